From an optimization exercise on the open Yosys and OpenROAD flow, aimed at small area and a short achievable clock period; shortcuts taken in it are not production practice.
At most, simulation tests tie the RTL to the original design; equivalence was not proved.
Runs are listed by start time; runs that overlapped did not see each other's results, and the first one shown may already differ from the original design.
Not every run is shown, and edits may drop behaviour that the tests do not exercise.
The RTL of runs 2 to 7, 17, 18, 20, 26 to 28, 40, 42, 43, 47, 48 and 50 was laid out without a check of its function.
Power is estimated from default activity; no workload was simulated.

==> flow/config.mk <==
export PLATFORM = sky130hd
export DESIGN_NAME = executeStage
export DESIGN_NICKNAME = executeStage
export VERILOG_FILES = /design/flow/design.v
export SDC_FILE = /design/flow/constraint.sdc
export NUM_CORES = 4
export LEC_CHECK = 0
export CAP_MARGIN = 20
export CORE_MARGIN = 2
export CORE_UTILIZATION = 40
export SLEW_MARGIN = 20
==> flow/constraint.sdc <==
create_clock -name core_clock -period 7.2 [get_ports {clk_i}]
set_input_delay 1.4400 -clock core_clock [delete_from_list [all_inputs] [get_ports {clk_i}]]
set_output_delay 1.4400 -clock core_clock [all_outputs]
set_load 0.01 [all_outputs]
==> flow/design.v <==
package y86Pkg;
    localparam int WORD_W = 64;                              
    localparam logic [3:0] REG_NONE = 4'hF;                  
    localparam logic [WORD_W-1:0] STACK_STEP = 64'd8;        
    localparam int ZF_BIT = 2;
    localparam int SF_BIT = 1;
    localparam int OF_BIT = 0;
    localparam logic [2:0] CC_RESET = 3'b100;                
    typedef enum logic [3:0] {
        HALT   = 4'h0,
        NOP    = 4'h1,
        CMOVXX = 4'h2,                                       
        IRMOVQ = 4'h3,
        RMMOVQ = 4'h4,
        MRMOVQ = 4'h5,
        OPQ    = 4'h6,
        JXX    = 4'h7,
        CALL   = 4'h8,
        RET    = 4'h9,
        PUSHQ  = 4'hA,
        POPQ   = 4'hB
    } icodeE;
    typedef enum logic [3:0] {
        ADD = 4'h0,
        SUB = 4'h1,
        AND = 4'h2,
        XOR = 4'h3
    } aluFunE;
    typedef enum logic [3:0] {
        YES = 4'h0,
        LE  = 4'h1,
        L   = 4'h2,
        E   = 4'h3,
        NE  = 4'h4,
        GE  = 4'h5,
        G   = 4'h6
    } condE;
    typedef enum logic [2:0] {
        BUBBLE = 3'd0,
        OK     = 3'd1,
        STALL  = 3'd4
    } statE;
endpackage
`timescale 1ns/1ps
module executeRegister (
    input  logic                         clk_i,
    input  logic                         rst_n_i,
    input  logic                         stall_i,
    input  logic                         bubble_i,
    input  logic [3:0]                   icode_i,
    input  logic [3:0]                   ifun_i,
    input  logic [2:0]                   stat_i,
    input  logic [y86Pkg::WORD_W-1:0]    valA_i,
    input  logic [y86Pkg::WORD_W-1:0]    valB_i,
    input  logic [y86Pkg::WORD_W-1:0]    valC_i,
    input  logic [3:0]                   dstE_i,
    input  logic [3:0]                   dstM_i,
    output logic [3:0]                   icode_o,
    output logic [2:0]                   cfun_o,      
    output logic                         setCc_o,
    output logic [2:0]                   stat_o,
    output logic [y86Pkg::WORD_W-1:0]    valA_o,
    output logic [y86Pkg::WORD_W-1:0]    opX_o,
    output logic [y86Pkg::WORD_W-1:0]    opY_o,
    output logic                         cin_o,
    output logic [3:0]                   dstE_o,
    output logic [3:0]                   dstM_o
);
    localparam int W = y86Pkg::WORD_W;
    logic kill;
    logic load;
    assign kill = !rst_n_i || bubble_i;
    assign load = !rst_n_i || !stall_i;
    logic isOpq, isCmov, isIrmov, isMem, isPush, isPop, isJxx;
    assign isOpq   = (icode_i == y86Pkg::OPQ);
    assign isCmov  = (icode_i == y86Pkg::CMOVXX);
    assign isIrmov = (icode_i == y86Pkg::IRMOVQ);
    assign isMem   = (icode_i == y86Pkg::RMMOVQ) || (icode_i == y86Pkg::MRMOVQ);
    assign isPush  = (icode_i == y86Pkg::CALL)   || (icode_i == y86Pkg::PUSHQ);
    assign isPop   = (icode_i == y86Pkg::RET)    || (icode_i == y86Pkg::POPQ);
    assign isJxx   = (icode_i == y86Pkg::JXX);
    logic opAdd, opSub, opAnd, opXor;
    assign opAdd = isOpq && (ifun_i == 4'h0);
    assign opSub = isOpq && (ifun_i == 4'h1);
    assign opAnd = isOpq && (ifun_i == 4'h2);
    assign opXor = isOpq && (ifun_i == 4'h3);
    logic xB, xAnd, xXor;
    assign xB   = !kill && (opAdd || opSub || isMem || isPush || isPop);
    assign xAnd = !kill && opAnd;
    assign xXor = !kill && opXor;
    logic yA, yNA, yC, yM8, yP8;
    assign yA  = !kill && (opAdd || isCmov);
    assign yNA = !kill && opSub;
    assign yC  = !kill && (isIrmov || isMem);
    assign yM8 = !kill && isPush;
    assign yP8 = !kill && isPop;
    logic [W-1:0] xNext, yNext;
    assign xNext = ({W{xB}}   & valB_i)
                 | ({W{xAnd}} & (valA_i & valB_i))
                 | ({W{xXor}} & (valA_i ^ valB_i));
    assign yNext = ({W{yA}}   & valA_i)
                 | ({W{yNA}}  & ~valA_i)
                 | ({W{yC}}   & valC_i)
                 | ({W{yM8}}  & (-y86Pkg::STACK_STEP))
                 | ({W{yP8}}  & y86Pkg::STACK_STEP);
    logic [2:0] cfunNext;
    assign cfunNext = (!kill && (isJxx || isCmov) && (ifun_i < 4'd7)) ? ifun_i[2:0] : 3'd7;
    always_ff @(posedge clk_i) begin
        if (load) begin
            icode_o <= kill ? y86Pkg::NOP    : icode_i;
            stat_o  <= kill ? y86Pkg::BUBBLE : stat_i;
            dstE_o  <= kill ? y86Pkg::REG_NONE : dstE_i;
            dstM_o  <= kill ? y86Pkg::REG_NONE : dstM_i;
            valA_o  <= kill ? '0 : valA_i;
            cfun_o  <= cfunNext;
            setCc_o <= !kill && isOpq;
            opX_o   <= xNext;
            opY_o   <= yNext;
            cin_o   <= yNA;
        end
    end
endmodule
`timescale 1ns/1ps
module aluUnit (
    input  logic [y86Pkg::WORD_W-1:0]    opX_i,
    input  logic [y86Pkg::WORD_W-1:0]    opY_i,
    input  logic                         cin_i,
    output logic [y86Pkg::WORD_W-1:0]    valE_o,
    output logic [2:0]                   newCc_o
);
    localparam int W   = y86Pkg::WORD_W;
    localparam int MSB = W - 1;
    logic [W:0] sum;
    assign sum    = ({opX_i, cin_i} + {opY_i, cin_i});
    assign valE_o = sum[W:1];
    logic [W-1:0] half;
    logic [W-1:0] carryIfZero;
    assign half        = opX_i ^ opY_i;
    assign carryIfZero = {opX_i[W-2:0] | opY_i[W-2:0], cin_i};
    assign newCc_o[y86Pkg::ZF_BIT] = (half == carryIfZero);
    assign newCc_o[y86Pkg::SF_BIT] = valE_o[MSB];
    assign newCc_o[y86Pkg::OF_BIT] = (opX_i[MSB] == opY_i[MSB]) && (valE_o[MSB] != opX_i[MSB]);
endmodule
`timescale 1ns/1ps
module condUnit (
    input  logic          clk_i,
    input  logic          rst_n_i,
    input  logic          stall_i,
    input  logic          setCc_i,
    input  logic [2:0]    newCc_i,
    input  logic [2:0]    cfun_i,
    output logic          cnd_o
);
    logic [2:0] cc;
    logic       zf;
    logic       sf;
    logic       of;
    always_ff @(posedge clk_i) begin
        if (!rst_n_i) begin
            cc <= y86Pkg::CC_RESET;
        end else if (setCc_i && !stall_i) begin
            cc <= newCc_i;
        end
    end
    assign zf = cc[y86Pkg::ZF_BIT];
    assign sf = cc[y86Pkg::SF_BIT];
    assign of = cc[y86Pkg::OF_BIT];
    always_comb begin
        case (cfun_i)
            3'd0:    cnd_o = 1'b1;
            3'd1:    cnd_o = (sf ^ of) | zf;
            3'd2:    cnd_o = sf ^ of;
            3'd3:    cnd_o = zf;
            3'd4:    cnd_o = !zf;
            3'd5:    cnd_o = !(sf ^ of);
            3'd6:    cnd_o = !(sf ^ of) && !zf;
            default: cnd_o = 1'b0;
        endcase
    end
endmodule
`timescale 1ns/1ps
module memoryRegister (
    input  logic                         clk_i,
    input  logic                         rst_n_i,
    input  logic                         stall_i,
    input  logic [3:0]                   icode_i,
    input  logic [2:0]                   stat_i,
    input  logic [y86Pkg::WORD_W-1:0]    valE_i,
    input  logic [y86Pkg::WORD_W-1:0]    valA_i,
    input  logic [3:0]                   dstE_i,
    input  logic [3:0]                   dstM_i,
    input  logic                         cnd_i,
    output logic [3:0]                   icode_o,
    output logic [2:0]                   stat_o,
    output logic [y86Pkg::WORD_W-1:0]    valE_o,
    output logic [y86Pkg::WORD_W-1:0]    valA_o,
    output logic [3:0]                   dstE_o,
    output logic [3:0]                   dstM_o,
    output logic                         cnd_o
);
    logic [3:0] dstESel;
    assign dstESel = (icode_i == y86Pkg::CMOVXX && !cnd_i) ? y86Pkg::REG_NONE : dstE_i;
    always_ff @(posedge clk_i) begin
        if (!rst_n_i || stall_i) begin                   
            icode_o <= y86Pkg::NOP;
            stat_o  <= y86Pkg::BUBBLE;
            valE_o  <= '0;
            valA_o  <= '0;
            dstE_o  <= y86Pkg::REG_NONE;
            dstM_o  <= y86Pkg::REG_NONE;
            cnd_o   <= 1'b0;
        end else begin
            icode_o <= icode_i;
            stat_o  <= stat_i;
            valE_o  <= valE_i;
            valA_o  <= valA_i;
            dstE_o  <= dstESel;
            dstM_o  <= dstM_i;
            cnd_o   <= cnd_i;
        end
    end
endmodule
`timescale 1ns/1ps
module executeStage (
    input  logic                         clk_i,
    input  logic                         rst_n_i,
    input  logic                         stall_i,
    input  logic                         bubble_i,
    input  logic [3:0]                   icode_i,
    input  logic [3:0]                   ifun_i,
    input  logic [2:0]                   stat_i,
    input  logic [y86Pkg::WORD_W-1:0]    valA_i,
    input  logic [y86Pkg::WORD_W-1:0]    valB_i,
    input  logic [y86Pkg::WORD_W-1:0]    valC_i,
    input  logic [3:0]                   dstE_i,
    input  logic [3:0]                   dstM_i,
    input  logic [3:0]                   srcA_i,      
    input  logic [3:0]                   srcB_i,
    output logic [3:0]                   icode_o,
    output logic [2:0]                   stat_o,
    output logic [y86Pkg::WORD_W-1:0]    valE_o,
    output logic [y86Pkg::WORD_W-1:0]    valA_o,
    output logic [3:0]                   dstE_o,
    output logic [3:0]                   dstM_o,
    output logic                         cnd_o
);
    logic [3:0]                eIcode;
    logic [2:0]                eCfun;
    logic                      eSetCc;
    logic [2:0]                eStat;
    logic [y86Pkg::WORD_W-1:0] eValA;
    logic [y86Pkg::WORD_W-1:0] eOpX;
    logic [y86Pkg::WORD_W-1:0] eOpY;
    logic                      eCin;
    logic [3:0]                eDstE;
    logic [3:0]                eDstM;
    logic [y86Pkg::WORD_W-1:0] aluValE;
    logic [2:0]                aluNewCc;
    logic                      eCnd;
    executeRegister u_executeRegister (
        .clk_i   (clk_i),   .rst_n_i (rst_n_i), .stall_i (stall_i), .bubble_i (bubble_i),
        .icode_i (icode_i), .ifun_i  (ifun_i),  .stat_i  (stat_i),
        .valA_i  (valA_i),  .valB_i  (valB_i),  .valC_i  (valC_i),
        .dstE_i  (dstE_i),  .dstM_i  (dstM_i),
        .icode_o (eIcode),  .cfun_o  (eCfun),   .setCc_o (eSetCc), .stat_o (eStat),
        .valA_o  (eValA),   .opX_o   (eOpX),    .opY_o   (eOpY),   .cin_o  (eCin),
        .dstE_o  (eDstE),   .dstM_o  (eDstM)
    );
    aluUnit u_aluUnit (
        .opX_i  (eOpX),    .opY_i   (eOpY),    .cin_i (eCin),
        .valE_o (aluValE), .newCc_o (aluNewCc)
    );
    condUnit u_condUnit (
        .clk_i   (clk_i),  .rst_n_i (rst_n_i), .stall_i (stall_i),
        .setCc_i (eSetCc), .newCc_i (aluNewCc), .cfun_i (eCfun), .cnd_o (eCnd)
    );
    memoryRegister u_memoryRegister (
        .clk_i   (clk_i),   .rst_n_i (rst_n_i), .stall_i (stall_i),
        .icode_i (eIcode),  .stat_i  (eStat),   .valE_i  (aluValE), .valA_i (eValA),
        .dstE_i  (eDstE),   .dstM_i  (eDstM),   .cnd_i   (eCnd),
        .icode_o (icode_o), .stat_o  (stat_o),  .valE_o  (valE_o),  .valA_o (valA_o),
        .dstE_o  (dstE_o),  .dstM_o  (dstM_o),  .cnd_o   (cnd_o)
    );
endmodule
==> flow/run.sh <==
#!/bin/bash
# synth_recipe.tcl (not shown) runs the flow's synth.tcl, then flattens the netlist and writes it again
# the make line also repeats each setting of config.mk as NAME=value (left out here)
make -C /OpenROAD-flow-scripts/flow DESIGN_CONFIG=/design/flow/config.mk WORK_HOME=/design/flow/orfs CLKGATE_MAP_FILE= SYNTH_SCRIPT=/design/flow/synth_recipe.tcl finish
==> results.json, run 1 <==
{
  "multi_input_area_um2": 9640,
  "crit_start": "rst_n_i",
  "busiest_layer": "met2",
  "design.core.area_um2": 49100,
  "leakage_nw": 10.4,
  "cp-end-kind": "register",
  "grt_pass1_wl_mm": 90.4,
  "cts_sinks": 359,
  "fillers": 4495,
  "cp_slowest_cell": "and3_2",
  "status": "complete, no violations",
  "r2r-start": "u_executeRegister.opX_o[4]$_DFFE_PP_",
  "synth.distinct_cells": 69,
  "use_met2_pct": 36.1,
  "synth-main-ff-cell": "edfxtp_1",
  "die_area_um2": 51500,
  "ioPinCount": 367,
  "finalHoldViolCount": 0,
  "clock_latency_ns": 0.56,
  "path_cells": "clkdlybuf4s50_1 -> nor2b_4 -> nand2b_1 -> nor2_1 -> nor3b_1 -> and3_2 -> buf_4 -> a22oi_1 -> nand2_1",
  "wire_per_inst_um": 19.8,
  "antenna_found_initial": 2,
  "hpwl_mm": 44.6,
  "numCtsBuffers": 41,
  "path_max_fanout": 33,
  "synth_warnings": 3,
  "synth_seq_cells": 359,
  "max_cap_viol_count": 0,
  "timing.final.ws_setup_ns": 3.00,
  "crit_type": "input port to register",
  "cts-resized-gates": 0,
  "grt_pass1_vias": 15336,
  "rr_endpoint": "u_memoryRegister.valE_o[60]$_SDFF_PP0_",
  "hold_buffers": 0,
  "numPortBuffers": 358,
  "instances_no_fill": 3016,
  "drv_slew": 0,
  "viasPerCell": 5.16,
  "grt-ovfl-total": 0,
  "power_w": 0.00562,
  "post_cts_buffers": 0,
  "synth_area_um2": 19900,
  "period_share_pct": 58.3,
  "synth_fp_nets": 2433,
  "cts_tree": "done",
  "peakVddDrop_v": 0.000210,
  "syn2layout_area_growth_pct": 28.2,
  "clockRootBuffer": "clkbuf_16",
  "grt_max_degree": 109,
  "max-slew-margin-rel_pct": 24.4,
  "grt_util_met1_pct": 32.4,
  "totalWireLength_mm": 59.6,
  "synth-async-reset-ratio_pct": 0,
  "worst_ep_required_time_ns": 7.62,
  "fin_setup_tns_ns": 0,
  "rsz0062_at_grt": "false",
  "clock.fmax_mhz": 238,
  "power-per-cell-area_nw_per_um2": 220,
  "post-place-ws_ns": 2.54,
  "clock_skew_ns": 0.0145,
  "path_clk_slew_ns": 0.06,
  "layout_common_cells": "358 x clkdlybuf4s50_1, 254 x nand2_1, 212 x edfxtp_1",
  "rows": 81,
  "cts_buffer_depth": 3,
  "period_minus_slack_ns": 4.20,
  "synth-edff-count": 212,
  "final_common_cell": "clkdlybuf4s50_1",
  "worst_pin_slew_ns": 1.13,
  "critPathLaunchType": "input port",
  "fin_nets": 2731,
  "final_core_util_pct": 52.0,
  "num_vias": 15563,
  "yosysSeqAreaShare_pct": 46.8,
  "worstHoldPathType": "register to register",
  "synthCells": 2019,
  "die_x_um": 227,
  "drc_errors": 0,
  "drt_iter0_markers": 988,
  "post-place-cells": 2937,
  "r2r_cells": 12,
  "antenna_left": 0,
  "setup_violations": 0,
  "dr.pass1.iters": 5,
  "final_layout_size_suffix_gt1_share_pct": 4.60,
  "critPathCapture": "u_executeRegister.opX_o[16]$_DFFE_PP_",
  "grt_util_all_layers_pct": 23.0,
  "routabilityCongestion": 0.896,
  "die_h_um": 227,
  "htreeDepth": 2,
  "max_stage_delay_ns": 0.83,
  "seq_area_um2": 9310,
  "start_util_pct": 40.5,
  "gr-usage-met3_pct": 4.26,
  "cp.arrival_ns": 4.62,
  "r2r_slack_ns": 3.05,
  "avgSynthCellArea_um2": 9.85
}
-- layer usage --
metal  share of wire [%]  vias up
met5               0.022        -
met4                 2.5        2
met3                 6.0       76
met2                  45      441
met1                  47     7409
li1                    -     7635
-- stage by stage --
stage                     area [µm²]  hold WS [ns]
after floorplan                19900         0.401
after global placement         24000         0.404
after detailed placement       24000         0.408
after CTS                      25500         0.422
after global routing           25500         0.436
final                          25500         0.418
-- sequential cells by signal, indices dropped and copies added (netlist names), 3 cells and up --
signal / count
u_executeRegister.cfun_o: 3
u_executeRegister.dstM_o: 4
u_memoryRegister.icode_o: 4
u_executeRegister.stat_o: 3
u_memoryRegister.valA_o: 64
u_memoryRegister.dstE_o: 4
u_executeRegister.valA_o: 64
u_executeRegister.icode_o: 4
u_executeRegister.opX_o: 64
u_executeRegister.opY_o: 64
u_memoryRegister.stat_o: 3
u_executeRegister.dstE_o: 4
u_memoryRegister.valE_o: 64
u_memoryRegister.dstM_o: 4
u_condUnit.cc: 3
-- how the worst min path moves through the flow --
stage / end / slack, ns / cells after the start / from
2_1_floorplan: u_memoryRegister.dstE_o[0]$_SDFF_PP1_ / 0.40 / 1 / u_executeRegister.dstE_o[0]$_SDFFCE_PN1P_
3_3_place_gp: u_memoryRegister.dstM_o[3]$_SDFF_PP1_ / 0.40 / 1 / u_executeRegister.dstM_o[3]$_SDFFCE_PN1P_
3_5_place_dp: u_memoryRegister.dstM_o[0]$_SDFF_PP1_ / 0.41 / 1 / u_executeRegister.dstM_o[0]$_SDFFCE_PN1P_
4_1_cts: u_memoryRegister.dstM_o[0]$_SDFF_PP1_ / 0.42 / 1 / u_executeRegister.dstM_o[0]$_SDFFCE_PN1P_
5_1_grt: u_memoryRegister.dstE_o[0]$_SDFF_PP1_ / 0.44 / 1 / u_executeRegister.dstE_o[0]$_SDFFCE_PN1P_
6_report: u_memoryRegister.dstM_o[0]$_SDFF_PP1_ / 0.42 / 1 / u_executeRegister.dstM_o[0]$_SDFFCE_PN1P_
-- cell families after synthesis --
group	Yosys count	synth area share (%)
simple gates	647	15.8
compound gates	437	14.9
flops	359	46.8
buf+inv	263	5.01
fa+ha+maj	191	12.1
xor+xnor	117	5.15
mux	5	0.258
-- cell usage after synthesis, types with 11 or more instances --
cell type | instances | area [µm²]
inv_1 | 144 | 541
edfxtp_1 | 212 | 6370
nand4_1 | 26 | 163
a31oi_1 | 11 | 68.8
nand3_1 | 15 | 75.1
nand2_1 | 255 | 957
nor3_1 | 17 | 85.1
and2_1 | 146 | 913
o21ai_0 | 32 | 160
a21o_1 | 47 | 353
nand2b_1 | 29 | 181
ha_1 | 190 | 2380
a22oi_1 | 64 | 480
xnor2_1 | 77 | 674
a21oi_1 | 142 | 711
dfxtp_1 | 147 | 2940
nor4_1 | 19 | 119
xor2_1 | 40 | 350
o211ai_1 | 65 | 488
clkbuf_1 | 103 | 387
and3_1 | 12 | 75.1
nor2_1 | 100 | 375
o21bai_1 | 16 | 120
-- layout make-up --
class                   instances  area share (%)
well taps                     664            3.26
inverters                     144            2.12
multi-input cells            1397            37.8
clock buffers                  55            4.80
clock inverters                21           0.805
diodes                          2          0.0196
repair buffers                374            14.7
flip-flops and latches        359            36.5
-- power by group --
group,switching [W],internal [W]
clock,0.000856,0.00131
sequential,0.0000612,0.00232
combinational,0.000600,0.000469
-- critical path: cells and delay by family --
| kind | cells | cell delay [ns] |
|---|---|---|
| simple gates | 6 | 1.75 |
| buf+inv | 2 | 1.22 |
| compound gates | 1 | 0.15 |
==> inputs of run 2 (changes only) <==
--- a/flow/design.v
+++ b/flow/design.v
@@ -125,46 +125,56 @@
     input  logic [y86Pkg::WORD_W-1:0]    opX_i,
     input  logic [y86Pkg::WORD_W-1:0]    opY_i,
     input  logic                         cin_i,
-    output logic [y86Pkg::WORD_W-1:0]    valE_o,
-    output logic [2:0]                   newCc_o
-);
-    localparam int W   = y86Pkg::WORD_W;
-    localparam int MSB = W - 1;
+    output logic [y86Pkg::WORD_W-1:0]    valE_o
+);
+    localparam int W = y86Pkg::WORD_W;
     logic [W:0] sum;
     assign sum    = ({opX_i, cin_i} + {opY_i, cin_i});
     assign valE_o = sum[W:1];
-    logic [W-1:0] half;
-    logic [W-1:0] carryIfZero;
-    assign half        = opX_i ^ opY_i;
-    assign carryIfZero = {opX_i[W-2:0] | opY_i[W-2:0], cin_i};
-    assign newCc_o[y86Pkg::ZF_BIT] = (half == carryIfZero);
-    assign newCc_o[y86Pkg::SF_BIT] = valE_o[MSB];
-    assign newCc_o[y86Pkg::OF_BIT] = (opX_i[MSB] == opY_i[MSB]) && (valE_o[MSB] != opX_i[MSB]);
 endmodule
 `timescale 1ns/1ps
 module condUnit (
-    input  logic          clk_i,
-    input  logic          rst_n_i,
-    input  logic          stall_i,
-    input  logic          setCc_i,
-    input  logic [2:0]    newCc_i,
-    input  logic [2:0]    cfun_i,
-    output logic          cnd_o
-);
+    input  logic                         clk_i,
+    input  logic                         rst_n_i,
+    input  logic                         stall_i,
+    input  logic                         setCc_i,      
+    input  logic                         xSign_i,      
+    input  logic                         ySign_i,      
+    input  logic [y86Pkg::WORD_W-1:0]    mValE_i,      
+    input  logic [2:0]                   cfun_i,
+    output logic                         cnd_o
+);
+    localparam int MSB = y86Pkg::WORD_W - 1;
+    logic [2:0] ccSaved;
+    logic       fromM;         
+    logic       mSignSame;     
+    logic       mXSign;        
     logic [2:0] cc;
     logic       zf;
     logic       sf;
     logic       of;
+    assign zf = fromM ? (mValE_i == '0) : ccSaved[y86Pkg::ZF_BIT];
+    assign sf = fromM ? mValE_i[MSB]    : ccSaved[y86Pkg::SF_BIT];
+    assign of = fromM ? (mSignSame && (mValE_i[MSB] != mXSign)) : ccSaved[y86Pkg::OF_BIT];
+    always_comb begin
+        cc = '0;
+        cc[y86Pkg::ZF_BIT] = zf;
+        cc[y86Pkg::SF_BIT] = sf;
+        cc[y86Pkg::OF_BIT] = of;
+    end
     always_ff @(posedge clk_i) begin
         if (!rst_n_i) begin
-            cc <= y86Pkg::CC_RESET;
-        end else if (setCc_i && !stall_i) begin
-            cc <= newCc_i;
+            ccSaved <= y86Pkg::CC_RESET;
+            fromM   <= 1'b0;
+        end else begin
+            ccSaved <= cc;
+            fromM   <= setCc_i && !stall_i;
         end
     end
-    assign zf = cc[y86Pkg::ZF_BIT];
-    assign sf = cc[y86Pkg::SF_BIT];
-    assign of = cc[y86Pkg::OF_BIT];
+    always_ff @(posedge clk_i) begin
+        mSignSame <= (xSign_i == ySign_i);
+        mXSign    <= xSign_i;
+    end
     always_comb begin
         case (cfun_i)
             3'd0:    cnd_o = 1'b1;
@@ -255,7 +265,6 @@
     logic [3:0]                eDstE;
     logic [3:0]                eDstM;
     logic [y86Pkg::WORD_W-1:0] aluValE;
-    logic [2:0]                aluNewCc;
     logic                      eCnd;
     executeRegister u_executeRegister (
         .clk_i   (clk_i),   .rst_n_i (rst_n_i), .stall_i (stall_i), .bubble_i (bubble_i),
@@ -268,11 +277,12 @@
     );
     aluUnit u_aluUnit (
         .opX_i  (eOpX),    .opY_i   (eOpY),    .cin_i (eCin),
-        .valE_o (aluValE), .newCc_o (aluNewCc)
+        .valE_o (aluValE)
     );
     condUnit u_condUnit (
         .clk_i   (clk_i),  .rst_n_i (rst_n_i), .stall_i (stall_i),
-        .setCc_i (eSetCc), .newCc_i (aluNewCc), .cfun_i (eCfun), .cnd_o (eCnd)
+        .setCc_i (eSetCc), .xSign_i (eOpX[y86Pkg::WORD_W-1]), .ySign_i (eOpY[y86Pkg::WORD_W-1]),
+        .mValE_i (valE_o), .cfun_i (eCfun), .cnd_o (eCnd)
     );
     memoryRegister u_memoryRegister (
         .clk_i   (clk_i),   .rst_n_i (rst_n_i), .stall_i (stall_i),
==> flow/flow/run.sh (new file) <==
#!/bin/bash
set -euo pipefail
export BUFFER_PORTS_ARGS="-buffer_cell sky130_fd_sc_hd__buf_1"
export SETUP_SLACK_MARGIN=3.7
bash standard.sh finish > make_finish.log 2>&1
==> flow/standard.sh (new file) <==
#!/bin/bash
# synth_recipe.tcl (not shown) runs the flow's synth.tcl, then flattens the netlist and writes it again
# the make line also repeats each setting of config.mk as NAME=value (left out here)
make -C /OpenROAD-flow-scripts/flow DESIGN_CONFIG=/design/flow/config.mk WORK_HOME=/design/flow/orfs CLKGATE_MAP_FILE= SYNTH_SCRIPT=/design/flow/synth_recipe.tcl "${@:-finish}"
removed: flow/run.sh
==> results.json, run 2 <==
{
  "postLayoutCellArea_um2": 21700,
  "antenna_found_initial": 0,
  "synth.distinct_cells": 80,
  "peakVddDrop_v": 0.000194,
  "clock_skew_ns": 0.0240,
  "synth_area_um2": 18300,
  "final_common_cell": "buf_1",
  "worstHoldPathType": "register to register",
  "grt_max_degree": 114,
  "htreeDepth": 2,
  "cp.arrival_ns": 3.69,
  "yosys-top-cells-area": "edfxtp_1 35%, dfxtp_1 16%, ha_1 8.7%",
  "r2r_cells": 11,
  "synth_comb_area_leader": "simple AND/OR/NAND/NOR gates",
  "rows": 78,
  "die_x_um": 218,
  "start_util_pct": 40.5,
  "hpwl_mm": 36.4,
  "dr.pass1.iters": 5,
  "yosysSeqAreaShare_pct": 51.1,
  "synthMuxAreaShare_pct": 3.89,
  "yosysTopAreaCell": "edfxtp_1",
  "grt-ovfl-total": 0,
  "post_cts_buffers": 0,
  "synth_fp_nets": 2097,
  "synth_warnings": 3,
  "synth-xor-area-share_pct": 2.68,
  "viasPerCell": 5.29,
  "clock_latency_ns": 0.57,
  "power-per-cell-area_nw_per_um2": 246,
  "layout_common_cells": "356 x buf_1, 212 x edfxtp_1, 187 x nand2_1",
  "max-slew-margin-rel_pct": 31.4,
  "worst_ep_required_time_ns": 7.50,
  "design.core.area_um2": 45300,
  "fin_setup_tns_ns": 0,
  "whs_ns": 0.389,
  "num_vias": 14298,
  "drc_errors": 0,
  "max_cap_viol_count": 0,
  "crit_type": "input port to register",
  "numPortBuffers": 358,
  "synth_common_cells": "212 x edfxtp_1, 188 x nand2_1, 153 x and2_1",
  "power_w": 0.00533,
  "cts_sinks": 362,
  "rsz0062_at_grt": "false",
  "hold_depth": 0,
  "synth_top_area_share_pct": 34.7,
  "ioPinCount": 367,
  "cp-end-kind": "register",
  "synth-edff-count": 212,
  "wire_per_inst_um": 19.0,
  "period_share_pct": 47.1,
  "final_core_util_pct": 47.9,
  "antenna_left": 0,
  "worst_pin_slew_ns": 1.03,
  "routabilityCongestion": 0.882,
  "synth-main-ff-cell": "edfxtp_1",
  "grt_util_all_layers_pct": 21.0,
  "drt_iter0_markers": 769,
  "yosysMostFrequentCell": "edfxtp_1",
  "synth-adder-area-share_pct": 8.84,
  "status": "complete, no violations",
  "grt_pass1_vias": 14105,
  "grt_pass1_wl_mm": 78.1,
  "yosys.area_share.simple_pct": 15.8,
  "finalHoldViolCount": 0,
  "placedInstanceArea_um2": 20200,
  "cts_tree": "done",
  "period_minus_slack_ns": 3.39,
  "die_area_um2": 47500,
  "cts_buffer_depth": 3,
  "drv_slew": 0,
  "clockRootBuffer": "clkbuf_16",
  "leakage_nw": 8.31,
  "hold_buffers": 0,
  "synthCells": 1746,
  "totalWireLength_mm": 51.4,
  "clock.fmax_mhz": 295,
  "synth_seq_cells": 362,
  "fin_nets": 2419,
  "final_layout_size_suffix_gt1_share_pct": 5.80,
  "synth_compound_area_share_pct": 15.3,
  "path_clk_slew_ns": 0.06,
  "path_max_fanout": 64,
  "setup_violations": 0,
  "syn2layout_area_growth_pct": 18.4,
  "synth-async-reset-ratio_pct": 0,
  "die_h_um": 218,
  "critPathLaunchType": "input port",
  "numCtsBuffers": 42,
  "avgSynthCellArea_um2": 10.5
}
[run 2: power by group]
| part | total, W | internal (W) | switching [W] |
|---|---|---|---|
| Combinational | 0.000764 | 0.000287 | 0.000478 |
| Sequential | 0.00239 | 0.00234 | 0.0000568 |
| Clock | 0.00217 | 0.00130 | 0.000866 |
[run 2: cell type report]
type	count	area [µm²]
diodes	1	2.50
fillers	4266	23600
repair buffers	369	1440
multi-input cells	1271	8600
flip-flops and latches	362	9370
clock inverters	19	100
clock buffers	59	1340
well taps	600	751
inverters	22	82.6
[run 2: kinds of logic (layout without fill, tap and decap cells)]
| family | after synthesis | in the layout |
|---|---|---|
| compound gates | 437 | 437 |
| xor+xnor | 56 | 56 |
| flops | 362 | 362 |
| fa+ha+maj | 129 | 129 |
| mux | 71 | 71 |
| simple gates | 577 | 578 |
| other cells | 0 | 1 |
| buf+inv | 114 | 469 |
[run 2: worst paths after layout]
kind / from / to / slack (ns)
setup / recovery: rst_n_i / u_executeRegister.opY_o[1]$_DFFE_PP_ / 3.81
hold / removal: u_executeRegister.opX_o[63]$_DFFE_PP_ / u_condUnit.mXSign$_DFF_P_ / 0.39
setup reg to reg: u_executeRegister.opX_o[0]$_DFFE_PP_ / u_memoryRegister.valE_o[61]$_SDFF_PP0_ / 3.88
hold reg to reg: u_executeRegister.opX_o[63]$_DFFE_PP_ / u_condUnit.mXSign$_DFF_P_ / 0.39
[run 2: per-layer routing]
metal | track usage (%) | part of all wire, % | up-vias
li1 | - | - | 6976
met1 | 27.8 | 45 | 6821
met2 | 34.1 | 47 | 405
met3 | 4.37 | 5.7 | 96
met4 | 7.30 | 2.8 | 0
met5 | 0 | 0 | -
[run 2: repair_timing]
item | CTS | global route
endpoints found under the hold margin | 0 | 0
gates resized for setup | 1 | 3
cloned | 0 | 1
pin swaps | 0 | 1
endpoints found under the setup margin | 4 | 15
[run 2: metrics by stage]
stage | cells | worst slack [ns]
after global routing | 2702 | 3.71
after floorplan | 1746 | 3.91
after CTS | 2701 | 3.73
final | 2703 | 3.81
after global placement | 2623 | 3.20
after detailed placement | 2623 | 3.20
[run 2: worst max-delay path, stage by stage]
cell and delay (ns):
clkbuf_2 0.22, nor2b_4 0.19, nand2b_1 0.29, nor2_1 0.11, and2_1 0.21, nand4b_1 0.13
buf_4 0.68, nor2_1 0.10, a221o_1 0.29
==> inputs of run 3 (changes only) <==
--- a/flow/design.v
+++ b/flow/design.v
@@ -55,6 +55,7 @@
     input  logic [y86Pkg::WORD_W-1:0]    valC_i,
     input  logic [3:0]                   dstE_i,
     input  logic [3:0]                   dstM_i,
+    output logic                         bubble_o,
     output logic [3:0]                   icode_o,
     output logic [2:0]                   cfun_o,      
     output logic                         setCc_o,
@@ -85,15 +86,15 @@
     assign opAnd = isOpq && (ifun_i == 4'h2);
     assign opXor = isOpq && (ifun_i == 4'h3);
     logic xB, xAnd, xXor;
-    assign xB   = !kill && (opAdd || opSub || isMem || isPush || isPop);
-    assign xAnd = !kill && opAnd;
-    assign xXor = !kill && opXor;
+    assign xB   = opAdd || opSub || isMem || isPush || isPop;
+    assign xAnd = opAnd;
+    assign xXor = opXor;
     logic yA, yNA, yC, yM8, yP8;
-    assign yA  = !kill && (opAdd || isCmov);
-    assign yNA = !kill && opSub;
-    assign yC  = !kill && (isIrmov || isMem);
-    assign yM8 = !kill && isPush;
-    assign yP8 = !kill && isPop;
+    assign yA  = opAdd || isCmov;
+    assign yNA = opSub;
+    assign yC  = isIrmov || isMem;
+    assign yM8 = isPush;
+    assign yP8 = isPop;
     logic [W-1:0] xNext, yNext;
     assign xNext = ({W{xB}}   & valB_i)
                  | ({W{xAnd}} & (valA_i & valB_i))
@@ -104,19 +105,20 @@
                  | ({W{yM8}}  & (-y86Pkg::STACK_STEP))
                  | ({W{yP8}}  & y86Pkg::STACK_STEP);
     logic [2:0] cfunNext;
-    assign cfunNext = (!kill && (isJxx || isCmov) && (ifun_i < 4'd7)) ? ifun_i[2:0] : 3'd7;
+    assign cfunNext = ((isJxx || isCmov) && (ifun_i < 4'd7)) ? ifun_i[2:0] : 3'd7;
     always_ff @(posedge clk_i) begin
         if (load) begin
-            icode_o <= kill ? y86Pkg::NOP    : icode_i;
-            stat_o  <= kill ? y86Pkg::BUBBLE : stat_i;
-            dstE_o  <= kill ? y86Pkg::REG_NONE : dstE_i;
-            dstM_o  <= kill ? y86Pkg::REG_NONE : dstM_i;
-            valA_o  <= kill ? '0 : valA_i;
-            cfun_o  <= cfunNext;
-            setCc_o <= !kill && isOpq;
-            opX_o   <= xNext;
-            opY_o   <= yNext;
-            cin_o   <= yNA;
+            bubble_o <= kill;
+            setCc_o  <= !kill && isOpq;
+            icode_o  <= icode_i;
+            stat_o   <= stat_i;
+            dstE_o   <= dstE_i;
+            dstM_o   <= dstM_i;
+            valA_o   <= valA_i;
+            cfun_o   <= cfunNext;
+            opX_o    <= xNext;
+            opY_o    <= yNext;
+            cin_o    <= yNA;
         end
     end
 endmodule
@@ -193,6 +195,7 @@
     input  logic                         clk_i,
     input  logic                         rst_n_i,
     input  logic                         stall_i,
+    input  logic                         bubble_i,    
     input  logic [3:0]                   icode_i,
     input  logic [2:0]                   stat_i,
     input  logic [y86Pkg::WORD_W-1:0]    valE_i,
@@ -211,7 +214,7 @@
     logic [3:0] dstESel;
     assign dstESel = (icode_i == y86Pkg::CMOVXX && !cnd_i) ? y86Pkg::REG_NONE : dstE_i;
     always_ff @(posedge clk_i) begin
-        if (!rst_n_i || stall_i) begin                   
+        if (!rst_n_i || stall_i || bubble_i) begin       
             icode_o <= y86Pkg::NOP;
             stat_o  <= y86Pkg::BUBBLE;
             valE_o  <= '0;
@@ -254,6 +257,7 @@
     output logic [3:0]                   dstM_o,
     output logic                         cnd_o
 );
+    logic                      eBubble;
     logic [3:0]                eIcode;
     logic [2:0]                eCfun;
     logic                      eSetCc;
@@ -271,6 +275,7 @@
         .icode_i (icode_i), .ifun_i  (ifun_i),  .stat_i  (stat_i),
         .valA_i  (valA_i),  .valB_i  (valB_i),  .valC_i  (valC_i),
         .dstE_i  (dstE_i),  .dstM_i  (dstM_i),
+        .bubble_o (eBubble),
         .icode_o (eIcode),  .cfun_o  (eCfun),   .setCc_o (eSetCc), .stat_o (eStat),
         .valA_o  (eValA),   .opX_o   (eOpX),    .opY_o   (eOpY),   .cin_o  (eCin),
         .dstE_o  (eDstE),   .dstM_o  (eDstM)
@@ -285,7 +290,7 @@
         .mValE_i (valE_o), .cfun_i (eCfun), .cnd_o (eCnd)
     );
     memoryRegister u_memoryRegister (
-        .clk_i   (clk_i),   .rst_n_i (rst_n_i), .stall_i (stall_i),
+        .clk_i   (clk_i),   .rst_n_i (rst_n_i), .stall_i (stall_i), .bubble_i (eBubble),
         .icode_i (eIcode),  .stat_i  (eStat),   .valE_i  (aluValE), .valA_i (eValA),
         .dstE_i  (eDstE),   .dstM_i  (eDstM),   .cnd_i   (eCnd),
         .icode_o (icode_o), .stat_o  (stat_o),  .valE_o  (valE_o),  .valA_o (valA_o),
==> results.json, run 3 <==
{
  "peakVddDrop_v": 0.000173,
  "rows": 76,
  "viasPerCell": 5.36,
  "synth_fp_nets": 1933,
  "critPathLaunchType": "register",
  "clockRootBuffer": "clkbuf_16",
  "cp-end-kind": "register",
  "antenna_left": 0,
  "final_layout_size_suffix_gt1_share_pct": 5.74,
  "worstHoldPathType": "register to register",
  "synthCells": 1582,
  "yosysTopAreaCell": "edfxtp_1",
  "grt_util_all_layers_pct": 21.1,
  "yosysSeqAreaShare_pct": 54.1,
  "timing.final.ws_setup_ns": 3.78,
  "antenna_found_initial": 0,
  "fillers": 4075,
  "power-per-cell-area_nw_per_um2": 262,
  "crit_start": "u_executeRegister.opX_o[0]$_DFFE_PP_",
  "final_common_cell": "buf_1",
  "fin_nets": 2271,
  "numCtsBuffers": 42,
  "post-place-ws_ns": 2.86,
  "die_h_um": 212,
  "clock.fmax_mhz": 293,
  "synth_area_um2": 17400,
  "crit_buf_inv": 0,
  "ioPinCount": 367,
  "synth-edff-count": 213,
  "crit_type": "register to register",
  "cts_sinks": 363,
  "clock_latency_ns": 0.56,
  "finalHoldViolCount": 0,
  "antenna_cells": 0,
  "hold_buffers": 0,
  "period_minus_slack_ns": 3.42,
  "dr.pass1.iters": 7,
  "syn2layout_area_growth_pct": 19.3,
  "critPathCapture": "u_memoryRegister.valE_o[59]$_SDFF_PP0_",
  "cp_slowest_cell": "edfxtp_1",
  "wire_per_inst_um": 18.9,
  "numPortBuffers": 358,
  "whs_ns": 0.392,
  "die_area_um2": 45100,
  "yosys-top-cells-area": "edfxtp_1 37%, dfxtp_1 17%, ha_1 9.1%",
  "htreeDepth": 2,
  "r2r-start": "u_executeRegister.opX_o[0]$_DFFE_PP_",
  "clock_skew_ns": 0.0169,
  "layout_common_cells": "358 x buf_1, 213 x edfxtp_1, 150 x dfxtp_1",
  "cts_tree": "done",
  "r2r_cells": 10,
  "leakage_nw": 8.23,
  "num_vias": 13601,
  "yosysMostFrequentCell": "edfxtp_1",
  "final_core_util_pct": 48.2,
  "synth-async-reset-ratio_pct": 0,
  "rr_endpoint": "u_memoryRegister.valE_o[59]$_SDFF_PP0_",
  "drv_slew": 0,
  "start_util_pct": 40.4,
  "synth.distinct_cells": 69,
  "synth_common_cells": "213 x edfxtp_1, 150 x dfxtp_1, 137 x a21oi_1",
  "grt-ovfl-total": 0,
  "status": "complete, no violations",
  "cts_buffer_depth": 3,
  "setup_violations": 0,
  "synth_seq_cells": 363,
  "grt_pass1_wl_mm": 73.8,
  "path_max_fanout": 4,
  "path_cells": "fa_2 -> a21oi_2 -> o211a_1 -> o41a_1 -> nand3_4 -> a211o_2 -> and4_4 -> o311a_4 -> o41ai_4 -> mux2i_1",
  "rsz0062_at_grt": "false",
  "r2r_slack_ns": 3.78,
  "worst_pin_slew_ns": 0.840,
  "max_stage_delay_ns": 0.43,
  "synth_warnings": 3,
  "cp_top_family": "compound AO/OA/AOI/OAI gates",
  "routabilityCongestion": 0.905,
  "totalWireLength_mm": 47.9,
  "synth-main-ff-cell": "edfxtp_1",
  "die_x_um": 212,
  "crit_cells": 10,
  "design.core.area_um2": 43000,
  "cp.arrival_ns": 3.89,
  "avgSynthCellArea_um2": 11.0,
  "worst_ep_required_time_ns": 7.67,
  "path_clk_slew_ns": 0.06,
  "fin_setup_tns_ns": 0,
  "drt_iter0_markers": 1187,
  "synth_top_area_share_pct": 36.8,
  "hpwl_mm": 34.2,
  "drc_errors": 0,
  "max-slew-margin-rel_pct": 44.0,
  "grt_max_degree": 115,
  "period_share_pct": 47.5,
  "grt_pass1_vias": 13022,
  "max_cap_viol_count": 0
}
run 3: cells by family (layout without fill, tap and decap cells):
| kind of cell | after synthesis | after routing | share of synthesized area, % |
|---|---|---|---|
| xor+xnor | 51 | 51 | 2.57 |
| mux | 9 | 9 | 0.519 |
| simple gates | 427 | 428 | 12.4 |
| flops | 363 | 363 | 54.1 |
| buf+inv | 171 | 539 | 3.72 |
| fa+ha+maj | 129 | 129 | 9.32 |
| compound gates | 432 | 432 | 17.4 |
run 3: power breakdown:
part / internal, W / switching [W] / total, W
sequential: 0.00237 / 0.0000563 / 0.00243
clock: 0.00122 / 0.000817 / 0.00204
combinational: 0.000364 / 0.000590 / 0.000954
run 3: final cells by class:
type	count	area [µm²]	area share (%)
flip-flops and latches	363	9400	45.4
clock inverters	10	105	0.507
clock buffers	65	1210	5.84
inverters	92	345	1.67
well taps	585	732	3.53
multi-input cells	1049	7450	36.0
repair buffers	372	1470	7.11
run 3: worst min-delay path by stage:
stage                                          start                   endpoint  slack [ns]  depth (start not counted)
2_1_floorplan  u_executeRegister.opX_o[63]$_DFFE_PP_  u_condUnit.mXSign$_DFF_P_        0.37                          0
3_3_place_gp   u_executeRegister.opX_o[63]$_DFFE_PP_  u_condUnit.mXSign$_DFF_P_        0.38                          0
3_5_place_dp   u_executeRegister.opX_o[63]$_DFFE_PP_  u_condUnit.mXSign$_DFF_P_        0.38                          0
4_1_cts        u_executeRegister.opX_o[63]$_DFFE_PP_  u_condUnit.mXSign$_DFF_P_        0.39                          0
5_1_grt        u_executeRegister.opX_o[63]$_DFFE_PP_  u_condUnit.mXSign$_DFF_P_        0.40                          0
6_report       u_executeRegister.opX_o[63]$_DFFE_PP_  u_condUnit.mXSign$_DFF_P_        0.39                          0
run 3: stage by stage:
step | cell area (µm²) | cells | total power [W]
2_1_floorplan | 17400 | 1582 | 0.00310
3_3_place_gp | 19300 | 2458 | 0.00339
3_5_place_dp | 19300 | 2458 | 0.00341
4_1_cts | 20700 | 2536 | 0.00547
5_1_grt | 20700 | 2536 | 0.00569
6_report | 20700 | 2536 | 0.00542
run 3: timing repair:
item | CTS | global route
cloned | 1 | 0
gates resized for setup | 6 | 9
endpoints found under the setup margin | 49 | 134
pin swaps | 3 | 2
setup buffers | 2 | 0
run 3: layer usage:
metal / track usage, % / up-vias / routed length, µm
li1: - / 6602 / -
met1: 29.0 / 6451 / 21400
met2: 32.9 / 483 / 21700
met3: 4.76 / 65 / 3610
met4: 7.19 / 0 / 1170
met5: 0 / - / 0
==> inputs of run 4 (changes only) <==
==> flow/flow/run.sh (replaced) <==
#!/bin/bash
set -euo pipefail
export BUFFER_PORTS_ARGS="-buffer_cell sky130_fd_sc_hd__buf_1"
export SETUP_SLACK_MARGIN=4.2
bash standard.sh finish > make_finish.log 2>&1
==> results.json, run 4 <==
{
  "r2r_cells": 10,
  "grt_util_all_layers_pct": 22.1,
  "antenna_found_initial": 1,
  "cts-resized-gates": 80,
  "path_clk_slew_ns": 0.06,
  "hold_buffers": 0,
  "max_cap_viol_count": 0,
  "num_vias": 14007,
  "antenna_cells": 0,
  "whs_endpoint": "u_condUnit.mXSign$_DFF_P_",
  "cp.arrival_ns": 3.61,
  "drc_errors": 0,
  "wire_per_inst_um": 20.2,
  "path_max_fanout": 3,
  "hp-start": "u_executeRegister.opX_o[63]$_DFFE_PP_",
  "gr-usage-met3_pct": 4.22,
  "yosysTopAreaCell": "edfxtp_1",
  "max-slew-margin-rel_pct": 32.3,
  "die_x_um": 212,
  "viasPerCell": 5.42,
  "fin_setup_tns_ns": 0,
  "clock_latency_ns": 0.56,
  "layout_common_cells": "356 x buf_1, 213 x edfxtp_1, 150 x dfxtp_1",
  "synth-async-reset-ratio_pct": 0,
  "ioPinCount": 367,
  "synth-main-ff-cell": "edfxtp_1",
  "yosysMostFrequentCell": "edfxtp_1",
  "yosysSeqAreaShare_pct": 54.1,
  "crit_type": "register to register",
  "busiest_layer": "met2",
  "period_share_pct": 43.4,
  "final_layout_size_suffix_gt1_share_pct": 11.9,
  "start_util_pct": 40.4,
  "power-per-cell-area_nw_per_um2": 263,
  "highest_layer": "met4",
  "die_area_um2": 45100,
  "fin_nets": 2318,
  "hpwl_mm": 34.6,
  "clockRootBuffer": "clkbuf_16",
  "final_common_cell": "buf_1",
  "crit_start": "u_executeRegister.cin_o$_DFFE_PP_",
  "worst_ep_required_time_ns": 7.69,
  "r2r-start": "u_executeRegister.cin_o$_DFFE_PP_",
  "critPathLaunchType": "register",
  "syn2layout_area_growth_pct": 26.2,
  "grt_pass1_vias": 13566,
  "synth_warnings": 3,
  "use_met2_pct": 35.0,
  "met1Wirelength_mm": 23.9,
  "met3_length_mm": 3.59,
  "avgSynthCellArea_um2": 11.0,
  "antenna_left": 0,
  "rsz0062_at_grt": "true",
  "postLayoutCellArea_um2": 21900,
  "htreeDepth": 2,
  "numCtsBuffers": 41,
  "grt_max_degree": 108,
  "die_h_um": 212,
  "r2r_slack_ns": 4.07,
  "yosys-top-cells-area": "edfxtp_1 37%, dfxtp_1 17%, ha_1 9.1%",
  "cts_buffer_depth": 3,
  "worstHoldPathType": "register to register",
  "synth_fp_nets": 1933,
  "cp-end-kind": "register",
  "clock.fmax_mhz": 320,
  "dr.pass1.iters": 8,
  "cts_sinks": 363,
  "cts_tree": "done",
  "numPortBuffers": 358,
  "hold_depth": 0,
  "leakage_nw": 8.65,
  "rr_endpoint": "u_memoryRegister.valE_o[59]$_SDFF_PP0_",
  "period_minus_slack_ns": 3.13,
  "clock_skew_ns": 0.0169,
  "synth_common_cells": "213 x edfxtp_1, 150 x dfxtp_1, 137 x a21oi_1",
  "drt_iter0_markers": 1180,
  "finalHoldViolCount": 0,
  "instances_no_fill": 2585,
  "grt_util_met1_pct": 30.6,
  "routabilityCongestion": 0.883,
  "synth_top_area_share_pct": 36.8,
  "status": "complete, no violations",
  "synth_seq_cells": 363,
  "post-place-cells": 2457,
  "worst_pin_slew_ns": 1.02,
  "grt-ovfl-total": 0,
  "synth.distinct_cells": 69,
  "synth_area_um2": 17400,
  "fillers": 4008,
  "synthCells": 1582,
  "totalWireLength_mm": 52.3,
  "synth-edff-count": 213,
  "post_cts_buffers": 22,
  "grt_pass1_wl_mm": 77.0,
  "route.met2.wl_mm": 23.7,
  "peakVddDrop_v": 0.000177,
  "rows": 76,
  "placedInstanceArea_um2": 19300,
  "drv_slew": 0,
  "setup_violations": 0,
  "design.core.area_um2": 43000
}
run 4: cell count changes in the layout (fill, tap and decap cells not counted), sizes merged:
cell / before / now
clkinv: 7 / 9
and3: 9 / 10
bufinv: 2 / 5
a21oi: 140 / 141
clkbuf: 65 / 63
buf: 372 / 416
run 4: where the power goes:
group / switching, W / leakage (nW) / total, W / internal, W
Combinational: 0.000658 / 4.50 / 0.00112 / 0.000459
Sequential: 0.0000688 / 3.45 / 0.00244 / 0.00237
Clock: 0.000837 / 0.706 / 0.00220 / 0.00136
run 4: worst max-delay path by stage:
stage                                             end  slack, ns  depth (start not counted)
3_3_place_gp     u_executeRegister.opX_o[6]$_DFFE_PP_       2.91                          9
2_1_floorplan   u_executeRegister.opX_o[13]$_DFFE_PP_       4.18                          8
4_1_cts        u_memoryRegister.valE_o[59]$_SDFF_PP0_       4.09                         10
6_report       u_memoryRegister.valE_o[59]$_SDFF_PP0_       4.07                         10
3_5_place_dp    u_executeRegister.opX_o[11]$_DFFE_PP_       2.77                          9
5_1_grt        u_memoryRegister.valE_o[56]$_SDFF_PP0_       4.00                         12
run 4: worst max-delay path, stage by stage (launching register included):
cell	delay (ns)
edfxtp_1	0.42
fa_2	0.44
a21oi_4	0.15
o211a_4	0.19
o41a_1	0.25
nand3_2	0.16
a211o_4	0.38
and4_4	0.20
o311a_4	0.35
o41ai_4	0.30
mux2i_1	0.21
run 4: cells by family after synthesis:
| kind of cell | after synthesis | synth area share, % |
|---|---|---|
| compound gates | 432 | 17.4 |
| simple gates | 427 | 12.4 |
| flops | 363 | 54.1 |
| buf+inv | 171 | 3.72 |
| fa+ha+maj | 129 | 9.32 |
| xor+xnor | 51 | 2.57 |
| mux | 9 | 0.519 |
run 4: area by class of cell:
| type | count | area [µm²] | share of cell area [%] |
|---|---|---|---|
| Inverter | 92 | 345 | 1.58 |
| Tap cell | 585 | 732 | 3.34 |
| Clock buffer | 61 | 1230 | 5.63 |
| Timing Repair Buffer | 418 | 1910 | 8.72 |
| Clock inverter | 15 | 199 | 0.907 |
| Multi-Input combinational cell | 1051 | 8100 | 37.0 |
| Sequential cell | 363 | 9400 | 42.9 |
run 4: through the flow:
step	total power, W	setup WS (ns)	hold slack (ns)	util, %
4_1_cts	0.00571	4.09	0.413	49.8
3_3_place_gp	0.00340	2.91	0.380	44.9
3_5_place_dp	0.00341	2.77	0.386	44.9
6_report	0.00576	4.07	0.406	51.0
5_1_grt	0.00601	4.00	0.435	51.0
2_1_floorplan	0.00310	4.18	0.369	-
==> inputs of run 5 (changes only) <==
--- a/flow/design.v
+++ b/flow/design.v
@@ -61,8 +61,8 @@
     output logic                         setCc_o,
     output logic [2:0]                   stat_o,
     output logic [y86Pkg::WORD_W-1:0]    valA_o,
-    output logic [y86Pkg::WORD_W-1:0]    opX_o,
-    output logic [y86Pkg::WORD_W-1:0]    opY_o,
+    output logic [y86Pkg::WORD_W-1:0]    gen_o,       
+    output logic [y86Pkg::WORD_W-1:0]    prop_o,      
     output logic                         cin_o,
     output logic [3:0]                   dstE_o,
     output logic [3:0]                   dstM_o
@@ -116,23 +116,40 @@
             dstM_o   <= dstM_i;
             valA_o   <= valA_i;
             cfun_o   <= cfunNext;
-            opX_o    <= xNext;
-            opY_o    <= yNext;
+            gen_o    <= xNext & yNext;
+            prop_o   <= xNext ^ yNext;
             cin_o    <= yNA;
         end
     end
 endmodule
 `timescale 1ns/1ps
 module aluUnit (
-    input  logic [y86Pkg::WORD_W-1:0]    opX_i,
-    input  logic [y86Pkg::WORD_W-1:0]    opY_i,
+    input  logic [y86Pkg::WORD_W-1:0]    gen_i,
+    input  logic [y86Pkg::WORD_W-1:0]    prop_i,
     input  logic                         cin_i,
     output logic [y86Pkg::WORD_W-1:0]    valE_o
 );
-    localparam int W = y86Pkg::WORD_W;
-    logic [W:0] sum;
-    assign sum    = ({opX_i, cin_i} + {opY_i, cin_i});
-    assign valE_o = sum[W:1];
+    localparam int W      = y86Pkg::WORD_W;
+    localparam int LEVELS = $clog2(W);
+    logic [W-1:0] gk [0:LEVELS];
+    logic [W-1:0] pk [0:LEVELS];
+    always_comb begin
+        gk[0]    = gen_i;
+        pk[0]    = prop_i;
+        gk[0][0] = gen_i[0] | (prop_i[0] & cin_i);
+        for (int l = 0; l < LEVELS; l++) begin
+            for (int i = 0; i < W; i++) begin
+                if (i >= (1 << l)) begin
+                    gk[l+1][i] = gk[l][i] | (pk[l][i] & gk[l][i - (1 << l)]);
+                    pk[l+1][i] = pk[l][i] & pk[l][i - (1 << l)];
+                end else begin
+                    gk[l+1][i] = gk[l][i];
+                    pk[l+1][i] = pk[l][i];
+                end
+            end
+        end
+    end
+    assign valE_o = prop_i ^ {gk[LEVELS][W-2:0], cin_i};
 endmodule
 `timescale 1ns/1ps
 module condUnit (
@@ -263,8 +280,8 @@
     logic                      eSetCc;
     logic [2:0]                eStat;
     logic [y86Pkg::WORD_W-1:0] eValA;
-    logic [y86Pkg::WORD_W-1:0] eOpX;
-    logic [y86Pkg::WORD_W-1:0] eOpY;
+    logic [y86Pkg::WORD_W-1:0] eGen;
+    logic [y86Pkg::WORD_W-1:0] eProp;
     logic                      eCin;
     logic [3:0]                eDstE;
     logic [3:0]                eDstM;
@@ -277,16 +294,17 @@
         .dstE_i  (dstE_i),  .dstM_i  (dstM_i),
         .bubble_o (eBubble),
         .icode_o (eIcode),  .cfun_o  (eCfun),   .setCc_o (eSetCc), .stat_o (eStat),
-        .valA_o  (eValA),   .opX_o   (eOpX),    .opY_o   (eOpY),   .cin_o  (eCin),
+        .valA_o  (eValA),   .gen_o   (eGen),    .prop_o  (eProp),   .cin_o  (eCin),
         .dstE_o  (eDstE),   .dstM_o  (eDstM)
     );
     aluUnit u_aluUnit (
-        .opX_i  (eOpX),    .opY_i   (eOpY),    .cin_i (eCin),
+        .gen_i  (eGen),    .prop_i  (eProp),    .cin_i (eCin),
         .valE_o (aluValE)
     );
     condUnit u_condUnit (
         .clk_i   (clk_i),  .rst_n_i (rst_n_i), .stall_i (stall_i),
-        .setCc_i (eSetCc), .xSign_i (eOpX[y86Pkg::WORD_W-1]), .ySign_i (eOpY[y86Pkg::WORD_W-1]),
+        .setCc_i (eSetCc), .xSign_i (eGen[y86Pkg::WORD_W-1]),
+        .ySign_i (eGen[y86Pkg::WORD_W-1] ^ eProp[y86Pkg::WORD_W-1]),
         .mValE_i (valE_o), .cfun_i (eCfun), .cnd_o (eCnd)
     );
     memoryRegister u_memoryRegister (
==> results.json, run 5 <==
{
  "path_max_fanout": 5,
  "leakage_nw": 9.09,
  "finalHoldViolCount": 0,
  "fillers": 3878,
  "power-per-cell-area_nw_per_um2": 246,
  "setup_violations": 0,
  "synth-main-ff-cell": "edfxtp_1",
  "synth_fp_nets": 1939,
  "crit_type": "register to register",
  "max-slew-margin-rel_pct": 48.9,
  "critPathLaunchType": "register",
  "htreeDepth": 2,
  "grt_pass1_vias": 13754,
  "yosysTopAreaCell": "edfxtp_1",
  "r2r_cells": 14,
  "r2r_slack_ns": 4.05,
  "critPathCapture": "u_memoryRegister.valE_o[50]$_SDFF_PP0_",
  "synthCells": 1586,
  "final_common_cell": "buf_1",
  "synth-edff-count": 213,
  "period_share_pct": 43.8,
  "dr.pass1.iters": 9,
  "fin_nets": 2354,
  "synth_seq_cells": 363,
  "drv_slew": 0,
  "drc_errors": 0,
  "numCtsBuffers": 43,
  "cp_top_family": "compound AO/OA/AOI/OAI gates",
  "grt_max_degree": 105,
  "layout_common_cells": "355 x buf_1, 213 x edfxtp_1, 150 x dfxtp_1",
  "die_h_um": 213,
  "cp.arrival_ns": 3.62,
  "wire_per_inst_um": 22.2,
  "power_w": 0.00554,
  "design.core.area_um2": 43100,
  "clock.fmax_mhz": 317,
  "met1Wirelength_mm": 24.3,
  "met3_length_mm": 4.81,
  "syn2layout_area_growth_pct": 29.1,
  "synth-async-reset-ratio_pct": 0,
  "num_vias": 14548,
  "crit_buf_inv": 1,
  "multi_input_area_um2": 8000,
  "route.met2.wl_mm": 27.0,
  "ioPinCount": 367,
  "totalWireLength_mm": 58.1,
  "rsz0062_at_grt": "true",
  "synth_area_um2": 17400,
  "crit_cells": 14,
  "status": "complete, no violations",
  "antenna_found_initial": 1,
  "highest_layer": "met5",
  "period_minus_slack_ns": 3.15,
  "antenna_cells": 0,
  "cts_tree": "done",
  "grt_pass1_wl_mm": 80.4,
  "cp_slowest_cell": "edfxtp_1",
  "synth.distinct_cells": 73,
  "seq_area_um2": 9400,
  "rr_endpoint": "u_memoryRegister.valE_o[50]$_SDFF_PP0_",
  "cts_buffer_depth": 3,
  "worst_ep_required_time_ns": 7.66,
  "antenna_left": 0,
  "start_util_pct": 40.5,
  "path_clk_slew_ns": 0.06,
  "hold_buffers": 0,
  "clockRootBuffer": "clkbuf_16",
  "path_cells": "ha_2 -> or2_4 -> ha_4 -> o211ai_1 -> a21boi_2 -> a31o_4 -> buf_4 -> a21oi_4 -> o21bai_4 -> a21o_1 -> o21ba_4 -> and3_4 -> o21a_1 -> nor3_4",
  "routabilityCongestion": 0.859,
  "yosysSeqAreaShare_pct": 53.9,
  "crit_start": "u_executeRegister.cin_o$_DFFE_PP_",
  "max_stage_delay_ns": 0.37,
  "avgSynthCellArea_um2": 11.0,
  "cp-end-kind": "register",
  "clock_latency_ns": 0.57,
  "synth_warnings": 6,
  "peakVddDrop_v": 0.000199,
  "die_area_um2": 45300,
  "worstHoldPathType": "register to register",
  "drt_iter0_markers": 1458,
  "cts_sinks": 363,
  "fin_setup_tns_ns": 0,
  "r2r-start": "u_executeRegister.cin_o$_DFFE_PP_",
  "numPortBuffers": 358,
  "final_layout_size_suffix_gt1_share_pct": 12.7,
  "max_cap_viol_count": 0,
  "die_x_um": 213,
  "grt_util_all_layers_pct": 23.5,
  "clock_skew_ns": 0.0136,
  "grt-ovfl-total": 0,
  "yosys-top-cells-area": "edfxtp_1 37%, dfxtp_1 17%, ha_1 9.3%",
  "hpwl_mm": 34.6,
  "rows": 76,
  "synth_top_area_share_pct": 36.7,
  "worst_pin_slew_ns": 0.765,
  "viasPerCell": 5.55,
  "yosysMostFrequentCell": "edfxtp_1",
  "synth_common_cells": "213 x edfxtp_1, 150 x dfxtp_1, 137 x a21oi_1"
}
==> run 5: cell types whose count changed in the layout (fill, tap and decap cells not counted), moves of 8 or more <==
cell,delta
nor2_1,+15
ha_4,-16
ha_1,+23
buf_12,+12
nand2_2,+20
nand2_1,-30
clkbuf_16,+11
buf_16,+8
==> run 5: worst min path at each step <==
stage / end / slack, ns / depth (start not counted) / startpoint
finish: u_condUnit.mXSign$_DFF_P_ / 0.34 / 0 / u_executeRegister.gen_o[63]$_DFFE_PP_
global route: u_condUnit.mXSign$_DFF_P_ / 0.35 / 0 / u_executeRegister.gen_o[63]$_DFFE_PP_
CTS: u_condUnit.mXSign$_DFF_P_ / 0.34 / 0 / u_executeRegister.gen_o[63]$_DFFE_PP_
detailed placement: u_condUnit.mXSign$_DFF_P_ / 0.33 / 0 / u_executeRegister.gen_o[63]$_DFFE_PP_
global placement: u_condUnit.mXSign$_DFF_P_ / 0.34 / 0 / u_executeRegister.gen_o[63]$_DFFE_PP_
floorplan: u_condUnit.mXSign$_DFF_P_ / 0.32 / 0 / u_executeRegister.gen_o[63]$_DFFE_PP_
==> run 5: where the power goes <==
part           internal, W  leakage [nW]  switching (W)
registers          0.00239          3.45       0.000167
clock network      0.00128         0.669       0.000855
logic             0.000358          4.98       0.000491
total              0.00402          9.09        0.00151
==> run 5: cell type report <==
cell class / instances / area share, %
clock buffer: 67 / 5.64
sequential: 363 / 41.8
clock inverter: 12 / 0.489
timing repair buffer: 449 / 11.8
tap: 585 / 3.25
multi-input combinational: 1054 / 35.5
inverter: 90 / 1.51
==> run 5: metrics by stage <==
stage / utilization, % / area (µm²) / hold slack [ns] / setup slack [ns] / instances
after floorplan: - / 17600 / 0.323 / 4.05 / 1586
after global placement: 45.0 / 19400 / 0.335 / 2.76 / 2458
after detailed placement: 45.0 / 19400 / 0.327 / 2.65 / 2458
after CTS: 50.1 / 21600 / 0.340 / 4.11 / 2577
after global routing: 52.3 / 22500 / 0.352 / 3.98 / 2620
final: 52.3 / 22500 / 0.340 / 4.05 / 2620
==> run 5: logic make-up after synthesis <==
logic type | share of synthesized area (%)
fa+ha+maj | 9.38
xor+xnor | 2.76
flops | 53.9
compound gates | 17.6
buf+inv | 3.81
mux | 0.230
simple gates | 12.3
==> run 5: repair_timing <==
item                       CTS  global route
gates cloned                12            13
pin swaps                   45           103
gates resized for setup     72            88
setup endpoints to repair  164           258
setup buffers               28            30
==> run 5: routing by layer <==
layer  vias up  track usage [%]
met5         -                0
met4         2             8.56
met3       100             5.27
met2       668             38.2
met1      6979             30.8
li1       6799                -
==> inputs of run 6 (changes only) <==
==> flow/flow/run.sh (replaced) <==
#!/bin/bash
set -euo pipefail
export BUFFER_PORTS_ARGS="-buffer_cell sky130_fd_sc_hd__buf_1"
export SETUP_SLACK_MARGIN=4.5
bash standard.sh finish > make_finish.log 2>&1
==> results.json, run 6 <==
{
  "whs_ns": 0.359,
  "routabilityCongestion": 0.893,
  "yosysSeqAreaShare_pct": 53.9,
  "synth_common_cells": "213 x edfxtp_1, 150 x dfxtp_1, 137 x a21oi_1",
  "die_area_um2": 45300,
  "hp-start": "u_executeRegister.gen_o[63]$_DFFE_PP_",
  "antenna_left": 0,
  "finalHoldViolCount": 0,
  "crit_type": "input port to register",
  "synth_warnings": 6,
  "grt_max_degree": 120,
  "cts_tree": "done",
  "drt_iter0_markers": 1465,
  "path_max_fanout": 5,
  "yosysMostFrequentCell": "edfxtp_1",
  "totalWireLength_mm": 58.5,
  "drv_slew": 0,
  "synth_area_um2": 17400,
  "cts_sinks": 363,
  "yosysTopAreaCell": "edfxtp_1",
  "layout_common_cells": "352 x buf_1, 213 x edfxtp_1, 147 x dfxtp_1",
  "max-slew-margin-rel_pct": 44.9,
  "synth-edff-count": 213,
  "worst_pin_slew_ns": 0.827,
  "numPortBuffers": 358,
  "grt_pass1_vias": 14240,
  "max_stage_delay_ns": 0.30,
  "die_x_um": 213,
  "post-place-cells": 2457,
  "avgSynthCellArea_um2": 11.0,
  "r2r-start": "u_executeRegister.prop_o[0]$_DFFE_PP_",
  "dr.pass1.iters": 7,
  "grt-ovfl-total": 0,
  "clock_latency_ns": 0.58,
  "fin_setup_tns_ns": 0,
  "wire_per_inst_um": 22.0,
  "clock_skew_ns": 0.0285,
  "final_layout_size_suffix_gt1_share_pct": 16.1,
  "cp-end-kind": "register",
  "cp.arrival_ns": 3.49,
  "synth-main-ff-cell": "edfxtp_1",
  "ioPinCount": 367,
  "path_cells": "buf_12 -> nor3b_4 -> nand2_2 -> nor3_4 -> buf_4 -> buf_6 -> nand3b_1 -> buf_8 -> buf_6 -> buf_12 -> buf_16 -> o211ai_1 -> ha_2",
  "crit_start": "icode_i[0]",
  "hold_buffers": 0,
  "rsz0062_at_grt": "true",
  "grt_util_all_layers_pct": 25.2,
  "status": "complete, no violations",
  "clock.fmax_mhz": 315,
  "synth.distinct_cells": 73,
  "htreeDepth": 2,
  "power-per-cell-area_nw_per_um2": 237,
  "rows": 76,
  "worstHoldPathType": "register to register",
  "period_share_pct": 44.0,
  "viasPerCell": 5.58,
  "max_cap_viol_count": 0,
  "numCtsBuffers": 42,
  "yosys-top-cells-area": "edfxtp_1 37%, dfxtp_1 17%, ha_1 9.3%",
  "period_minus_slack_ns": 3.17,
  "antenna_found_initial": 4,
  "final_common_cell": "buf_1",
  "peakVddDrop_v": 0.000176,
  "die_h_um": 213,
  "hpwl_mm": 35.7,
  "drc_errors": 0,
  "num_vias": 14833,
  "cts_buffer_depth": 3,
  "path_clk_slew_ns": 0.06,
  "fin_nets": 2389,
  "synth_top_area_share_pct": 36.7,
  "setup_violations": 0,
  "start_util_pct": 40.5,
  "leakage_nw": 9.28,
  "synth_fp_nets": 1939,
  "grt_pass1_wl_mm": 85.3,
  "critPathLaunchType": "input port",
  "cp_slowest_cell": "ha_2",
  "instances_no_fill": 2658,
  "synth_seq_cells": 363,
  "synth-async-reset-ratio_pct": 0,
  "syn2layout_area_growth_pct": 33.0,
  "synthCells": 1586,
  "design.core.area_um2": 43100,
  "worst_ep_required_time_ns": 7.52,
  "power_w": 0.00549,
  "clockRootBuffer": "clkbuf_16"
}
## run 6: kinds of logic after synthesis
logic type,share of synthesized area [%]
XOR/XNOR,2.76
AO/OA/AOI/OAI,17.6
adder cells (fa/ha/maj),9.38
multiplexers,0.230
flip-flops,53.9
AND/OR/NAND/NOR,12.3
buffers and inverters,3.81
## run 6: worst max-delay path: cells and delay by family
kind	cells	cell delay (ns)
compound gates	1	0.21
fa+ha+maj	1	0.30
buf+inv	7	0.92
simple gates	4	0.60
## run 6: metal layers
layer  track usage [%]  part of all wire (%)  vias up
met5                 0                     0        -
met4              9.91                   3.7        0
met3              5.22                   7.8      117
met2              39.6                    45      612
met1              34.1                    43     7236
li1                  -                     -     6868
## run 6: worst paths after layout
kind / cells after the start / endpoint / slack, ns
worst max register to register: 13 / u_memoryRegister.valE_o[52]$_SDFF_PP0_ / 4.08
worst max-delay path: 13 / u_executeRegister.prop_o[7]$_DFFE_PP_ / 4.03
worst min register to register: 0 / u_condUnit.mXSign$_DFF_P_ / 0.36
worst min-delay path: 0 / u_condUnit.mXSign$_DFF_P_ / 0.36
## run 6: where the power goes
group / switching (W) / internal (W)
clock network: 0.000877 / 0.00118
logic: 0.000499 / 0.000381
registers: 0.000169 / 0.00239
total: 0.00154 / 0.00395
## run 6: what timing repair did
| item | in CTS | in global routing |
|---|---|---|
| setup buffers | 62 | 32 |
| pin swaps | 106 | 95 |
| hold endpoints to repair | 0 | 0 |
| gates resized for setup | 168 | 73 |
| cloned | 24 | 2 |
| endpoints found under the setup margin | 291 | 287 |
## run 6: layout make-up
type	instances	area (µm²)
Clock buffer	60	1180
Fill cell	3765	19900
Multi-Input combinational cell	1056	8330
Antenna cell	3	7.51
Tap cell	585	732
Clock inverter	18	135
Sequential cell	363	9400
Inverter	90	338
Timing Repair Buffer	483	3060
## run 6: metrics by stage
stage	utilization [%]	setup slack [ns]	area, µm²
after floorplan	-	4.05	17700
after global placement	45.1	2.75	19400
after detailed placement	45.1	2.59	19400
after CTS	52.2	4.04	22500
after global routing	53.8	3.95	23200
final	53.8	4.03	23200
--- run 7: outline of the changes from run 6 ---
flow/design.v: 317 -> 1203 lines; modules unchanged: 4
  aluUnit: edited, 28 -> 914 lines, shown in part
==> module aluUnit, changes in run 7, first 61 of 933 lines <==
@@ -4,25 +4,911 @@
     input  logic                         cin_i,
     output logic [y86Pkg::WORD_W-1:0]    valE_o
 );
-    localparam int W      = y86Pkg::WORD_W;
-    localparam int LEVELS = $clog2(W);
-    logic [W-1:0] gk [0:LEVELS];
-    logic [W-1:0] pk [0:LEVELS];
-    always_comb begin
-        gk[0]    = gen_i;
-        pk[0]    = prop_i;
-        gk[0][0] = gen_i[0] | (prop_i[0] & cin_i);
-        for (int l = 0; l < LEVELS; l++) begin
-            for (int i = 0; i < W; i++) begin
-                if (i >= (1 << l)) begin
-                    gk[l+1][i] = gk[l][i] | (pk[l][i] & gk[l][i - (1 << l)]);
-                    pk[l+1][i] = pk[l][i] & pk[l][i - (1 << l)];
-                end else begin
-                    gk[l+1][i] = gk[l][i];
-                    pk[l+1][i] = pk[l][i];
-                end
-            end
-        end
-    end
-    assign valE_o = prop_i ^ {gk[LEVELS][W-2:0], cin_i};
+    logic [63:0] g0;
+    logic [63:0] p0;
+    logic [63:0] carry;
+    assign p0 = prop_i;
+    assign g0 = {gen_i[63:1], gen_i[0] | (prop_i[0] & cin_i)};
+    logic gn1, pn1;
+    logic gn2, pn2;
+    logic gn3, pn3;
+    logic gn4, pn4;
+    logic gn5, pn5;
+    logic gn6, pn6;
+    logic gn7, pn7;
+    logic gn8, pn8;
+    logic gn9, pn9;
+    logic gn10, pn10;
+    logic gn11, pn11;
+    logic gn12, pn12;
+    logic gn13, pn13;
+    logic gn14, pn14;
+    logic gn15, pn15;
+    logic gn16, pn16;
+    logic gn17, pn17;
+    logic gn18, pn18;
+    logic gn19, pn19;
+    logic gn20, pn20;
+    logic gn21, pn21;
+    logic gn22, pn22;
+    logic gn23, pn23;
+    logic gn24, pn24;
+    logic gn25, pn25;
+    logic gn26, pn26;
+    logic gn27, pn27;
+    logic gn28, pn28;
+    logic gn29, pn29;
+    logic gn30, pn30;
+    logic gn31, pn31;
==> flow/flow/run.sh (replaced) <==
#!/bin/bash
set -euo pipefail
export BUFFER_PORTS_ARGS="-buffer_cell sky130_fd_sc_hd__buf_1"
export SETUP_SLACK_MARGIN=4.2
bash standard.sh finish > make_finish.log 2>&1
==> results.json, run 7 <==
{
  "layout_common_cells": "352 x buf_1, 213 x edfxtp_1, 150 x a21oi_1, 150 x dfxtp_1",
  "hold_depth": 0,
  "met3_length_mm": 5.31,
  "synth_area_um2": 17400,
  "period_minus_slack_ns": 3.00,
  "synth_compound_area_share_pct": 16.9,
  "start_util_pct": 40.5,
  "synth_comb_area_leader": "compound AO/OA/AOI/OAI gates",
  "design.core.area_um2": 43100,
  "rows": 76,
  "post-place-ws_ns": 2.58,
  "power-per-cell-area_nw_per_um2": 251,
  "yosys-top-cells-area": "edfxtp_1 37%, dfxtp_1 17%, ha_1 9.3%",
  "htreeDepth": 2,
  "max_stage_delay_ns": 0.39,
  "clock_skew_ns": 0.0296,
  "grt_max_degree": 84,
  "cp.arrival_ns": 3.32,
  "synth-xor-area-share_pct": 2.86,
  "synth-adder-area-share_pct": 9.39,
  "route.met2.wl_mm": 25.7,
  "fin_nets": 2365,
  "drc_errors": 0,
  "peakVddDrop_v": 0.000172,
  "leakage_nw": 8.83,
  "antenna_left": 0,
  "synth_top_area_share_pct": 36.7,
  "cp_slowest_cell": "buf_1",
  "cts_tree": "done",
  "setup_violations": 0,
  "yosys.area_share.simple_pct": 12.9,
  "antenna_found_initial": 3,
  "timing.final.ws_setup_ns": 4.20,
  "clockRootBuffer": "clkbuf_16",
  "synth_common_cells": "213 x edfxtp_1, 154 x a21oi_1, 150 x dfxtp_1",
  "num_vias": 14660,
  "clock.fmax_mhz": 334,
  "r2r_cells": 12,
  "synthMuxAreaShare_pct": 0.172,
  "ioPinCount": 367,
  "synth-edff-count": 213,
  "highest_layer": "met4",
  "hpwl_mm": 36.1,
  "numPortBuffers": 358,
  "viasPerCell": 5.56,
  "worst_ep_required_time_ns": 7.52,
  "die_h_um": 213,
  "max_cap_viol_count": 0,
  "numCtsBuffers": 43,
  "cp-end-kind": "register",
  "path_cells": "buf_1 -> nand2b_4 -> nand3_4 -> buf_4 -> clkbuf_16 -> a222oi_1 -> inv_1 -> ha_1",
  "worst_pin_slew_ns": 0.841,
  "synth_warnings": 3,
  "cts_buffer_depth": 3,
  "avgSynthCellArea_um2": 10.8,
  "synth_seq_cells": 363,
  "rsz0062_at_grt": "true",
  "syn2layout_area_growth_pct": 26.5,
  "fillers": 3951,
  "synth-main-ff-cell": "edfxtp_1",
  "clock_latency_ns": 0.58,
  "grt_pass1_vias": 14198,
  "synth-async-reset-ratio_pct": 0,
  "status": "complete, no violations",
  "cts_sinks": 363,
  "period_share_pct": 41.6,
  "grt_pass1_wl_mm": 82.7,
  "grt_util_all_layers_pct": 24.1,
  "max-slew-margin-rel_pct": 43.9,
  "routabilityCongestion": 0.904,
  "post-place-cells": 2492,
  "yosysTopAreaCell": "edfxtp_1",
  "yosysSeqAreaShare_pct": 53.9,
  "worstHoldPathType": "register to register",
  "path_clk_slew_ns": 0.06,
  "synth.distinct_cells": 66,
  "drt_iter0_markers": 1323,
  "final_layout_size_suffix_gt1_share_pct": 9.82,
  "whs_ns": 0.343,
  "die_x_um": 213,
  "finalHoldViolCount": 0,
  "grt-ovfl-total": 0,
  "power_w": 0.00555,
  "yosysMostFrequentCell": "edfxtp_1",
  "instances_no_fill": 2635,
  "critPathLaunchType": "input port",
  "final_common_cell": "buf_1",
  "path_max_fanout": 17,
  "crit_type": "input port to register",
  "met1Wirelength_mm": 24.7,
  "dr.pass1.iters": 10,
  "wire_per_inst_um": 21.9,
  "totalWireLength_mm": 57.8,
  "die_area_um2": 45300,
  "fin_setup_tns_ns": 0,
  "synthCells": 1621,
  "drv_slew": 0,
  "synth_fp_nets": 1974
}
-- run 7: cell count changes after synthesis, sizes merged, moves of 6 or more --
cell,delta
a21oi,+14
o21ai,+8
xor2,-6
xnor2,+8
a21o,-13
nand2,+8
nor2,+17
-- run 7: routing by layer --
metal  global-route usage, %  vias up
li1                        -     6832
met1                    32.7     7076
met2                    37.5      644
met3                    5.27      108
met4                    9.79        0
met5                       0        -
-- run 7: power breakdown --
group          switching [W]  internal [W]
registers           0.000164       0.00239
logic               0.000466      0.000319
clock network       0.000876       0.00134
-- run 7: worst paths after layout --
check / startpoint / endpoint / slack, ns
max: ifun_i[1] / u_executeRegister.prop_o[47]$_DFFE_PP_ / 4.20
min: u_executeRegister.gen_o[63]$_DFFE_PP_ / u_condUnit.mXSign$_DFF_P_ / 0.34
max reg2reg: u_executeRegister.prop_o[0]$_DFFE_PP_ / u_memoryRegister.valE_o[62]$_SDFF_PP0_ / 4.23
min reg2reg: u_executeRegister.gen_o[63]$_DFFE_PP_ / u_condUnit.mXSign$_DFF_P_ / 0.34
-- run 7: critical path: cells and delay by family --
family / cells / cell delay, ns
buf+inv: 4 / 0.88
fa+ha+maj: 1 / 0.29
compound gates: 1 / 0.31
simple gates: 2 / 0.37
-- run 7: metrics by stage --
step	util (%)	area, µm²
after floorplan	-	17600
after global placement	45.0	19400
after detailed placement	45.0	19400
after CTS	50.1	21600
after global routing	51.2	22100
final	51.2	22100
-- run 7: cell type report --
class / count / area (µm²) / area share [%]
Multi-Input combinational cell: 1087 / 7770 / 35.2
Inverter: 94 / 353 / 1.60
Sequential cell: 363 / 9400 / 42.6
Clock buffer: 62 / 1230 / 5.58
Timing Repair Buffer: 423 / 2360 / 10.7
Tap cell: 585 / 732 / 3.32
Clock inverter: 17 / 206 / 0.936
Antenna cell: 4 / 10.0 / 0.0454
-- run 7: cells by family (layout without fill, tap and decap cells) --
| kind of cell | Yosys count | after routing |
|---|---|---|
| adder cells (fa/ha/maj) | 131 | 131 |
| AND/OR/NAND/NOR | 459 | 465 |
| buffers and inverters | 179 | 596 |
| flip-flops | 363 | 363 |
| AO/OA/AOI/OAI | 429 | 431 |
| XOR/XNOR | 57 | 57 |
| other | 0 | 4 |
| multiplexers | 3 | 3 |
-- run 7: what timing repair did --
| item | CTS | global route |
|---|---|---|
| setup buffers | 32 | 7 |
| endpoints found under the setup margin | 224 | 154 |
| hold endpoints to repair | 0 | 0 |
| pin swaps | 28 | 19 |
| hold buffers | 0 | 0 |
| gates resized for setup | 76 | 29 |
| cloned | 10 | 11 |
--- run 8: outline of the changes from run 7 ---
flow/design.v: 1203 -> 879 lines; modules unchanged: 4
  aluUnit: edited, 914 -> 590 lines, shown in part
==> module aluUnit as of run 8, first 76 of 590 lines <==
module aluUnit (
    input  logic [y86Pkg::WORD_W-1:0]    gen_i,
    input  logic [y86Pkg::WORD_W-1:0]    prop_i,
    input  logic                         cin_i,
    output logic [y86Pkg::WORD_W-1:0]    valE_o
);
    logic [63:0] g0;
    logic [63:0] p0;
    logic [63:0] carry;
    assign p0 = prop_i;
    assign g0 = {gen_i[63:1], gen_i[0] | (prop_i[0] & cin_i)};
    logic gn1, pn1;
    logic gn2, pn2;
    logic gn3, pn3;
    logic gn4, pn4;
    logic gn5, pn5;
    logic gn6, pn6;
    logic gn7, pn7;
    logic gn8, pn8;
    logic gn9, pn9;
    logic gn10, pn10;
    logic gn11, pn11;
    logic gn12, pn12;
    logic gn13, pn13;
    logic gn14, pn14;
    logic gn15, pn15;
    logic gn16, pn16;
    logic gn17, pn17;
    logic gn18, pn18;
    logic gn19, pn19;
    logic gn20, pn20;
    logic gn21, pn21;
    logic gn22, pn22;
    logic gn23, pn23;
    logic gn24, pn24;
    logic gn25, pn25;
    logic gn26, pn26;
    logic gn27, pn27;
    logic gn28, pn28;
    logic gn29, pn29;
    logic gn30, pn30;
    logic gn31, pn31;
    logic gn32, pn32;
    logic gn33, pn33;
    logic gn34, pn34;
    logic gn35, pn35;
    logic gn36, pn36;
    logic gn37, pn37;
    logic gn38, pn38;
    logic gn39, pn39;
    logic gn40, pn40;
    logic gn41, pn41;
    logic gn42, pn42;
    logic gn43, pn43;
    logic gn44, pn44;
    logic gn45, pn45;
    logic gn46, pn46;
    logic gn47, pn47;
    logic gn48, pn48;
    logic gn49, pn49;
    logic gn50, pn50;
    logic gn51, pn51;
    logic gn52, pn52;
    logic gn53, pn53;
    logic gn54, pn54;
    logic gn55, pn55;
    logic gn56, pn56;
    logic gn57, pn57;
    logic gn58, pn58;
    logic gn59, pn59;
    logic gn60, pn60;
    logic gn61, pn61;
    logic gn62, pn62;
    logic gn63, pn63;
    logic gn64, pn64;
    logic gn65, pn65;
==> flow/flow/run.sh (replaced) <==
#!/bin/bash
set -euo pipefail
export BUFFER_PORTS_ARGS="-buffer_cell sky130_fd_sc_hd__buf_1"
export CTS_BUF_LIST="sky130_fd_sc_hd__clkbuf_4 sky130_fd_sc_hd__clkbuf_8"
export SETUP_SLACK_MARGIN=4.2
bash standard.sh finish > make_finish.log 2>&1
==> results.json, run 8 <==
{
  "clockRootBuffer": "clkbuf_8",
  "yosysTopAreaCell": "edfxtp_1",
  "cp_slowest_cell": "nor3b_4",
  "yosysMostFrequentCell": "edfxtp_1",
  "start_util_pct": 40.8,
  "power_switching_w": 0.00136,
  "max_stage_delay_ns": 0.23,
  "grt_max_degree": 77,
  "power_w": 0.00529,
  "p_clk_share_pct": 40.9,
  "hpwl_mm": 29.3,
  "clock_skew_ns": 0.0260,
  "path_cells": "buf_12 -> nor3b_4 -> nand2_2 -> nor3_4 -> buf_6 -> nand2b_4 -> buf_6 -> o2bb2ai_4 -> buf_6 -> buf_12 -> buf_16 -> a221o_1 -> ha_1",
  "finalHoldViolCount": 0,
  "period_minus_slack_ns": 3.08,
  "internal_power_w": 0.00393,
  "worstHoldPathType": "register to register",
  "cp.arrival_ns": 3.43,
  "synth_area_um2": 16300,
  "totalWireLength_mm": 49.8,
  "num_vias": 12758,
  "synth-async-reset-ratio_pct": 0,
  "worst_ep_required_time_ns": 7.55,
  "grt_pass1_wl_mm": 69.7,
  "final_layout_size_suffix_gt1_share_pct": 13.8,
  "path_max_fanout": 8,
  "synth_fp_nets": 1733,
  "synth_top_area_share_pct": 39.2,
  "peakVddDrop_v": 0.000147,
  "path_clk_slew_ns": 0.06,
  "antenna_found_initial": 0,
  "status": "complete, no violations",
  "routabilityCongestion": 0.820,
  "ioPinCount": 367,
  "syn2layout_area_growth_pct": 27.1,
  "power_switching_share_pct": 25.7,
  "critPathLaunchType": "input port",
  "layout_common_cells": "353 x buf_1, 213 x edfxtp_1, 150 x dfxtp_1",
  "viasPerCell": 5.37,
  "max_cap_viol_count": 0,
  "drc_errors": 0,
  "wire_per_inst_um": 21.0,
  "clock_latency_ns": 0.61,
  "comb_power_share_pct": 11.9,
  "cts_buffer_depth": 3,
  "hold_buffers": 0,
  "drt_iter0_markers": 975,
  "fin_setup_tns_ns": 0,
  "die_h_um": 206,
  "crit_type": "input port to register",
  "design.core.area_um2": 40000,
  "avgSynthCellArea_um2": 11.9,
  "grt_pass1_vias": 12486,
  "max-slew-margin-rel_pct": 35.6,
  "numPortBuffers": 358,
  "rows": 73,
  "synth-main-ff-cell": "edfxtp_1",
  "grt-ovfl-total": 0,
  "power-per-cell-area_nw_per_um2": 255,
  "fin_nets": 2156,
  "cp-end-kind": "register",
  "period_share_pct": 42.7,
  "numCtsBuffers": 66,
  "synth_warnings": 3,
  "cts_sinks": 363,
  "leakage_nw": 8.46,
  "path_common_cell": "buf_6",
  "drv_slew": 0,
  "synth_common_cells": "213 x edfxtp_1, 150 x dfxtp_1, 135 x ha_1",
  "rsz0062_at_grt": "true",
  "htreeDepth": 3,
  "setup_violations": 0,
  "antenna_left": 0,
  "cts_tree": "done",
  "dr.pass1.iters": 7,
  "crit_buf_inv": 6,
  "seqPwrFrac_pct": 47.2,
  "final_common_cell": "buf_1",
  "grt_util_all_layers_pct": 21.6,
  "clock.fmax_mhz": 325,
  "yosys-top-cells-area": "edfxtp_1 39%, dfxtp_1 18%, ha_1 10%",
  "post_cts_buffers": 18,
  "cp_top_family": "buffers and inverters",
  "whs_ns": 0.355,
  "synthCells": 1375,
  "synth.distinct_cells": 67,
  "worst_pin_slew_ns": 0.966,
  "die_area_um2": 42400,
  "synth-edff-count": 213,
  "antenna_cells": 0,
  "synth_seq_cells": 363,
  "die_x_um": 206,
  "cts-resized-gates": 48,
  "yosysSeqAreaShare_pct": 57.6
}
-- run 8: cell count changes after synthesis, sizes merged, moves of 9 or more --
cell | before | now
xnor2 | 34 | 13
inv | 94 | 75
clkbuf | 77 | 60
o21ai | 48 | 18
and2 | 75 | 84
a21oi | 155 | 101
o21bai | 15 | 4
nand2 | 132 | 93
nand4 | 27 | 5
nor2 | 112 | 68
-- run 8: cell type report --
| type | count | area, µm² |
|---|---|---|
| clock buffers | 103 | 1290 |
| clock inverters | 18 | 190 |
| fillers | 3572 | 19300 |
| inverters | 75 | 282 |
| multi-input cells | 878 | 6750 |
| flip-flops and latches | 363 | 9400 |
| well taps | 525 | 657 |
| repair buffers | 414 | 2160 |
-- run 8: metal layers --
layer  global-route usage, %  vias up  wire (µm)
li1                        -     6052          -
met1                    28.2     6065      21200
met2                    34.2      528      22500
met3                    5.52      113       4320
met4                    8.78        0       1740
met5                       0        -          0
-- run 8: worst paths after layout --
| check | from | to | slack (ns) | cells after the start |
|---|---|---|---|---|
| max | icode_i[0] | u_executeRegister.prop_o[1]$_DFFE_PP_ | 4.12 | 13 |
| min | u_executeRegister.gen_o[63]$_DFFE_PP_ | u_condUnit.mXSign$_DFF_P_ | 0.36 | 0 |
| max reg2reg | u_executeRegister.cin_o$_DFFE_PP_ | u_memoryRegister.valE_o[60]$_SDFF_PP0_ | 4.22 | 12 |
| min reg2reg | u_executeRegister.gen_o[63]$_DFFE_PP_ | u_condUnit.mXSign$_DFF_P_ | 0.36 | 0 |
-- run 8: kinds of logic (layout without fill, tap and decap cells) --
group | after synthesis | after routing | synth area share [%]
AOI/OAI and AO/OA | 320 | 322 | 14.4
and+or+nand+nor | 373 | 374 | 11.7
xor gates and xnor gates | 41 | 41 | 2.20
DFF | 363 | 363 | 57.6
muxes | 5 | 5 | 0.307
adders and majority gates | 136 | 136 | 10.4
buffers and inverters | 137 | 610 | 3.32
-- run 8: through the flow --
step,utilization [%],cells,setup slack (ns),area [µm²]
final,51.8,2376,4.12,20700
after global routing,51.8,2376,4.06,20700
after CTS,50.5,2353,4.20,20200
after detailed placement,45.6,2209,2.61,18200
after global placement,45.6,2209,2.66,18200
after floorplan,-,1375,4.05,16500
-- run 8: power by group through the flow --
stage	combinational (W)	clock, W	sequential [W]
5_1_grt	0.000706	0.00231	0.00252
3_3_place_gp	0.000549	0	0.00253
3_5_place_dp	0.000563	0	0.00253
6_report	0.000628	0.00216	0.00250
4_1_cts	0.000594	0.00221	0.00249
2_1_floorplan	0.000353	0	0.00252
==> inputs of run 9 (changes only) <==
==> flow/flow/run.sh (replaced) <==
#!/bin/bash
set -euo pipefail
export BUFFER_PORTS_ARGS="-buffer_cell sky130_fd_sc_hd__buf_1"
export SETUP_SLACK_MARGIN=4.2
bash standard.sh finish > make_finish.log 2>&1
==> results.json, run 9 <==
{
  "hp-start": "u_executeRegister.gen_o[63]$_DFFE_PP_",
  "synth_warnings": 3,
  "die_area_um2": 42400,
  "period_minus_slack_ns": 3.17,
  "synthCells": 1375,
  "synth_area_um2": 16300,
  "internal_power_w": 0.00383,
  "worst_pin_slew_ns": 0.972,
  "r2r_cells": 12,
  "rows": 73,
  "synth_seq_cells": 363,
  "whs_ns": 0.356,
  "fillers": 3517,
  "cts_tree": "done",
  "antenna_left": 0,
  "design.core.area_um2": 40000,
  "synth_top_area_share_pct": 39.2,
  "cp-end-kind": "register",
  "drc_errors": 0,
  "gr-usage-met3_pct": 6.13,
  "worstHoldPathType": "register to register",
  "seqPwrFrac_pct": 48.5,
  "synth.distinct_cells": 67,
  "postLayoutCellArea_um2": 20800,
  "viasPerCell": 5.43,
  "htreeDepth": 2,
  "clock_latency_ns": 0.55,
  "rr_endpoint": "u_memoryRegister.valE_o[60]$_SDFF_PP0_",
  "cts_buffer_depth": 3,
  "power_w": 0.00516,
  "yosys-top-cells-area": "edfxtp_1 39%, dfxtp_1 18%, ha_1 10%",
  "max-slew-margin-rel_pct": 35.2,
  "routabilityCongestion": 0.820,
  "timing.final.ws_setup_ns": 4.03,
  "die_h_um": 206,
  "setup_violations": 0,
  "numPortBuffers": 358,
  "max_cap_viol_count": 0,
  "antenna_found_initial": 1,
  "path_common_cell": "buf_6",
  "grt_util_all_layers_pct": 22.4,
  "clock_skew_ns": 0.0144,
  "worst_ep_required_time_ns": 7.50,
  "yosysMostFrequentCell": "edfxtp_1",
  "path_clk_slew_ns": 0.06,
  "cp.arrival_ns": 3.47,
  "status": "complete, no violations",
  "yosysSeqAreaShare_pct": 57.6,
  "finalHoldViolCount": 0,
  "peakVddDrop_v": 0.000188,
  "yosysTopAreaCell": "edfxtp_1",
  "critPathLaunchType": "input port",
  "avgSynthCellArea_um2": 11.9,
  "dr.pass1.iters": 8,
  "rsz0062_at_grt": "true",
  "fin_setup_tns_ns": 0,
  "instances_no_fill": 2342,
  "post-place-cells": 2209,
  "final_layout_size_suffix_gt1_share_pct": 11.8,
  "post-place-ws_ns": 2.61,
  "drt_iter0_markers": 1013,
  "final_core_util_pct": 52.1,
  "hold_depth": 0,
  "cts_sinks": 363,
  "placedInstanceArea_um2": 18200,
  "path_cells": "buf_12 -> nor3b_4 -> nand2_2 -> nor3_4 -> buf_6 -> buf_6 -> buf_6 -> nand3b_1 -> buf_6 -> buf_6 -> o2111ai_2 -> ha_2",
  "cp_slowest_cell": "ha_2",
  "antenna_cells": 0,
  "synth_fp_nets": 1733,
  "comb_power_share_pct": 12.6,
  "clockRootBuffer": "clkbuf_16",
  "power_switching_share_pct": 25.8,
  "period_share_pct": 44.0,
  "r2r_slack_ns": 4.21,
  "path_max_fanout": 8,
  "synth-main-ff-cell": "edfxtp_1",
  "grt_max_degree": 77,
  "drv_slew": 0,
  "max_stage_delay_ns": 0.29,
  "crit_type": "input port to register",
  "r2r-start": "u_executeRegister.prop_o[0]$_DFFE_PP_",
  "synth-async-reset-ratio_pct": 0,
  "power-per-cell-area_nw_per_um2": 247,
  "fin_nets": 2145,
  "num_vias": 12726,
  "grt_util_met1_pct": 28.7,
  "grt_pass1_vias": 12421,
  "wire_per_inst_um": 21.7,
  "grt_pass1_wl_mm": 71.6,
  "synth_common_cells": "213 x edfxtp_1, 150 x dfxtp_1, 135 x ha_1",
  "whs_endpoint": "u_condUnit.mXSign$_DFF_P_",
  "leakage_nw": 8.41,
  "final_common_cell": "buf_1",
  "die_x_um": 206,
  "power_switching_w": 0.00133,
  "syn2layout_area_growth_pct": 27.8,
  "use_met2_pct": 35.8,
  "totalWireLength_mm": 50.7,
  "layout_common_cells": "353 x buf_1, 213 x edfxtp_1, 150 x dfxtp_1",
  "numCtsBuffers": 41,
  "clock.fmax_mhz": 316,
  "grt-ovfl-total": 0,
  "start_util_pct": 40.8,
  "ioPinCount": 367,
  "busiest_layer": "met2",
  "hpwl_mm": 29.3,
  "hold_buffers": 0,
  "p_clk_share_pct": 38.9,
  "synth-edff-count": 213
}
[run 9: cell counts after synthesis]
No cell type changed its count.
[run 9: area by class of cell]
| class | count | area [µm²] | share of cell area (%) |
|---|---|---|---|
| Clock buffer | 56 | 1120 | 5.39 |
| Timing Repair Buffer | 428 | 2420 | 11.6 |
| Inverter | 75 | 282 | 1.35 |
| Clock inverter | 17 | 146 | 0.703 |
| Sequential cell | 363 | 9400 | 45.1 |
| Multi-Input combinational cell | 878 | 6810 | 32.7 |
| Tap cell | 525 | 657 | 3.15 |
[run 9: power groups by stage]
| stage | clock, W | combinational, W | sequential (W) |
|---|---|---|---|
| floorplan | 0 | 0.000353 | 0.00252 |
| global placement | 0 | 0.000549 | 0.00253 |
| detailed placement | 0 | 0.000563 | 0.00253 |
| CTS | 0.00206 | 0.000622 | 0.00249 |
| global route | 0.00213 | 0.000728 | 0.00252 |
| finish | 0.00201 | 0.000650 | 0.00250 |
[run 9: logic make-up after synthesis]
group                    share of synthesized area (%)
XOR/XNOR                                          2.20
multiplexers                                     0.307
buffers and inverters                             3.32
AND/OR/NAND/NOR                                   11.7
flip-flops                                        57.6
adder cells (fa/ha/maj)                           10.4
AO/OA/AOI/OAI                                     14.4
[run 9: worst max-delay path by stage]
| stage | startpoint | end | slack (ns) | cells past startpoint |
|---|---|---|---|---|
| floorplan | icode_i[0] | u_executeRegister.prop_o[13]$_DFFE_PP_ | 4.05 | 9 |
| global placement | icode_i[0] | u_executeRegister.prop_o[2]$_DFFE_PP_ | 2.66 | 9 |
| detailed placement | icode_i[0] | u_executeRegister.prop_o[2]$_DFFE_PP_ | 2.61 | 9 |
| CTS | icode_i[1] | u_executeRegister.prop_o[17]$_DFFE_PP_ | 4.21 | 13 |
| global route | icode_i[3] | u_executeRegister.prop_o[24]$_DFFE_PP_ | 3.98 | 12 |
| finish | icode_i[3] | u_executeRegister.prop_o[3]$_DFFE_PP_ | 4.03 | 12 |
[run 9: metal layers]
layer  vias up  wire, µm
met5         -         0
met4         0      1900
met3       107      4360
met2       512     22900
met1      6088     21600
li1       6019         -
[run 9: critical path: cells and delay by family]
kind,cells,cell delay [ns]
and+or+nand+nor,4,0.73
buffers and inverters,6,0.81
adders and majority gates,1,0.29
AOI/OAI and AO/OA,1,0.18
[run 9: repair_timing]
item                       CTS  global route
pin swaps                   29            34
gates cloned                11             9
setup endpoints to repair  176           127
gates resized for setup     72            52
setup buffers               30            10
==> inputs of run 10 (changes only) <==
--- a/flow/design.v
+++ b/flow/design.v
@@ -61,9 +61,10 @@
     output logic                         setCc_o,
     output logic [2:0]                   stat_o,
     output logic [y86Pkg::WORD_W-1:0]    valA_o,
-    output logic [y86Pkg::WORD_W-1:0]    gen_o,       
-    output logic [y86Pkg::WORD_W-1:0]    prop_o,      
+    output logic [y86Pkg::WORD_W-1:0]    opX_o,
+    output logic [y86Pkg::WORD_W-1:0]    opY_o,
     output logic                         cin_o,
+    output logic                         noCarry_o,
     output logic [3:0]                   dstE_o,
     output logic [3:0]                   dstM_o
 );
@@ -85,22 +86,20 @@
     assign opSub = isOpq && (ifun_i == 4'h1);
     assign opAnd = isOpq && (ifun_i == 4'h2);
     assign opXor = isOpq && (ifun_i == 4'h3);
-    logic xB, xAnd, xXor;
-    assign xB   = opAdd || opSub || isMem || isPush || isPop;
-    assign xAnd = opAnd;
-    assign xXor = opXor;
-    logic yA, yNA, yC, yM8, yP8;
-    assign yA  = opAdd || isCmov;
-    assign yNA = opSub;
-    assign yC  = isIrmov || isMem;
-    assign yM8 = isPush;
-    assign yP8 = isPop;
+    logic xB;
+    assign xB = opAdd || opSub || opAnd || opXor || isMem || isPush || isPop;
+    logic yA, yNA, yNAB, yC, yM8, yP8;
+    assign yA   = opAdd || opXor || isCmov;
+    assign yNA  = opSub;
+    assign yNAB = opAnd;
+    assign yC   = isIrmov || isMem;
+    assign yM8  = isPush;
+    assign yP8  = isPop;
     logic [W-1:0] xNext, yNext;
-    assign xNext = ({W{xB}}   & valB_i)
-                 | ({W{xAnd}} & (valA_i & valB_i))
-                 | ({W{xXor}} & (valA_i ^ valB_i));
+    assign xNext = {W{xB}} & valB_i;
     assign yNext = ({W{yA}}   & valA_i)
                  | ({W{yNA}}  & ~valA_i)
+                 | ({W{yNAB}} & (~valA_i & valB_i))
                  | ({W{yC}}   & valC_i)
                  | ({W{yM8}}  & (-y86Pkg::STACK_STEP))
                  | ({W{yP8}}  & y86Pkg::STACK_STEP);
@@ -116,22 +115,28 @@
             dstM_o   <= dstM_i;
             valA_o   <= valA_i;
             cfun_o   <= cfunNext;
-            gen_o    <= xNext & yNext;
-            prop_o   <= xNext ^ yNext;
+            opX_o    <= xNext;
+            opY_o    <= yNext;
             cin_o    <= yNA;
+            noCarry_o <= opAnd || opXor;
         end
     end
 endmodule
 `timescale 1ns/1ps
 module aluUnit (
-    input  logic [y86Pkg::WORD_W-1:0]    gen_i,
-    input  logic [y86Pkg::WORD_W-1:0]    prop_i,
+    input  logic [y86Pkg::WORD_W-1:0]    opX_i,
+    input  logic [y86Pkg::WORD_W-1:0]    opY_i,
     input  logic                         cin_i,
+    input  logic                         noCarry_i,   
     output logic [y86Pkg::WORD_W-1:0]    valE_o
 );
     logic [63:0] g0;
     logic [63:0] p0;
     logic [63:0] carry;
+    logic [63:0] gen_i;
+    logic [63:0] prop_i;
+    assign gen_i  = opX_i & opY_i;
+    assign prop_i = opX_i ^ opY_i;
     assign p0 = prop_i;
     assign g0 = {gen_i[63:1], gen_i[0] | (prop_i[0] & cin_i)};
     logic gn1, pn1;
@@ -711,7 +716,7 @@
     assign gn192 = gn160 | (pn160 & gn144);
     assign pn192 = pn160 & pn144;
     assign carry = {gn191, gn190, gn189, gn188, gn187, gn186, gn185, gn184, gn183, gn182, gn181, gn180, gn179, gn178, gn177, gn176, gn175, gn174, gn173, gn172, gn171, gn170, gn169, gn168, gn167, gn166, gn165, gn164, gn163, gn162, gn161, gn144, gn143, gn142, gn141, gn140, gn139, gn138, gn137, gn136, gn135, gn134, gn133, gn132, gn131, gn130, gn129, gn104, gn103, gn102, gn101, gn100, gn99, gn98, gn97, gn68, gn67, gn66, gn65, gn34, gn33, gn1, g0[0], cin_i};
-    assign valE_o = prop_i ^ carry;
+    assign valE_o = prop_i ^ (carry & {64{!noCarry_i}});
 endmodule
 `timescale 1ns/1ps
 module condUnit (
@@ -721,6 +726,7 @@
     input  logic                         setCc_i,      
     input  logic                         xSign_i,      
     input  logic                         ySign_i,      
+    input  logic                         noCarry_i,    
     input  logic [y86Pkg::WORD_W-1:0]    mValE_i,      
     input  logic [2:0]                   cfun_i,
     output logic                         cnd_o
@@ -753,7 +759,7 @@
         end
     end
     always_ff @(posedge clk_i) begin
-        mSignSame <= (xSign_i == ySign_i);
+        mSignSame <= (xSign_i == ySign_i) && !noCarry_i;
         mXSign    <= xSign_i;
     end
     always_comb begin
@@ -842,9 +848,10 @@
     logic                      eSetCc;
     logic [2:0]                eStat;
     logic [y86Pkg::WORD_W-1:0] eValA;
-    logic [y86Pkg::WORD_W-1:0] eGen;
-    logic [y86Pkg::WORD_W-1:0] eProp;
+    logic [y86Pkg::WORD_W-1:0] eOpX;
+    logic [y86Pkg::WORD_W-1:0] eOpY;
     logic                      eCin;
+    logic                      eNoCarry;
     logic [3:0]                eDstE;
     logic [3:0]                eDstM;
     logic [y86Pkg::WORD_W-1:0] aluValE;
@@ -856,17 +863,18 @@
         .dstE_i  (dstE_i),  .dstM_i  (dstM_i),
         .bubble_o (eBubble),
         .icode_o (eIcode),  .cfun_o  (eCfun),   .setCc_o (eSetCc), .stat_o (eStat),
-        .valA_o  (eValA),   .gen_o   (eGen),    .prop_o  (eProp),   .cin_o  (eCin),
+        .valA_o  (eValA),   .opX_o   (eOpX),    .opY_o   (eOpY),   .cin_o  (eCin),
+        .noCarry_o (eNoCarry),
         .dstE_o  (eDstE),   .dstM_o  (eDstM)
     );
     aluUnit u_aluUnit (
-        .gen_i  (eGen),    .prop_i  (eProp),    .cin_i (eCin),
+        .opX_i  (eOpX),    .opY_i   (eOpY),    .cin_i (eCin), .noCarry_i (eNoCarry),
         .valE_o (aluValE)
     );
     condUnit u_condUnit (
         .clk_i   (clk_i),  .rst_n_i (rst_n_i), .stall_i (stall_i),
-        .setCc_i (eSetCc), .xSign_i (eGen[y86Pkg::WORD_W-1]),
-        .ySign_i (eGen[y86Pkg::WORD_W-1] ^ eProp[y86Pkg::WORD_W-1]),
+        .setCc_i (eSetCc), .xSign_i (eOpX[y86Pkg::WORD_W-1]), .ySign_i (eOpY[y86Pkg::WORD_W-1]),
+        .noCarry_i (eNoCarry),
         .mValE_i (valE_o), .cfun_i (eCfun), .cnd_o (eCnd)
     );
     memoryRegister u_memoryRegister (
==> flow/flow/run.sh (replaced) <==
#!/bin/bash
set -euo pipefail
export BUFFER_PORTS_ARGS="-buffer_cell sky130_fd_sc_hd__buf_1"
export CTS_BUF_LIST="sky130_fd_sc_hd__clkbuf_4 sky130_fd_sc_hd__clkbuf_8"
export SETUP_SLACK_MARGIN=4.2
bash standard.sh finish > make_finish.log 2>&1
==> results.json, run 10 <==
{
  "path_cells": "buf_2 -> nor2b_1 -> nor2b_4 -> buf_4 -> a221oi_1 -> o21ai_0",
  "cp-end-kind": "register",
  "synth_seq_cells": 364,
  "yosysSeqAreaShare_pct": 60.4,
  "yosys.area_share.simple_pct": 13.3,
  "max-slew-margin-rel_pct": 32.9,
  "peakVddDrop_v": 0.000141,
  "clock_latency_ns": 0.66,
  "leakage_nw": 7.05,
  "drt_iter0_markers": 764,
  "synthCells": 1330,
  "max_stage_delay_ns": 0.70,
  "grt_util_all_layers_pct": 21.4,
  "fin_nets": 1995,
  "grt-ovfl-total": 0,
  "hold_buffers": 0,
  "max_cap_viol_count": 0,
  "yosys-top-cells-area": "edfxtp_1 41%, dfxtp_1 19%, ha_1 5.0%",
  "synth-xor-area-share_pct": 2.58,
  "yosysTopAreaCell": "edfxtp_1",
  "dr.pass1.iters": 4,
  "status": "complete, no violations",
  "ioPinCount": 367,
  "synth_top_area_share_pct": 41.1,
  "post-place-ws_ns": 2.84,
  "die_area_um2": 40700,
  "synthMuxAreaShare_pct": 0.264,
  "antenna_left": 0,
  "power_switching_w": 0.00136,
  "timing.final.ws_setup_ns": 4.19,
  "critPathLaunchType": "input port",
  "viasPerCell": 5.30,
  "drc_errors": 0,
  "fin_setup_tns_ns": 0,
  "synth_area_um2": 15600,
  "power-per-cell-area_nw_per_um2": 270,
  "whs_ns": 0.389,
  "clockRootBuffer": "clkbuf_8",
  "worst_ep_required_time_ns": 7.67,
  "drv_slew": 0,
  "path_max_fanout": 34,
  "internal_power_w": 0.00387,
  "syn2layout_area_growth_pct": 23.8,
  "path_clk_slew_ns": 0.06,
  "post-place-cells": 2147,
  "grt_pass1_wl_mm": 67.4,
  "synth_common_cells": "214 x edfxtp_1, 150 x dfxtp_1, 118 x a21oi_1",
  "grt_max_degree": 104,
  "rows": 72,
  "totalWireLength_mm": 45.0,
  "start_util_pct": 40.5,
  "wire_per_inst_um": 19.7,
  "seqPwrFrac_pct": 46.7,
  "design.core.area_um2": 38600,
  "synth-adder-area-share_pct": 5.11,
  "power_switching_share_pct": 25.9,
  "synth-async-reset-ratio_pct": 0,
  "num_vias": 12072,
  "instances_no_fill": 2279,
  "comb_power_share_pct": 14.6,
  "worst_pin_slew_ns": 0.998,
  "synth-edff-count": 214,
  "cts_sinks": 364,
  "cts_buffer_depth": 3,
  "synth_comb_area_leader": "compound AO/OA/AOI/OAI gates",
  "setup_violations": 0,
  "die_x_um": 202,
  "grt_pass1_vias": 11881,
  "cp_slowest_cell": "nor2b_1",
  "yosysMostFrequentCell": "edfxtp_1",
  "final_layout_size_suffix_gt1_share_pct": 10.7,
  "synth_compound_area_share_pct": 16.1,
  "synth.distinct_cells": 64,
  "layout_common_cells": "355 x buf_1, 214 x edfxtp_1, 150 x dfxtp_1",
  "final_common_cell": "buf_1",
  "finalHoldViolCount": 0,
  "cp.arrival_ns": 3.48,
  "worstHoldPathType": "register to register",
  "synth-main-ff-cell": "edfxtp_1",
  "synth_warnings": 3,
  "htreeDepth": 2,
  "synth_fp_nets": 1616,
  "routabilityCongestion": 0.825,
  "cts_tree": "done",
  "crit_type": "input port to register",
  "rsz0062_at_grt": "true",
  "hpwl_mm": 28.8,
  "period_minus_slack_ns": 3.01,
  "period_share_pct": 41.8,
  "clock_skew_ns": 0.0260,
  "p_clk_share_pct": 38.8,
  "clock.fmax_mhz": 332,
  "numPortBuffers": 358,
  "die_h_um": 202,
  "antenna_found_initial": 1,
  "avgSynthCellArea_um2": 11.7,
  "numCtsBuffers": 61
}
## run 10: cell types whose count changed after synthesis, moves of 18 or more
cell,before,now
o21ai_0,17,95
ha_1,135,63
nor2b_1,4,76
a222oi_1,64,0
a221oi_1,1,61
nand2_1,93,39
inv_1,75,22
o211ai_1,62,12
a21oi_1,100,118
## run 10: final cells by class
class / count / area, µm²
Multi-Input combinational cell: 878 / 6230
Inverter: 22 / 82.6
Sequential cell: 364 / 9430
Timing Repair Buffer: 382 / 1580
Tap cell: 518 / 648
Fill cell: 3590 / 19200
Clock inverter: 19 / 215
Antenna cell: 1 / 2.50
Clock buffer: 95 / 1150
## run 10: per-stage QoR
step	utilization (%)	cell area, µm²	power (W)
5_1_grt	50.2	19300	0.00547
3_5_place_dp	45.4	17500	0.00319
4_1_cts	49.5	19100	0.00524
3_3_place_gp	45.4	17500	0.00317
6_report	50.2	19300	0.00523
2_1_floorplan	-	15700	0.00294
## run 10: power by group through the flow
| stage | clock network (W) | logic (W) | registers, W |
|---|---|---|---|
| 2_1_floorplan | 0 | 0.000470 | 0.00247 |
| 3_3_place_gp | 0 | 0.000697 | 0.00248 |
| 5_1_grt | 0.00217 | 0.000843 | 0.00246 |
| 3_5_place_dp | 0 | 0.000708 | 0.00248 |
| 6_report | 0.00203 | 0.000761 | 0.00244 |
| 4_1_cts | 0.00208 | 0.000729 | 0.00244 |
## run 10: what timing repair did
item / CTS / global route
cloned: 4 / 1
gates resized for setup: 24 / 39
setup buffers: 7 / 5
setup endpoints to repair: 163 / 98
pin swaps: 5 / 8
## run 10: worst paths after layout
path | from | end | slack [ns] | cells past startpoint
max reg2reg | u_executeRegister.opX_o[25]$_DFFE_PP_ | u_memoryRegister.valE_o[58]$_SDFF_PP0_ | 4.26 | 10
min reg2reg | u_executeRegister.opX_o[63]$_DFFE_PP_ | u_condUnit.mXSign$_DFF_P_ | 0.39 | 0
min | u_executeRegister.opX_o[63]$_DFFE_PP_ | u_condUnit.mXSign$_DFF_P_ | 0.39 | 0
max | icode_i[3] | u_executeRegister.opY_o[34]$_DFFE_PP_ | 4.19 | 6
## run 10: layer usage
layer | track usage, % | part of all wire (%) | up-vias | wire length (µm)
li1 | - | - | 5791 | -
met1 | 28.8 | 44 | 5770 | 19700
met2 | 33.5 | 45 | 437 | 20300
met3 | 5.99 | 7.9 | 74 | 3560
met4 | 6.80 | 3.2 | 0 | 1450
met5 | 0 | 0 | - | 0
## run 10: critical path, delay by kind of cell
family	cells	cell delay, ns
compound gates	2	0.22
buf+inv	2	0.71
simple gates	2	1.10
==> run 11: too many edits to list; what changed since run 10 <==
flow/design.v: 887 -> 824 lines; modules unchanged: 2
  executeRegister: edited, 80 -> 82 lines
  aluUnit: edited, 595 -> 529 lines, shown in part
  executeStage: edited, 66 -> 67 lines, not shown
==> module executeRegister, changes in run 11 <==
@@ -17,9 +17,10 @@
     output logic                         setCc_o,
     output logic [2:0]                   stat_o,
     output logic [y86Pkg::WORD_W-1:0]    valA_o,
-    output logic [y86Pkg::WORD_W-1:0]    opX_o,
-    output logic [y86Pkg::WORD_W-1:0]    opY_o,
-    output logic                         cin_o,
+    output logic [y86Pkg::WORD_W-1:1]    opX_o,
+    output logic [y86Pkg::WORD_W-1:1]    opY_o,
+    output logic                         sum0_o,      
+    output logic                         carry1_o,    
     output logic                         noCarry_o,
     output logic [3:0]                   dstE_o,
     output logic [3:0]                   dstM_o
@@ -71,9 +72,10 @@
             dstM_o   <= dstM_i;
             valA_o   <= valA_i;
             cfun_o   <= cfunNext;
-            opX_o    <= xNext;
-            opY_o    <= yNext;
-            cin_o    <= yNA;
+            opX_o    <= xNext[W-1:1];
+            opY_o    <= yNext[W-1:1];
+            sum0_o   <= xNext[0] ^ yNext[0] ^ yNA;
+            carry1_o <= (xNext[0] & yNext[0]) | ((xNext[0] ^ yNext[0]) & yNA);
             noCarry_o <= opAnd || opXor;
         end
     end
==> module aluUnit, changes in run 11, first 51 of 499 lines <==
@@ -1,19 +1,16 @@
 module aluUnit (
-    input  logic [y86Pkg::WORD_W-1:0]    opX_i,
-    input  logic [y86Pkg::WORD_W-1:0]    opY_i,
-    input  logic                         cin_i,
-    input  logic                         noCarry_i,   
+    input  logic [y86Pkg::WORD_W-1:1]    opX_i,
+    input  logic [y86Pkg::WORD_W-1:1]    opY_i,
+    input  logic                         sum0_i,
+    input  logic                         carry1_i,
+    input  logic                         noCarry_i,
     output logic [y86Pkg::WORD_W-1:0]    valE_o
 );
-    logic [63:0] g0;
-    logic [63:0] p0;
-    logic [63:0] carry;
-    logic [63:0] gen_i;
-    logic [63:0] prop_i;
-    assign gen_i  = opX_i & opY_i;
-    assign prop_i = opX_i ^ opY_i;
-    assign p0 = prop_i;
-    assign g0 = {gen_i[63:1], gen_i[0] | (prop_i[0] & cin_i)};
+    logic [63:1] gen;
+    logic [63:1] prop;
+    logic [63:1] carry;
+    assign gen  = opX_i & opY_i;
+    assign prop = opX_i ^ opY_i;
     logic gn1, pn1;
     logic gn2, pn2;
     logic gn3, pn3;
@@ -206,216 +203,201 @@
     logic gn190, pn190;
     logic gn191, pn191;
     logic gn192, pn192;
-    assign gn1 = g0[1] | (p0[1] & g0[0]);
-    assign pn1 = p0[1] & p0[0];
-    assign gn2 = g0[3] | (p0[3] & g0[2]);
-    assign pn2 = p0[3] & p0[2];
-    assign gn3 = g0[5] | (p0[5] & g0[4]);
-    assign pn3 = p0[5] & p0[4];
-    assign gn4 = g0[7] | (p0[7] & g0[6]);
-    assign pn4 = p0[7] & p0[6];
-    assign gn5 = g0[9] | (p0[9] & g0[8]);
-    assign pn5 = p0[9] & p0[8];
-    assign gn6 = g0[11] | (p0[11] & g0[10]);
-    assign pn6 = p0[11] & p0[10];
-    assign gn7 = g0[13] | (p0[13] & g0[12]);
-    assign pn7 = p0[13] & p0[12];
-    assign gn8 = g0[15] | (p0[15] & g0[14]);
-    assign pn8 = p0[15] & p0[14];
-    assign gn9 = g0[17] | (p0[17] & g0[16]);
==> results.json, run 11 <==
{
  "status": "complete, no violations",
  "synth-edff-count": 213,
  "die_h_um": 201,
  "seqPwrFrac_pct": 45.8,
  "numPortBuffers": 358,
  "yosysTopAreaCell": "edfxtp_1",
  "synth-async-reset-ratio_pct": 0,
  "postLayoutCellArea_um2": 19400,
  "finalHoldViolCount": 0,
  "die_x_um": 201,
  "r2r_cells": 11,
  "timing.final.ws_setup_ns": 4.22,
  "hpwl_mm": 29.1,
  "synth_warnings": 3,
  "gr-usage-met3_pct": 5.44,
  "drt_iter0_markers": 605,
  "htreeDepth": 3,
  "crit_type": "input port to register",
  "worst_ep_required_time_ns": 7.60,
  "cts_tree": "done",
  "totalWireLength_mm": 45.3,
  "post-place-ws_ns": 3.06,
  "synth_fp_nets": 1610,
  "critPathLaunchType": "input port",
  "die_area_um2": 40600,
  "viasPerCell": 5.24,
  "grt-ovfl-total": 0,
  "synth_common_cells": "213 x edfxtp_1, 150 x dfxtp_1, 108 x a21oi_1",
  "power_w": 0.00530,
  "hold_depth": 0,
  "peakVddDrop_v": 0.000155,
  "synth_seq_cells": 363,
  "clock_latency_ns": 0.61,
  "yosysMostFrequentCell": "edfxtp_1",
  "worst_pin_slew_ns": 0.834,
  "internal_power_w": 0.00390,
  "r2r_slack_ns": 4.26,
  "rr_endpoint": "u_memoryRegister.valE_o[58]$_SDFF_PP0_",
  "numCtsBuffers": 66,
  "wire_per_inst_um": 19.7,
  "placedInstanceArea_um2": 17500,
  "routabilityCongestion": 0.838,
  "max-slew-margin-rel_pct": 44.4,
  "antenna_left": 0,
  "whs_endpoint": "u_condUnit.mXSign$_DFF_P_",
  "worstHoldPathType": "register to register",
  "instances_no_fill": 2299,
  "synth.distinct_cells": 75,
  "power_switching_w": 0.00140,
  "comb_power_share_pct": 15.1,
  "syn2layout_area_growth_pct": 24.5,
  "cts-resized-gates": 18,
  "busiest_layer": "met2",
  "layout_common_cells": "356 x buf_1, 213 x edfxtp_1, 150 x dfxtp_1",
  "synth_area_um2": 15600,
  "fin_setup_tns_ns": 0,
  "final_common_cell": "buf_1",
  "setup_violations": 0,
  "power_switching_share_pct": 26.4,
  "cp-end-kind": "register",
  "cp.arrival_ns": 3.38,
  "hold_buffers": 0,
  "fillers": 3562,
  "reg_top3": "u_executeRegister.valA_o (64), u_memoryRegister.valA_o (64), u_memoryRegister.valE_o (64)",
  "path_max_fanout": 38,
  "max_cap_viol_count": 0,
  "power-per-cell-area_nw_per_um2": 273,
  "grt_max_degree": 88,
  "ioPinCount": 367,
  "p_clk_share_pct": 39.0,
  "design.core.area_um2": 38600,
  "use_met2_pct": 34.9,
  "yosysSeqAreaShare_pct": 60.3,
  "r2r-start": "u_executeRegister.opY_o[24]$_DFFE_PP_",
  "grt_util_met1_pct": 26.7,
  "final_layout_size_suffix_gt1_share_pct": 12.1,
  "grt_util_all_layers_pct": 21.2,
  "period_minus_slack_ns": 2.98,
  "clock_skew_ns": 0.0177,
  "cts_sinks": 363,
  "grt_pass1_wl_mm": 66.6,
  "final_core_util_pct": 50.3,
  "drv_slew": 0,
  "num_vias": 12051,
  "path_clk_slew_ns": 0.06,
  "grt_pass1_vias": 11905,
  "synthCells": 1324,
  "clockRootBuffer": "clkbuf_8",
  "avgSynthCellArea_um2": 11.8,
  "rsz0062_at_grt": "true",
  "synth_top_area_share_pct": 41.0,
  "hp-start": "u_executeRegister.opX_o[63]$_DFFE_PP_",
  "dr.pass1.iters": 5,
  "fin_nets": 2013,
  "whs_ns": 0.388,
  "antenna_found_initial": 4,
  "leakage_nw": 7.09,
  "post-place-cells": 2146,
  "cts_buffer_depth": 3,
  "yosys-top-cells-area": "edfxtp_1 41%, dfxtp_1 19%, ha_1 5.0%",
  "drc_errors": 0,
  "synth-main-ff-cell": "edfxtp_1",
  "start_util_pct": 40.4,
  "clock.fmax_mhz": 335,
  "period_share_pct": 41.4,
  "rows": 72,
  "post_cts_buffers": 9
}
[run 11: cell count changes in the layout (fill, tap and decap cells not counted), moves of 9 or more]
cell      before  now
o21ai_0       88   46
o21ai_1       10   51
buf_4         16   31
o211ai_1      12    1
nor2_1        63   77
ha_4          12    3
a21o_1        17    7
a21oi_1      116  103
[run 11: power groups by stage]
stage | Sequential (W) | Combinational (W) | Clock (W)
floorplan | 0.00247 | 0.000488 | 0
global placement | 0.00247 | 0.000729 | 0
detailed placement | 0.00247 | 0.000739 | 0
CTS | 0.00243 | 0.000753 | 0.00212
global route | 0.00245 | 0.000884 | 0.00221
finish | 0.00243 | 0.000802 | 0.00207
[run 11: worst max path at each step]
stage          slack [ns]                                     end  depth (start not counted)                            startpoint
6_report             4.22   u_executeRegister.opY_o[40]$_DFFE_PP_                         12                            icode_i[3]
5_1_grt              4.16  u_memoryRegister.valE_o[58]$_SDFF_PP0_                         11  u_executeRegister.opX_o[1]$_DFFE_PP_
4_1_cts              4.14  u_memoryRegister.valE_o[30]$_SDFF_PP0_                         11  u_executeRegister.opX_o[1]$_DFFE_PP_
3_5_place_dp         3.06   u_executeRegister.opY_o[40]$_DFFE_PP_                          9                            icode_i[3]
3_3_place_gp         3.04   u_executeRegister.opY_o[40]$_DFFE_PP_                          9                            icode_i[3]
2_1_floorplan        3.87      u_executeRegister.sum0_o$_DFFE_PP_                         12                            icode_i[3]
[run 11: critical path, stage by stage]
cell and delay [ns]:
buf_6 0.11, nand2b_4 0.14, nor2_4 0.12, nand2_2 0.08, nor3_4 0.18, buf_6 0.14, buf_4 0.10, and3b_4 0.23
buf_12 0.12, buf_6 0.34, a21oi_1 0.08, o21ai_0 0.27
[run 11: cell families after synthesis]
family          share of synthesized area [%]
simple gates                             13.6
flops                                    60.3
compound gates                           15.1
buf+inv                                  2.38
fa+ha+maj                                5.17
xor+xnor                                 2.92
mux                                     0.578
[run 11: final cells by class]
cell class / count / area, µm² / area share, %
Timing Repair Buffer: 403 / 1790 / 9.21
Tap cell: 518 / 648 / 3.34
Multi-Input combinational cell: 869 / 6080 / 31.3
Clock buffer: 96 / 1190 / 6.13
Sequential cell: 363 / 9400 / 48.4
Inverter: 24 / 90.1 / 0.464
Antenna cell: 2 / 5.00 / 0.0258
Clock inverter: 24 / 214 / 1.10
[run 11: per-layer routing]
layer  vias up  routed length [µm]
met1      5794               19200
met2       407               21700
met5         -                  22
li1       5750                   -
met3        96                2920
met4         4                1430
==> inputs of run 12 (changes only) <==
==> flow/flow/run.sh (replaced) <==
#!/bin/bash
set -euo pipefail
export BUFFER_PORTS_ARGS="-buffer_cell sky130_fd_sc_hd__buf_1"
export CTS_BUF_LIST="sky130_fd_sc_hd__clkbuf_4 sky130_fd_sc_hd__clkbuf_8"
export SETUP_SLACK_MARGIN=4.5
bash standard.sh finish > make_finish.log 2>&1
==> results.json, run 12 <==
{
  "status": "complete, no violations",
  "clockRootBuffer": "clkbuf_8",
  "hp-start": "u_executeRegister.opX_o[63]$_DFFE_PP_",
  "reg_top3": "u_executeRegister.valA_o (64), u_memoryRegister.valA_o (64), u_memoryRegister.valE_o (64)",
  "antenna_found_initial": 0,
  "syn2layout_area_growth_pct": 31.4,
  "cp_slowest_cell": "fa_1",
  "antenna_left": 0,
  "grt_pass1_wl_mm": 69.0,
  "r2r_cells": 10,
  "drt_iter0_markers": 659,
  "drv_slew": 0,
  "r2r-start": "u_executeRegister.opX_o[33]$_DFFE_PP_",
  "clock_latency_ns": 0.64,
  "die_x_um": 201,
  "ioPinCount": 367,
  "die_h_um": 201,
  "viasPerCell": 5.26,
  "totalWireLength_mm": 46.7,
  "max_stage_delay_ns": 0.51,
  "crit_buf_inv": 3,
  "worst_ep_required_time_ns": 7.58,
  "worstHoldPathType": "register to register",
  "yosysSeqAreaShare_pct": 60.3,
  "r2r_slack_ns": 4.39,
  "fillers": 3451,
  "synthCells": 1324,
  "cts_buffer_depth": 3,
  "grt_max_degree": 75,
  "postLayoutCellArea_um2": 20500,
  "timing.final.ws_setup_ns": 4.35,
  "worst_pin_slew_ns": 0.772,
  "cp-end-kind": "register",
  "cts_tree": "done",
  "final_core_util_pct": 53.1,
  "yosysTopAreaCell": "edfxtp_1",
  "cts_sinks": 363,
  "final_common_cell": "buf_1",
  "period_minus_slack_ns": 2.85,
  "synth-edff-count": 213,
  "rows": 72,
  "synth_area_um2": 15600,
  "max-slew-margin-rel_pct": 48.6,
  "grt_pass1_vias": 12067,
  "synth-async-reset-ratio_pct": 0,
  "synth_fp_nets": 1610,
  "rsz0062_at_grt": "true",
  "crit_type": "input port to register",
  "wire_per_inst_um": 20.1,
  "multi_input_area_um2": 6820,
  "layout_common_cells": "343 x buf_1, 213 x edfxtp_1, 138 x dfxtp_1",
  "grt_util_all_layers_pct": 21.8,
  "whs_ns": 0.395,
  "yosysMostFrequentCell": "edfxtp_1",
  "period_share_pct": 39.5,
  "synth-main-ff-cell": "edfxtp_1",
  "num_vias": 12251,
  "final_layout_size_suffix_gt1_share_pct": 19.4,
  "path_cells": "buf_8 -> nand2b_4 -> nor2_4 -> nand2_2 -> nor3_4 -> and2_4 -> nor2b_4 -> buf_6 -> a21oi_2 -> nor2_1 -> a221oi_2 -> fa_1 -> inv_1",
  "synth.distinct_cells": 75,
  "fin_setup_tns_ns": 0,
  "synth_warnings": 3,
  "yosys-top-cells-area": "edfxtp_1 41%, dfxtp_1 19%, ha_1 5.0%",
  "seq_area_um2": 9420,
  "antenna_cells": 0,
  "post-place-ws_ns": 2.71,
  "power-per-cell-area_nw_per_um2": 260,
  "cp.arrival_ns": 3.23,
  "cp_top_family": "simple AND/OR/NAND/NOR gates",
  "hold_depth": 0,
  "finalHoldViolCount": 0,
  "peakVddDrop_v": 0.000146,
  "htreeDepth": 2,
  "fin_nets": 2049,
  "path_max_fanout": 4,
  "max_cap_viol_count": 0,
  "clock.fmax_mhz": 351,
  "dr.pass1.iters": 7,
  "path_clk_slew_ns": 0.06,
  "grt-ovfl-total": 0,
  "hold_buffers": 0,
  "synth_top_area_share_pct": 41.0,
  "drc_errors": 0,
  "hpwl_mm": 28.7,
  "routabilityCongestion": 0.827,
  "setup_violations": 0,
  "die_area_um2": 40600,
  "leakage_nw": 7.41,
  "clock_skew_ns": 0.0262,
  "critPathLaunchType": "input port",
  "numPortBuffers": 358,
  "synth_common_cells": "213 x edfxtp_1, 150 x dfxtp_1, 108 x a21oi_1",
  "whs_endpoint": "u_condUnit.mXSign$_DFF_P_",
  "placedInstanceArea_um2": 17500,
  "avgSynthCellArea_um2": 11.8,
  "synth_seq_cells": 363,
  "design.core.area_um2": 38600,
  "rr_endpoint": "u_memoryRegister.valE_o[58]$_SDFF_PP0_",
  "start_util_pct": 40.4,
  "numCtsBuffers": 61
}
run 12: how the worst max path moves through the flow:
stage / start / endpoint / slack [ns] / depth (start not counted)
after floorplan: icode_i[3] / u_executeRegister.sum0_o$_DFFE_PP_ / 3.87 / 12
after global placement: icode_i[3] / u_executeRegister.sum0_o$_DFFE_PP_ / 2.78 / 10
after detailed placement: icode_i[3] / u_executeRegister.sum0_o$_DFFE_PP_ / 2.71 / 10
after CTS: icode_i[3] / u_executeRegister.sum0_o$_DFFE_PP_ / 4.31 / 13
after global routing: icode_i[3] / u_executeRegister.sum0_o$_DFFE_PP_ / 4.29 / 13
final: icode_i[3] / u_executeRegister.sum0_o$_DFFE_PP_ / 4.35 / 13
run 12: repair_timing:
item | 4_1_cts | 5_1_grt
setup buffers | 39 | 26
setup endpoints to repair | 276 | 231
gates resized for setup | 125 | 88
cloned | 4 | 2
pin swaps | 34 | 47
run 12: cell type report:
| cell class | count | share of cell area, % |
|---|---|---|
| clock inverter | 13 | 0.538 |
| tap | 518 | 3.16 |
| inverter | 24 | 0.440 |
| clock buffer | 97 | 5.88 |
| multi-input combinational | 871 | 33.3 |
| sequential | 363 | 46.0 |
| timing repair buffer | 442 | 10.7 |
run 12: logic make-up after synthesis:
group	Yosys count	synth area share [%]
compound gates	356	15.1
flops	363	60.3
xor+xnor	52	2.92
fa+ha+maj	64	5.17
simple gates	387	13.6
mux	9	0.578
buf+inv	93	2.38
run 12: report_power, final:
group	internal, W	leakage, nW	total [W]	switching [W]
clock	0.00112	0.705	0.00196	0.000831
sequential	0.00237	3.45	0.00245	0.0000734
combinational	0.000410	3.25	0.000934	0.000524
run 12: layer usage:
metal / up-vias / track usage [%] / part of all wire, %
met2: 456 / 35.7 / 48
met5: - / 0 / 0
li1: 5825 / - / -
met1: 5897 / 28.6 / 43
met3: 73 / 4.26 / 6.5
met4: 0 / 8.59 / 2.7
run 12: stage by stage:
step / instances / total power, W
floorplan: 1324 / 0.00296
global placement: 2147 / 0.00319
detailed placement: 2147 / 0.00320
CTS: 2300 / 0.00529
global route: 2328 / 0.00558
finish: 2328 / 0.00533
==> inputs of run 13 (changes only) <==
==> flow/flow/run.sh (replaced) <==
#!/bin/bash
set -euo pipefail
export BUFFER_PORTS_ARGS="-buffer_cell sky130_fd_sc_hd__buf_1"
export CTS_BUF_LIST="sky130_fd_sc_hd__clkbuf_8 sky130_fd_sc_hd__clkbuf_16"
export CTS_CLUSTER_SIZE=30
export CTS_CLUSTER_DIAMETER=100
export SETUP_SLACK_MARGIN=4.2
bash standard.sh finish > make_finish.log 2>&1
==> results.json, run 13 <==
{
  "status": "complete, no violations",
  "max_cap_viol_count": 0,
  "clock_latency_ns": 0.54,
  "peakVddDrop_v": 0.000187,
  "rows": 72,
  "max_stage_delay_ns": 0.57,
  "htreeDepth": 1,
  "yosysMostFrequentCell": "edfxtp_1",
  "numCtsBuffers": 17,
  "drv_slew": 0,
  "grt_util_all_layers_pct": 20.9,
  "synth_area_um2": 15600,
  "postLayoutCellArea_um2": 18500,
  "critPathLaunchType": "input port",
  "cts_tree": "done",
  "hpwl_mm": 29.1,
  "gr-usage-met3_pct": 3.45,
  "busiest_layer": "met2",
  "die_x_um": 201,
  "grt_util_met1_pct": 27.6,
  "cp-end-kind": "register",
  "crit_type": "input port to register",
  "leakage_nw": 6.60,
  "grt_pass1_vias": 11558,
  "grt_pass1_wl_mm": 66.2,
  "final_layout_size_suffix_gt1_share_pct": 6.98,
  "grt_max_degree": 88,
  "numPortBuffers": 358,
  "crit_buf_inv": 3,
  "cts_buffer_depth": 3,
  "post-place-ws_ns": 3.06,
  "drt_iter0_markers": 630,
  "yosysTopAreaCell": "edfxtp_1",
  "path_cells": "buf_1 -> nor2b_1 -> a211oi_4 -> buf_12 -> nand2b_1 -> fa_1 -> inv_1",
  "max-slew-margin-rel_pct": 44.4,
  "reg_top3": "u_executeRegister.valA_o (64), u_memoryRegister.valA_o (64), u_memoryRegister.valE_o (64)",
  "rsz0062_at_grt": "true",
  "avgSynthCellArea_um2": 11.8,
  "synth_seq_cells": 363,
  "yosysSeqAreaShare_pct": 60.3,
  "path_max_fanout": 6,
  "worst_ep_required_time_ns": 7.51,
  "cp.arrival_ns": 3.29,
  "dr.pass1.iters": 5,
  "period_minus_slack_ns": 2.97,
  "cts_sinks": 363,
  "routabilityCongestion": 0.838,
  "placedInstanceArea_um2": 17500,
  "totalWireLength_mm": 44.0,
  "worst_pin_slew_ns": 0.834,
  "yosys-top-cells-area": "edfxtp_1 41%, dfxtp_1 19%, ha_1 5.0%",
  "worstHoldPathType": "register to register",
  "layout_common_cells": "355 x buf_1, 213 x edfxtp_1, 150 x dfxtp_1",
  "die_h_um": 201,
  "num_vias": 11685,
  "drc_errors": 0,
  "synth_top_area_share_pct": 41.0,
  "antenna_left": 0,
  "setup_violations": 0,
  "viasPerCell": 5.32,
  "path_clk_slew_ns": 0.11,
  "cp_top_family": "simple AND/OR/NAND/NOR gates",
  "synth.distinct_cells": 75,
  "ioPinCount": 367,
  "synth_common_cells": "213 x edfxtp_1, 150 x dfxtp_1, 108 x a21oi_1",
  "use_met2_pct": 35.3,
  "synth-async-reset-ratio_pct": 0,
  "design.core.area_um2": 38600,
  "synth_fp_nets": 1610,
  "cp_slowest_cell": "nor2b_1",
  "syn2layout_area_growth_pct": 18.6,
  "power-per-cell-area_nw_per_um2": 237,
  "clock_skew_ns": 0.0251,
  "synth-main-ff-cell": "edfxtp_1",
  "synth-edff-count": 213,
  "die_area_um2": 40600,
  "finalHoldViolCount": 0,
  "fin_nets": 1953,
  "start_util_pct": 40.4,
  "clockRootBuffer": "clkbuf_16",
  "synth_warnings": 3,
  "grt-ovfl-total": 0,
  "fin_setup_tns_ns": 0,
  "synthCells": 1324,
  "wire_per_inst_um": 20.0,
  "antenna_found_initial": 3,
  "timing.final.ws_setup_ns": 4.23,
  "clock.fmax_mhz": 336,
  "final_common_cell": "buf_1",
  "hold_buffers": 0,
  "period_share_pct": 41.3
}
## run 13: logic make-up after synthesis
| kind of cell | synth area share [%] |
|---|---|
| AOI/OAI and AO/OA | 15.1 |
| xor gates and xnor gates | 2.92 |
| and+or+nand+nor | 13.6 |
| adders and majority gates | 5.17 |
| buffers and inverters | 2.38 |
| muxes | 0.578 |
| DFF | 60.3 |
## run 13: metal layers
layer  share of wire [%]  up-vias  routed length [µm]
met5               0.050        -                  22
met4                 2.7        4                1190
met3                 6.2       69                2730
met2                  48      407               21200
met1                  43     5606               18900
li1                    -     5599                   -
## run 13: power breakdown
group / internal [W] / switching [W] / leakage [nW]
logic: 0.000317 / 0.000473 / 2.87
registers: 0.00237 / 0.0000578 / 3.45
clock network: 0.000493 / 0.000684 / 0.289
total: 0.00318 / 0.00121 / 6.60
## run 13: final cells by class
type / instances / area, µm²
antenna: 1 / 2.50
multi-input combinational: 869 / 6080
sequential: 363 / 9400
timing repair buffer: 392 / 1730
tap: 518 / 648
clock buffer: 17 / 425
inverter: 24 / 90.1
clock inverter: 12 / 118
fill: 3618 / 20100
## run 13: what timing repair did
action	in CTS	in global routing
cloned	3	0
setup buffers	10	7
resized for setup	22	30
endpoints found under the setup margin	86	208
pin swaps	7	9
## run 13: path summary, 6_finish.rpt
kind,to,depth (start not counted),slack [ns],startpoint
setup reg to reg,u_memoryRegister.valE_o[58]$_SDFF_PP0_,11,4.24,u_executeRegister.opX_o[24]$_DFFE_PP_
setup / recovery,u_executeRegister.sum0_o$_DFFE_PP_,7,4.23,icode_i[2]
hold / removal,u_condUnit.mXSign$_DFF_P_,0,0.40,u_executeRegister.opX_o[63]$_DFFE_PP_
hold reg to reg,u_condUnit.mXSign$_DFF_P_,0,0.40,u_executeRegister.opX_o[63]$_DFFE_PP_
## run 13: per-stage QoR
step,instances,total power [W],util [%],hold slack (ns)
2_1_floorplan,1324,0.00296,-,0.367
3_5_place_dp,2146,0.00321,45.4,0.378
4_1_cts,2188,0.00440,47.4,0.406
6_report,2196,0.00439,48.0,0.402
5_1_grt,2196,0.00459,48.0,0.431
3_3_place_gp,2146,0.00320,45.4,0.378
## run 13: worst reg2reg max path, delay by kind of cell (launching register included)
family / cells / cell delay, ns
flops: 1 / 0.44
fa+ha+maj: 1 / 0.28
buf+inv: 1 / 0.18
simple gates: 5 / 1.03
compound gates: 4 / 0.92
==> inputs of run 14 (changes only) <==
==> flow/flow/run.sh (replaced) <==
#!/bin/bash
set -euo pipefail
export BUFFER_PORTS_ARGS="-buffer_cell sky130_fd_sc_hd__buf_1"
export CTS_BUF_LIST="sky130_fd_sc_hd__clkbuf_8 sky130_fd_sc_hd__clkbuf_16"
export CTS_CLUSTER_SIZE=30
export CTS_CLUSTER_DIAMETER=100
export SETUP_SLACK_MARGIN=3.9
bash standard.sh finish > make_finish.log 2>&1
==> results.json, run 14 <==
{
  "status": "complete, no violations",
  "rsz0062_at_grt": "false",
  "max-slew-margin-rel_pct": 34.0,
  "cp_slowest_cell": "fa_1",
  "totalWireLength_mm": 44.5,
  "cts_buffer_depth": 3,
  "wire_per_inst_um": 20.3,
  "crit_cells": 12,
  "worst_ep_required_time_ns": 7.52,
  "die_x_um": 201,
  "placedInstanceArea_um2": 17500,
  "final_common_cell": "buf_1",
  "dr.pass1.iters": 5,
  "layout_common_cells": "355 x buf_1, 213 x edfxtp_1, 150 x dfxtp_1",
  "finalHoldViolCount": 0,
  "path_clk_slew_ns": 0.12,
  "drv_slew": 0,
  "synth_top_area_share_pct": 41.0,
  "start_util_pct": 40.4,
  "cts_tree": "done",
  "yosysMostFrequentCell": "edfxtp_1",
  "fin_nets": 1946,
  "grt_max_degree": 86,
  "setup_violations": 0,
  "postLayoutCellArea_um2": 18200,
  "yosysSeqAreaShare_pct": 60.3,
  "synth-main-ff-cell": "edfxtp_1",
  "path_cells": "clkbuf_2 -> nand2b_4 -> nor2_2 -> nand2_1 -> nor3_4 -> and2_4 -> nor2b_4 -> a21oi_1 -> nor2_1 -> a221oi_1 -> fa_1 -> inv_1",
  "power-per-cell-area_nw_per_um2": 237,
  "die_area_um2": 40600,
  "final_core_util_pct": 47.3,
  "hold_depth": 0,
  "reg_top3": "u_executeRegister.valA_o (64), u_memoryRegister.valA_o (64), u_memoryRegister.valE_o (64)",
  "synth_area_um2": 15600,
  "cp-end-kind": "register",
  "cp_top_family": "simple AND/OR/NAND/NOR gates",
  "htreeDepth": 1,
  "synth.distinct_cells": 75,
  "worstHoldPathType": "register to register",
  "synth-async-reset-ratio_pct": 0,
  "period_minus_slack_ns": 3.22,
  "viasPerCell": 5.33,
  "synth_common_cells": "213 x edfxtp_1, 150 x dfxtp_1, 108 x a21oi_1",
  "synthCells": 1324,
  "rows": 72,
  "worst_pin_slew_ns": 0.985,
  "max_cap_viol_count": 0,
  "grt_pass1_vias": 11403,
  "synth_seq_cells": 363,
  "ioPinCount": 367,
  "grt_util_all_layers_pct": 21.2,
  "numPortBuffers": 358,
  "clockRootBuffer": "clkbuf_16",
  "drc_errors": 0,
  "hpwl_mm": 30.1,
  "hold_buffers": 0,
  "yosysTopAreaCell": "edfxtp_1",
  "power_w": 0.00432,
  "crit_type": "input port to register",
  "clock.fmax_mhz": 310,
  "timing.final.ws_setup_ns": 3.98,
  "design.core.area_um2": 38600,
  "post-place-ws_ns": 2.89,
  "clock_skew_ns": 0.0165,
  "cp.arrival_ns": 3.54,
  "fin_setup_tns_ns": 0,
  "die_h_um": 201,
  "numCtsBuffers": 16,
  "max_stage_delay_ns": 0.53,
  "drt_iter0_markers": 805,
  "grt_pass1_wl_mm": 66.4,
  "cts_sinks": 363,
  "routabilityCongestion": 0.829,
  "synth_warnings": 3,
  "grt-ovfl-total": 0,
  "critPathLaunchType": "input port",
  "leakage_nw": 6.46,
  "period_share_pct": 44.8,
  "crit_buf_inv": 2,
  "final_layout_size_suffix_gt1_share_pct": 5.51,
  "path_max_fanout": 5,
  "antenna_found_initial": 3,
  "peakVddDrop_v": 0.000176,
  "yosys-top-cells-area": "edfxtp_1 41%, dfxtp_1 19%, ha_1 5.0%",
  "synth-edff-count": 213,
  "r2r_cells": 9,
  "syn2layout_area_growth_pct": 16.9,
  "avgSynthCellArea_um2": 11.8,
  "antenna_left": 0,
  "clock_latency_ns": 0.54,
  "synth_fp_nets": 1610,
  "num_vias": 11678
}
## run 14: cell count changes in the layout (fill, tap and decap cells not counted), moves of 3 or more
| cell | delta |
|---|---|
| nor4_2 | -4 |
| nor4_1 | +6 |
| buf_6 | -3 |
| buf_4 | -3 |
| ha_1 | +5 |
| ha_4 | -3 |
## run 14: layout make-up
cell class | count | area [µm²]
clock inverters | 8 | 42.5
clock buffers | 19 | 464
repair buffers | 385 | 1620
well taps | 518 | 648
inverters | 24 | 92.6
flip-flops and latches | 363 | 9400
multi-input cells | 870 | 5950
diodes | 3 | 7.51
fillers | 3685 | 20300
## run 14: power breakdown
group	internal, W	switching [W]
registers	0.00237	0.0000567
clock network	0.000472	0.000659
logic	0.000295	0.000467
## run 14: per-stage QoR
stage / instances / hold WS, ns
6_report: 2190 / 0.413
3_5_place_dp: 2148 / 0.386
2_1_floorplan: 1324 / 0.367
5_1_grt: 2188 / 0.426
3_3_place_gp: 2148 / 0.388
4_1_cts: 2182 / 0.414
## run 14: what timing repair did
item	in CTS	in global routing
pin swaps	3	2
setup endpoints to repair	77	80
gates resized for setup	14	13
cloned	2	0
setup buffers	5	5
## run 14: worst paths after layout
| path | startpoint | endpoint | slack, ns |
|---|---|---|---|
| worst min-delay path | u_executeRegister.opX_o[63]$_DFFE_PP_ | u_condUnit.mXSign$_DFF_P_ | 0.41 |
| worst max-delay path | icode_i[3] | u_executeRegister.sum0_o$_DFFE_PP_ | 3.98 |
| worst max register to register | u_executeRegister.opX_o[38]$_DFFE_PP_ | u_memoryRegister.valE_o[58]$_SDFF_PP0_ | 4.09 |
| worst min register to register | u_executeRegister.opX_o[63]$_DFFE_PP_ | u_condUnit.mXSign$_DFF_P_ | 0.41 |
## run 14: cell families after synthesis
logic type               Yosys count  share of synthesized area (%)
adder cells (fa/ha/maj)           64                           5.17
multiplexers                       9                          0.578
AO/OA/AOI/OAI                    356                           15.1
AND/OR/NAND/NOR                  387                           13.6
flip-flops                       363                           60.3
buffers and inverters             93                           2.38
XOR/XNOR                          52                           2.92
## run 14: routing by layer
layer | vias to the layer above | wire, µm | track usage, %
met3 | 58 | 2970 | 4.02
met2 | 422 | 20200 | 34.1
met5 | - | 0 | 0
met1 | 5628 | 19900 | 28.7
met4 | 0 | 1420 | 7.64
li1 | 5570 | - | -
==> inputs of run 15 (changes only) <==
==> flow/flow/run.sh (replaced) <==
#!/bin/bash
set -euo pipefail
export BUFFER_PORTS_ARGS="-buffer_cell sky130_fd_sc_hd__buf_1"
export CTS_BUF_LIST="sky130_fd_sc_hd__clkbuf_8 sky130_fd_sc_hd__clkbuf_16"
export CTS_CLUSTER_SIZE=24
export CTS_CLUSTER_DIAMETER=100
export SETUP_SLACK_MARGIN=4.2
bash standard.sh finish > make_finish.log 2>&1
==> results.json, run 15 <==
{
  "synth-main-ff-cell": "edfxtp_1",
  "die_area_um2": 40600,
  "cp_top_family": "simple AND/OR/NAND/NOR gates",
  "yosysMostFrequentCell": "edfxtp_1",
  "path_max_fanout": 4,
  "period_share_pct": 41.3,
  "clock_latency_ns": 0.53,
  "cts_buffer_depth": 3,
  "antenna_left": 0,
  "routabilityCongestion": 0.838,
  "synth_seq_cells": 363,
  "whs_endpoint": "u_condUnit.mXSign$_DFF_P_",
  "totalWireLength_mm": 44.2,
  "worstHoldPathType": "register to register",
  "finalHoldViolCount": 0,
  "r2r_slack_ns": 4.24,
  "hold_depth": 0,
  "r2r-start": "u_executeRegister.opX_o[24]$_DFFE_PP_",
  "rsz0062_at_grt": "true",
  "antenna_found_initial": 4,
  "viasPerCell": 5.33,
  "hold_buffers": 0,
  "max-slew-margin-rel_pct": 45.6,
  "peakVddDrop_v": 0.000203,
  "max_stage_delay_ns": 0.55,
  "clock.fmax_mhz": 337,
  "crit_start": "icode_i[3]",
  "grt_pass1_vias": 11622,
  "htreeDepth": 1,
  "numCtsBuffers": 19,
  "synth_top_area_share_pct": 41.0,
  "design.core.area_um2": 38600,
  "ioPinCount": 367,
  "grt_pass1_wl_mm": 66.3,
  "die_h_um": 201,
  "drc_errors": 0,
  "numPortBuffers": 358,
  "setup_violations": 0,
  "grt_max_degree": 88,
  "period_minus_slack_ns": 2.97,
  "synth_common_cells": "213 x edfxtp_1, 150 x dfxtp_1, 108 x a21oi_1",
  "leakage_nw": 6.67,
  "synth-async-reset-ratio_pct": 0,
  "synthCells": 1324,
  "drv_slew": 0,
  "grt_util_all_layers_pct": 21.0,
  "final_common_cell": "buf_1",
  "r2r_cells": 11,
  "reg_top3": "u_executeRegister.valA_o (64), u_memoryRegister.valA_o (64), u_memoryRegister.valE_o (64)",
  "critPathCapture": "u_executeRegister.sum0_o$_DFFE_PP_",
  "cts_sinks": 363,
  "cp.arrival_ns": 3.27,
  "dr.pass1.iters": 5,
  "post-place-cells": 2146,
  "fillers": 3612,
  "path_common_cell": "buf_4",
  "synth.distinct_cells": 75,
  "critPathLaunchType": "input port",
  "crit_type": "input port to register",
  "die_x_um": 201,
  "clockRootBuffer": "clkbuf_16",
  "power-per-cell-area_nw_per_um2": 235,
  "crit_buf_inv": 5,
  "clock_skew_ns": 0.0181,
  "cts_tree": "done",
  "cp-end-kind": "register",
  "cp_slowest_cell": "fa_1",
  "drt_iter0_markers": 688,
  "hp-start": "u_executeRegister.opX_o[63]$_DFFE_PP_",
  "status": "complete, no violations",
  "instances_no_fill": 2209,
  "crit_cells": 12,
  "fin_nets": 1965,
  "layout_common_cells": "354 x buf_1, 213 x edfxtp_1, 150 x dfxtp_1",
  "path_cells": "buf_8 -> nand2b_4 -> nor2_4 -> nand2_2 -> nor3_4 -> buf_4 -> buf_4 -> a211oi_4 -> buf_12 -> nand2b_1 -> fa_1 -> inv_1",
  "postLayoutCellArea_um2": 18600,
  "start_util_pct": 40.4,
  "fin_setup_tns_ns": 0,
  "avgSynthCellArea_um2": 11.8,
  "synth_warnings": 3,
  "synth_fp_nets": 1610,
  "rows": 72,
  "hpwl_mm": 29.1,
  "num_vias": 11783,
  "max_cap_viol_count": 0,
  "worst_pin_slew_ns": 0.816,
  "rr_endpoint": "u_memoryRegister.valE_o[58]$_SDFF_PP0_",
  "synth-edff-count": 213,
  "path_clk_slew_ns": 0.09,
  "grt-ovfl-total": 0,
  "wire_per_inst_um": 20.0,
  "worst_ep_required_time_ns": 7.50,
  "syn2layout_area_growth_pct": 19.2,
  "yosys-top-cells-area": "edfxtp_1 41%, dfxtp_1 19%, ha_1 5.0%",
  "synth_area_um2": 15600,
  "yosysTopAreaCell": "edfxtp_1",
  "final_layout_size_suffix_gt1_share_pct": 7.34,
  "placedInstanceArea_um2": 17500,
  "yosysSeqAreaShare_pct": 60.3
}
run 15: changes by cell type in the layout (fill, tap and decap cells not counted), sizes merged:
cell      before  now
clkinvlp       2    0
diode          3    1
inv           29   36
buf          382  398
nor2b         75   74
clkbuf        22   21
bufbuf         0    2
run 15: worst reg2reg max path, delay by kind of cell (launching register included):
kind	cells	cell delay, ns
compound gates	4	0.94
simple gates	5	1.05
buf+inv	1	0.17
fa+ha+maj	1	0.28
flops	1	0.43
run 15: per-stage QoR:
stage | hold WS, ns | utilization (%) | total power [W] | setup WS (ns)
after detailed placement | 0.378 | 45.4 | 0.00321 | 3.06
after CTS | 0.400 | 47.4 | 0.00439 | 4.12
after global placement | 0.378 | 45.4 | 0.00320 | 3.04
after global routing | 0.427 | 48.2 | 0.00459 | 4.10
final | 0.397 | 48.2 | 0.00437 | 4.23
after floorplan | 0.367 | - | 0.00296 | 3.87
run 15: per-layer routing:
layer  part of all wire (%)  track usage (%)
met1                     43             27.2
met4                    3.1             6.91
met2                     48             35.1
met3                    6.0             4.34
met5                  0.079                0
run 15: power breakdown:
| part | switching, W | internal [W] | leakage [nW] | total, W |
|---|---|---|---|---|
| clock | 0.000662 | 0.000490 | 0.304 | 0.00115 |
| sequential | 0.0000577 | 0.00237 | 3.45 | 0.00242 |
| combinational | 0.000475 | 0.000323 | 2.92 | 0.000798 |
run 15: kinds of logic (layout without fill, tap and decap cells):
| logic type | count (synthesis) | count (layout) | synth area share, % |
|---|---|---|---|
| adder cells (fa/ha/maj) | 64 | 64 | 5.17 |
| AND/OR/NAND/NOR | 387 | 388 | 13.6 |
| flip-flops | 363 | 363 | 60.3 |
| AO/OA/AOI/OAI | 356 | 356 | 15.1 |
| XOR/XNOR | 52 | 52 | 2.92 |
| other | 0 | 1 | 0 |
| buffers and inverters | 93 | 458 | 2.38 |
| multiplexers | 9 | 9 | 0.578 |
run 15: cell type report:
type,instances,area [µm²],area share [%]
Timing Repair Buffer,402,1820,9.77
Sequential cell,363,9400,50.6
Clock buffer,19,475,2.56
Inverter,24,90.1,0.485
Tap cell,518,648,3.49
Multi-Input combinational cell,869,6080,32.7
Antenna cell,1,2.50,0.0135
Clock inverter,13,66.3,0.357
run 15: timing repair:
| item | 4_1_cts | 5_1_grt |
|---|---|---|
| cloned | 3 | 0 |
| pin swaps | 8 | 13 |
| setup endpoints to repair | 86 | 213 |
| gates resized for setup | 23 | 31 |
| setup buffers | 11 | 16 |
==> inputs of run 16 (changes only) <==
--- a/flow/design.v
+++ b/flow/design.v
@@ -104,6 +104,9 @@
                  | ({W{yC}}   & valC_i)
                  | ({W{yM8}}  & (-y86Pkg::STACK_STEP))
                  | ({W{yP8}}  & y86Pkg::STACK_STEP);
+    logic sum0Next, carry1Next;
+    assign sum0Next   = xNext[0] ^ (yNA ? valA_i[0] : yNext[0]);
+    assign carry1Next = yNA ? (valB_i[0] | ~valA_i[0]) : (xNext[0] & yNext[0]);
     logic [2:0] cfunNext;
     assign cfunNext = ((isJxx || isCmov) && (ifun_i < 4'd7)) ? ifun_i[2:0] : 3'd7;
     always_ff @(posedge clk_i) begin
@@ -118,8 +121,8 @@
             cfun_o   <= cfunNext;
             opX_o    <= xNext[W-1:1];
             opY_o    <= yNext[W-1:1];
-            sum0_o   <= xNext[0] ^ yNext[0] ^ yNA;
-            carry1_o <= (xNext[0] & yNext[0]) | ((xNext[0] ^ yNext[0]) & yNA);
+            sum0_o   <= sum0Next;
+            carry1_o <= carry1Next;
             noCarry_o <= opAnd || opXor;
         end
     end
--- a/flow/config.mk
+++ b/flow/config.mk
@@ -7,5 +7,5 @@
 export LEC_CHECK = 0
 export CAP_MARGIN = 20
 export CORE_MARGIN = 2
-export CORE_UTILIZATION = 40
+export CORE_UTILIZATION = 60
 export SLEW_MARGIN = 20
==> results.json, run 16 <==
{
  "status": "complete, no violations",
  "seqPwrFrac_pct": 56.0,
  "yosysTopAreaCell": "edfxtp_1",
  "setup_violations": 0,
  "synth_comb_area_leader": "compound AO/OA/AOI/OAI gates",
  "cp_slowest_cell": "ha_1",
  "grt_pass1_wl_mm": 62.8,
  "comb_power_share_pct": 17.7,
  "max_stage_delay_ns": 0.40,
  "grt_util_met1_pct": 39.7,
  "synth-main-ff-cell": "edfxtp_1",
  "design.core.area_um2": 25900,
  "gr-usage-met3_pct": 6.77,
  "viasPerCell": 5.93,
  "max_cap_viol_count": 0,
  "cts_buffer_depth": 3,
  "antenna_left": 0,
  "worst_ep_required_time_ns": 7.58,
  "path_max_fanout": 7,
  "route.met2.wl_mm": 18.3,
  "highest_layer": "met5",
  "antenna_found_initial": 5,
  "die_x_um": 166,
  "busiest_layer": "met2",
  "hold_buffers": 0,
  "met1Wirelength_mm": 17.3,
  "drt_iter0_markers": 1046,
  "routabilityCongestion": 0.866,
  "synth_compound_area_share_pct": 15.5,
  "yosysSeqAreaShare_pct": 59.8,
  "period_minus_slack_ns": 2.93,
  "power_switching_w": 0.00117,
  "grt_pass1_vias": 11475,
  "synth_fp_nets": 1615,
  "cts_sinks": 363,
  "cp_top_family": "compound AO/OA/AOI/OAI gates",
  "synth_warnings": 3,
  "finalHoldViolCount": 0,
  "synth-adder-area-share_pct": 5.00,
  "power-per-cell-area_nw_per_um2": 237,
  "cp.arrival_ns": 3.31,
  "reg_top3": "u_executeRegister.valA_o (64), u_memoryRegister.valA_o (64), u_memoryRegister.valE_o (64)",
  "grt-ovfl-total": 0,
  "internal_power_w": 0.00316,
  "path_clk_slew_ns": 0.10,
  "leakage_nw": 6.64,
  "start_util_pct": 60.6,
  "yosys-top-cells-area": "edfxtp_1 41%, dfxtp_1 19%, ha_1 4.9%",
  "fin_setup_tns_ns": 0,
  "critPathLaunchType": "register",
  "avgSynthCellArea_um2": 11.8,
  "synthMuxAreaShare_pct": 0.446,
  "peakVddDrop_v": 0.000227,
  "totalWireLength_mm": 40.7,
  "synth_seq_cells": 363,
  "drv_slew": 0,
  "cp-end-kind": "register",
  "die_area_um2": 27500,
  "synth_area_um2": 15700,
  "ioPinCount": 367,
  "num_vias": 11993,
  "grt_max_degree": 106,
  "syn2layout_area_growth_pct": 16.1,
  "die_h_um": 166,
  "worstHoldPathType": "register to register",
  "rows": 59,
  "wire_per_inst_um": 20.1,
  "rsz0062_at_grt": "true",
  "final_layout_size_suffix_gt1_share_pct": 6.05,
  "crit_buf_inv": 1,
  "period_share_pct": 40.6,
  "synth-async-reset-ratio_pct": 0,
  "p_clk_share_pct": 26.3,
  "fillers": 2005,
  "whs_ns": 0.414,
  "clockRootBuffer": "clkbuf_16",
  "synth-edff-count": 213,
  "worst_pin_slew_ns": 0.922,
  "power_switching_share_pct": 27.0,
  "clock_latency_ns": 0.51,
  "synth.distinct_cells": 84,
  "crit_type": "register to register",
  "clock.fmax_mhz": 342,
  "synth_top_area_share_pct": 40.7,
  "yosysMostFrequentCell": "edfxtp_1",
  "path_cells": "ha_1 -> and3_1 -> a221o_1 -> o41ai_4 -> o32ai_4 -> a211oi_4 -> buf_4 -> o32ai_1 -> xnor2_1 -> nor2_1",
  "synthCells": 1330,
  "numCtsBuffers": 19,
  "cts_tree": "done",
  "met3_length_mm": 3.72,
  "htreeDepth": 1,
  "yosys.area_share.simple_pct": 13.9,
  "final_common_cell": "buf_1",
  "use_met2_pct": 45.4,
  "synth-xor-area-share_pct": 3.01,
  "fin_nets": 1961,
  "numPortBuffers": 358,
  "dr.pass1.iters": 5,
  "synth_common_cells": "213 x edfxtp_1, 150 x dfxtp_1, 105 x a21oi_1",
  "max-slew-margin-rel_pct": 38.2,
  "hpwl_mm": 27.0,
  "clock_skew_ns": 0.0188,
  "drc_errors": 0,
  "grt_util_all_layers_pct": 28.9,
  "layout_common_cells": "353 x buf_1, 213 x edfxtp_1, 150 x dfxtp_1"
}
[run 16: final cells by class]
| cell class | count | area, µm² | share of cell area (%) |
|---|---|---|---|
| multi-input cells | 877 | 6150 | 33.7 |
| well taps | 335 | 419 | 2.30 |
| flip-flops and latches | 363 | 9400 | 51.5 |
| clock buffers | 19 | 475 | 2.61 |
| repair buffers | 387 | 1620 | 8.85 |
| inverters | 28 | 105 | 0.576 |
| diodes | 2 | 5.00 | 0.0274 |
| clock inverters | 13 | 75.1 | 0.411 |
[run 16: kinds of logic (layout without fill, tap and decap cells)]
| family | after synthesis | count (layout) |
|---|---|---|
| and+or+nand+nor | 394 | 397 |
| xor gates and xnor gates | 54 | 54 |
| other | 0 | 2 |
| muxes | 7 | 7 |
| DFF | 363 | 363 |
| adders and majority gates | 63 | 63 |
| buffers and inverters | 94 | 447 |
| AOI/OAI and AO/OA | 355 | 356 |
[run 16: path summary, 6_finish.rpt]
| path | startpoint | endpoint | slack, ns | cells after the start |
|---|---|---|---|---|
| worst max-delay path | u_executeRegister.opX_o[42]$_DFFE_PP_ | u_memoryRegister.valE_o[51]$_SDFF_PP0_ | 4.27 | 10 |
| worst min-delay path | u_executeRegister.opX_o[63]$_DFFE_PP_ | u_condUnit.mXSign$_DFF_P_ | 0.41 | 0 |
| worst max register to register | u_executeRegister.opX_o[42]$_DFFE_PP_ | u_memoryRegister.valE_o[51]$_SDFF_PP0_ | 4.27 | 10 |
| worst min register to register | u_executeRegister.opX_o[63]$_DFFE_PP_ | u_condUnit.mXSign$_DFF_P_ | 0.41 | 0 |
[run 16: power groups by stage]
stage	clock network [W]	registers [W]	logic (W)
after detailed placement	0	0.00247	0.000729
final	0.00114	0.00242	0.000767
after floorplan	0	0.00247	0.000495
after global placement	0	0.00247	0.000713
after CTS	0.00116	0.00242	0.000751
after global routing	0.00123	0.00244	0.000845
[run 16: repair_timing]
item                                    CTS  global route
cloned                                    4             0
pin swaps                                 3             7
endpoints found under the setup margin  137           116
setup buffers                            12             3
gates resized for setup                  16            20
endpoints found under the hold margin     0             0
[run 16: stage by stage]
step | area (µm²) | power, W | worst slack (ns) | cells | util [%]
final | 18200 | 0.00433 | 4.27 | 2024 | 70.4
after global routing | 18200 | 0.00451 | 4.18 | 2023 | 70.4
after CTS | 18100 | 0.00434 | 4.20 | 2019 | 70.0
after detailed placement | 17400 | 0.00320 | 2.74 | 1971 | 67.2
after global placement | 17400 | 0.00318 | 2.82 | 1971 | 67.2
after floorplan | 15700 | 0.00296 | 4.17 | 1330 | -
==> inputs of run 17 (changes only) <==
--- a/flow/design.v
+++ b/flow/design.v
@@ -66,6 +66,7 @@
     output logic                         sum0_o,      
     output logic                         carry1_o,    
     output logic                         noCarry_o,
+    output logic                         zeroE_o,     
     output logic [3:0]                   dstE_o,
     output logic [3:0]                   dstM_o
 );
@@ -88,7 +89,9 @@
     assign opAnd = isOpq && (ifun_i == 4'h2);
     assign opXor = isOpq && (ifun_i == 4'h3);
     logic xB;
-    assign xB = opAdd || opSub || opAnd || opXor || isMem || isPush || isPop;
+    assign xB = isOpq || isMem || isPush || isPop;
+    logic opNone;
+    assign opNone = isOpq && (ifun_i[3:2] != 2'b00);
     logic yA, yNA, yNAB, yC, yM8, yP8;
     assign yA   = opAdd || opXor || isCmov;
     assign yNA  = opSub;
@@ -123,7 +126,8 @@
             opY_o    <= yNext[W-1:1];
             sum0_o   <= sum0Next;
             carry1_o <= carry1Next;
-            noCarry_o <= opAnd || opXor;
+            noCarry_o <= opAnd || opXor || opNone;
+            zeroE_o   <= opNone;
         end
     end
 endmodule
@@ -720,6 +724,7 @@
     input  logic                         rst_n_i,
     input  logic                         stall_i,
     input  logic                         bubble_i,    
+    input  logic                         zeroE_i,     
     input  logic [3:0]                   icode_i,
     input  logic [2:0]                   stat_i,
     input  logic [y86Pkg::WORD_W-1:0]    valE_i,
@@ -749,7 +754,7 @@
         end else begin
             icode_o <= icode_i;
             stat_o  <= stat_i;
-            valE_o  <= valE_i;
+            valE_o  <= zeroE_i ? '0 : valE_i;
             valA_o  <= valA_i;
             dstE_o  <= dstESel;
             dstM_o  <= dstM_i;
@@ -792,6 +797,7 @@
     logic                      eSum0;
     logic                      eCarry1;
     logic                      eNoCarry;
+    logic                      eZeroE;
     logic [3:0]                eDstE;
     logic [3:0]                eDstM;
     logic [y86Pkg::WORD_W-1:0] aluValE;
@@ -804,7 +810,7 @@
         .bubble_o (eBubble),
         .icode_o (eIcode),  .cfun_o  (eCfun),   .setCc_o (eSetCc), .stat_o (eStat),
         .valA_o  (eValA),   .opX_o   (eOpX),    .opY_o   (eOpY),   .sum0_o (eSum0), .carry1_o (eCarry1),
-        .noCarry_o (eNoCarry),
+        .noCarry_o (eNoCarry), .zeroE_o (eZeroE),
         .dstE_o  (eDstE),   .dstM_o  (eDstM)
     );
     aluUnit u_aluUnit (
@@ -819,6 +825,7 @@
     );
     memoryRegister u_memoryRegister (
         .clk_i   (clk_i),   .rst_n_i (rst_n_i), .stall_i (stall_i), .bubble_i (eBubble),
+        .zeroE_i (eZeroE),
         .icode_i (eIcode),  .stat_i  (eStat),   .valE_i  (aluValE), .valA_i (eValA),
         .dstE_i  (eDstE),   .dstM_i  (eDstM),   .cnd_i   (eCnd),
         .icode_o (icode_o), .stat_o  (stat_o),  .valE_o  (valE_o),  .valA_o (valA_o),
--- a/flow/config.mk
+++ b/flow/config.mk
@@ -7,5 +7,5 @@
 export LEC_CHECK = 0
 export CAP_MARGIN = 20
 export CORE_MARGIN = 2
-export CORE_UTILIZATION = 60
+export CORE_UTILIZATION = 40
 export SLEW_MARGIN = 20
==> results.json, run 17 <==
{
  "yosysSeqAreaShare_pct": 61.5,
  "worst_pin_slew_ns": 1.05,
  "cts_sinks": 364,
  "worstHoldPathType": "register to register",
  "wire_per_inst_um": 20.8,
  "rsz0062_at_grt": "true",
  "die_area_um2": 39900,
  "yosysMostFrequentCell": "edfxtp_1",
  "clock.fmax_mhz": 331,
  "hp-start": "u_executeRegister.opX_o[63]$_DFFE_PP_",
  "synth-async-reset-ratio_pct": 0,
  "grt_max_degree": 123,
  "highest_layer": "met4",
  "seq_area_um2": 9430,
  "r2r_slack_ns": 4.26,
  "whs_endpoint": "u_condUnit.mXSign$_DFF_P_",
  "hold_buffers": 0,
  "num_vias": 11503,
  "drc_errors": 0,
  "placedInstanceArea_um2": 17200,
  "path_max_fanout": 8,
  "drt_iter0_markers": 662,
  "final_layout_size_suffix_gt1_share_pct": 8.09,
  "numPortBuffers": 358,
  "synth_top_area_share_pct": 41.9,
  "grt_pass1_wl_mm": 64.7,
  "clockRootBuffer": "clkbuf_16",
  "rr_endpoint": "u_memoryRegister.valE_o[58]$_SDFF_PP0_",
  "synth_seq_cells": 364,
  "grt_pass1_vias": 10927,
  "die_h_um": 200,
  "fillers": 3527,
  "avgSynthCellArea_um2": 11.9,
  "power-per-cell-area_nw_per_um2": 235,
  "met3_length_mm": 3.32,
  "routabilityCongestion": 0.810,
  "power_w": 0.00435,
  "synth-main-ff-cell": "edfxtp_1",
  "grt-ovfl-total": 0,
  "route.met2.wl_mm": 20.5,
  "period_share_pct": 42.0,
  "cts_buffer_depth": 3,
  "antenna_left": 0,
  "fin_nets": 1930,
  "hpwl_mm": 28.5,
  "setup_violations": 0,
  "path_clk_slew_ns": 0.10,
  "syn2layout_area_growth_pct": 20.8,
  "cp-end-kind": "register",
  "leakage_nw": 6.66,
  "viasPerCell": 5.31,
  "synth_common_cells": "214 x edfxtp_1, 150 x dfxtp_1, 116 x a21oi_1",
  "yosysTopAreaCell": "edfxtp_1",
  "numCtsBuffers": 19,
  "r2r_cells": 11,
  "crit_type": "input port to register",
  "grt_util_all_layers_pct": 21.4,
  "peakVddDrop_v": 0.000168,
  "synth_warnings": 3,
  "cp.arrival_ns": 3.36,
  "multi_input_area_um2": 6010,
  "max_cap_viol_count": 0,
  "layout_common_cells": "353 x buf_1, 214 x edfxtp_1, 150 x dfxtp_1",
  "final_core_util_pct": 49.1,
  "status": "complete, no violations",
  "fin_setup_tns_ns": 0,
  "synth_area_um2": 15300,
  "final_common_cell": "buf_1",
  "synth_fp_nets": 1572,
  "drv_slew": 0,
  "critPathLaunchType": "input port",
  "htreeDepth": 1,
  "synthCells": 1287,
  "yosys-top-cells-area": "edfxtp_1 42%, dfxtp_1 20%, ha_1 5.1%",
  "antenna_cells": 0,
  "hold_depth": 0,
  "whs_ns": 0.406,
  "finalHoldViolCount": 0,
  "totalWireLength_mm": 45.2,
  "antenna_found_initial": 0,
  "rows": 71,
  "met1Wirelength_mm": 20.1,
  "clock_latency_ns": 0.55,
  "max-slew-margin-rel_pct": 29.9,
  "period_minus_slack_ns": 3.02,
  "worst_ep_required_time_ns": 7.53,
  "design.core.area_um2": 37700,
  "dr.pass1.iters": 5,
  "cts_tree": "done",
  "ioPinCount": 367,
  "die_x_um": 200,
  "start_util_pct": 40.7,
  "reg_top3": "u_executeRegister.valA_o (64), u_memoryRegister.valA_o (64), u_memoryRegister.valE_o (64)",
  "clock_skew_ns": 0.0314,
  "synth.distinct_cells": 61,
  "r2r-start": "u_executeRegister.opY_o[25]$_DFFE_PP_",
  "synth-edff-count": 214,
  "postLayoutCellArea_um2": 18500
}
run 17: kinds of logic (layout without fill, tap and decap cells):
logic type	count (synthesis)	count (layout)	synth area share, %
AOI/OAI and AO/OA	355	357	14.8
xor gates and xnor gates	60	60	3.43
adders and majority gates	63	63	5.13
buffers and inverters	80	446	1.96
DFF	364	364	61.5
muxes	3	3	0.196
and+or+nand+nor	362	364	12.9
run 17: worst max-delay path, stage by stage:
cell      delay, ns
buf_2          0.20
nand2b_1       0.23
nor2_4         0.15
nand3_4        0.19
nor3b_4        0.29
buf_4          0.17
buf_12         0.10
buf_4          0.20
a21oi_1        0.06
o21ai_0        0.31
run 17: how the worst max path moves through the flow:
stage                                          start                                endpoint  slack (ns)
2_1_floorplan                             icode_i[3]   u_executeRegister.opY_o[15]$_DFFE_PP_        4.24
3_3_place_gp                                 rst_n_i  u_memoryRegister.valE_o[63]$_SDFF_PP0_        2.96
3_5_place_dp                                 rst_n_i  u_memoryRegister.valE_o[63]$_SDFF_PP0_        2.90
4_1_cts                                   icode_i[3]      u_executeRegister.sum0_o$_DFFE_PP_        4.20
5_1_grt        u_executeRegister.opX_o[21]$_DFFE_PP_  u_memoryRegister.valE_o[58]$_SDFF_PP0_        4.07
6_report                                  icode_i[3]   u_executeRegister.opY_o[23]$_DFFE_PP_        4.18
run 17: area by class of cell:
class                           count  area share [%]
Tap cell                          511            3.45
Clock inverter                     13           0.345
Inverter                           16           0.345
Multi-Input combinational cell    847            32.5
Timing Repair Buffer              397            9.78
Sequential cell                   364            50.9
Clock buffer                       20            2.64
run 17: power breakdown:
group | internal (W) | switching [W] | leakage [nW]
clock network | 0.000500 | 0.000671 | 0.311
logic | 0.000302 | 0.000451 | 2.89
registers | 0.00237 | 0.0000556 | 3.45
total | 0.00317 | 0.00118 | 6.66
run 17: layer usage:
metal | vias up | GRT usage, %
met5 | - | 0
met4 | 0 | 6.64
met3 | 62 | 3.98
met2 | 413 | 34.2
met1 | 5538 | 29.6
li1 | 5490 | -
run 17: per-stage QoR:
step	worst slack, ns	cells
global placement	2.96	2104
global route	4.07	2168
floorplan	4.24	1287
CTS	4.20	2156
finish	4.18	2168
detailed placement	2.90	2104
run 17: what timing repair did:
item	CTS	global route
cloned	5	2
resized for setup	42	36
pin swaps	16	10
setup endpoints to repair	168	63
setup buffers	14	10
endpoints found under the hold margin	0	0
==> inputs of run 18 (changes only) <==
==> flow/flow/run.sh (replaced) <==
#!/bin/bash
set -euo pipefail
export BUFFER_PORTS_ARGS="-buffer_cell sky130_fd_sc_hd__buf_1"
export CTS_BUF_LIST="sky130_fd_sc_hd__clkbuf_8 sky130_fd_sc_hd__clkbuf_16"
export CTS_CLUSTER_SIZE=24
export CTS_CLUSTER_DIAMETER=100
export SETUP_SLACK_MARGIN=4.4
bash standard.sh finish > make_finish.log 2>&1
==> results.json, run 18 <==
{
  "status": "complete, no violations",
  "period_share_pct": 40.5,
  "synth_fp_nets": 1572,
  "route.met2.wl_mm": 21.5,
  "seq_area_um2": 9430,
  "r2r_cells": 11,
  "crit_type": "register to register",
  "cts_sinks": 364,
  "use_met2_pct": 34.4,
  "synth-async-reset-ratio_pct": 0,
  "grt_max_degree": 124,
  "r2r_slack_ns": 4.28,
  "grt_pass1_vias": 10883,
  "die_area_um2": 39900,
  "path_max_fanout": 4,
  "highest_layer": "met4",
  "clockRootBuffer": "clkbuf_16",
  "num_vias": 11635,
  "design.core.area_um2": 37700,
  "wire_per_inst_um": 21.3,
  "clock_latency_ns": 0.54,
  "critPathLaunchType": "register",
  "final_common_cell": "buf_1",
  "max_cap_viol_count": 0,
  "hold_depth": 0,
  "synth.distinct_cells": 61,
  "worst_pin_slew_ns": 0.992,
  "antenna_found_initial": 0,
  "yosys-top-cells-area": "edfxtp_1 42%, dfxtp_1 20%, ha_1 5.1%",
  "start_util_pct": 40.7,
  "worstHoldPathType": "register to register",
  "synth-edff-count": 214,
  "r2r-start": "u_executeRegister.opX_o[19]$_DFFE_PP_",
  "synth_common_cells": "214 x edfxtp_1, 150 x dfxtp_1, 116 x a21oi_1",
  "final_layout_size_suffix_gt1_share_pct": 10.4,
  "power-per-cell-area_nw_per_um2": 232,
  "drt_iter0_markers": 662,
  "dr.pass1.iters": 5,
  "numCtsBuffers": 19,
  "antenna_left": 0,
  "yosysMostFrequentCell": "edfxtp_1",
  "rows": 71,
  "peakVddDrop_v": 0.000156,
  "ioPinCount": 367,
  "fin_setup_tns_ns": 0,
  "totalWireLength_mm": 46.5,
  "synth_top_area_share_pct": 41.9,
  "max-slew-margin-rel_pct": 33.8,
  "busiest_layer": "met2",
  "setup_violations": 0,
  "worst_ep_required_time_ns": 7.60,
  "die_x_um": 200,
  "cp.arrival_ns": 3.31,
  "finalHoldViolCount": 0,
  "met3_length_mm": 3.66,
  "routabilityCongestion": 0.798,
  "synth_area_um2": 15300,
  "die_h_um": 200,
  "multi_input_area_um2": 6220,
  "grt-ovfl-total": 0,
  "grt_pass1_wl_mm": 63.9,
  "rr_endpoint": "u_memoryRegister.valE_o[58]$_SDFF_PP0_",
  "leakage_nw": 6.81,
  "hold_buffers": 0,
  "drc_errors": 0,
  "path_cells": "ha_1 -> a21oi_1 -> o22ai_2 -> a22o_1 -> a221o_1 -> o211ai_4 -> buf_12 -> nand2_8 -> a222oi_1 -> xor2_1 -> nor2_1",
  "reg_top3": "u_executeRegister.valA_o (64), u_memoryRegister.valA_o (64), u_memoryRegister.valE_o (64)",
  "clock_skew_ns": 0.0211,
  "clock.fmax_mhz": 343,
  "instances_no_fill": 2185,
  "whs_endpoint": "u_condUnit.mXSign$_DFF_P_",
  "grt_util_met1_pct": 28.8,
  "cp_slowest_cell": "a221o_1",
  "fillers": 3433,
  "layout_common_cells": "351 x buf_1, 214 x edfxtp_1, 149 x dfxtp_1",
  "numPortBuffers": 358,
  "met1Wirelength_mm": 19.9,
  "synth_seq_cells": 364,
  "avgSynthCellArea_um2": 11.9,
  "period_minus_slack_ns": 2.92,
  "max_stage_delay_ns": 0.44,
  "grt_util_all_layers_pct": 21.3,
  "hp-start": "u_executeRegister.opX_o[63]$_DFFE_PP_",
  "viasPerCell": 5.32,
  "syn2layout_area_growth_pct": 23.4,
  "synthCells": 1287,
  "post-place-cells": 2103,
  "rsz0062_at_grt": "true",
  "htreeDepth": 1,
  "fin_nets": 1946,
  "synth-main-ff-cell": "edfxtp_1",
  "hpwl_mm": 27.8,
  "cp-end-kind": "register",
  "path_clk_slew_ns": 0.11,
  "drv_slew": 0,
  "cts_tree": "done",
  "cts_buffer_depth": 3,
  "yosysTopAreaCell": "edfxtp_1",
  "final_core_util_pct": 50.2,
  "yosysSeqAreaShare_pct": 61.5,
  "synth_warnings": 3,
  "gr-usage-met3_pct": 4.47
}
run 18: worst max-delay path: cells and delay by family, from the launching register on:
kind	cells	cell delay, ns
adder cells (fa/ha/maj)	1	0.37
buffers and inverters	1	0.15
AO/OA/AOI/OAI	6	1.58
flip-flops	1	0.38
XOR/XNOR	1	0.19
AND/OR/NAND/NOR	2	0.11
run 18: stage by stage:
stage	power (W)	area, µm²	hold slack (ns)	setup WS, ns
after floorplan	0.00293	15400	0.369	4.39
after global placement	0.00315	17300	0.375	2.97
after detailed placement	0.00317	17300	0.379	2.96
after CTS	0.00439	18400	0.403	4.27
after global routing	0.00459	18900	0.435	4.16
final	0.00439	18900	0.400	4.28
run 18: repair_timing:
action,in CTS,in global routing
cloned,6,4
pin swaps,28,31
setup endpoints to repair,168,96
setup buffers,18,20
gates resized for setup,73,53
run 18: worst max path at each step:
stage                                           from                                endpoint  slack, ns  cells past startpoint
6_report       u_executeRegister.opX_o[19]$_DFFE_PP_  u_memoryRegister.valE_o[58]$_SDFF_PP0_       4.28                     11
5_1_grt        u_executeRegister.opX_o[11]$_DFFE_PP_  u_memoryRegister.valE_o[61]$_SDFF_PP0_       4.16                     11
4_1_cts        u_executeRegister.opY_o[25]$_DFFE_PP_  u_memoryRegister.valE_o[58]$_SDFF_PP0_       4.27                     11
3_5_place_dp                              icode_i[0]      u_executeRegister.sum0_o$_DFFE_PP_       2.96                      8
3_3_place_gp                              icode_i[0]      u_executeRegister.sum0_o$_DFFE_PP_       2.97                      8
2_1_floorplan                             icode_i[3]      u_executeRegister.sum0_o$_DFFE_PP_       4.39                      9
run 18: cell families (layout without fill, tap and decap cells):
group	after synthesis	count (layout)	share of synthesized area, %
mux	3	3	0.196
buf+inv	80	462	1.96
fa+ha+maj	63	63	5.13
simple gates	362	364	12.9
xor+xnor	60	60	3.43
compound gates	355	357	14.8
other cells	0	1	0
flops	364	364	61.5
run 18: report_power, final:
part | internal (W) | switching, W
registers | 0.00237 | 0.0000569
logic | 0.000331 | 0.000465
clock network | 0.000493 | 0.000672
run 18: final cells by class:
| type | count | share of cell area, % |
|---|---|---|
| Tap cell | 511 | 3.38 |
| Timing Repair Buffer | 413 | 10.7 |
| Antenna cell | 1 | 0.0132 |
| Clock inverter | 14 | 0.370 |
| Multi-Input combinational cell | 847 | 32.9 |
| Inverter | 16 | 0.337 |
| Clock buffer | 19 | 2.51 |
| Sequential cell | 364 | 49.9 |
==> inputs of run 19 (changes only) <==
==> flow/design.v: back to that of run 16 <==
==> results.json, run 19 <==
{
  "fin_setup_tns_ns": 0,
  "finalHoldViolCount": 0,
  "layout_common_cells": "351 x buf_1, 213 x edfxtp_1, 150 x dfxtp_1",
  "max_cap_viol_count": 0,
  "dr.pass1.iters": 5,
  "totalWireLength_mm": 46.6,
  "max-slew-margin-rel_pct": 38.4,
  "synthCells": 1330,
  "die_area_um2": 40900,
  "whs_ns": 0.402,
  "power_switching_w": 0.00123,
  "drv_slew": 0,
  "cts_tree": "done",
  "reg_top3": "u_executeRegister.valA_o (64), u_memoryRegister.valA_o (64), u_memoryRegister.valE_o (64)",
  "htreeDepth": 1,
  "critPathLaunchType": "register",
  "max_stage_delay_ns": 0.44,
  "status": "complete, no violations",
  "synth-async-reset-ratio_pct": 0,
  "grt-ovfl-total": 0,
  "yosysSeqAreaShare_pct": 59.8,
  "die_h_um": 202,
  "grt_pass1_wl_mm": 69.7,
  "hp-start": "u_executeRegister.opX_o[63]$_DFFE_PP_",
  "cp_slowest_cell": "edfxtp_1",
  "final_common_cell": "buf_1",
  "start_util_pct": 40.6,
  "yosysMostFrequentCell": "edfxtp_1",
  "r2r_cells": 11,
  "design.core.area_um2": 38700,
  "antenna_found_initial": 0,
  "antenna_left": 0,
  "rsz0062_at_grt": "true",
  "clock.fmax_mhz": 350,
  "grt_max_degree": 108,
  "power_w": 0.00447,
  "synth_top_area_share_pct": 40.7,
  "post-place-cells": 2153,
  "rows": 72,
  "cts_sinks": 363,
  "synth_seq_cells": 363,
  "ioPinCount": 367,
  "crit_start": "u_executeRegister.opX_o[41]$_DFFE_PP_",
  "power_switching_share_pct": 27.5,
  "routabilityCongestion": 0.838,
  "postLayoutCellArea_um2": 19300,
  "final_core_util_pct": 49.9,
  "peakVddDrop_v": 0.000187,
  "worst_ep_required_time_ns": 7.61,
  "leakage_nw": 6.94,
  "fin_nets": 2003,
  "clockRootBuffer": "clkbuf_16",
  "die_x_um": 202,
  "cp.arrival_ns": 3.27,
  "p_clk_share_pct": 26.3,
  "synth.distinct_cells": 84,
  "yosysTopAreaCell": "edfxtp_1",
  "grt_pass1_vias": 11913,
  "hold_depth": 0,
  "avgSynthCellArea_um2": 11.8,
  "crit_type": "register to register",
  "synth-main-ff-cell": "edfxtp_1",
  "worstHoldPathType": "register to register",
  "timing.final.ws_setup_ns": 4.34,
  "period_share_pct": 39.7,
  "path_max_fanout": 7,
  "clock_skew_ns": 0.0249,
  "drc_errors": 0,
  "syn2layout_area_growth_pct": 23.0,
  "power-per-cell-area_nw_per_um2": 231,
  "comb_power_share_pct": 19.3,
  "synth_common_cells": "213 x edfxtp_1, 150 x dfxtp_1, 105 x a21oi_1",
  "yosys-top-cells-area": "edfxtp_1 41%, dfxtp_1 19%, ha_1 4.9%",
  "synth_area_um2": 15700,
  "instances_no_fill": 2250,
  "viasPerCell": 5.39,
  "drt_iter0_markers": 638,
  "wire_per_inst_um": 20.7,
  "synth_warnings": 3,
  "hpwl_mm": 29.4,
  "numCtsBuffers": 19,
  "clock_latency_ns": 0.54,
  "r2r-start": "u_executeRegister.opX_o[41]$_DFFE_PP_",
  "setup_violations": 0,
  "grt_util_all_layers_pct": 22.0,
  "worst_pin_slew_ns": 0.924,
  "cts_buffer_depth": 3,
  "path_cells": "ha_4 -> buf_6 -> and4_4 -> and4_4 -> a21oi_4 -> o32ai_4 -> buf_6 -> nor2b_4 -> nor2_4 -> a311oi_1 -> or3_1",
  "synth_fp_nets": 1615,
  "period_minus_slack_ns": 2.86,
  "path_clk_slew_ns": 0.10,
  "numPortBuffers": 358,
  "seqPwrFrac_pct": 54.4,
  "post-place-ws_ns": 2.61,
  "cp-end-kind": "register",
  "placedInstanceArea_um2": 17600,
  "synth-edff-count": 213,
  "final_layout_size_suffix_gt1_share_pct": 10.7,
  "internal_power_w": 0.00324,
  "num_vias": 12131,
  "hold_buffers": 0
}
==> run 19: cell count changes in the layout (fill, tap and decap cells not counted), sizes merged, moves of 9 or more <==
cell and delta:
a21oi -9, inv +15, xor2 -18, buf +19, nand2 +18, xnor2 +12
==> run 19: path summary, 6_finish.rpt <==
check	to	slack (ns)
min reg2reg	u_condUnit.mXSign$_DFF_P_	0.40
min	u_condUnit.mXSign$_DFF_P_	0.40
max reg2reg	u_memoryRegister.valE_o[55]$_SDFF_PP0_	4.34
max	u_memoryRegister.valE_o[55]$_SDFF_PP0_	4.34
==> run 19: repair_timing <==
item,in CTS,in global routing
endpoints found under the setup margin,169,105
resized for setup,63,51
pin swaps,21,33
setup buffers,28,27
gates cloned,6,1
==> run 19: cells by family after synthesis <==
| group | Yosys count | synth area share [%] |
|---|---|---|
| and+or+nand+nor | 394 | 13.9 |
| AOI/OAI and AO/OA | 355 | 15.5 |
| DFF | 363 | 59.8 |
| buffers and inverters | 94 | 2.31 |
| muxes | 7 | 0.446 |
| adders and majority gates | 63 | 5.00 |
| xor gates and xnor gates | 54 | 3.01 |
==> run 19: power by group through the flow <==
stage	logic (W)	clock network (W)	registers (W)
final	0.000861	0.00118	0.00243
after global routing	0.000946	0.00129	0.00245
after CTS	0.000802	0.00123	0.00243
after detailed placement	0.000745	0	0.00247
after global placement	0.000734	0	0.00247
after floorplan	0.000497	0	0.00247
==> run 19: routing by layer <==
layer	wire length [µm]	vias to the layer above	global-route usage (%)
met5	0	-	0
met4	1220	0	6.10
met3	3150	70	4.14
met2	21700	447	36.5
met1	20500	5879	29.4
li1	-	5735	-
==> run 19: area by class of cell <==
| cell class | count | area, µm² |
|---|---|---|
| Multi-Input combinational cell | 878 | 6490 |
| Clock inverter | 14 | 73.8 |
| Timing Repair Buffer | 428 | 2120 |
| Sequential cell | 363 | 9400 |
| Tap cell | 518 | 648 |
| Antenna cell | 1 | 2.50 |
| Inverter | 28 | 105 |
| Clock buffer | 20 | 489 |
| Fill cell | 3552 | 19400 |
==> run 19: critical path, delay by kind of cell, from the launching register on <==
family / cells / cell delay, ns
AO/OA/AOI/OAI: 3 / 0.63
flip-flops: 1 / 0.44
AND/OR/NAND/NOR: 5 / 1.12
buffers and inverters: 2 / 0.26
adder cells (fa/ha/maj): 1 / 0.29
==> inputs of run 20 (changes only) <==
==> flow/design.v: back to that of run 17 <==
==> flow/flow/run.sh (replaced) <==
#!/bin/bash
set -euo pipefail
export BUFFER_PORTS_ARGS="-buffer_cell sky130_fd_sc_hd__buf_1"
export CTS_BUF_LIST="sky130_fd_sc_hd__clkbuf_8 sky130_fd_sc_hd__clkbuf_16"
export CTS_CLUSTER_SIZE=24
export CTS_CLUSTER_DIAMETER=100
export SETUP_SLACK_MARGIN=4.2
export TNS_END_PERCENT=5
bash standard.sh finish > make_finish.log 2>&1
==> results.json, run 20 <==
{
  "synth-main-ff-cell": "edfxtp_1",
  "clockRootBuffer": "clkbuf_16",
  "synth_seq_cells": 364,
  "yosys-top-cells-area": "edfxtp_1 42%, dfxtp_1 20%, ha_1 5.1%",
  "highest_layer": "met4",
  "grt_util_met1_pct": 28.6,
  "dr.pass1.iters": 5,
  "synth_common_cells": "214 x edfxtp_1, 150 x dfxtp_1, 116 x a21oi_1",
  "synth_area_um2": 15300,
  "synth-edff-count": 214,
  "gr-usage-met3_pct": 3.97,
  "drv_slew": 0,
  "clock_skew_ns": 0.0275,
  "numCtsBuffers": 19,
  "syn2layout_area_growth_pct": 19.5,
  "worst_pin_slew_ns": 1.07,
  "cts_tree": "done",
  "die_x_um": 200,
  "synth_top_area_share_pct": 41.9,
  "rr_endpoint": "u_memoryRegister.dstE_o[0]$_SDFF_PP1_",
  "viasPerCell": 5.28,
  "max-slew-margin-rel_pct": 28.4,
  "worstHoldPathType": "register to register",
  "hold_depth": 1,
  "whs_ns": 0.417,
  "crit_type": "input port to register",
  "antenna_left": 0,
  "status": "complete, no violations",
  "hpwl_mm": 28.7,
  "antenna_cells": 0,
  "drt_iter0_markers": 623,
  "hold_buffers": 0,
  "path_clk_slew_ns": 0.10,
  "grt_max_degree": 124,
  "period_share_pct": 43.1,
  "power-per-cell-area_nw_per_um2": 237,
  "ioPinCount": 367,
  "design.core.area_um2": 37700,
  "final_core_util_pct": 48.6,
  "route.met2.wl_mm": 19.7,
  "die_h_um": 200,
  "rows": 71,
  "start_util_pct": 40.7,
  "synth_compound_area_share_pct": 14.8,
  "setup_violations": 0,
  "synth-async-reset-ratio_pct": 0,
  "max_cap_viol_count": 0,
  "grt_util_all_layers_pct": 20.8,
  "postLayoutCellArea_um2": 18300,
  "final_layout_size_suffix_gt1_share_pct": 6.98,
  "synth-xor-area-share_pct": 3.43,
  "grt-ovfl-total": 0,
  "wire_per_inst_um": 20.0,
  "rsz0062_at_grt": "true",
  "placedInstanceArea_um2": 17300,
  "yosysMostFrequentCell": "edfxtp_1",
  "drc_errors": 0,
  "avgSynthCellArea_um2": 11.9,
  "period_minus_slack_ns": 3.11,
  "met1Wirelength_mm": 19.7,
  "cts_sinks": 364,
  "yosysSeqAreaShare_pct": 61.5,
  "r2r-start": "u_memoryRegister.valE_o[20]$_SDFF_PP0_",
  "totalWireLength_mm": 43.3,
  "r2r_slack_ns": 4.19,
  "path_max_fanout": 28,
  "synth_comb_area_leader": "compound AO/OA/AOI/OAI gates",
  "synth_fp_nets": 1572,
  "cts_buffer_depth": 3,
  "critPathCapture": "u_executeRegister.opY_o[23]$_DFFE_PP_",
  "routabilityCongestion": 0.827,
  "final_common_cell": "buf_1",
  "crit_start": "icode_i[3]",
  "peakVddDrop_v": 0.000159,
  "worst_ep_required_time_ns": 7.53,
  "use_met2_pct": 33.7,
  "leakage_nw": 6.58,
  "grt_pass1_wl_mm": 63.6,
  "busiest_layer": "met2",
  "cp.arrival_ns": 3.43,
  "cp-end-kind": "register",
  "yosysTopAreaCell": "edfxtp_1",
  "fin_setup_tns_ns": 0,
  "numPortBuffers": 358,
  "layout_common_cells": "353 x buf_1, 214 x edfxtp_1, 150 x dfxtp_1",
  "clock.fmax_mhz": 322,
  "met3_length_mm": 2.60,
  "synth.distinct_cells": 61,
  "yosys.area_share.simple_pct": 12.9,
  "synthCells": 1287,
  "clock_latency_ns": 0.53,
  "finalHoldViolCount": 0,
  "reg_top3": "u_executeRegister.valA_o (64), u_memoryRegister.valA_o (64), u_memoryRegister.valE_o (64)",
  "num_vias": 11390,
  "grt_pass1_vias": 11178,
  "synth-adder-area-share_pct": 5.13,
  "critPathLaunchType": "input port",
  "synthMuxAreaShare_pct": 0.196,
  "htreeDepth": 1,
  "synth_warnings": 3,
  "antenna_found_initial": 0,
  "r2r_cells": 9,
  "fin_nets": 1921,
  "die_area_um2": 39900
}
run 20: cell count changes after synthesis, sizes merged, moves of 6 or more:
| cell | change |
|---|---|
| nand2 | -18 |
| xor2 | +18 |
| inv | -12 |
| xnor2 | -12 |
| a21oi | +9 |
| a22oi | +7 |
| o32ai | -7 |
| buf | -6 |
| nand3 | -6 |
| nor2 | +6 |
run 20: kinds of logic after synthesis:
group,after synthesis
xor gates and xnor gates,60
adders and majority gates,63
buffers and inverters,80
DFF,364
AOI/OAI and AO/OA,355
and+or+nand+nor,362
muxes,3
run 20: report_power, final:
| part | internal (W) | switching, W | total [W] |
|---|---|---|---|
| combinational | 0.000304 | 0.000447 | 0.000751 |
| sequential | 0.00237 | 0.0000557 | 0.00243 |
| clock | 0.000492 | 0.000674 | 0.00117 |
run 20: per-stage QoR:
stage                     std cells  total power, W  setup WS [ns]
after floorplan                1287         0.00293           4.16
after global placement         2105         0.00316           2.98
after detailed placement       2105         0.00317           2.92
after CTS                      2146         0.00436           4.14
after global routing           2158         0.00455           4.08
final                          2158         0.00434           4.09
run 20: critical path, cell delays in order:
cell	delay [ns]
buf_2	0.19
nand2b_1	0.23
nor2_4	0.17
nand3_4	0.21
nor3b_4	0.36
buf_4	0.17
buf_6	0.23
a21oi_1	0.10
o21ai_0	0.28
run 20: worst min path at each step:
stage / from / to / slack, ns
2_1_floorplan: u_executeRegister.opX_o[63]$_DFFE_PP_ / u_condUnit.mXSign$_DFF_P_ / 0.37
3_3_place_gp: u_executeRegister.opX_o[63]$_DFFE_PP_ / u_condUnit.mXSign$_DFF_P_ / 0.37
3_5_place_dp: u_executeRegister.opX_o[63]$_DFFE_PP_ / u_condUnit.mXSign$_DFF_P_ / 0.39
4_1_cts: u_executeRegister.opX_o[63]$_DFFE_PP_ / u_condUnit.mXSign$_DFF_P_ / 0.42
5_1_grt: u_executeRegister.opX_o[63]$_DFFE_PP_ / u_condUnit.mXSign$_DFF_P_ / 0.44
6_report: u_executeRegister.valA_o[50]$_DFFE_PP_ / u_memoryRegister.valA_o[50]$_SDFF_PP0_ / 0.42
run 20: timing repair:
action / in CTS / in global routing
endpoints found under the setup margin: 167 / 92
gates cloned: 4 / 1
gates resized for setup: 39 / 26
hold endpoints to repair: 0 / 0
setup buffers: 5 / 11
pin swaps: 6 / 11
run 20: area by class of cell:
type,count,area [µm²]
clock buffers,19,475
clock inverters,13,65.1
fillers,3504,19400
inverters,16,63.8
multi-input cells,847,5970
flip-flops and latches,364,9430
well taps,511,639
repair buffers,388,1670
==> inputs of run 21 (changes only) <==
==> flow/design.v: back to that of run 16 <==
==> results.json, run 21 <==
{
  "status": "complete, no violations",
  "grt_util_all_layers_pct": 21.4,
  "crit_start": "icode_i[0]",
  "cts_buffer_depth": 3,
  "antenna_left": 0,
  "cp.arrival_ns": 3.51,
  "max_cap_viol_count": 0,
  "hpwl_mm": 29.9,
  "antenna_found_initial": 2,
  "peakVddDrop_v": 0.000155,
  "synth_top_area_share_pct": 40.7,
  "finalHoldViolCount": 0,
  "power_w": 0.00436,
  "numPortBuffers": 358,
  "drt_iter0_markers": 724,
  "clock.fmax_mhz": 320,
  "yosysTopAreaCell": "edfxtp_1",
  "synth.distinct_cells": 84,
  "timing.final.ws_setup_ns": 4.07,
  "worst_pin_slew_ns": 1.21,
  "path_clk_slew_ns": 0.10,
  "layout_common_cells": "355 x buf_1, 213 x edfxtp_1, 150 x dfxtp_1",
  "synth_area_um2": 15700,
  "numCtsBuffers": 19,
  "period_minus_slack_ns": 3.13,
  "cp_slowest_cell": "a21oi_2",
  "synth-main-ff-cell": "edfxtp_1",
  "design.core.area_um2": 38700,
  "wire_per_inst_um": 20.2,
  "dr.pass1.iters": 6,
  "yosysMostFrequentCell": "edfxtp_1",
  "clock_latency_ns": 0.54,
  "viasPerCell": 5.30,
  "fin_nets": 1965,
  "whs_ns": 0.419,
  "grt-ovfl-total": 0,
  "grt_max_degree": 74,
  "start_util_pct": 40.6,
  "max_stage_delay_ns": 1.03,
  "synth_fp_nets": 1615,
  "cp_top_family": "compound AO/OA/AOI/OAI gates",
  "yosys-top-cells-area": "edfxtp_1 41%, dfxtp_1 19%, ha_1 4.9%",
  "critPathCapture": "u_executeRegister.opY_o[3]$_DFFE_PP_",
  "synth-edff-count": 213,
  "yosysSeqAreaShare_pct": 59.8,
  "final_core_util_pct": 47.7,
  "rsz0062_at_grt": "true",
  "grt_pass1_vias": 11479,
  "crit_buf_inv": 1,
  "crit_type": "input port to register",
  "die_area_um2": 40900,
  "die_h_um": 202,
  "drc_errors": 0,
  "fillers": 3633,
  "post-place-ws_ns": 2.58,
  "fin_setup_tns_ns": 0,
  "cp-end-kind": "register",
  "worstHoldPathType": "register to register",
  "crit_cells": 5,
  "critPathLaunchType": "input port",
  "synth-async-reset-ratio_pct": 0,
  "htreeDepth": 1,
  "period_share_pct": 43.5,
  "die_x_um": 202,
  "rr_endpoint": "u_memoryRegister.valE_o[61]$_SDFF_PP0_",
  "clockRootBuffer": "clkbuf_16",
  "grt_pass1_wl_mm": 67.3,
  "ioPinCount": 367,
  "reg_top3": "u_executeRegister.valA_o (64), u_memoryRegister.valA_o (64), u_memoryRegister.valE_o (64)",
  "synth_common_cells": "213 x edfxtp_1, 150 x dfxtp_1, 105 x a21oi_1",
  "cts_tree": "done",
  "r2r_slack_ns": 4.18,
  "synthCells": 1330,
  "leakage_nw": 6.66,
  "final_common_cell": "buf_1",
  "routabilityCongestion": 0.813,
  "syn2layout_area_growth_pct": 17.5,
  "rows": 72,
  "setup_violations": 0,
  "clock_skew_ns": 0.0227,
  "cts_sinks": 363,
  "worst_ep_required_time_ns": 7.58,
  "path_cells": "buf_2 -> nand3b_1 -> a21oi_2 -> a221oi_1 -> o21ai_0",
  "synth_seq_cells": 363,
  "r2r_cells": 11,
  "max-slew-margin-rel_pct": 19.1,
  "avgSynthCellArea_um2": 11.8,
  "path_max_fanout": 14,
  "final_layout_size_suffix_gt1_share_pct": 5.85,
  "totalWireLength_mm": 44.7,
  "synth_warnings": 3,
  "drv_slew": 0,
  "hold_buffers": 0,
  "power-per-cell-area_nw_per_um2": 236,
  "num_vias": 11732,
  "r2r-start": "u_executeRegister.opX_o[1]$_DFFE_PP_"
}
-- run 21: kinds of logic after synthesis --
group	Yosys count	share of synthesized area, %
xor gates and xnor gates	54	3.01
adders and majority gates	63	5.00
DFF	363	59.8
muxes	7	0.446
buffers and inverters	94	2.31
and+or+nand+nor	394	13.9
AOI/OAI and AO/OA	355	15.5
-- run 21: final cells by class --
| class | count | area, µm² | share of cell area, % |
|---|---|---|---|
| sequential | 363 | 9400 | 50.9 |
| clock inverter | 14 | 75.1 | 0.407 |
| antenna | 2 | 5.00 | 0.0271 |
| clock buffer | 19 | 475 | 2.57 |
| tap | 518 | 648 | 3.51 |
| inverter | 28 | 105 | 0.569 |
| multi-input combinational | 878 | 6120 | 33.2 |
| timing repair buffer | 390 | 1640 | 8.86 |
-- run 21: power by group --
group | internal, W | switching, W
Combinational | 0.000303 | 0.000468
Clock | 0.000494 | 0.000669
Sequential | 0.00237 | 0.0000576
-- run 21: through the flow --
step,std cells,instance area (µm²)
2_1_floorplan,1330,15700
3_3_place_gp,2154,17600
3_5_place_dp,2154,17600
4_1_cts,2208,18400
5_1_grt,2210,18500
6_report,2212,18500
-- run 21: what timing repair did --
action                                  CTS  global route
cloned                                    5             0
setup buffers                            16             2
gates resized for setup                  19             4
endpoints found under the setup margin  193           134
pin swaps                                 3             3
-- run 21: layer usage --
layer | part of all wire, % | vias to the layer above | track usage (%)
met3 | 6.6 | 72 | 3.87
met4 | 3.3 | 2 | 7.87
met5 | 0.029 | - | 0
li1 | - | 5664 | -
met1 | 46 | 5587 | 29.8
met2 | 44 | 407 | 33.6
-- run 21: how the worst min path moves through the flow --
| stage | startpoint | endpoint | slack, ns | cells after the start |
|---|---|---|---|---|
| final | u_executeRegister.opX_o[63]$_DFFE_PP_ | u_condUnit.mXSign$_DFF_P_ | 0.42 | 0 |
| after floorplan | u_executeRegister.opX_o[63]$_DFFE_PP_ | u_condUnit.mXSign$_DFF_P_ | 0.37 | 0 |
| after CTS | u_executeRegister.opX_o[63]$_DFFE_PP_ | u_condUnit.mXSign$_DFF_P_ | 0.42 | 0 |
| after global routing | u_executeRegister.opX_o[63]$_DFFE_PP_ | u_condUnit.mXSign$_DFF_P_ | 0.44 | 0 |
| after detailed placement | u_executeRegister.opX_o[63]$_DFFE_PP_ | u_condUnit.mXSign$_DFF_P_ | 0.39 | 0 |
| after global placement | u_executeRegister.opX_o[63]$_DFFE_PP_ | u_condUnit.mXSign$_DFF_P_ | 0.40 | 0 |
==> inputs of run 22 (changes only) <==
--- a/flow/flow/run.sh
+++ b/flow/flow/run.sh
@@ -5,5 +5,4 @@
 export CTS_CLUSTER_SIZE=24
 export CTS_CLUSTER_DIAMETER=100
 export SETUP_SLACK_MARGIN=4.2
-export TNS_END_PERCENT=5
 bash standard.sh finish > make_finish.log 2>&1
==> results.json, run 22 <==
{
  "crit_buf_inv": 3,
  "fillers": 3589,
  "start_util_pct": 40.6,
  "synth_seq_cells": 363,
  "clockRootBuffer": "clkbuf_16",
  "drt_iter0_markers": 802,
  "synth_area_um2": 15700,
  "hpwl_mm": 29.0,
  "synth-edff-count": 213,
  "cp_top_family": "buffers and inverters",
  "yosysMostFrequentCell": "edfxtp_1",
  "synth_fp_nets": 1615,
  "timing.final.ws_setup_ns": 4.31,
  "synth_top_area_share_pct": 40.7,
  "synthCells": 1330,
  "max-slew-margin-rel_pct": 34.3,
  "path_clk_slew_ns": 0.10,
  "yosysTopAreaCell": "edfxtp_1",
  "cp_slowest_cell": "buf_12",
  "design.core.area_um2": 38700,
  "reg_top3": "u_executeRegister.valA_o (64), u_memoryRegister.valA_o (64), u_memoryRegister.valE_o (64)",
  "antenna_left": 0,
  "fin_setup_tns_ns": 0,
  "postLayoutCellArea_um2": 18600,
  "ioPinCount": 367,
  "status": "complete, no violations",
  "synth-async-reset-ratio_pct": 0,
  "setup_violations": 0,
  "die_x_um": 202,
  "crit_cells": 11,
  "cts_buffer_depth": 3,
  "die_h_um": 202,
  "hold_buffers": 0,
  "cp-end-kind": "register",
  "num_vias": 11835,
  "path_max_fanout": 64,
  "clock_latency_ns": 0.53,
  "placedInstanceArea_um2": 17600,
  "syn2layout_area_growth_pct": 18.6,
  "viasPerCell": 5.36,
  "path_cells": "buf_2 -> nand4bb_4 -> nor3_4 -> buf_4 -> nand2_1 -> o41ai_4 -> buf_12 -> nand2_1 -> o211ai_1 -> nand2_1 -> xor2_1",
  "hold_depth": 0,
  "seqPwrFrac_pct": 55.1,
  "synth_common_cells": "213 x edfxtp_1, 150 x dfxtp_1, 105 x a21oi_1",
  "grt_util_all_layers_pct": 20.2,
  "max_cap_viol_count": 0,
  "die_area_um2": 40900,
  "fin_nets": 1963,
  "wire_per_inst_um": 19.7,
  "leakage_nw": 6.70,
  "internal_power_w": 0.00321,
  "clock.fmax_mhz": 346,
  "cts_sinks": 363,
  "numPortBuffers": 358,
  "finalHoldViolCount": 0,
  "peakVddDrop_v": 0.000193,
  "crit_type": "input port to register",
  "worst_pin_slew_ns": 0.985,
  "dr.pass1.iters": 5,
  "post-place-ws_ns": 2.64,
  "avgSynthCellArea_um2": 11.8,
  "period_share_pct": 40.2,
  "grt_pass1_wl_mm": 64.6,
  "critPathLaunchType": "input port",
  "antenna_found_initial": 4,
  "yosysSeqAreaShare_pct": 59.8,
  "final_layout_size_suffix_gt1_share_pct": 6.51,
  "post-place-cells": 2153,
  "drc_errors": 0,
  "r2r_cells": 9,
  "routabilityCongestion": 0.823,
  "path_common_cell": "nand2_1",
  "worstHoldPathType": "register to register",
  "numCtsBuffers": 19,
  "totalWireLength_mm": 43.5,
  "worst_ep_required_time_ns": 7.49,
  "period_minus_slack_ns": 2.89,
  "synth_warnings": 3,
  "power_switching_share_pct": 27.0,
  "p_clk_share_pct": 27.0,
  "clock_skew_ns": 0.0275,
  "synth-main-ff-cell": "edfxtp_1",
  "power_switching_w": 0.00119,
  "drv_slew": 0,
  "htreeDepth": 1,
  "whs_ns": 0.403,
  "instances_no_fill": 2209,
  "layout_common_cells": "354 x buf_1, 213 x edfxtp_1, 150 x dfxtp_1",
  "grt_pass1_vias": 11243,
  "comb_power_share_pct": 17.9,
  "cp.arrival_ns": 3.19,
  "rows": 72,
  "grt_max_degree": 113,
  "grt-ovfl-total": 0,
  "final_common_cell": "buf_1",
  "cts_tree": "done",
  "rsz0062_at_grt": "true",
  "max_stage_delay_ns": 0.35,
  "synth.distinct_cells": 84,
  "power-per-cell-area_nw_per_um2": 236,
  "yosys-top-cells-area": "edfxtp_1 41%, dfxtp_1 19%, ha_1 4.9%"
}
[run 22: cell counts after synthesis]
Identical to the previous run, type by type.
[run 22: metrics by stage]
stage	util (%)	power [W]
5_1_grt	48.1	0.00461
2_1_floorplan	-	0.00296
3_5_place_dp	45.5	0.00322
6_report	48.1	0.00440
3_3_place_gp	45.5	0.00320
4_1_cts	47.5	0.00442
[run 22: final timing paths]
| path | from | endpoint | slack [ns] |
|---|---|---|---|
| max reg2reg | u_executeRegister.opX_o[13]$_DFFE_PP_ | u_memoryRegister.valE_o[55]$_SDFF_PP0_ | 4.31 |
| max | icode_i[0] | u_executeRegister.sum0_o$_DFFE_PP_ | 4.31 |
| min reg2reg | u_executeRegister.opX_o[63]$_DFFE_PP_ | u_condUnit.mXSign$_DFF_P_ | 0.40 |
| min | u_executeRegister.opX_o[63]$_DFFE_PP_ | u_condUnit.mXSign$_DFF_P_ | 0.40 |
[run 22: area by class of cell]
| class | count | area, µm² | area share [%] |
|---|---|---|---|
| Inverter | 28 | 105 | 0.564 |
| Clock buffer | 19 | 475 | 2.55 |
| Multi-Input combinational cell | 877 | 6220 | 33.4 |
| Tap cell | 518 | 648 | 3.48 |
| Clock inverter | 14 | 91.3 | 0.490 |
| Timing Repair Buffer | 389 | 1690 | 9.07 |
| Sequential cell | 363 | 9400 | 50.4 |
| Antenna cell | 1 | 2.50 | 0.0134 |
[run 22: cells by family after synthesis]
| logic type | after synthesis | share of synthesized area (%) |
|---|---|---|
| buffers and inverters | 94 | 2.31 |
| AO/OA/AOI/OAI | 355 | 15.5 |
| flip-flops | 363 | 59.8 |
| multiplexers | 7 | 0.446 |
| XOR/XNOR | 54 | 3.01 |
| adder cells (fa/ha/maj) | 63 | 5.00 |
| AND/OR/NAND/NOR | 394 | 13.9 |
[run 22: layer usage]
metal | wire length (µm) | track usage [%] | up-vias
li1 | - | - | 5648
met1 | 19300 | 27.9 | 5733
met2 | 20200 | 33.1 | 401
met3 | 3250 | 4.14 | 51
met4 | 833 | 3.94 | 2
met5 | 12 | 0 | -
[run 22: what timing repair did]
action | CTS | global route
resized for setup | 25 | 31
setup endpoints to repair | 93 | 76
gates cloned | 3 | 2
setup buffers | 10 | 7
pin swaps | 3 | 7
[run 22: power by group through the flow]
stage	clock network, W	registers, W	logic [W]
3_5_place_dp	0	0.00247	0.000747
2_1_floorplan	0	0.00247	0.000495
5_1_grt	0.00129	0.00244	0.000874
3_3_place_gp	0	0.00247	0.000734
4_1_cts	0.00123	0.00242	0.000765
6_report	0.00119	0.00242	0.000787
==> inputs of run 23 (changes only) <==
==> flow/flow/run.sh (replaced) <==
#!/bin/bash
set -euo pipefail
export BUFFER_PORTS_ARGS="-buffer_cell sky130_fd_sc_hd__buf_1"
export CTS_BUF_LIST="sky130_fd_sc_hd__clkbuf_4 sky130_fd_sc_hd__clkbuf_8"
export CTS_CLUSTER_SIZE=16
export CTS_CLUSTER_DIAMETER=100
export SETUP_SLACK_MARGIN=4.2
bash standard.sh finish > make_finish.log 2>&1
==> results.json, run 23 <==
{
  "grt_pass1_vias": 11291,
  "syn2layout_area_growth_pct": 18.1,
  "start_util_pct": 40.6,
  "yosys.area_share.simple_pct": 13.9,
  "synth_compound_area_share_pct": 15.5,
  "max_cap_viol_count": 0,
  "drt_iter0_markers": 812,
  "grt_max_degree": 113,
  "worstHoldPathType": "register to register",
  "die_x_um": 202,
  "synth-adder-area-share_pct": 5.00,
  "postLayoutCellArea_um2": 18600,
  "post-place-ws_ns": 2.64,
  "layout_common_cells": "356 x buf_1, 213 x edfxtp_1, 150 x dfxtp_1",
  "die_h_um": 202,
  "final_core_util_pct": 47.9,
  "finalHoldViolCount": 0,
  "totalWireLength_mm": 43.5,
  "htreeDepth": 1,
  "max-slew-margin-rel_pct": 34.1,
  "grt_pass1_wl_mm": 64.9,
  "fin_setup_tns_ns": 0,
  "viasPerCell": 5.36,
  "final_layout_size_suffix_gt1_share_pct": 7.75,
  "numPortBuffers": 358,
  "synth-xor-area-share_pct": 3.01,
  "num_vias": 11898,
  "avgSynthCellArea_um2": 11.8,
  "status": "complete, no violations",
  "synth_area_um2": 15700,
  "cts_tree": "done",
  "synthMuxAreaShare_pct": 0.446,
  "synth_warnings": 3,
  "drc_errors": 0,
  "drv_slew": 0,
  "antenna_left": 0,
  "timing.final.ws_setup_ns": 4.27,
  "crit_type": "register to register",
  "setup_violations": 0,
  "cts_buffer_depth": 3,
  "synth_fp_nets": 1615,
  "synth-edff-count": 213,
  "synth-async-reset-ratio_pct": 0,
  "grt_util_all_layers_pct": 20.3,
  "worst_ep_required_time_ns": 7.76,
  "synth_common_cells": "213 x edfxtp_1, 150 x dfxtp_1, 105 x a21oi_1",
  "whs_ns": 0.402,
  "synth.distinct_cells": 84,
  "clock_skew_ns": 0.0289,
  "rows": 72,
  "hold_buffers": 0,
  "hold_depth": 0,
  "synthCells": 1330,
  "synth_seq_cells": 363,
  "cp.arrival_ns": 3.48,
  "wire_per_inst_um": 19.6,
  "ioPinCount": 367,
  "period_minus_slack_ns": 2.93,
  "antenna_cells": 0,
  "yosysTopAreaCell": "edfxtp_1",
  "fin_nets": 1970,
  "antenna_found_initial": 4,
  "peakVddDrop_v": 0.000209,
  "synth-main-ff-cell": "edfxtp_1",
  "final_common_cell": "buf_1",
  "synth_comb_area_leader": "compound AO/OA/AOI/OAI gates",
  "clock.fmax_mhz": 342,
  "path_max_fanout": 5,
  "synth_top_area_share_pct": 40.7,
  "numCtsBuffers": 26,
  "design.core.area_um2": 38700,
  "cts_sinks": 363,
  "die_area_um2": 40900,
  "period_share_pct": 40.7,
  "worst_pin_slew_ns": 0.988,
  "power-per-cell-area_nw_per_um2": 232,
  "yosys-top-cells-area": "edfxtp_1 41%, dfxtp_1 19%, ha_1 4.9%",
  "yosysMostFrequentCell": "edfxtp_1",
  "path_clk_slew_ns": 0.10,
  "clockRootBuffer": "clkbuf_8",
  "reg_top3": "u_executeRegister.valA_o (64), u_memoryRegister.valA_o (64), u_memoryRegister.valE_o (64)",
  "r2r_cells": 9,
  "critPathLaunchType": "register",
  "yosysSeqAreaShare_pct": 59.8,
  "hpwl_mm": 29.0,
  "rsz0062_at_grt": "true",
  "leakage_nw": 6.64,
  "routabilityCongestion": 0.823,
  "grt-ovfl-total": 0,
  "placedInstanceArea_um2": 17600,
  "cp-end-kind": "register",
  "dr.pass1.iters": 5,
  "clock_latency_ns": 0.63
}
run 23: kinds of logic (layout without fill, tap and decap cells):
kind of cell	Yosys count	after routing
buf+inv	94	464
fa+ha+maj	63	63
flops	363	363
xor+xnor	54	54
compound gates	355	355
simple gates	394	397
mux	7	7
run 23: layout make-up:
type | instances | area [µm²]
Multi-Input combinational cell | 876 | 6200
Tap cell | 518 | 648
Inverter | 28 | 105
Fill cell | 3587 | 20200
Clock inverter | 1 | 6.26
Sequential cell | 363 | 9400
Clock buffer | 45 | 507
Timing Repair Buffer | 390 | 1690
run 23: path summary, 6_finish.rpt:
| kind | start | to | slack, ns |
|---|---|---|---|
| worst max-delay path | u_executeRegister.opY_o[17]$_DFFE_PP_ | u_memoryRegister.valE_o[45]$_SDFF_PP0_ | 4.27 |
| worst min-delay path | u_executeRegister.opX_o[63]$_DFFE_PP_ | u_condUnit.mXSign$_DFF_P_ | 0.40 |
| worst max register to register | u_executeRegister.opY_o[17]$_DFFE_PP_ | u_memoryRegister.valE_o[45]$_SDFF_PP0_ | 4.27 |
| worst min register to register | u_executeRegister.opX_o[63]$_DFFE_PP_ | u_condUnit.mXSign$_DFF_P_ | 0.40 |
run 23: timing repair:
action,4_1_cts,5_1_grt
endpoints found under the setup margin,99,52
gates cloned,3,0
setup buffers,7,12
pin swaps,4,8
hold endpoints to repair,0,0
gates resized for setup,18,26
run 23: worst max-delay path, stage by stage (launching register included):
cell       delay [ns]
edfxtp_1         0.39
ha_1             0.37
a21oi_1          0.11
o21ai_0          0.47
a32oi_2          0.24
o2111ai_4        0.23
a21o_2           0.24
a41oi_2          0.20
or4b_1           0.51
nand3_1          0.10
run 23: power breakdown:
group / leakage (nW) / switching (W) / internal, W / total [W]
Clock: 0.281 / 0.000653 / 0.000442 / 0.00110
Combinational: 2.91 / 0.000467 / 0.000318 / 0.000785
Sequential: 3.45 / 0.0000581 / 0.00237 / 0.00242
Total: 6.64 / 0.00118 / 0.00313 / 0.00430
run 23: per-layer routing:
layer	part of all wire (%)	global-route usage, %	vias up
li1	-	-	5667
met1	44	27.9	5786
met2	46	33.2	385
met3	7.3	4.48	58
met4	1.8	4.17	2
met5	0.030	0	-
run 23: through the flow:
stage | power (W) | instances
global placement | 0.00320 | 2153
floorplan | 0.00296 | 1330
detailed placement | 0.00322 | 2153
finish | 0.00430 | 2221
CTS | 0.00432 | 2209
global route | 0.00451 | 2221
==> inputs of run 24 (changes only) <==
==> flow/flow/run.sh (replaced) <==
#!/bin/bash
set -euo pipefail
export BUFFER_PORTS_ARGS="-buffer_cell sky130_fd_sc_hd__buf_1"
export CTS_BUF_LIST="sky130_fd_sc_hd__clkbuf_8 sky130_fd_sc_hd__clkbuf_16"
export CTS_CLUSTER_SIZE=24
export CTS_CLUSTER_DIAMETER=100
export SETUP_SLACK_MARGIN=4.3
bash standard.sh finish > make_finish.log 2>&1
==> results.json, run 24 <==
{
  "status": "complete, no violations",
  "numCtsBuffers": 19,
  "cts_sinks": 363,
  "antenna_found_initial": 3,
  "synth-async-reset-ratio_pct": 0,
  "yosys-top-cells-area": "edfxtp_1 41%, dfxtp_1 19%, ha_1 4.9%",
  "ioPinCount": 367,
  "path_max_fanout": 34,
  "synth-adder-area-share_pct": 5.00,
  "avgSynthCellArea_um2": 11.8,
  "multi_input_area_um2": 6330,
  "max_stage_delay_ns": 0.30,
  "syn2layout_area_growth_pct": 19.6,
  "final_common_cell": "buf_1",
  "drv_slew": 0,
  "worst_pin_slew_ns": 0.911,
  "drc_errors": 0,
  "rows": 72,
  "cts_buffer_depth": 3,
  "synth_seq_cells": 363,
  "die_area_um2": 40900,
  "peakVddDrop_v": 0.000181,
  "power_w": 0.00440,
  "clock_latency_ns": 0.53,
  "routabilityCongestion": 0.842,
  "synth_warnings": 3,
  "clock_skew_ns": 0.0212,
  "synth_top_area_share_pct": 40.7,
  "grt-ovfl-total": 0,
  "synth_common_cells": "213 x edfxtp_1, 150 x dfxtp_1, 105 x a21oi_1",
  "hpwl_mm": 29.4,
  "grt_pass1_wl_mm": 66.0,
  "synth_compound_area_share_pct": 15.5,
  "seq_area_um2": 9400,
  "leakage_nw": 6.72,
  "path_cells": "buf_4 -> nand4bb_4 -> nor3_4 -> and2_4 -> nor2b_4 -> buf_8 -> a21oi_1 -> o21ai_0",
  "worst_ep_required_time_ns": 7.52,
  "worstHoldPathType": "register to register",
  "cts_tree": "done",
  "max_cap_viol_count": 0,
  "cp.arrival_ns": 3.28,
  "synth-xor-area-share_pct": 3.01,
  "dr.pass1.iters": 5,
  "synth-main-ff-cell": "edfxtp_1",
  "yosysMostFrequentCell": "edfxtp_1",
  "start_util_pct": 40.6,
  "synth_fp_nets": 1615,
  "finalHoldViolCount": 0,
  "period_minus_slack_ns": 2.95,
  "crit_type": "input port to register",
  "cp-end-kind": "register",
  "r2r_slack_ns": 4.28,
  "antenna_left": 0,
  "wire_per_inst_um": 20.0,
  "num_vias": 11948,
  "critPathLaunchType": "input port",
  "totalWireLength_mm": 44.4,
  "synth.distinct_cells": 84,
  "grt_pass1_vias": 11575,
  "synthMuxAreaShare_pct": 0.446,
  "clock.fmax_mhz": 339,
  "crit_buf_inv": 2,
  "max-slew-margin-rel_pct": 39.3,
  "yosys.area_share.simple_pct": 13.9,
  "fin_setup_tns_ns": 0,
  "die_h_um": 202,
  "htreeDepth": 1,
  "layout_common_cells": "353 x buf_1, 213 x edfxtp_1, 150 x dfxtp_1",
  "final_layout_size_suffix_gt1_share_pct": 7.84,
  "fillers": 3611,
  "power-per-cell-area_nw_per_um2": 234,
  "synth-edff-count": 213,
  "cp_top_family": "simple AND/OR/NAND/NOR gates",
  "setup_violations": 0,
  "viasPerCell": 5.39,
  "clockRootBuffer": "clkbuf_16",
  "synthCells": 1330,
  "reg_top3": "u_executeRegister.valA_o (64), u_memoryRegister.valA_o (64), u_memoryRegister.valE_o (64)",
  "yosysSeqAreaShare_pct": 59.8,
  "die_x_um": 202,
  "period_share_pct": 41.0,
  "design.core.area_um2": 38700,
  "grt_max_degree": 109,
  "path_clk_slew_ns": 0.10,
  "yosysTopAreaCell": "edfxtp_1",
  "fin_nets": 1971,
  "grt_util_all_layers_pct": 20.8,
  "drt_iter0_markers": 818,
  "cp_slowest_cell": "buf_8",
  "numPortBuffers": 358,
  "hold_buffers": 0,
  "synth_area_um2": 15700,
  "rsz0062_at_grt": "true",
  "synth_comb_area_leader": "compound AO/OA/AOI/OAI gates"
}
run 24: changes by cell type in the layout (fill, tap and decap cells not counted), sizes merged:
cell    before  now
clkbuf      45   21
inv         29   40
buf        390  396
a21oi      108  109
clkinv       0    1
diode        0    1
nor2b       73   72
run 24: cell type report:
type	count	area share, %
clock inverter	13	0.399
clock buffer	19	2.53
antenna	1	0.0133
multi-input combinational	876	33.7
timing repair buffer	398	9.37
tap	518	3.45
inverter	28	0.559
sequential	363	50.0
run 24: metal layers:
layer / track usage [%] / share of wire (%)
met1: 28.4 / 43
met5: 0 / 0
met2: 33.1 / 46
met3: 5.05 / 8.2
met4: 5.71 / 2.7
run 24: kinds of logic after synthesis:
family,Yosys count
DFF,363
muxes,7
buffers and inverters,94
AOI/OAI and AO/OA,355
xor gates and xnor gates,54
adders and majority gates,63
and+or+nand+nor,394
run 24: path summary, 6_finish.rpt:
kind | start | end | cells after the start
setup / recovery | icode_i[3] | u_executeRegister.opY_o[63]$_DFFE_PP_ | 8
hold / removal | u_executeRegister.opX_o[63]$_DFFE_PP_ | u_condUnit.mXSign$_DFF_P_ | 0
setup reg to reg | u_executeRegister.opY_o[41]$_DFFE_PP_ | u_memoryRegister.valE_o[54]$_SDFF_PP0_ | 10
hold reg to reg | u_executeRegister.opX_o[63]$_DFFE_PP_ | u_condUnit.mXSign$_DFF_P_ | 0
run 24: metrics by stage:
stage / worst slack, ns / instances / util, % / cell area (µm²) / hold WS (ns)
2_1_floorplan: 4.18 / 1330 / - / 15800 / 0.367
3_3_place_gp: 2.65 / 2153 / 45.5 / 17600 / 0.374
3_5_place_dp: 2.62 / 2153 / 45.5 / 17600 / 0.392
4_1_cts: 4.30 / 2201 / 47.6 / 18400 / 0.416
5_1_grt: 4.18 / 2216 / 48.5 / 18800 / 0.432
6_report: 4.25 / 2216 / 48.5 / 18800 / 0.411
run 24: power breakdown:
part	internal [W]	switching, W
registers	0.00237	0.0000619
clock network	0.000492	0.000665
logic	0.000332	0.000483
total	0.00319	0.00121
run 24: what timing repair did:
action | 4_1_cts | 5_1_grt
resized for setup | 29 | 48
pin swaps | 10 | 20
endpoints found under the setup margin | 81 | 98
cloned | 3 | 0
setup buffers | 13 | 14
run 24: worst register-to-register path, delay by kind of cell (launching register included):
| family | cells | cell delay (ns) |
|---|---|---|
| buffers and inverters | 1 | 0.15 |
| DFF | 1 | 0.43 |
| AOI/OAI and AO/OA | 6 | 1.69 |
| muxes | 1 | 0.20 |
| and+or+nand+nor | 1 | 0.11 |
| adders and majority gates | 1 | 0.27 |
==> inputs of run 25 (changes only) <==
==> flow/flow/run.sh (replaced) <==
#!/bin/bash
set -euo pipefail
export BUFFER_PORTS_ARGS="-buffer_cell sky130_fd_sc_hd__buf_1"
export CTS_BUF_LIST="sky130_fd_sc_hd__clkbuf_8 sky130_fd_sc_hd__clkbuf_16"
export CTS_CLUSTER_SIZE=24
export CTS_CLUSTER_DIAMETER=100
export SETUP_SLACK_MARGIN=4.2
bash standard.sh finish > make_finish.log 2>&1
--- a/flow/config.mk
+++ b/flow/config.mk
@@ -5,7 +5,7 @@
 export SDC_FILE = /design/flow/constraint.sdc
 export NUM_CORES = 4
 export LEC_CHECK = 0
-export CAP_MARGIN = 20
+export CAP_MARGIN = 10
 export CORE_MARGIN = 2
 export CORE_UTILIZATION = 40
-export SLEW_MARGIN = 20
+export SLEW_MARGIN = 10
==> results.json, run 25 <==
{
  "hold_buffers": 0,
  "synth_seq_cells": 363,
  "power-per-cell-area_nw_per_um2": 236,
  "gr-usage-met3_pct": 4.14,
  "viasPerCell": 5.36,
  "num_vias": 11835,
  "status": "complete, no violations",
  "reg_top3": "u_executeRegister.valA_o (64), u_memoryRegister.valA_o (64), u_memoryRegister.valE_o (64)",
  "peakVddDrop_v": 0.000193,
  "yosysMostFrequentCell": "edfxtp_1",
  "numCtsBuffers": 19,
  "finalHoldViolCount": 0,
  "totalWireLength_mm": 43.5,
  "die_area_um2": 40900,
  "clock_latency_ns": 0.53,
  "grt-ovfl-total": 0,
  "layout_common_cells": "354 x buf_1, 213 x edfxtp_1, 150 x dfxtp_1",
  "final_layout_size_suffix_gt1_share_pct": 6.51,
  "drc_errors": 0,
  "clock.fmax_mhz": 346,
  "path_max_fanout": 64,
  "period_share_pct": 40.2,
  "worstHoldPathType": "register to register",
  "hpwl_mm": 29.0,
  "fin_nets": 1963,
  "start_util_pct": 40.6,
  "cp.arrival_ns": 3.19,
  "synth_area_um2": 15700,
  "antenna_left": 0,
  "busiest_layer": "met2",
  "cts-resized-gates": 25,
  "crit_type": "input port to register",
  "synth_top_area_share_pct": 40.7,
  "max-slew-margin-rel_pct": 34.3,
  "use_met2_pct": 33.1,
  "max_cap_viol_count": 0,
  "synth.distinct_cells": 84,
  "max_stage_delay_ns": 0.35,
  "fillers": 3589,
  "period_minus_slack_ns": 2.89,
  "drv_slew": 0,
  "numPortBuffers": 358,
  "routabilityCongestion": 0.823,
  "cp_slowest_cell": "buf_12",
  "yosys-top-cells-area": "edfxtp_1 41%, dfxtp_1 19%, ha_1 4.9%",
  "seq_area_um2": 9400,
  "final_common_cell": "buf_1",
  "power_w": 0.00440,
  "critPathLaunchType": "input port",
  "syn2layout_area_growth_pct": 18.6,
  "grt_util_all_layers_pct": 20.2,
  "die_x_um": 202,
  "dr.pass1.iters": 5,
  "fin_setup_tns_ns": 0,
  "clockRootBuffer": "clkbuf_16",
  "grt_util_met1_pct": 27.9,
  "worst_ep_required_time_ns": 7.49,
  "design.core.area_um2": 38700,
  "clock_skew_ns": 0.0275,
  "path_common_cell": "nand2_1",
  "cts_buffer_depth": 3,
  "drt_iter0_markers": 802,
  "synth-edff-count": 213,
  "wire_per_inst_um": 19.7,
  "cts_tree": "done",
  "die_h_um": 202,
  "yosysTopAreaCell": "edfxtp_1",
  "avgSynthCellArea_um2": 11.8,
  "setup_violations": 0,
  "path_clk_slew_ns": 0.10,
  "leakage_nw": 6.70,
  "yosysSeqAreaShare_pct": 59.8,
  "worst_pin_slew_ns": 0.985,
  "synth_warnings": 3,
  "multi_input_area_um2": 6220,
  "grt_max_degree": 113,
  "grt_pass1_vias": 11243,
  "ioPinCount": 367,
  "cp-end-kind": "register",
  "cts_sinks": 363,
  "rsz0062_at_grt": "true",
  "rows": 72,
  "synth-main-ff-cell": "edfxtp_1",
  "synth-async-reset-ratio_pct": 0,
  "synth_common_cells": "213 x edfxtp_1, 150 x dfxtp_1, 105 x a21oi_1",
  "post_cts_buffers": 10,
  "antenna_found_initial": 4,
  "synthCells": 1330,
  "grt_pass1_wl_mm": 64.6,
  "synth_fp_nets": 1615,
  "path_cells": "buf_2 -> nand4bb_4 -> nor3_4 -> buf_4 -> nand2_1 -> o41ai_4 -> buf_12 -> nand2_1 -> o211ai_1 -> nand2_1 -> xor2_1",
  "htreeDepth": 1
}
run 25: cells by family (layout without fill, tap and decap cells):
group | Yosys count | after routing | synth area share [%]
adder cells (fa/ha/maj) | 63 | 63 | 5.00
buffers and inverters | 94 | 450 | 2.31
flip-flops | 363 | 363 | 59.8
XOR/XNOR | 54 | 54 | 3.01
other | 0 | 1 | 0
AND/OR/NAND/NOR | 394 | 397 | 13.9
AO/OA/AOI/OAI | 355 | 356 | 15.5
multiplexers | 7 | 7 | 0.446
run 25: per-stage QoR:
step           hold WS (ns)  cell area [µm²]  std cells  util, %  setup WS (ns)
2_1_floorplan         0.367            15700       1330        -           4.17
3_3_place_gp          0.374            17600       2153     45.5           2.69
3_5_place_dp          0.385            17600       2153     45.5           2.64
4_1_cts               0.407            18400       2199     47.5           4.11
5_1_grt               0.412            18600       2208     48.1           4.16
6_report              0.403            18600       2209     48.1           4.31
run 25: critical path: cells and delay by family:
| family | cells | cell delay, ns |
|---|---|---|
| AO/OA/AOI/OAI | 2 | 0.19 |
| buffers and inverters | 3 | 0.70 |
| AND/OR/NAND/NOR | 5 | 0.70 |
| XOR/XNOR | 1 | 0.15 |
run 25: area by class of cell:
class	instances	area share, %
clock buffer	19	2.55
sequential	363	50.4
clock inverter	14	0.490
tap	518	3.48
inverter	28	0.564
antenna	1	0.0134
timing repair buffer	389	9.07
multi-input combinational	877	33.4
run 25: power by group:
| part | leakage (nW) | total [W] | switching, W | internal (W) |
|---|---|---|---|---|
| Combinational | 2.94 | 0.000787 | 0.000468 | 0.000320 |
| Sequential | 3.45 | 0.00242 | 0.0000581 | 0.00237 |
| Clock | 0.319 | 0.00119 | 0.000659 | 0.000527 |
run 25: path summary, 6_finish.rpt:
| path | from | end | slack (ns) | cells past startpoint |
|---|---|---|---|---|
| setup / recovery | icode_i[0] | u_executeRegister.sum0_o$_DFFE_PP_ | 4.31 | 11 |
| setup reg to reg | u_executeRegister.opX_o[13]$_DFFE_PP_ | u_memoryRegister.valE_o[55]$_SDFF_PP0_ | 4.31 | 9 |
| hold / removal | u_executeRegister.opX_o[63]$_DFFE_PP_ | u_condUnit.mXSign$_DFF_P_ | 0.40 | 0 |
| hold reg to reg | u_executeRegister.opX_o[63]$_DFFE_PP_ | u_condUnit.mXSign$_DFF_P_ | 0.40 | 0 |
run 25: routing by layer:
metal	routed length, µm	up-vias
met5	12	-
li1	-	5648
met3	3250	51
met1	19300	5733
met4	833	2
met2	20200	401
==> inputs of run 26 (changes only) <==
--- a/flow/design.v
+++ b/flow/design.v
@@ -105,8 +105,15 @@
                  | ({W{yM8}}  & (-y86Pkg::STACK_STEP))
                  | ({W{yP8}}  & y86Pkg::STACK_STEP);
     logic sum0Next, carry1Next;
-    assign sum0Next   = xNext[0] ^ (yNA ? valA_i[0] : yNext[0]);
-    assign carry1Next = yNA ? (valB_i[0] | ~valA_i[0]) : (xNext[0] & yNext[0]);
+    assign sum0Next   = ((opAdd || opSub || opXor) && (valA_i[0] ^ valB_i[0]))
+                      | (opAnd && (valA_i[0] & valB_i[0]))
+                      | (isCmov && valA_i[0])
+                      | (isIrmov && valC_i[0])
+                      | (isMem && (valB_i[0] ^ valC_i[0]))
+                      | ((isPush || isPop) && valB_i[0]);
+    assign carry1Next = (opAdd && (valA_i[0] & valB_i[0]))
+                      | (opSub && (valB_i[0] | ~valA_i[0]))
+                      | (isMem && (valB_i[0] & valC_i[0]));
     logic [2:0] cfunNext;
     assign cfunNext = ((isJxx || isCmov) && (ifun_i < 4'd7)) ? ifun_i[2:0] : 3'd7;
     always_ff @(posedge clk_i) begin
--- a/flow/config.mk
+++ b/flow/config.mk
@@ -5,7 +5,7 @@
 export SDC_FILE = /design/flow/constraint.sdc
 export NUM_CORES = 4
 export LEC_CHECK = 0
-export CAP_MARGIN = 10
+export CAP_MARGIN = 20
 export CORE_MARGIN = 2
 export CORE_UTILIZATION = 40
-export SLEW_MARGIN = 10
+export SLEW_MARGIN = 20
==> results.json, run 26 <==
{
  "status": "complete, no violations",
  "max_stage_delay_ns": 0.43,
  "worstHoldPathType": "register to register",
  "crit_type": "register to register",
  "r2r-start": "u_executeRegister.opX_o[12]$_DFFE_PP_",
  "synth_fp_nets": 1578,
  "antenna_cells": 0,
  "critPathLaunchType": "register",
  "path_cells": "ha_4 -> and4_4 -> and3_4 -> a32oi_4 -> a21oi_4 -> o21ai_4 -> a2111oi_4 -> buf_6 -> a31oi_2 -> xor2_1 -> nor2_1",
  "synth-edff-count": 213,
  "setup_violations": 0,
  "hold_buffers": 0,
  "start_util_pct": 40.6,
  "max-slew-margin-rel_pct": 38.7,
  "cts_tree": "done",
  "synth-async-reset-ratio_pct": 0,
  "viasPerCell": 5.27,
  "worst_pin_slew_ns": 0.915,
  "die_h_um": 200,
  "peakVddDrop_v": 0.000175,
  "synth_area_um2": 15300,
  "synth_warnings": 3,
  "num_vias": 11439,
  "period_share_pct": 41.8,
  "drt_iter0_markers": 666,
  "finalHoldViolCount": 0,
  "whs_ns": 0.413,
  "die_area_um2": 39900,
  "yosysTopAreaCell": "edfxtp_1",
  "synth_seq_cells": 363,
  "numPortBuffers": 358,
  "fin_nets": 1936,
  "path_clk_slew_ns": 0.11,
  "rsz0062_at_grt": "true",
  "syn2layout_area_growth_pct": 19.5,
  "grt_pass1_vias": 10910,
  "clock_latency_ns": 0.54,
  "final_common_cell": "buf_1",
  "antenna_left": 0,
  "design.core.area_um2": 37800,
  "dr.pass1.iters": 4,
  "routabilityCongestion": 0.860,
  "totalWireLength_mm": 43.6,
  "htreeDepth": 1,
  "cts_sinks": 363,
  "fin_setup_tns_ns": 0,
  "crit_buf_inv": 1,
  "cp-end-kind": "register",
  "timing.final.ws_setup_ns": 4.19,
  "cts_buffer_depth": 3,
  "rows": 71,
  "numCtsBuffers": 19,
  "path_max_fanout": 5,
  "cp.arrival_ns": 3.41,
  "clock_skew_ns": 0.0228,
  "synth-main-ff-cell": "edfxtp_1",
  "cp_slowest_cell": "edfxtp_1",
  "clock.fmax_mhz": 332,
  "synthCells": 1290,
  "synth.distinct_cells": 66,
  "layout_common_cells": "354 x buf_1, 213 x edfxtp_1, 150 x dfxtp_1",
  "worst_ep_required_time_ns": 7.60,
  "synth_top_area_share_pct": 41.7,
  "grt_util_all_layers_pct": 20.9,
  "yosys-top-cells-area": "edfxtp_1 42%, dfxtp_1 20%, ha_1 5.3%",
  "yosysSeqAreaShare_pct": 61.3,
  "ioPinCount": 367,
  "antenna_found_initial": 0,
  "hp-start": "u_executeRegister.opX_o[63]$_DFFE_PP_",
  "avgSynthCellArea_um2": 11.9,
  "leakage_nw": 6.55,
  "drv_slew": 0,
  "synth_common_cells": "213 x edfxtp_1, 150 x dfxtp_1, 111 x a21oi_1",
  "grt_max_degree": 116,
  "yosysMostFrequentCell": "edfxtp_1",
  "wire_per_inst_um": 20.1,
  "period_minus_slack_ns": 3.01,
  "hpwl_mm": 29.1,
  "crit_start": "u_executeRegister.opX_o[12]$_DFFE_PP_",
  "grt-ovfl-total": 0,
  "power-per-cell-area_nw_per_um2": 237,
  "reg_top3": "u_executeRegister.valA_o (64), u_memoryRegister.valA_o (64), u_memoryRegister.valE_o (64)",
  "drc_errors": 0,
  "fillers": 3542,
  "clockRootBuffer": "clkbuf_16",
  "die_x_um": 200,
  "cp_top_family": "compound AO/OA/AOI/OAI gates",
  "grt_pass1_wl_mm": 63.5,
  "final_layout_size_suffix_gt1_share_pct": 7.05,
  "max_cap_viol_count": 0,
  "post-place-ws_ns": 2.89
}
==> run 26: cell types whose count changed after synthesis, sizes merged, moves of 5 or more <==
cell and delta:
and4 -5, xnor2 -11, o32ai -5, a22oi +5, nand3 -11, o21ai +11
xor2 +14, inv -11, buf -8
==> run 26: path summary, 6_finish.rpt <==
path	slack, ns	cells past startpoint	to
setup reg to reg	4.19	11	u_memoryRegister.valE_o[60]$_SDFF_PP0_
hold / removal	0.41	0	u_condUnit.mXSign$_DFF_P_
hold reg to reg	0.41	0	u_condUnit.mXSign$_DFF_P_
setup / recovery	4.19	11	u_memoryRegister.valE_o[60]$_SDFF_PP0_
==> run 26: what timing repair did <==
action                                  4_1_cts  5_1_grt
setup buffers                                11        8
resized for setup                            25       35
pin swaps                                     8       14
endpoints found under the setup margin       77       77
gates cloned                                  5        3
==> run 26: kinds of logic (layout without fill, tap and decap cells) <==
family / after synthesis / count (layout) / share of synthesized area [%]
AOI/OAI and AO/OA: 355 / 355 / 15.1
and+or+nand+nor: 367 / 371 / 12.9
buffers and inverters: 79 / 445 / 1.93
xor gates and xnor gates: 57 / 57 / 3.26
DFF: 363 / 363 / 61.3
muxes: 3 / 3 / 0.196
adders and majority gates: 66 / 66 / 5.37
==> run 26: layer usage <==
| layer | track usage (%) | up-vias | wire (µm) |
|---|---|---|---|
| met1 | 29.1 | 5483 | 19600 |
| li1 | - | 5501 | - |
| met3 | 4.25 | 66 | 2870 |
| met4 | 7.38 | 0 | 1500 |
| met2 | 32.4 | 389 | 19700 |
| met5 | 0 | - | 0 |
==> run 26: where the power goes <==
group,total (W),internal (W),switching [W]
clock network,0.00117,0.000495,0.000678
registers,0.00243,0.00237,0.0000607
logic,0.000750,0.000303,0.000447
==> run 26: cell type report <==
type,count,area (µm²),share of cell area (%)
timing repair buffer,395,1750,9.56
multi-input combinational,852,5920,32.3
clock buffer,19,475,2.59
sequential,363,9400,51.3
clock inverter,14,75.1,0.410
inverter,17,68.8,0.375
tap,511,639,3.49
==> run 26: through the flow <==
stage / util, % / cells / power, W / instance area (µm²)
final: 48.6 / 2171 / 0.00435 / 18300
after global routing: 48.6 / 2171 / 0.00456 / 18300
after CTS: 48.0 / 2160 / 0.00438 / 18100
after detailed placement: 45.8 / 2111 / 0.00318 / 17300
after global placement: 45.8 / 2110 / 0.00317 / 17300
after floorplan: - / 1290 / 0.00293 / 15400
==> inputs of run 27 (changes only) <==
==> flow/flow/run.sh (replaced) <==
#!/bin/bash
set -euo pipefail
export BUFFER_PORTS_ARGS="-buffer_cell sky130_fd_sc_hd__buf_1"
export CTS_BUF_LIST="sky130_fd_sc_hd__clkbuf_8 sky130_fd_sc_hd__clkbuf_16"
export CTS_CLUSTER_SIZE=24
export CTS_CLUSTER_DIAMETER=100
export SETUP_SLACK_MARGIN=4.1
bash standard.sh finish > make_finish.log 2>&1
==> results.json, run 27 <==
{
  "clock_skew_ns": 0.0238,
  "rr_endpoint": "u_memoryRegister.valE_o[58]$_SDFF_PP0_",
  "synth-edff-count": 213,
  "hold_depth": 1,
  "path_clk_slew_ns": 0.10,
  "comb_power_w": 0.000733,
  "start_util_pct": 40.6,
  "synth_fp_nets": 1578,
  "grt_max_degree": 115,
  "layout_common_cells": "354 x buf_1, 213 x edfxtp_1, 150 x dfxtp_1",
  "fin_nets": 1924,
  "yosysTopAreaCell": "edfxtp_1",
  "drt_iter0_markers": 639,
  "status": "complete, no violations",
  "rows": 71,
  "grt_util_all_layers_pct": 20.9,
  "internal_power_w": 0.00315,
  "design.core.area_um2": 37800,
  "clock.fmax_mhz": 329,
  "r2r_cells": 12,
  "drc_errors": 0,
  "totalWireLength_mm": 43.7,
  "ioPinCount": 367,
  "hold_buffers": 0,
  "synth_top_area_share_pct": 41.7,
  "power-per-cell-area_nw_per_um2": 238,
  "finalHoldViolCount": 0,
  "synth_area_um2": 15300,
  "seqPwrFrac_pct": 56.1,
  "period_minus_slack_ns": 3.04,
  "fin_setup_tns_ns": 0,
  "hpwl_mm": 28.8,
  "clockRootBuffer": "clkbuf_16",
  "path_max_fanout": 16,
  "die_area_um2": 39900,
  "worstHoldPathType": "register to register",
  "yosys-top-cells-area": "edfxtp_1 42%, dfxtp_1 20%, ha_1 5.3%",
  "cp-end-kind": "register",
  "synth_common_cells": "213 x edfxtp_1, 150 x dfxtp_1, 111 x a21oi_1",
  "critPathLaunchType": "input port",
  "cp.arrival_ns": 3.41,
  "antenna_cells": 0,
  "cts_tree": "done",
  "r2r_slack_ns": 4.22,
  "power_switching_w": 0.00117,
  "comb_power_share_pct": 17.0,
  "synthCells": 1290,
  "numCtsBuffers": 19,
  "p_clk_share_pct": 26.9,
  "numPortBuffers": 358,
  "r2r-start": "u_executeRegister.opY_o[15]$_DFFE_PP_",
  "worst_pin_slew_ns": 0.873,
  "max_cap_viol_count": 0,
  "reg_top3": "u_executeRegister.valA_o (64), u_memoryRegister.valA_o (64), u_memoryRegister.valE_o (64)",
  "worst_ep_required_time_ns": 7.56,
  "power_switching_share_pct": 27.1,
  "drv_slew": 0,
  "period_share_pct": 42.3,
  "crit_type": "input port to register",
  "wire_per_inst_um": 20.2,
  "rsz0062_at_grt": "false",
  "syn2layout_area_growth_pct": 18.3,
  "die_x_um": 200,
  "htreeDepth": 1,
  "leakage_nw": 6.48,
  "cts_buffer_depth": 3,
  "dr.pass1.iters": 5,
  "synth.distinct_cells": 66,
  "final_common_cell": "buf_1",
  "peakVddDrop_v": 0.000194,
  "grt-ovfl-total": 0,
  "antenna_found_initial": 0,
  "top_power_group": "registers",
  "max-slew-margin-rel_pct": 41.8,
  "yosysSeqAreaShare_pct": 61.3,
  "synth_seq_cells": 363,
  "whs_endpoint": "u_memoryRegister.valA_o[21]$_SDFF_PP0_",
  "yosysMostFrequentCell": "edfxtp_1",
  "power_w": 0.00432,
  "pg_clk_w": 0.00116,
  "avgSynthCellArea_um2": 11.9,
  "hp-start": "u_executeRegister.valA_o[21]$_DFFE_PP_",
  "grt_pass1_wl_mm": 63.6,
  "synth_warnings": 3,
  "viasPerCell": 5.30,
  "pg_seq_w": 0.00243,
  "num_vias": 11449,
  "grt_pass1_vias": 10946,
  "synth-main-ff-cell": "edfxtp_1",
  "cts_sinks": 363,
  "routabilityCongestion": 0.820,
  "setup_violations": 0,
  "die_h_um": 200,
  "synth-async-reset-ratio_pct": 0,
  "final_layout_size_suffix_gt1_share_pct": 5.89,
  "antenna_left": 0,
  "clock_latency_ns": 0.54
}
-- run 27: cell counts after synthesis --
Identical to the previous run, type by type.
-- run 27: worst max-delay path by stage --
stage                                     startpoint                                endpoint  depth (start not counted)
2_1_floorplan                             icode_i[3]   u_executeRegister.opY_o[15]$_DFFE_PP_                          9
3_3_place_gp                              icode_i[3]   u_executeRegister.opY_o[19]$_DFFE_PP_                         10
3_5_place_dp                              icode_i[3]   u_executeRegister.opY_o[11]$_DFFE_PP_                         10
4_1_cts        u_executeRegister.opX_o[12]$_DFFE_PP_  u_memoryRegister.valE_o[54]$_SDFF_PP0_                         10
5_1_grt        u_executeRegister.opY_o[15]$_DFFE_PP_  u_memoryRegister.valE_o[57]$_SDFF_PP0_                         12
6_report                                  icode_i[3]    u_executeRegister.opY_o[4]$_DFFE_PP_                          9
-- run 27: metal layers --
layer / global-route usage (%) / part of all wire, % / routed length, µm
met5: 0 / 0 / 0
met4: 4.88 / 2.2 / 945
met3: 3.88 / 6.7 / 2940
met2: 34.2 / 47 / 20400
met1: 28.9 / 44 / 19400
-- run 27: final cells by class --
class | instances | area (µm²)
fill | 3558 | 19600
sequential | 363 | 9400
multi-input combinational | 852 | 5880
timing repair buffer | 383 | 1610
tap | 511 | 639
clock buffer | 19 | 475
clock inverter | 14 | 68.8
inverter | 17 | 67.6
-- run 27: critical path, cell delays in order --
cell      delay [ns]
buf_2           0.18
nand2b_4        0.19
nor2_1          0.13
nand2_1         0.10
or3_4           0.41
buf_4           0.19
nor2_4          0.42
a21oi_1         0.13
o21ai_0         0.21
-- run 27: logic make-up after synthesis --
kind of cell    share of synthesized area [%]
mux                                     0.196
compound gates                           15.1
fa+ha+maj                                5.37
simple gates                             12.9
buf+inv                                  1.93
xor+xnor                                 3.26
flops                                    61.3
-- run 27: what timing repair did --
item                                    4_1_cts  5_1_grt
pin swaps                                     4        7
gates resized for setup                      16       28
setup buffers                                 9        2
cloned                                        4        1
endpoints found under the setup margin       74       79
-- run 27: per-stage QoR --
| step | utilization (%) | hold slack (ns) | setup slack [ns] | instance area [µm²] | instances |
|---|---|---|---|---|---|
| 2_1_floorplan | - | 0.367 | 3.98 | 15400 | 1290 |
| 3_3_place_gp | 45.7 | 0.383 | 2.91 | 17300 | 2110 |
| 3_5_place_dp | 45.7 | 0.398 | 2.76 | 17300 | 2110 |
| 4_1_cts | 47.6 | 0.426 | 4.08 | 18000 | 2156 |
| 5_1_grt | 48.1 | 0.433 | 4.09 | 18100 | 2159 |
| 6_report | 48.1 | 0.425 | 4.16 | 18100 | 2159 |
==> inputs of run 28 (changes only) <==
==> flow/flow/run.sh (replaced) <==
#!/bin/bash
set -euo pipefail
export BUFFER_PORTS_ARGS="-buffer_cell sky130_fd_sc_hd__buf_1"
export CTS_BUF_LIST="sky130_fd_sc_hd__clkbuf_8 sky130_fd_sc_hd__clkbuf_16"
export CTS_CLUSTER_SIZE=24
export CTS_CLUSTER_DIAMETER=100
export SETUP_SLACK_MARGIN=4.3
bash standard.sh finish > make_finish.log 2>&1
==> results.json, run 28 <==
{
  "comb_power_share_pct": 17.3,
  "htreeDepth": 1,
  "synth_seq_cells": 363,
  "numCtsBuffers": 19,
  "critPathLaunchType": "register",
  "synth_area_um2": 15300,
  "avgSynthCellArea_um2": 11.9,
  "crit_type": "register to register",
  "totalWireLength_mm": 44.1,
  "dr.pass1.iters": 5,
  "max_cap_viol_count": 0,
  "power-per-cell-area_nw_per_um2": 235,
  "path_clk_slew_ns": 0.10,
  "die_area_um2": 39900,
  "routabilityCongestion": 0.870,
  "pg_clk_w": 0.00117,
  "synth-edff-count": 213,
  "cp-end-kind": "register",
  "numPortBuffers": 358,
  "power_switching_share_pct": 27.0,
  "placedInstanceArea_um2": 17300,
  "clock_latency_ns": 0.55,
  "power_switching_w": 0.00118,
  "grt_pass1_vias": 11064,
  "synthCells": 1290,
  "syn2layout_area_growth_pct": 20.5,
  "p_clk_share_pct": 26.9,
  "cts_sinks": 363,
  "antenna_left": 0,
  "synth_top_area_share_pct": 41.7,
  "leakage_nw": 6.61,
  "final_common_cell": "buf_1",
  "grt-ovfl-total": 0,
  "internal_power_w": 0.00317,
  "peakVddDrop_v": 0.000193,
  "drt_iter0_markers": 678,
  "max-slew-margin-rel_pct": 48.5,
  "grt_max_degree": 108,
  "top_power_group": "registers",
  "synth_common_cells": "213 x edfxtp_1, 150 x dfxtp_1, 111 x a21oi_1",
  "hpwl_mm": 28.9,
  "postLayoutCellArea_um2": 18500,
  "final_layout_size_suffix_gt1_share_pct": 7.39,
  "start_util_pct": 40.6,
  "cts_buffer_depth": 3,
  "worst_ep_required_time_ns": 7.62,
  "pg_seq_w": 0.00242,
  "layout_common_cells": "354 x buf_1, 213 x edfxtp_1, 150 x dfxtp_1",
  "wire_per_inst_um": 20.3,
  "hold_buffers": 0,
  "yosys-top-cells-area": "edfxtp_1 42%, dfxtp_1 20%, ha_1 5.3%",
  "design.core.area_um2": 37800,
  "clock.fmax_mhz": 341,
  "yosysMostFrequentCell": "edfxtp_1",
  "cts-resized-gates": 63,
  "ioPinCount": 367,
  "worst_pin_slew_ns": 0.769,
  "clockRootBuffer": "clkbuf_16",
  "grt_util_all_layers_pct": 21.4,
  "path_max_fanout": 9,
  "die_h_um": 200,
  "period_minus_slack_ns": 2.93,
  "drv_slew": 0,
  "status": "complete, no violations",
  "synth_fp_nets": 1578,
  "synth_warnings": 3,
  "yosysSeqAreaShare_pct": 61.3,
  "setup_violations": 0,
  "rsz0062_at_grt": "true",
  "worstHoldPathType": "register to register",
  "synth-main-ff-cell": "edfxtp_1",
  "comb_power_w": 0.000753,
  "period_share_pct": 40.7,
  "yosysTopAreaCell": "edfxtp_1",
  "cp.arrival_ns": 3.35,
  "finalHoldViolCount": 0,
  "synth.distinct_cells": 66,
  "fin_nets": 1940,
  "cts_tree": "done",
  "antenna_found_initial": 0,
  "clock_skew_ns": 0.0219,
  "fillers": 3492,
  "die_x_um": 200,
  "grt_pass1_wl_mm": 64.4,
  "drc_errors": 0,
  "rows": 71,
  "synth-async-reset-ratio_pct": 0,
  "viasPerCell": 5.29,
  "reg_top3": "u_executeRegister.valA_o (64), u_memoryRegister.valA_o (64), u_memoryRegister.valE_o (64)",
  "post_cts_buffers": 14,
  "seqPwrFrac_pct": 55.7,
  "num_vias": 11527,
  "fin_setup_tns_ns": 0
}
-- run 28: cell counts after synthesis --
No cell type changed its count.
-- run 28: worst paths after layout --
kind,slack [ns],depth (start not counted),to,from
max,4.27,11,u_memoryRegister.valE_o[60]$_SDFF_PP0_,u_executeRegister.opY_o[15]$_DFFE_PP_
min,0.41,0,u_condUnit.mXSign$_DFF_P_,u_executeRegister.opX_o[63]$_DFFE_PP_
max reg2reg,4.27,11,u_memoryRegister.valE_o[60]$_SDFF_PP0_,u_executeRegister.opY_o[15]$_DFFE_PP_
min reg2reg,0.41,0,u_condUnit.mXSign$_DFF_P_,u_executeRegister.opX_o[63]$_DFFE_PP_
-- run 28: cells by family after synthesis --
family | Yosys count | share of synthesized area, %
and+or+nand+nor | 367 | 12.9
DFF | 363 | 61.3
AOI/OAI and AO/OA | 355 | 15.1
buffers and inverters | 79 | 1.93
adders and majority gates | 66 | 5.37
xor gates and xnor gates | 57 | 3.26
muxes | 3 | 0.196
-- run 28: critical path, stage by stage (launching register included) --
cell       delay, ns
edfxtp_1        0.43
ha_4            0.32
and4_4          0.24
and3_4          0.23
a32oi_4         0.18
a21oi_4         0.35
o21ai_4         0.14
a2111oi_4       0.34
buf_6           0.19
a31oi_1         0.10
xor2_1          0.21
nor2_1          0.06
-- run 28: area by class of cell --
type / instances / area [µm²] / share of cell area [%]
multi-input cells: 854 / 5960 / 32.2
diodes: 2 / 5.00 / 0.0271
repair buffers: 397 / 1850 / 10.0
flip-flops and latches: 363 / 9400 / 50.9
inverters: 17 / 68.8 / 0.372
well taps: 511 / 639 / 3.46
clock buffers: 20 / 489 / 2.65
clock inverters: 13 / 70.1 / 0.379
-- run 28: metal layers --
metal / vias to the layer above / routed length [µm] / track usage [%]
met3: 68 / 2890 / 3.81
met1: 5524 / 19400 / 29.0
met2: 407 / 20300 / 34.4
met4: 0 / 1510 / 7.57
met5: - / 0 / 0
li1: 5528 / - / -
-- run 28: metrics by stage --
stage | util [%] | worst slack [ns] | total power (W) | cells | hold WS, ns
floorplan | - | 4.04 | 0.00293 | 1290 | 0.367
global route | 48.9 | 4.17 | 0.00456 | 2175 | 0.428
CTS | 48.6 | 4.29 | 0.00439 | 2166 | 0.410
detailed placement | 45.7 | 2.80 | 0.00318 | 2111 | 0.382
global placement | 45.7 | 2.85 | 0.00317 | 2111 | 0.383
finish | 48.9 | 4.27 | 0.00435 | 2177 | 0.409
==> inputs of run 29 (changes only) <==
--- a/flow/design.v
+++ b/flow/design.v
@@ -105,15 +105,8 @@
                  | ({W{yM8}}  & (-y86Pkg::STACK_STEP))
                  | ({W{yP8}}  & y86Pkg::STACK_STEP);
     logic sum0Next, carry1Next;
-    assign sum0Next   = ((opAdd || opSub || opXor) && (valA_i[0] ^ valB_i[0]))
-                      | (opAnd && (valA_i[0] & valB_i[0]))
-                      | (isCmov && valA_i[0])
-                      | (isIrmov && valC_i[0])
-                      | (isMem && (valB_i[0] ^ valC_i[0]))
-                      | ((isPush || isPop) && valB_i[0]);
-    assign carry1Next = (opAdd && (valA_i[0] & valB_i[0]))
-                      | (opSub && (valB_i[0] | ~valA_i[0]))
-                      | (isMem && (valB_i[0] & valC_i[0]));
+    assign sum0Next   = xNext[0] ^ (yNA ? valA_i[0] : yNext[0]);
+    assign carry1Next = yNA ? (valB_i[0] | ~valA_i[0]) : (xNext[0] & yNext[0]);
     logic [2:0] cfunNext;
     assign cfunNext = ((isJxx || isCmov) && (ifun_i < 4'd7)) ? ifun_i[2:0] : 3'd7;
     always_ff @(posedge clk_i) begin
==> flow/flow/run.sh (replaced) <==
#!/bin/bash
set -euo pipefail
export BUFFER_PORTS_ARGS="-buffer_cell sky130_fd_sc_hd__buf_1"
export CTS_BUF_LIST="sky130_fd_sc_hd__clkbuf_8 sky130_fd_sc_hd__clkbuf_16"
export CTS_CLUSTER_SIZE=24
export CTS_CLUSTER_DIAMETER=100
export SETUP_SLACK_MARGIN=4.2
bash standard.sh finish > make_finish.log 2>&1
--- a/flow/config.mk
+++ b/flow/config.mk
@@ -8,4 +8,5 @@
 export CAP_MARGIN = 20
 export CORE_MARGIN = 2
 export CORE_UTILIZATION = 40
+export GPL_ROUTABILITY_DRIVEN = 0
 export SLEW_MARGIN = 20
==> results.json, run 29 <==
{
  "status": "complete, no violations",
  "cts_sinks": 363,
  "period_share_pct": 40.2,
  "finalHoldViolCount": 0,
  "numCtsBuffers": 19,
  "postLayoutCellArea_um2": 18600,
  "hold_buffers": 0,
  "max_stage_delay_ns": 0.35,
  "r2r_slack_ns": 4.31,
  "avgSynthCellArea_um2": 11.8,
  "power-per-cell-area_nw_per_um2": 236,
  "die_h_um": 202,
  "grt-ovfl-total": 0,
  "htreeDepth": 1,
  "fin_setup_tns_ns": 0,
  "synth_area_um2": 15700,
  "path_cells": "buf_2 -> nand4bb_4 -> nor3_4 -> buf_4 -> nand2_1 -> o41ai_4 -> buf_12 -> nand2_1 -> o211ai_1 -> nand2_1 -> xor2_1",
  "grt_pass1_wl_mm": 64.6,
  "drt_iter0_markers": 802,
  "r2r-start": "u_executeRegister.opX_o[13]$_DFFE_PP_",
  "path_max_fanout": 64,
  "totalWireLength_mm": 43.5,
  "clockRootBuffer": "clkbuf_16",
  "path_common_cell": "nand2_1",
  "worst_pin_slew_ns": 0.985,
  "clock_latency_ns": 0.53,
  "worstHoldPathType": "register to register",
  "syn2layout_area_growth_pct": 18.6,
  "grt_util_all_layers_pct": 20.2,
  "synth_common_cells": "213 x edfxtp_1, 150 x dfxtp_1, 105 x a21oi_1",
  "final_common_cell": "buf_1",
  "synth_warnings": 3,
  "hp-start": "u_executeRegister.opX_o[63]$_DFFE_PP_",
  "yosysMostFrequentCell": "edfxtp_1",
  "dr.pass1.iters": 5,
  "cp-end-kind": "register",
  "clock.fmax_mhz": 346,
  "ioPinCount": 367,
  "final_layout_size_suffix_gt1_share_pct": 6.51,
  "setup_violations": 0,
  "die_x_um": 202,
  "fin_nets": 1963,
  "numPortBuffers": 358,
  "reg_top3": "u_executeRegister.valA_o (64), u_memoryRegister.valA_o (64), u_memoryRegister.valE_o (64)",
  "crit_type": "input port to register",
  "path_clk_slew_ns": 0.10,
  "whs_ns": 0.403,
  "worst_ep_required_time_ns": 7.49,
  "antenna_left": 0,
  "placedInstanceArea_um2": 17600,
  "r2r_cells": 9,
  "power_w": 0.00440,
  "synth-main-ff-cell": "edfxtp_1",
  "whs_endpoint": "u_condUnit.mXSign$_DFF_P_",
  "synth-edff-count": 213,
  "viasPerCell": 5.36,
  "grt_pass1_vias": 11243,
  "seq_area_um2": 9400,
  "rr_endpoint": "u_memoryRegister.valE_o[55]$_SDFF_PP0_",
  "grt_max_degree": 113,
  "design.core.area_um2": 38700,
  "yosysTopAreaCell": "edfxtp_1",
  "rows": 72,
  "synth.distinct_cells": 84,
  "cts_buffer_depth": 3,
  "period_minus_slack_ns": 2.89,
  "max_cap_viol_count": 0,
  "num_vias": 11835,
  "cts_tree": "done",
  "clock_skew_ns": 0.0275,
  "rsz0062_at_grt": "true",
  "die_area_um2": 40900,
  "hold_depth": 0,
  "synth-async-reset-ratio_pct": 0,
  "synth_fp_nets": 1615,
  "critPathLaunchType": "input port",
  "cp.arrival_ns": 3.19,
  "fillers": 3589,
  "multi_input_area_um2": 6220,
  "leakage_nw": 6.70,
  "cp_slowest_cell": "buf_12",
  "wire_per_inst_um": 19.7,
  "synth_seq_cells": 363,
  "drv_slew": 0,
  "start_util_pct": 40.6,
  "yosys-top-cells-area": "edfxtp_1 41%, dfxtp_1 19%, ha_1 4.9%",
  "antenna_found_initial": 4,
  "yosysSeqAreaShare_pct": 59.8,
  "synthCells": 1330,
  "final_core_util_pct": 48.1,
  "peakVddDrop_v": 0.000193,
  "max-slew-margin-rel_pct": 34.3,
  "synth_top_area_share_pct": 40.7,
  "hpwl_mm": 29.0,
  "drc_errors": 0,
  "layout_common_cells": "354 x buf_1, 213 x edfxtp_1, 150 x dfxtp_1"
}
==> run 29: per-stage QoR <==
stage,instances,setup WS [ns]
after floorplan,1330,4.17
after global placement,2153,2.69
after detailed placement,2153,2.64
after CTS,2199,4.11
after global routing,2208,4.16
final,2209,4.31
==> run 29: final cells by class <==
type	instances	area share [%]
multi-input cells	877	33.4
inverters	28	0.564
well taps	518	3.48
clock inverters	14	0.490
diodes	1	0.0134
repair buffers	389	9.07
clock buffers	19	2.55
flip-flops and latches	363	50.4
==> run 29: routing by layer <==
layer	global-route usage, %	share of wire, %	vias to the layer above
li1	-	-	5648
met1	27.9	44	5733
met2	33.1	46	401
met3	4.14	7.5	51
met4	3.94	1.9	2
met5	0	0.028	-
==> run 29: power breakdown <==
part	total, W	internal [W]	switching [W]
clock	0.00119	0.000527	0.000659
sequential	0.00242	0.00237	0.0000581
combinational	0.000787	0.000320	0.000468
==> run 29: logic make-up after synthesis <==
family / share of synthesized area (%)
AO/OA/AOI/OAI: 15.5
XOR/XNOR: 3.01
adder cells (fa/ha/maj): 5.00
buffers and inverters: 2.31
flip-flops: 59.8
multiplexers: 0.446
AND/OR/NAND/NOR: 13.9
==> run 29: what timing repair did <==
action | in CTS | in global routing
hold endpoints to repair | 0 | 0
cloned | 3 | 2
pin swaps | 3 | 7
endpoints found under the setup margin | 93 | 76
gates resized for setup | 25 | 31
setup buffers | 10 | 7
==> run 29: worst max-delay path, delay by kind of cell <==
kind	cells	cell delay [ns]
AO/OA/AOI/OAI	2	0.19
buffers and inverters	3	0.70
AND/OR/NAND/NOR	5	0.70
XOR/XNOR	1	0.15
==> run 29: how the worst max path moves through the flow <==
stage / start / end / slack [ns] / depth (start not counted)
final: icode_i[0] / u_executeRegister.sum0_o$_DFFE_PP_ / 4.31 / 11
after global routing: u_executeRegister.opX_o[15]$_DFFE_PP_ / u_memoryRegister.valE_o[42]$_SDFF_PP0_ / 4.16 / 10
after CTS: icode_i[0] / u_executeRegister.opY_o[63]$_DFFE_PP_ / 4.11 / 8
after detailed placement: icode_i[2] / u_executeRegister.opY_o[63]$_DFFE_PP_ / 2.64 / 8
after global placement: icode_i[2] / u_executeRegister.opY_o[63]$_DFFE_PP_ / 2.69 / 8
after floorplan: icode_i[2] / u_executeRegister.sum0_o$_DFFE_PP_ / 4.17 / 10
==> inputs of run 30 (changes only) <==
--- a/flow/config.mk
+++ b/flow/config.mk
@@ -8,5 +8,5 @@
 export CAP_MARGIN = 20
 export CORE_MARGIN = 2
 export CORE_UTILIZATION = 40
-export GPL_ROUTABILITY_DRIVEN = 0
+export PLACE_DENSITY = 0.75
 export SLEW_MARGIN = 20
==> results.json, run 30 <==
{
  "drc_errors": 0,
  "fillers": 3515,
  "synth_top_area_share_pct": 40.7,
  "comb_power_share_pct": 18.2,
  "cts-resized-gates": 24,
  "crit_type": "register to register",
  "critPathLaunchType": "register",
  "period_minus_slack_ns": 2.99,
  "antenna_found_initial": 5,
  "hpwl_mm": 30.4,
  "crit_cells": 10,
  "power_switching_w": 0.00122,
  "dr.pass1.iters": 5,
  "cts_tree": "done",
  "synth-edff-count": 213,
  "critPathCapture": "u_memoryRegister.valE_o[51]$_SDFF_PP0_",
  "grt-ovfl-total": 0,
  "antenna_left": 0,
  "synth-main-ff-cell": "edfxtp_1",
  "finalHoldViolCount": 0,
  "drt_iter0_markers": 856,
  "placedInstanceArea_um2": 17600,
  "seq_area_um2": 9400,
  "postLayoutCellArea_um2": 18700,
  "layout_common_cells": "354 x buf_1, 213 x edfxtp_1, 150 x dfxtp_1",
  "setup_violations": 0,
  "totalWireLength_mm": 46.1,
  "die_x_um": 202,
  "max-slew-margin-rel_pct": 41.6,
  "post-place-cells": 2154,
  "yosysSeqAreaShare_pct": 59.8,
  "path_clk_slew_ns": 0.10,
  "grt_pass1_vias": 12066,
  "final_core_util_pct": 48.2,
  "post_cts_buffers": 14,
  "final_layout_size_suffix_gt1_share_pct": 7.04,
  "synth_warnings": 3,
  "num_vias": 12213,
  "cts_sinks": 363,
  "r2r_slack_ns": 4.21,
  "synth_common_cells": "213 x edfxtp_1, 150 x dfxtp_1, 105 x a21oi_1",
  "cp_top_family": "compound AO/OA/AOI/OAI gates",
  "synth-async-reset-ratio_pct": 0,
  "drv_slew": 0,
  "synth_area_um2": 15700,
  "cp.arrival_ns": 3.38,
  "reg_top3": "u_executeRegister.valA_o (64), u_memoryRegister.valA_o (64), u_memoryRegister.valE_o (64)",
  "leakage_nw": 6.69,
  "clock_skew_ns": 0.0165,
  "rows": 72,
  "grt_util_all_layers_pct": 21.6,
  "die_area_um2": 40900,
  "ioPinCount": 367,
  "synth_seq_cells": 363,
  "worst_pin_slew_ns": 0.872,
  "crit_buf_inv": 1,
  "yosysTopAreaCell": "edfxtp_1",
  "rr_endpoint": "u_memoryRegister.valE_o[51]$_SDFF_PP0_",
  "status": "complete, no violations",
  "synth_fp_nets": 1615,
  "cp_slowest_cell": "o41ai_4",
  "r2r_cells": 10,
  "syn2layout_area_growth_pct": 18.8,
  "p_clk_share_pct": 27.5,
  "fin_setup_tns_ns": 0,
  "fin_nets": 1966,
  "avgSynthCellArea_um2": 11.8,
  "path_max_fanout": 5,
  "synth.distinct_cells": 84,
  "r2r-start": "u_executeRegister.opY_o[41]$_DFFE_PP_",
  "worst_ep_required_time_ns": 7.59,
  "wire_per_inst_um": 20.9,
  "hp-start": "u_executeRegister.opX_o[63]$_DFFE_PP_",
  "max_stage_delay_ns": 0.45,
  "grt_pass1_wl_mm": 68.4,
  "seqPwrFrac_pct": 54.3,
  "power_switching_share_pct": 27.3,
  "clock_latency_ns": 0.54,
  "peakVddDrop_v": 0.000207,
  "hold_buffers": 0,
  "die_h_um": 202,
  "worstHoldPathType": "register to register",
  "yosysMostFrequentCell": "edfxtp_1",
  "htreeDepth": 1,
  "final_common_cell": "buf_1",
  "crit_start": "u_executeRegister.opY_o[41]$_DFFE_PP_",
  "synthCells": 1330,
  "yosys-top-cells-area": "edfxtp_1 41%, dfxtp_1 19%, ha_1 4.9%",
  "routabilityCongestion": 0.819,
  "numPortBuffers": 358,
  "clock.fmax_mhz": 335,
  "period_share_pct": 41.5,
  "multi_input_area_um2": 6250,
  "start_util_pct": 40.6,
  "design.core.area_um2": 38700,
  "cts_buffer_depth": 3,
  "cp-end-kind": "register",
  "rsz0062_at_grt": "true",
  "instances_no_fill": 2211,
  "max_cap_viol_count": 0,
  "clockRootBuffer": "clkbuf_16",
  "internal_power_w": 0.00325,
  "path_cells": "ha_4 -> a21o_1 -> a221o_1 -> o41ai_4 -> o32ai_4 -> buf_12 -> a211oi_4 -> o32ai_1 -> xnor2_1 -> nor2_1",
  "viasPerCell": 5.52,
  "power-per-cell-area_nw_per_um2": 239,
  "numCtsBuffers": 19,
  "grt_max_degree": 97
}
[run 30: cell counts after synthesis]
Identical to the previous run, type by type.
[run 30: layer usage]
| layer | part of all wire, % | wire [µm] | GRT usage [%] | vias to the layer above |
|---|---|---|---|---|
| met5 | 0.056 | 26 | 0 | - |
| met3 | 8.3 | 3840 | 5.01 | 104 |
| met1 | 43 | 19700 | 28.9 | 5901 |
| met4 | 3.2 | 1480 | 7.04 | 4 |
| met2 | 46 | 21100 | 34.8 | 549 |
| li1 | - | - | - | 5655 |
[run 30: cell type report]
type	count	area share [%]
Multi-Input combinational cell	877	33.5
Inverter	28	0.563
Sequential cell	363	50.3
Clock inverter	12	0.563
Tap cell	518	3.47
Clock buffer	19	2.55
Timing Repair Buffer	392	8.98
Antenna cell	2	0.0268
[run 30: cells by family after synthesis]
| group | count (synthesis) | share of synthesized area [%] |
|---|---|---|
| fa+ha+maj | 63 | 5.00 |
| buf+inv | 94 | 2.31 |
| mux | 7 | 0.446 |
| flops | 363 | 59.8 |
| compound gates | 355 | 15.5 |
| simple gates | 394 | 13.9 |
| xor+xnor | 54 | 3.01 |
[run 30: metrics by stage]
step | setup slack, ns | total power (W) | hold slack, ns
6_report | 4.21 | 0.00447 | 0.400
5_1_grt | 4.13 | 0.00466 | 0.416
4_1_cts | 4.20 | 0.00447 | 0.400
3_5_place_dp | 2.82 | 0.00323 | 0.376
3_3_place_gp | 2.90 | 0.00319 | 0.371
2_1_floorplan | 4.17 | 0.00296 | 0.367
[run 30: how the worst min path moves through the flow]
| stage | depth (start not counted) | slack [ns] | end |
|---|---|---|---|
| 2_1_floorplan | 0 | 0.37 | u_condUnit.mXSign$_DFF_P_ |
| 3_3_place_gp | 0 | 0.37 | u_condUnit.mXSign$_DFF_P_ |
| 3_5_place_dp | 0 | 0.38 | u_condUnit.mXSign$_DFF_P_ |
| 4_1_cts | 0 | 0.40 | u_condUnit.mXSign$_DFF_P_ |
| 5_1_grt | 0 | 0.42 | u_condUnit.mXSign$_DFF_P_ |
| 6_report | 0 | 0.40 | u_condUnit.mXSign$_DFF_P_ |
[run 30: power by group through the flow]
stage	registers, W	logic (W)	clock network [W]
after floorplan	0.00247	0.000495	0
after global placement	0.00247	0.000726	0
after detailed placement	0.00248	0.000751	0
after CTS	0.00243	0.000775	0.00126
after global routing	0.00244	0.000890	0.00133
final	0.00243	0.000812	0.00123
==> inputs of run 31 (changes only) <==
--- a/flow/design.v
+++ b/flow/design.v
@@ -58,7 +58,6 @@
     output logic                         bubble_o,
     output logic [3:0]                   icode_o,
     output logic [2:0]                   cfun_o,      
-    output logic                         setCc_o,
     output logic [2:0]                   stat_o,
     output logic [y86Pkg::WORD_W-1:0]    valA_o,
     output logic [y86Pkg::WORD_W-1:1]    opX_o,
@@ -66,6 +65,7 @@
     output logic                         sum0_o,      
     output logic                         carry1_o,    
     output logic                         noCarry_o,
+    output logic                         zeroE_o,     
     output logic [3:0]                   dstE_o,
     output logic [3:0]                   dstM_o
 );
@@ -88,7 +88,9 @@
     assign opAnd = isOpq && (ifun_i == 4'h2);
     assign opXor = isOpq && (ifun_i == 4'h3);
     logic xB;
-    assign xB = opAdd || opSub || opAnd || opXor || isMem || isPush || isPop;
+    assign xB = isOpq || isMem || isPush || isPop;
+    logic opNone;
+    assign opNone = isOpq && (ifun_i[3:2] != 2'b00);
     logic yA, yNA, yNAB, yC, yM8, yP8;
     assign yA   = opAdd || opXor || isCmov;
     assign yNA  = opSub;
@@ -105,14 +107,20 @@
                  | ({W{yM8}}  & (-y86Pkg::STACK_STEP))
                  | ({W{yP8}}  & y86Pkg::STACK_STEP);
     logic sum0Next, carry1Next;
-    assign sum0Next   = xNext[0] ^ (yNA ? valA_i[0] : yNext[0]);
-    assign carry1Next = yNA ? (valB_i[0] | ~valA_i[0]) : (xNext[0] & yNext[0]);
+    assign sum0Next   = ((opAdd || opSub || opXor) && (valA_i[0] ^ valB_i[0]))
+                      | (opAnd && (valA_i[0] & valB_i[0]))
+                      | (isCmov && valA_i[0])
+                      | (isIrmov && valC_i[0])
+                      | (isMem && (valB_i[0] ^ valC_i[0]))
+                      | ((isPush || isPop) && valB_i[0]);
+    assign carry1Next = (opAdd && (valA_i[0] & valB_i[0]))
+                      | (opSub && (valB_i[0] | ~valA_i[0]))
+                      | (isMem && (valB_i[0] & valC_i[0]));
     logic [2:0] cfunNext;
     assign cfunNext = ((isJxx || isCmov) && (ifun_i < 4'd7)) ? ifun_i[2:0] : 3'd7;
     always_ff @(posedge clk_i) begin
         if (load) begin
             bubble_o <= kill;
-            setCc_o  <= !kill && isOpq;
             icode_o  <= icode_i;
             stat_o   <= stat_i;
             dstE_o   <= dstE_i;
@@ -123,7 +131,8 @@
             opY_o    <= yNext[W-1:1];
             sum0_o   <= sum0Next;
             carry1_o <= carry1Next;
-            noCarry_o <= opAnd || opXor;
+            noCarry_o <= opAnd || opXor || opNone;
+            zeroE_o   <= opNone;
         end
     end
 endmodule
@@ -720,6 +729,7 @@
     input  logic                         rst_n_i,
     input  logic                         stall_i,
     input  logic                         bubble_i,    
+    input  logic                         zeroE_i,     
     input  logic [3:0]                   icode_i,
     input  logic [2:0]                   stat_i,
     input  logic [y86Pkg::WORD_W-1:0]    valE_i,
@@ -749,7 +759,7 @@
         end else begin
             icode_o <= icode_i;
             stat_o  <= stat_i;
-            valE_o  <= valE_i;
+            valE_o  <= zeroE_i ? '0 : valE_i;
             valA_o  <= valA_i;
             dstE_o  <= dstESel;
             dstM_o  <= dstM_i;
@@ -792,6 +802,8 @@
     logic                      eSum0;
     logic                      eCarry1;
     logic                      eNoCarry;
+    assign eSetCc = (eIcode == y86Pkg::OPQ) && !eBubble;
+    logic                      eZeroE;
     logic [3:0]                eDstE;
     logic [3:0]                eDstM;
     logic [y86Pkg::WORD_W-1:0] aluValE;
@@ -802,9 +814,9 @@
         .valA_i  (valA_i),  .valB_i  (valB_i),  .valC_i  (valC_i),
         .dstE_i  (dstE_i),  .dstM_i  (dstM_i),
         .bubble_o (eBubble),
-        .icode_o (eIcode),  .cfun_o  (eCfun),   .setCc_o (eSetCc), .stat_o (eStat),
+        .icode_o (eIcode),  .cfun_o  (eCfun),   .stat_o (eStat),
         .valA_o  (eValA),   .opX_o   (eOpX),    .opY_o   (eOpY),   .sum0_o (eSum0), .carry1_o (eCarry1),
-        .noCarry_o (eNoCarry),
+        .noCarry_o (eNoCarry), .zeroE_o (eZeroE),
         .dstE_o  (eDstE),   .dstM_o  (eDstM)
     );
     aluUnit u_aluUnit (
@@ -819,6 +831,7 @@
     );
     memoryRegister u_memoryRegister (
         .clk_i   (clk_i),   .rst_n_i (rst_n_i), .stall_i (stall_i), .bubble_i (eBubble),
+        .zeroE_i (eZeroE),
         .icode_i (eIcode),  .stat_i  (eStat),   .valE_i  (aluValE), .valA_i (eValA),
         .dstE_i  (eDstE),   .dstM_i  (eDstM),   .cnd_i   (eCnd),
         .icode_o (icode_o), .stat_o  (stat_o),  .valE_o  (valE_o),  .valA_o (valA_o),
--- a/flow/config.mk
+++ b/flow/config.mk
@@ -8,5 +8,4 @@
 export CAP_MARGIN = 20
 export CORE_MARGIN = 2
 export CORE_UTILIZATION = 40
-export PLACE_DENSITY = 0.75
 export SLEW_MARGIN = 20
==> results.json, run 31 <==
{
  "max-slew-margin-rel_pct": 41.5,
  "power_w": 0.00438,
  "synth_top_area_share_pct": 41.1,
  "power-per-cell-area_nw_per_um2": 235,
  "fillers": 3648,
  "layout_common_cells": "354 x buf_1, 213 x edfxtp_1, 150 x dfxtp_1",
  "postLayoutCellArea_um2": 18600,
  "multi_input_area_um2": 6340,
  "rsz0062_at_grt": "true",
  "synth_seq_cells": 363,
  "path_clk_slew_ns": 0.10,
  "final_core_util_pct": 48.3,
  "antenna_found_initial": 0,
  "wire_per_inst_um": 19.4,
  "rows": 72,
  "routabilityCongestion": 0.839,
  "p_clk_share_pct": 26.8,
  "instances_no_fill": 2212,
  "finalHoldViolCount": 0,
  "worstHoldPathType": "register to register",
  "cts_sinks": 363,
  "yosysMostFrequentCell": "edfxtp_1",
  "die_x_um": 201,
  "status": "complete, no violations",
  "clock_skew_ns": 0.0373,
  "leakage_nw": 6.46,
  "worst_ep_required_time_ns": 7.54,
  "fin_setup_tns_ns": 0,
  "cts_buffer_depth": 3,
  "power_switching_share_pct": 27.4,
  "num_vias": 11791,
  "placedInstanceArea_um2": 17500,
  "synthCells": 1339,
  "post-place-cells": 2166,
  "final_common_cell": "buf_1",
  "die_area_um2": 40500,
  "grt_pass1_vias": 11622,
  "crit_type": "input port to register",
  "synth_warnings": 3,
  "drc_errors": 0,
  "grt-ovfl-total": 0,
  "cp.arrival_ns": 3.30,
  "crit_start": "icode_i[0]",
  "power_switching_w": 0.00120,
  "cts_tree": "done",
  "period_share_pct": 41.1,
  "design.core.area_um2": 38600,
  "yosysSeqAreaShare_pct": 60.4,
  "path_max_fanout": 27,
  "reg_top3": "u_executeRegister.valA_o (64), u_memoryRegister.valA_o (64), u_memoryRegister.valE_o (64)",
  "grt_util_all_layers_pct": 20.4,
  "max_cap_viol_count": 0,
  "hp-start": "u_executeRegister.opX_o[63]$_DFFE_PP_",
  "synth-async-reset-ratio_pct": 0,
  "cp-end-kind": "register",
  "totalWireLength_mm": 43.0,
  "period_minus_slack_ns": 2.96,
  "comb_power_share_pct": 17.9,
  "internal_power_w": 0.00318,
  "htreeDepth": 1,
  "setup_violations": 0,
  "syn2layout_area_growth_pct": 19.6,
  "synth_common_cells": "213 x edfxtp_1, 150 x dfxtp_1, 108 x a21oi_1",
  "peakVddDrop_v": 0.000204,
  "fin_nets": 1971,
  "synth_fp_nets": 1627,
  "drv_slew": 0,
  "clock_latency_ns": 0.56,
  "avgSynthCellArea_um2": 11.6,
  "synth-main-ff-cell": "edfxtp_1",
  "antenna_left": 0,
  "ioPinCount": 367,
  "start_util_pct": 40.4,
  "die_h_um": 201,
  "numCtsBuffers": 19,
  "grt_max_degree": 114,
  "r2r-start": "u_executeRegister.opX_o[14]$_DFFE_PP_",
  "grt_pass1_wl_mm": 65.4,
  "worst_pin_slew_ns": 0.877,
  "critPathLaunchType": "input port",
  "clock.fmax_mhz": 338,
  "synth_area_um2": 15600,
  "dr.pass1.iters": 5,
  "hpwl_mm": 29.2,
  "synth-edff-count": 213,
  "seqPwrFrac_pct": 55.4,
  "antenna_cells": 0,
  "final_layout_size_suffix_gt1_share_pct": 7.08,
  "yosysTopAreaCell": "edfxtp_1",
  "yosys-top-cells-area": "edfxtp_1 41%, dfxtp_1 19%, ha_1 5.2%",
  "clockRootBuffer": "clkbuf_16",
  "seq_area_um2": 9400,
  "numPortBuffers": 358,
  "drt_iter0_markers": 744,
  "synth.distinct_cells": 63,
  "viasPerCell": 5.33
}
==> run 31: cell types whose count changed in the layout (fill, tap and decap cells not counted), moves of 8 or more <==
cell	before	now
ha_1	58	50
ha_4	4	12
nor2_1	79	70
nor2b_1	67	75
nor3_1	6	36
o21a_1	4	18
o21ai_0	82	91
xor2_1	17	9
==> run 31: worst max-delay path, cell delays in order <==
cell,delay [ns]
clkdlybuf4s15_2,0.37
nor2_2,0.30
nand3_4,0.24
nor3b_4,0.39
buf_8,0.25
a21oi_1,0.06
o21ai_0,0.24
==> run 31: cell type report <==
cell class | instances | share of cell area [%]
Sequential cell | 363 | 50.5
Clock buffer | 19 | 2.55
Inverter | 19 | 0.383
Multi-Input combinational cell | 895 | 34.1
Timing Repair Buffer | 385 | 8.64
Clock inverter | 13 | 0.430
Tap cell | 518 | 3.48
==> run 31: repair_timing <==
item	in CTS	in global routing
setup buffers	4	6
hold buffers	0	0
gates cloned	3	1
setup endpoints to repair	146	93
pin swaps	5	11
resized for setup	32	50
==> run 31: stage by stage <==
step / setup slack, ns / hold WS (ns)
after global routing: 4.12 / 0.430
after detailed placement: 3.01 / 0.392
final: 4.24 / 0.409
after global placement: 3.07 / 0.384
after CTS: 4.21 / 0.415
after floorplan: 4.23 / 0.367
==> run 31: power by group through the flow <==
stage | clock network, W | logic [W] | registers (W)
2_1_floorplan | 0 | 0.000479 | 0.00246
3_3_place_gp | 0 | 0.000710 | 0.00246
3_5_place_dp | 0 | 0.000718 | 0.00246
4_1_cts | 0.00121 | 0.000745 | 0.00242
5_1_grt | 0.00129 | 0.000871 | 0.00244
6_report | 0.00117 | 0.000782 | 0.00242
==> run 31: cell families after synthesis <==
logic type	Yosys count	share of synthesized area, %
flops	363	60.4
fa+ha+maj	66	5.29
simple gates	406	14.1
mux	4	0.257
xor+xnor	41	2.31
compound gates	375	15.6
buf+inv	84	2.08
==> run 31: per-layer routing <==
layer	wire length [µm]	GRT usage, %
met5	0	0
met1	19900	29.1
met4	1250	5.88
met3	2240	2.93
met2	19600	32.6
==> run 31: worst paths after layout <==
kind                                                                to  slack [ns]  cells after the start
worst max register to register  u_memoryRegister.valE_o[62]$_SDFF_PP0_        4.27                     10
worst min register to register               u_condUnit.mXSign$_DFF_P_        0.41                      0
worst min-delay path                         u_condUnit.mXSign$_DFF_P_        0.41                      0
worst max-delay path             u_executeRegister.opY_o[63]$_DFFE_PP_        4.24                      7
==> inputs of run 32 (changes only) <==
==> flow/flow/run.sh (replaced) <==
#!/bin/bash
set -euo pipefail
export BUFFER_PORTS_ARGS="-buffer_cell sky130_fd_sc_hd__buf_1"
export CTS_BUF_LIST="sky130_fd_sc_hd__clkbuf_8 sky130_fd_sc_hd__clkbuf_16"
export CTS_CLUSTER_SIZE=24
export CTS_CLUSTER_DIAMETER=100
export SETUP_SLACK_MARGIN=4.3
bash standard.sh finish > make_finish.log 2>&1
==> results.json, run 32 <==
{
  "htreeDepth": 1,
  "instances_no_fill": 2223,
  "numPortBuffers": 358,
  "rows": 72,
  "max_stage_delay_ns": 0.27,
  "path_common_cell": "buf_12",
  "synth_common_cells": "213 x edfxtp_1, 150 x dfxtp_1, 108 x a21oi_1",
  "post-place-cells": 2166,
  "start_util_pct": 40.4,
  "grt_pass1_wl_mm": 65.9,
  "status": "complete, no violations",
  "dr.pass1.iters": 5,
  "setup_violations": 0,
  "numCtsBuffers": 19,
  "power_w": 0.00438,
  "power_switching_w": 0.00120,
  "synth_fp_nets": 1627,
  "grt_util_all_layers_pct": 20.8,
  "hpwl_mm": 29.4,
  "hold_buffers": 0,
  "die_x_um": 201,
  "synth.distinct_cells": 63,
  "synth-main-ff-cell": "edfxtp_1",
  "power_switching_share_pct": 27.3,
  "seqPwrFrac_pct": 55.3,
  "fin_setup_tns_ns": 0,
  "path_clk_slew_ns": 0.10,
  "clock_skew_ns": 0.0198,
  "routabilityCongestion": 0.830,
  "internal_power_w": 0.00318,
  "ioPinCount": 367,
  "totalWireLength_mm": 44.4,
  "wire_per_inst_um": 20.0,
  "timing.final.ws_setup_ns": 4.34,
  "path_max_fanout": 19,
  "clock_latency_ns": 0.53,
  "synth_top_area_share_pct": 41.1,
  "path_cells": "clkbuf_4 -> nand2b_2 -> nor2_2 -> nand3_4 -> nor3b_4 -> buf_12 -> buf_12 -> a21oi_1 -> o21ai_0",
  "synth_warnings": 3,
  "drc_errors": 0,
  "antenna_cells": 0,
  "yosysTopAreaCell": "edfxtp_1",
  "synth_seq_cells": 363,
  "cp-end-kind": "register",
  "route.met2.wl_mm": 20.0,
  "rsz0062_at_grt": "true",
  "layout_common_cells": "353 x buf_1, 213 x edfxtp_1, 150 x dfxtp_1",
  "peakVddDrop_v": 0.000147,
  "fin_nets": 1981,
  "num_vias": 11970,
  "design.core.area_um2": 38600,
  "synthCells": 1339,
  "antenna_found_initial": 0,
  "crit_type": "input port to register",
  "grt_max_degree": 114,
  "cts_sinks": 363,
  "synth-async-reset-ratio_pct": 0,
  "max_cap_viol_count": 0,
  "clockRootBuffer": "clkbuf_16",
  "synth-edff-count": 213,
  "met1Wirelength_mm": 20.4,
  "synth_area_um2": 15600,
  "yosys-top-cells-area": "edfxtp_1 41%, dfxtp_1 19%, ha_1 5.2%",
  "period_share_pct": 39.7,
  "avgSynthCellArea_um2": 11.6,
  "p_clk_share_pct": 26.4,
  "whs_ns": 0.413,
  "yosysSeqAreaShare_pct": 60.4,
  "cp_slowest_cell": "nor3b_4",
  "period_minus_slack_ns": 2.86,
  "leakage_nw": 6.55,
  "yosysMostFrequentCell": "edfxtp_1",
  "grt-ovfl-total": 0,
  "max-slew-margin-rel_pct": 38.7,
  "worstHoldPathType": "register to register",
  "crit_buf_inv": 3,
  "worst_pin_slew_ns": 0.920,
  "highest_layer": "met4",
  "die_h_um": 201,
  "final_common_cell": "buf_1",
  "syn2layout_area_growth_pct": 20.7,
  "final_layout_size_suffix_gt1_share_pct": 7.86,
  "cp_top_family": "simple AND/OR/NAND/NOR gates",
  "reg_top3": "u_executeRegister.valA_o (64), u_memoryRegister.valA_o (64), u_memoryRegister.valE_o (64)",
  "drv_slew": 0,
  "critPathLaunchType": "input port",
  "power-per-cell-area_nw_per_um2": 233,
  "cp.arrival_ns": 3.18,
  "antenna_left": 0,
  "clock.fmax_mhz": 350,
  "viasPerCell": 5.38,
  "drt_iter0_markers": 794,
  "comb_power_share_pct": 18.3,
  "finalHoldViolCount": 0,
  "cts_tree": "done",
  "grt_pass1_vias": 11390,
  "die_area_um2": 40500,
  "fillers": 3619,
  "cts_buffer_depth": 3,
  "worst_ep_required_time_ns": 7.53,
  "post-place-ws_ns": 2.89,
  "met3_length_mm": 2.55
}
[run 32: cell counts after synthesis]
No cell type changed its count.
[run 32: worst reg2reg max path: stages (launching register included)]
cell and delay, ns:
edfxtp_1 0.43, ha_4 0.33, and4_1 0.22, nand3_1 0.13
or2_4 0.29, a211oi_4 0.31, o211ai_1 0.15, buf_6 0.19
a2111oi_4 0.41, o21ai_1 0.09, nor3b_2 0.16
[run 32: cell families (layout without fill, tap and decap cells)]
family                   Yosys count  count (layout)  share of synthesized area (%)
flip-flops                       363             363                           60.4
AND/OR/NAND/NOR                  406             409                           14.1
AO/OA/AOI/OAI                    375             376                           15.6
multiplexers                       4               4                          0.257
XOR/XNOR                          41              41                           2.31
adder cells (fa/ha/maj)           66              66                           5.29
buffers and inverters             84             446                           2.08
[run 32: path summary, 6_finish.rpt]
kind	startpoint	endpoint	slack (ns)	cells after the start
setup reg to reg	u_executeRegister.opY_o[25]$_DFFE_PP_	u_memoryRegister.valE_o[62]$_SDFF_PP0_	4.37	10
hold / removal	u_executeRegister.opX_o[63]$_DFFE_PP_	u_condUnit.mXSign$_DFF_P_	0.41	0
hold reg to reg	u_executeRegister.opX_o[63]$_DFFE_PP_	u_condUnit.mXSign$_DFF_P_	0.41	0
setup / recovery	icode_i[3]	u_executeRegister.opY_o[23]$_DFFE_PP_	4.34	9
[run 32: power by group through the flow]
stage	Clock [W]	Combinational [W]	Sequential, W
finish	0.00115	0.000800	0.00242
global placement	0	0.000712	0.00246
global route	0.00127	0.000884	0.00244
floorplan	0	0.000480	0.00246
detailed placement	0	0.000718	0.00246
CTS	0.00120	0.000752	0.00242
[run 32: stage by stage]
step                      area (µm²)  util (%)
after floorplan                15600         -
final                          18800      48.8
after CTS                      18400      47.6
after global routing           18800      48.8
after detailed placement       17500      45.5
after global placement         17500      45.4
[run 32: metal layers]
layer / track usage (%) / vias to the layer above
met2: 32.4 / 425
met4: 8.17 / 0
met3: 2.74 / 66
li1: - / 5699
met5: 0 / -
met1: 29.6 / 5780
[run 32: layout make-up]
class	count	area, µm²	area share (%)
Sequential cell	363	9400	50.0
Multi-Input combinational cell	896	6370	33.9
Timing Repair Buffer	394	1760	9.38
Tap cell	518	648	3.45
Clock buffer	19	475	2.53
Inverter	19	71.3	0.379
Clock inverter	14	70.1	0.373
[run 32: what timing repair did]
action	4_1_cts	5_1_grt
setup endpoints to repair	160	97
resized for setup	44	56
setup buffers	7	11
endpoints found under the hold margin	0	0
cloned	4	2
pin swaps	8	21
==> inputs of run 33 (changes only) <==
--- a/flow/config.mk
+++ b/flow/config.mk
@@ -5,6 +5,7 @@
 export SDC_FILE = /design/flow/constraint.sdc
 export NUM_CORES = 4
 export LEC_CHECK = 0
+export ABC_AREA = 1
 export CAP_MARGIN = 20
 export CORE_MARGIN = 2
 export CORE_UTILIZATION = 40
==> results.json, run 33 <==
{
  "avgSynthCellArea_um2": 8.72,
  "fillers": 4175,
  "yosys.area_share.simple_pct": 22.6,
  "path_cells": "buf_2 -> nand2_1 -> inv_1 -> nand3_1 -> nand2_8 -> buf_6 -> a21oi_1 -> nand3_1",
  "worst_pin_slew_ns": 0.959,
  "synth.distinct_cells": 45,
  "path_max_fanout": 34,
  "crit_type": "input port to register",
  "cp.arrival_ns": 3.22,
  "cts_tree": "done",
  "synthMuxAreaShare_pct": 0,
  "placedInstanceArea_um2": 19000,
  "finalHoldViolCount": 0,
  "synth_warnings": 3,
  "worst_ep_required_time_ns": 7.58,
  "max_stage_delay_ns": 0.35,
  "post-place-cells": 2831,
  "drv_slew": 0,
  "synth_compound_area_share_pct": 9.59,
  "grt_pass1_vias": 13500,
  "viasPerCell": 4.97,
  "start_util_pct": 40.3,
  "syn2layout_area_growth_pct": 14.9,
  "numCtsBuffers": 19,
  "clockRootBuffer": "clkbuf_16",
  "hold_buffers": 0,
  "clock_skew_ns": 0.0234,
  "postLayoutCellArea_um2": 19800,
  "yosysTopAreaCell": "edfxtp_1",
  "yosysMostFrequentCell": "nand2_1",
  "synth_area_um2": 17300,
  "htreeDepth": 1,
  "post-place-ws_ns": 3.05,
  "path_common_cell": "nand3_1",
  "whs_ns": 0.421,
  "instances_no_fill": 2876,
  "yosys-top-cells-area": "edfxtp_1 37%, dfxtp_1 17%, nand2_1 8.6%",
  "dr.pass1.iters": 6,
  "synth-xor-area-share_pct": 0.203,
  "final_core_util_pct": 46.3,
  "cp-end-kind": "register",
  "synth_seq_cells": 363,
  "path_clk_slew_ns": 0.10,
  "grt_util_all_layers_pct": 21.1,
  "design.core.area_um2": 42800,
  "yosysSeqAreaShare_pct": 54.5,
  "final_common_cell": "nand2_1",
  "timing.final.ws_setup_ns": 4.37,
  "ioPinCount": 367,
  "antenna_found_initial": 8,
  "clock.fmax_mhz": 353,
  "clock_latency_ns": 0.54,
  "fin_nets": 2604,
  "numPortBuffers": 358,
  "die_x_um": 212,
  "drc_errors": 0,
  "synth-adder-area-share_pct": 4.71,
  "reg_top3": "u_executeRegister.valA_o (64), u_memoryRegister.valA_o (64), u_memoryRegister.valE_o (64)",
  "period_share_pct": 39.4,
  "period_minus_slack_ns": 2.83,
  "hpwl_mm": 33.7,
  "num_vias": 14301,
  "die_h_um": 212,
  "synth_top_area_share_pct": 37.1,
  "peakVddDrop_v": 0.000166,
  "layout_common_cells": "394 x nand2_1, 356 x buf_1, 298 x nor2_1",
  "antenna_left": 0,
  "setup_violations": 0,
  "synthCells": 1979,
  "rsz0062_at_grt": "false",
  "critPathLaunchType": "input port",
  "rows": 76,
  "status": "complete, no violations",
  "synth_comb_area_leader": "simple AND/OR/NAND/NOR gates",
  "synth-main-ff-cell": "edfxtp_1",
  "drt_iter0_markers": 1015,
  "grt_max_degree": 76,
  "routabilityCongestion": 0.845,
  "synth-edff-count": 213,
  "worstHoldPathType": "register to register",
  "max_cap_viol_count": 0,
  "final_layout_size_suffix_gt1_share_pct": 5.76,
  "synth_fp_nets": 2267,
  "grt-ovfl-total": 0,
  "fin_setup_tns_ns": 0,
  "max-slew-margin-rel_pct": 36.1,
  "grt_pass1_wl_mm": 73.0,
  "wire_per_inst_um": 17.1,
  "cp_slowest_cell": "buf_6",
  "synth-async-reset-ratio_pct": 0,
  "cts_buffer_depth": 3,
  "leakage_nw": 9.19,
  "cts_sinks": 363,
  "totalWireLength_mm": 49.2,
  "synth_common_cells": "397 x nand2_1, 302 x nor2_1, 273 x inv_1",
  "die_area_um2": 44800,
  "power_w": 0.00442,
  "power-per-cell-area_nw_per_um2": 223
}
-- run 33: cell types whose count changed in the layout (fill, tap and decap cells not counted), sizes merged, moves of 64 or more --
cell / change
nor2b: -80
inv: +262
o21ai: -69
nand2: +380
a21oi: +64
and2: -76
nor2: +239
nand3: +119
-- run 33: power breakdown --
group / internal (W) / switching [W] / leakage [nW]
sequential: 0.00236 / 0.0000517 / 3.44
clock: 0.000492 / 0.000693 / 0.307
combinational: 0.000269 / 0.000550 / 5.44
total: 0.00312 / 0.00129 / 9.19
-- run 33: final timing paths --
check                                                            from                                     end  slack, ns  cells after the start
worst max-delay path                                       icode_i[0]   u_executeRegister.opY_o[61]$_DFFE_PP_       4.37                      8
worst min-delay path            u_executeRegister.opX_o[63]$_DFFE_PP_               u_condUnit.mXSign$_DFF_P_       0.42                      0
worst max register to register  u_executeRegister.noCarry_o$_DFFE_PP_  u_memoryRegister.valE_o[39]$_SDFF_PP0_       4.49                      8
worst min register to register  u_executeRegister.opX_o[63]$_DFFE_PP_               u_condUnit.mXSign$_DFF_P_       0.42                      0
-- run 33: logic make-up after synthesis --
group	count (synthesis)
compound gates	283
xor+xnor	4
fa+ha+maj	65
buf+inv	346
flops	363
simple gates	918
-- run 33: metal layers --
layer,share of wire [%],GRT usage [%]
met4,1.5,4.93
met3,7.0,4.35
met2,48,36.3
met1,43,27.4
met5,0.16,0
-- run 33: repair_timing --
item                                    in CTS  in global routing
gates resized for setup                     23                 13
pin swaps                                    3                  2
setup buffers                                4                  1
endpoints found under the setup margin     286                157
cloned                                       3                  2
-- run 33: worst max-delay path: cells and delay by family --
| family | cells | cell delay [ns] |
|---|---|---|
| compound gates | 1 | 0.11 |
| buf+inv | 3 | 0.70 |
| simple gates | 4 | 0.89 |
-- run 33: final cells by class --
| cell class | instances | area, µm² | area share (%) |
|---|---|---|---|
| Sequential cell | 363 | 9400 | 47.4 |
| Multi-Input combinational cell | 1273 | 6560 | 33.1 |
| Timing Repair Buffer | 376 | 1550 | 7.81 |
| Inverter | 282 | 1080 | 5.47 |
| Tap cell | 546 | 683 | 3.45 |
| Clock buffer | 19 | 475 | 2.40 |
| Clock inverter | 14 | 66.3 | 0.335 |
| Timing Repair inverter | 1 | 6.26 | 0.0316 |
| Antenna cell | 2 | 5.00 | 0.0252 |
==> inputs of run 34 (changes only) <==
==> flow/flow/run.sh (replaced) <==
#!/bin/bash
set -euo pipefail
export BUFFER_PORTS_ARGS="-buffer_cell sky130_fd_sc_hd__buf_1"
export CTS_BUF_LIST="sky130_fd_sc_hd__clkbuf_8 sky130_fd_sc_hd__clkbuf_16"
export CTS_CLUSTER_SIZE=24
export CTS_CLUSTER_DIAMETER=100
export SETUP_SLACK_MARGIN=4.5
bash standard.sh finish > make_finish.log 2>&1
==> results.json, run 34 <==
{
  "status": "complete, no violations",
  "dr.pass1.iters": 6,
  "clock_latency_ns": 0.54,
  "synth-main-ff-cell": "edfxtp_1",
  "wire_per_inst_um": 16.7,
  "viasPerCell": 4.96,
  "avgSynthCellArea_um2": 8.72,
  "ioPinCount": 367,
  "synth_top_area_share_pct": 37.1,
  "final_common_cell": "nand2_1",
  "numCtsBuffers": 19,
  "antenna_found_initial": 10,
  "antenna_left": 0,
  "cts_buffer_depth": 3,
  "die_h_um": 212,
  "grt_max_degree": 108,
  "grt_pass1_vias": 13459,
  "rows": 76,
  "synth_fp_nets": 2267,
  "path_clk_slew_ns": 0.10,
  "whs_ns": 0.419,
  "grt_pass1_wl_mm": 71.3,
  "synth-edff-count": 213,
  "fin_setup_tns_ns": 0,
  "synth_seq_cells": 363,
  "power_switching_share_pct": 29.0,
  "drc_errors": 0,
  "power_w": 0.00445,
  "rr_endpoint": "u_memoryRegister.valE_o[33]$_SDFF_PP0_",
  "start_util_pct": 40.3,
  "die_x_um": 212,
  "yosysTopAreaCell": "edfxtp_1",
  "crit_type": "input port to register",
  "clock_skew_ns": 0.0377,
  "rsz0062_at_grt": "true",
  "critPathLaunchType": "input port",
  "fin_nets": 2607,
  "clock.fmax_mhz": 381,
  "leakage_nw": 9.23,
  "worst_ep_required_time_ns": 7.59,
  "p_clk_share_pct": 27.3,
  "drt_iter0_markers": 1123,
  "reg_top3": "u_executeRegister.valA_o (64), u_memoryRegister.valA_o (64), u_memoryRegister.valE_o (64)",
  "timing.final.ws_setup_ns": 4.58,
  "finalHoldViolCount": 0,
  "comb_power_share_pct": 18.5,
  "clockRootBuffer": "clkbuf_16",
  "post-place-ws_ns": 3.10,
  "final_layout_size_suffix_gt1_share_pct": 5.83,
  "routabilityCongestion": 0.840,
  "totalWireLength_mm": 48.2,
  "drv_slew": 0,
  "synth.distinct_cells": 45,
  "worstHoldPathType": "register to register",
  "grt-ovfl-total": 0,
  "layout_common_cells": "394 x nand2_1, 355 x buf_1, 299 x nor2_1",
  "synth_common_cells": "397 x nand2_1, 302 x nor2_1, 273 x inv_1",
  "design.core.area_um2": 42800,
  "hp-start": "u_executeRegister.opX_o[63]$_DFFE_PP_",
  "power_switching_w": 0.00129,
  "synth_warnings": 3,
  "hold_depth": 0,
  "yosysMostFrequentCell": "nand2_1",
  "die_area_um2": 44800,
  "instances_no_fill": 2881,
  "synthCells": 1979,
  "grt_util_all_layers_pct": 20.5,
  "r2r_cells": 15,
  "cts_sinks": 363,
  "synth-async-reset-ratio_pct": 0,
  "post-place-cells": 2830,
  "htreeDepth": 1,
  "seqPwrFrac_pct": 54.2,
  "max-slew-margin-rel_pct": 51.0,
  "hpwl_mm": 32.9,
  "yosysSeqAreaShare_pct": 54.5,
  "cp-end-kind": "register",
  "postLayoutCellArea_um2": 19900,
  "power-per-cell-area_nw_per_um2": 224,
  "final_core_util_pct": 46.5,
  "period_share_pct": 36.4,
  "synth_area_um2": 17300,
  "num_vias": 14291,
  "syn2layout_area_growth_pct": 15.3,
  "peakVddDrop_v": 0.000189,
  "r2r-start": "u_executeRegister.opY_o[1]$_DFFE_PP_",
  "internal_power_w": 0.00316,
  "r2r_slack_ns": 4.74,
  "worst_pin_slew_ns": 0.735,
  "whs_endpoint": "u_condUnit.mXSign$_DFF_P_",
  "setup_violations": 0,
  "placedInstanceArea_um2": 19000,
  "cp.arrival_ns": 3.01,
  "max_cap_viol_count": 0,
  "period_minus_slack_ns": 2.62,
  "yosys-top-cells-area": "edfxtp_1 37%, dfxtp_1 17%, nand2_1 8.6%",
  "numPortBuffers": 358,
  "cts_tree": "done",
  "path_max_fanout": 30
}
-- run 34: cell counts after synthesis --
No cell type changed its count.
-- run 34: cells by family after synthesis --
family,share of synthesized area [%]
compound gates,9.59
xor+xnor,0.203
fa+ha+maj,4.71
buf+inv,8.38
flops,54.5
simple gates,22.6
-- run 34: per-layer routing --
metal / vias up / global-route usage [%] / share of wire [%]
met5: - / 0 / 0.20
met4: 14 / 7.07 / 2.9
met3: 80 / 4.95 / 7.7
met2: 473 / 33.4 / 46
met1: 6639 / 26.6 / 43
li1: 7085 / - / -
-- run 34: layout make-up --
| class | count | area (µm²) |
|---|---|---|
| diodes | 4 | 10.0 |
| clock buffers | 19 | 475 |
| clock inverters | 14 | 92.6 |
| fillers | 4213 | 22900 |
| inverters | 282 | 1090 |
| multi-input cells | 1274 | 6580 |
| flip-flops and latches | 363 | 9400 |
| well taps | 546 | 683 |
| repair buffers | 378 | 1570 |
| repair inverters | 1 | 8.76 |
-- run 34: power by group through the flow --
stage / sequential, W / combinational [W] / clock [W]
final: 0.00241 / 0.000823 / 0.00122
after global routing: 0.00243 / 0.000935 / 0.00132
after detailed placement: 0.00246 / 0.000793 / 0
after CTS: 0.00241 / 0.000802 / 0.00126
after global placement: 0.00246 / 0.000774 / 0
after floorplan: 0.00246 / 0.000552 / 0
-- run 34: worst max path at each step --
stage / start / slack [ns] / end
after global routing: icode_i[2] / 4.48 / u_executeRegister.opY_o[1]$_DFFE_PP_
after CTS: stall_i / 4.40 / u_executeRegister.opX_o[19]$_DFFE_PP_
final: ifun_i[3] / 4.58 / u_executeRegister.opY_o[62]$_DFFE_PP_
after global placement: icode_i[2] / 3.18 / u_executeRegister.opY_o[62]$_DFFE_PP_
after floorplan: rst_n_i / 4.54 / u_executeRegister.bubble_o$_DFFE_PP_
after detailed placement: icode_i[2] / 3.10 / u_executeRegister.opY_o[62]$_DFFE_PP_
-- run 34: worst max-delay path: stages --
cell,delay [ns]
buf_1,0.10
nor2_1,0.26
inv_1,0.16
nor2_1,0.15
nand3_1,0.19
o311ai_4,0.16
buf_8,0.30
nand2_1,0.09
nand3_1,0.13
-- run 34: repair_timing --
action / in CTS / in global routing
hold endpoints to repair: 0 / 0
setup buffers: 3 / 6
resized for setup: 15 / 19
gates cloned: 2 / 3
pin swaps: 2 / 5
setup endpoints to repair: 311 / 217
hold buffers: 0 / 0
==> inputs of run 35 (changes only) <==
==> flow/flow/run.sh (replaced) <==
#!/bin/bash
set -euo pipefail
export BUFFER_PORTS_ARGS="-buffer_cell sky130_fd_sc_hd__buf_1"
export CTS_BUF_LIST="sky130_fd_sc_hd__clkbuf_8 sky130_fd_sc_hd__clkbuf_16"
export CTS_CLUSTER_SIZE=24
export CTS_CLUSTER_DIAMETER=100
export SETUP_SLACK_MARGIN=4.8
bash standard.sh finish > make_finish.log 2>&1
==> results.json, run 35 <==
{
  "num_vias": 14834,
  "cts_tree": "done",
  "yosys-top-cells-area": "edfxtp_1 37%, dfxtp_1 17%, nand2_1 8.6%",
  "synth-async-reset-ratio_pct": 0,
  "crit_type": "register to output port",
  "grt_max_degree": 77,
  "grt-ovfl-total": 0,
  "cts_buffer_depth": 3,
  "r2r-start": "u_executeRegister.noCarry_o$_DFFE_PP_",
  "max_cap_viol_count": 0,
  "fillers": 3989,
  "cp_slowest_cell": "dfxtp_4",
  "dr.pass1.iters": 5,
  "met3_length_mm": 3.47,
  "worst_pin_slew_ns": 0.720,
  "path_clk_slew_ns": 0.10,
  "layout_common_cells": "385 x nand2_1, 295 x nor2_1, 275 x inv_1",
  "grt_pass1_wl_mm": 77.2,
  "numPortBuffers": 358,
  "synth_common_cells": "397 x nand2_1, 302 x nor2_1, 273 x inv_1",
  "synth-main-ff-cell": "edfxtp_1",
  "design.core.area_um2": 42800,
  "power-per-cell-area_nw_per_um2": 209,
  "cp.arrival_ns": 1.03,
  "die_h_um": 212,
  "synth.distinct_cells": 45,
  "syn2layout_area_growth_pct": 25.3,
  "path_cells": "buf_6",
  "antenna_left": 0,
  "synth_top_area_share_pct": 37.1,
  "grt_util_all_layers_pct": 22.3,
  "post-place-cells": 2829,
  "ioPinCount": 367,
  "avgSynthCellArea_um2": 8.72,
  "worstHoldPathType": "register to register",
  "setup_violations": 0,
  "peakVddDrop_v": 0.000172,
  "power_switching_w": 0.00133,
  "die_area_um2": 44800,
  "whs_endpoint": "u_condUnit.mXSign$_DFF_P_",
  "worst_ep_required_time_ns": 5.76,
  "route.met2.wl_mm": 26.0,
  "grt_pass1_vias": 14314,
  "final_common_cell": "nand2_1",
  "period_share_pct": 34.3,
  "rsz0062_at_grt": "true",
  "fin_nets": 2645,
  "internal_power_w": 0.00320,
  "antenna_found_initial": 1,
  "cp-end-kind": "output port",
  "clock_latency_ns": 0.55,
  "rows": 76,
  "comb_power_share_pct": 20.3,
  "die_x_um": 212,
  "crit_buf_inv": 1,
  "clock_skew_ns": 0.0208,
  "synth_fp_nets": 2267,
  "yosysSeqAreaShare_pct": 54.5,
  "status": "complete, no violations",
  "cts_sinks": 363,
  "r2r_slack_ns": 4.90,
  "drv_slew": 0,
  "hold_buffers": 0,
  "fin_setup_tns_ns": 0,
  "hp-start": "u_executeRegister.opX_o[63]$_DFFE_PP_",
  "synth_warnings": 3,
  "hold_depth": 0,
  "drc_errors": 0,
  "yosysMostFrequentCell": "nand2_1",
  "met1Wirelength_mm": 21.9,
  "power_switching_share_pct": 29.3,
  "yosysTopAreaCell": "edfxtp_1",
  "hpwl_mm": 32.7,
  "synthCells": 1979,
  "max-slew-margin-rel_pct": 52.0,
  "viasPerCell": 5.09,
  "max_stage_delay_ns": 0.37,
  "finalHoldViolCount": 0,
  "synth_area_um2": 17300,
  "post_cts_buffers": 27,
  "clockRootBuffer": "clkbuf_16",
  "path_max_fanout": 2,
  "reg_top3": "u_executeRegister.valA_o (64), u_memoryRegister.valA_o (64), u_memoryRegister.valE_o (64)",
  "drt_iter0_markers": 1039,
  "seqPwrFrac_pct": 53.5,
  "cts-resized-gates": 390,
  "final_layout_size_suffix_gt1_share_pct": 19.2,
  "synth_seq_cells": 363,
  "instances_no_fill": 2917,
  "start_util_pct": 40.3,
  "totalWireLength_mm": 53.0,
  "period_minus_slack_ns": 2.47,
  "rr_endpoint": "u_memoryRegister.valE_o[7]$_SDFF_PP0_",
  "htreeDepth": 1,
  "p_clk_share_pct": 26.1,
  "critPathLaunchType": "register",
  "r2r_cells": 10,
  "highest_layer": "met5",
  "leakage_nw": 10.3,
  "routabilityCongestion": 0.800,
  "wire_per_inst_um": 18.2,
  "numCtsBuffers": 19,
  "clock.fmax_mhz": 405,
  "cp_top_family": "flip-flops",
  "synth-edff-count": 213
}
run 35: metal layers:
metal	GRT usage, %	vias to the layer above
met5	0	-
met4	6.14	2
met3	3.90	85
met2	39.4	523
met1	27.9	7052
li1	-	7172
run 35: stage by stage:
step | area (µm²) | hold slack, ns | util (%) | worst slack, ns | power (W)
finish | 21600 | 0.403 | 50.5 | 4.73 | 0.00452
global route | 21600 | 0.418 | 50.5 | 4.69 | 0.00475
detailed placement | 19100 | 0.383 | 44.6 | 3.03 | 0.00326
global placement | 19100 | 0.376 | 44.6 | 3.08 | 0.00323
CTS | 21100 | 0.406 | 49.2 | 4.69 | 0.00452
floorplan | 17400 | 0.367 | - | 4.54 | 0.00302
run 35: how the worst max path moves through the flow:
stage	cells past startpoint	slack, ns	startpoint	to
after floorplan	1	4.54	rst_n_i	u_executeRegister.bubble_o$_DFFE_PP_
after global placement	4	3.08	rst_n_i	u_executeRegister.valA_o[35]$_DFFE_PP_
after detailed placement	4	3.03	rst_n_i	u_executeRegister.opX_o[35]$_DFFE_PP_
after CTS	1	4.69	u_memoryRegister.valE_o[47]$_SDFF_PP0_	valE_o[47]
after global routing	1	4.69	u_memoryRegister.valE_o[47]$_SDFF_PP0_	valE_o[47]
final	1	4.73	u_memoryRegister.valE_o[47]$_SDFF_PP0_	valE_o[47]
run 35: area by class of cell:
type | instances | area (µm²) | share of cell area, %
antenna | 1 | 2.50 | 0.0116
clock buffer | 19 | 475 | 2.20
clock inverter | 15 | 78.8 | 0.364
inverter | 282 | 1130 | 5.22
multi-input combinational | 1279 | 6800 | 31.5
sequential | 363 | 9530 | 44.0
tap | 546 | 683 | 3.16
timing repair buffer | 410 | 2900 | 13.4
timing repair inverter | 2 | 28.8 | 0.133
run 35: power groups by stage:
| stage | combinational [W] | clock, W | sequential, W |
|---|---|---|---|
| after floorplan | 0.000558 | 0 | 0.00246 |
| after global placement | 0.000775 | 0 | 0.00246 |
| after detailed placement | 0.000794 | 0 | 0.00246 |
| after CTS | 0.000880 | 0.00122 | 0.00242 |
| after global routing | 0.00103 | 0.00129 | 0.00244 |
| final | 0.000920 | 0.00118 | 0.00242 |
run 35: cells by family after synthesis:
| group | after synthesis | synth area share [%] |
|---|---|---|
| xor+xnor | 4 | 0.203 |
| compound gates | 283 | 9.59 |
| flops | 363 | 54.5 |
| simple gates | 918 | 22.6 |
| fa+ha+maj | 65 | 4.71 |
| buf+inv | 346 | 8.38 |
==> inputs of run 36 (changes only) <==
==> flow/flow/run.sh (replaced) <==
#!/bin/bash
set -euo pipefail
export BUFFER_PORTS_ARGS="-buffer_cell sky130_fd_sc_hd__buf_1"
export CTS_BUF_LIST="sky130_fd_sc_hd__clkbuf_8 sky130_fd_sc_hd__clkbuf_16"
export CTS_CLUSTER_SIZE=24
export CTS_CLUSTER_DIAMETER=100
export SETUP_SLACK_MARGIN=5.0
bash standard.sh finish > make_finish.log 2>&1
==> results.json, run 36 <==
{
  "grt_max_degree": 77,
  "die_h_um": 212,
  "reg_top3": "u_executeRegister.valA_o (64), u_memoryRegister.valA_o (64), u_memoryRegister.valE_o (64)",
  "drt_iter0_markers": 1085,
  "yosysSeqAreaShare_pct": 54.5,
  "hp-start": "u_executeRegister.opX_o[63]$_DFFE_PP_",
  "crit_type": "input port to register",
  "grt-ovfl-total": 0,
  "drc_errors": 0,
  "synth-edff-count": 213,
  "htreeDepth": 1,
  "max-slew-margin-rel_pct": 49.1,
  "synth_common_cells": "397 x nand2_1, 302 x nor2_1, 273 x inv_1",
  "synth_area_um2": 17300,
  "clock_skew_ns": 0.0330,
  "path_cells": "buf_12 -> inv_12 -> nor2_4 -> nand2_4 -> buf_6 -> inv_4 -> nand4_1 -> buf_12 -> clkinv_16 -> o21bai_1 -> nand3_2",
  "timing.final.ws_setup_ns": 4.69,
  "totalWireLength_mm": 59.7,
  "final_layout_size_suffix_gt1_share_pct": 34.3,
  "ioPinCount": 367,
  "post-place-ws_ns": 3.19,
  "synth_seq_cells": 363,
  "synth_comb_area_leader": "simple AND/OR/NAND/NOR gates",
  "yosysTopAreaCell": "edfxtp_1",
  "period_share_pct": 34.9,
  "fillers": 3545,
  "instances_no_fill": 2978,
  "setup_violations": 0,
  "cts_buffer_depth": 3,
  "final_common_cell": "nand2_1",
  "design.core.area_um2": 42800,
  "finalHoldViolCount": 0,
  "grt_util_all_layers_pct": 24.4,
  "post-place-cells": 2830,
  "synth_fp_nets": 2267,
  "hpwl_mm": 32.2,
  "yosys-top-cells-area": "edfxtp_1 37%, dfxtp_1 17%, nand2_1 8.6%",
  "rr_endpoint": "u_memoryRegister.valE_o[35]$_SDFF_PP0_",
  "synth.distinct_cells": 45,
  "antenna_left": 0,
  "critPathLaunchType": "input port",
  "start_util_pct": 40.3,
  "final_core_util_pct": 58.0,
  "power-per-cell-area_nw_per_um2": 193,
  "synth-adder-area-share_pct": 4.71,
  "max_stage_delay_ns": 0.28,
  "fin_nets": 2705,
  "whs_ns": 0.409,
  "leakage_nw": 11.6,
  "yosys.area_share.simple_pct": 22.6,
  "worstHoldPathType": "register to register",
  "r2r_cells": 13,
  "clock_latency_ns": 0.55,
  "rows": 76,
  "wire_per_inst_um": 20.0,
  "synth_top_area_share_pct": 37.1,
  "num_vias": 15384,
  "synth_warnings": 3,
  "cp.arrival_ns": 2.81,
  "cts_sinks": 363,
  "fin_setup_tns_ns": 0,
  "syn2layout_area_growth_pct": 43.8,
  "dr.pass1.iters": 5,
  "path_max_fanout": 8,
  "synth_compound_area_share_pct": 9.59,
  "period_minus_slack_ns": 2.51,
  "drv_slew": 0,
  "die_x_um": 212,
  "synth-main-ff-cell": "edfxtp_1",
  "cp-end-kind": "register",
  "worst_ep_required_time_ns": 7.50,
  "cts_tree": "done",
  "whs_endpoint": "u_condUnit.mXSign$_DFF_P_",
  "synth-xor-area-share_pct": 0.203,
  "synthMuxAreaShare_pct": 0,
  "synth-async-reset-ratio_pct": 0,
  "path_common_cell": "buf_12",
  "postLayoutCellArea_um2": 24800,
  "antenna_found_initial": 4,
  "layout_common_cells": "291 x nand2_1, 274 x inv_1, 249 x nor2_1",
  "grt_pass1_wl_mm": 83.1,
  "clockRootBuffer": "clkbuf_16",
  "r2r_slack_ns": 5.01,
  "power_w": 0.00479,
  "max_cap_viol_count": 0,
  "cp_slowest_cell": "buf_12",
  "numCtsBuffers": 19,
  "routabilityCongestion": 0.840,
  "r2r-start": "u_executeRegister.opY_o[13]$_DFFE_PP_",
  "avgSynthCellArea_um2": 8.72,
  "viasPerCell": 5.17,
  "die_area_um2": 44800,
  "path_clk_slew_ns": 0.10,
  "numPortBuffers": 358,
  "worst_pin_slew_ns": 0.763,
  "rsz0062_at_grt": "true",
  "placedInstanceArea_um2": 19300,
  "seq_area_um2": 9520,
  "hold_depth": 0,
  "synthCells": 1979,
  "yosysMostFrequentCell": "nand2_1",
  "clock.fmax_mhz": 398,
  "grt_pass1_vias": 14782,
  "status": "complete, no violations",
  "peakVddDrop_v": 0.000146,
  "multi_input_area_um2": 8870
}
[run 36: cell counts after synthesis]
Identical to the previous run, type by type.
[run 36: per-layer routing]
| metal | share of wire (%) | routed length (µm) | global-route usage, % | vias up |
|---|---|---|---|---|
| met5 | 0.045 | 27 | 0.445 | - |
| met2 | 49 | 29300 | 40.8 | 589 |
| met4 | 3.6 | 2170 | 9.20 | 4 |
| met3 | 7.9 | 4690 | 6.25 | 116 |
| li1 | - | - | - | 7302 |
| met1 | 39 | 23500 | 30.4 | 7373 |
[run 36: critical path: cells and delay by family]
| family | cells | cell delay [ns] |
|---|---|---|
| compound gates | 1 | 0.21 |
| buf+inv | 6 | 0.73 |
| simple gates | 4 | 0.40 |
[run 36: cell type report]
class / count / share of cell area [%]
Antenna cell: 2 / 0.0202
Clock buffer: 20 / 1.97
Clock inverter: 14 / 0.297
Inverter: 282 / 4.81
Multi-Input combinational cell: 1278 / 35.7
Sequential cell: 363 / 38.4
Tap cell: 546 / 2.75
Timing Repair Buffer: 465 / 15.3
Timing Repair inverter: 8 / 0.771
[run 36: cell families (layout without fill, tap and decap cells)]
logic type | Yosys count | after routing
adders and majority gates | 65 | 65
and+or+nand+nor | 918 | 926
xor gates and xnor gates | 4 | 4
AOI/OAI and AO/OA | 283 | 283
other | 0 | 2
buffers and inverters | 346 | 789
DFF | 363 | 363
[run 36: power breakdown]
part / switching, W / internal, W / leakage (nW)
clock network: 0.000697 / 0.000506 / 0.320
logic: 0.000691 / 0.000458 / 7.78
registers: 0.0000744 / 0.00237 / 3.48
[run 36: how the worst max path moves through the flow]
stage | from | endpoint | slack, ns | depth (start not counted)
2_1_floorplan | rst_n_i | u_executeRegister.bubble_o$_DFFE_PP_ | 4.54 | 1
3_3_place_gp | icode_i[2] | u_executeRegister.opY_o[62]$_DFFE_PP_ | 3.28 | 9
3_5_place_dp | icode_i[2] | u_executeRegister.opY_o[62]$_DFFE_PP_ | 3.19 | 9
4_1_cts | u_memoryRegister.valE_o[47]$_SDFF_PP0_ | valE_o[47] | 4.71 | 1
5_1_grt | icode_i[2] | u_executeRegister.opY_o[16]$_DFFE_PP_ | 4.66 | 11
6_report | icode_i[2] | u_executeRegister.opY_o[16]$_DFFE_PP_ | 4.69 | 11
[run 36: repair_timing]
action,CTS,global route
resized for setup,632,304
pin swaps,61,81
setup buffers,48,28
hold buffers,0,0
cloned,27,9
setup endpoints to repair,625,363
==> inputs of run 37 (changes only) <==
==> flow/flow/run.sh (replaced) <==
#!/bin/bash
set -euo pipefail
export BUFFER_PORTS_ARGS="-buffer_cell sky130_fd_sc_hd__buf_1"
export CTS_BUF_LIST="sky130_fd_sc_hd__clkbuf_8 sky130_fd_sc_hd__clkbuf_16"
export CTS_CLUSTER_SIZE=24
export CTS_CLUSTER_DIAMETER=100
export SETUP_SLACK_MARGIN=4.6
bash standard.sh finish > make_finish.log 2>&1
==> results.json, run 37 <==
{
  "cp_slowest_cell": "dfxtp_1",
  "status": "complete, no violations",
  "cts_tree": "done",
  "totalWireLength_mm": 51.0,
  "hpwl_mm": 33.0,
  "worstHoldPathType": "register to register",
  "power-per-cell-area_nw_per_um2": 221,
  "synth_common_cells": "397 x nand2_1, 302 x nor2_1, 273 x inv_1",
  "synth_fp_nets": 2267,
  "drc_errors": 0,
  "cp_top_family": "flip-flops",
  "antenna_left": 0,
  "finalHoldViolCount": 0,
  "synth_top_area_share_pct": 37.1,
  "final_layout_size_suffix_gt1_share_pct": 6.72,
  "leakage_nw": 9.34,
  "start_util_pct": 40.3,
  "synthCells": 1979,
  "die_area_um2": 44800,
  "clock.fmax_mhz": 390,
  "clock_latency_ns": 0.55,
  "final_core_util_pct": 46.9,
  "antenna_found_initial": 2,
  "highest_layer": "met5",
  "cp.arrival_ns": 1.13,
  "fillers": 4143,
  "grt_pass1_vias": 13414,
  "seqPwrFrac_pct": 54.6,
  "grt-ovfl-total": 0,
  "critPathLaunchType": "register",
  "met1Wirelength_mm": 22.1,
  "drv_slew": 0,
  "synth_seq_cells": 363,
  "die_h_um": 212,
  "ioPinCount": 367,
  "avgSynthCellArea_um2": 8.72,
  "synth.distinct_cells": 45,
  "peakVddDrop_v": 0.000151,
  "power_switching_w": 0.00130,
  "post-place-cells": 2828,
  "design.core.area_um2": 42800,
  "syn2layout_area_growth_pct": 16.4,
  "clockRootBuffer": "clkbuf_16",
  "hold_buffers": 0,
  "postLayoutCellArea_um2": 20100,
  "period_share_pct": 35.6,
  "yosysTopAreaCell": "edfxtp_1",
  "yosys-top-cells-area": "edfxtp_1 37%, dfxtp_1 17%, nand2_1 8.6%",
  "grt_pass1_wl_mm": 73.3,
  "max-slew-margin-rel_pct": 33.8,
  "reg_top3": "u_executeRegister.valA_o (64), u_memoryRegister.valA_o (64), u_memoryRegister.valE_o (64)",
  "period_minus_slack_ns": 2.57,
  "cts_buffer_depth": 3,
  "internal_power_w": 0.00314,
  "viasPerCell": 5.00,
  "routabilityCongestion": 0.825,
  "layout_common_cells": "393 x nand2_1, 348 x buf_1, 297 x nor2_1",
  "placedInstanceArea_um2": 19000,
  "grt_util_all_layers_pct": 21.2,
  "wire_per_inst_um": 17.7,
  "met3_length_mm": 3.70,
  "dr.pass1.iters": 6,
  "htreeDepth": 1,
  "final_common_cell": "nand2_1",
  "numPortBuffers": 358,
  "fin_nets": 2612,
  "synth-edff-count": 213,
  "worst_ep_required_time_ns": 5.76,
  "synth-main-ff-cell": "edfxtp_1",
  "route.met2.wl_mm": 23.7,
  "path_max_fanout": 2,
  "max_cap_viol_count": 0,
  "crit_buf_inv": 1,
  "drt_iter0_markers": 1066,
  "cp-end-kind": "output port",
  "synth_warnings": 3,
  "clock_skew_ns": 0.0185,
  "whs_ns": 0.408,
  "synth_area_um2": 17300,
  "synth-async-reset-ratio_pct": 0,
  "yosysSeqAreaShare_pct": 54.5,
  "max_stage_delay_ns": 0.36,
  "path_clk_slew_ns": 0.10,
  "yosysMostFrequentCell": "nand2_1",
  "num_vias": 14422,
  "comb_power_share_pct": 19.0,
  "die_x_um": 212,
  "grt_max_degree": 117,
  "rows": 76,
  "crit_type": "register to output port",
  "power_switching_share_pct": 29.3,
  "cts_sinks": 363,
  "worst_pin_slew_ns": 0.992,
  "path_cells": "buf_1",
  "numCtsBuffers": 19,
  "fin_setup_tns_ns": 0,
  "setup_violations": 0,
  "instances_no_fill": 2883,
  "r2r_slack_ns": 4.67,
  "rsz0062_at_grt": "true",
  "p_clk_share_pct": 26.4
}
[run 37: power groups by stage]
stage               Clock [W]  Sequential (W)  Combinational (W)
CTS                   0.00122         0.00242           0.000810
floorplan                   0         0.00246           0.000554
finish                0.00117         0.00242           0.000843
detailed placement          0         0.00247           0.000795
global placement            0         0.00246           0.000780
global route          0.00128         0.00243           0.000952
[run 37: path summary, 6_finish.rpt]
check	startpoint	to	cells after the start
max	u_memoryRegister.valE_o[34]$_SDFF_PP0_	valE_o[34]	1
min	u_executeRegister.opX_o[63]$_DFFE_PP_	u_condUnit.mXSign$_DFF_P_	0
max reg2reg	u_executeRegister.noCarry_o$_DFFE_PP_	u_memoryRegister.valE_o[42]$_SDFF_PP0_	8
min reg2reg	u_executeRegister.opX_o[63]$_DFFE_PP_	u_condUnit.mXSign$_DFF_P_	0
[run 37: per-stage QoR]
step           total power (W)  setup WS (ns)
2_1_floorplan          0.00301           4.54
3_3_place_gp           0.00324           3.24
3_5_place_dp           0.00326           3.20
4_1_cts                0.00445           4.57
5_1_grt                0.00467           4.55
6_report               0.00443           4.63
[run 37: worst register-to-register path, delay by kind of cell (launching register included)]
kind / cells / cell delay, ns
flops: 1 / 0.63
compound gates: 1 / 0.13
buf+inv: 2 / 0.82
simple gates: 5 / 0.86
[run 37: layout make-up]
class	count	area, µm²	share of cell area (%)
multi-input combinational	1275	6610	32.9
tap	546	683	3.40
timing repair inverter	2	25.0	0.125
antenna	1	2.50	0.0125
inverter	282	1100	5.50
clock buffer	19	475	2.37
timing repair buffer	381	1710	8.52
clock inverter	14	70.1	0.349
sequential	363	9400	46.8
[run 37: cells by family after synthesis]
group / after synthesis / synth area share [%]
AO/OA/AOI/OAI: 283 / 9.59
XOR/XNOR: 4 / 0.203
adder cells (fa/ha/maj): 65 / 4.71
buffers and inverters: 346 / 8.38
flip-flops: 363 / 54.5
AND/OR/NAND/NOR: 918 / 22.6
[run 37: what timing repair did]
| item | in CTS | in global routing |
|---|---|---|
| setup buffers | 3 | 8 |
| cloned | 3 | 7 |
| endpoints found under the setup margin | 242 | 223 |
| pin swaps | 2 | 8 |
| resized for setup | 29 | 33 |
[run 37: layer usage]
metal	GRT usage, %	vias up
li1	-	7098
met5	0	-
met1	28.8	6742
met4	6.58	2
met3	3.68	81
met2	34.5	499
==> inputs of run 38 (changes only) <==
==> flow/flow/run.sh (replaced) <==
#!/bin/bash
set -euo pipefail
export BUFFER_PORTS_ARGS="-buffer_cell sky130_fd_sc_hd__buf_1"
export CTS_BUF_LIST="sky130_fd_sc_hd__clkbuf_8 sky130_fd_sc_hd__clkbuf_16"
export CTS_CLUSTER_SIZE=24
export CTS_CLUSTER_DIAMETER=100
export SETUP_SLACK_MARGIN=4.7
bash standard.sh finish > make_finish.log 2>&1
==> results.json, run 38 <==
{
  "clock_skew_ns": 0.0309,
  "grt_pass1_vias": 13654,
  "viasPerCell": 4.97,
  "fin_setup_tns_ns": 0,
  "synth_comb_area_leader": "simple AND/OR/NAND/NOR gates",
  "htreeDepth": 1,
  "synth-adder-area-share_pct": 4.71,
  "grt_util_all_layers_pct": 21.3,
  "antenna_left": 0,
  "num_vias": 14381,
  "seq_area_um2": 9470,
  "wire_per_inst_um": 17.3,
  "crit_buf_inv": 1,
  "max_cap_viol_count": 0,
  "yosys.area_share.simple_pct": 22.6,
  "rows": 76,
  "status": "complete, no violations",
  "fin_nets": 2626,
  "synth-xor-area-share_pct": 0.203,
  "cp-end-kind": "output port",
  "drt_iter0_markers": 1053,
  "power-per-cell-area_nw_per_um2": 218,
  "setup_violations": 0,
  "yosysSeqAreaShare_pct": 54.5,
  "r2r_cells": 12,
  "power_switching_w": 0.00130,
  "max_stage_delay_ns": 0.38,
  "critPathLaunchType": "register",
  "crit_cells": 1,
  "design.core.area_um2": 42800,
  "leakage_nw": 9.78,
  "cp_top_family": "flip-flops",
  "placedInstanceArea_um2": 19100,
  "antenna_found_initial": 1,
  "synth_seq_cells": 363,
  "cts_buffer_depth": 3,
  "hold_depth": 0,
  "final_common_cell": "nand2_1",
  "rsz0062_at_grt": "true",
  "clock_latency_ns": 0.54,
  "synth-async-reset-ratio_pct": 0,
  "path_max_fanout": 2,
  "die_area_um2": 44800,
  "totalWireLength_mm": 50.2,
  "numPortBuffers": 358,
  "fillers": 4159,
  "worst_ep_required_time_ns": 5.76,
  "yosysTopAreaCell": "edfxtp_1",
  "yosys-top-cells-area": "edfxtp_1 37%, dfxtp_1 17%, nand2_1 8.6%",
  "yosysMostFrequentCell": "nand2_1",
  "synth_area_um2": 17300,
  "instances_no_fill": 2896,
  "worstHoldPathType": "register to register",
  "numCtsBuffers": 19,
  "comb_power_share_pct": 19.5,
  "synthCells": 1979,
  "reg_top3": "u_executeRegister.valA_o (64), u_memoryRegister.valA_o (64), u_memoryRegister.valE_o (64)",
  "path_clk_slew_ns": 0.10,
  "layout_common_cells": "389 x nand2_1, 296 x nor2_1, 278 x inv_1",
  "cp.arrival_ns": 1.03,
  "synth-edff-count": 213,
  "synth.distinct_cells": 45,
  "peakVddDrop_v": 0.000170,
  "worst_pin_slew_ns": 0.772,
  "period_minus_slack_ns": 2.47,
  "p_clk_share_pct": 26.6,
  "start_util_pct": 40.3,
  "power_w": 0.00448,
  "post-place-cells": 2831,
  "postLayoutCellArea_um2": 20600,
  "avgSynthCellArea_um2": 8.72,
  "synth_top_area_share_pct": 37.1,
  "power_switching_share_pct": 28.9,
  "cts_sinks": 363,
  "grt_max_degree": 109,
  "clockRootBuffer": "clkbuf_16",
  "period_share_pct": 34.3,
  "drv_slew": 0,
  "seqPwrFrac_pct": 53.9,
  "routabilityCongestion": 0.884,
  "internal_power_w": 0.00319,
  "crit_type": "register to output port",
  "drc_errors": 0,
  "clock.fmax_mhz": 405,
  "dr.pass1.iters": 5,
  "synthMuxAreaShare_pct": 0,
  "syn2layout_area_growth_pct": 19.3,
  "synth_warnings": 3,
  "synth_fp_nets": 2267,
  "path_cells": "buf_6",
  "ioPinCount": 367,
  "synth_compound_area_share_pct": 9.59,
  "finalHoldViolCount": 0,
  "cp_slowest_cell": "dfxtp_2",
  "final_layout_size_suffix_gt1_share_pct": 13.3,
  "grt-ovfl-total": 0,
  "die_x_um": 212,
  "synth_common_cells": "397 x nand2_1, 302 x nor2_1, 273 x inv_1",
  "synth-main-ff-cell": "edfxtp_1",
  "die_h_um": 212,
  "max-slew-margin-rel_pct": 48.5,
  "cts_tree": "done",
  "hpwl_mm": 32.3,
  "grt_pass1_wl_mm": 74.2,
  "multi_input_area_um2": 6670
}
==> run 38: cell counts after synthesis <==
Identical to the previous run, type by type.
==> run 38: path summary, 6_finish.rpt <==
check	from	end	slack, ns
worst max-delay path	u_memoryRegister.valE_o[24]$_SDFF_PP0_	valE_o[24]	4.73
worst min-delay path	u_executeRegister.opX_o[63]$_DFFE_PP_	u_condUnit.mXSign$_DFF_P_	0.40
worst max register to register	u_executeRegister.opX_o[22]$_DFFE_PP_	u_memoryRegister.valE_o[50]$_SDFF_PP0_	4.87
worst min register to register	u_executeRegister.opX_o[63]$_DFFE_PP_	u_condUnit.mXSign$_DFF_P_	0.40
==> run 38: per-layer routing <==
metal,track usage (%),wire length (µm),up-vias
met5,0,0,-
met1,27.7,21600,6785
li1,-,-,7121
met4,5.76,1130,0
met2,37.0,24300,415
met3,3.23,3110,60
==> run 38: layout make-up <==
cell class                 instances  share of cell area [%]
clock inverter                    12                   0.279
timing repair inverter             2                  0.0972
clock buffer                      20                    2.43
multi-input combinational       1273                    32.4
tap                              546                    3.32
sequential                       363                    46.0
timing repair buffer             397                    10.1
antenna                            1                  0.0122
inverter                         282                    5.44
==> run 38: what timing repair did <==
| item | 4_1_cts | 5_1_grt |
|---|---|---|
| endpoints found under the setup margin | 432 | 260 |
| gates resized for setup | 159 | 83 |
| pin swaps | 6 | 6 |
| hold buffers | 0 | 0 |
| hold endpoints to repair | 0 | 0 |
| cloned | 5 | 2 |
| setup buffers | 8 | 17 |
==> run 38: through the flow <==
step	utilization, %	hold WS, ns	worst slack [ns]
after floorplan	-	0.367	4.54
after global placement	44.6	0.376	3.29
after detailed placement	44.6	0.384	3.23
after CTS	47.1	0.403	4.70
after global routing	48.1	0.410	4.65
final	48.1	0.401	4.73
==> run 38: power by group through the flow <==
| stage | combinational [W] | sequential, W | clock, W |
|---|---|---|---|
| final | 0.000875 | 0.00242 | 0.00119 |
| after global routing | 0.000988 | 0.00243 | 0.00129 |
| after CTS | 0.000836 | 0.00241 | 0.00123 |
| after detailed placement | 0.000799 | 0.00246 | 0 |
| after global placement | 0.000780 | 0.00246 | 0 |
| after floorplan | 0.000556 | 0.00246 | 0 |
==> run 38: worst reg2reg max path, delay by kind of cell (launching register included) <==
kind            cells  cell delay (ns)
fa+ha+maj           1             0.36
simple gates        5             0.61
flops               1             0.38
compound gates      4             0.60
buf+inv             2             0.28
## Run 39: large edit since run 38, in outline
flow/design.v: 840 -> 624 lines; modules unchanged: 4
  aluUnit: edited, 529 -> 313 lines, shown in part
==> module aluUnit as of run 39, first 75 of 313 lines <==
module aluUnit (
    input  logic [y86Pkg::WORD_W-1:1]    opX_i,
    input  logic [y86Pkg::WORD_W-1:1]    opY_i,
    input  logic                         sum0_i,
    input  logic                         carry1_i,
    input  logic                         noCarry_i,
    output logic [y86Pkg::WORD_W-1:0]    valE_o
);
    logic [63:1] gen;
    logic [63:1] prop;
    logic [63:1] carry;
    assign gen  = opX_i & opY_i;
    assign prop = opX_i ^ opY_i;
    logic gn1, pn1;
    logic gn2, pn2;
    logic gn3, pn3;
    logic gn4, pn4;
    logic gn5, pn5;
    logic gn6, pn6;
    logic gn7, pn7;
    logic gn8, pn8;
    logic gn9, pn9;
    logic gn10, pn10;
    logic gn11, pn11;
    logic gn12, pn12;
    logic gn13, pn13;
    logic gn14, pn14;
    logic gn15, pn15;
    logic gn16, pn16;
    logic gn17, pn17;
    logic gn18, pn18;
    logic gn19, pn19;
    logic gn20, pn20;
    logic gn21, pn21;
    logic gn22, pn22;
    logic gn23, pn23;
    logic gn24, pn24;
    logic gn25, pn25;
    logic gn26, pn26;
    logic gn27, pn27;
    logic gn28, pn28;
    logic gn29, pn29;
    logic gn30, pn30;
    logic gn31, pn31;
    logic gn32, pn32;
    logic gn33, pn33;
    logic gn34, pn34;
    logic gn35, pn35;
    logic gn36, pn36;
    logic gn37, pn37;
    logic gn38, pn38;
    logic gn39, pn39;
    logic gn40, pn40;
    logic gn41, pn41;
    logic gn42, pn42;
    logic gn43, pn43;
    logic gn44, pn44;
    logic gn45, pn45;
    logic gn46, pn46;
    logic gn47, pn47;
    logic gn48, pn48;
    logic gn49, pn49;
    logic gn50, pn50;
    logic gn51, pn51;
    logic gn52, pn52;
    logic gn53, pn53;
    logic gn54, pn54;
    logic gn55, pn55;
    logic gn56, pn56;
    logic gn57, pn57;
    logic gn58, pn58;
    logic gn59, pn59;
    logic gn60, pn60;
    logic gn61, pn61;
    logic gn62, pn62;
==> results.json, run 39 <==
{
  "r2r_slack_ns": 4.74,
  "die_area_um2": 41400,
  "gr-usage-met3_pct": 3.52,
  "numPortBuffers": 358,
  "clockRootBuffer": "clkbuf_16",
  "path_clk_slew_ns": 0.10,
  "power-per-cell-area_nw_per_um2": 219,
  "post-place-ws_ns": 3.07,
  "synth_seq_cells": 363,
  "synth-edff-count": 213,
  "highest_layer": "met4",
  "r2r-start": "u_executeRegister.opY_o[12]$_DFFE_PP_",
  "design.core.area_um2": 39500,
  "synth_common_cells": "287 x inv_1, 246 x nand2_1, 213 x edfxtp_1",
  "rr_endpoint": "u_memoryRegister.valE_o[63]$_SDFF_PP0_",
  "rsz0062_at_grt": "true",
  "hold_buffers": 0,
  "fin_setup_tns_ns": 0,
  "setup_violations": 0,
  "cp-end-kind": "register",
  "synth_fp_nets": 1972,
  "cts_tree": "done",
  "grt_pass1_wl_mm": 64.1,
  "grt_max_degree": 77,
  "crit_start": "ifun_i[3]",
  "synth.distinct_cells": 46,
  "drt_iter0_markers": 585,
  "num_vias": 12800,
  "die_h_um": 203,
  "fillers": 3701,
  "numCtsBuffers": 19,
  "routabilityCongestion": 0.820,
  "clock_skew_ns": 0.0189,
  "final_layout_size_suffix_gt1_share_pct": 19.4,
  "busiest_layer": "met2",
  "cp.arrival_ns": 2.88,
  "path_max_fanout": 64,
  "totalWireLength_mm": 44.9,
  "cts_sinks": 363,
  "viasPerCell": 4.93,
  "leakage_nw": 8.75,
  "synth-async-reset-ratio_pct": 0,
  "synthCells": 1684,
  "critPathCapture": "u_executeRegister.opY_o[46]$_DFFE_PP_",
  "yosysTopAreaCell": "edfxtp_1",
  "reg_top3": "u_executeRegister.valA_o (64), u_memoryRegister.valA_o (64), u_memoryRegister.valE_o (64)",
  "die_x_um": 203,
  "period_share_pct": 35.2,
  "met1Wirelength_mm": 18.6,
  "clock_latency_ns": 0.55,
  "grt-ovfl-total": 0,
  "finalHoldViolCount": 0,
  "antenna_cells": 0,
  "grt_util_met1_pct": 24.3,
  "worstHoldPathType": "register to register",
  "yosys-top-cells-area": "edfxtp_1 40%, dfxtp_1 19%, inv_1 6.8%",
  "yosysMostFrequentCell": "inv_1",
  "critPathLaunchType": "input port",
  "max-slew-margin-rel_pct": 54.8,
  "dr.pass1.iters": 5,
  "final_common_cell": "inv_1",
  "antenna_left": 0,
  "worst_pin_slew_ns": 0.679,
  "max_cap_viol_count": 0,
  "multi_input_area_um2": 5840,
  "status": "complete, no violations",
  "use_met2_pct": 34.6,
  "power_w": 0.00440,
  "synth_area_um2": 15900,
  "yosysSeqAreaShare_pct": 59.0,
  "wire_per_inst_um": 17.3,
  "ioPinCount": 367,
  "rows": 73,
  "timing.final.ws_setup_ns": 4.67,
  "worst_ep_required_time_ns": 7.54,
  "seq_area_um2": 9500,
  "met3_length_mm": 2.83,
  "drv_slew": 0,
  "clock.fmax_mhz": 395,
  "synth-main-ff-cell": "edfxtp_1",
  "antenna_found_initial": 0,
  "layout_common_cells": "294 x inv_1, 234 x buf_1, 227 x nand2_1",
  "hpwl_mm": 27.8,
  "grt_pass1_vias": 12308,
  "cts_buffer_depth": 3,
  "r2r_cells": 20,
  "crit_type": "input port to register",
  "period_minus_slack_ns": 2.53,
  "avgSynthCellArea_um2": 9.45,
  "drc_errors": 0,
  "peakVddDrop_v": 0.000164,
  "synth_warnings": 3,
  "fin_nets": 2345,
  "syn2layout_area_growth_pct": 26.2,
  "start_util_pct": 40.2,
  "synth_top_area_share_pct": 40.2,
  "route.met2.wl_mm": 21.9,
  "grt_util_all_layers_pct": 19.6,
  "htreeDepth": 1
}
-- run 39: cells by family after synthesis --
logic type	after synthesis	synth area share (%)
buf+inv	353	8.38
xor+xnor	6	0.330
fa+ha+maj	65	5.11
compound gates	352	12.7
flops	363	59.0
simple gates	545	14.4
-- run 39: final cells by class --
cell class	count	area share (%)
Clock buffer	19	2.37
Clock inverter	15	0.517
Inverter	297	5.77
Multi-Input combinational cell	969	29.1
Sequential cell	363	47.3
Tap cell	525	3.27
Timing Repair Buffer	404	11.4
Timing Repair inverter	3	0.262
-- run 39: what timing repair did --
action | in CTS | in global routing
cloned | 2 | 5
gates resized for setup | 199 | 199
pin swaps | 17 | 37
setup buffers | 7 | 24
endpoints found under the setup margin | 406 | 199
endpoints found under the hold margin | 0 | 0
-- run 39: how the worst min path moves through the flow --
stage,from,endpoint,cells after the start
finish,u_executeRegister.opX_o[63]$_DFFE_PP_,u_condUnit.mXSign$_DFF_P_,0
global route,u_executeRegister.opX_o[63]$_DFFE_PP_,u_condUnit.mXSign$_DFF_P_,0
floorplan,u_executeRegister.opX_o[63]$_DFFE_PP_,u_condUnit.mXSign$_DFF_P_,0
CTS,u_executeRegister.opX_o[63]$_DFFE_PP_,u_condUnit.mXSign$_DFF_P_,0
detailed placement,u_executeRegister.opX_o[63]$_DFFE_PP_,u_condUnit.mXSign$_DFF_P_,0
global placement,u_executeRegister.opX_o[63]$_DFFE_PP_,u_condUnit.mXSign$_DFF_P_,0
-- run 39: worst max-delay path: stages --
cell      delay (ns)
buf_1           0.11
nor2_4          0.14
inv_2           0.09
nor2_2          0.19
nand3_2         0.13
buf_12          0.20
o21ai_1         0.16
inv_1           0.06
o211ai_1        0.26
-- run 39: report_power, final --
| group | internal (W) | total [W] | switching [W] | leakage [nW] |
|---|---|---|---|---|
| clock network | 0.000531 | 0.00121 | 0.000683 | 0.327 |
| registers | 0.00236 | 0.00243 | 0.0000652 | 3.48 |
| logic | 0.000302 | 0.000760 | 0.000458 | 4.95 |
-- run 39: stage by stage --
| step | hold WS [ns] | cell area [µm²] | utilization [%] | cells |
|---|---|---|---|---|
| final | 0.405 | 20100 | 50.8 | 2595 |
| after global routing | 0.424 | 20100 | 50.8 | 2595 |
| after floorplan | 0.367 | 16100 | - | 1684 |
| after global placement | 0.378 | 17900 | 45.3 | 2523 |
| after CTS | 0.406 | 19100 | 48.3 | 2566 |
| after detailed placement | 0.383 | 17900 | 45.3 | 2523 |
==> inputs of run 40 (changes only) <==
--- a/flow/design.v
+++ b/flow/design.v
@@ -58,6 +58,7 @@
     output logic                         bubble_o,
     output logic [3:0]                   icode_o,
     output logic [2:0]                   cfun_o,      
+    output logic                         setCc_o,
     output logic [2:0]                   stat_o,
     output logic [y86Pkg::WORD_W-1:0]    valA_o,
     output logic [y86Pkg::WORD_W-1:1]    opX_o,
@@ -65,7 +66,6 @@
     output logic                         sum0_o,      
     output logic                         carry1_o,    
     output logic                         noCarry_o,
-    output logic                         zeroE_o,     
     output logic [3:0]                   dstE_o,
     output logic [3:0]                   dstM_o
 );
@@ -88,9 +88,7 @@
     assign opAnd = isOpq && (ifun_i == 4'h2);
     assign opXor = isOpq && (ifun_i == 4'h3);
     logic xB;
-    assign xB = isOpq || isMem || isPush || isPop;
-    logic opNone;
-    assign opNone = isOpq && (ifun_i[3:2] != 2'b00);
+    assign xB = opAdd || opSub || opAnd || opXor || isMem || isPush || isPop;
     logic yA, yNA, yNAB, yC, yM8, yP8;
     assign yA   = opAdd || opXor || isCmov;
     assign yNA  = opSub;
@@ -107,20 +105,14 @@
                  | ({W{yM8}}  & (-y86Pkg::STACK_STEP))
                  | ({W{yP8}}  & y86Pkg::STACK_STEP);
     logic sum0Next, carry1Next;
-    assign sum0Next   = ((opAdd || opSub || opXor) && (valA_i[0] ^ valB_i[0]))
-                      | (opAnd && (valA_i[0] & valB_i[0]))
-                      | (isCmov && valA_i[0])
-                      | (isIrmov && valC_i[0])
-                      | (isMem && (valB_i[0] ^ valC_i[0]))
-                      | ((isPush || isPop) && valB_i[0]);
-    assign carry1Next = (opAdd && (valA_i[0] & valB_i[0]))
-                      | (opSub && (valB_i[0] | ~valA_i[0]))
-                      | (isMem && (valB_i[0] & valC_i[0]));
+    assign sum0Next   = xNext[0] ^ (yNA ? valA_i[0] : yNext[0]);
+    assign carry1Next = yNA ? (valB_i[0] | ~valA_i[0]) : (xNext[0] & yNext[0]);
     logic [2:0] cfunNext;
     assign cfunNext = ((isJxx || isCmov) && (ifun_i < 4'd7)) ? ifun_i[2:0] : 3'd7;
     always_ff @(posedge clk_i) begin
         if (load) begin
             bubble_o <= kill;
+            setCc_o  <= !kill && isOpq;
             icode_o  <= icode_i;
             stat_o   <= stat_i;
             dstE_o   <= dstE_i;
@@ -131,8 +123,7 @@
             opY_o    <= yNext[W-1:1];
             sum0_o   <= sum0Next;
             carry1_o <= carry1Next;
-            noCarry_o <= opAnd || opXor || opNone;
-            zeroE_o   <= opNone;
+            noCarry_o <= opAnd || opXor;
         end
     end
 endmodule
@@ -513,7 +504,6 @@
     input  logic                         rst_n_i,
     input  logic                         stall_i,
     input  logic                         bubble_i,    
-    input  logic                         zeroE_i,     
     input  logic [3:0]                   icode_i,
     input  logic [2:0]                   stat_i,
     input  logic [y86Pkg::WORD_W-1:0]    valE_i,
@@ -543,7 +533,7 @@
         end else begin
             icode_o <= icode_i;
             stat_o  <= stat_i;
-            valE_o  <= zeroE_i ? '0 : valE_i;
+            valE_o  <= valE_i;
             valA_o  <= valA_i;
             dstE_o  <= dstESel;
             dstM_o  <= dstM_i;
@@ -586,8 +576,6 @@
     logic                      eSum0;
     logic                      eCarry1;
     logic                      eNoCarry;
-    assign eSetCc = (eIcode == y86Pkg::OPQ) && !eBubble;
-    logic                      eZeroE;
     logic [3:0]                eDstE;
     logic [3:0]                eDstM;
     logic [y86Pkg::WORD_W-1:0] aluValE;
@@ -598,9 +586,9 @@
         .valA_i  (valA_i),  .valB_i  (valB_i),  .valC_i  (valC_i),
         .dstE_i  (dstE_i),  .dstM_i  (dstM_i),
         .bubble_o (eBubble),
-        .icode_o (eIcode),  .cfun_o  (eCfun),   .stat_o (eStat),
+        .icode_o (eIcode),  .cfun_o  (eCfun),   .setCc_o (eSetCc), .stat_o (eStat),
         .valA_o  (eValA),   .opX_o   (eOpX),    .opY_o   (eOpY),   .sum0_o (eSum0), .carry1_o (eCarry1),
-        .noCarry_o (eNoCarry), .zeroE_o (eZeroE),
+        .noCarry_o (eNoCarry),
         .dstE_o  (eDstE),   .dstM_o  (eDstM)
     );
     aluUnit u_aluUnit (
@@ -615,7 +603,6 @@
     );
     memoryRegister u_memoryRegister (
         .clk_i   (clk_i),   .rst_n_i (rst_n_i), .stall_i (stall_i), .bubble_i (eBubble),
-        .zeroE_i (eZeroE),
         .icode_i (eIcode),  .stat_i  (eStat),   .valE_i  (aluValE), .valA_i (eValA),
         .dstE_i  (eDstE),   .dstM_i  (eDstM),   .cnd_i   (eCnd),
         .icode_o (icode_o), .stat_o  (stat_o),  .valE_o  (valE_o),  .valA_o (valA_o),
==> flow/flow/run.sh (replaced) <==
#!/bin/bash
set -euo pipefail
export BUFFER_PORTS_ARGS="-buffer_cell sky130_fd_sc_hd__buf_1"
export CTS_BUF_LIST="sky130_fd_sc_hd__clkbuf_8 sky130_fd_sc_hd__clkbuf_16"
export CTS_CLUSTER_SIZE=24
export CTS_CLUSTER_DIAMETER=100
export SETUP_SLACK_MARGIN=4.6
bash standard.sh finish > make_finish.log 2>&1
==> results.json, run 40 <==
{
  "synth.distinct_cells": 44,
  "path_common_cell": "buf_4",
  "antenna_found_initial": 0,
  "seqPwrFrac_pct": 55.8,
  "worst_pin_slew_ns": 0.813,
  "final_common_cell": "buf_1",
  "crit_type": "input port to register",
  "yosys.area_share.simple_pct": 18.6,
  "r2r_slack_ns": 4.68,
  "avgSynthCellArea_um2": 9.50,
  "layout_common_cells": "337 x buf_1, 270 x nand2_1, 240 x nor2_1",
  "path_max_fanout": 31,
  "crit_start": "icode_i[1]",
  "synth_area_um2": 15700,
  "cp.arrival_ns": 3.00,
  "synth-xor-area-share_pct": 0.223,
  "viasPerCell": 4.97,
  "leakage_nw": 8.63,
  "htreeDepth": 1,
  "synth-main-ff-cell": "edfxtp_1",
  "reg_top3": "u_executeRegister.valA_o (64), u_memoryRegister.valA_o (64), u_memoryRegister.valE_o (64)",
  "path_cells": "buf_2 -> inv_4 -> nor2_4 -> nand2_4 -> nor3_4 -> buf_4 -> buf_4 -> buf_6 -> o31ai_1 -> nand3_1",
  "die_h_um": 202,
  "clock.fmax_mhz": 384,
  "synth-adder-area-share_pct": 4.94,
  "cp_slowest_cell": "buf_6",
  "synthMuxAreaShare_pct": 0,
  "grt_util_all_layers_pct": 21.8,
  "wire_per_inst_um": 18.2,
  "dr.pass1.iters": 5,
  "hold_buffers": 0,
  "yosys-top-cells-area": "edfxtp_1 41%, dfxtp_1 19%, nand2_1 6.9%",
  "drt_iter0_markers": 739,
  "path_clk_slew_ns": 0.10,
  "comb_power_share_pct": 17.5,
  "setup_violations": 0,
  "drv_slew": 0,
  "yosysTopAreaCell": "edfxtp_1",
  "clock_latency_ns": 0.54,
  "drc_errors": 0,
  "yosysMostFrequentCell": "nand2_1",
  "period_minus_slack_ns": 2.60,
  "finalHoldViolCount": 0,
  "worst_ep_required_time_ns": 7.60,
  "crit_cells": 10,
  "cts_tree": "done",
  "final_layout_size_suffix_gt1_share_pct": 10.9,
  "synth_warnings": 3,
  "grt_pass1_wl_mm": 68.9,
  "clockRootBuffer": "clkbuf_16",
  "max-slew-margin-rel_pct": 45.8,
  "ioPinCount": 367,
  "rows": 72,
  "critPathCapture": "u_executeRegister.opY_o[32]$_DFFE_PP_",
  "fin_nets": 2319,
  "grt_max_degree": 72,
  "antenna_left": 0,
  "status": "complete, no violations",
  "r2r-start": "u_executeRegister.opX_o[14]$_DFFE_PP_",
  "synth_common_cells": "289 x nand2_1, 250 x nor2_1, 213 x edfxtp_1",
  "whs_ns": 0.407,
  "synth_seq_cells": 363,
  "cts_buffer_depth": 3,
  "num_vias": 12730,
  "yosysSeqAreaShare_pct": 59.9,
  "die_area_um2": 40800,
  "cts_sinks": 363,
  "synth-edff-count": 213,
  "synth_compound_area_share_pct": 9.62,
  "crit_buf_inv": 5,
  "worstHoldPathType": "register to register",
  "grt_pass1_vias": 12265,
  "rsz0062_at_grt": "true",
  "critPathLaunchType": "input port",
  "cp-end-kind": "register",
  "power-per-cell-area_nw_per_um2": 226,
  "totalWireLength_mm": 46.5,
  "synth_fp_nets": 1936,
  "start_util_pct": 40.6,
  "synth_comb_area_leader": "simple AND/OR/NAND/NOR gates",
  "cp_top_family": "buffers and inverters",
  "peakVddDrop_v": 0.000166,
  "numCtsBuffers": 19,
  "design.core.area_um2": 38600,
  "synthCells": 1651,
  "synth-async-reset-ratio_pct": 0,
  "hpwl_mm": 28.3,
  "clock_skew_ns": 0.0424,
  "max_stage_delay_ns": 0.37,
  "routabilityCongestion": 0.791,
  "syn2layout_area_growth_pct": 23.1,
  "r2r_cells": 20,
  "internal_power_w": 0.00314,
  "numPortBuffers": 358,
  "die_x_um": 202,
  "power_switching_w": 0.00122,
  "power_switching_share_pct": 28.0,
  "rr_endpoint": "u_memoryRegister.valE_o[63]$_SDFF_PP0_",
  "fin_setup_tns_ns": 0,
  "period_share_pct": 36.2,
  "synth_top_area_share_pct": 40.8,
  "grt-ovfl-total": 0,
  "max_cap_viol_count": 0,
  "antenna_cells": 0,
  "p_clk_share_pct": 26.7
}
-- run 40: cell type report --
| cell class | instances | area [µm²] |
|---|---|---|
| repair buffers | 414 | 2050 |
| fillers | 3640 | 19300 |
| multi-input cells | 1015 | 5790 |
| inverters | 220 | 856 |
| well taps | 518 | 648 |
| clock buffers | 19 | 475 |
| clock inverters | 13 | 75.1 |
| flip-flops and latches | 363 | 9410 |
| repair inverters | 1 | 8.76 |
-- run 40: repair_timing --
item,in CTS,in global routing
setup buffers,28,15
gates cloned,8,1
pin swaps,13,23
endpoints found under the setup margin,387,96
gates resized for setup,64,75
-- run 40: logic make-up after synthesis --
logic type	count (synthesis)
flip-flops	363
buffers and inverters	279
XOR/XNOR	4
adder cells (fa/ha/maj)	62
AND/OR/NAND/NOR	689
AO/OA/AOI/OAI	254
-- run 40: worst min path at each step --
| stage | from | endpoint | cells past startpoint |
|---|---|---|---|
| 6_report | u_executeRegister.opX_o[63]$_DFFE_PP_ | u_condUnit.mXSign$_DFF_P_ | 0 |
| 5_1_grt | u_executeRegister.opX_o[63]$_DFFE_PP_ | u_condUnit.mXSign$_DFF_P_ | 0 |
| 4_1_cts | u_executeRegister.opX_o[63]$_DFFE_PP_ | u_condUnit.mXSign$_DFF_P_ | 0 |
| 2_1_floorplan | u_executeRegister.opX_o[63]$_DFFE_PP_ | u_condUnit.mXSign$_DFF_P_ | 0 |
| 3_3_place_gp | u_executeRegister.opX_o[63]$_DFFE_PP_ | u_condUnit.mXSign$_DFF_P_ | 0 |
| 3_5_place_dp | u_executeRegister.opX_o[63]$_DFFE_PP_ | u_condUnit.mXSign$_DFF_P_ | 0 |
-- run 40: per-layer routing --
metal	share of wire [%]	GRT usage [%]	vias up
met3	6.4	3.37	74
met2	49	37.9	408
met5	0	0	-
met4	2.9	5.86	0
li1	-	-	6249
met1	42	28.3	5999
-- run 40: stage by stage --
step	cells	worst slack, ns	instance area, µm²	total power [W]	util, %
2_1_floorplan	1651	4.43	15800	0.00292	-
3_3_place_gp	2479	3.10	17600	0.00314	45.6
4_1_cts	2547	4.60	18800	0.00436	48.7
6_report	2563	4.60	19300	0.00437	50.0
3_5_place_dp	2479	3.03	17600	0.00316	45.6
5_1_grt	2563	4.49	19300	0.00459	50.0
-- run 40: power by group through the flow --
stage	sequential (W)	clock [W]	combinational, W
6_report	0.00244	0.00117	0.000764
5_1_grt	0.00245	0.00127	0.000864
4_1_cts	0.00243	0.00120	0.000724
3_5_place_dp	0.00248	0	0.000682
3_3_place_gp	0.00247	0	0.000666
2_1_floorplan	0.00248	0	0.000444
==> inputs of run 41 (changes only) <==
==> flow/design.v: back to that of run 39 <==
==> results.json, run 41 <==
{
  "status": "complete, no violations",
  "period_minus_slack_ns": 2.56,
  "grt_max_degree": 78,
  "busiest_layer": "met2",
  "crit_buf_inv": 1,
  "final_layout_size_suffix_gt1_share_pct": 10.5,
  "die_x_um": 203,
  "leakage_nw": 8.19,
  "clock_latency_ns": 0.56,
  "final_common_cell": "buf_1",
  "wire_per_inst_um": 17.2,
  "dr.pass1.iters": 5,
  "rows": 73,
  "synth_seq_cells": 363,
  "drt_iter0_markers": 681,
  "cts_buffer_depth": 3,
  "htreeDepth": 1,
  "fillers": 3718,
  "synth_top_area_share_pct": 40.2,
  "gr-usage-met3_pct": 3.23,
  "yosys-top-cells-area": "edfxtp_1 40%, dfxtp_1 19%, inv_1 6.8%",
  "syn2layout_area_growth_pct": 21.7,
  "synth-edff-count": 213,
  "finalHoldViolCount": 0,
  "seq_area_um2": 9410,
  "antenna_cells": 0,
  "ioPinCount": 367,
  "period_share_pct": 35.6,
  "yosysMostFrequentCell": "inv_1",
  "post-place-ws_ns": 3.14,
  "synth_fp_nets": 1972,
  "avgSynthCellArea_um2": 9.45,
  "setup_violations": 0,
  "clock_skew_ns": 0.0299,
  "worst_ep_required_time_ns": 5.76,
  "power_w": 0.00432,
  "cp.arrival_ns": 1.12,
  "grt-ovfl-total": 0,
  "grt_pass1_vias": 12113,
  "multi_input_area_um2": 5720,
  "cp_top_family": "flip-flops",
  "cts_tree": "done",
  "num_vias": 12648,
  "yosysSeqAreaShare_pct": 59.0,
  "timing.final.ws_setup_ns": 4.64,
  "cts_sinks": 363,
  "synth-main-ff-cell": "edfxtp_1",
  "grt_pass1_wl_mm": 64.8,
  "fin_setup_tns_ns": 0,
  "path_cells": "buf_1",
  "peakVddDrop_v": 0.000146,
  "path_max_fanout": 2,
  "clockRootBuffer": "clkbuf_16",
  "grt_util_all_layers_pct": 19.9,
  "crit_cells": 1,
  "rsz0062_at_grt": "true",
  "drv_slew": 0,
  "worst_pin_slew_ns": 0.689,
  "cp_slowest_cell": "dfxtp_1",
  "drc_errors": 0,
  "power-per-cell-area_nw_per_um2": 223,
  "path_clk_slew_ns": 0.09,
  "use_met2_pct": 34.3,
  "crit_type": "register to output port",
  "max_cap_viol_count": 0,
  "critPathLaunchType": "register",
  "viasPerCell": 4.89,
  "synth_area_um2": 15900,
  "yosysTopAreaCell": "edfxtp_1",
  "numCtsBuffers": 19,
  "grt_util_met1_pct": 25.5,
  "synth-async-reset-ratio_pct": 0,
  "r2r_cells": 20,
  "synth_warnings": 3,
  "hold_depth": 1,
  "synth_common_cells": "287 x inv_1, 246 x nand2_1, 213 x edfxtp_1",
  "numPortBuffers": 358,
  "hold_buffers": 0,
  "worstHoldPathType": "register to register",
  "layout_common_cells": "334 x buf_1, 292 x inv_1, 228 x nand2_1",
  "antenna_found_initial": 2,
  "synthCells": 1684,
  "hpwl_mm": 28.9,
  "design.core.area_um2": 39500,
  "reg_top3": "u_executeRegister.valA_o (64), u_memoryRegister.valA_o (64), u_memoryRegister.valE_o (64)",
  "max_stage_delay_ns": 0.38,
  "routabilityCongestion": 0.799,
  "die_area_um2": 41400,
  "die_h_um": 203,
  "cp-end-kind": "output port",
  "fin_nets": 2338,
  "antenna_left": 0,
  "totalWireLength_mm": 44.4,
  "clock.fmax_mhz": 390,
  "start_util_pct": 40.2,
  "synth.distinct_cells": 46,
  "max-slew-margin-rel_pct": 54.1
}
[run 41: changes by cell type in the layout (fill, tap and decap cells not counted), sizes merged, moves of 43 or more]
cell / before / now
a21oi: 85 / 140
inv: 231 / 310
nor2: 250 / 198
nand2: 306 / 263
nand3: 87 / 25
o31ai: 63 / 1
o211ai: 0 / 65
[run 41: metal layers]
metal | vias up | wire, µm
met5 | - | 0
met4 | 0 | 1350
met3 | 65 | 2490
met2 | 347 | 21300
met1 | 5953 | 19300
li1 | 6283 | -
[run 41: metrics by stage]
step	std cells	hold slack [ns]	util [%]	cell area (µm²)
final	2588	0.435	49.0	19400
after global routing	2588	0.445	49.0	19400
after CTS	2567	0.436	47.3	18700
after detailed placement	2524	0.414	45.3	17900
after global placement	2524	0.410	45.3	17900
after floorplan	1684	0.367	-	16100
[run 41: path summary, 6_finish.rpt]
check / slack, ns / end / startpoint
setup / recovery: 4.64 / valE_o[34] / u_memoryRegister.valE_o[34]$_SDFF_PP0_
hold / removal: 0.44 / u_memoryRegister.dstM_o[0]$_SDFF_PP1_ / u_executeRegister.dstM_o[0]$_DFFE_PP_
setup reg to reg: 4.72 / u_memoryRegister.valE_o[63]$_SDFF_PP0_ / u_executeRegister.opX_o[14]$_DFFE_PP_
hold reg to reg: 0.44 / u_memoryRegister.dstM_o[0]$_SDFF_PP1_ / u_executeRegister.dstM_o[0]$_DFFE_PP_
[run 41: what timing repair did]
action                                  in CTS  in global routing
endpoints found under the setup margin     313                137
gates cloned                                 3                  5
resized for setup                           48                 83
setup buffers                                6                 16
pin swaps                                    4                 22
[run 41: logic make-up after synthesis]
kind of cell | Yosys count | share of synthesized area (%)
adders and majority gates | 65 | 5.11
DFF | 363 | 59.0
xor gates and xnor gates | 6 | 0.330
and+or+nand+nor | 545 | 14.4
buffers and inverters | 353 | 8.38
AOI/OAI and AO/OA | 352 | 12.7
[run 41: layout make-up]
| class | count | area share [%] |
|---|---|---|
| Timing Repair Buffer | 397 | 9.54 |
| Timing Repair inverter | 1 | 0.103 |
| Clock inverter | 15 | 0.407 |
| Multi-Input combinational cell | 971 | 29.5 |
| Inverter | 297 | 6.00 |
| Sequential cell | 363 | 48.6 |
| Clock buffer | 19 | 2.45 |
| Tap cell | 525 | 3.39 |
[run 41: report_power, final]
part	internal, W	switching [W]
Sequential	0.00236	0.0000620
Clock	0.000495	0.000691
Combinational	0.000264	0.000442
==> inputs of run 42 (changes only) <==
==> flow/design.v: back to that of run 40 <==
==> flow/flow/run.sh (replaced) <==
#!/bin/bash
set -euo pipefail
export BUFFER_PORTS_ARGS="-buffer_cell sky130_fd_sc_hd__buf_1"
export CTS_BUF_LIST="sky130_fd_sc_hd__clkbuf_8 sky130_fd_sc_hd__clkbuf_16"
export CTS_CLUSTER_SIZE=24
export CTS_CLUSTER_DIAMETER=100
export SETUP_SLACK_MARGIN=4.7
bash standard.sh finish > make_finish.log 2>&1
==> results.json, run 42 <==
{
  "synth-main-ff-cell": "edfxtp_1",
  "period_minus_slack_ns": 2.54,
  "avgSynthCellArea_um2": 9.50,
  "worstHoldPathType": "register to register",
  "yosysSeqAreaShare_pct": 59.9,
  "start_util_pct": 40.6,
  "antenna_found_initial": 0,
  "final_common_cell": "nand2_1",
  "whs_ns": 0.396,
  "use_met2_pct": 39.0,
  "cts_buffer_depth": 3,
  "hold_buffers": 0,
  "nWellTaps": 518,
  "fin_nets": 2337,
  "cts_tree": "done",
  "num_vias": 12749,
  "power-per-cell-area_nw_per_um2": 219,
  "grt_pass1_vias": 12374,
  "routabilityCongestion": 0.785,
  "clock_latency_ns": 0.55,
  "internal_power_w": 0.00319,
  "peakVddDrop_v": 0.000175,
  "path_clk_slew_ns": 0.10,
  "multi_input_area_um2": 5890,
  "gr-usage-met3_pct": 3.02,
  "max_cap_viol_count": 0,
  "drt_iter0_markers": 784,
  "p_clk_share_pct": 26.3,
  "numPortBuffers": 358,
  "drc_errors": 0,
  "layout_common_cells": "265 x nand2_1, 248 x buf_1, 240 x nor2_1",
  "clkCellAreaFrac_pct": 2.71,
  "synth.distinct_cells": 44,
  "synth-edff-count": 213,
  "fillers": 3533,
  "grt_max_degree": 84,
  "status": "complete, no violations",
  "htreeDepth": 1,
  "seq_share_pct": 46.8,
  "met1Wirelength_mm": 19.8,
  "r2r-start": "u_executeRegister.opY_o[6]$_DFFE_PP_",
  "critPathLaunchType": "register",
  "synth_top_area_share_pct": 40.8,
  "seq_area_um2": 9510,
  "synth_area_um2": 15700,
  "grt_util_all_layers_pct": 22.2,
  "worst_pin_slew_ns": 0.724,
  "die_h_um": 202,
  "busiest_layer": "met2",
  "inverters_excl_clock": 221,
  "comb_power_share_pct": 18.8,
  "final_layout_size_suffix_gt1_share_pct": 19.2,
  "period_share_pct": 35.3,
  "worst_ep_required_time_ns": 7.69,
  "totalWireLength_mm": 47.1,
  "grt-ovfl-total": 0,
  "bufAreaShareNonClock_pct": 13.7,
  "path_max_fanout": 5,
  "synth_warnings": 3,
  "clockRootBuffer": "clkbuf_16",
  "cp.arrival_ns": 3.03,
  "synthCells": 1651,
  "power_switching_share_pct": 28.1,
  "largest_class": "sequential cells",
  "cts_sinks": 363,
  "drv_slew": 0,
  "ioPinCount": 367,
  "seqPwrFrac_pct": 54.9,
  "design.core.area_um2": 38600,
  "die_area_um2": 40800,
  "grt_pass1_wl_mm": 69.9,
  "setup_violations": 0,
  "numCtsBuffers": 19,
  "synth-async-reset-ratio_pct": 0,
  "yosysMostFrequentCell": "nand2_1",
  "yosys-top-cells-area": "edfxtp_1 41%, dfxtp_1 19%, nand2_1 6.9%",
  "power_switching_w": 0.00125,
  "multi_input_gates": 1014,
  "grt_util_met1_pct": 28.7,
  "rows": 72,
  "finalHoldViolCount": 0,
  "antenna_left": 0,
  "multi_input_area_share_pct": 29.0,
  "rsz0062_at_grt": "true",
  "seq_cell_count": 363,
  "clock_buffers": 19,
  "yosysTopAreaCell": "edfxtp_1",
  "hp-start": "u_executeRegister.opX_o[63]$_DFFE_PP_",
  "fin_setup_tns_ns": 0,
  "cp-end-kind": "register",
  "viasPerCell": 4.94,
  "route.met2.wl_mm": 23.0,
  "max-slew-margin-rel_pct": 51.6,
  "met3_length_mm": 2.72,
  "dr.pass1.iters": 7,
  "reg_top3": "u_executeRegister.valA_o (64), u_memoryRegister.valA_o (64), u_memoryRegister.valE_o (64)",
  "synth_common_cells": "289 x nand2_1, 250 x nor2_1, 213 x edfxtp_1",
  "syn2layout_area_growth_pct": 29.3,
  "leakage_nw": 9.28,
  "die_x_um": 202,
  "buffers": 433,
  "hpwl_mm": 28.8,
  "crit_type": "register to register",
  "highest_layer": "met4",
  "crit_start": "u_executeRegister.opY_o[6]$_DFFE_PP_",
  "antenna_cells": 0,
  "synth_fp_nets": 1936,
  "clock_skew_ns": 0.0348,
  "synth_seq_cells": 363,
  "clock.fmax_mhz": 394,
  "wire_per_inst_um": 18.2
}
## run 42: changes by cell type in the layout (fill, tap and decap cells not counted), moves of 52 or more
cell and change:
buf_1 -86, inv_1 -79, o211ai_1 -65, o31ai_1 +61, a21oi_1 -60, nand3_1 +59, nor2_1 +52
## run 42: power by group through the flow
stage          registers (W)  logic (W)  clock network [W]
6_report             0.00244   0.000835            0.00117
5_1_grt              0.00246   0.000934            0.00127
4_1_cts              0.00243   0.000760            0.00120
3_5_place_dp         0.00248   0.000680                  0
3_3_place_gp         0.00247   0.000666                  0
2_1_floorplan        0.00248   0.000444                  0
## run 42: final timing paths
kind / endpoint / slack (ns) / cells after the start
max: u_memoryRegister.valE_o[63]$_SDFF_PP0_ / 4.66 / 21
min: u_condUnit.mXSign$_DFF_P_ / 0.40 / 0
max reg2reg: u_memoryRegister.valE_o[63]$_SDFF_PP0_ / 4.66 / 21
min reg2reg: u_condUnit.mXSign$_DFF_P_ / 0.40 / 0
## run 42: timing repair
| item | 4_1_cts | 5_1_grt |
|---|---|---|
| gates cloned | 11 | 2 |
| setup endpoints to repair | 469 | 270 |
| setup buffers | 29 | 27 |
| pin swaps | 13 | 32 |
| endpoints found under the hold margin | 0 | 0 |
| gates resized for setup | 248 | 163 |
## run 42: kinds of logic after synthesis
logic type                 Yosys count  share of synthesized area, %
buffers and inverters              279                          6.71
AOI/OAI and AO/OA                  254                          9.62
xor gates and xnor gates             4                         0.223
DFF                                363                          59.9
and+or+nand+nor                    689                          18.6
adders and majority gates           62                          4.94
## run 42: worst max-delay path, stage by stage, from the launching register on
cell	delay, ns
edfxtp_1	0.43
ha_4	0.30
nand2_1	0.10
nor2_2	0.24
nand3_4	0.11
nand2_4	0.12
nand2_4	0.06
nand2_4	0.12
nand2_4	0.08
nand2_8	0.10
nand2_4	0.05
nand2_4	0.10
nand2_4	0.06
nand2_4	0.10
nand2_4	0.05
nand2_4	0.09
nand2_4	0.06
nand2_4	0.07
nand2_4	0.05
nand3_2	0.06
nand2_1	0.05
nor2_1	0.10
## run 42: stage by stage
stage	instances	cell area [µm²]	total power, W	worst slack (ns)	util [%]
global route	2581	20300	0.00466	4.54	52.5
finish	2581	20300	0.00444	4.66	52.5
floorplan	1651	15800	0.00292	4.43	-
global placement	2480	17600	0.00314	2.87	45.7
CTS	2552	19400	0.00439	4.60	50.3
detailed placement	2480	17600	0.00316	2.80	45.7
==> inputs of run 43 (changes only) <==
--- a/flow/design.v
+++ b/flow/design.v
@@ -58,7 +58,6 @@
     output logic                         bubble_o,
     output logic [3:0]                   icode_o,
     output logic [2:0]                   cfun_o,      
-    output logic                         setCc_o,
     output logic [2:0]                   stat_o,
     output logic [y86Pkg::WORD_W-1:0]    valA_o,
     output logic [y86Pkg::WORD_W-1:1]    opX_o,
@@ -66,6 +65,7 @@
     output logic                         sum0_o,      
     output logic                         carry1_o,    
     output logic                         noCarry_o,
+    output logic                         zeroE_o,     
     output logic [3:0]                   dstE_o,
     output logic [3:0]                   dstM_o
 );
@@ -88,7 +88,9 @@
     assign opAnd = isOpq && (ifun_i == 4'h2);
     assign opXor = isOpq && (ifun_i == 4'h3);
     logic xB;
-    assign xB = opAdd || opSub || opAnd || opXor || isMem || isPush || isPop;
+    assign xB = isOpq || isMem || isPush || isPop;
+    logic opNone;
+    assign opNone = isOpq && (ifun_i[3:2] != 2'b00);
     logic yA, yNA, yNAB, yC, yM8, yP8;
     assign yA   = opAdd || opXor || isCmov;
     assign yNA  = opSub;
@@ -105,14 +107,20 @@
                  | ({W{yM8}}  & (-y86Pkg::STACK_STEP))
                  | ({W{yP8}}  & y86Pkg::STACK_STEP);
     logic sum0Next, carry1Next;
-    assign sum0Next   = xNext[0] ^ (yNA ? valA_i[0] : yNext[0]);
-    assign carry1Next = yNA ? (valB_i[0] | ~valA_i[0]) : (xNext[0] & yNext[0]);
+    assign sum0Next   = ((opAdd || opSub || opXor) && (valA_i[0] ^ valB_i[0]))
+                      | (opAnd && (valA_i[0] & valB_i[0]))
+                      | (isCmov && valA_i[0])
+                      | (isIrmov && valC_i[0])
+                      | (isMem && (valB_i[0] ^ valC_i[0]))
+                      | ((isPush || isPop) && valB_i[0]);
+    assign carry1Next = (opAdd && (valA_i[0] & valB_i[0]))
+                      | (opSub && (valB_i[0] | ~valA_i[0]))
+                      | (isMem && (valB_i[0] & valC_i[0]));
     logic [2:0] cfunNext;
     assign cfunNext = ((isJxx || isCmov) && (ifun_i < 4'd7)) ? ifun_i[2:0] : 3'd7;
     always_ff @(posedge clk_i) begin
         if (load) begin
             bubble_o <= kill;
-            setCc_o  <= !kill && isOpq;
             icode_o  <= icode_i;
             stat_o   <= stat_i;
             dstE_o   <= dstE_i;
@@ -123,7 +131,8 @@
             opY_o    <= yNext[W-1:1];
             sum0_o   <= sum0Next;
             carry1_o <= carry1Next;
-            noCarry_o <= opAnd || opXor;
+            noCarry_o <= opAnd || opXor || opNone;
+            zeroE_o   <= opNone;
         end
     end
 endmodule
@@ -261,6 +270,29 @@
     logic gn118, pn118;
     logic gn119, pn119;
     logic gn120, pn120;
+    logic gn121, pn121;
+    logic gn122, pn122;
+    logic gn123, pn123;
+    logic gn124, pn124;
+    logic gn125, pn125;
+    logic gn126, pn126;
+    logic gn127, pn127;
+    logic gn128, pn128;
+    logic gn129, pn129;
+    logic gn130, pn130;
+    logic gn131, pn131;
+    logic gn132, pn132;
+    logic gn133, pn133;
+    logic gn134, pn134;
+    logic gn135, pn135;
+    logic gn136, pn136;
+    logic gn137, pn137;
+    logic gn138, pn138;
+    logic gn139, pn139;
+    logic gn140, pn140;
+    logic gn141, pn141;
+    logic gn142, pn142;
+    logic gn143, pn143;
     assign gn1 = gen[1] | (prop[1] & carry1_i);
     assign gn2 = gen[3] | (prop[3] & gen[2]);
     assign pn2 = prop[3] & prop[2];
@@ -355,90 +387,136 @@
     assign pn47 = pn30 & pn29;
     assign gn48 = gn32 | (pn32 & gn31);
     assign pn48 = pn32 & pn31;
-    assign gn49 = gn34 | (pn34 & gn33);
-    assign gn50 = gn36 | (pn36 & gn35);
-    assign pn50 = pn36 & pn35;
-    assign gn51 = gn38 | (pn38 & gn37);
-    assign pn51 = pn38 & pn37;
-    assign gn52 = gn40 | (pn40 & gn39);
-    assign pn52 = pn40 & pn39;
-    assign gn53 = gn42 | (pn42 & gn41);
-    assign pn53 = pn42 & pn41;
-    assign gn54 = gn44 | (pn44 & gn43);
-    assign pn54 = pn44 & pn43;
-    assign gn55 = gn46 | (pn46 & gn45);
-    assign pn55 = pn46 & pn45;
-    assign gn56 = gn48 | (pn48 & gn47);
-    assign pn56 = pn48 & pn47;
-    assign gn57 = gn50 | (pn50 & gn49);
-    assign gn58 = gn52 | (pn52 & gn51);
-    assign pn58 = pn52 & pn51;
-    assign gn59 = gn54 | (pn54 & gn53);
-    assign pn59 = pn54 & pn53;
-    assign gn60 = gn56 | (pn56 & gn55);
-    assign pn60 = pn56 & pn55;
-    assign gn61 = gn58 | (pn58 & gn57);
-    assign gn62 = gn60 | (pn60 & gn59);
-    assign pn62 = pn60 & pn59;
-    assign gn63 = gn62 | (pn62 & gn61);
-    assign gn64 = gn59 | (pn59 & gn61);
-    assign gn65 = gn51 | (pn51 & gn57);
-    assign gn66 = gn53 | (pn53 & gn61);
-    assign gn67 = gn55 | (pn55 & gn64);
-    assign gn68 = gn35 | (pn35 & gn49);
-    assign gn69 = gn37 | (pn37 & gn57);
-    assign gn70 = gn39 | (pn39 & gn65);
-    assign gn71 = gn41 | (pn41 & gn61);
-    assign gn72 = gn43 | (pn43 & gn66);
-    assign gn73 = gn45 | (pn45 & gn64);
-    assign gn74 = gn47 | (pn47 & gn67);
-    assign gn75 = gn3 | (pn3 & gn33);
-    assign gn76 = gn5 | (pn5 & gn49);
-    assign gn77 = gn7 | (pn7 & gn68);
-    assign gn78 = gn9 | (pn9 & gn57);
-    assign gn79 = gn11 | (pn11 & gn69);
-    assign gn80 = gn13 | (pn13 & gn65);
-    assign gn81 = gn15 | (pn15 & gn70);
-    assign gn82 = gn17 | (pn17 & gn61);
-    assign gn83 = gn19 | (pn19 & gn71);
-    assign gn84 = gn21 | (pn21 & gn66);
-    assign gn85 = gn23 | (pn23 & gn72);
-    assign gn86 = gn25 | (pn25 & gn64);
-    assign gn87 = gn27 | (pn27 & gn73);
-    assign gn88 = gn29 | (pn29 & gn67);
-    assign gn89 = gn31 | (pn31 & gn74);
-    assign gn90 = gen[2] | (prop[2] & gn1);
-    assign gn91 = gen[4] | (prop[4] & gn33);
-    assign gn92 = gen[6] | (prop[6] & gn75);
-    assign gn93 = gen[8] | (prop[8] & gn49);
-    assign gn94 = gen[10] | (prop[10] & gn76);
-    assign gn95 = gen[12] | (prop[12] & gn68);
-    assign gn96 = gen[14] | (prop[14] & gn77);
-    assign gn97 = gen[16] | (prop[16] & gn57);
-    assign gn98 = gen[18] | (prop[18] & gn78);
-    assign gn99 = gen[20] | (prop[20] & gn69);
-    assign gn100 = gen[22] | (prop[22] & gn79);
-    assign gn101 = gen[24] | (prop[24] & gn65);
-    assign gn102 = gen[26] | (prop[26] & gn80);
-    assign gn103 = gen[28] | (prop[28] & gn70);
-    assign gn104 = gen[30] | (prop[30] & gn81);
-    assign gn105 = gen[32] | (prop[32] & gn61);
-    assign gn106 = gen[34] | (prop[34] & gn82);
-    assign gn107 = gen[36] | (prop[36] & gn71);
-    assign gn108 = gen[38] | (prop[38] & gn83);
-    assign gn109 = gen[40] | (prop[40] & gn66);
-    assign gn110 = gen[42] | (prop[42] & gn84);
-    assign gn111 = gen[44] | (prop[44] & gn72);
-    assign gn112 = gen[46] | (prop[46] & gn85);
-    assign gn113 = gen[48] | (prop[48] & gn64);
-    assign gn114 = gen[50] | (prop[50] & gn86);
-    assign gn115 = gen[52] | (prop[52] & gn73);
-    assign gn116 = gen[54] | (prop[54] & gn87);
-    assign gn117 = gen[56] | (prop[56] & gn67);
-    assign gn118 = gen[58] | (prop[58] & gn88);
-    assign gn119 = gen[60] | (prop[60] & gn74);
-    assign gn120 = gen[62] | (prop[62] & gn89);
-    assign carry = {gn120, gn89, gn119, gn74, gn118, gn88, gn117, gn67, gn116, gn87, gn115, gn73, gn114, gn86, gn113, gn64, gn112, gn85, gn111, gn72, gn110, gn84, gn109, gn66, gn108, gn83, gn107, gn71, gn106, gn82, gn105, gn61, gn104, gn81, gn103, gn70, gn102, gn80, gn101, gn65, gn100, gn79, gn99, gn69, gn98, gn78, gn97, gn57, gn96, gn77, gn95, gn68, gn94, gn76, gn93, gn49, gn92, gn75, gn91, gn33, gn90, gn1, carry1_i};
+    assign gn49 = gn3 | (pn3 & gn33);
+    assign gn50 = gn34 | (pn34 & gn33);
+    assign gn51 = gn7 | (pn7 & gn35);
+    assign pn51 = pn7 & pn35;
+    assign gn52 = gn36 | (pn36 & gn35);
+    assign pn52 = pn36 & pn35;
+    assign gn53 = gn11 | (pn11 & gn37);
+    assign pn53 = pn11 & pn37;
+    assign gn54 = gn38 | (pn38 & gn37);
+    assign pn54 = pn38 & pn37;
+    assign gn55 = gn15 | (pn15 & gn39);
+    assign pn55 = pn15 & pn39;
+    assign gn56 = gn40 | (pn40 & gn39);
+    assign pn56 = pn40 & pn39;
+    assign gn57 = gn19 | (pn19 & gn41);
+    assign pn57 = pn19 & pn41;
+    assign gn58 = gn42 | (pn42 & gn41);
+    assign pn58 = pn42 & pn41;
+    assign gn59 = gn23 | (pn23 & gn43);
+    assign pn59 = pn23 & pn43;
+    assign gn60 = gn44 | (pn44 & gn43);
+    assign pn60 = pn44 & pn43;
+    assign gn61 = gn27 | (pn27 & gn45);
+    assign pn61 = pn27 & pn45;
+    assign gn62 = gn46 | (pn46 & gn45);
+    assign pn62 = pn46 & pn45;
+    assign gn63 = gn31 | (pn31 & gn47);
+    assign pn63 = pn31 & pn47;
+    assign gn64 = gn48 | (pn48 & gn47);
+    assign pn64 = pn48 & pn47;
+    assign gn65 = gn5 | (pn5 & gn50);
+    assign gn66 = gn35 | (pn35 & gn50);
+    assign gn67 = gn51 | (pn51 & gn50);
+    assign gn68 = gn52 | (pn52 & gn50);
+    assign gn69 = gn13 | (pn13 & gn54);
+    assign pn69 = pn13 & pn54;
+    assign gn70 = gn39 | (pn39 & gn54);
+    assign pn70 = pn39 & pn54;
+    assign gn71 = gn55 | (pn55 & gn54);
+    assign pn71 = pn55 & pn54;
+    assign gn72 = gn56 | (pn56 & gn54);
+    assign pn72 = pn56 & pn54;
+    assign gn73 = gn21 | (pn21 & gn58);
+    assign pn73 = pn21 & pn58;
+    assign gn74 = gn43 | (pn43 & gn58);
+    assign pn74 = pn43 & pn58;
+    assign gn75 = gn59 | (pn59 & gn58);
+    assign pn75 = pn59 & pn58;
+    assign gn76 = gn60 | (pn60 & gn58);
+    assign pn76 = pn60 & pn58;
+    assign gn77 = gn29 | (pn29 & gn62);
+    assign pn77 = pn29 & pn62;
+    assign gn78 = gn47 | (pn47 & gn62);
+    assign pn78 = pn47 & pn62;
+    assign gn79 = gn63 | (pn63 & gn62);
+    assign pn79 = pn63 & pn62;
+    assign gn80 = gn64 | (pn64 & gn62);
+    assign pn80 = pn64 & pn62;
+    assign gn81 = gn9 | (pn9 & gn68);
+    assign gn82 = gn37 | (pn37 & gn68);
+    assign gn83 = gn53 | (pn53 & gn68);
+    assign gn84 = gn54 | (pn54 & gn68);
+    assign gn85 = gn69 | (pn69 & gn68);
+    assign gn86 = gn70 | (pn70 & gn68);
+    assign gn87 = gn71 | (pn71 & gn68);
+    assign gn88 = gn72 | (pn72 & gn68);
+    assign gn89 = gn25 | (pn25 & gn76);
+    assign pn89 = pn25 & pn76;
+    assign gn90 = gn45 | (pn45 & gn76);
+    assign pn90 = pn45 & pn76;
+    assign gn91 = gn61 | (pn61 & gn76);
+    assign pn91 = pn61 & pn76;
+    assign gn92 = gn62 | (pn62 & gn76);
+    assign pn92 = pn62 & pn76;
+    assign gn93 = gn77 | (pn77 & gn76);
+    assign pn93 = pn77 & pn76;
+    assign gn94 = gn78 | (pn78 & gn76);
+    assign pn94 = pn78 & pn76;
+    assign gn95 = gn79 | (pn79 & gn76);
+    assign pn95 = pn79 & pn76;
+    assign gn96 = gn80 | (pn80 & gn76);
+    assign pn96 = pn80 & pn76;
+    assign gn97 = gn17 | (pn17 & gn88);
+    assign gn98 = gn41 | (pn41 & gn88);
+    assign gn99 = gn57 | (pn57 & gn88);
+    assign gn100 = gn58 | (pn58 & gn88);
+    assign gn101 = gn73 | (pn73 & gn88);
+    assign gn102 = gn74 | (pn74 & gn88);
+    assign gn103 = gn75 | (pn75 & gn88);
+    assign gn104 = gn76 | (pn76 & gn88);
+    assign gn105 = gn89 | (pn89 & gn88);
+    assign gn106 = gn90 | (pn90 & gn88);
+    assign gn107 = gn91 | (pn91 & gn88);
+    assign gn108 = gn92 | (pn92 & gn88);
+    assign gn109 = gn93 | (pn93 & gn88);
+    assign gn110 = gn94 | (pn94 & gn88);
+    assign gn111 = gn95 | (pn95 & gn88);
+    assign gn112 = gn96 | (pn96 & gn88);
+    assign gn113 = gen[2] | (prop[2] & gn1);
+    assign gn114 = gen[4] | (prop[4] & gn33);
+    assign gn115 = gen[6] | (prop[6] & gn49);
+    assign gn116 = gen[8] | (prop[8] & gn50);
+    assign gn117 = gen[10] | (prop[10] & gn65);
+    assign gn118 = gen[12] | (prop[12] & gn66);
+    assign gn119 = gen[14] | (prop[14] & gn67);
+    assign gn120 = gen[16] | (prop[16] & gn68);
+    assign gn121 = gen[18] | (prop[18] & gn81);
+    assign gn122 = gen[20] | (prop[20] & gn82);
+    assign gn123 = gen[22] | (prop[22] & gn83);
+    assign gn124 = gen[24] | (prop[24] & gn84);
+    assign gn125 = gen[26] | (prop[26] & gn85);
+    assign gn126 = gen[28] | (prop[28] & gn86);
+    assign gn127 = gen[30] | (prop[30] & gn87);
+    assign gn128 = gen[32] | (prop[32] & gn88);
+    assign gn129 = gen[34] | (prop[34] & gn97);
+    assign gn130 = gen[36] | (prop[36] & gn98);
+    assign gn131 = gen[38] | (prop[38] & gn99);
+    assign gn132 = gen[40] | (prop[40] & gn100);
+    assign gn133 = gen[42] | (prop[42] & gn101);
+    assign gn134 = gen[44] | (prop[44] & gn102);
+    assign gn135 = gen[46] | (prop[46] & gn103);
+    assign gn136 = gen[48] | (prop[48] & gn104);
+    assign gn137 = gen[50] | (prop[50] & gn105);
+    assign gn138 = gen[52] | (prop[52] & gn106);
+    assign gn139 = gen[54] | (prop[54] & gn107);
+    assign gn140 = gen[56] | (prop[56] & gn108);
+    assign gn141 = gen[58] | (prop[58] & gn109);
+    assign gn142 = gen[60] | (prop[60] & gn110);
+    assign gn143 = gen[62] | (prop[62] & gn111);
+    assign carry = {gn143, gn111, gn142, gn110, gn141, gn109, gn140, gn108, gn139, gn107, gn138, gn106, gn137, gn105, gn136, gn104, gn135, gn103, gn134, gn102, gn133, gn101, gn132, gn100, gn131, gn99, gn130, gn98, gn129, gn97, gn128, gn88, gn127, gn87, gn126, gn86, gn125, gn85, gn124, gn84, gn123, gn83, gn122, gn82, gn121, gn81, gn120, gn68, gn119, gn67, gn118, gn66, gn117, gn65, gn116, gn50, gn115, gn49, gn114, gn33, gn113, gn1, carry1_i};
     assign valE_o = {prop ^ (carry & {63{!noCarry_i}}), sum0_i};
 endmodule
 `timescale 1ns/1ps
@@ -504,6 +582,7 @@
     input  logic                         rst_n_i,
     input  logic                         stall_i,
     input  logic                         bubble_i,    
+    input  logic                         zeroE_i,     
     input  logic [3:0]                   icode_i,
     input  logic [2:0]                   stat_i,
     input  logic [y86Pkg::WORD_W-1:0]    valE_i,
@@ -533,7 +612,7 @@
         end else begin
             icode_o <= icode_i;
             stat_o  <= stat_i;
-            valE_o  <= valE_i;
+            valE_o  <= zeroE_i ? '0 : valE_i;
             valA_o  <= valA_i;
             dstE_o  <= dstESel;
             dstM_o  <= dstM_i;
@@ -576,6 +655,8 @@
     logic                      eSum0;
     logic                      eCarry1;
     logic                      eNoCarry;
+    assign eSetCc = (eIcode == y86Pkg::OPQ) && !eBubble;
+    logic                      eZeroE;
     logic [3:0]                eDstE;
     logic [3:0]                eDstM;
     logic [y86Pkg::WORD_W-1:0] aluValE;
@@ -586,9 +667,9 @@
         .valA_i  (valA_i),  .valB_i  (valB_i),  .valC_i  (valC_i),
         .dstE_i  (dstE_i),  .dstM_i  (dstM_i),
         .bubble_o (eBubble),
-        .icode_o (eIcode),  .cfun_o  (eCfun),   .setCc_o (eSetCc), .stat_o (eStat),
+        .icode_o (eIcode),  .cfun_o  (eCfun),   .stat_o (eStat),
         .valA_o  (eValA),   .opX_o   (eOpX),    .opY_o   (eOpY),   .sum0_o (eSum0), .carry1_o (eCarry1),
-        .noCarry_o (eNoCarry),
+        .noCarry_o (eNoCarry), .zeroE_o (eZeroE),
         .dstE_o  (eDstE),   .dstM_o  (eDstM)
     );
     aluUnit u_aluUnit (
@@ -603,6 +684,7 @@
     );
     memoryRegister u_memoryRegister (
         .clk_i   (clk_i),   .rst_n_i (rst_n_i), .stall_i (stall_i), .bubble_i (eBubble),
+        .zeroE_i (eZeroE),
         .icode_i (eIcode),  .stat_i  (eStat),   .valE_i  (aluValE), .valA_i (eValA),
         .dstE_i  (eDstE),   .dstM_i  (eDstM),   .cnd_i   (eCnd),
         .icode_o (icode_o), .stat_o  (stat_o),  .valE_o  (valE_o),  .valA_o (valA_o),
==> flow/flow/run.sh (replaced) <==
#!/bin/bash
set -euo pipefail
export BUFFER_PORTS_ARGS="-buffer_cell sky130_fd_sc_hd__buf_1"
export CTS_BUF_LIST="sky130_fd_sc_hd__clkbuf_8 sky130_fd_sc_hd__clkbuf_16"
export CTS_CLUSTER_SIZE=24
export CTS_CLUSTER_DIAMETER=100
export SETUP_SLACK_MARGIN=4.6
bash standard.sh finish > make_finish.log 2>&1
==> results.json, run 43 <==
{
  "synth_fp_nets": 2092,
  "yosys-top-cells-area": "edfxtp_1 39%, dfxtp_1 18%, inv_1 7.0%",
  "routabilityCongestion": 0.815,
  "drv_slew": 0,
  "synth.distinct_cells": 42,
  "finalHoldViolCount": 0,
  "final_common_cell": "buf_1",
  "reg_top3": "u_executeRegister.valA_o (64), u_memoryRegister.valA_o (64), u_memoryRegister.valE_o (64)",
  "grt_pass1_vias": 12808,
  "synth_compound_area_share_pct": 12.0,
  "use_met2_pct": 38.3,
  "power_w": 0.00437,
  "cp-end-kind": "register",
  "power-per-cell-area_nw_per_um2": 220,
  "path_max_fanout": 11,
  "synth-xor-area-share_pct": 0.318,
  "design.core.area_um2": 40800,
  "post-place-ws_ns": 3.11,
  "period_share_pct": 35.9,
  "busiest_layer": "met2",
  "grt-ovfl-total": 0,
  "numPortBuffers": 358,
  "clockRootBuffer": "clkbuf_16",
  "fin_setup_tns_ns": 0,
  "yosysMostFrequentCell": "inv_1",
  "rows": 74,
  "synth_seq_cells": 363,
  "totalWireLength_mm": 49.8,
  "synth_warnings": 3,
  "wire_per_inst_um": 18.3,
  "ioPinCount": 367,
  "htreeDepth": 1,
  "antenna_left": 0,
  "instances_no_fill": 2719,
  "rr_endpoint": "u_memoryRegister.valE_o[41]$_SDFF_PP0_",
  "synth-async-reset-ratio_pct": 0,
  "synthMuxAreaShare_pct": 0,
  "hold_buffers": 0,
  "grt_util_met1_pct": 28.6,
  "postLayoutCellArea_um2": 19800,
  "numCtsBuffers": 19,
  "synthCells": 1804,
  "max-slew-margin-rel_pct": 32.0,
  "die_h_um": 207,
  "die_x_um": 207,
  "synth_common_cells": "310 x inv_1, 304 x nand2_1, 213 x edfxtp_1",
  "clock_skew_ns": 0.0237,
  "dr.pass1.iters": 8,
  "cts_tree": "done",
  "max_cap_viol_count": 0,
  "placedInstanceArea_um2": 18400,
  "timing.final.ws_setup_ns": 4.62,
  "yosysSeqAreaShare_pct": 56.9,
  "post-place-cells": 2643,
  "layout_common_cells": "338 x buf_1, 316 x inv_1, 299 x nand2_1",
  "path_clk_slew_ns": 0.10,
  "critPathLaunchType": "input port",
  "viasPerCell": 4.93,
  "clock.fmax_mhz": 387,
  "worst_ep_required_time_ns": 7.47,
  "fin_nets": 2463,
  "synth-main-ff-cell": "edfxtp_1",
  "num_vias": 13395,
  "r2r_slack_ns": 4.84,
  "r2r_cells": 17,
  "clock_latency_ns": 0.54,
  "avgSynthCellArea_um2": 9.16,
  "grt_max_degree": 112,
  "antenna_cells": 0,
  "antenna_found_initial": 1,
  "leakage_nw": 8.54,
  "crit_type": "input port to register",
  "cts_sinks": 363,
  "cts_buffer_depth": 3,
  "yosysTopAreaCell": "edfxtp_1",
  "setup_violations": 0,
  "syn2layout_area_growth_pct": 20.0,
  "drc_errors": 0,
  "yosys.area_share.simple_pct": 17.1,
  "worst_pin_slew_ns": 1.02,
  "hpwl_mm": 30.3,
  "cp.arrival_ns": 2.86,
  "peakVddDrop_v": 0.000184,
  "final_layout_size_suffix_gt1_share_pct": 9.56,
  "gr-usage-met3_pct": 2.93,
  "r2r-start": "u_executeRegister.opY_o[3]$_DFFE_PP_",
  "crit_start": "ifun_i[0]",
  "synth_area_um2": 16500,
  "status": "complete, no violations",
  "period_minus_slack_ns": 2.58,
  "synth_comb_area_leader": "simple AND/OR/NAND/NOR gates",
  "start_util_pct": 40.5,
  "worstHoldPathType": "register to register",
  "drt_iter0_markers": 893,
  "rsz0062_at_grt": "true",
  "synth-edff-count": 213,
  "synth-adder-area-share_pct": 4.92,
  "synth_top_area_share_pct": 38.7,
  "grt_util_all_layers_pct": 22.1,
  "die_area_um2": 43000,
  "grt_pass1_wl_mm": 73.8,
  "critPathCapture": "u_executeRegister.opY_o[1]$_DFFE_PP_"
}
-- run 43: changes by cell type in the layout (fill, tap and decap cells not counted), moves of 29 or more --
cell,change
inv_1,+103
buf_1,+90
a21oi_1,+71
o211ai_1,+68
o31ai_1,-62
dfxtp_1,+53
buf_6,-44
nor2_1,-41
dfxtp_2,-40
nand3_1,-38
nand2_1,+34
clkbuf_2,-29
-- run 43: cell type report --
cell class	count	area (µm²)
sequential	363	9410
clock buffer	19	475
tap	532	666
fill	3859	21000
multi-input combinational	1071	5980
inverter	317	1220
timing repair buffer	403	2000
clock inverter	14	91.3
-- run 43: critical path: stages --
cell	delay, ns
buf_2	0.24
clkinvlp_4	0.14
buf_4	0.16
nand3_4	0.15
o311ai_4	0.12
buf_8	0.18
buf_12	0.15
a22oi_1	0.14
o21ai_1	0.12
-- run 43: repair_timing --
item / CTS / global route
endpoints found under the setup margin: 278 / 215
pin swaps: 11 / 5
endpoints found under the hold margin: 0 / 0
gates resized for setup: 57 / 32
gates cloned: 9 / 4
setup buffers: 24 / 6
-- run 43: per-layer routing --
| layer | wire, µm | part of all wire [%] |
|---|---|---|
| met5 | 0 | 0 |
| met4 | 1430 | 2.9 |
| met3 | 2860 | 5.7 |
| met2 | 24400 | 49 |
| met1 | 21100 | 42 |
-- run 43: how the worst min path moves through the flow --
| stage | start | to | cells past startpoint |
|---|---|---|---|
| 3_5_place_dp | u_executeRegister.opX_o[63]$_DFFE_PP_ | u_condUnit.mXSign$_DFF_P_ | 0 |
| 5_1_grt | u_executeRegister.dstM_o[2]$_DFFE_PP_ | u_memoryRegister.dstM_o[2]$_SDFF_PP1_ | 1 |
| 6_report | u_executeRegister.dstM_o[2]$_DFFE_PP_ | u_memoryRegister.dstM_o[2]$_SDFF_PP1_ | 1 |
| 2_1_floorplan | u_executeRegister.opX_o[63]$_DFFE_PP_ | u_condUnit.mXSign$_DFF_P_ | 0 |
| 4_1_cts | u_executeRegister.opX_o[63]$_DFFE_PP_ | u_condUnit.mXSign$_DFF_P_ | 0 |
| 3_3_place_gp | u_executeRegister.opX_o[63]$_DFFE_PP_ | u_condUnit.mXSign$_DFF_P_ | 0 |
-- run 43: where the power goes --
group | switching (W) | leakage, nW | internal (W)
Combinational | 0.000497 | 4.78 | 0.000255
Sequential | 0.0000536 | 3.45 | 0.00236
Clock | 0.000674 | 0.317 | 0.000527
-- run 43: through the flow --
stage	hold slack [ns]	utilization (%)
floorplan	0.367	-
global placement	0.384	45.2
detailed placement	0.400	45.2
CTS	0.430	48.1
global route	0.456	48.6
finish	0.434	48.6
==> inputs of run 44 (changes only) <==
==> flow/design.v: back to that of run 39 <==
==> flow/flow/run.sh (replaced) <==
#!/bin/bash
set -euo pipefail
export BUFFER_PORTS_ARGS="-buffer_cell sky130_fd_sc_hd__buf_1"
export CTS_BUF_LIST="sky130_fd_sc_hd__clkbuf_8 sky130_fd_sc_hd__clkbuf_16"
export CTS_CLUSTER_SIZE=24
export CTS_CLUSTER_DIAMETER=100
export SETUP_SLACK_MARGIN=4.65
bash standard.sh finish > make_finish.log 2>&1
==> results.json, run 44 <==
{
  "finalHoldViolCount": 0,
  "whs_ns": 0.435,
  "leakage_nw": 8.38,
  "setup_violations": 0,
  "grt_pass1_vias": 12267,
  "placedInstanceArea_um2": 17900,
  "antenna_found_initial": 3,
  "clock_latency_ns": 0.55,
  "cts_buffer_depth": 3,
  "dr.pass1.iters": 5,
  "synth_area_um2": 15900,
  "max_stage_delay_ns": 0.37,
  "critPathLaunchType": "register",
  "drv_slew": 0,
  "yosysSeqAreaShare_pct": 59.0,
  "period_share_pct": 35.1,
  "htreeDepth": 1,
  "cts_sinks": 363,
  "r2r_slack_ns": 4.76,
  "grt_pass1_wl_mm": 66.9,
  "grt-ovfl-total": 0,
  "postLayoutCellArea_um2": 19500,
  "wire_per_inst_um": 18.0,
  "worstHoldPathType": "register to register",
  "drc_errors": 0,
  "synth.distinct_cells": 46,
  "max-slew-margin-rel_pct": 50.9,
  "die_h_um": 203,
  "yosysTopAreaCell": "edfxtp_1",
  "final_layout_size_suffix_gt1_share_pct": 13.1,
  "drt_iter0_markers": 778,
  "numPortBuffers": 358,
  "path_max_fanout": 2,
  "routabilityCongestion": 0.822,
  "totalWireLength_mm": 46.6,
  "worst_ep_required_time_ns": 5.76,
  "start_util_pct": 40.2,
  "crit_buf_inv": 1,
  "synth_top_area_share_pct": 40.2,
  "grt_max_degree": 77,
  "synth_warnings": 3,
  "path_cells": "buf_2",
  "period_minus_slack_ns": 2.53,
  "hold_buffers": 0,
  "synth-async-reset-ratio_pct": 0,
  "cp-end-kind": "output port",
  "fin_setup_tns_ns": 0,
  "worst_pin_slew_ns": 0.736,
  "clock_skew_ns": 0.0294,
  "synth_common_cells": "287 x inv_1, 246 x nand2_1, 213 x edfxtp_1",
  "antenna_cells": 0,
  "path_clk_slew_ns": 0.10,
  "die_x_um": 203,
  "cts_tree": "done",
  "crit_type": "register to output port",
  "cp_slowest_cell": "dfxtp_1",
  "layout_common_cells": "301 x buf_1, 294 x inv_1, 225 x nand2_1",
  "synth_fp_nets": 1972,
  "grt_util_all_layers_pct": 20.7,
  "hpwl_mm": 28.0,
  "cp.arrival_ns": 1.09,
  "peakVddDrop_v": 0.000171,
  "design.core.area_um2": 39500,
  "num_vias": 12798,
  "clockRootBuffer": "clkbuf_16",
  "clock.fmax_mhz": 395,
  "synth_seq_cells": 363,
  "status": "complete, no violations",
  "power-per-cell-area_nw_per_um2": 222,
  "yosys-top-cells-area": "edfxtp_1 40%, dfxtp_1 19%, inv_1 6.8%",
  "final_common_cell": "buf_1",
  "numCtsBuffers": 19,
  "reg_top3": "u_executeRegister.valA_o (64), u_memoryRegister.valA_o (64), u_memoryRegister.valE_o (64)",
  "synth-edff-count": 213,
  "antenna_left": 0,
  "synth-main-ff-cell": "edfxtp_1",
  "rows": 73,
  "viasPerCell": 4.95,
  "syn2layout_area_growth_pct": 22.6,
  "avgSynthCellArea_um2": 9.45,
  "yosysMostFrequentCell": "inv_1",
  "cp_top_family": "flip-flops",
  "max_cap_viol_count": 0,
  "fin_nets": 2334,
  "synthCells": 1684,
  "die_area_um2": 41400,
  "rsz0062_at_grt": "true",
  "ioPinCount": 367
}
## run 44: metal layers
layer / vias to the layer above / global-route usage [%] / routed length [µm]
met1: 6055 / 26.0 / 19500
met2: 389 / 36.6 / 22600
met4: 2 / 6.88 / 1510
li1: 6278 / - / -
met3: 74 / 3.10 / 2900
met5: - / 0 / 13
## run 44: final timing paths
check | from | to | depth (start not counted)
min | u_executeRegister.dstM_o[0]$_DFFE_PP_ | u_memoryRegister.dstM_o[0]$_SDFF_PP1_ | 1
max reg2reg | u_executeRegister.opX_o[14]$_DFFE_PP_ | u_memoryRegister.valE_o[49]$_SDFF_PP0_ | 16
max | u_memoryRegister.valE_o[7]$_SDFF_PP0_ | valE_o[7] | 1
min reg2reg | u_executeRegister.dstM_o[0]$_DFFE_PP_ | u_memoryRegister.dstM_o[0]$_SDFF_PP1_ | 1
## run 44: metrics by stage
step | instances | utilization [%] | setup WS (ns) | power, W
after floorplan | 1684 | - | 4.54 | 0.00288
after global placement | 2521 | 45.3 | 3.21 | 0.00309
after detailed placement | 2521 | 45.3 | 3.15 | 0.00311
after CTS | 2568 | 47.6 | 4.64 | 0.00430
after global routing | 2584 | 49.4 | 4.57 | 0.00455
final | 2584 | 49.4 | 4.67 | 0.00434
## run 44: report_power, final
group          switching, W  total (W)  internal [W]
logic              0.000458   0.000737      0.000279
registers         0.0000617    0.00242       0.00236
clock network      0.000685    0.00118      0.000495
## run 44: worst register-to-register path, cell delays in order, from the launching register on
cell	delay, ns
edfxtp_1	0.43
ha_4	0.31
nand2_2	0.06
nor2_2	0.12
nor3b_4	0.23
nand2_2	0.10
nand2_4	0.11
nand2_4	0.08
nand2_8	0.09
nand2_4	0.06
nand2_4	0.10
buf_4	0.12
nand2_1	0.04
inv_1	0.07
a21oi_1	0.05
or2_2	0.28
a21oi_1	0.12
## run 44: cell type report
class	instances	area [µm²]
Clock inverter	15	77.6
Timing Repair inverter	3	47.5
Tap cell	525	657
Inverter	297	1150
Clock buffer	19	475
Sequential cell	363	9430
Fill cell	3731	20000
Multi-Input combinational cell	970	5750
Timing Repair Buffer	392	1930
## run 44: what timing repair did
item,in CTS,in global routing
setup endpoints to repair,361,193
cloned,6,5
gates resized for setup,92,131
setup buffers,7,11
pin swaps,17,22
## run 44: cell families (layout without fill, tap and decap cells)
logic type	Yosys count	after routing	synth area share [%]
flip-flops	363	363	59.0
XOR/XNOR	6	6	0.330
AO/OA/AOI/OAI	352	352	12.7
AND/OR/NAND/NOR	545	547	14.4
buffers and inverters	353	726	8.38
adder cells (fa/ha/maj)	65	65	5.11
==> inputs of run 45 (changes only) <==
--- a/flow/config.mk
+++ b/flow/config.mk
@@ -8,5 +8,5 @@
 export ABC_AREA = 1
 export CAP_MARGIN = 20
 export CORE_MARGIN = 2
-export CORE_UTILIZATION = 40
+export CORE_UTILIZATION = 50
 export SLEW_MARGIN = 20
==> results.json, run 45 <==
{
  "drv_slew": 0,
  "synth.distinct_cells": 46,
  "path_cells": "buf_1 -> nor2_4 -> nand2_4 -> inv_2 -> nand3_2 -> o311ai_4 -> buf_4 -> clkbuf_16 -> a22oi_1 -> o21ai_2",
  "antenna_cells": 0,
  "fin_nets": 2343,
  "cp_slowest_cell": "buf_1",
  "antenna_left": 0,
  "internal_power_w": 0.00314,
  "crit_type": "input port to register",
  "cp_top_family": "buffers and inverters",
  "period_minus_slack_ns": 2.57,
  "max-slew-margin-rel_pct": 55.5,
  "synth_common_cells": "287 x inv_1, 246 x nand2_1, 213 x edfxtp_1",
  "die_x_um": 182,
  "met3_length_mm": 3.40,
  "power-per-cell-area_nw_per_um2": 222,
  "cts_buffer_depth": 3,
  "grt-ovfl-total": 0,
  "avgSynthCellArea_um2": 9.45,
  "r2r_slack_ns": 4.73,
  "final_common_cell": "buf_1",
  "drt_iter0_markers": 861,
  "max_stage_delay_ns": 0.23,
  "die_area_um2": 33300,
  "ioPinCount": 367,
  "leakage_nw": 8.29,
  "max_cap_viol_count": 0,
  "peakVddDrop_v": 0.000236,
  "wire_per_inst_um": 18.1,
  "synth_fp_nets": 1972,
  "clock.fmax_mhz": 389,
  "met1Wirelength_mm": 18.4,
  "rsz0062_at_grt": "true",
  "worst_pin_slew_ns": 0.661,
  "hold_depth": 0,
  "hold_buffers": 0,
  "path_clk_slew_ns": 0.10,
  "comb_power_share_pct": 17.0,
  "critPathLaunchType": "input port",
  "rows": 65,
  "reg_top3": "u_executeRegister.valA_o (64), u_memoryRegister.valA_o (64), u_memoryRegister.valE_o (64)",
  "worstHoldPathType": "register to register",
  "grt_pass1_vias": 12116,
  "p_clk_share_pct": 26.7,
  "period_share_pct": 35.7,
  "path_max_fanout": 16,
  "grt_max_degree": 81,
  "syn2layout_area_growth_pct": 21.8,
  "worst_ep_required_time_ns": 7.47,
  "power_switching_share_pct": 27.3,
  "drc_errors": 0,
  "synth-main-ff-cell": "edfxtp_1",
  "design.core.area_um2": 31500,
  "clock_latency_ns": 0.53,
  "seqPwrFrac_pct": 56.2,
  "crit_buf_inv": 4,
  "synth_warnings": 3,
  "synth-async-reset-ratio_pct": 0,
  "cts_tree": "done",
  "yosysSeqAreaShare_pct": 59.0,
  "postLayoutCellArea_um2": 19400,
  "die_h_um": 182,
  "route.met2.wl_mm": 21.3,
  "setup_violations": 0,
  "finalHoldViolCount": 0,
  "start_util_pct": 50.6,
  "yosys-top-cells-area": "edfxtp_1 40%, dfxtp_1 19%, inv_1 6.8%",
  "yosysMostFrequentCell": "inv_1",
  "num_vias": 12869,
  "fin_setup_tns_ns": 0,
  "crit_cells": 10,
  "htreeDepth": 1,
  "placedInstanceArea_um2": 17700,
  "highest_layer": "met4",
  "dr.pass1.iters": 6,
  "r2r_cells": 20,
  "synthCells": 1684,
  "antenna_found_initial": 1,
  "numPortBuffers": 358,
  "cp-end-kind": "register",
  "synth_area_um2": 15900,
  "grt_pass1_wl_mm": 63.8,
  "numCtsBuffers": 19,
  "clockRootBuffer": "clkbuf_16",
  "final_core_util_pct": 61.6,
  "synth-edff-count": 213,
  "synth_seq_cells": 363,
  "power_switching_w": 0.00118,
  "synth_top_area_share_pct": 40.2,
  "cp.arrival_ns": 2.84,
  "clock_skew_ns": 0.0222,
  "layout_common_cells": "321 x buf_1, 292 x inv_1, 221 x nand2_1",
  "routabilityCongestion": 0.833,
  "viasPerCell": 5.21,
  "yosysTopAreaCell": "edfxtp_1",
  "cts_sinks": 363,
  "grt_util_all_layers_pct": 24.6,
  "hpwl_mm": 27.3,
  "totalWireLength_mm": 44.7,
  "final_layout_size_suffix_gt1_share_pct": 12.0,
  "status": "complete, no violations"
}
-- run 45: cell types whose count changed in the layout (fill, tap and decap cells not counted), sizes merged --
cell | before | now
buf | 372 | 380
clkinv | 1 | 4
inv | 314 | 311
bufbuf | 1 | 0
nor2 | 198 | 199
-- run 45: area by class of cell --
cell class              count  area [µm²]
clock buffers              19         475
repair buffers            399        1910
repair inverters            4        50.0
fillers                  2748       12100
inverters                 297        1140
well taps                 402         503
clock inverters            14        78.8
flip-flops and latches    363        9410
multi-input cells         971        5820
-- run 45: timing repair --
item                       in CTS  in global routing
pin swaps                       7                 39
setup buffers                  10                 16
resized for setup              56                115
gates cloned                    5                  7
setup endpoints to repair     426                266
-- run 45: final timing paths --
| path | from | endpoint |
|---|---|---|
| worst min-delay path | u_executeRegister.opX_o[63]$_DFFE_PP_ | u_condUnit.mXSign$_DFF_P_ |
| worst min register to register | u_executeRegister.opX_o[63]$_DFFE_PP_ | u_condUnit.mXSign$_DFF_P_ |
| worst max register to register | u_executeRegister.opY_o[12]$_DFFE_PP_ | u_memoryRegister.valE_o[63]$_SDFF_PP0_ |
| worst max-delay path | icode_i[0] | u_executeRegister.opY_o[1]$_DFFE_PP_ |
-- run 45: kinds of logic after synthesis --
family,count (synthesis),share of synthesized area (%)
DFF,363,59.0
adders and majority gates,65,5.11
xor gates and xnor gates,6,0.330
buffers and inverters,353,8.38
AOI/OAI and AO/OA,352,12.7
and+or+nand+nor,545,14.4
-- run 45: stage by stage --
step                setup slack, ns  instances  hold WS, ns  total power [W]
global route                   4.54       2469        0.437          0.00452
CTS                            4.63       2446        0.426          0.00426
floorplan                      4.54       1684        0.367          0.00288
finish                         4.63       2469        0.423          0.00431
global placement               3.04       2398        0.374          0.00308
detailed placement             3.04       2398        0.398          0.00310
-- run 45: power by group through the flow --
stage,registers (W),logic (W),clock network (W)
after floorplan,0.00246,0.000419,0
after global placement,0.00246,0.000623,0
after detailed placement,0.00246,0.000634,0
after CTS,0.00241,0.000659,0.00119
after global routing,0.00244,0.000826,0.00125
final,0.00242,0.000735,0.00115
-- run 45: per-layer routing --
metal	up-vias	GRT usage, %
met5	-	0
met4	0	7.35
met3	75	5.09
met2	461	42.6
met1	6041	31.2
li1	6292	-
==> inputs of run 46 (changes only) <==
==> flow/flow/run.sh (replaced) <==
#!/bin/bash
set -euo pipefail
export BUFFER_PORTS_ARGS="-buffer_cell sky130_fd_sc_hd__buf_1"
export CTS_BUF_LIST="sky130_fd_sc_hd__clkbuf_8 sky130_fd_sc_hd__clkbuf_16"
export CTS_CLUSTER_SIZE=30
export CTS_CLUSTER_DIAMETER=100
export SETUP_SLACK_MARGIN=4.65
bash standard.sh finish > make_finish.log 2>&1
--- a/flow/config.mk
+++ b/flow/config.mk
@@ -8,5 +8,5 @@
 export ABC_AREA = 1
 export CAP_MARGIN = 20
 export CORE_MARGIN = 2
-export CORE_UTILIZATION = 50
+export CORE_UTILIZATION = 40
 export SLEW_MARGIN = 20
==> results.json, run 46 <==
{
  "synth-edff-count": 213,
  "yosysSeqAreaShare_pct": 59.0,
  "multi_input_area_um2": 5700,
  "power_w": 0.00426,
  "cp-end-kind": "register",
  "synth-async-reset-ratio_pct": 0,
  "power-per-cell-area_nw_per_um2": 219,
  "yosysTopAreaCell": "edfxtp_1",
  "grt_max_degree": 77,
  "critPathLaunchType": "input port",
  "syn2layout_area_growth_pct": 21.9,
  "path_max_fanout": 31,
  "die_x_um": 203,
  "layout_common_cells": "291 x inv_1, 291 x buf_1, 228 x nand2_1",
  "max-slew-margin-rel_pct": 53.4,
  "yosysMostFrequentCell": "inv_1",
  "postLayoutCellArea_um2": 19400,
  "path_clk_slew_ns": 0.11,
  "design.core.area_um2": 39500,
  "peakVddDrop_v": 0.000214,
  "synth_top_area_share_pct": 40.2,
  "cts_tree": "done",
  "antenna_cells": 0,
  "clock_latency_ns": 0.56,
  "instances_no_fill": 2578,
  "antenna_left": 0,
  "hold_buffers": 0,
  "fin_nets": 2331,
  "ioPinCount": 367,
  "final_core_util_pct": 49.1,
  "timing.final.ws_setup_ns": 4.66,
  "routabilityCongestion": 0.822,
  "synth_common_cells": "287 x inv_1, 246 x nand2_1, 213 x edfxtp_1",
  "drc_errors": 0,
  "whs_ns": 0.441,
  "crit_type": "input port to register",
  "cp.arrival_ns": 2.99,
  "die_area_um2": 41400,
  "hpwl_mm": 28.0,
  "post-place-ws_ns": 3.15,
  "antenna_found_initial": 0,
  "p_clk_share_pct": 25.8,
  "post-place-cells": 2521,
  "yosys-top-cells-area": "edfxtp_1 40%, dfxtp_1 19%, inv_1 6.8%",
  "worst_pin_slew_ns": 0.698,
  "num_vias": 12688,
  "htreeDepth": 1,
  "synth_area_um2": 15900,
  "rows": 73,
  "wire_per_inst_um": 17.4,
  "comb_power_share_pct": 17.2,
  "synth_warnings": 3,
  "seqPwrFrac_pct": 56.9,
  "synth_seq_cells": 363,
  "dr.pass1.iters": 5,
  "drv_slew": 0,
  "die_h_um": 203,
  "period_minus_slack_ns": 2.54,
  "numCtsBuffers": 16,
  "leakage_nw": 8.29,
  "max_cap_viol_count": 0,
  "fillers": 3733,
  "grt_pass1_wl_mm": 66.5,
  "numPortBuffers": 358,
  "grt-ovfl-total": 0,
  "final_layout_size_suffix_gt1_share_pct": 14.2,
  "clock.fmax_mhz": 394,
  "internal_power_w": 0.00307,
  "seq_area_um2": 9460,
  "synth_fp_nets": 1972,
  "synthCells": 1684,
  "status": "complete, no violations",
  "totalWireLength_mm": 44.8,
  "fin_setup_tns_ns": 0,
  "drt_iter0_markers": 583,
  "clockRootBuffer": "clkbuf_16",
  "hold_depth": 1,
  "viasPerCell": 4.92,
  "power_switching_share_pct": 27.9,
  "rsz0062_at_grt": "true",
  "synth.distinct_cells": 46,
  "grt_util_all_layers_pct": 20.5,
  "setup_violations": 0,
  "period_share_pct": 35.3,
  "worstHoldPathType": "register to register",
  "reg_top3": "u_executeRegister.valA_o (64), u_memoryRegister.valA_o (64), u_memoryRegister.valE_o (64)",
  "power_switching_w": 0.00119,
  "worst_ep_required_time_ns": 7.65,
  "placedInstanceArea_um2": 17900,
  "synth-main-ff-cell": "edfxtp_1",
  "start_util_pct": 40.2,
  "grt_pass1_vias": 12277,
  "cts_buffer_depth": 3,
  "clock_skew_ns": 0.0405,
  "cts_sinks": 363,
  "r2r_cells": 15,
  "finalHoldViolCount": 0,
  "avgSynthCellArea_um2": 9.45
}
==> run 46: cell counts after synthesis <==
No cell type changed its count.
==> run 46: path summary, 6_finish.rpt <==
| path | to | startpoint | slack [ns] |
|---|---|---|---|
| worst max-delay path | u_memoryRegister.valE_o[50]$_SDFF_PP0_ | rst_n_i | 4.66 |
| worst min-delay path | u_memoryRegister.dstM_o[0]$_SDFF_PP1_ | u_executeRegister.dstM_o[0]$_DFFE_PP_ | 0.44 |
| worst max register to register | u_memoryRegister.valE_o[15]$_SDFF_PP0_ | u_executeRegister.opY_o[1]$_DFFE_PP_ | 4.73 |
| worst min register to register | u_memoryRegister.dstM_o[0]$_SDFF_PP1_ | u_executeRegister.dstM_o[0]$_DFFE_PP_ | 0.44 |
==> run 46: critical path, cell delays in order <==
cell     delay [ns]
buf_2          0.22
inv_1          0.17
nor3_4         0.28
inv_2          0.10
nor2_4         0.13
buf_6          0.30
o21ai_0        0.14
a21oi_1        0.19
==> run 46: power groups by stage <==
stage / Clock, W / Sequential (W) / Combinational (W)
floorplan: 0 / 0.00246 / 0.000419
global placement: 0 / 0.00246 / 0.000628
detailed placement: 0 / 0.00246 / 0.000644
CTS: 0.00114 / 0.00242 / 0.000685
global route: 0.00120 / 0.00244 / 0.000822
finish: 0.00110 / 0.00242 / 0.000733
==> run 46: metal layers <==
metal	GRT usage (%)	wire length, µm	vias to the layer above
met2	36.0	22000	376
met3	3.55	2730	69
li1	-	-	6262
met1	25.8	18900	5981
met5	0	0	-
met4	6.28	1180	0
==> run 46: layout make-up <==
| class | instances | share of cell area (%) |
|---|---|---|
| Sequential cell | 363 | 48.8 |
| Multi-Input combinational cell | 970 | 29.4 |
| Timing Repair Buffer | 393 | 9.92 |
| Inverter | 297 | 6.00 |
| Tap cell | 525 | 3.39 |
| Clock buffer | 16 | 2.06 |
| Clock inverter | 12 | 0.406 |
| Timing Repair inverter | 2 | 0.116 |
==> run 46: cell families (layout without fill, tap and decap cells) <==
kind of cell	after synthesis	count (layout)	synth area share (%)
fa+ha+maj	65	65	5.11
simple gates	545	547	14.4
xor+xnor	6	6	0.330
flops	363	363	59.0
compound gates	352	352	12.7
buf+inv	353	720	8.38
==> run 46: timing repair <==
item,4_1_cts,5_1_grt
setup buffers,14,8
gates cloned,5,2
pin swaps,19,13
gates resized for setup,124,119
setup endpoints to repair,365,200
==> inputs of run 47 (changes only) <==
--- a/flow/design.v
+++ b/flow/design.v
@@ -74,30 +74,32 @@
     logic load;
     assign kill = !rst_n_i || bubble_i;
     assign load = !rst_n_i || !stall_i;
-    logic isOpq, isCmov, isIrmov, isMem, isPush, isPop, isJxx;
+    logic isOpq, isCmov, isJxx;
     assign isOpq   = (icode_i == y86Pkg::OPQ);
     assign isCmov  = (icode_i == y86Pkg::CMOVXX);
-    assign isIrmov = (icode_i == y86Pkg::IRMOVQ);
-    assign isMem   = (icode_i == y86Pkg::RMMOVQ) || (icode_i == y86Pkg::MRMOVQ);
-    assign isPush  = (icode_i == y86Pkg::CALL)   || (icode_i == y86Pkg::PUSHQ);
-    assign isPop   = (icode_i == y86Pkg::RET)    || (icode_i == y86Pkg::POPQ);
     assign isJxx   = (icode_i == y86Pkg::JXX);
-    logic opAdd, opSub, opAnd, opXor;
-    assign opAdd = isOpq && (ifun_i == 4'h0);
-    assign opSub = isOpq && (ifun_i == 4'h1);
-    assign opAnd = isOpq && (ifun_i == 4'h2);
-    assign opXor = isOpq && (ifun_i == 4'h3);
-    logic xB;
-    assign xB = isOpq || isMem || isPush || isPop;
     logic opNone;
     assign opNone = isOpq && (ifun_i[3:2] != 2'b00);
+    logic zeroE;
+    assign zeroE = (icode_i == y86Pkg::HALT) || (icode_i == y86Pkg::NOP) || isJxx ||
+                   (icode_i[3:2] == 2'b11) || opNone;
+    logic i3, i2, i1, i0, f1, f0;
+    assign {i3, i2, i1, i0} = icode_i;
+    assign {f1, f0}         = ifun_i[1:0];
+    logic opqC, cmovC, irmovC, memC;
+    assign opqC   = !i3 && i2 && i1;               
+    assign cmovC  = !i3 && !i2 && i1 && !i0;       
+    assign irmovC = !i3 && !i2 && i1 && i0;        
+    assign memC   = !i3 && i2 && !i1;              
+    logic xB;
+    assign xB = i3 || i2;                          
     logic yA, yNA, yNAB, yC, yM8, yP8;
-    assign yA   = opAdd || opXor || isCmov;
-    assign yNA  = opSub;
-    assign yNAB = opAnd;
-    assign yC   = isIrmov || isMem;
-    assign yM8  = isPush;
-    assign yP8  = isPop;
+    assign yA   = cmovC || (opqC && (f1 == f0));  
+    assign yNA  = opqC && !f1 && f0;               
+    assign yNAB = opqC && f1 && !f0;               
+    assign yC   = irmovC || memC;
+    assign yM8  = i3 && !i0;                       
+    assign yP8  = i3 && i0;                        
     logic [W-1:0] xNext, yNext;
     assign xNext = {W{xB}} & valB_i;
     assign yNext = ({W{yA}}   & valA_i)
@@ -107,15 +109,13 @@
                  | ({W{yM8}}  & (-y86Pkg::STACK_STEP))
                  | ({W{yP8}}  & y86Pkg::STACK_STEP);
     logic sum0Next, carry1Next;
-    assign sum0Next   = ((opAdd || opSub || opXor) && (valA_i[0] ^ valB_i[0]))
-                      | (opAnd && (valA_i[0] & valB_i[0]))
-                      | (isCmov && valA_i[0])
-                      | (isIrmov && valC_i[0])
-                      | (isMem && (valB_i[0] ^ valC_i[0]))
-                      | ((isPush || isPop) && valB_i[0]);
-    assign carry1Next = (opAdd && (valA_i[0] & valB_i[0]))
-                      | (opSub && (valB_i[0] | ~valA_i[0]))
-                      | (isMem && (valB_i[0] & valC_i[0]));
+    assign sum0Next   = (opqC && (yNAB ? (valA_i[0] & valB_i[0]) : (valA_i[0] ^ valB_i[0])))
+                      | (cmovC && valA_i[0])
+                      | (irmovC && valC_i[0])
+                      | (memC && (valB_i[0] ^ valC_i[0]))
+                      | (i3 && valB_i[0]);
+    assign carry1Next = (opqC && !f1 && (f0 ? (valB_i[0] | ~valA_i[0]) : (valA_i[0] & valB_i[0])))
+                      | (memC && valB_i[0] && valC_i[0]);
     logic [2:0] cfunNext;
     assign cfunNext = ((isJxx || isCmov) && (ifun_i < 4'd7)) ? ifun_i[2:0] : 3'd7;
     always_ff @(posedge clk_i) begin
@@ -131,8 +131,8 @@
             opY_o    <= yNext[W-1:1];
             sum0_o   <= sum0Next;
             carry1_o <= carry1Next;
-            noCarry_o <= opAnd || opXor || opNone;
-            zeroE_o   <= opNone;
+            noCarry_o <= isOpq && (ifun_i[3:1] != 3'b000);    
+            zeroE_o   <= zeroE;
         end
     end
 endmodule
==> flow/flow/run.sh (replaced) <==
#!/bin/bash
set -euo pipefail
export BUFFER_PORTS_ARGS="-buffer_cell sky130_fd_sc_hd__buf_1"
export CTS_BUF_LIST="sky130_fd_sc_hd__clkbuf_8 sky130_fd_sc_hd__clkbuf_16"
export CTS_CLUSTER_SIZE=24
export CTS_CLUSTER_DIAMETER=100
export SETUP_SLACK_MARGIN=4.65
bash standard.sh finish > make_finish.log 2>&1
==> results.json, run 47 <==
{
  "post-place-ws_ns": 2.81,
  "synth-async-reset-ratio_pct": 0,
  "grt_pass1_vias": 12146,
  "rr_endpoint": "u_memoryRegister.valE_o[53]$_SDFF_PP0_",
  "cts_tree": "done",
  "numCtsBuffers": 19,
  "totalWireLength_mm": 51.1,
  "max_stage_delay_ns": 0.25,
  "power_w": 0.00457,
  "cts_sinks": 363,
  "timing.final.ws_setup_ns": 4.66,
  "synthCells": 1665,
  "die_area_um2": 41300,
  "final_layout_size_suffix_gt1_share_pct": 14.7,
  "drv_slew": 0,
  "antenna_left": 0,
  "yosys-top-cells-area": "edfxtp_1 40%, dfxtp_1 19%, inv_1 6.6%",
  "worstHoldPathType": "register to register",
  "clockRootBuffer": "clkbuf_16",
  "synth_fp_nets": 1952,
  "path_cells": "buf_4 -> nor2_4 -> buf_4 -> nand3_2 -> nand2_8 -> buf_8 -> nand2_1 -> o211ai_1",
  "dr.pass1.iters": 5,
  "htreeDepth": 1,
  "cp-end-kind": "register",
  "clock.fmax_mhz": 394,
  "whs_ns": 0.402,
  "routabilityCongestion": 0.828,
  "yosysSeqAreaShare_pct": 59.2,
  "grt_util_all_layers_pct": 22.8,
  "synth_area_um2": 15900,
  "cts_buffer_depth": 3,
  "critPathCapture": "u_executeRegister.opY_o[2]$_DFFE_PP_",
  "antenna_found_initial": 0,
  "r2r_cells": 15,
  "crit_cells": 8,
  "cp.arrival_ns": 2.88,
  "setup_violations": 0,
  "critPathLaunchType": "input port",
  "grt_pass1_wl_mm": 71.7,
  "reg_top3": "u_executeRegister.valA_o (64), u_memoryRegister.valA_o (64), u_memoryRegister.valE_o (64)",
  "max-slew-margin-rel_pct": 39.5,
  "post-place-cells": 2494,
  "finalHoldViolCount": 0,
  "hpwl_mm": 29.3,
  "period_share_pct": 35.2,
  "leakage_nw": 8.80,
  "drc_errors": 0,
  "clock_skew_ns": 0.0272,
  "synth-main-ff-cell": "edfxtp_1",
  "final_core_util_pct": 51.5,
  "cp_top_family": "simple AND/OR/NAND/NOR gates",
  "r2r_slack_ns": 4.71,
  "period_minus_slack_ns": 2.54,
  "final_common_cell": "buf_1",
  "fin_nets": 2356,
  "synth_warnings": 3,
  "power-per-cell-area_nw_per_um2": 228,
  "layout_common_cells": "300 x buf_1, 285 x inv_1, 233 x nand2_1",
  "wire_per_inst_um": 19.6,
  "synth-edff-count": 213,
  "seq_area_um2": 9430,
  "max_cap_viol_count": 0,
  "syn2layout_area_growth_pct": 26.1,
  "crit_start": "icode_i[3]",
  "die_h_um": 203,
  "start_util_pct": 40.8,
  "crit_buf_inv": 3,
  "numPortBuffers": 358,
  "path_clk_slew_ns": 0.10,
  "avgSynthCellArea_um2": 9.54,
  "die_x_um": 203,
  "synth_top_area_share_pct": 40.3,
  "design.core.area_um2": 38900,
  "synth_seq_cells": 363,
  "placedInstanceArea_um2": 17800,
  "peakVddDrop_v": 0.000187,
  "cts-resized-gates": 100,
  "rsz0062_at_grt": "true",
  "rows": 72,
  "instances_no_fill": 2600,
  "viasPerCell": 5.02,
  "multi_input_area_um2": 5880,
  "status": "complete, no violations",
  "drt_iter0_markers": 895,
  "fillers": 3641,
  "clock_latency_ns": 0.55,
  "num_vias": 13045,
  "fin_setup_tns_ns": 0,
  "post_cts_buffers": 37,
  "yosysTopAreaCell": "edfxtp_1",
  "yosysMostFrequentCell": "inv_1",
  "crit_type": "input port to register",
  "path_common_cell": "buf_4",
  "grt-ovfl-total": 0,
  "worst_ep_required_time_ns": 7.55,
  "ioPinCount": 367,
  "synth.distinct_cells": 46,
  "postLayoutCellArea_um2": 20000,
  "cp_slowest_cell": "nand3_2",
  "grt_max_degree": 83,
  "worst_pin_slew_ns": 0.906,
  "synth_common_cells": "280 x inv_1, 249 x nand2_1, 213 x edfxtp_1",
  "path_max_fanout": 35,
  "r2r-start": "u_executeRegister.opX_o[25]$_DFFE_PP_",
  "hold_buffers": 0
}
==> run 47: changes by cell type in the layout (fill, tap and decap cells not counted), sizes merged, moves of 3 or more <==
| cell | change |
|---|---|
| nand3 | +69 |
| a21oi | -62 |
| buf | +30 |
| inv | -14 |
| clkbuf | +11 |
| nor2 | -9 |
| nand2 | +5 |
| or2 | -4 |
| clkinvlp | +3 |
| nand4 | +3 |
| nor3 | -3 |
==> run 47: cells by family (layout without fill, tap and decap cells) <==
family	after synthesis	in the layout	share of synthesized area [%]
buffers and inverters	342	747	8.10
DFF	363	363	59.2
muxes	2	2	0.126
xor gates and xnor gates	9	9	0.496
AOI/OAI and AO/OA	287	288	10.7
other	0	1	0
and+or+nand+nor	598	608	16.3
adders and majority gates	64	64	5.04
==> run 47: layout make-up <==
cell class / count / share of cell area (%)
Antenna cell: 1 / 0.0125
Clock buffer: 20 / 2.50
Clock inverter: 13 / 0.350
Inverter: 285 / 5.46
Multi-Input combinational cell: 971 / 29.4
Sequential cell: 363 / 47.1
Tap cell: 518 / 3.24
Timing Repair Buffer: 429 / 12.0
==> run 47: how the worst min path moves through the flow <==
stage / to / start / cells past startpoint / slack (ns)
finish: u_condUnit.mXSign$_DFF_P_ / u_executeRegister.opX_o[63]$_DFFE_PP_ / 0 / 0.40
global route: u_condUnit.mXSign$_DFF_P_ / u_executeRegister.opX_o[63]$_DFFE_PP_ / 0 / 0.43
CTS: u_condUnit.mXSign$_DFF_P_ / u_executeRegister.opX_o[63]$_DFFE_PP_ / 0 / 0.40
detailed placement: u_condUnit.mXSign$_DFF_P_ / u_executeRegister.opX_o[63]$_DFFE_PP_ / 0 / 0.38
global placement: u_condUnit.mXSign$_DFF_P_ / u_executeRegister.opX_o[63]$_DFFE_PP_ / 0 / 0.38
floorplan: u_condUnit.mXSign$_DFF_P_ / u_executeRegister.opX_o[63]$_DFFE_PP_ / 0 / 0.37
==> run 47: power by group <==
part | leakage, nW | switching [W] | total [W] | internal, W
combinational | 5.07 | 0.000567 | 0.000931 | 0.000364
clock | 0.319 | 0.000679 | 0.00120 | 0.000517
sequential | 3.41 | 0.0000680 | 0.00244 | 0.00237
total | 8.80 | 0.00131 | 0.00457 | 0.00325
==> run 47: layer usage <==
layer / vias up / share of wire (%) / GRT usage [%]
li1: 6325 / - / -
met2: 520 / 47 / 37.7
met3: 66 / 7.6 / 3.96
met5: - / 0 / 0
met1: 6134 / 43 / 31.4
met4: 0 / 2.5 / 5.14
==> inputs of run 48 (changes only) <==
==> flow/flow/run.sh (replaced) <==
#!/bin/bash
set -euo pipefail
export BUFFER_PORTS_ARGS="-buffer_cell sky130_fd_sc_hd__buf_1"
export CTS_BUF_LIST="sky130_fd_sc_hd__clkbuf_8 sky130_fd_sc_hd__clkbuf_16"
export CTS_CLUSTER_SIZE=24
export CTS_CLUSTER_DIAMETER=100
export SETUP_SLACK_MARGIN=4.6
bash standard.sh finish > make_finish.log 2>&1
==> results.json, run 48 <==
{
  "status": "complete, no violations",
  "reg_top3": "u_executeRegister.valA_o (64), u_memoryRegister.valA_o (64), u_memoryRegister.valE_o (64)",
  "final_layout_size_suffix_gt1_share_pct": 10.0,
  "clock.fmax_mhz": 387,
  "grt_util_all_layers_pct": 22.1,
  "finalHoldViolCount": 0,
  "max-slew-margin-rel_pct": 27.5,
  "cts_buffer_depth": 3,
  "drv_slew": 0,
  "synth_fp_nets": 1952,
  "grt_pass1_vias": 12265,
  "met1Wirelength_mm": 21.0,
  "layout_common_cells": "343 x buf_1, 287 x inv_1, 234 x nand2_1",
  "cp-end-kind": "register",
  "syn2layout_area_growth_pct": 22.9,
  "seqPwrFrac_pct": 54.1,
  "num_vias": 12897,
  "fin_nets": 2340,
  "pg_clk_w": 0.00119,
  "grt_max_degree": 77,
  "route.met2.wl_mm": 22.0,
  "crit_type": "input port to register",
  "busiest_layer": "met2",
  "numPortBuffers": 358,
  "worstHoldPathType": "register to register",
  "drc_errors": 0,
  "die_x_um": 203,
  "synth-async-reset-ratio_pct": 0,
  "pg_seq_w": 0.00243,
  "rr_endpoint": "u_memoryRegister.valE_o[63]$_SDFF_PP0_",
  "synth_top_area_share_pct": 40.3,
  "grt-ovfl-total": 0,
  "power_switching_w": 0.00128,
  "synth_seq_cells": 363,
  "cts_tree": "done",
  "synth_common_cells": "280 x inv_1, 249 x nand2_1, 213 x edfxtp_1",
  "drt_iter0_markers": 860,
  "design.core.area_um2": 38900,
  "synth-main-ff-cell": "edfxtp_1",
  "max_cap_viol_count": 0,
  "critPathCapture": "u_executeRegister.opY_o[11]$_DFFE_PP_",
  "start_util_pct": 40.8,
  "antenna_left": 0,
  "synth-edff-count": 213,
  "clockRootBuffer": "clkbuf_16",
  "totalWireLength_mm": 47.5,
  "grt_util_met1_pct": 29.7,
  "max_stage_delay_ns": 0.45,
  "path_max_fanout": 63,
  "cts_sinks": 363,
  "gr-usage-met3_pct": 4.19,
  "setup_violations": 0,
  "power_switching_share_pct": 28.5,
  "whs_ns": 0.402,
  "rows": 72,
  "die_h_um": 203,
  "r2r-start": "u_executeRegister.opX_o[13]$_DFFE_PP_",
  "fin_setup_tns_ns": 0,
  "htreeDepth": 1,
  "p_clk_share_pct": 26.5,
  "synth_warnings": 3,
  "comb_power_w": 0.000874,
  "avgSynthCellArea_um2": 9.54,
  "yosysMostFrequentCell": "inv_1",
  "top_power_group": "registers",
  "leakage_nw": 8.49,
  "path_clk_slew_ns": 0.10,
  "antenna_found_initial": 1,
  "worst_pin_slew_ns": 1.09,
  "worst_ep_required_time_ns": 7.38,
  "critPathLaunchType": "input port",
  "clock_skew_ns": 0.0223,
  "yosysTopAreaCell": "edfxtp_1",
  "synth.distinct_cells": 46,
  "period_share_pct": 35.9,
  "synthCells": 1665,
  "yosysSeqAreaShare_pct": 59.2,
  "use_met2_pct": 36.5,
  "r2r_cells": 20,
  "yosys-top-cells-area": "edfxtp_1 40%, dfxtp_1 19%, inv_1 6.6%",
  "wire_per_inst_um": 18.4,
  "period_minus_slack_ns": 2.59,
  "hpwl_mm": 28.9,
  "hold_buffers": 0,
  "path_cells": "buf_1 -> nand2_8 -> buf_8",
  "final_common_cell": "buf_1",
  "cp.arrival_ns": 2.76,
  "viasPerCell": 4.99,
  "synth_area_um2": 15900,
  "grt_pass1_wl_mm": 69.7,
  "rsz0062_at_grt": "true",
  "numCtsBuffers": 19,
  "dr.pass1.iters": 6,
  "die_area_um2": 41300,
  "met3_length_mm": 3.24,
  "routabilityCongestion": 0.859,
  "peakVddDrop_v": 0.000140,
  "highest_layer": "met4",
  "power-per-cell-area_nw_per_um2": 230,
  "cp_slowest_cell": "buf_8",
  "ioPinCount": 367,
  "comb_power_share_pct": 19.4,
  "crit_start": "stall_i",
  "internal_power_w": 0.00322,
  "fillers": 3725,
  "clock_latency_ns": 0.55,
  "r2r_slack_ns": 4.66
}
[run 48: cell types whose count changed in the layout (fill, tap and decap cells not counted), moves of 12 or more]
cell      before  now
clkbuf_2      20    8
dfxtp_2       22    0
buf_4         45   33
buf_2         28    5
buf_1        300  343
dfxtp_1      128  150
[run 48: critical path: cells and delay by family]
| kind | cells | cell delay, ns |
|---|---|---|
| AND/OR/NAND/NOR | 1 | 0.42 |
| buffers and inverters | 2 | 0.70 |
[run 48: how the worst min path moves through the flow]
stage	startpoint	to	slack, ns	cells past startpoint
2_1_floorplan	u_executeRegister.opX_o[63]$_DFFE_PP_	u_condUnit.mXSign$_DFF_P_	0.37	0
3_3_place_gp	u_executeRegister.opX_o[63]$_DFFE_PP_	u_condUnit.mXSign$_DFF_P_	0.37	0
3_5_place_dp	u_executeRegister.opX_o[63]$_DFFE_PP_	u_condUnit.mXSign$_DFF_P_	0.38	0
4_1_cts	u_executeRegister.opX_o[63]$_DFFE_PP_	u_condUnit.mXSign$_DFF_P_	0.40	0
5_1_grt	u_executeRegister.opX_o[63]$_DFFE_PP_	u_condUnit.mXSign$_DFF_P_	0.42	0
6_report	u_executeRegister.opX_o[63]$_DFFE_PP_	u_condUnit.mXSign$_DFF_P_	0.40	0
[run 48: stage by stage]
stage                     setup slack [ns]  std cells  util (%)  power, W  instance area [µm²]
after floorplan                       4.54       1665         -   0.00300                15900
after global placement                3.02       2494      45.8   0.00322                17800
after detailed placement              3.03       2494      45.8   0.00324                17800
after CTS                             4.60       2565      48.9   0.00446                19000
after global routing                  4.47       2584      50.1   0.00471                19500
final                                 4.61       2586      50.2   0.00450                19500
[run 48: layout make-up]
cell class	count	area, µm²	share of cell area (%)
flip-flops and latches	363	9400	48.1
multi-input cells	969	5740	29.4
repair buffers	415	2070	10.6
inverters	285	1090	5.59
well taps	518	648	3.32
clock buffers	20	500	2.56
clock inverters	13	58.8	0.301
diodes	3	7.51	0.0385
[run 48: cell families (layout without fill, tap and decap cells)]
group,Yosys count,count (layout),synth area share [%]
adder cells (fa/ha/maj),64,64,5.04
XOR/XNOR,9,9,0.496
multiplexers,2,2,0.126
buffers and inverters,342,733,8.10
AO/OA/AOI/OAI,287,288,10.7
other,0,3,0
AND/OR/NAND/NOR,598,606,16.3
flip-flops,363,363,59.2
[run 48: what timing repair did]
action	in CTS	in global routing
setup buffers	28	18
gates resized for setup	37	66
cloned	10	0
endpoints found under the setup margin	333	127
pin swaps	14	26
==> inputs of run 49 (changes only) <==
==> flow/design.v: back to that of run 39 <==
==> flow/flow/run.sh (replaced) <==
#!/bin/bash
set -euo pipefail
export BUFFER_PORTS_ARGS="-buffer_cell sky130_fd_sc_hd__buf_1"
export CTS_BUF_LIST="sky130_fd_sc_hd__clkbuf_8 sky130_fd_sc_hd__clkbuf_16"
export CTS_CLUSTER_SIZE=24
export CTS_CLUSTER_DIAMETER=100
export SETUP_SLACK_MARGIN=4.62
bash standard.sh finish > make_finish.log 2>&1
==> results.json, run 49 <==
{
  "synth_seq_cells": 363,
  "setup_violations": 0,
  "cp-end-kind": "register",
  "critPathLaunchType": "input port",
  "yosysSeqAreaShare_pct": 59.0,
  "synth-main-ff-cell": "edfxtp_1",
  "die_h_um": 203,
  "antenna_cells": 0,
  "peakVddDrop_v": 0.000174,
  "layout_common_cells": "324 x buf_1, 294 x inv_1, 227 x nand2_1",
  "die_area_um2": 41400,
  "avgSynthCellArea_um2": 9.45,
  "seq_area_um2": 9410,
  "numPortBuffers": 358,
  "whs_ns": 0.432,
  "leakage_nw": 8.16,
  "drv_slew": 0,
  "post-place-ws_ns": 3.02,
  "power_w": 0.00430,
  "numCtsBuffers": 19,
  "worst_pin_slew_ns": 0.833,
  "hpwl_mm": 28.0,
  "wire_per_inst_um": 17.2,
  "cp.arrival_ns": 2.92,
  "grt_pass1_wl_mm": 65.0,
  "synth_area_um2": 15900,
  "status": "complete, no violations",
  "antenna_left": 0,
  "max-slew-margin-rel_pct": 44.4,
  "dr.pass1.iters": 6,
  "yosysTopAreaCell": "edfxtp_1",
  "hp-start": "u_executeRegister.dstE_o[1]$_DFFE_PP_",
  "final_common_cell": "buf_1",
  "synth_common_cells": "287 x inv_1, 246 x nand2_1, 213 x edfxtp_1",
  "period_minus_slack_ns": 2.58,
  "hold_depth": 1,
  "drt_iter0_markers": 734,
  "fin_setup_tns_ns": 0,
  "synth-async-reset-ratio_pct": 0,
  "finalHoldViolCount": 0,
  "htreeDepth": 1,
  "totalWireLength_mm": 44.3,
  "r2r-start": "u_executeRegister.opY_o[1]$_DFFE_PP_",
  "multi_input_area_um2": 5650,
  "rsz0062_at_grt": "true",
  "ioPinCount": 367,
  "r2r_slack_ns": 4.72,
  "clock_latency_ns": 0.54,
  "cts_sinks": 363,
  "start_util_pct": 40.2,
  "path_clk_slew_ns": 0.10,
  "drc_errors": 0,
  "yosysMostFrequentCell": "inv_1",
  "grt_max_degree": 77,
  "reg_top3": "u_executeRegister.valA_o (64), u_memoryRegister.valA_o (64), u_memoryRegister.valE_o (64)",
  "grt_pass1_vias": 12301,
  "worst_ep_required_time_ns": 7.54,
  "timing.final.ws_setup_ns": 4.62,
  "rr_endpoint": "u_memoryRegister.valE_o[43]$_SDFF_PP0_",
  "cts_tree": "done",
  "max_cap_viol_count": 0,
  "worstHoldPathType": "register to register",
  "synth_top_area_share_pct": 40.2,
  "synth_fp_nets": 1972,
  "final_core_util_pct": 48.6,
  "clockRootBuffer": "clkbuf_16",
  "design.core.area_um2": 39500,
  "synth.distinct_cells": 46,
  "clock.fmax_mhz": 387,
  "yosys-top-cells-area": "edfxtp_1 40%, dfxtp_1 19%, inv_1 6.8%",
  "r2r_cells": 21,
  "die_x_um": 203,
  "cts_buffer_depth": 3,
  "fin_nets": 2325,
  "whs_endpoint": "u_memoryRegister.dstE_o[1]$_SDFF_PP1_",
  "syn2layout_area_growth_pct": 20.7,
  "routabilityCongestion": 0.834,
  "num_vias": 12687,
  "synth-edff-count": 213,
  "clock_skew_ns": 0.0227,
  "crit_type": "input port to register",
  "fillers": 3740,
  "final_layout_size_suffix_gt1_share_pct": 10.2,
  "antenna_found_initial": 0,
  "grt-ovfl-total": 0,
  "grt_util_all_layers_pct": 20.1,
  "viasPerCell": 4.93,
  "synth_warnings": 3,
  "period_share_pct": 35.9,
  "power-per-cell-area_nw_per_um2": 224,
  "synthCells": 1684,
  "path_max_fanout": 16,
  "rows": 73
}
-- run 49: worst max-delay path by stage --
stage,from,to,cells past startpoint
after floorplan,rst_n_i,u_executeRegister.bubble_o$_DFFE_PP_,1
after global placement,icode_i[2],u_executeRegister.opY_o[48]$_DFFE_PP_,9
after detailed placement,icode_i[2],u_executeRegister.opY_o[48]$_DFFE_PP_,9
after CTS,icode_i[2],u_executeRegister.opY_o[1]$_DFFE_PP_,8
after global routing,u_executeRegister.opY_o[1]$_DFFE_PP_,u_memoryRegister.valE_o[45]$_SDFF_PP0_,20
final,icode_i[2],u_executeRegister.opY_o[48]$_DFFE_PP_,11
-- run 49: per-layer routing --
layer	vias up	wire, µm	track usage (%)
met3	71	2730	2.91
met2	410	21900	35.4
met4	0	1180	6.52
li1	6242	-	-
met1	5964	18600	25.4
met5	-	0	0
-- run 49: repair_timing --
| action | in CTS | in global routing |
|---|---|---|
| setup buffers | 6 | 7 |
| resized for setup | 45 | 90 |
| endpoints found under the setup margin | 329 | 159 |
| gates cloned | 4 | 2 |
| hold buffers | 0 | 0 |
| pin swaps | 5 | 27 |
-- run 49: cell families after synthesis --
group | after synthesis | synth area share (%)
AO/OA/AOI/OAI | 352 | 12.7
XOR/XNOR | 6 | 0.330
adder cells (fa/ha/maj) | 65 | 5.11
buffers and inverters | 353 | 8.38
flip-flops | 363 | 59.0
AND/OR/NAND/NOR | 545 | 14.4
-- run 49: critical path: stages --
cell,delay (ns)
clkbuf_4,0.18
inv_12,0.04
nor2_4,0.16
nand2_4,0.11
inv_1,0.12
nand3_1,0.15
o311ai_4,0.11
buf_12,0.18
buf_16,0.19
nand2_1,0.08
o211ai_1,0.14
-- run 49: cell type report --
cell class	instances	area share, %
timing repair inverter	2	0.117
multi-input combinational	969	29.4
inverter	297	6.06
timing repair buffer	385	9.12
sequential	363	49.0
clock buffer	19	2.47
clock inverter	15	0.456
tap	525	3.42
-- run 49: per-stage QoR --
step,instances,cell area (µm²)
final,2575,19200
after global routing,2575,19200
after CTS,2566,18700
after detailed placement,2522,17900
after global placement,2522,17900
after floorplan,1684,16100
-- run 49: power by group --
part / internal, W / total (W) / switching, W
clock network: 0.000496 / 0.00117 / 0.000677
logic: 0.000264 / 0.000709 / 0.000445
registers: 0.00236 / 0.00242 / 0.0000594
==> inputs of run 50 (changes only) <==
--- a/flow/design.v
+++ b/flow/design.v
@@ -58,6 +58,7 @@
     output logic                         bubble_o,
     output logic [3:0]                   icode_o,
     output logic [2:0]                   cfun_o,      
+    output logic                         setCc_o,
     output logic [2:0]                   stat_o,
     output logic [y86Pkg::WORD_W-1:0]    valA_o,
     output logic [y86Pkg::WORD_W-1:1]    opX_o,
@@ -65,7 +66,6 @@
     output logic                         sum0_o,      
     output logic                         carry1_o,    
     output logic                         noCarry_o,
-    output logic                         zeroE_o,     
     output logic [3:0]                   dstE_o,
     output logic [3:0]                   dstM_o
 );
@@ -88,9 +88,7 @@
     assign opAnd = isOpq && (ifun_i == 4'h2);
     assign opXor = isOpq && (ifun_i == 4'h3);
     logic xB;
-    assign xB = isOpq || isMem || isPush || isPop;
-    logic opNone;
-    assign opNone = isOpq && (ifun_i[3:2] != 2'b00);
+    assign xB = opAdd || opSub || opAnd || opXor || isMem || isPush || isPop;
     logic yA, yNA, yNAB, yC, yM8, yP8;
     assign yA   = opAdd || opXor || isCmov;
     assign yNA  = opSub;
@@ -121,6 +119,7 @@
     always_ff @(posedge clk_i) begin
         if (load) begin
             bubble_o <= kill;
+            setCc_o  <= !kill && isOpq;
             icode_o  <= icode_i;
             stat_o   <= stat_i;
             dstE_o   <= dstE_i;
@@ -131,8 +130,7 @@
             opY_o    <= yNext[W-1:1];
             sum0_o   <= sum0Next;
             carry1_o <= carry1Next;
-            noCarry_o <= opAnd || opXor || opNone;
-            zeroE_o   <= opNone;
+            noCarry_o <= opAnd || opXor;
         end
     end
 endmodule
@@ -513,7 +511,6 @@
     input  logic                         rst_n_i,
     input  logic                         stall_i,
     input  logic                         bubble_i,    
-    input  logic                         zeroE_i,     
     input  logic [3:0]                   icode_i,
     input  logic [2:0]                   stat_i,
     input  logic [y86Pkg::WORD_W-1:0]    valE_i,
@@ -543,7 +540,7 @@
         end else begin
             icode_o <= icode_i;
             stat_o  <= stat_i;
-            valE_o  <= zeroE_i ? '0 : valE_i;
+            valE_o  <= valE_i;
             valA_o  <= valA_i;
             dstE_o  <= dstESel;
             dstM_o  <= dstM_i;
@@ -586,8 +583,6 @@
     logic                      eSum0;
     logic                      eCarry1;
     logic                      eNoCarry;
-    assign eSetCc = (eIcode == y86Pkg::OPQ) && !eBubble;
-    logic                      eZeroE;
     logic [3:0]                eDstE;
     logic [3:0]                eDstM;
     logic [y86Pkg::WORD_W-1:0] aluValE;
@@ -598,9 +593,9 @@
         .valA_i  (valA_i),  .valB_i  (valB_i),  .valC_i  (valC_i),
         .dstE_i  (dstE_i),  .dstM_i  (dstM_i),
         .bubble_o (eBubble),
-        .icode_o (eIcode),  .cfun_o  (eCfun),   .stat_o (eStat),
+        .icode_o (eIcode),  .cfun_o  (eCfun),   .setCc_o (eSetCc), .stat_o (eStat),
         .valA_o  (eValA),   .opX_o   (eOpX),    .opY_o   (eOpY),   .sum0_o (eSum0), .carry1_o (eCarry1),
-        .noCarry_o (eNoCarry), .zeroE_o (eZeroE),
+        .noCarry_o (eNoCarry),
         .dstE_o  (eDstE),   .dstM_o  (eDstM)
     );
     aluUnit u_aluUnit (
@@ -615,7 +610,6 @@
     );
     memoryRegister u_memoryRegister (
         .clk_i   (clk_i),   .rst_n_i (rst_n_i), .stall_i (stall_i), .bubble_i (eBubble),
-        .zeroE_i (eZeroE),
         .icode_i (eIcode),  .stat_i  (eStat),   .valE_i  (aluValE), .valA_i (eValA),
         .dstE_i  (eDstE),   .dstM_i  (eDstM),   .cnd_i   (eCnd),
         .icode_o (icode_o), .stat_o  (stat_o),  .valE_o  (valE_o),  .valA_o (valA_o),
==> flow/flow/run.sh (replaced) <==
#!/bin/bash
set -euo pipefail
export BUFFER_PORTS_ARGS="-buffer_cell sky130_fd_sc_hd__buf_1"
export CTS_BUF_LIST="sky130_fd_sc_hd__clkbuf_8 sky130_fd_sc_hd__clkbuf_16"
export CTS_CLUSTER_SIZE=24
export CTS_CLUSTER_DIAMETER=100
export SETUP_SLACK_MARGIN=4.65
bash standard.sh finish > make_finish.log 2>&1
==> results.json, run 50 <==
{
  "synth_common_cells": "414 x nand2_1, 213 x edfxtp_1, 211 x inv_1",
  "yosysMostFrequentCell": "nand2_1",
  "synth-xor-area-share_pct": 0.223,
  "post-place-cells": 2479,
  "postLayoutCellArea_um2": 19700,
  "rows": 72,
  "hold_buffers": 0,
  "cp.arrival_ns": 2.88,
  "grt_pass1_vias": 11941,
  "final_layout_size_suffix_gt1_share_pct": 14.8,
  "num_vias": 12781,
  "drc_errors": 0,
  "drv_slew": 0,
  "period_share_pct": 35.8,
  "synth-edff-count": 213,
  "max_cap_viol_count": 0,
  "die_x_um": 202,
  "synth-main-ff-cell": "edfxtp_1",
  "hp-start": "u_executeRegister.opX_o[63]$_DFFE_PP_",
  "power-per-cell-area_nw_per_um2": 221,
  "leakage_nw": 8.87,
  "synthCells": 1650,
  "layout_common_cells": "382 x nand2_1, 292 x buf_1, 213 x edfxtp_1",
  "seq_area_um2": 9440,
  "antenna_cells": 0,
  "grt_util_all_layers_pct": 21.2,
  "antenna_left": 0,
  "drt_iter0_markers": 1004,
  "synth_top_area_share_pct": 40.7,
  "syn2layout_area_growth_pct": 25.1,
  "cts_buffer_depth": 3,
  "path_max_fanout": 8,
  "synth_warnings": 3,
  "numCtsBuffers": 19,
  "yosysTopAreaCell": "edfxtp_1",
  "final_core_util_pct": 50.8,
  "worst_pin_slew_ns": 0.949,
  "placedInstanceArea_um2": 17700,
  "viasPerCell": 4.98,
  "grt_pass1_wl_mm": 67.1,
  "hold_depth": 0,
  "die_area_um2": 40900,
  "cts_sinks": 363,
  "antenna_found_initial": 0,
  "cp-end-kind": "register",
  "final_common_cell": "nand2_1",
  "hpwl_mm": 28.8,
  "routabilityCongestion": 0.831,
  "r2r-start": "u_executeRegister.opX_o[13]$_DFFE_PP_",
  "wire_per_inst_um": 18.9,
  "synth-adder-area-share_pct": 5.17,
  "setup_violations": 0,
  "clock.fmax_mhz": 388,
  "whs_ns": 0.397,
  "fin_setup_tns_ns": 0,
  "synth_area_um2": 15700,
  "multi_input_area_um2": 5820,
  "dr.pass1.iters": 6,
  "worst_ep_required_time_ns": 7.50,
  "status": "complete, no violations",
  "clockRootBuffer": "clkbuf_16",
  "synth_seq_cells": 363,
  "fin_nets": 2322,
  "period_minus_slack_ns": 2.58,
  "synth_compound_area_share_pct": 11.5,
  "max-slew-margin-rel_pct": 36.7,
  "path_clk_slew_ns": 0.09,
  "htreeDepth": 1,
  "start_util_pct": 40.6,
  "post-place-ws_ns": 3.33,
  "fillers": 3595,
  "reg_top3": "u_executeRegister.valA_o (64), u_memoryRegister.valA_o (64), u_memoryRegister.valE_o (64)",
  "grt-ovfl-total": 0,
  "yosysSeqAreaShare_pct": 59.8,
  "synth_fp_nets": 1938,
  "peakVddDrop_v": 0.000181,
  "avgSynthCellArea_um2": 9.53,
  "design.core.area_um2": 38700,
  "rr_endpoint": "u_memoryRegister.valE_o[63]$_SDFF_PP0_",
  "r2r_cells": 19,
  "power_w": 0.00435,
  "worstHoldPathType": "register to register",
  "ioPinCount": 367,
  "yosys.area_share.simple_pct": 16.6,
  "grt_max_degree": 79,
  "critPathLaunchType": "input port",
  "synth-async-reset-ratio_pct": 0,
  "timing.final.ws_setup_ns": 4.62,
  "synth_comb_area_leader": "simple AND/OR/NAND/NOR gates",
  "yosys-top-cells-area": "edfxtp_1 41%, dfxtp_1 19%, nand2_1 9.9%",
  "whs_endpoint": "u_condUnit.mXSign$_DFF_P_",
  "numPortBuffers": 358,
  "rsz0062_at_grt": "true",
  "synthMuxAreaShare_pct": 0,
  "instances_no_fill": 2565,
  "synth.distinct_cells": 43,
  "die_h_um": 202,
  "clock_skew_ns": 0.0328,
  "crit_type": "input port to register",
  "r2r_slack_ns": 4.72,
  "cts_tree": "done",
  "clock_latency_ns": 0.56,
  "totalWireLength_mm": 48.4,
  "finalHoldViolCount": 0
}
-- run 50: changes by cell type in the layout (fill, tap and decap cells not counted), sizes merged, moves of 13 or more --
cell,before,now
nand2,262,434
a211oi,0,61
buf,369,382
inv,312,231
or2,26,7
o21ai,121,75
o211ai,65,1
clkbuf,35,55
nor2,198,128
-- run 50: power by group --
group / total, W / leakage [nW] / internal (W) / switching, W
sequential: 0.00243 / 3.46 / 0.00237 / 0.0000641
clock: 0.00118 / 0.316 / 0.000503 / 0.000675
combinational: 0.000739 / 5.10 / 0.000274 / 0.000465
total: 0.00435 / 8.87 / 0.00314 / 0.00120
-- run 50: worst max-delay path by stage --
stage / endpoint / startpoint / slack (ns)
final: u_executeRegister.opX_o[25]$_DFFE_PP_ / ifun_i[3] / 4.62
after global routing: u_memoryRegister.valE_o[63]$_SDFF_PP0_ / u_executeRegister.opY_o[1]$_DFFE_PP_ / 4.57
after CTS: u_executeRegister.opY_o[63]$_DFFE_PP_ / icode_i[0] / 4.59
after detailed placement: u_executeRegister.opY_o[63]$_DFFE_PP_ / icode_i[3] / 3.33
after global placement: u_executeRegister.opY_o[63]$_DFFE_PP_ / icode_i[3] / 3.39
after floorplan: u_executeRegister.opX_o[10]$_DFFE_PP_ / ifun_i[3] / 4.39
-- run 50: cell families after synthesis --
family                     Yosys count
AOI/OAI and AO/OA                  311
xor gates and xnor gates             4
adders and majority gates           65
buffers and inverters              278
DFF                                363
and+or+nand+nor                    629
-- run 50: timing repair --
item | in CTS | in global routing
gates cloned | 9 | 11
setup buffers | 13 | 19
resized for setup | 111 | 149
endpoints found under the setup margin | 384 | 190
pin swaps | 5 | 40
-- run 50: critical path: stages --
cell,delay [ns]
buf_8,0.08
nor2_4,0.03
inv_2,0.07
nor2_1,0.05
inv_1,0.08
nor2_2,0.05
or4_4,0.64
buf_6,0.18
buf_16,0.16
nand2_2,0.06
inv_1,0.03
-- run 50: layer usage --
metal,part of all wire [%],track usage [%],vias to the layer above
met2,45,33.9,475
met5,0,0,-
met3,7.0,3.35,72
met4,3.3,6.52,0
met1,45,29.6,5980
li1,-,-,6254
-- run 50: final cells by class --
class,count,area share (%)
Timing Repair Buffer,417,11.9
Inverter,219,4.35
Clock buffer,20,2.49
Clock inverter,14,0.369
Timing Repair inverter,2,0.0700
Tap cell,518,3.29
Multi-Input combinational cell,1012,29.6
Sequential cell,363,48.0
==> inputs of run 51 (changes only) <==
==> flow/design.v: back to that of run 39 <==
==> flow/flow/run.sh (replaced) <==
#!/bin/bash
set -euo pipefail
export BUFFER_PORTS_ARGS="-buffer_cell sky130_fd_sc_hd__buf_1"
export CTS_BUF_LIST="sky130_fd_sc_hd__clkbuf_8 sky130_fd_sc_hd__clkbuf_16"
export CTS_CLUSTER_SIZE=20
export CTS_CLUSTER_DIAMETER=100
export SETUP_SLACK_MARGIN=4.65
bash standard.sh finish > make_finish.log 2>&1
==> results.json, run 51 <==
{
  "max_cap_viol_count": 0,
  "die_area_um2": 41400,
  "rows": 73,
  "comb_power_share_pct": 16.4,
  "synth_top_area_share_pct": 40.2,
  "fillers": 3716,
  "grt_pass1_vias": 12315,
  "hold_depth": 1,
  "layout_common_cells": "298 x buf_1, 294 x inv_1, 228 x nand2_1",
  "ioPinCount": 367,
  "r2r-start": "u_executeRegister.opY_o[5]$_DFFE_PP_",
  "crit_type": "input port to register",
  "cp_slowest_cell": "nor3_4",
  "power_w": 0.00443,
  "syn2layout_area_growth_pct": 22.6,
  "period_share_pct": 35.5,
  "rr_endpoint": "u_memoryRegister.valE_o[59]$_SDFF_PP0_",
  "pg_clk_w": 0.00128,
  "drt_iter0_markers": 660,
  "fin_nets": 2330,
  "cts_tree": "done",
  "reg_top3": "u_executeRegister.valA_o (64), u_memoryRegister.valA_o (64), u_memoryRegister.valE_o (64)",
  "rsz0062_at_grt": "true",
  "clockRootBuffer": "clkbuf_16",
  "die_x_um": 203,
  "antenna_left": 0,
  "final_common_cell": "buf_1",
  "drc_errors": 0,
  "numPortBuffers": 358,
  "synth_common_cells": "287 x inv_1, 246 x nand2_1, 213 x edfxtp_1",
  "avgSynthCellArea_um2": 9.45,
  "comb_power_w": 0.000727,
  "power_switching_share_pct": 27.3,
  "max-slew-margin-rel_pct": 49.5,
  "hold_buffers": 0,
  "clock.fmax_mhz": 391,
  "grt_max_degree": 77,
  "worstHoldPathType": "register to register",
  "instances_no_fill": 2581,
  "totalWireLength_mm": 45.4,
  "p_clk_share_pct": 28.9,
  "numCtsBuffers": 22,
  "synth_warnings": 3,
  "path_cells": "buf_4 -> inv_12 -> nor2_4 -> nand2_4 -> nor3_4 -> buf_6 -> clkinv_16 -> o21ai_0 -> inv_1 -> o211ai_1",
  "grt-ovfl-total": 0,
  "worst_ep_required_time_ns": 7.57,
  "start_util_pct": 40.2,
  "crit_start": "icode_i[2]",
  "cts_sinks": 363,
  "top_power_group": "registers",
  "synth-main-ff-cell": "edfxtp_1",
  "antenna_found_initial": 1,
  "r2r_slack_ns": 4.78,
  "pg_seq_w": 0.00242,
  "leakage_nw": 8.36,
  "yosysTopAreaCell": "edfxtp_1",
  "max_stage_delay_ns": 0.21,
  "grt_util_all_layers_pct": 20.5,
  "hpwl_mm": 28.0,
  "cp.arrival_ns": 2.93,
  "cts_buffer_depth": 3,
  "path_max_fanout": 32,
  "dr.pass1.iters": 5,
  "critPathLaunchType": "input port",
  "cp-end-kind": "register",
  "internal_power_w": 0.00322,
  "clock_latency_ns": 0.55,
  "num_vias": 12726,
  "power-per-cell-area_nw_per_um2": 227,
  "synth.distinct_cells": 46,
  "hp-start": "u_executeRegister.dstM_o[0]$_DFFE_PP_",
  "design.core.area_um2": 39500,
  "yosysMostFrequentCell": "inv_1",
  "path_clk_slew_ns": 0.08,
  "routabilityCongestion": 0.822,
  "synth_area_um2": 15900,
  "period_minus_slack_ns": 2.55,
  "r2r_cells": 21,
  "seqPwrFrac_pct": 54.7,
  "whs_endpoint": "u_memoryRegister.dstM_o[0]$_SDFF_PP1_",
  "setup_violations": 0,
  "die_h_um": 203,
  "clock_skew_ns": 0.0173,
  "synth_seq_cells": 363,
  "grt_pass1_wl_mm": 66.5,
  "peakVddDrop_v": 0.000141,
  "power_switching_w": 0.00121,
  "wire_per_inst_um": 17.6,
  "synth_fp_nets": 1972,
  "yosys-top-cells-area": "edfxtp_1 40%, dfxtp_1 19%, inv_1 6.8%",
  "finalHoldViolCount": 0,
  "worst_pin_slew_ns": 0.758,
  "viasPerCell": 4.93,
  "antenna_cells": 0,
  "post-place-cells": 2521,
  "synth-edff-count": 213,
  "final_layout_size_suffix_gt1_share_pct": 12.8,
  "synthCells": 1684,
  "drv_slew": 0,
  "htreeDepth": 1,
  "status": "complete, no violations",
  "yosysSeqAreaShare_pct": 59.0,
  "synth-async-reset-ratio_pct": 0,
  "fin_setup_tns_ns": 0
}
-- run 51: cell count changes in the layout (fill, tap and decap cells not counted), sizes merged, moves of 19 or more --
| cell | change |
|---|---|
| o21ai | +46 |
| inv | +82 |
| a211oi | -61 |
| nand2 | -171 |
| or2 | +19 |
| o211ai | +64 |
| nor2 | +70 |
-- run 51: worst max path at each step --
stage,endpoint,slack [ns]
after floorplan,u_executeRegister.bubble_o$_DFFE_PP_,4.54
after global placement,u_executeRegister.opY_o[1]$_DFFE_PP_,3.21
after detailed placement,u_executeRegister.opY_o[31]$_DFFE_PP_,3.15
after CTS,valE_o[39],4.63
after global routing,u_memoryRegister.valE_o[55]$_SDFF_PP0_,4.58
final,u_executeRegister.opY_o[8]$_DFFE_PP_,4.65
-- run 51: through the flow --
stage	utilization [%]	hold slack [ns]	area, µm²	worst slack (ns)
after global routing	49.3	0.462	19500	4.58
after floorplan	-	0.367	16100	4.54
final	49.3	0.433	19500	4.65
after detailed placement	45.3	0.416	17900	3.15
after global placement	45.3	0.410	17900	3.21
after CTS	47.9	0.435	18900	4.63
-- run 51: layer usage --
| metal | vias to the layer above | track usage, % | routed length (µm) |
|---|---|---|---|
| li1 | 6258 | - | - |
| met1 | 6035 | 25.6 | 19100 |
| met2 | 370 | 36.1 | 22400 |
| met3 | 63 | 3.68 | 2710 |
| met4 | 0 | 6.13 | 1150 |
| met5 | - | 0 | 0 |
-- run 51: worst max-delay path, delay by kind of cell --
family                 cells  cell delay (ns)
buffers and inverters      5             0.53
AOI/OAI and AO/OA          2             0.39
and+or+nand+nor            3             0.48
-- run 51: area by class of cell --
class	instances	area [µm²]	share of cell area (%)
Clock inverter	15	72.6	0.372
Timing Repair Buffer	386	1860	9.55
Tap cell	525	657	3.37
Sequential cell	363	9440	48.4
Timing Repair inverter	2	22.5	0.115
Inverter	297	1160	5.96
Multi-Input combinational cell	970	5720	29.3
Clock buffer	23	576	2.95
-- run 51: cell families after synthesis --
family                   after synthesis  share of synthesized area (%)
AND/OR/NAND/NOR                      545                           14.4
flip-flops                           363                           59.0
buffers and inverters                353                           8.38
AO/OA/AOI/OAI                        352                           12.7
adder cells (fa/ha/maj)               65                           5.11
XOR/XNOR                               6                          0.330
-- run 51: repair_timing --
action,in CTS,in global routing
endpoints found under the hold margin,0,0
setup buffers,6,8
pin swaps,12,23
gates cloned,5,3
endpoints found under the setup margin,362,191
gates resized for setup,98,130

==> port drivers added, routing unchanged <==
Ports are ideal in the flow. The routed layouts listed here were re-timed in OpenROAD. Step 1 assumes that a clkbuf_16 drives the clock port and a buf_2 every other input. Step 2, shift: input delay + t, output delay - t, t = (earliest + latest rising clock arrival at the registers) / 2. This alone moves slack from input paths to output paths. Slacks: ideal / step 1 / step 2; pairs: ideal / step 1.
| run | t, ns | slack for setup (ns) | slew at the worst register clock pin (ns) |
|---|---|---|---|
| run 1 | 0.606 | 2.999 / 2.979 / 2.373 | 0.06 / 0.06 |
| run 2 | 0.617 | 3.809 / 3.846 / 3.229 | 0.06 / 0.06 |
| run 3 | 0.601 | 3.782 / 3.782 / 3.381 | 0.06 / 0.06 |
| run 4 | 0.602 | 4.073 / 4.073 / 3.655 | 0.06 / 0.06 |
| run 5 | 0.615 | 4.046 / 4.046 / 3.541 | 0.06 / 0.06 |
| run 6 | 0.625 | 4.029 / 4.030 / 3.405 | 0.06 / 0.06 |
| run 7 | 0.613 | 4.202 / 4.202 / 3.589 | 0.06 / 0.06 |
| run 8 | 0.641 | 4.123 / 4.106 / 3.466 | 0.06 / 0.06 |
| run 9 | 0.595 | 4.034 / 4.026 / 3.432 | 0.07 / 0.07 |
| run 10 | 0.697 | 4.192 / 4.202 / 3.506 | 0.07 / 0.07 |
| run 11 | 0.647 | 4.219 / 4.220 / 3.573 | 0.06 / 0.06 |
| run 12 | 0.673 | 4.354 / 4.348 / 3.675 | 0.07 / 0.07 |
| run 13 | 0.579 | 4.227 / 4.243 / 3.671 | 0.12 / 0.12 |
| run 14 | 0.586 | 3.977 / 3.998 / 3.412 | 0.12 / 0.12 |
| run 15 | 0.577 | 4.230 / 4.237 / 3.661 | 0.10 / 0.10 |
| run 16 | 0.557 | 4.275 / 4.275 / 3.761 | 0.10 / 0.10 |
| run 17 | 0.587 | 4.176 / 4.210 / 3.624 | 0.10 / 0.10 |
| run 18 | 0.575 | 4.284 / 4.284 / 3.825 | 0.11 / 0.11 |
| run 19 | 0.583 | 4.340 / 4.340 / 3.785 | 0.10 / 0.10 |
| run 20 | 0.575 | 4.094 / 4.126 / 3.551 | 0.10 / 0.10 |
| run 21 | 0.583 | 4.071 / 4.081 / 3.497 | 0.11 / 0.11 |
| run 22 | 0.573 | 4.308 / 4.312 / 3.760 | 0.10 / 0.10 |
| run 23 | 0.662 | 4.273 / 4.273 / 3.660 | 0.12 / 0.12 |
| run 24 | 0.575 | 4.246 / 4.252 / 3.678 | 0.10 / 0.10 |
| run 25 | 0.573 | 4.308 / 4.312 / 3.760 | 0.10 / 0.10 |
| run 26 | 0.583 | 4.191 / 4.191 / 3.679 | 0.11 / 0.11 |
| run 27 | 0.576 | 4.156 / 4.175 / 3.599 | 0.10 / 0.10 |
| run 28 | 0.584 | 4.269 / 4.269 / 3.721 | 0.10 / 0.10 |
| run 29 | 0.573 | 4.308 / 4.312 / 3.760 | 0.10 / 0.10 |
| run 30 | 0.585 | 4.213 / 4.213 / 3.697 | 0.10 / 0.10 |
| run 31 | 0.588 | 4.244 / 4.270 / 3.682 | 0.10 / 0.10 |
| run 32 | 0.577 | 4.343 / 4.364 / 3.787 | 0.10 / 0.10 |
| run 33 | 0.589 | 4.366 / 4.342 / 3.754 | 0.11 / 0.11 |
| run 34 | 0.582 | 4.576 / 4.537 / 3.966 | 0.11 / 0.11 |
| run 35 | 0.599 | 4.728 / 4.675 / 4.161 | 0.10 / 0.10 |
| run 36 | 0.585 | 4.689 / 4.670 / 4.105 | 0.11 / 0.11 |
| run 37 | 0.589 | 4.635 / 4.583 / 4.088 | 0.10 / 0.10 |
| run 38 | 0.583 | 4.732 / 4.678 / 4.196 | 0.10 / 0.10 |
| run 39 | 0.589 | 4.665 / 4.661 / 4.084 | 0.10 / 0.10 |
| run 40 | 0.573 | 4.595 / 4.563 / 4.032 | 0.10 / 0.10 |
| run 41 | 0.595 | 4.637 / 4.587 / 4.073 | 0.10 / 0.10 |
| run 42 | 0.581 | 4.660 / 4.657 / 4.085 | 0.10 / 0.10 |
| run 43 | 0.579 | 4.616 / 4.585 / 4.038 | 0.10 / 0.10 |
| run 44 | 0.592 | 4.671 / 4.616 / 4.124 | 0.10 / 0.10 |
| run 45 | 0.570 | 4.630 / 4.631 / 4.091 | 0.10 / 0.10 |
| run 46 | 0.593 | 4.660 / 4.632 / 4.091 | 0.12 / 0.12 |
| run 47 | 0.582 | 4.664 / 4.639 / 4.089 | 0.10 / 0.10 |
| run 48 | 0.587 | 4.614 / 4.584 / 4.056 | 0.10 / 0.10 |
| run 49 | 0.583 | 4.616 / 4.596 / 4.052 | 0.10 / 0.10 |
| run 50 | 0.591 | 4.621 / 4.579 / 3.988 | 0.10 / 0.10 |
| run 51 | 0.593 | 4.646 / 4.615 / 4.073 | 0.09 / 0.09 |
After both steps setup and hold are still met in every run listed. For run 10, which loses most, drivers alone change the setup slack by +0.010 ns; drivers and shift together by -0.686 ns.
